This is an optimization exercise on Yosys and OpenROAD, whose aim is small area, a short achievable clock period and few clock cycles per item, not a production implementation.
Where RTL was checked, it was by simulation tests only, not by an equivalence proof against the original.
Runs are listed by start time; runs that overlapped did not see each other's results, and the first one shown may already differ from the original design.
The series may have gaps, and a smaller design here may also do less where the tests do not look.
For runs 2 to 9, 12 to 15, 17 to 19, 21, 29 to 31, 33 and 34, only the layout was checked, not whether the RTL still works.
Power figures rest on the tool's default switching activity, not on a simulated workload.

===== design/flow/config.mk =====
export PLATFORM = sky130hd
export DESIGN_NAME = fp_mul_pipe
export DESIGN_NICKNAME = fp_mul_pipe
export VERILOG_FILES = /design/flow/design.v
export SDC_FILE = /design/flow/constraint.sdc
export NUM_CORES = 4
export LEC_CHECK = 0
export CAP_MARGIN = 20
export CORE_MARGIN = 2
export CORE_UTILIZATION = 40
export SLEW_MARGIN = 20

===== design/flow/constraint.sdc =====
create_clock -name core_clock -period 8.5 [get_ports {clk}]
set_input_delay 1.7000 -clock core_clock [delete_from_list [all_inputs] [get_ports {clk}]]
set_output_delay 1.7000 -clock core_clock [all_outputs]
set_load 0.01 [all_outputs]

===== design/flow/design.v =====
package fp_mul_pkg;
  localparam logic RND_HALF_UP      = 1'b0;
  localparam logic RND_NEAREST_EVEN = 1'b1;
  typedef struct packed {
    logic inv;
    logic ovf;
    logic unf;
  } fp_flags_t;
  function automatic int fp_bias(input int exp_w);
    fp_bias = (1 << (exp_w - 1)) - 1;
  endfunction
  function automatic logic fp_sign_bit(input logic [63:0] x, input int exp_w,
                                       input int man_w);
    fp_sign_bit = x[exp_w + man_w];
  endfunction
  function automatic logic [63:0] fp_exp_field(input logic [63:0] x,
                                               input int exp_w,
                                               input int man_w);
    fp_exp_field = (x >> man_w) & ((64'd1 << exp_w) - 64'd1);
  endfunction
  function automatic logic [63:0] fp_frac_field(input logic [63:0] x,
                                                input int man_w);
    fp_frac_field = x & ((64'd1 << man_w) - 64'd1);
  endfunction
endpackage
module fp_round_norm
#(
  parameter int EXP_W = 8,
  parameter int MAN_W = 23
) (
  input  logic [2*MAN_W+1:0]      prod_i,
  input  logic signed [EXP_W+1:0] exp_i,
  input  logic                    rnd_mode_i,
  output logic [MAN_W-1:0]        frac_o,
  output logic signed [EXP_W+1:0] exp_o
);
  localparam int M  = MAN_W;
  localparam int EW = EXP_W + 2;
  localparam logic signed [EW-1:0] ONE_S = EW'(1);
  function automatic logic round_inc(input logic mode, input logic g,
                                     input logic s, input logic lsb);
    if (mode == fp_mul_pkg::RND_NEAREST_EVEN) round_inc = g & (s | lsb);
    else round_inc = g;
  endfunction
  logic [M:0]             kept;
  logic                   guard;
  logic                   sticky;
  logic signed [EW-1:0]   exp_n;
  logic [M+1:0]           rsum;
  always_comb begin
    if (prod_i[2*M+1]) begin
      kept   = prod_i[2*M+1:M+1];
      guard  = prod_i[M];
      sticky = |prod_i[M-1:0];
      exp_n  = exp_i + ONE_S;
    end else begin
      kept   = prod_i[2*M:M];
      guard  = prod_i[M-1];
      sticky = |prod_i[M-2:0];
      exp_n  = exp_i;
    end
    rsum = {1'b0, kept} + (M+2)'(round_inc(rnd_mode_i, guard, sticky, kept[0]));
    if (rsum[M+1]) begin
      frac_o = rsum[M:1];
      exp_o  = exp_n + ONE_S;
    end else begin
      frac_o = rsum[M-1:0];
      exp_o  = exp_n;
    end
  end
endmodule
module fp_mul_pipe
#(
  parameter int EXP_W = 8,
  parameter int MAN_W = 23,
  localparam int W = 1 + EXP_W + MAN_W
) (
  input  logic         clk,
  input  logic         reset,
  input  logic         in_valid,
  output logic         in_ready,
  input  logic         rnd_mode,
  input  logic [W-1:0] a,
  input  logic [W-1:0] b,
  output logic         out_valid,
  input  logic         out_ready,
  output logic [W-1:0] c,
  output logic         ovf,
  output logic         unf,
  output logic         inv
);
  localparam int EW = EXP_W + 2;
  localparam int PW = 2 * MAN_W + 2;
  localparam logic signed [EW-1:0] BIAS_S = EW'(fp_mul_pkg::fp_bias(EXP_W));
  localparam logic signed [EW-1:0] EMAX_S = EW'((1 << EXP_W) - 1);
  localparam logic signed [EW-1:0] ZERO_S = EW'(0);
  localparam logic [EXP_W-1:0]     EXP_ONES = '1;
  localparam logic [EXP_W-1:0]     EXP_ZERO = '0;
  logic      en;
  logic      vld_p1, vld_p2, out_valid_q;
  logic [W-1:0] c_q, c_d;
  fp_mul_pkg::fp_flags_t flags_q, flags_d;
  assign en       = !out_valid_q | out_ready;
  assign in_ready = en;
  logic                 sa_p0, sb_p0;
  logic [EXP_W-1:0]     ea_p0, eb_p0;
  logic [MAN_W-1:0]     fa_p0, fb_p0;
  logic signed [EW-1:0] exp_p0;
  logic [PW-1:0]        prod_p0;
  always_comb begin
    sa_p0   = fp_mul_pkg::fp_sign_bit(64'(a), EXP_W, MAN_W);
    sb_p0   = fp_mul_pkg::fp_sign_bit(64'(b), EXP_W, MAN_W);
    ea_p0   = EXP_W'(fp_mul_pkg::fp_exp_field(64'(a), EXP_W, MAN_W));
    eb_p0   = EXP_W'(fp_mul_pkg::fp_exp_field(64'(b), EXP_W, MAN_W));
    fa_p0   = MAN_W'(fp_mul_pkg::fp_frac_field(64'(a), MAN_W));
    fb_p0   = MAN_W'(fp_mul_pkg::fp_frac_field(64'(b), MAN_W));
    exp_p0  = $signed({2'b00, ea_p0}) + $signed({2'b00, eb_p0}) - BIAS_S;
    prod_p0 = PW'({1'b1, fa_p0}) * PW'({1'b1, fb_p0});
  end
  logic                 sign_p1, rnd_p1, inv_p1, zero_p1;
  logic signed [EW-1:0] exp_p1;
  logic [PW-1:0]        prod_p1;
  always_ff @(posedge clk) begin
    if (en) begin
      sign_p1 <= sa_p0 ^ sb_p0;
      rnd_p1  <= rnd_mode;
      inv_p1  <= (ea_p0 == EXP_ONES) | (eb_p0 == EXP_ONES);
      zero_p1 <= (ea_p0 == EXP_ZERO) | (eb_p0 == EXP_ZERO);
      exp_p1  <= exp_p0;
      prod_p1 <= prod_p0;
    end
  end
  logic [MAN_W-1:0]     frac_rn;
  logic signed [EW-1:0] exp_rn;
  fp_round_norm #(
    .EXP_W (EXP_W),
    .MAN_W (MAN_W)
  ) u_round_norm (
    .prod_i     (prod_p1),
    .exp_i      (exp_p1),
    .rnd_mode_i (rnd_p1),
    .frac_o     (frac_rn),
    .exp_o      (exp_rn)
  );
  logic                 sign_p2, inv_p2, zero_p2;
  logic signed [EW-1:0] exp_p2;
  logic [MAN_W-1:0]     frac_p2;
  always_ff @(posedge clk) begin
    if (en) begin
      sign_p2 <= sign_p1;
      inv_p2  <= inv_p1;
      zero_p2 <= zero_p1;
      exp_p2  <= exp_rn;
      frac_p2 <= frac_rn;
    end
  end
  always_comb begin
    c_d     = {sign_p2, exp_p2[EXP_W-1:0], frac_p2};
    flags_d = '0;
    if (inv_p2) begin
      c_d         = '1;
      flags_d.inv = 1'b1;
    end else if (zero_p2) begin
      c_d = {sign_p2, {(W-1){1'b0}}};
    end else if (exp_p2 >= EMAX_S) begin
      c_d         = '1;
      flags_d.ovf = 1'b1;
    end else if (exp_p2 <= ZERO_S) begin
      c_d         = {sign_p2, {(W-1){1'b0}}};
      flags_d.unf = 1'b1;
    end
  end
  always_ff @(posedge clk) begin
    if (reset) begin
      vld_p1      <= 1'b0;
      vld_p2      <= 1'b0;
      out_valid_q <= 1'b0;
      c_q         <= '0;
      flags_q     <= '0;
    end else if (en) begin
      vld_p1      <= in_valid;
      vld_p2      <= vld_p1;
      out_valid_q <= vld_p2;
      if (vld_p2) begin
        c_q     <= c_d;
        flags_q <= flags_d;
      end
    end
  end
  assign out_valid = out_valid_q;
  assign c         = c_q;
  assign inv       = flags_q.inv;
  assign ovf       = flags_q.ovf;
  assign unf       = flags_q.unf;
endmodule

===== design/flow/run.sh =====
#!/bin/bash
# synth_recipe.tcl (not shown) runs the flow's synth.tcl, then flattens the netlist and writes it again
# the make line also repeats each setting of config.mk as NAME=value (left out here)
make -C /OpenROAD-flow-scripts/flow DESIGN_CONFIG=/design/flow/config.mk WORK_HOME=/design/flow/orfs CLKGATE_MAP_FILE= SYNTH_SCRIPT=/design/flow/synth_recipe.tcl finish

==> summary.md, run 1 <==
| Metric | Value |
|---|---|
| CP Launch Type | input port |
| Antenna Cells | 0 |
| Vias in the first global route | 20000 |
| Drt wl/cell | 17.1 um |
| Pre-CTS setup slack | -0.265 ns |
| Final HPWL DP | ~56 mm |
| Ys flop type | edfxtp_1 |
| Area contributors post-synth | fa_1 38%, edfxtp_1 12%, ha_1 9.5% |
| Worst EP arrival | between 8 and 9 ns |
| Post-synthesis sequential area ratio | between 10 and 15% |
| CTS tree | built |
| Final Skew | between 0.01 and 0.015 ns |
| Initial DRT Pass Iterations | 5 |
| Critical path type | in2reg |
| Synthesis warning total | 2 |
| Clock tree buffer depth | 2 |
| Number of H-tree levels | 4 |
| Row count | ~90 |
| Port bufs | about 110 |
| Die area | about 0.065 sq mm |
| Tot GR Track Use | between 20% and 30% |
| Avg Cell Area, Syn | around 9.3 sq um |
| Setup ws final | just over 0.2 ns |
| Leading area contributor after synthesis | fa_1 |
| Fin crit share | between 90% and 100% |
| Final Hold Fails | 0 |
| EDFF count, synth | 98 |
| Clock Latency Late Sink | 0.41 ns |
| Max-cap violations | 0 |
| DRC Markers | 0 |
| Area grow syn2layout | 16.0% |
| Die Width | ~260 um |
| CTS Buf Count | 17 |
| Starting DRT DRC Count | 1122 |
| Most frequent cells in the layout | 571 x inv_1, 483 x fa_1, 330 x nand2_1 |
| DRT Wirelength | ~65 mm |
| Hold WS | approximately 0.42 ns |
| Root buffer cell | clkbuf_16 |
| Fmax | about 120 MHz |
| Mapped cell area | roughly 0.025 sq mm |
| Initial Util | between 40% and 50% |
| Die height | 255 um |
| Crit end category | flip-flop |
| Final Critical Period | between 8 and 9 ns |
| Hold-fix buffers, CTS | 0 |
| Layout cell share with drive strength beyond 1 | 9.24% |
| Largest net degree at the start of global routing | 93 |
| Final Wtd Congestion | between 0.9 and 1 |
| Nets | 3665 |
| Most common cell after layout, fill and taps aside | inv_1 |
| Antenna violations before repair | 2 |
| Status | no timing/DRC/antenna violations |
| Synth Instances | 2721 |
| Synth cell types | 72 |
| Unrepaired setup endpoints after global routing | false |
| CP Max Fanout | 5 |
| Clock sinks | approximately 140 |
| Total grt overflow | 0 |
| Setup violations, final | 0 |
| Core Area | 0.0627 sq mm |
| HP Class | reg2reg |
| DR vias | approximately 19000 |
| Final Core Density | a little under half |
| Clock-pin slew on the worst setup and hold paths | ~0.07 ns |
| Post-DRT Antenna Nets | 0 |
| Tightest Pin Transition | around 1.0 ns |
| Ys async rst share | 0% |
| Yosys reg bits | around 140 |
| I/O Pins | about 110 |
| First-pass GRT wire length | approximately 110 mm |
| Slew margin rel. | roughly 30% |
| Post-synth top area share | 38.4% |
| WP data required | 8.75 ns |
| Vias/cell | between 4 and 5 |
| Max-slew violation count | 0 |
| Filler Cell Count | 5978 |
-- critical path: stages --
cell and delay [ns]:
clkdlybuf4s50_1 0.64, buf_4 0.17, nand2_1 0.07, fa_1 0.51, inv_1 0.05, fa_1 0.47
inv_1 0.06, fa_1 0.49, fa_1 0.52, inv_1 0.06, fa_1 0.49, fa_1 0.50
inv_1 0.06, fa_1 0.53, inv_1 0.06, ha_1 0.33, buf_4 0.16, and3_1 0.17
nand2_1 0.06, a211o_1 0.29, a31oi_4 0.24, o21ai_2 0.10, or4_1 0.45, and4b_1 0.21
a211oi_2 0.15
-- cells in the mapped netlist, types with 35 or more instances --
master and number:
and2_1 267, nor3_1 46, inv_1 571, clkbuf_1 123, edfxtp_1 98, nand2_1 330, a21oi_1 110, o21ai_0 39
fa_1 483, dfxtp_1 38, nor2_1 97, ha_1 192, xor2_1 35, xnor2_1 56
-- kinds of logic (layout without fill, tap and decap cells) --
logic type / count (synthesis) / count (layout) / share of synthesized area (%)
fa+ha+maj: 675 / 675 / 47.9
compound gates: 252 / 252 / 6.32
flops: 136 / 136 / 14.7
mux: 13 / 13 / 0.556
buf+inv: 707 / 920 / 10.6
xor+xnor: 91 / 91 / 3.16
simple gates: 847 / 847 / 16.8
-- flip-flops by register name, summed over array words and instances, names as in the netlist, 3 cells and up --
| register | count |
|---|---|
| exp_p1 | 10 |
| flags_q | 3 |
| c_q | 32 |
| prod_p1 | 48 |
| frac_p2 | 23 |
| exp_p2 | 10 |
-- metal layers --
metal  share of wire (%)  global-route usage (%)
met4                 2.1                    4.70
met5               0.020                       0
met2                  48                    34.8
met3                 5.3                    2.28
met1                  45                    28.3
-- layout make-up --
class,instances,area [sq um],share of cell area (%)
clock buffers,19,475,1.63
clock inverters,13,165,0.565
inverters,573,2150,7.36
multi-input cells,1878,18900,64.6
flip-flops and latches,136,3700,12.7
well taps,846,1060,3.62
repair buffers,315,2800,9.58
-- what timing repair did --
action / CTS / global route
setup endpoints to repair: 0 / 9
hold endpoints to repair: 0 / 0
setup buffers: 0 / 0
resized for setup: 0 / 6
-- per-stage QoR --
step | instance area [sq um] | setup TNS [ns] | std cells
finish | 29200 | 0 | 3780
global route | 29200 | 0 | 3780
CTS | 29200 | 0 | 3780
detailed placement | 28500 | -2.46 | 3748
global placement | 28500 | -1.86 | 3748
floorplan | 25200 | 0 | 2721
-- path summary, 6_finish.rpt --
check / startpoint / end / slack [ns] / depth (start not counted)
worst max-delay path: a[14] / prod_p1[46] / 0.21 / 25
worst min register to register: zero_p1 / zero_p2 / 0.42 / 0
worst min-delay path: zero_p1 / zero_p2 / 0.42 / 0
worst max register to register: prod_p1[47] / exp_p2[9] / 4.26 / 14
Testbench counts, summed over its fixed seeds: cycles 16,024, items 16,000.
Power of run 1 is not shown: default switching activity piles up to over one toggle a cycle in this logic, so the estimate is an artifact.
==> run 2: changes to the inputs <==
==> design/flow/design.v (replaced) <==
package fp_mul_pkg;
  localparam logic RND_HALF_UP      = 1'b0;
  localparam logic RND_NEAREST_EVEN = 1'b1;
  typedef struct packed {
    logic inv;
    logic ovf;
    logic unf;
  } fp_flags_t;
  function automatic int fp_bias(input int exp_w);
    fp_bias = (1 << (exp_w - 1)) - 1;
  endfunction
  function automatic logic fp_sign_bit(input logic [63:0] x, input int exp_w,
                                       input int man_w);
    fp_sign_bit = x[exp_w + man_w];
  endfunction
  function automatic logic [63:0] fp_exp_field(input logic [63:0] x,
                                               input int exp_w,
                                               input int man_w);
    fp_exp_field = (x >> man_w) & ((64'd1 << exp_w) - 64'd1);
  endfunction
  function automatic logic [63:0] fp_frac_field(input logic [63:0] x,
                                                input int man_w);
    fp_frac_field = x & ((64'd1 << man_w) - 64'd1);
  endfunction
endpackage
module fp_mul_pipe
#(
  parameter int EXP_W = 8,
  parameter int MAN_W = 23,
  localparam int W = 1 + EXP_W + MAN_W
) (
  input  logic         clk,
  input  logic         reset,
  input  logic         in_valid,
  output logic         in_ready,
  input  logic         rnd_mode,
  input  logic [W-1:0] a,
  input  logic [W-1:0] b,
  output logic         out_valid,
  input  logic         out_ready,
  output logic [W-1:0] c,
  output logic         ovf,
  output logic         unf,
  output logic         inv
);
  logic en, vld1, vld2;
  assign en       = !vld2 | out_ready;
  assign in_ready = en;
  assign out_valid = vld2;
  always_ff @(posedge clk) begin
    if (reset) begin
      vld1 <= 1'b0;
      vld2 <= 1'b0;
    end else if (en) begin
      vld1 <= in_valid;
      vld2 <= vld1;
    end
  end
  logic bo0;
  logic bt0;
  logic bn0;
  logic pp1;
  logic pp2;
  logic pp3;
  logic pp4;
  logic pp5;
  logic pp6;
  logic pp7;
  logic pp8;
  logic pp9;
  logic pp10;
  logic pp11;
  logic pp12;
  logic pp13;
  logic pp14;
  logic pp15;
  logic pp16;
  logic pp17;
  logic pp18;
  logic pp19;
  logic pp20;
  logic pp21;
  logic pp22;
  logic pp23;
  logic pp24;
  logic pp25;
  logic ns26;
  logic bo1;
  logic bt1;
  logic bn1;
  logic pp27;
  logic pp28;
  logic pp29;
  logic pp30;
  logic pp31;
  logic pp32;
  logic pp33;
  logic pp34;
  logic pp35;
  logic pp36;
  logic pp37;
  logic pp38;
  logic pp39;
  logic pp40;
  logic pp41;
  logic pp42;
  logic pp43;
  logic pp44;
  logic pp45;
  logic pp46;
  logic pp47;
  logic pp48;
  logic pp49;
  logic pp50;
  logic pp51;
  logic ns52;
  logic bo2;
  logic bt2;
  logic bn2;
  logic pp53;
  logic pp54;
  logic pp55;
  logic pp56;
  logic pp57;
  logic pp58;
  logic pp59;
  logic pp60;
  logic pp61;
  logic pp62;
  logic pp63;
  logic pp64;
  logic pp65;
  logic pp66;
  logic pp67;
  logic pp68;
  logic pp69;
  logic pp70;
  logic pp71;
  logic pp72;
  logic pp73;
  logic pp74;
  logic pp75;
  logic pp76;
  logic pp77;
  logic ns78;
  logic bo3;
  logic bt3;
  logic bn3;
  logic pp79;
  logic pp80;
  logic pp81;
  logic pp82;
  logic pp83;
  logic pp84;
  logic pp85;
  logic pp86;
  logic pp87;
  logic pp88;
  logic pp89;
  logic pp90;
  logic pp91;
  logic pp92;
  logic pp93;
  logic pp94;
  logic pp95;
  logic pp96;
  logic pp97;
  logic pp98;
  logic pp99;
  logic pp100;
  logic pp101;
  logic pp102;
  logic pp103;
  logic ns104;
  logic bo4;
  logic bt4;
  logic bn4;
  logic pp105;
  logic pp106;
  logic pp107;
  logic pp108;
  logic pp109;
  logic pp110;
  logic pp111;
  logic pp112;
  logic pp113;
  logic pp114;
  logic pp115;
  logic pp116;
  logic pp117;
  logic pp118;
  logic pp119;
  logic pp120;
  logic pp121;
  logic pp122;
  logic pp123;
  logic pp124;
  logic pp125;
  logic pp126;
  logic pp127;
  logic pp128;
  logic pp129;
  logic ns130;
  logic bo5;
  logic bt5;
  logic bn5;
  logic pp131;
  logic pp132;
  logic pp133;
  logic pp134;
  logic pp135;
  logic pp136;
  logic pp137;
  logic pp138;
  logic pp139;
  logic pp140;
  logic pp141;
  logic pp142;
  logic pp143;
  logic pp144;
  logic pp145;
  logic pp146;
  logic pp147;
  logic pp148;
  logic pp149;
  logic pp150;
  logic pp151;
  logic pp152;
  logic pp153;
  logic pp154;
  logic pp155;
  logic ns156;
  logic bo6;
  logic bt6;
  logic bn6;
  logic pp157;
  logic pp158;
  logic pp159;
  logic pp160;
  logic pp161;
  logic pp162;
  logic pp163;
  logic pp164;
  logic pp165;
  logic pp166;
  logic pp167;
  logic pp168;
  logic pp169;
  logic pp170;
  logic pp171;
  logic pp172;
  logic pp173;
  logic pp174;
  logic pp175;
  logic pp176;
  logic pp177;
  logic pp178;
  logic pp179;
  logic pp180;
  logic pp181;
  logic ns182;
  logic bo7;
  logic bt7;
  logic bn7;
  logic pp183;
  logic pp184;
  logic pp185;
  logic pp186;
  logic pp187;
  logic pp188;
  logic pp189;
  logic pp190;
  logic pp191;
  logic pp192;
  logic pp193;
  logic pp194;
  logic pp195;
  logic pp196;
  logic pp197;
  logic pp198;
  logic pp199;
  logic pp200;
  logic pp201;
  logic pp202;
  logic pp203;
  logic pp204;
  logic pp205;
  logic pp206;
  logic pp207;
  logic ns208;
  logic bo8;
  logic bt8;
  logic bn8;
  logic pp209;
  logic pp210;
  logic pp211;
  logic pp212;
  logic pp213;
  logic pp214;
  logic pp215;
  logic pp216;
  logic pp217;
  logic pp218;
  logic pp219;
  logic pp220;
  logic pp221;
  logic pp222;
  logic pp223;
  logic pp224;
  logic pp225;
  logic pp226;
  logic pp227;
  logic pp228;
  logic pp229;
  logic pp230;
  logic pp231;
  logic pp232;
  logic pp233;
  logic ns234;
  logic bo9;
  logic bt9;
  logic bn9;
  logic pp235;
  logic pp236;
  logic pp237;
  logic pp238;
  logic pp239;
  logic pp240;
  logic pp241;
  logic pp242;
  logic pp243;
  logic pp244;
  logic pp245;
  logic pp246;
  logic pp247;
  logic pp248;
  logic pp249;
  logic pp250;
  logic pp251;
  logic pp252;
  logic pp253;
  logic pp254;
  logic pp255;
  logic pp256;
  logic pp257;
  logic pp258;
  logic pp259;
  logic ns260;
  logic bo10;
  logic bt10;
  logic bn10;
  logic pp261;
  logic pp262;
  logic pp263;
  logic pp264;
  logic pp265;
  logic pp266;
  logic pp267;
  logic pp268;
  logic pp269;
  logic pp270;
  logic pp271;
  logic pp272;
  logic pp273;
  logic pp274;
  logic pp275;
  logic pp276;
  logic pp277;
  logic pp278;
  logic pp279;
  logic pp280;
  logic pp281;
  logic pp282;
  logic pp283;
  logic pp284;
  logic pp285;
  logic ns286;
  logic bo11;
  logic bt11;
  logic bn11;
  logic pp287;
  logic pp288;
  logic pp289;
  logic pp290;
  logic pp291;
  logic pp292;
  logic pp293;
  logic pp294;
  logic pp295;
  logic pp296;
  logic pp297;
  logic pp298;
  logic pp299;
  logic pp300;
  logic pp301;
  logic pp302;
  logic pp303;
  logic pp304;
  logic pp305;
  logic pp306;
  logic pp307;
  logic pp308;
  logic pp309;
  logic pp310;
  logic pp311;
  logic ns312;
  logic hs313;
  logic hc314;
  logic hs315;
  logic hc316;
  logic fs317;
  logic fc318;
  logic hs319;
  logic hc320;
  logic fs321;
  logic fc322;
  logic hs323;
  logic hc324;
  logic fs325;
  logic fc326;
  logic fs327;
  logic fc328;
  logic hs329;
  logic hc330;
  logic fs331;
  logic fc332;
  logic fs333;
  logic fc334;
  logic hs335;
  logic hc336;
  logic fs337;
  logic fc338;
  logic fs339;
  logic fc340;
  logic fs341;
  logic fc342;
  logic hs343;
  logic hc344;
  logic fs345;
  logic fc346;
  logic fs347;
  logic fc348;
  logic fs349;
  logic fc350;
  logic hs351;
  logic hc352;
  logic fs353;
  logic fc354;
  logic fs355;
  logic fc356;
  logic fs357;
  logic fc358;
  logic fs359;
  logic fc360;
  logic fs361;
  logic fc362;
  logic fs363;
  logic fc364;
  logic fs365;
  logic fc366;
  logic fs367;
  logic fc368;
  logic fs369;
  logic fc370;
  logic fs371;
  logic fc372;
  logic fs373;
  logic fc374;
  logic fs375;
  logic fc376;
  logic fs377;
  logic fc378;
  logic fs379;
  logic fc380;
  logic fs381;
  logic fc382;
  logic fs383;
  logic fc384;
  logic fs385;
  logic fc386;
  logic fs387;
  logic fc388;
  logic fs389;
  logic fc390;
  logic hs391;
  logic hc392;
  logic fs393;
  logic fc394;
  logic fs395;
  logic fc396;
  logic fs397;
  logic fc398;
  logic fs399;
  logic fc400;
  logic fs401;
  logic fc402;
  logic hs403;
  logic hc404;
  logic fs405;
  logic fc406;
  logic fs407;
  logic fc408;
  logic fs409;
  logic fc410;
  logic hs411;
  logic hc412;
  logic fs413;
  logic fc414;
  logic hs415;
  logic hc416;
  logic hs417;
  logic hc418;
  logic hs419;
  logic hc420;
  logic fs421;
  logic fc422;
  logic hs423;
  logic hc424;
  logic fs425;
  logic fc426;
  logic hs427;
  logic hc428;
  logic fs429;
  logic fc430;
  logic fs431;
  logic fc432;
  logic hs433;
  logic hc434;
  logic fs435;
  logic fc436;
  logic fs437;
  logic fc438;
  logic hs439;
  logic hc440;
  logic fs441;
  logic fc442;
  logic fs443;
  logic fc444;
  logic fs445;
  logic fc446;
  logic fs447;
  logic fc448;
  logic fs449;
  logic fc450;
  logic fs451;
  logic fc452;
  logic fs453;
  logic fc454;
  logic fs455;
  logic fc456;
  logic fs457;
  logic fc458;
  logic fs459;
  logic fc460;
  logic fs461;
  logic fc462;
  logic fs463;
  logic fc464;
  logic fs465;
  logic fc466;
  logic fs467;
  logic fc468;
  logic fs469;
  logic fc470;
  logic fs471;
  logic fc472;
  logic fs473;
  logic fc474;
  logic fs475;
  logic fc476;
  logic fs477;
  logic fc478;
  logic fs479;
  logic fc480;
  logic fs481;
  logic fc482;
  logic fs483;
  logic fc484;
  logic fs485;
  logic fc486;
  logic fs487;
  logic fc488;
  logic fs489;
  logic fc490;
  logic fs491;
  logic fc492;
  logic fs493;
  logic fc494;
  logic fs495;
  logic fc496;
  logic fs497;
  logic fc498;
  logic fs499;
  logic fc500;
  logic fs501;
  logic fc502;
  logic fs503;
  logic fc504;
  logic fs505;
  logic fc506;
  logic fs507;
  logic fc508;
  logic fs509;
  logic fc510;
  logic fs511;
  logic fc512;
  logic fs513;
  logic fc514;
  logic fs515;
  logic fc516;
  logic fs517;
  logic fc518;
  logic fs519;
  logic fc520;
  logic fs521;
  logic fc522;
  logic fs523;
  logic fc524;
  logic fs525;
  logic fc526;
  logic fs527;
  logic fc528;
  logic fs529;
  logic fc530;
  logic fs531;
  logic fc532;
  logic fs533;
  logic fc534;
  logic fs535;
  logic fc536;
  logic fs537;
  logic fc538;
  logic fs539;
  logic fc540;
  logic fs541;
  logic fc542;
  logic fs543;
  logic fc544;
  logic fs545;
  logic fc546;
  logic fs547;
  logic fc548;
  logic fs549;
  logic fc550;
  logic fs551;
  logic fc552;
  logic fs553;
  logic fc554;
  logic fs555;
  logic fc556;
  logic fs557;
  logic fc558;
  logic fs559;
  logic fc560;
  logic fs561;
  logic fc562;
  logic fs563;
  logic fc564;
  logic hs565;
  logic hc566;
  logic fs567;
  logic fc568;
  logic fs569;
  logic fc570;
  logic fs571;
  logic fc572;
  logic hs573;
  logic hc574;
  logic fs575;
  logic fc576;
  logic hs577;
  logic hc578;
  logic hs579;
  logic hc580;
  logic hs581;
  logic hc582;
  logic fs583;
  logic fc584;
  logic hs585;
  logic hc586;
  logic fs587;
  logic fc588;
  logic hs589;
  logic hc590;
  logic fs591;
  logic fc592;
  logic fs593;
  logic fc594;
  logic fs595;
  logic fc596;
  logic fs597;
  logic fc598;
  logic fs599;
  logic fc600;
  logic fs601;
  logic fc602;
  logic fs603;
  logic fc604;
  logic fs605;
  logic fc606;
  logic fs607;
  logic fc608;
  logic fs609;
  logic fc610;
  logic fs611;
  logic fc612;
  logic fs613;
  logic fc614;
  logic fs615;
  logic fc616;
  logic fs617;
  logic fc618;
  logic fs619;
  logic fc620;
  logic fs621;
  logic fc622;
  logic fs623;
  logic fc624;
  logic fs625;
  logic fc626;
  logic fs627;
  logic fc628;
  logic fs629;
  logic fc630;
  logic fs631;
  logic fc632;
  logic fs633;
  logic fc634;
  logic fs635;
  logic fc636;
  logic fs637;
  logic fc638;
  logic fs639;
  logic fc640;
  logic fs641;
  logic fc642;
  logic fs643;
  logic fc644;
  logic fs645;
  logic fc646;
  logic fs647;
  logic fc648;
  logic fs649;
  logic fc650;
  logic fs651;
  logic fc652;
  logic fs653;
  logic fc654;
  logic fs655;
  logic fc656;
  logic fs657;
  logic fc658;
  logic fs659;
  logic fc660;
  logic fs661;
  logic fc662;
  logic fs663;
  logic fc664;
  logic fs665;
  logic fc666;
  logic fs667;
  logic fc668;
  logic fs669;
  logic fc670;
  logic fs671;
  logic fc672;
  logic fs673;
  logic fc674;
  logic fs675;
  logic fc676;
  logic fs677;
  logic fc678;
  logic fs679;
  logic fc680;
  logic fs681;
  logic fc682;
  logic fs683;
  logic fc684;
  logic fs685;
  logic fc686;
  logic fs687;
  logic fc688;
  logic fs689;
  logic fc690;
  logic fs691;
  logic fc692;
  logic fs693;
  logic fc694;
  logic fs695;
  logic fc696;
  logic fs697;
  logic fc698;
  logic fs699;
  logic fc700;
  logic fs701;
  logic fc702;
  logic fs703;
  logic fc704;
  logic fs705;
  logic fc706;
  logic fs707;
  logic fc708;
  logic fs709;
  logic fc710;
  logic fs711;
  logic fc712;
  logic fs713;
  logic fc714;
  logic fs715;
  logic fc716;
  logic fs717;
  logic fc718;
  logic fs719;
  logic fc720;
  logic hs721;
  logic hc722;
  logic fs723;
  logic fc724;
  logic hs725;
  logic hc726;
  logic hs727;
  logic hc728;
  logic hs729;
  logic hc730;
  logic fs731;
  logic fc732;
  logic fs733;
  logic fc734;
  logic fs735;
  logic fc736;
  logic fs737;
  logic fc738;
  logic fs739;
  logic fc740;
  logic fs741;
  logic fc742;
  logic fs743;
  logic fc744;
  logic fs745;
  logic fc746;
  logic fs747;
  logic fc748;
  logic fs749;
  logic fc750;
  logic fs751;
  logic fc752;
  logic fs753;
  logic fc754;
  logic fs755;
  logic fc756;
  logic fs757;
  logic fc758;
  logic fs759;
  logic fc760;
  logic fs761;
  logic fc762;
  logic fs763;
  logic fc764;
  logic fs765;
  logic fc766;
  logic fs767;
  logic fc768;
  logic fs769;
  logic fc770;
  logic fs771;
  logic fc772;
  logic fs773;
  logic fc774;
  logic fs775;
  logic fc776;
  logic fs777;
  logic fc778;
  logic fs779;
  logic fc780;
  logic fs781;
  logic fc782;
  logic fs783;
  logic fc784;
  logic fs785;
  logic fc786;
  logic fs787;
  logic fc788;
  logic fs789;
  logic fc790;
  logic fs791;
  logic fc792;
  logic fs793;
  logic fc794;
  logic fs795;
  logic fc796;
  logic fs797;
  logic fc798;
  logic fs799;
  logic fc800;
  logic fs801;
  logic fc802;
  logic fs803;
  logic fc804;
  logic fs805;
  logic fc806;
  logic fs807;
  logic fc808;
  logic fs809;
  logic fc810;
  logic hs811;
  logic hc812;
  logic hs813;
  logic hc814;
  logic hs815;
  logic hc816;
  logic fs817;
  logic fc818;
  logic fs819;
  logic fc820;
  logic fs821;
  logic fc822;
  logic fs823;
  logic fc824;
  logic fs825;
  logic fc826;
  logic fs827;
  logic fc828;
  logic fs829;
  logic fc830;
  logic fs831;
  logic fc832;
  logic fs833;
  logic fc834;
  logic fs835;
  logic fc836;
  logic fs837;
  logic fc838;
  logic fs839;
  logic fc840;
  logic fs841;
  logic fc842;
  logic fs843;
  logic fc844;
  logic fs845;
  logic fc846;
  logic fs847;
  logic fc848;
  logic fs849;
  logic fc850;
  logic fs851;
  logic fc852;
  logic fs853;
  logic fc854;
  logic fs855;
  logic fc856;
  logic fs857;
  logic fc858;
  logic fs859;
  logic fc860;
  logic fs861;
  logic fc862;
  logic fs863;
  logic fc864;
  logic fs865;
  logic fc866;
  logic fs867;
  logic fc868;
  logic fs869;
  logic fc870;
  logic fs871;
  logic fc872;
  logic fs873;
  logic fc874;
  logic fs875;
  logic fc876;
  logic fs877;
  logic fc878;
  logic fs879;
  logic fc880;
  logic fs881;
  logic fc882;
  logic fs883;
  logic fc884;
  logic fs885;
  logic fc886;
  logic fs887;
  logic fc888;
  logic fs889;
  logic fc890;
  logic fs891;
  logic fc892;
  logic fs893;
  logic fc894;
  logic fs895;
  logic fc896;
  logic fs897;
  logic fc898;
  logic fs899;
  logic fc900;
  logic fs901;
  logic fc902;
  logic fs903;
  logic fc904;
  logic r1_0_0;
  logic r1_0_1;
  logic r1_1_0;
  logic r1_2_0;
  logic r1_2_1;
  logic r1_2_2;
  logic r1_3_0;
  logic r1_3_1;
  logic r1_4_0;
  logic r1_4_1;
  logic r1_4_2;
  logic r1_4_3;
  logic r1_5_0;
  logic r1_5_1;
  logic r1_5_2;
  logic r1_6_0;
  logic r1_6_1;
  logic r1_6_2;
  logic r1_6_3;
  logic r1_7_0;
  logic r1_7_1;
  logic r1_7_2;
  logic r1_7_3;
  logic r1_8_0;
  logic r1_8_1;
  logic r1_8_2;
  logic r1_8_3;
  logic r1_9_0;
  logic r1_9_1;
  logic r1_9_2;
  logic r1_9_3;
  logic r1_10_0;
  logic r1_10_1;
  logic r1_10_2;
  logic r1_10_3;
  logic r1_11_0;
  logic r1_11_1;
  logic r1_11_2;
  logic r1_11_3;
  logic r1_12_0;
  logic r1_12_1;
  logic r1_12_2;
  logic r1_12_3;
  logic r1_13_0;
  logic r1_13_1;
  logic r1_13_2;
  logic r1_13_3;
  logic r1_14_0;
  logic r1_14_1;
  logic r1_14_2;
  logic r1_14_3;
  logic r1_15_0;
  logic r1_15_1;
  logic r1_15_2;
  logic r1_15_3;
  logic r1_16_0;
  logic r1_16_1;
  logic r1_16_2;
  logic r1_16_3;
  logic r1_17_0;
  logic r1_17_1;
  logic r1_17_2;
  logic r1_17_3;
  logic r1_18_0;
  logic r1_18_1;
  logic r1_18_2;
  logic r1_18_3;
  logic r1_19_0;
  logic r1_19_1;
  logic r1_19_2;
  logic r1_19_3;
  logic r1_20_0;
  logic r1_20_1;
  logic r1_20_2;
  logic r1_20_3;
  logic r1_21_0;
  logic r1_21_1;
  logic r1_21_2;
  logic r1_21_3;
  logic r1_22_0;
  logic r1_22_1;
  logic r1_22_2;
  logic r1_22_3;
  logic r1_23_0;
  logic r1_23_1;
  logic r1_23_2;
  logic r1_23_3;
  logic r1_24_0;
  logic r1_24_1;
  logic r1_24_2;
  logic r1_24_3;
  logic r1_25_0;
  logic r1_25_1;
  logic r1_25_2;
  logic r1_25_3;
  logic r1_26_0;
  logic r1_26_1;
  logic r1_26_2;
  logic r1_26_3;
  logic r1_27_0;
  logic r1_27_1;
  logic r1_27_2;
  logic r1_27_3;
  logic r1_28_0;
  logic r1_28_1;
  logic r1_28_2;
  logic r1_28_3;
  logic r1_29_0;
  logic r1_29_1;
  logic r1_29_2;
  logic r1_29_3;
  logic r1_30_0;
  logic r1_30_1;
  logic r1_30_2;
  logic r1_30_3;
  logic r1_31_0;
  logic r1_31_1;
  logic r1_31_2;
  logic r1_31_3;
  logic r1_32_0;
  logic r1_32_1;
  logic r1_32_2;
  logic r1_32_3;
  logic r1_33_0;
  logic r1_33_1;
  logic r1_33_2;
  logic r1_33_3;
  logic r1_34_0;
  logic r1_34_1;
  logic r1_34_2;
  logic r1_34_3;
  logic r1_35_0;
  logic r1_35_1;
  logic r1_35_2;
  logic r1_35_3;
  logic r1_36_0;
  logic r1_36_1;
  logic r1_36_2;
  logic r1_36_3;
  logic r1_37_0;
  logic r1_37_1;
  logic r1_37_2;
  logic r1_37_3;
  logic r1_38_0;
  logic r1_38_1;
  logic r1_38_2;
  logic r1_38_3;
  logic r1_39_0;
  logic r1_39_1;
  logic r1_39_2;
  logic r1_39_3;
  logic r1_40_0;
  logic r1_40_1;
  logic r1_40_2;
  logic r1_40_3;
  logic r1_41_0;
  logic r1_41_1;
  logic r1_41_2;
  logic r1_41_3;
  logic r1_42_0;
  logic r1_42_1;
  logic r1_42_2;
  logic r1_42_3;
  logic r1_43_0;
  logic r1_43_1;
  logic r1_43_2;
  logic r1_43_3;
  logic r1_44_0;
  logic r1_44_1;
  logic r1_44_2;
  logic r1_44_3;
  logic r1_45_0;
  logic r1_45_1;
  logic r1_45_2;
  logic r1_45_3;
  logic r1_46_0;
  logic r1_46_2;
  logic r1_47_1;
  assign bo0 = b[0] ^ 1'b0;
  assign bt0 = (b[1] & ~b[0] & ~1'b0) | (~b[1] & b[0] & 1'b0);
  assign bn0 = b[1];
  assign pp1 = ((bo0 & a[0])) ^ bn0;
  assign pp2 = ((bo0 & a[1]) | (bt0 & a[0])) ^ bn0;
  assign pp3 = ((bo0 & a[2]) | (bt0 & a[1])) ^ bn0;
  assign pp4 = ((bo0 & a[3]) | (bt0 & a[2])) ^ bn0;
  assign pp5 = ((bo0 & a[4]) | (bt0 & a[3])) ^ bn0;
  assign pp6 = ((bo0 & a[5]) | (bt0 & a[4])) ^ bn0;
  assign pp7 = ((bo0 & a[6]) | (bt0 & a[5])) ^ bn0;
  assign pp8 = ((bo0 & a[7]) | (bt0 & a[6])) ^ bn0;
  assign pp9 = ((bo0 & a[8]) | (bt0 & a[7])) ^ bn0;
  assign pp10 = ((bo0 & a[9]) | (bt0 & a[8])) ^ bn0;
  assign pp11 = ((bo0 & a[10]) | (bt0 & a[9])) ^ bn0;
  assign pp12 = ((bo0 & a[11]) | (bt0 & a[10])) ^ bn0;
  assign pp13 = ((bo0 & a[12]) | (bt0 & a[11])) ^ bn0;
  assign pp14 = ((bo0 & a[13]) | (bt0 & a[12])) ^ bn0;
  assign pp15 = ((bo0 & a[14]) | (bt0 & a[13])) ^ bn0;
  assign pp16 = ((bo0 & a[15]) | (bt0 & a[14])) ^ bn0;
  assign pp17 = ((bo0 & a[16]) | (bt0 & a[15])) ^ bn0;
  assign pp18 = ((bo0 & a[17]) | (bt0 & a[16])) ^ bn0;
  assign pp19 = ((bo0 & a[18]) | (bt0 & a[17])) ^ bn0;
  assign pp20 = ((bo0 & a[19]) | (bt0 & a[18])) ^ bn0;
  assign pp21 = ((bo0 & a[20]) | (bt0 & a[19])) ^ bn0;
  assign pp22 = ((bo0 & a[21]) | (bt0 & a[20])) ^ bn0;
  assign pp23 = ((bo0 & a[22]) | (bt0 & a[21])) ^ bn0;
  assign pp24 = ((bo0 & 1'b1) | (bt0 & a[22])) ^ bn0;
  assign pp25 = ((bt0 & 1'b1)) ^ bn0;
  assign ns26 = ~bn0;
  assign bo1 = b[2] ^ b[1];
  assign bt1 = (b[3] & ~b[2] & ~b[1]) | (~b[3] & b[2] & b[1]);
  assign bn1 = b[3];
  assign pp27 = ((bo1 & a[0])) ^ bn1;
  assign pp28 = ((bo1 & a[1]) | (bt1 & a[0])) ^ bn1;
  assign pp29 = ((bo1 & a[2]) | (bt1 & a[1])) ^ bn1;
  assign pp30 = ((bo1 & a[3]) | (bt1 & a[2])) ^ bn1;
  assign pp31 = ((bo1 & a[4]) | (bt1 & a[3])) ^ bn1;
  assign pp32 = ((bo1 & a[5]) | (bt1 & a[4])) ^ bn1;
  assign pp33 = ((bo1 & a[6]) | (bt1 & a[5])) ^ bn1;
  assign pp34 = ((bo1 & a[7]) | (bt1 & a[6])) ^ bn1;
  assign pp35 = ((bo1 & a[8]) | (bt1 & a[7])) ^ bn1;
  assign pp36 = ((bo1 & a[9]) | (bt1 & a[8])) ^ bn1;
  assign pp37 = ((bo1 & a[10]) | (bt1 & a[9])) ^ bn1;
  assign pp38 = ((bo1 & a[11]) | (bt1 & a[10])) ^ bn1;
  assign pp39 = ((bo1 & a[12]) | (bt1 & a[11])) ^ bn1;
  assign pp40 = ((bo1 & a[13]) | (bt1 & a[12])) ^ bn1;
  assign pp41 = ((bo1 & a[14]) | (bt1 & a[13])) ^ bn1;
  assign pp42 = ((bo1 & a[15]) | (bt1 & a[14])) ^ bn1;
  assign pp43 = ((bo1 & a[16]) | (bt1 & a[15])) ^ bn1;
  assign pp44 = ((bo1 & a[17]) | (bt1 & a[16])) ^ bn1;
  assign pp45 = ((bo1 & a[18]) | (bt1 & a[17])) ^ bn1;
  assign pp46 = ((bo1 & a[19]) | (bt1 & a[18])) ^ bn1;
  assign pp47 = ((bo1 & a[20]) | (bt1 & a[19])) ^ bn1;
  assign pp48 = ((bo1 & a[21]) | (bt1 & a[20])) ^ bn1;
  assign pp49 = ((bo1 & a[22]) | (bt1 & a[21])) ^ bn1;
  assign pp50 = ((bo1 & 1'b1) | (bt1 & a[22])) ^ bn1;
  assign pp51 = ((bt1 & 1'b1)) ^ bn1;
  assign ns52 = ~bn1;
  assign bo2 = b[4] ^ b[3];
  assign bt2 = (b[5] & ~b[4] & ~b[3]) | (~b[5] & b[4] & b[3]);
  assign bn2 = b[5];
  assign pp53 = ((bo2 & a[0])) ^ bn2;
  assign pp54 = ((bo2 & a[1]) | (bt2 & a[0])) ^ bn2;
  assign pp55 = ((bo2 & a[2]) | (bt2 & a[1])) ^ bn2;
  assign pp56 = ((bo2 & a[3]) | (bt2 & a[2])) ^ bn2;
  assign pp57 = ((bo2 & a[4]) | (bt2 & a[3])) ^ bn2;
  assign pp58 = ((bo2 & a[5]) | (bt2 & a[4])) ^ bn2;
  assign pp59 = ((bo2 & a[6]) | (bt2 & a[5])) ^ bn2;
  assign pp60 = ((bo2 & a[7]) | (bt2 & a[6])) ^ bn2;
  assign pp61 = ((bo2 & a[8]) | (bt2 & a[7])) ^ bn2;
  assign pp62 = ((bo2 & a[9]) | (bt2 & a[8])) ^ bn2;
  assign pp63 = ((bo2 & a[10]) | (bt2 & a[9])) ^ bn2;
  assign pp64 = ((bo2 & a[11]) | (bt2 & a[10])) ^ bn2;
  assign pp65 = ((bo2 & a[12]) | (bt2 & a[11])) ^ bn2;
  assign pp66 = ((bo2 & a[13]) | (bt2 & a[12])) ^ bn2;
  assign pp67 = ((bo2 & a[14]) | (bt2 & a[13])) ^ bn2;
  assign pp68 = ((bo2 & a[15]) | (bt2 & a[14])) ^ bn2;
  assign pp69 = ((bo2 & a[16]) | (bt2 & a[15])) ^ bn2;
  assign pp70 = ((bo2 & a[17]) | (bt2 & a[16])) ^ bn2;
  assign pp71 = ((bo2 & a[18]) | (bt2 & a[17])) ^ bn2;
  assign pp72 = ((bo2 & a[19]) | (bt2 & a[18])) ^ bn2;
  assign pp73 = ((bo2 & a[20]) | (bt2 & a[19])) ^ bn2;
  assign pp74 = ((bo2 & a[21]) | (bt2 & a[20])) ^ bn2;
  assign pp75 = ((bo2 & a[22]) | (bt2 & a[21])) ^ bn2;
  assign pp76 = ((bo2 & 1'b1) | (bt2 & a[22])) ^ bn2;
  assign pp77 = ((bt2 & 1'b1)) ^ bn2;
  assign ns78 = ~bn2;
  assign bo3 = b[6] ^ b[5];
  assign bt3 = (b[7] & ~b[6] & ~b[5]) | (~b[7] & b[6] & b[5]);
  assign bn3 = b[7];
  assign pp79 = ((bo3 & a[0])) ^ bn3;
  assign pp80 = ((bo3 & a[1]) | (bt3 & a[0])) ^ bn3;
  assign pp81 = ((bo3 & a[2]) | (bt3 & a[1])) ^ bn3;
  assign pp82 = ((bo3 & a[3]) | (bt3 & a[2])) ^ bn3;
  assign pp83 = ((bo3 & a[4]) | (bt3 & a[3])) ^ bn3;
  assign pp84 = ((bo3 & a[5]) | (bt3 & a[4])) ^ bn3;
  assign pp85 = ((bo3 & a[6]) | (bt3 & a[5])) ^ bn3;
  assign pp86 = ((bo3 & a[7]) | (bt3 & a[6])) ^ bn3;
  assign pp87 = ((bo3 & a[8]) | (bt3 & a[7])) ^ bn3;
  assign pp88 = ((bo3 & a[9]) | (bt3 & a[8])) ^ bn3;
  assign pp89 = ((bo3 & a[10]) | (bt3 & a[9])) ^ bn3;
  assign pp90 = ((bo3 & a[11]) | (bt3 & a[10])) ^ bn3;
  assign pp91 = ((bo3 & a[12]) | (bt3 & a[11])) ^ bn3;
  assign pp92 = ((bo3 & a[13]) | (bt3 & a[12])) ^ bn3;
  assign pp93 = ((bo3 & a[14]) | (bt3 & a[13])) ^ bn3;
  assign pp94 = ((bo3 & a[15]) | (bt3 & a[14])) ^ bn3;
  assign pp95 = ((bo3 & a[16]) | (bt3 & a[15])) ^ bn3;
  assign pp96 = ((bo3 & a[17]) | (bt3 & a[16])) ^ bn3;
  assign pp97 = ((bo3 & a[18]) | (bt3 & a[17])) ^ bn3;
  assign pp98 = ((bo3 & a[19]) | (bt3 & a[18])) ^ bn3;
  assign pp99 = ((bo3 & a[20]) | (bt3 & a[19])) ^ bn3;
  assign pp100 = ((bo3 & a[21]) | (bt3 & a[20])) ^ bn3;
  assign pp101 = ((bo3 & a[22]) | (bt3 & a[21])) ^ bn3;
  assign pp102 = ((bo3 & 1'b1) | (bt3 & a[22])) ^ bn3;
  assign pp103 = ((bt3 & 1'b1)) ^ bn3;
  assign ns104 = ~bn3;
  assign bo4 = b[8] ^ b[7];
  assign bt4 = (b[9] & ~b[8] & ~b[7]) | (~b[9] & b[8] & b[7]);
  assign bn4 = b[9];
  assign pp105 = ((bo4 & a[0])) ^ bn4;
  assign pp106 = ((bo4 & a[1]) | (bt4 & a[0])) ^ bn4;
  assign pp107 = ((bo4 & a[2]) | (bt4 & a[1])) ^ bn4;
  assign pp108 = ((bo4 & a[3]) | (bt4 & a[2])) ^ bn4;
  assign pp109 = ((bo4 & a[4]) | (bt4 & a[3])) ^ bn4;
  assign pp110 = ((bo4 & a[5]) | (bt4 & a[4])) ^ bn4;
  assign pp111 = ((bo4 & a[6]) | (bt4 & a[5])) ^ bn4;
  assign pp112 = ((bo4 & a[7]) | (bt4 & a[6])) ^ bn4;
  assign pp113 = ((bo4 & a[8]) | (bt4 & a[7])) ^ bn4;
  assign pp114 = ((bo4 & a[9]) | (bt4 & a[8])) ^ bn4;
  assign pp115 = ((bo4 & a[10]) | (bt4 & a[9])) ^ bn4;
  assign pp116 = ((bo4 & a[11]) | (bt4 & a[10])) ^ bn4;
  assign pp117 = ((bo4 & a[12]) | (bt4 & a[11])) ^ bn4;
  assign pp118 = ((bo4 & a[13]) | (bt4 & a[12])) ^ bn4;
  assign pp119 = ((bo4 & a[14]) | (bt4 & a[13])) ^ bn4;
  assign pp120 = ((bo4 & a[15]) | (bt4 & a[14])) ^ bn4;
  assign pp121 = ((bo4 & a[16]) | (bt4 & a[15])) ^ bn4;
  assign pp122 = ((bo4 & a[17]) | (bt4 & a[16])) ^ bn4;
  assign pp123 = ((bo4 & a[18]) | (bt4 & a[17])) ^ bn4;
  assign pp124 = ((bo4 & a[19]) | (bt4 & a[18])) ^ bn4;
  assign pp125 = ((bo4 & a[20]) | (bt4 & a[19])) ^ bn4;
  assign pp126 = ((bo4 & a[21]) | (bt4 & a[20])) ^ bn4;
  assign pp127 = ((bo4 & a[22]) | (bt4 & a[21])) ^ bn4;
  assign pp128 = ((bo4 & 1'b1) | (bt4 & a[22])) ^ bn4;
  assign pp129 = ((bt4 & 1'b1)) ^ bn4;
  assign ns130 = ~bn4;
  assign bo5 = b[10] ^ b[9];
  assign bt5 = (b[11] & ~b[10] & ~b[9]) | (~b[11] & b[10] & b[9]);
  assign bn5 = b[11];
  assign pp131 = ((bo5 & a[0])) ^ bn5;
  assign pp132 = ((bo5 & a[1]) | (bt5 & a[0])) ^ bn5;
  assign pp133 = ((bo5 & a[2]) | (bt5 & a[1])) ^ bn5;
  assign pp134 = ((bo5 & a[3]) | (bt5 & a[2])) ^ bn5;
  assign pp135 = ((bo5 & a[4]) | (bt5 & a[3])) ^ bn5;
  assign pp136 = ((bo5 & a[5]) | (bt5 & a[4])) ^ bn5;
  assign pp137 = ((bo5 & a[6]) | (bt5 & a[5])) ^ bn5;
  assign pp138 = ((bo5 & a[7]) | (bt5 & a[6])) ^ bn5;
  assign pp139 = ((bo5 & a[8]) | (bt5 & a[7])) ^ bn5;
  assign pp140 = ((bo5 & a[9]) | (bt5 & a[8])) ^ bn5;
  assign pp141 = ((bo5 & a[10]) | (bt5 & a[9])) ^ bn5;
  assign pp142 = ((bo5 & a[11]) | (bt5 & a[10])) ^ bn5;
  assign pp143 = ((bo5 & a[12]) | (bt5 & a[11])) ^ bn5;
  assign pp144 = ((bo5 & a[13]) | (bt5 & a[12])) ^ bn5;
  assign pp145 = ((bo5 & a[14]) | (bt5 & a[13])) ^ bn5;
  assign pp146 = ((bo5 & a[15]) | (bt5 & a[14])) ^ bn5;
  assign pp147 = ((bo5 & a[16]) | (bt5 & a[15])) ^ bn5;
  assign pp148 = ((bo5 & a[17]) | (bt5 & a[16])) ^ bn5;
  assign pp149 = ((bo5 & a[18]) | (bt5 & a[17])) ^ bn5;
  assign pp150 = ((bo5 & a[19]) | (bt5 & a[18])) ^ bn5;
  assign pp151 = ((bo5 & a[20]) | (bt5 & a[19])) ^ bn5;
  assign pp152 = ((bo5 & a[21]) | (bt5 & a[20])) ^ bn5;
  assign pp153 = ((bo5 & a[22]) | (bt5 & a[21])) ^ bn5;
  assign pp154 = ((bo5 & 1'b1) | (bt5 & a[22])) ^ bn5;
  assign pp155 = ((bt5 & 1'b1)) ^ bn5;
  assign ns156 = ~bn5;
  assign bo6 = b[12] ^ b[11];
  assign bt6 = (b[13] & ~b[12] & ~b[11]) | (~b[13] & b[12] & b[11]);
  assign bn6 = b[13];
  assign pp157 = ((bo6 & a[0])) ^ bn6;
  assign pp158 = ((bo6 & a[1]) | (bt6 & a[0])) ^ bn6;
  assign pp159 = ((bo6 & a[2]) | (bt6 & a[1])) ^ bn6;
  assign pp160 = ((bo6 & a[3]) | (bt6 & a[2])) ^ bn6;
  assign pp161 = ((bo6 & a[4]) | (bt6 & a[3])) ^ bn6;
  assign pp162 = ((bo6 & a[5]) | (bt6 & a[4])) ^ bn6;
  assign pp163 = ((bo6 & a[6]) | (bt6 & a[5])) ^ bn6;
  assign pp164 = ((bo6 & a[7]) | (bt6 & a[6])) ^ bn6;
  assign pp165 = ((bo6 & a[8]) | (bt6 & a[7])) ^ bn6;
  assign pp166 = ((bo6 & a[9]) | (bt6 & a[8])) ^ bn6;
  assign pp167 = ((bo6 & a[10]) | (bt6 & a[9])) ^ bn6;
  assign pp168 = ((bo6 & a[11]) | (bt6 & a[10])) ^ bn6;
  assign pp169 = ((bo6 & a[12]) | (bt6 & a[11])) ^ bn6;
  assign pp170 = ((bo6 & a[13]) | (bt6 & a[12])) ^ bn6;
  assign pp171 = ((bo6 & a[14]) | (bt6 & a[13])) ^ bn6;
  assign pp172 = ((bo6 & a[15]) | (bt6 & a[14])) ^ bn6;
  assign pp173 = ((bo6 & a[16]) | (bt6 & a[15])) ^ bn6;
  assign pp174 = ((bo6 & a[17]) | (bt6 & a[16])) ^ bn6;
  assign pp175 = ((bo6 & a[18]) | (bt6 & a[17])) ^ bn6;
  assign pp176 = ((bo6 & a[19]) | (bt6 & a[18])) ^ bn6;
  assign pp177 = ((bo6 & a[20]) | (bt6 & a[19])) ^ bn6;
  assign pp178 = ((bo6 & a[21]) | (bt6 & a[20])) ^ bn6;
  assign pp179 = ((bo6 & a[22]) | (bt6 & a[21])) ^ bn6;
  assign pp180 = ((bo6 & 1'b1) | (bt6 & a[22])) ^ bn6;
  assign pp181 = ((bt6 & 1'b1)) ^ bn6;
  assign ns182 = ~bn6;
  assign bo7 = b[14] ^ b[13];
  assign bt7 = (b[15] & ~b[14] & ~b[13]) | (~b[15] & b[14] & b[13]);
  assign bn7 = b[15];
  assign pp183 = ((bo7 & a[0])) ^ bn7;
  assign pp184 = ((bo7 & a[1]) | (bt7 & a[0])) ^ bn7;
  assign pp185 = ((bo7 & a[2]) | (bt7 & a[1])) ^ bn7;
  assign pp186 = ((bo7 & a[3]) | (bt7 & a[2])) ^ bn7;
  assign pp187 = ((bo7 & a[4]) | (bt7 & a[3])) ^ bn7;
  assign pp188 = ((bo7 & a[5]) | (bt7 & a[4])) ^ bn7;
  assign pp189 = ((bo7 & a[6]) | (bt7 & a[5])) ^ bn7;
  assign pp190 = ((bo7 & a[7]) | (bt7 & a[6])) ^ bn7;
  assign pp191 = ((bo7 & a[8]) | (bt7 & a[7])) ^ bn7;
  assign pp192 = ((bo7 & a[9]) | (bt7 & a[8])) ^ bn7;
  assign pp193 = ((bo7 & a[10]) | (bt7 & a[9])) ^ bn7;
  assign pp194 = ((bo7 & a[11]) | (bt7 & a[10])) ^ bn7;
  assign pp195 = ((bo7 & a[12]) | (bt7 & a[11])) ^ bn7;
  assign pp196 = ((bo7 & a[13]) | (bt7 & a[12])) ^ bn7;
  assign pp197 = ((bo7 & a[14]) | (bt7 & a[13])) ^ bn7;
  assign pp198 = ((bo7 & a[15]) | (bt7 & a[14])) ^ bn7;
  assign pp199 = ((bo7 & a[16]) | (bt7 & a[15])) ^ bn7;
  assign pp200 = ((bo7 & a[17]) | (bt7 & a[16])) ^ bn7;
  assign pp201 = ((bo7 & a[18]) | (bt7 & a[17])) ^ bn7;
  assign pp202 = ((bo7 & a[19]) | (bt7 & a[18])) ^ bn7;
  assign pp203 = ((bo7 & a[20]) | (bt7 & a[19])) ^ bn7;
  assign pp204 = ((bo7 & a[21]) | (bt7 & a[20])) ^ bn7;
  assign pp205 = ((bo7 & a[22]) | (bt7 & a[21])) ^ bn7;
  assign pp206 = ((bo7 & 1'b1) | (bt7 & a[22])) ^ bn7;
  assign pp207 = ((bt7 & 1'b1)) ^ bn7;
  assign ns208 = ~bn7;
  assign bo8 = b[16] ^ b[15];
  assign bt8 = (b[17] & ~b[16] & ~b[15]) | (~b[17] & b[16] & b[15]);
  assign bn8 = b[17];
  assign pp209 = ((bo8 & a[0])) ^ bn8;
  assign pp210 = ((bo8 & a[1]) | (bt8 & a[0])) ^ bn8;
  assign pp211 = ((bo8 & a[2]) | (bt8 & a[1])) ^ bn8;
  assign pp212 = ((bo8 & a[3]) | (bt8 & a[2])) ^ bn8;
  assign pp213 = ((bo8 & a[4]) | (bt8 & a[3])) ^ bn8;
  assign pp214 = ((bo8 & a[5]) | (bt8 & a[4])) ^ bn8;
  assign pp215 = ((bo8 & a[6]) | (bt8 & a[5])) ^ bn8;
  assign pp216 = ((bo8 & a[7]) | (bt8 & a[6])) ^ bn8;
  assign pp217 = ((bo8 & a[8]) | (bt8 & a[7])) ^ bn8;
  assign pp218 = ((bo8 & a[9]) | (bt8 & a[8])) ^ bn8;
  assign pp219 = ((bo8 & a[10]) | (bt8 & a[9])) ^ bn8;
  assign pp220 = ((bo8 & a[11]) | (bt8 & a[10])) ^ bn8;
  assign pp221 = ((bo8 & a[12]) | (bt8 & a[11])) ^ bn8;
  assign pp222 = ((bo8 & a[13]) | (bt8 & a[12])) ^ bn8;
  assign pp223 = ((bo8 & a[14]) | (bt8 & a[13])) ^ bn8;
  assign pp224 = ((bo8 & a[15]) | (bt8 & a[14])) ^ bn8;
  assign pp225 = ((bo8 & a[16]) | (bt8 & a[15])) ^ bn8;
  assign pp226 = ((bo8 & a[17]) | (bt8 & a[16])) ^ bn8;
  assign pp227 = ((bo8 & a[18]) | (bt8 & a[17])) ^ bn8;
  assign pp228 = ((bo8 & a[19]) | (bt8 & a[18])) ^ bn8;
  assign pp229 = ((bo8 & a[20]) | (bt8 & a[19])) ^ bn8;
  assign pp230 = ((bo8 & a[21]) | (bt8 & a[20])) ^ bn8;
  assign pp231 = ((bo8 & a[22]) | (bt8 & a[21])) ^ bn8;
  assign pp232 = ((bo8 & 1'b1) | (bt8 & a[22])) ^ bn8;
  assign pp233 = ((bt8 & 1'b1)) ^ bn8;
  assign ns234 = ~bn8;
  assign bo9 = b[18] ^ b[17];
  assign bt9 = (b[19] & ~b[18] & ~b[17]) | (~b[19] & b[18] & b[17]);
  assign bn9 = b[19];
  assign pp235 = ((bo9 & a[0])) ^ bn9;
  assign pp236 = ((bo9 & a[1]) | (bt9 & a[0])) ^ bn9;
  assign pp237 = ((bo9 & a[2]) | (bt9 & a[1])) ^ bn9;
  assign pp238 = ((bo9 & a[3]) | (bt9 & a[2])) ^ bn9;
  assign pp239 = ((bo9 & a[4]) | (bt9 & a[3])) ^ bn9;
  assign pp240 = ((bo9 & a[5]) | (bt9 & a[4])) ^ bn9;
  assign pp241 = ((bo9 & a[6]) | (bt9 & a[5])) ^ bn9;
  assign pp242 = ((bo9 & a[7]) | (bt9 & a[6])) ^ bn9;
  assign pp243 = ((bo9 & a[8]) | (bt9 & a[7])) ^ bn9;
  assign pp244 = ((bo9 & a[9]) | (bt9 & a[8])) ^ bn9;
  assign pp245 = ((bo9 & a[10]) | (bt9 & a[9])) ^ bn9;
  assign pp246 = ((bo9 & a[11]) | (bt9 & a[10])) ^ bn9;
  assign pp247 = ((bo9 & a[12]) | (bt9 & a[11])) ^ bn9;
  assign pp248 = ((bo9 & a[13]) | (bt9 & a[12])) ^ bn9;
  assign pp249 = ((bo9 & a[14]) | (bt9 & a[13])) ^ bn9;
  assign pp250 = ((bo9 & a[15]) | (bt9 & a[14])) ^ bn9;
  assign pp251 = ((bo9 & a[16]) | (bt9 & a[15])) ^ bn9;
  assign pp252 = ((bo9 & a[17]) | (bt9 & a[16])) ^ bn9;
  assign pp253 = ((bo9 & a[18]) | (bt9 & a[17])) ^ bn9;
  assign pp254 = ((bo9 & a[19]) | (bt9 & a[18])) ^ bn9;
  assign pp255 = ((bo9 & a[20]) | (bt9 & a[19])) ^ bn9;
  assign pp256 = ((bo9 & a[21]) | (bt9 & a[20])) ^ bn9;
  assign pp257 = ((bo9 & a[22]) | (bt9 & a[21])) ^ bn9;
  assign pp258 = ((bo9 & 1'b1) | (bt9 & a[22])) ^ bn9;
  assign pp259 = ((bt9 & 1'b1)) ^ bn9;
  assign ns260 = ~bn9;
  assign bo10 = b[20] ^ b[19];
  assign bt10 = (b[21] & ~b[20] & ~b[19]) | (~b[21] & b[20] & b[19]);
  assign bn10 = b[21];
  assign pp261 = ((bo10 & a[0])) ^ bn10;
  assign pp262 = ((bo10 & a[1]) | (bt10 & a[0])) ^ bn10;
  assign pp263 = ((bo10 & a[2]) | (bt10 & a[1])) ^ bn10;
  assign pp264 = ((bo10 & a[3]) | (bt10 & a[2])) ^ bn10;
  assign pp265 = ((bo10 & a[4]) | (bt10 & a[3])) ^ bn10;
  assign pp266 = ((bo10 & a[5]) | (bt10 & a[4])) ^ bn10;
  assign pp267 = ((bo10 & a[6]) | (bt10 & a[5])) ^ bn10;
  assign pp268 = ((bo10 & a[7]) | (bt10 & a[6])) ^ bn10;
  assign pp269 = ((bo10 & a[8]) | (bt10 & a[7])) ^ bn10;
  assign pp270 = ((bo10 & a[9]) | (bt10 & a[8])) ^ bn10;
  assign pp271 = ((bo10 & a[10]) | (bt10 & a[9])) ^ bn10;
  assign pp272 = ((bo10 & a[11]) | (bt10 & a[10])) ^ bn10;
  assign pp273 = ((bo10 & a[12]) | (bt10 & a[11])) ^ bn10;
  assign pp274 = ((bo10 & a[13]) | (bt10 & a[12])) ^ bn10;
  assign pp275 = ((bo10 & a[14]) | (bt10 & a[13])) ^ bn10;
  assign pp276 = ((bo10 & a[15]) | (bt10 & a[14])) ^ bn10;
  assign pp277 = ((bo10 & a[16]) | (bt10 & a[15])) ^ bn10;
  assign pp278 = ((bo10 & a[17]) | (bt10 & a[16])) ^ bn10;
  assign pp279 = ((bo10 & a[18]) | (bt10 & a[17])) ^ bn10;
  assign pp280 = ((bo10 & a[19]) | (bt10 & a[18])) ^ bn10;
  assign pp281 = ((bo10 & a[20]) | (bt10 & a[19])) ^ bn10;
  assign pp282 = ((bo10 & a[21]) | (bt10 & a[20])) ^ bn10;
  assign pp283 = ((bo10 & a[22]) | (bt10 & a[21])) ^ bn10;
  assign pp284 = ((bo10 & 1'b1) | (bt10 & a[22])) ^ bn10;
  assign pp285 = ((bt10 & 1'b1)) ^ bn10;
  assign ns286 = ~bn10;
  assign bo11 = b[22] ^ b[21];
  assign bt11 = (1'b1 & ~b[22] & ~b[21]) | (~1'b1 & b[22] & b[21]);
  assign bn11 = 1'b1;
  assign pp287 = ((bo11 & a[0])) ^ bn11;
  assign pp288 = ((bo11 & a[1]) | (bt11 & a[0])) ^ bn11;
  assign pp289 = ((bo11 & a[2]) | (bt11 & a[1])) ^ bn11;
  assign pp290 = ((bo11 & a[3]) | (bt11 & a[2])) ^ bn11;
  assign pp291 = ((bo11 & a[4]) | (bt11 & a[3])) ^ bn11;
  assign pp292 = ((bo11 & a[5]) | (bt11 & a[4])) ^ bn11;
  assign pp293 = ((bo11 & a[6]) | (bt11 & a[5])) ^ bn11;
  assign pp294 = ((bo11 & a[7]) | (bt11 & a[6])) ^ bn11;
  assign pp295 = ((bo11 & a[8]) | (bt11 & a[7])) ^ bn11;
  assign pp296 = ((bo11 & a[9]) | (bt11 & a[8])) ^ bn11;
  assign pp297 = ((bo11 & a[10]) | (bt11 & a[9])) ^ bn11;
  assign pp298 = ((bo11 & a[11]) | (bt11 & a[10])) ^ bn11;
  assign pp299 = ((bo11 & a[12]) | (bt11 & a[11])) ^ bn11;
  assign pp300 = ((bo11 & a[13]) | (bt11 & a[12])) ^ bn11;
  assign pp301 = ((bo11 & a[14]) | (bt11 & a[13])) ^ bn11;
  assign pp302 = ((bo11 & a[15]) | (bt11 & a[14])) ^ bn11;
  assign pp303 = ((bo11 & a[16]) | (bt11 & a[15])) ^ bn11;
  assign pp304 = ((bo11 & a[17]) | (bt11 & a[16])) ^ bn11;
  assign pp305 = ((bo11 & a[18]) | (bt11 & a[17])) ^ bn11;
  assign pp306 = ((bo11 & a[19]) | (bt11 & a[18])) ^ bn11;
  assign pp307 = ((bo11 & a[20]) | (bt11 & a[19])) ^ bn11;
  assign pp308 = ((bo11 & a[21]) | (bt11 & a[20])) ^ bn11;
  assign pp309 = ((bo11 & a[22]) | (bt11 & a[21])) ^ bn11;
  assign pp310 = ((bo11 & 1'b1) | (bt11 & a[22])) ^ bn11;
  assign pp311 = ((bt11 & 1'b1)) ^ bn11;
  assign ns312 = ~bn11;
  fp_ha u_hs313 (.a(bn8), .b(pp17), .s(hs313), .co(hc314));
  fp_ha u_hs315 (.a(pp18), .b(pp42), .s(hs315), .co(hc316));
  fp_fa u_fs317 (.a(bn9), .b(pp19), .c(pp43), .s(fs317), .co(fc318));
  fp_ha u_hs319 (.a(pp67), .b(pp91), .s(hs319), .co(hc320));
  fp_fa u_fs321 (.a(pp20), .b(pp44), .c(pp68), .s(fs321), .co(fc322));
  fp_ha u_hs323 (.a(pp92), .b(pp116), .s(hs323), .co(hc324));
  fp_fa u_fs325 (.a(bn10), .b(pp21), .c(pp45), .s(fs325), .co(fc326));
  fp_fa u_fs327 (.a(pp69), .b(pp93), .c(pp117), .s(fs327), .co(fc328));
  fp_ha u_hs329 (.a(pp141), .b(pp165), .s(hs329), .co(hc330));
  fp_fa u_fs331 (.a(pp22), .b(pp46), .c(pp70), .s(fs331), .co(fc332));
  fp_fa u_fs333 (.a(pp94), .b(pp118), .c(pp142), .s(fs333), .co(fc334));
  fp_ha u_hs335 (.a(pp166), .b(pp190), .s(hs335), .co(hc336));
  fp_fa u_fs337 (.a(bn11), .b(pp23), .c(pp47), .s(fs337), .co(fc338));
  fp_fa u_fs339 (.a(pp71), .b(pp95), .c(pp119), .s(fs339), .co(fc340));
  fp_fa u_fs341 (.a(pp143), .b(pp167), .c(pp191), .s(fs341), .co(fc342));
  fp_ha u_hs343 (.a(pp215), .b(pp239), .s(hs343), .co(hc344));
  fp_fa u_fs345 (.a(pp24), .b(pp48), .c(pp72), .s(fs345), .co(fc346));
  fp_fa u_fs347 (.a(pp96), .b(pp120), .c(pp144), .s(fs347), .co(fc348));
  fp_fa u_fs349 (.a(pp168), .b(pp192), .c(pp216), .s(fs349), .co(fc350));
  fp_ha u_hs351 (.a(pp240), .b(pp264), .s(hs351), .co(hc352));
  fp_fa u_fs353 (.a(a[0]), .b(pp25), .c(pp49), .s(fs353), .co(fc354));
  fp_fa u_fs355 (.a(pp73), .b(pp97), .c(pp121), .s(fs355), .co(fc356));
  fp_fa u_fs357 (.a(pp145), .b(pp169), .c(pp193), .s(fs357), .co(fc358));
  fp_fa u_fs359 (.a(pp217), .b(pp241), .c(pp265), .s(fs359), .co(fc360));
  fp_fa u_fs361 (.a(a[1]), .b(bn0), .c(pp50), .s(fs361), .co(fc362));
  fp_fa u_fs363 (.a(pp74), .b(pp98), .c(pp122), .s(fs363), .co(fc364));
  fp_fa u_fs365 (.a(pp146), .b(pp170), .c(pp194), .s(fs365), .co(fc366));
  fp_fa u_fs367 (.a(pp218), .b(pp242), .c(pp266), .s(fs367), .co(fc368));
  fp_fa u_fs369 (.a(a[2]), .b(bn0), .c(pp51), .s(fs369), .co(fc370));
  fp_fa u_fs371 (.a(pp75), .b(pp99), .c(pp123), .s(fs371), .co(fc372));
  fp_fa u_fs373 (.a(pp147), .b(pp171), .c(pp195), .s(fs373), .co(fc374));
  fp_fa u_fs375 (.a(pp219), .b(pp243), .c(pp267), .s(fs375), .co(fc376));
  fp_fa u_fs377 (.a(a[3]), .b(ns26), .c(ns52), .s(fs377), .co(fc378));
  fp_fa u_fs379 (.a(pp76), .b(pp100), .c(pp124), .s(fs379), .co(fc380));
  fp_fa u_fs381 (.a(pp148), .b(pp172), .c(pp196), .s(fs381), .co(fc382));
  fp_fa u_fs383 (.a(pp220), .b(pp244), .c(pp268), .s(fs383), .co(fc384));
  fp_fa u_fs385 (.a(a[4]), .b(1'b1), .c(pp77), .s(fs385), .co(fc386));
  fp_fa u_fs387 (.a(pp101), .b(pp125), .c(pp149), .s(fs387), .co(fc388));
  fp_fa u_fs389 (.a(pp173), .b(pp197), .c(pp221), .s(fs389), .co(fc390));
  fp_ha u_hs391 (.a(pp245), .b(pp269), .s(hs391), .co(hc392));
  fp_fa u_fs393 (.a(a[5]), .b(ns78), .c(pp102), .s(fs393), .co(fc394));
  fp_fa u_fs395 (.a(pp126), .b(pp150), .c(pp174), .s(fs395), .co(fc396));
  fp_fa u_fs397 (.a(pp198), .b(pp222), .c(pp246), .s(fs397), .co(fc398));
  fp_fa u_fs399 (.a(a[6]), .b(1'b1), .c(pp103), .s(fs399), .co(fc400));
  fp_fa u_fs401 (.a(pp127), .b(pp151), .c(pp175), .s(fs401), .co(fc402));
  fp_ha u_hs403 (.a(pp199), .b(pp223), .s(hs403), .co(hc404));
  fp_fa u_fs405 (.a(a[7]), .b(ns104), .c(pp128), .s(fs405), .co(fc406));
  fp_fa u_fs407 (.a(pp152), .b(pp176), .c(pp200), .s(fs407), .co(fc408));
  fp_fa u_fs409 (.a(a[8]), .b(1'b1), .c(pp129), .s(fs409), .co(fc410));
  fp_ha u_hs411 (.a(pp153), .b(pp177), .s(hs411), .co(hc412));
  fp_fa u_fs413 (.a(a[9]), .b(ns130), .c(pp154), .s(fs413), .co(fc414));
  fp_ha u_hs415 (.a(a[10]), .b(1'b1), .s(hs415), .co(hc416));
  fp_ha u_hs417 (.a(bn5), .b(pp11), .s(hs417), .co(hc418));
  fp_ha u_hs419 (.a(pp12), .b(pp36), .s(hs419), .co(hc420));
  fp_fa u_fs421 (.a(bn6), .b(pp13), .c(pp37), .s(fs421), .co(fc422));
  fp_ha u_hs423 (.a(pp61), .b(pp85), .s(hs423), .co(hc424));
  fp_fa u_fs425 (.a(pp14), .b(pp38), .c(pp62), .s(fs425), .co(fc426));
  fp_ha u_hs427 (.a(pp86), .b(pp110), .s(hs427), .co(hc428));
  fp_fa u_fs429 (.a(bn7), .b(pp15), .c(pp39), .s(fs429), .co(fc430));
  fp_fa u_fs431 (.a(pp63), .b(pp87), .c(pp111), .s(fs431), .co(fc432));
  fp_ha u_hs433 (.a(pp135), .b(pp159), .s(hs433), .co(hc434));
  fp_fa u_fs435 (.a(pp16), .b(pp40), .c(pp64), .s(fs435), .co(fc436));
  fp_fa u_fs437 (.a(pp88), .b(pp112), .c(pp136), .s(fs437), .co(fc438));
  fp_ha u_hs439 (.a(pp160), .b(pp184), .s(hs439), .co(hc440));
  fp_fa u_fs441 (.a(pp41), .b(pp65), .c(pp89), .s(fs441), .co(fc442));
  fp_fa u_fs443 (.a(pp113), .b(pp137), .c(pp161), .s(fs443), .co(fc444));
  fp_fa u_fs445 (.a(pp185), .b(pp209), .c(hs313), .s(fs445), .co(fc446));
  fp_fa u_fs447 (.a(pp66), .b(pp90), .c(pp114), .s(fs447), .co(fc448));
  fp_fa u_fs449 (.a(pp138), .b(pp162), .c(pp186), .s(fs449), .co(fc450));
  fp_fa u_fs451 (.a(pp210), .b(hc314), .c(hs315), .s(fs451), .co(fc452));
  fp_fa u_fs453 (.a(pp115), .b(pp139), .c(pp163), .s(fs453), .co(fc454));
  fp_fa u_fs455 (.a(pp187), .b(pp211), .c(pp235), .s(fs455), .co(fc456));
  fp_fa u_fs457 (.a(hc316), .b(hs319), .c(fs317), .s(fs457), .co(fc458));
  fp_fa u_fs459 (.a(pp140), .b(pp164), .c(pp188), .s(fs459), .co(fc460));
  fp_fa u_fs461 (.a(pp212), .b(pp236), .c(hc320), .s(fs461), .co(fc462));
  fp_fa u_fs463 (.a(hs323), .b(fc318), .c(fs321), .s(fs463), .co(fc464));
  fp_fa u_fs465 (.a(pp189), .b(pp213), .c(pp237), .s(fs465), .co(fc466));
  fp_fa u_fs467 (.a(pp261), .b(hc324), .c(hs329), .s(fs467), .co(fc468));
  fp_fa u_fs469 (.a(fc322), .b(fs325), .c(fs327), .s(fs469), .co(fc470));
  fp_fa u_fs471 (.a(pp214), .b(pp238), .c(pp262), .s(fs471), .co(fc472));
  fp_fa u_fs473 (.a(hc330), .b(hs335), .c(fc326), .s(fs473), .co(fc474));
  fp_fa u_fs475 (.a(fc328), .b(fs331), .c(fs333), .s(fs475), .co(fc476));
  fp_fa u_fs477 (.a(pp263), .b(pp287), .c(hc336), .s(fs477), .co(fc478));
  fp_fa u_fs479 (.a(hs343), .b(fc332), .c(fc334), .s(fs479), .co(fc480));
  fp_fa u_fs481 (.a(fs337), .b(fs339), .c(fs341), .s(fs481), .co(fc482));
  fp_fa u_fs483 (.a(pp288), .b(hc344), .c(hs351), .s(fs483), .co(fc484));
  fp_fa u_fs485 (.a(fc338), .b(fc340), .c(fc342), .s(fs485), .co(fc486));
  fp_fa u_fs487 (.a(fs345), .b(fs347), .c(fs349), .s(fs487), .co(fc488));
  fp_fa u_fs489 (.a(pp289), .b(hc352), .c(fc346), .s(fs489), .co(fc490));
  fp_fa u_fs491 (.a(fc348), .b(fc350), .c(fs353), .s(fs491), .co(fc492));
  fp_fa u_fs493 (.a(fs355), .b(fs357), .c(fs359), .s(fs493), .co(fc494));
  fp_fa u_fs495 (.a(pp290), .b(fc354), .c(fc356), .s(fs495), .co(fc496));
  fp_fa u_fs497 (.a(fc358), .b(fc360), .c(fs361), .s(fs497), .co(fc498));
  fp_fa u_fs499 (.a(fs363), .b(fs365), .c(fs367), .s(fs499), .co(fc500));
  fp_fa u_fs501 (.a(pp291), .b(fc362), .c(fc364), .s(fs501), .co(fc502));
  fp_fa u_fs503 (.a(fc366), .b(fc368), .c(fs369), .s(fs503), .co(fc504));
  fp_fa u_fs505 (.a(fs371), .b(fs373), .c(fs375), .s(fs505), .co(fc506));
  fp_fa u_fs507 (.a(pp292), .b(fs377), .c(fc370), .s(fs507), .co(fc508));
  fp_fa u_fs509 (.a(fc372), .b(fc374), .c(fc376), .s(fs509), .co(fc510));
  fp_fa u_fs511 (.a(fs379), .b(fs381), .c(fs383), .s(fs511), .co(fc512));
  fp_fa u_fs513 (.a(pp293), .b(fc378), .c(hs391), .s(fs513), .co(fc514));
  fp_fa u_fs515 (.a(fc380), .b(fc382), .c(fc384), .s(fs515), .co(fc516));
  fp_fa u_fs517 (.a(fs385), .b(fs387), .c(fs389), .s(fs517), .co(fc518));
  fp_fa u_fs519 (.a(pp270), .b(pp294), .c(hc392), .s(fs519), .co(fc520));
  fp_fa u_fs521 (.a(fc386), .b(fc388), .c(fc390), .s(fs521), .co(fc522));
  fp_fa u_fs523 (.a(fs393), .b(fs395), .c(fs397), .s(fs523), .co(fc524));
  fp_fa u_fs525 (.a(pp247), .b(pp271), .c(pp295), .s(fs525), .co(fc526));
  fp_fa u_fs527 (.a(hs403), .b(fc394), .c(fc396), .s(fs527), .co(fc528));
  fp_fa u_fs529 (.a(fc398), .b(fs399), .c(fs401), .s(fs529), .co(fc530));
  fp_fa u_fs531 (.a(pp224), .b(pp248), .c(pp272), .s(fs531), .co(fc532));
  fp_fa u_fs533 (.a(pp296), .b(hc404), .c(fc400), .s(fs533), .co(fc534));
  fp_fa u_fs535 (.a(fc402), .b(fs405), .c(fs407), .s(fs535), .co(fc536));
  fp_fa u_fs537 (.a(pp201), .b(pp225), .c(pp249), .s(fs537), .co(fc538));
  fp_fa u_fs539 (.a(pp273), .b(pp297), .c(hs411), .s(fs539), .co(fc540));
  fp_fa u_fs541 (.a(fc406), .b(fc408), .c(fs409), .s(fs541), .co(fc542));
  fp_fa u_fs543 (.a(pp178), .b(pp202), .c(pp226), .s(fs543), .co(fc544));
  fp_fa u_fs545 (.a(pp250), .b(pp274), .c(pp298), .s(fs545), .co(fc546));
  fp_fa u_fs547 (.a(hc412), .b(fc410), .c(fs413), .s(fs547), .co(fc548));
  fp_fa u_fs549 (.a(hs415), .b(pp155), .c(pp179), .s(fs549), .co(fc550));
  fp_fa u_fs551 (.a(pp203), .b(pp227), .c(pp251), .s(fs551), .co(fc552));
  fp_fa u_fs553 (.a(pp275), .b(pp299), .c(fc414), .s(fs553), .co(fc554));
  fp_fa u_fs555 (.a(a[11]), .b(hc416), .c(ns156), .s(fs555), .co(fc556));
  fp_fa u_fs557 (.a(pp180), .b(pp204), .c(pp228), .s(fs557), .co(fc558));
  fp_fa u_fs559 (.a(pp252), .b(pp276), .c(pp300), .s(fs559), .co(fc560));
  fp_fa u_fs561 (.a(a[12]), .b(1'b1), .c(pp181), .s(fs561), .co(fc562));
  fp_fa u_fs563 (.a(pp205), .b(pp229), .c(pp253), .s(fs563), .co(fc564));
  fp_ha u_hs565 (.a(pp277), .b(pp301), .s(hs565), .co(hc566));
  fp_fa u_fs567 (.a(a[13]), .b(ns182), .c(pp206), .s(fs567), .co(fc568));
  fp_fa u_fs569 (.a(pp230), .b(pp254), .c(pp278), .s(fs569), .co(fc570));
  fp_fa u_fs571 (.a(a[14]), .b(1'b1), .c(pp207), .s(fs571), .co(fc572));
  fp_ha u_hs573 (.a(pp231), .b(pp255), .s(hs573), .co(hc574));
  fp_fa u_fs575 (.a(a[15]), .b(ns208), .c(pp232), .s(fs575), .co(fc576));
  fp_ha u_hs577 (.a(a[16]), .b(1'b1), .s(hs577), .co(hc578));
  fp_ha u_hs579 (.a(bn3), .b(pp7), .s(hs579), .co(hc580));
  fp_ha u_hs581 (.a(pp8), .b(pp32), .s(hs581), .co(hc582));
  fp_fa u_fs583 (.a(bn4), .b(pp9), .c(pp33), .s(fs583), .co(fc584));
  fp_ha u_hs585 (.a(pp57), .b(pp81), .s(hs585), .co(hc586));
  fp_fa u_fs587 (.a(pp10), .b(pp34), .c(pp58), .s(fs587), .co(fc588));
  fp_ha u_hs589 (.a(pp82), .b(pp106), .s(hs589), .co(hc590));
  fp_fa u_fs591 (.a(pp35), .b(pp59), .c(pp83), .s(fs591), .co(fc592));
  fp_fa u_fs593 (.a(pp107), .b(pp131), .c(hs417), .s(fs593), .co(fc594));
  fp_fa u_fs595 (.a(pp60), .b(pp84), .c(pp108), .s(fs595), .co(fc596));
  fp_fa u_fs597 (.a(pp132), .b(hc418), .c(hs419), .s(fs597), .co(fc598));
  fp_fa u_fs599 (.a(pp109), .b(pp133), .c(pp157), .s(fs599), .co(fc600));
  fp_fa u_fs601 (.a(hc420), .b(hs423), .c(fs421), .s(fs601), .co(fc602));
  fp_fa u_fs603 (.a(pp134), .b(pp158), .c(hc424), .s(fs603), .co(fc604));
  fp_fa u_fs605 (.a(hs427), .b(fc422), .c(fs425), .s(fs605), .co(fc606));
  fp_fa u_fs607 (.a(pp183), .b(hc428), .c(hs433), .s(fs607), .co(fc608));
  fp_fa u_fs609 (.a(fc426), .b(fs429), .c(fs431), .s(fs609), .co(fc610));
  fp_fa u_fs611 (.a(hc434), .b(hs439), .c(fc430), .s(fs611), .co(fc612));
  fp_fa u_fs613 (.a(fc432), .b(fs435), .c(fs437), .s(fs613), .co(fc614));
  fp_fa u_fs615 (.a(hc440), .b(fc436), .c(fc438), .s(fs615), .co(fc616));
  fp_fa u_fs617 (.a(fs441), .b(fs443), .c(fs445), .s(fs617), .co(fc618));
  fp_fa u_fs619 (.a(fc442), .b(fc444), .c(fs447), .s(fs619), .co(fc620));
  fp_fa u_fs621 (.a(fs449), .b(fc446), .c(fs451), .s(fs621), .co(fc622));
  fp_fa u_fs623 (.a(fc448), .b(fc450), .c(fs453), .s(fs623), .co(fc624));
  fp_fa u_fs625 (.a(fs455), .b(fc452), .c(fs457), .s(fs625), .co(fc626));
  fp_fa u_fs627 (.a(fc454), .b(fc456), .c(fs459), .s(fs627), .co(fc628));
  fp_fa u_fs629 (.a(fs461), .b(fc458), .c(fs463), .s(fs629), .co(fc630));
  fp_fa u_fs631 (.a(fc460), .b(fs465), .c(fc462), .s(fs631), .co(fc632));
  fp_fa u_fs633 (.a(fs467), .b(fc464), .c(fs469), .s(fs633), .co(fc634));
  fp_fa u_fs635 (.a(fc466), .b(fs471), .c(fc468), .s(fs635), .co(fc636));
  fp_fa u_fs637 (.a(fc470), .b(fs473), .c(fs475), .s(fs637), .co(fc638));
  fp_fa u_fs639 (.a(fc472), .b(fs477), .c(fc474), .s(fs639), .co(fc640));
  fp_fa u_fs641 (.a(fc476), .b(fs479), .c(fs481), .s(fs641), .co(fc642));
  fp_fa u_fs643 (.a(fc478), .b(fs483), .c(fc480), .s(fs643), .co(fc644));
  fp_fa u_fs645 (.a(fc482), .b(fs485), .c(fs487), .s(fs645), .co(fc646));
  fp_fa u_fs647 (.a(fc484), .b(fc486), .c(fc488), .s(fs647), .co(fc648));
  fp_fa u_fs649 (.a(fs489), .b(fs491), .c(fs493), .s(fs649), .co(fc650));
  fp_fa u_fs651 (.a(fc490), .b(fc492), .c(fc494), .s(fs651), .co(fc652));
  fp_fa u_fs653 (.a(fs495), .b(fs497), .c(fs499), .s(fs653), .co(fc654));
  fp_fa u_fs655 (.a(fc496), .b(fc498), .c(fc500), .s(fs655), .co(fc656));
  fp_fa u_fs657 (.a(fs501), .b(fs503), .c(fs505), .s(fs657), .co(fc658));
  fp_fa u_fs659 (.a(fc502), .b(fc504), .c(fc506), .s(fs659), .co(fc660));
  fp_fa u_fs661 (.a(fs507), .b(fs509), .c(fs511), .s(fs661), .co(fc662));
  fp_fa u_fs663 (.a(fs513), .b(fc508), .c(fc510), .s(fs663), .co(fc664));
  fp_fa u_fs665 (.a(fc512), .b(fs515), .c(fs517), .s(fs665), .co(fc666));
  fp_fa u_fs667 (.a(fs519), .b(fc514), .c(fc516), .s(fs667), .co(fc668));
  fp_fa u_fs669 (.a(fc518), .b(fs521), .c(fs523), .s(fs669), .co(fc670));
  fp_fa u_fs671 (.a(fs525), .b(fc520), .c(fc522), .s(fs671), .co(fc672));
  fp_fa u_fs673 (.a(fc524), .b(fs527), .c(fs529), .s(fs673), .co(fc674));
  fp_fa u_fs675 (.a(fc526), .b(fs531), .c(fc528), .s(fs675), .co(fc676));
  fp_fa u_fs677 (.a(fc530), .b(fs533), .c(fs535), .s(fs677), .co(fc678));
  fp_fa u_fs679 (.a(fc532), .b(fs537), .c(fs539), .s(fs679), .co(fc680));
  fp_fa u_fs681 (.a(fc534), .b(fc536), .c(fs541), .s(fs681), .co(fc682));
  fp_fa u_fs683 (.a(fc538), .b(fs543), .c(fs545), .s(fs683), .co(fc684));
  fp_fa u_fs685 (.a(fc540), .b(fc542), .c(fs547), .s(fs685), .co(fc686));
  fp_fa u_fs687 (.a(fc544), .b(fc546), .c(fs549), .s(fs687), .co(fc688));
  fp_fa u_fs689 (.a(fs551), .b(fc548), .c(fs553), .s(fs689), .co(fc690));
  fp_fa u_fs691 (.a(fs555), .b(fc550), .c(fc552), .s(fs691), .co(fc692));
  fp_fa u_fs693 (.a(fs557), .b(fs559), .c(fc554), .s(fs693), .co(fc694));
  fp_fa u_fs695 (.a(fc556), .b(hs565), .c(fc558), .s(fs695), .co(fc696));
  fp_fa u_fs697 (.a(fc560), .b(fs561), .c(fs563), .s(fs697), .co(fc698));
  fp_fa u_fs699 (.a(pp302), .b(hc566), .c(fc562), .s(fs699), .co(fc700));
  fp_fa u_fs701 (.a(fc564), .b(fs567), .c(fs569), .s(fs701), .co(fc702));
  fp_fa u_fs703 (.a(pp279), .b(pp303), .c(hs573), .s(fs703), .co(fc704));
  fp_fa u_fs705 (.a(fc568), .b(fc570), .c(fs571), .s(fs705), .co(fc706));
  fp_fa u_fs707 (.a(pp256), .b(pp280), .c(pp304), .s(fs707), .co(fc708));
  fp_fa u_fs709 (.a(hc574), .b(fc572), .c(fs575), .s(fs709), .co(fc710));
  fp_fa u_fs711 (.a(hs577), .b(pp233), .c(pp257), .s(fs711), .co(fc712));
  fp_fa u_fs713 (.a(pp281), .b(pp305), .c(fc576), .s(fs713), .co(fc714));
  fp_fa u_fs715 (.a(a[17]), .b(hc578), .c(ns234), .s(fs715), .co(fc716));
  fp_fa u_fs717 (.a(pp258), .b(pp282), .c(pp306), .s(fs717), .co(fc718));
  fp_fa u_fs719 (.a(a[18]), .b(1'b1), .c(pp259), .s(fs719), .co(fc720));
  fp_ha u_hs721 (.a(pp283), .b(pp307), .s(hs721), .co(hc722));
  fp_fa u_fs723 (.a(a[19]), .b(ns260), .c(pp284), .s(fs723), .co(fc724));
  fp_ha u_hs725 (.a(a[20]), .b(1'b1), .s(hs725), .co(hc726));
  fp_ha u_hs727 (.a(r1_4_0), .b(r1_4_1), .s(hs727), .co(hc728));
  fp_ha u_hs729 (.a(r1_5_0), .b(r1_5_1), .s(hs729), .co(hc730));
  fp_fa u_fs731 (.a(r1_6_0), .b(r1_6_1), .c(r1_6_2), .s(fs731), .co(fc732));
  fp_fa u_fs733 (.a(r1_7_0), .b(r1_7_1), .c(r1_7_2), .s(fs733), .co(fc734));
  fp_fa u_fs735 (.a(r1_8_0), .b(r1_8_1), .c(r1_8_2), .s(fs735), .co(fc736));
  fp_fa u_fs737 (.a(r1_9_0), .b(r1_9_1), .c(r1_9_2), .s(fs737), .co(fc738));
  fp_fa u_fs739 (.a(r1_10_0), .b(r1_10_1), .c(r1_10_2), .s(fs739), .co(fc740));
  fp_fa u_fs741 (.a(r1_11_0), .b(r1_11_1), .c(r1_11_2), .s(fs741), .co(fc742));
  fp_fa u_fs743 (.a(r1_12_0), .b(r1_12_1), .c(r1_12_2), .s(fs743), .co(fc744));
  fp_fa u_fs745 (.a(r1_13_0), .b(r1_13_1), .c(r1_13_2), .s(fs745), .co(fc746));
  fp_fa u_fs747 (.a(r1_14_0), .b(r1_14_1), .c(r1_14_2), .s(fs747), .co(fc748));
  fp_fa u_fs749 (.a(r1_15_0), .b(r1_15_1), .c(r1_15_2), .s(fs749), .co(fc750));
  fp_fa u_fs751 (.a(r1_16_0), .b(r1_16_1), .c(r1_16_2), .s(fs751), .co(fc752));
  fp_fa u_fs753 (.a(r1_17_0), .b(r1_17_1), .c(r1_17_2), .s(fs753), .co(fc754));
  fp_fa u_fs755 (.a(r1_18_0), .b(r1_18_1), .c(r1_18_2), .s(fs755), .co(fc756));
  fp_fa u_fs757 (.a(r1_19_0), .b(r1_19_1), .c(r1_19_2), .s(fs757), .co(fc758));
  fp_fa u_fs759 (.a(r1_20_0), .b(r1_20_1), .c(r1_20_2), .s(fs759), .co(fc760));
  fp_fa u_fs761 (.a(r1_21_0), .b(r1_21_1), .c(r1_21_2), .s(fs761), .co(fc762));
  fp_fa u_fs763 (.a(r1_22_0), .b(r1_22_1), .c(r1_22_2), .s(fs763), .co(fc764));
  fp_fa u_fs765 (.a(r1_23_0), .b(r1_23_1), .c(r1_23_2), .s(fs765), .co(fc766));
  fp_fa u_fs767 (.a(r1_24_0), .b(r1_24_1), .c(r1_24_2), .s(fs767), .co(fc768));
  fp_fa u_fs769 (.a(r1_25_0), .b(r1_25_1), .c(r1_25_2), .s(fs769), .co(fc770));
  fp_fa u_fs771 (.a(r1_26_0), .b(r1_26_1), .c(r1_26_2), .s(fs771), .co(fc772));
  fp_fa u_fs773 (.a(r1_27_0), .b(r1_27_1), .c(r1_27_2), .s(fs773), .co(fc774));
  fp_fa u_fs775 (.a(r1_28_0), .b(r1_28_1), .c(r1_28_2), .s(fs775), .co(fc776));
  fp_fa u_fs777 (.a(r1_29_0), .b(r1_29_1), .c(r1_29_2), .s(fs777), .co(fc778));
  fp_fa u_fs779 (.a(r1_30_0), .b(r1_30_1), .c(r1_30_2), .s(fs779), .co(fc780));
  fp_fa u_fs781 (.a(r1_31_0), .b(r1_31_1), .c(r1_31_2), .s(fs781), .co(fc782));
  fp_fa u_fs783 (.a(r1_32_0), .b(r1_32_1), .c(r1_32_2), .s(fs783), .co(fc784));
  fp_fa u_fs785 (.a(r1_33_0), .b(r1_33_1), .c(r1_33_2), .s(fs785), .co(fc786));
  fp_fa u_fs787 (.a(r1_34_0), .b(r1_34_1), .c(r1_34_2), .s(fs787), .co(fc788));
  fp_fa u_fs789 (.a(r1_35_0), .b(r1_35_1), .c(r1_35_2), .s(fs789), .co(fc790));
  fp_fa u_fs791 (.a(r1_36_0), .b(r1_36_1), .c(r1_36_2), .s(fs791), .co(fc792));
  fp_fa u_fs793 (.a(r1_37_0), .b(r1_37_1), .c(r1_37_2), .s(fs793), .co(fc794));
  fp_fa u_fs795 (.a(r1_38_0), .b(r1_38_1), .c(r1_38_2), .s(fs795), .co(fc796));
  fp_fa u_fs797 (.a(r1_39_0), .b(r1_39_1), .c(r1_39_2), .s(fs797), .co(fc798));
  fp_fa u_fs799 (.a(r1_40_0), .b(r1_40_1), .c(r1_40_2), .s(fs799), .co(fc800));
  fp_fa u_fs801 (.a(r1_41_0), .b(r1_41_1), .c(r1_41_2), .s(fs801), .co(fc802));
  fp_fa u_fs803 (.a(r1_42_0), .b(r1_42_1), .c(r1_42_2), .s(fs803), .co(fc804));
  fp_fa u_fs805 (.a(r1_43_0), .b(r1_43_1), .c(r1_43_2), .s(fs805), .co(fc806));
  fp_fa u_fs807 (.a(r1_44_0), .b(r1_44_1), .c(r1_44_2), .s(fs807), .co(fc808));
  fp_fa u_fs809 (.a(r1_45_0), .b(r1_45_1), .c(r1_45_2), .s(fs809), .co(fc810));
  fp_ha u_hs811 (.a(r1_46_0), .b(1'b1), .s(hs811), .co(hc812));
  fp_ha u_hs813 (.a(r1_2_0), .b(r1_2_1), .s(hs813), .co(hc814));
  fp_ha u_hs815 (.a(r1_3_0), .b(r1_3_1), .s(hs815), .co(hc816));
  fp_fa u_fs817 (.a(r1_4_2), .b(r1_4_3), .c(hs727), .s(fs817), .co(fc818));
  fp_fa u_fs819 (.a(r1_5_2), .b(hc728), .c(hs729), .s(fs819), .co(fc820));
  fp_fa u_fs821 (.a(r1_6_3), .b(hc730), .c(fs731), .s(fs821), .co(fc822));
  fp_fa u_fs823 (.a(r1_7_3), .b(fc732), .c(fs733), .s(fs823), .co(fc824));
  fp_fa u_fs825 (.a(r1_8_3), .b(fc734), .c(fs735), .s(fs825), .co(fc826));
  fp_fa u_fs827 (.a(r1_9_3), .b(fc736), .c(fs737), .s(fs827), .co(fc828));
  fp_fa u_fs829 (.a(r1_10_3), .b(fc738), .c(fs739), .s(fs829), .co(fc830));
  fp_fa u_fs831 (.a(r1_11_3), .b(fc740), .c(fs741), .s(fs831), .co(fc832));
  fp_fa u_fs833 (.a(r1_12_3), .b(fc742), .c(fs743), .s(fs833), .co(fc834));
  fp_fa u_fs835 (.a(r1_13_3), .b(fc744), .c(fs745), .s(fs835), .co(fc836));
  fp_fa u_fs837 (.a(r1_14_3), .b(fc746), .c(fs747), .s(fs837), .co(fc838));
  fp_fa u_fs839 (.a(r1_15_3), .b(fc748), .c(fs749), .s(fs839), .co(fc840));
  fp_fa u_fs841 (.a(r1_16_3), .b(fc750), .c(fs751), .s(fs841), .co(fc842));
  fp_fa u_fs843 (.a(r1_17_3), .b(fc752), .c(fs753), .s(fs843), .co(fc844));
  fp_fa u_fs845 (.a(r1_18_3), .b(fc754), .c(fs755), .s(fs845), .co(fc846));
  fp_fa u_fs847 (.a(r1_19_3), .b(fc756), .c(fs757), .s(fs847), .co(fc848));
  fp_fa u_fs849 (.a(r1_20_3), .b(fc758), .c(fs759), .s(fs849), .co(fc850));
  fp_fa u_fs851 (.a(r1_21_3), .b(fc760), .c(fs761), .s(fs851), .co(fc852));
  fp_fa u_fs853 (.a(r1_22_3), .b(fc762), .c(fs763), .s(fs853), .co(fc854));
  fp_fa u_fs855 (.a(r1_23_3), .b(fc764), .c(fs765), .s(fs855), .co(fc856));
  fp_fa u_fs857 (.a(r1_24_3), .b(fc766), .c(fs767), .s(fs857), .co(fc858));
  fp_fa u_fs859 (.a(r1_25_3), .b(fc768), .c(fs769), .s(fs859), .co(fc860));
  fp_fa u_fs861 (.a(r1_26_3), .b(fc770), .c(fs771), .s(fs861), .co(fc862));
  fp_fa u_fs863 (.a(r1_27_3), .b(fc772), .c(fs773), .s(fs863), .co(fc864));
  fp_fa u_fs865 (.a(r1_28_3), .b(fc774), .c(fs775), .s(fs865), .co(fc866));
  fp_fa u_fs867 (.a(r1_29_3), .b(fc776), .c(fs777), .s(fs867), .co(fc868));
  fp_fa u_fs869 (.a(r1_30_3), .b(fc778), .c(fs779), .s(fs869), .co(fc870));
  fp_fa u_fs871 (.a(r1_31_3), .b(fc780), .c(fs781), .s(fs871), .co(fc872));
  fp_fa u_fs873 (.a(r1_32_3), .b(fc782), .c(fs783), .s(fs873), .co(fc874));
  fp_fa u_fs875 (.a(r1_33_3), .b(fc784), .c(fs785), .s(fs875), .co(fc876));
  fp_fa u_fs877 (.a(r1_34_3), .b(fc786), .c(fs787), .s(fs877), .co(fc878));
  fp_fa u_fs879 (.a(r1_35_3), .b(fc788), .c(fs789), .s(fs879), .co(fc880));
  fp_fa u_fs881 (.a(r1_36_3), .b(fc790), .c(fs791), .s(fs881), .co(fc882));
  fp_fa u_fs883 (.a(r1_37_3), .b(fc792), .c(fs793), .s(fs883), .co(fc884));
  fp_fa u_fs885 (.a(r1_38_3), .b(fc794), .c(fs795), .s(fs885), .co(fc886));
  fp_fa u_fs887 (.a(r1_39_3), .b(fc796), .c(fs797), .s(fs887), .co(fc888));
  fp_fa u_fs889 (.a(r1_40_3), .b(fc798), .c(fs799), .s(fs889), .co(fc890));
  fp_fa u_fs891 (.a(r1_41_3), .b(fc800), .c(fs801), .s(fs891), .co(fc892));
  fp_fa u_fs893 (.a(r1_42_3), .b(fc802), .c(fs803), .s(fs893), .co(fc894));
  fp_fa u_fs895 (.a(r1_43_3), .b(fc804), .c(fs805), .s(fs895), .co(fc896));
  fp_fa u_fs897 (.a(r1_44_3), .b(fc806), .c(fs807), .s(fs897), .co(fc898));
  fp_fa u_fs899 (.a(r1_45_3), .b(fc808), .c(fs809), .s(fs899), .co(fc900));
  fp_fa u_fs901 (.a(r1_46_2), .b(hs811), .c(fc810), .s(fs901), .co(fc902));
  fp_fa u_fs903 (.a(1'b1), .b(r1_47_1), .c(hc812), .s(fs903), .co(fc904));
  logic [9:0] eb_s;
  assign eb_s = {2'b00, a[30:23]} + {2'b00, b[30:23]} - 10'd127;
  logic s1, m1, inv1, zero1;
  logic [9:0] e1;
  always_ff @(posedge clk) begin
    if (en) begin
      s1    <= a[31] ^ b[31];
      m1    <= rnd_mode;
      inv1  <= (&a[30:23]) | (&b[30:23]);
      zero1 <= ~(|a[30:23]) | ~(|b[30:23]);
      e1    <= eb_s;
      r1_0_0 <= bn0;
      r1_0_1 <= pp1;
      r1_1_0 <= pp2;
      r1_2_0 <= bn1;
      r1_2_1 <= pp3;
      r1_2_2 <= pp27;
      r1_3_0 <= pp4;
      r1_3_1 <= pp28;
      r1_4_0 <= bn2;
      r1_4_1 <= pp5;
      r1_4_2 <= pp29;
      r1_4_3 <= pp53;
      r1_5_0 <= pp6;
      r1_5_1 <= pp30;
      r1_5_2 <= pp54;
      r1_6_0 <= hs579;
      r1_6_1 <= pp31;
      r1_6_2 <= pp55;
      r1_6_3 <= pp79;
      r1_7_0 <= hc580;
      r1_7_1 <= hs581;
      r1_7_2 <= pp56;
      r1_7_3 <= pp80;
      r1_8_0 <= hc582;
      r1_8_1 <= fs583;
      r1_8_2 <= hs585;
      r1_8_3 <= pp105;
      r1_9_0 <= fc584;
      r1_9_1 <= hc586;
      r1_9_2 <= fs587;
      r1_9_3 <= hs589;
      r1_10_0 <= fc588;
      r1_10_1 <= hc590;
      r1_10_2 <= fs591;
      r1_10_3 <= fs593;
      r1_11_0 <= fc592;
      r1_11_1 <= fc594;
      r1_11_2 <= fs595;
      r1_11_3 <= fs597;
      r1_12_0 <= fc596;
      r1_12_1 <= fc598;
      r1_12_2 <= fs599;
      r1_12_3 <= fs601;
      r1_13_0 <= fc600;
      r1_13_1 <= fc602;
      r1_13_2 <= fs603;
      r1_13_3 <= fs605;
      r1_14_0 <= fc604;
      r1_14_1 <= fc606;
      r1_14_2 <= fs607;
      r1_14_3 <= fs609;
      r1_15_0 <= fc608;
      r1_15_1 <= fc610;
      r1_15_2 <= fs611;
      r1_15_3 <= fs613;
      r1_16_0 <= fc612;
      r1_16_1 <= fc614;
      r1_16_2 <= fs615;
      r1_16_3 <= fs617;
      r1_17_0 <= fc616;
      r1_17_1 <= fc618;
      r1_17_2 <= fs619;
      r1_17_3 <= fs621;
      r1_18_0 <= fc620;
      r1_18_1 <= fc622;
      r1_18_2 <= fs623;
      r1_18_3 <= fs625;
      r1_19_0 <= fc624;
      r1_19_1 <= fc626;
      r1_19_2 <= fs627;
      r1_19_3 <= fs629;
      r1_20_0 <= fc628;
      r1_20_1 <= fc630;
      r1_20_2 <= fs631;
      r1_20_3 <= fs633;
      r1_21_0 <= fc632;
      r1_21_1 <= fc634;
      r1_21_2 <= fs635;
      r1_21_3 <= fs637;
      r1_22_0 <= fc636;
      r1_22_1 <= fc638;
      r1_22_2 <= fs639;
      r1_22_3 <= fs641;
      r1_23_0 <= fc640;
      r1_23_1 <= fc642;
      r1_23_2 <= fs643;
      r1_23_3 <= fs645;
      r1_24_0 <= fc644;
      r1_24_1 <= fc646;
      r1_24_2 <= fs647;
      r1_24_3 <= fs649;
      r1_25_0 <= fc648;
      r1_25_1 <= fc650;
      r1_25_2 <= fs651;
      r1_25_3 <= fs653;
      r1_26_0 <= fc652;
      r1_26_1 <= fc654;
      r1_26_2 <= fs655;
      r1_26_3 <= fs657;
      r1_27_0 <= fc656;
      r1_27_1 <= fc658;
      r1_27_2 <= fs659;
      r1_27_3 <= fs661;
      r1_28_0 <= fc660;
      r1_28_1 <= fc662;
      r1_28_2 <= fs663;
      r1_28_3 <= fs665;
      r1_29_0 <= fc664;
      r1_29_1 <= fc666;
      r1_29_2 <= fs667;
      r1_29_3 <= fs669;
      r1_30_0 <= fc668;
      r1_30_1 <= fc670;
      r1_30_2 <= fs671;
      r1_30_3 <= fs673;
      r1_31_0 <= fc672;
      r1_31_1 <= fc674;
      r1_31_2 <= fs675;
      r1_31_3 <= fs677;
      r1_32_0 <= fc676;
      r1_32_1 <= fc678;
      r1_32_2 <= fs679;
      r1_32_3 <= fs681;
      r1_33_0 <= fc680;
      r1_33_1 <= fc682;
      r1_33_2 <= fs683;
      r1_33_3 <= fs685;
      r1_34_0 <= fc684;
      r1_34_1 <= fc686;
      r1_34_2 <= fs687;
      r1_34_3 <= fs689;
      r1_35_0 <= fc688;
      r1_35_1 <= fc690;
      r1_35_2 <= fs691;
      r1_35_3 <= fs693;
      r1_36_0 <= fc692;
      r1_36_1 <= fc694;
      r1_36_2 <= fs695;
      r1_36_3 <= fs697;
      r1_37_0 <= fc696;
      r1_37_1 <= fc698;
      r1_37_2 <= fs699;
      r1_37_3 <= fs701;
      r1_38_0 <= fc700;
      r1_38_1 <= fc702;
      r1_38_2 <= fs703;
      r1_38_3 <= fs705;
      r1_39_0 <= fc704;
      r1_39_1 <= fc706;
      r1_39_2 <= fs707;
      r1_39_3 <= fs709;
      r1_40_0 <= fc708;
      r1_40_1 <= fc710;
      r1_40_2 <= fs711;
      r1_40_3 <= fs713;
      r1_41_0 <= fc712;
      r1_41_1 <= fc714;
      r1_41_2 <= fs715;
      r1_41_3 <= fs717;
      r1_42_0 <= fc716;
      r1_42_1 <= fc718;
      r1_42_2 <= fs719;
      r1_42_3 <= hs721;
      r1_43_0 <= fc720;
      r1_43_1 <= hc722;
      r1_43_2 <= fs723;
      r1_43_3 <= pp308;
      r1_44_0 <= fc724;
      r1_44_1 <= hs725;
      r1_44_2 <= pp285;
      r1_44_3 <= pp309;
      r1_45_0 <= hc726;
      r1_45_1 <= a[21];
      r1_45_2 <= ns286;
      r1_45_3 <= pp310;
      r1_46_0 <= a[22];
      r1_46_2 <= pp311;
      r1_47_1 <= ns312;
    end
  end
  logic [47:0] px, py, prod;
  assign px = {fc902, fc900, fc898, fc896, fc894, fc892, fc890, fc888, fc886, fc884, fc882, fc880, fc878, fc876, fc874, fc872, fc870, fc868, fc866, fc864, fc862, fc860, fc858, fc856, fc854, fc852, fc850, fc848, fc846, fc844, fc842, fc840, fc838, fc836, fc834, fc832, fc830, fc828, fc826, fc824, fc822, fc820, fc818, hc816, hc814, hs813, r1_1_0, r1_0_0};
  assign py = {fs903, fs901, fs899, fs897, fs895, fs893, fs891, fs889, fs887, fs885, fs883, fs881, fs879, fs877, fs875, fs873, fs871, fs869, fs867, fs865, fs863, fs861, fs859, fs857, fs855, fs853, fs851, fs849, fs847, fs845, fs843, fs841, fs839, fs837, fs835, fs833, fs831, fs829, fs827, fs825, fs823, fs821, fs819, fs817, hs815, r1_2_2, 1'b0, r1_0_1};
  assign prod = px + py;
  logic ovf_0, ovf_1, unf_0, unf_1;
  logic [7:0] e8_0, e8_1;
  assign ovf_0 = !e1[9] && (e1 >= 10'd255);
  assign ovf_1 = !e1[9] && (e1 >= 10'd254);
  assign unf_0 = e1[9] || (e1 == 10'd0);
  assign unf_1 = e1[9];
  assign e8_0 = e1[7:0];
  assign e8_1 = e1[7:0] + 8'd1;
  logic st_lo;
  assign st_lo = |prod[21:0];
  logic [25:0] p2;
  logic st2, s2, m2, inv2, zero2, o02, o12, u02, u12;
  logic [7:0] e02;
  always_ff @(posedge clk) if (en) begin
    p2 <= prod[47:22]; st2 <= st_lo; s2 <= s1; m2 <= m1;
    inv2 <= inv1; zero2 <= zero1; o02 <= ovf_0; o12 <= ovf_1; u02 <= unf_0; u12 <= unf_1;
    e02 <= e8_0;
  end
  logic r_hi, r_g, r_st, r_inc, r_rc, r_d;
  logic [23:0] r_kept;
  logic [24:0] r_rs;
  logic [22:0] r_frac;
  assign r_hi   = p2[25];
  assign r_kept = r_hi ? p2[25:2] : p2[24:1];
  assign r_g    = r_hi ? p2[1] : p2[0];
  assign r_st   = st2 | (r_hi & p2[0]);
  assign r_inc  = r_g & (!m2 | r_st | r_kept[0]);
  assign r_rs   = {1'b0, r_kept} + {24'd0, r_inc};
  assign r_rc   = r_rs[24];
  assign r_frac = r_rs[22:0];
  assign r_d    = r_hi | r_rc;
  logic [31:0] c_d;
  logic [2:0]  f_d;
  logic k_o, k_u;
  assign k_o = r_d ? o12 : o02;
  assign k_u = r_d ? u12 : u02;
  always_comb begin
    c_d = {s2, (r_d ? (e02 + 8'd1) : e02), r_frac};
    f_d = 3'b000;
    if (inv2) begin c_d = '1; f_d = 3'b100; end
    else if (zero2) c_d = {s2, 31'd0};
    else if (k_o) begin c_d = '1; f_d = 3'b010; end
    else if (k_u) begin c_d = {s2, 31'd0}; f_d = 3'b001; end
  end
  assign c = c_d;
  assign {inv, ovf, unf} = f_d;
endmodule
module fp_fa (input logic a, input logic b, input logic c, output logic s, output logic co);
  assign s  = a ^ b ^ c;
  assign co = (a & b) | (c & (a ^ b));
endmodule
module fp_ha (input logic a, input logic b, output logic s, output logic co);
  assign s  = a ^ b;
  assign co = a & b;
endmodule
--- a/design/flow/config.mk
+++ b/design/flow/config.mk
@@ -5,7 +5,10 @@
 export SDC_FILE = /design/flow/constraint.sdc
 export NUM_CORES = 4
 export LEC_CHECK = 0
+export ABC_AREA = 1
 export CAP_MARGIN = 20
 export CORE_MARGIN = 2
 export CORE_UTILIZATION = 40
 export SLEW_MARGIN = 20
+export SYNTH_HIERARCHICAL = 1
+export SYNTH_MINIMUM_KEEP_SIZE = 0
==> run 2 against run 1 <==
Global-route usage rose by 3.9 points. Clock skew rose by 0.00055 ns. Hold slack got worse by 0.0011 ns. Count of clock-buffer cells in the layout rose by 12. Utilization fell by 1.9 points. Fmax rose by 40%. Critical path depth fell by 9. Sequential share of layout area rose by 14 points. Register-to-register slack improved by 0.45 ns. Critical path type is now reg2out.
==> summary.md, run 2 <==
| Metric | Value |
|---|---|
| Placed cells | 3246 (-13%) |
| Die Width | 247 um (-3.2%) |
| Final Skew | 0.0125 ns (+0.000552 ns) |
| Synthesis warning total | 7 (+5) |
| Most frequent cell after synthesis | nand2_1 |
| Die area | 0.0610 sq mm (-6.2%) |
| Largest register by flop count | p2 |
| Main combinational cell family by area after synthesis | adder cells |
| Cell Chain, Critical Path | buf_4, inv_2, o21ai_0, nand2_1, inv_1, ha_1, nand3_2, nor2_4, nand3_4, nand2_2, nand2_1, nand3_1, nand2_1, inv_2, nand2_1, clkdlybuf4s50_1 |
| R2r setup slk | 4.71 ns (+0.45 ns) |
| Final HPWL DP | 53.0 mm (-5.5%) |
| Core Area | 0.0587 sq mm (-6.5%) |
| Synth cell types | 49 (-32%) |
| Post-CTS sizing | 0 (unchanged) |
| Drt wl/cell | 22.7 um (+32%) |
| Initial DRT Pass Iterations | 5 (unchanged) |
| WHS Endpoint | s2 |
| Ys flop type | edfxtp_1 |
| R2R cell count | 13 (-1) |
| Slew margin rel. | 18.9% (-11 points) |
| Setup Buffers After CTS | 0 (unchanged) |
| Setup violations, final | 0 (unchanged) |
| Row count | 89 (-3.3%) |
| Starting DRT DRC Count | 1734 (+55%) |
| Post-place instance area | 0.0252 sq mm (-12%) |
| XOR/XNOR share of the synthesized area | 11.7% (+8.5 points) |
| CP peak stage delay | 0.50 ns (-0.14 ns) |
| CTS tree | built |
| Clock-pin slew on the worst setup and hold paths | 0.06 ns (about the same) |
| Startpoint of the worst hold path | s1 |
| RR Endpoint | st2 |
| Max-slew violation count | 0 (unchanged) |
| Area share of fa/ha/maj cells after synthesis | 27.6% (-20 points) |
| Max reg flops | 26 (-46%) |
| Post-DRT Antenna Nets | 0 (unchanged) |
| Slowest stage cell, crit path | clkdlybuf4s50_1 |
| Most frequent cells in the layout | 412 x nand2_1, 296 x xor2_1, 267 x o22ai_1 |
| Reg-to-reg startpoint | r1_13_0 |
| Final Wtd Congestion | 0.918 (+1.4%) |
| Multi-input logic area | 0.0151 sq mm (-20%) |
| HP Class | reg2reg |
| Root buffer cell | clkbuf_16 |
| Hold path depth | 0 (unchanged) |
| Final Cell Area | 0.0262 sq mm (-10%) |
| Antenna violations before repair | 0 (-2) |
| Fin crit share | 69.5% (-28 points) |
| EDFF count, synth | 234 (+140%) |
| Mux cell area share after synthesis | 0% (-0.56 points) |
| Total grt overflow | 0 (unchanged) |
| Ys async rst share | 0% (unchanged) |
| Largest regs | p2 x26, e1 x10, e02 x8 |
| Die height | 247 um (-3.2%) |
| WP data required | 6.80 ns (-1.95 ns) |
| Final Critical Period | 5.91 ns (-2.39 ns) |
| Max-cap violations | 0 (unchanged) |
| DRT Wirelength | 74.8 mm (+15%) |
| Final Hold Fails | 0 (unchanged) |
| Initial Util | 40.2% (+0.050 points) |
| First-pass GRT wire length | 114 mm (+8.0%) |
| Mapped cell area | 0.0236 sq mm (-6.3%) |
| Fmax | 169 MHz (+40%) |
| Sequential Area | 0.00707 sq mm (+91%) |
| Crit end category | output pin |
| Antenna Cells | 0 (unchanged) |
| Port bufs | 105 (unchanged) |
| Cell mode on critical path | nand2_1 |
| Unrepaired setup endpoints after global routing | false |
| Number of H-tree levels | 1 (-3) |
| Clock tree buffer depth | 3 (+1) |
| Synth top cells by count | 415 x nand2_1, 296 x xor2_1, 267 x o22ai_1 |
| Area contributors post-synth | edfxtp_1 30%, fa_1 22%, xor2_1 11% |
| Tot GR Track Use | 24.4% (+3.9 points) |
| CP Max Fanout | 44 (+39) |
| CP Launch Type | flip-flop |
| Status | no timing/DRC/antenna violations |
| Filler Cell Count | 5506 (-7.9%) |
| DRC Markers | 0 (unchanged) |
| Simple-Gate Fraction of Synth Area | 13.5% (-3.3 points) |
| Area grow syn2layout | 11.0% |
| Worst EP arrival | 4.21 ns (-4.34 ns) |
| Hold-fix buffers, CTS | 0 (unchanged) |
| Synth Instances | 2470 (-9.2%) |
| Complex-gate fraction of the synthesized area | 11.0% (+4.6 points) |
| Largest net degree at the start of global routing | 71 (-24%) |
| Tightest Pin Transition | 1.22 ns (+0.168 ns) |
| Vias/cell | 5.74 (+16%) |
| Layout cell share with drive strength beyond 1 | 4.75% (-4.5 points) |
| CTS Buf Count | 29 (+12) |
| Vias in the first global route | 19500 (-2.6%) |
| Leading area contributor after synthesis | edfxtp_1 |
| Non-filler instance count after layout | 3299 (-13%) |
| Post-synth top area share | 29.8% (-8.6 points) |
| Avg Cell Area, Syn | 9.56 sq um (+3.2%) |
| Critical path type | reg2out |
| Clock Latency Late Sink | 0.58 ns (+0.17 ns) |
| Most common cell after layout, fill and taps aside | nand2_1 |
| DR vias | 18900 (+0.99%) |
| Yosys reg bits | 236 (+74%) |
| Setup TNS | 0 ns (unchanged) |
| Clock sinks | 236 (+74%) |
| Nets | 2937 (-20%) |
| Post-synthesis sequential area ratio | 29.9% (+15 points) |
| I/O Pins | 106 (unchanged) |
==> run 2: cell types whose count changed after synthesis, moves of 95 or more <==
cell      previous run  this run
o22ai_1              3       267
edfxtp_1            98       234
fa_1               483       265
xor2_1              35       296
and2_1             267         1
inv_1              571       229
ha_1               192        97
==> run 2: worst max-delay path by stage <==
stage / to / from / slack, ns
2_1_floorplan: in_ready / out_ready / 0.47
3_3_place_gp: r1_33_3 / b[11] / 2.66
3_5_place_dp: r1_33_3 / b[11] / 2.62
4_1_cts: c[5] / p2[25] / 2.52
5_1_grt: c[5] / p2[25] / 2.04
6_report: c[5] / p2[25] / 2.59
==> run 2: cell type report <==
class | count | area share [%]
multi-input combinational | 1870 | 57.6
sequential | 236 | 27.0
timing repair buffer | 137 | 4.83
tap | 773 | 3.69
inverter | 232 | 3.35
clock buffer | 31 | 2.80
clock inverter | 20 | 0.783
==> run 2: per-layer routing <==
metal  track usage, %  vias up  wire (um)
met5                0        -          0
met4             11.5        0       3660
met3             5.34      249       7000
met2             39.6     1047      34200
met1             31.1     9209      29900
li1                 -     8425          -
==> run 2: kinds of logic (layout without fill, tap and decap cells) <==
| kind of cell | Yosys count | count (layout) |
|---|---|---|
| xor+xnor | 314 | 314 |
| fa+ha+maj | 362 | 362 |
| flops | 236 | 236 |
| simple gates | 747 | 747 |
| buf+inv | 375 | 420 |
| other cells | 2 | 13 |
| compound gates | 434 | 434 |
==> run 2: per-module statistics from Yosys, one instance, submodules excluded <==
module	cells	times used	flops+latches
fp_mul_pipe	2174	1	236
fp_fa	1	264	0
fp_ha	1	32	0
==> run 2: per-stage QoR <==
stage          setup WS (ns)  hold slack, ns  util [%]
5_1_grt                 2.04           0.437      44.7
6_report                2.59           0.422      44.7
2_1_floorplan          0.471           0.400         -
4_1_cts                 2.52           0.425      44.6
3_5_place_dp            2.62           0.414      43.0
3_3_place_gp            2.66           0.411      43.0
==> run 2: critical path: cells and delay by family (launching register included) <==
kind / cells / cell delay, ns
buf+inv: 5 / 1.58
simple gates: 9 / 1.21
compound gates: 1 / 0.27
fa+ha+maj: 1 / 0.21
flops: 1 / 0.32
Power of run 2 is left out for the same reason.
--- run 3: outline of the changes from run 2 ---
design/flow/design.v: 2070 -> 1906 lines; modules unchanged: 2
  fp_mul_pipe: edited, 2037 -> 1873 lines, not shown
==> run 3 against run 2 <==
Flip-flop and latch count decreased by 82. Largest cell class unchanged. Synthesized cell count fell by 3.1%. First-iteration DRC count fell by 10%. Count of clock-buffer cells in the layout fell by 13. Register-to-register slack improved by 0.84 ns. Utilization down 0.18 points.
==> summary.md, run 3 <==
| Metric | Value |
|---|---|
| Most frequent cell after synthesis | nand2_1 |
| Pre-CTS setup slack | 1.85 ns (-0.773 ns) |
| Ys flop type | edfxtp_1 |
| Layout cell share with drive strength beyond 1 | 5.20% (+0.45 points) |
| Slew margin rel. | 22.1% (+3.2 points) |
| Largest regs | p2 x26, e1 x10, e02 x8 |
| Total grt overflow | 0 (unchanged) |
| Final Hold Fails | 0 (unchanged) |
| Max-slew violation count | 0 (unchanged) |
| Status | no timing/DRC/antenna violations |
| Starting DRT DRC Count | 1554 (-10%) |
| Initial Util | 40.6% (+0.38 points) |
| Pwr Total | 9.15 mW |
| CP Max Fanout | 27 (-39%) |
| Die height | 235 um (-4.8%) |
| Max-cap violations | 0 (unchanged) |
| Final HPWL DP | 50.6 mm (-4.6%) |
| Clock sinks | 154 (-35%) |
| Final Skew | 0.0132 ns (+0.000721 ns) |
| Setup ws final | 2.21 ns (-0.382 ns) |
| Critical path type | in2reg |
| Synth cell types | 52 (+6.1%) |
| Simple-Gate Fraction of Synth Area | 15.4% (+2.0 points) |
| HP Class | reg2reg |
| Synthesis warning total | 7 (unchanged) |
| Ys async rst share | 0% (unchanged) |
| P per Cell Area | 391 mW/mm^2 |
| I/O Pins | 106 (unchanged) |
| R2r setup slk | 5.55 ns (+0.84 ns) |
| Hold-fix buffers, CTS | 0 (unchanged) |
| Post-DRT Antenna Nets | 0 (unchanged) |
| Root buffer cell | clkbuf_16 |
| Final Critical Period | 6.29 ns (+0.382 ns) |
| Port bufs | 105 (unchanged) |
| Die Width | 235 um (-4.8%) |
| Yosys reg bits | 154 (-35%) |
| Fmax | 159 MHz (-6.1%) |
| Core Area | 0.0527 sq mm (-10%) |
| Tightest Pin Transition | 1.17 ns (-0.0502 ns) |
| Die area | 0.0553 sq mm (-9.3%) |
| Clock tree buffer depth | 2 (-1) |
| Initial DRT Pass Iterations | 5 (unchanged) |
| Unrepaired setup endpoints after global routing | false |
| Leading area contributor after synthesis | fa_1 |
| R2R cell count | 14 (+1) |
| Final Wtd Congestion | 0.970 (+5.6%) |
| Complex-gate fraction of the synthesized area | 12.3% (+1.3 points) |
| EDFF count, synth | 152 (-35%) |
| Mapped cell area | 0.0214 sq mm (-9.4%) |
| Crit end category | flip-flop |
| Most frequent cells in the layout | 412 x nand2_1, 304 x xor2_1, 266 x o22ai_1 |
| Area contributors post-synth | fa_1 25%, edfxtp_1 21%, xor2_1 12% |
| Antenna Cells | 0 (unchanged) |
| Setup violations, final | 0 (unchanged) |
| Most common cell after layout, fill and taps aside | nand2_1 |
| Setup Buffers After CTS | 0 (unchanged) |
| CP Launch Type | input port |
| Area share of fa/ha/maj cells after synthesis | 30.5% (+2.9 points) |
| Max reg flops | 26 (unchanged) |
| Worst EP arrival | 6.47 ns (+2.26 ns) |
| Vias in the first global route | 18100 (-7.4%) |
| Synth top cells by count | 412 x nand2_1, 304 x xor2_1, 266 x o22ai_1 |
| Nets | 2841 (-3.3%) |
| Antenna violations before repair | 0 (unchanged) |
| First-pass GRT wire length | 103 mm (-9.2%) |
| Synth Instances | 2394 (-3.1%) |
| Post-CTS sizing | 0 (unchanged) |
| Mux cell area share after synthesis | 0% (unchanged) |
| DRT Wirelength | 67.1 mm (-10%) |
| Post-synthesis sequential area ratio | 21.5% (-8.4 points) |
| Fin crit share | 74.0% (+4.5 points) |
| Clock-pin slew on the worst setup and hold paths | 0.07 ns (about the same) |
| WP data required | 8.68 ns (+1.88 ns) |
| Filler Cell Count | 5096 (-7.4%) |
| Setup TNS | 0 ns (unchanged) |
| Number of H-tree levels | 4 (+3) |
| DR vias | 17700 (-6.3%) |
| Row count | 84 (-5.6%) |
| Hold path depth | 0 (unchanged) |
| Largest register by flop count | p2 |
| Tot GR Track Use | 24.0% (-0.41 points) |
| P_leak | 9.84 nW |
| Drt wl/cell | 21.6 um (-4.9%) |
| Clock Latency Late Sink | 0.45 ns (-0.13 ns) |
| DRC Markers | 0 (unchanged) |
| VDD IR max | ~0.25 mV |
| CTS Buf Count | 17 (-41%) |
| Vias/cell | 5.70 (-0.62%) |
| Largest net degree at the start of global routing | 80 (+13%) |
| Area grow syn2layout | 9.56% |
| CTS tree | built |
| Main combinational cell family by area after synthesis | adder cells |
| Post-synth top area share | 24.8% (-5.0 points) |
| Avg Cell Area, Syn | 8.93 sq um (-6.6%) |
| XOR/XNOR share of the synthesized area | 12.9% (+1.3 points) |
## run 3: changes by cell type after synthesis, moves of 6 or more
cell and delta:
clkbuf_1 -6, a21oi_1 -9, edfxtp_1 -82, xnor2_1 -6, nand3_1 -19, nand3_2 +20, nor2_1 -12, xor2_1 +8
## run 3: through the flow
stage               instance area [sq um]  utilization [%]  hold WS (ns)  cells
floorplan                           21400                -         0.400   2405
global placement                    22800             43.3         0.412   3077
detailed placement                  22800             43.3         0.411   3077
CTS                                 23400             44.4         0.428   3109
global route                        23400             44.5         0.445   3111
finish                              23400             44.5         0.425   3111
## run 3: per-layer routing
layer | track usage [%] | wire length (um) | vias up
met5 | 0 | 0 | -
met4 | 11.8 | 3190 | 0
met3 | 4.13 | 5100 | 180
met2 | 39.9 | 31700 | 863
met1 | 30.3 | 27100 | 8645
li1 | - | - | 8053
## run 3: cells by family after synthesis
kind of cell    count (synthesis)
xor+xnor                      316
buf+inv                       379
flops                         154
other cells                     2
simple gates                  744
fa+ha+maj                     362
compound gates                437
## run 3: worst max-delay path, cell delays in order
cell	delay (ns)
clkdlybuf4s50_1	0.46
buf_4	0.46
inv_1	0.19
nand2_1	0.11
nand2_1	0.59
o22ai_1	0.39
xor2_1	0.24
fa_1	0.48
fa_1	0.48
fa_1	0.40
fa_1	0.53
fa_1	0.40
## run 3: layout make-up
type	count	area (sq um)	share of cell area [%]
well taps	688	861	3.68
clock inverters	14	150	0.641
flip-flops and latches	154	4600	19.7
clock buffers	18	429	1.83
repair buffers	130	1220	5.22
multi-input cells	1872	15300	65.2
inverters	235	890	3.80
## run 3: Yosys stat by module (local to each module, per instance)
| module | flip-flops and latches | cells |
|---|---|---|
| fp_ha | 0 | 1 |
| fp_fa | 0 | 1 |
| fp_mul_pipe | 154 | 2098 |
## run 3: final timing paths
kind                                end     from
worst max register to register      st2  r1_11_0
worst min-delay path               inv2     inv1
worst max-delay path            r1_25_1    b[21]
worst min register to register     inv2     inv1
## run 3: where the power goes
group / internal, mW / switching [mW]
registers: 1.57 / 0.163
clock network: 0.391 / 0.355
logic: 2.63 / 4.03
==> run 4: changes to the inputs <==
==> design/flow/design.v: back to that of run 2 <==
--- a/design/flow/config.mk
+++ b/design/flow/config.mk
@@ -9,6 +9,7 @@
 export CAP_MARGIN = 20
 export CORE_MARGIN = 2
 export CORE_UTILIZATION = 40
+export SETUP_SLACK_MARGIN = 4
 export SLEW_MARGIN = 20
 export SYNTH_HIERARCHICAL = 1
 export SYNTH_MINIMUM_KEEP_SIZE = 0
==> run 4 against run 3 <==
Setup slack better by 1.6 ns. Fmax is 33% higher. Critical path type is now reg2out. Utilization is 2.8 points higher. Non-clock buffer count is 99 higher. Sequential share of layout area is 5.8 points higher. Still clean. Critical endpoint is now c[0]. Flip-flop and latch count is 82 higher. Count of clock-buffer cells in the layout is 15 higher. Global-route usage is 1.7 points higher. Final cell count is 9.5% higher. First-iteration DRC count is 29% higher.
==> summary.md, run 4 <==
| Metric | Value |
|---|---|
| HP Class | reg2reg |
| Max reg flops | 26 (unchanged) |
| CTS tree | built |
| Most frequent cell after synthesis | nand2_1 |
| Ys async rst share | 0% (unchanged) |
| Setup violations, final | 0 (unchanged) |
| Clock sinks | 236 (+53%) |
| DR vias | 19600 (+10%) |
| Die area | 0.0610 sq mm (+10%) |
| Most common cell after layout, fill and taps aside | nand2_1 |
| Simple-Gate Fraction of Synth Area | 13.5% (-2.0 points) |
| Area share of fa/ha/maj cells after synthesis | 27.6% (-2.9 points) |
| Status | no timing/DRC/antenna violations |
| Reg-to-reg startpoint | r1_14_0 |
| RR Endpoint | st2 |
| Synth top cells by count | 415 x nand2_1, 296 x xor2_1, 267 x o22ai_1 |
| Clock-pin slew on the worst setup and hold paths | 0.06 ns (about the same) |
| R2R cell count | 15 (+1) |
| Post-synth top area share | 29.8% (+5.0 points) |
| EDFF count, synth | 234 (+54%) |
| Core Area | 0.0587 sq mm (+11%) |
| Largest regs | p2 x26, e1 x10, e02 x8 |
| Post-DRT Antenna Nets | 0 (unchanged) |
| Delay-heaviest family, CP | buffers and inverters |
| CP Max Fanout | 5 (-81%) |
| Fmax | 212 MHz (+33%) |
| Antenna Cells | 0 (unchanged) |
| Final Critical Period | 4.73 ns (-1.57 ns) |
| Complex-gate fraction of the synthesized area | 11.0% (-1.3 points) |
| Antenna violations before repair | 0 (unchanged) |
| Post-synthesis sequential area ratio | 29.9% (+8.4 points) |
| Final Core Density | 47.2% (+2.8 points) |
| Clock tree buffer depth | 3 (+1) |
| Clock Latency Late Sink | 0.58 ns (+0.13 ns) |
| Max-cap violations | 0 (unchanged) |
| Uppermost layer routed | met4 |
| Synth cell types | 49 (-5.8%) |
| Filler Cell Count | 5475 (+7.4%) |
| Critical Path End | c[0] |
| Final Wtd Congestion | 0.962 (-0.77%) |
| Final Skew | 0.0163 ns (+0.00303 ns) |
| WP depth | 18 (+6) |
| Cell mode on critical path | buf_4 |
| Worst EP arrival | 3.03 ns (-3.44 ns) |
| Slew margin rel. | 32.4% (+10 points) |
| Nets | 3045 (+7.2%) |
| I/O Pins | 106 (unchanged) |
| Die Width | 247 um (+5.0%) |
| Avg Cell Area, Syn | 9.56 sq um (+7.0%) |
| Initial DRT Pass Iterations | 8 (+3) |
| Worst Setup SP | p2[25] |
| Critical path type | reg2out |
| Max-slew violation count | 0 (unchanged) |
| Synthesis warning total | 7 (unchanged) |
| Area grow syn2layout | 17.5% |
| Slowest stage cell, crit path | edfxtp_1 |
| Largest register by flop count | p2 |
| Tightest Pin Transition | 1.01 ns (-0.153 ns) |
| First-pass GRT wire length | 119 mm (+15%) |
| Vias/cell | 5.74 (+0.73%) |
| Tot GR Track Use | 25.7% (+1.7 points) |
| Number of H-tree levels | 1 (-3) |
| Main combinational cell family by area after synthesis | adder cells |
| Yosys reg bits | 236 (+53%) |
| Starting DRT DRC Count | 1998 (+29%) |
| Area contributors post-synth | edfxtp_1 30%, fa_1 22%, xor2_1 11% |
| XOR/XNOR share of the synthesized area | 11.7% (-1.3 points) |
| DRC Markers | 0 (unchanged) |
| Unrepaired setup endpoints after global routing | true |
| Root buffer cell | clkbuf_16 |
| CP Launch Type | flip-flop |
| WP data required | 6.80 ns (-1.88 ns) |
| Wire length on met3 | 7.58 mm (+49%) |
| Initial Util | 40.2% (-0.38 points) |
| Worst Path Buf+Inv | 13 (+10) |
| Fin crit share | 55.6% (-18 points) |
| Layout cell share with drive strength beyond 1 | 12.7% (+7.5 points) |
| Cell Chain, Critical Path | buf_12, inv_16, o21ai_4, buf_6, buf_4, buf_4, buf_4, buf_4, buf_4, buf_4, buf_4, buf_4, buf_4, a21oi_2, nor2_1, nand3_2, nand2_1, buf_2 |
| Port bufs | 105 (unchanged) |
| Row count | 89 (+6.0%) |
| DRT Wirelength | 79.3 mm (+18%) |
| Mapped cell area | 0.0236 sq mm (+10%) |
| Final HPWL DP | 52.8 mm (+4.3%) |
| Most frequent cells in the layout | 372 x nand2_1, 296 x xor2_1, 267 x o22ai_1 |
| Metal2 WL | 36.9 mm (+17%) |
| Setup TNS | 0 ns (unchanged) |
| Crit end category | output pin |
| Drt wl/cell | 23.3 um (+7.9%) |
| Leading area contributor after synthesis | edfxtp_1 |
| R2r setup slk | 4.62 ns (-0.93 ns) |
| Ys flop type | edfxtp_1 |
| Largest net degree at the start of global routing | 130 (+63%) |
| Synth Instances | 2470 (+3.2%) |
| CTS Buf Count | 29 (+12) |
| Total grt overflow | 0 (unchanged) |
| Vias in the first global route | 20100 (+11%) |
| Die height | 247 um (+5.0%) |
| M1 WL | 30.6 mm (+13%) |
| Mux cell area share after synthesis | 0% (unchanged) |
| Final Hold Fails | 0 (unchanged) |
| CP peak stage delay | 0.46 ns (-0.13 ns) |
run 4: cell types whose count changed after synthesis, sizes merged, moves of 2 or more:
| cell | previous run | this run |
|---|---|---|
| xor2 | 304 | 296 |
| buf | 74 | 67 |
| inv | 235 | 231 |
| a21oi | 69 | 78 |
| xnor2 | 12 | 18 |
| o21bai | 6 | 1 |
| o21a | 8 | 3 |
| clkbuf | 70 | 76 |
| nand4 | 29 | 26 |
| nor4 | 10 | 6 |
| or2 | 0 | 2 |
| a31oi | 4 | 2 |
| edfxtp | 152 | 234 |
| nor2 | 159 | 170 |
run 4: worst min path at each step:
stage | from | to | slack, ns | depth (start not counted)
floorplan | inv1 | inv2 | 0.40 | 0
global placement | inv1 | inv2 | 0.41 | 0
detailed placement | inv1 | inv2 | 0.41 | 0
CTS | inv1 | inv2 | 0.42 | 0
global route | inv1 | inv2 | 0.42 | 0
finish | inv1 | inv2 | 0.42 | 0
run 4: logic make-up (layout without fill, tap and decap cells):
group / Yosys count / in the layout
xor gates and xnor gates: 314 / 314
adders and majority gates: 362 / 362
buffers and inverters: 375 / 527
AOI/OAI and AO/OA: 434 / 434
other: 2 / 13
DFF: 236 / 236
and+or+nand+nor: 747 / 749
run 4: cell type report:
cell class	instances	area [sq um]	area share [%]
Multi-Input combinational cell	1872	15600	56.2
Sequential cell	236	7070	25.5
Timing Repair Buffer	229	2130	7.67
Tap cell	773	967	3.49
Inverter	232	945	3.41
Clock buffer	33	741	2.67
Clock inverter	19	178	0.641
Timing Repair inverter	14	110	0.397
run 4: stage by stage:
stage	setup slack [ns]	hold WS, ns	std cells	instance area, sq um
finish	3.77	0.422	3408	27700
global route	3.64	0.424	3408	27700
CTS	3.81	0.424	3391	27200
detailed placement	2.51	0.411	3250	25300
global placement	2.56	0.410	3250	25300
floorplan	2.38	0.400	2481	23700
run 4: per-layer routing:
metal  vias up  track usage [%]
met3       268             5.61
met4         0             12.7
li1       8615                -
met1      9583             32.4
met5         -                0
met2      1111             41.9
run 4: worst reg2reg max path, stage by stage (launching register included):
cell      delay [ns]
edfxtp_1        0.42
fa_1            0.59
fa_1            0.52
ha_1            0.42
nand2_1         0.14
inv_1           0.05
nand2_1         0.06
nand2_1         0.07
a21oi_1         0.38
nand2_1         0.26
nand2_1         0.12
nand2_1         0.06
nor2_1          0.09
nand2_1         0.06
nor3_1          0.22
nand2_1         0.13
run 4: what timing repair did:
action / CTS / global route
resized for setup: 251 / 92
gates cloned: 17 / 3
hold endpoints to repair: 0 / 0
hold buffers: 0 / 0
pin swaps: 29 / 26
endpoints found under the setup margin: 129 / 77
setup buffers: 72 / 14
run 4: per-module statistics from Yosys (local to each module, per instance):
module | flip-flops and latches | cells | cell area [sq um]
fp_fa | 0 | 1 | 20.0
fp_ha | 0 | 1 | 12.5
fp_mul_pipe | 236 | 2174 | 17900
Power of run 4 is not shown: the default activity estimate is doubtful for this run.
==> run 5: changes to the inputs <==
==> design/flow/design.v: back to that of run 3 <==
==> run 5 against run 4 <==
Highest routed layer unchanged. Final cell count is 1.2% lower. Fmax is 4.9% lower. Flip-flop and latch count is 82 lower. Die area is 9.3% lower.
==> summary.md, run 5 <==
| Metric | Value |
|---|---|
| Die area | 0.0553 sq mm (-9.3%) |
| Area contributors post-synth | fa_1 25%, edfxtp_1 21%, xor2_1 12% |
| WP data required | 8.70 ns (+1.90 ns) |
| CP peak stage delay | 0.59 ns (+0.13 ns) |
| Tot GR Track Use | 32.0% (+6.3 points) |
| DRC Markers | 0 (unchanged) |
| HP Class | reg2reg |
| Reg-to-reg startpoint | r1_10_1 |
| Startpoint of the worst hold path | m1 |
| Final Hold Fails | 0 (unchanged) |
| Filler Cell Count | 4381 (-20%) |
| Logic pwr share | roughly 76% |
| Clock tree buffer depth | 2 (-1) |
| Critical path type | in2reg |
| Sw Pwr | 5.16 mW |
| Synth Instances | 2394 (-3.1%) |
| Cell Chain, Critical Path | clkbuf_16, buf_12, nor2_4, inv_4, nand2_8, nand2_8, o22ai_4, xor2_2, fa_2, fa_2, fa_2, fa_2, fa_2 |
| CTS tree | built |
| Final Core Density | 56.2% (+8.9 points) |
| Final Skew | 0.0128 ns (-0.00348 ns) |
| Fin crit share | 58.4% (+2.8 points) |
| Status | no timing/DRC/antenna violations |
| Switching share of total power | a little under 50% |
| Post-synth top area share | 24.8% (-5.0 points) |
| Clock-pin slew on the worst setup and hold paths | 0.07 ns (about the same) |
| Internal power | 5.29 mW |
| R2R cell count | 14 (-1) |
| Area grow syn2layout | 38.3% |
| Final Critical Period | 4.97 ns (+0.242 ns) |
| Synthesis warning total | 7 (unchanged) |
| Mapped cell area | 0.0214 sq mm (-9.4%) |
| Max reg flops | 26 (unchanged) |
| Avg Cell Area, Syn | 8.93 sq um (-6.6%) |
| Root buffer cell | clkbuf_16 |
| Antenna Cells | 0 (unchanged) |
| Setup TNS | 0 ns (unchanged) |
| Post-DRT Antenna Nets | 0 (unchanged) |
| P_leak | 12.0 nW |
| Ys async rst share | 0% (unchanged) |
| EDFF count, synth | 152 (-35%) |
| Max-slew violation count | 0 (unchanged) |
| Final HPWL DP | 52.3 mm (-0.88%) |
| DRT Wirelength | 90.6 mm (+14%) |
| Worst Setup SP | b[3] |
| Max-cap violations | 0 (unchanged) |
| Non-filler instance count after layout | 3367 (-1.2%) |
| Unrepaired setup endpoints after global routing | true |
| Drt wl/cell | 26.9 um (+16%) |
| Critical Path End | r1_27_1 |
| Seq pwr share | 16.6% |
| Setup violations, final | 0 (unchanged) |
| CP Max Fanout | 6 (+1) |
| Yosys reg bits | 154 (-35%) |
| Number of H-tree levels | 4 (+3) |
| Placed cells | 3084 (-5.1%) |
| First-pass GRT wire length | 132 mm (+11%) |
| Vias in the first global route | 21300 (+5.8%) |
| Leading area contributor after synthesis | fa_1 |
| Slowest stage cell, crit path | fa_2 |
| Antenna violations before repair | 0 (unchanged) |
| Nets | 3097 (+1.7%) |
| VDD IR max | 0.205 mV |
| Tightest Pin Transition | 1.02 ns (+0.0120 ns) |
| Initial Util | 40.6% (+0.38 points) |
| Die height | 235 um (-4.8%) |
| Synth cell types | 52 (+6.1%) |
| CP Launch Type | input port |
| Post-synthesis sequential area ratio | 21.5% (-8.4 points) |
| Slew margin rel. | 31.7% (-0.73 points) |
| Port bufs | 105 (unchanged) |
| R2r setup slk | 5.84 ns (+1.22 ns) |
| I/O Pins | 106 (unchanged) |
| Total grt overflow | 0 (unchanged) |
| Clk pwr share | under 10% |
| Final Wtd Congestion | 0.896 (-6.9%) |
| Core Area | 0.0527 sq mm (-10%) |
| Die Width | 235 um (-4.8%) |
| Most frequent cells in the layout | 347 x nand2_1, 254 x xor2_1, 185 x inv_1 |
| Fmax | 201 MHz (-4.9%) |
| DR vias | 20300 (+3.9%) |
| CTS Buf Count | 17 (-41%) |
| Initial DRT Pass Iterations | 7 (-1) |
| Most common cell after layout, fill and taps aside | nand2_1 |
| Clock Latency Late Sink | 0.46 ns (-0.12 ns) |
| Ys flop type | edfxtp_1 |
| Row count | 84 (-5.6%) |
| Largest regs | p2 x26, e1 x10, e02 x8 |
| Cell mode on critical path | fa_2 |
| Most frequent cell after synthesis | nand2_1 |
| Largest register by flop count | p2 |
| Worst EP arrival | 5.17 ns (+2.14 ns) |
| Layout cell share with drive strength beyond 1 | 33.7% (+21 points) |
| Starting DRT DRC Count | 2329 (+17%) |
| Largest net degree at the start of global routing | 84 (-35%) |
| Vias/cell | 6.04 (+5.1%) |
| Crit end category | flip-flop |
| P per Cell Area | 353 mW/mm^2 |
| Synth top cells by count | 412 x nand2_1, 304 x xor2_1, 266 x o22ai_1 |
| Clock sinks | 154 (-35%) |
| RR Endpoint | st2 |
[run 5: worst min-delay path by stage]
| stage | end | slack (ns) | cells after the start |
|---|---|---|---|
| floorplan | inv2 | 0.40 | 0 |
| global placement | s2 | 0.41 | 0 |
| detailed placement | m2 | 0.41 | 0 |
| CTS | zero2 | 0.43 | 0 |
| global route | m2 | 0.43 | 0 |
| finish | m2 | 0.43 | 0 |
[run 5: cell families after synthesis]
kind of cell	after synthesis	synth area share (%)
XOR/XNOR	316	12.9
flip-flops	154	21.5
buffers and inverters	379	7.26
adder cells (fa/ha/maj)	362	30.5
AND/OR/NAND/NOR	744	15.4
other	2	0.0351
AO/OA/AOI/OAI	437	12.3
[run 5: metal layers]
layer	global-route usage, %	routed length, um	up-vias
li1	-	-	8606
met1	36.7	31400	9785
met2	51.4	41100	1456
met3	9.11	10000	485
met4	22.9	8050	0
met5	0	0	-
[run 5: power groups by stage]
| stage | sequential (mW) | combinational (mW) | clock, mW |
|---|---|---|---|
| 6_report | 1.73 | 7.96 | 0.761 |
| 3_5_place_dp | 1.75 | 6.90 | 0 |
| 2_1_floorplan | 1.67 | 4.81 | 0 |
| 4_1_cts | 1.73 | 7.52 | 0.773 |
| 5_1_grt | 1.76 | 8.70 | 0.799 |
| 3_3_place_gp | 1.75 | 6.72 | 0 |
[run 5: final cells by class]
type,instances,area (sq um),area share [%]
well taps,688,861,2.91
repair buffers,341,3830,13.0
flip-flops and latches,154,4600,15.6
clock buffers,17,425,1.44
multi-input cells,1905,18600,62.8
inverters,235,1020,3.45
repair inverters,12,93.8,0.317
clock inverters,15,169,0.571
[run 5: per-module statistics from Yosys (local to each module, per instance)]
module,copies in the design,flip-flops and latches,cells inside
fp_ha,32,0,1
fp_fa,264,0,1
fp_mul_pipe,1,154,2098
[run 5: critical path, delay by kind of cell]
family | cells | cell delay [ns]
AOI/OAI and AO/OA | 1 | 0.20
xor gates and xnor gates | 1 | 0.14
adders and majority gates | 5 | 2.43
buffers and inverters | 3 | 0.37
and+or+nand+nor | 3 | 0.31
[run 5: stage by stage]
stage                     hold WS (ns)  total power, mW  area [sq um]  setup WS [ns]
after detailed placement         0.412             8.66         23600           1.93
after floorplan                  0.400             6.48         22700           3.25
final                            0.429             10.4         29600           3.53
after CTS                        0.430             10.0         28500           3.71
after global placement           0.406             8.47         23600           2.00
after global routing             0.435             11.3         29600           3.52
[run 5: repair_timing]
action | CTS | global route
hold buffers | 0 | 0
endpoints found under the setup margin | 111 | 92
setup buffers | 158 | 31
pin swaps | 182 | 71
cloned | 61 | 1
gates resized for setup | 752 | 151
==> run 6: too many edits to list; what changed since run 5 <==
design/flow/design.v: 1906 -> 2514 lines; modules unchanged: 2
  fp_mul_pipe: edited, 1873 -> 2481 lines, shown in part
==> module fp_mul_pipe, changes in run 6, first 83 of 1044 lines <==
@@ -976,97 +976,140 @@
   logic r1_1_0;
   logic r1_2_0;
   logic r1_2_1;
+  logic r1_2_2;
   logic r1_3_0;
   logic r1_3_1;
   logic r1_4_0;
   logic r1_4_1;
+  logic r1_4_2;
   logic r1_5_0;
   logic r1_5_1;
+  logic r1_5_2;
   logic r1_6_0;
   logic r1_6_1;
+  logic r1_6_2;
   logic r1_7_0;
   logic r1_7_1;
+  logic r1_7_2;
   logic r1_8_0;
   logic r1_8_1;
+  logic r1_8_2;
   logic r1_9_0;
   logic r1_9_1;
+  logic r1_9_2;
   logic r1_10_0;
   logic r1_10_1;
+  logic r1_10_2;
   logic r1_11_0;
   logic r1_11_1;
+  logic r1_11_2;
   logic r1_12_0;
   logic r1_12_1;
+  logic r1_12_2;
   logic r1_13_0;
   logic r1_13_1;
+  logic r1_13_2;
   logic r1_14_0;
   logic r1_14_1;
+  logic r1_14_2;
   logic r1_15_0;
   logic r1_15_1;
+  logic r1_15_2;
   logic r1_16_0;
   logic r1_16_1;
+  logic r1_16_2;
   logic r1_17_0;
   logic r1_17_1;
+  logic r1_17_2;
   logic r1_18_0;
   logic r1_18_1;
+  logic r1_18_2;
   logic r1_19_0;
   logic r1_19_1;
+  logic r1_19_2;
   logic r1_20_0;
   logic r1_20_1;
+  logic r1_20_2;
   logic r1_21_0;
   logic r1_21_1;
+  logic r1_21_2;
   logic r1_22_0;
   logic r1_22_1;
+  logic r1_22_2;
   logic r1_23_0;
   logic r1_23_1;
+  logic r1_23_2;
   logic r1_24_0;
   logic r1_24_1;
+  logic r1_24_2;
   logic r1_25_0;
   logic r1_25_1;
+  logic r1_25_2;
   logic r1_26_0;
   logic r1_26_1;
+  logic r1_26_2;
   logic r1_27_0;
   logic r1_27_1;
+  logic r1_27_2;
   logic r1_28_0;
   logic r1_28_1;
+  logic r1_28_2;
   logic r1_29_0;
==> run 6 against run 5 <==
Still clean on timing, DRC and antenna. Combinational power shrank 15%. Routed wire length shrank 14%. Utilization shrank 2.8 points. Critical path type unchanged.
==> summary.md, run 6 <==
| Metric | Value |
|---|---|
| Placed cells | 2701 (-12%) |
| Critical path type | in2reg |
| Post-place instance area | 0.0227 sq mm (-3.8%) |
| Vias in the first global route | 18000 (-16%) |
| R2R cell count | 16 (+2) |
| Slew margin rel. | 24.9% (-6.8 points) |
| CP Max Fanout | 5 (-1) |
| Final Critical Period | 4.66 ns (-0.310 ns) |
| Tightest Pin Transition | 1.13 ns (+0.102 ns) |
| Status | no timing/DRC/antenna violations |
| Hold path depth | 0 (unchanged) |
| Most frequent cells in the layout | 258 x xor2_1, 213 x fa_1, 195 x o22ai_1 |
| Avg Cell Area, Syn | 10.2 sq um (+14%) |
| HP Class | reg2reg |
| Final Core Density | 53.4% (-2.8 points) |
| DR vias | 17500 (-14%) |
| Hold-fix buffers, CTS | 0 (unchanged) |
| Setup violations, final | 0 (unchanged) |
| Most common cell after layout, fill and taps aside | xor2_1 |
| Cell Chain, Critical Path | clkbuf_4, buf_12, nor2_2, inv_2, nand2_4, nand2_8, buf_12, o22ai_1, xor2_1, ha_1, fa_1, fa_2, fa_2 |
| EDFF count, synth | 194 (+28%) |
| CTS tree | built |
| Initial Util | 40.3% (-0.33 points) |
| Pwr Total | 9.67 mW (-7.5%) |
| VDD IR max | 0.222 mV (+8.5%) |
| Tot GR Track Use | 27.8% (-4.2 points) |
| Non-filler instance count after layout | 2932 (-13%) |
| Starting DRT DRC Count | 2272 (-2.4%) |
| Max-cap violations | 0 (unchanged) |
| Setup TNS | 0 ns (unchanged) |
| Filler Cell Count | 4318 (-1.4%) |
| Unrepaired setup endpoints after global routing | true |
| Clock-pin slew on the worst setup and hold paths | 0.08 ns (about the same) |
| Delay-heaviest family, CP | adder cells |
| Post-synth top area share | 28.3% (+3.5 points) |
| DRC Markers | 0 (unchanged) |
| Ys async rst share | 0% (unchanged) |
| Ys flop type | edfxtp_1 |
| Fin crit share | 54.8% (-3.6 points) |
| Clock Latency Late Sink | 0.46 ns (about the same) |
| Initial DRT Pass Iterations | 7 (unchanged) |
| Die Width | 231 um (-1.9%) |
| WHS Endpoint | zero2 |
| Synthesis warning total | 7 (unchanged) |
| CP peak stage delay | 0.60 ns (about the same) |
| Final Wtd Congestion | 0.866 (-3.3%) |
| Post-synthesis sequential area ratio | 28.5% (+7.0 points) |
| Core Area | 0.0511 sq mm (-3.0%) |
| CTS Buf Count | 17 (unchanged) |
| DRT Wirelength | 77.7 mm (-14%) |
| Synth Instances | 2014 (-16%) |
| Clock sinks | 196 (+27%) |
| Row count | 83 (-1.2%) |
| R2r setup slk | 4.73 ns (-1.11 ns) |
| Largest regs | p2 x25, e1 x10, e02 x8 |
| Vias/cell | 5.97 (-1.1%) |
| Most frequent cell after synthesis | xor2_1 |
| Root buffer cell | clkbuf_16 |
| Antenna Cells | 0 (unchanged) |
| WP data required | 8.71 ns (about the same) |
| Max reg flops | 25 (-3.8%) |
| Area grow syn2layout | 32.5% |
| Worst Setup SP | b[17] |
| Synth top cells by count | 290 x xor2_1, 267 x o22ai_1, 265 x fa_1 |
| Post-DRT Antenna Nets | 0 (unchanged) |
| Fmax | 215 MHz (+6.7%) |
| Final Skew | 0.0170 ns (+0.00423 ns) |
| Largest net degree at the start of global routing | 189 (+130%) |
| Slowest stage cell, crit path | fa_2 |
| Total grt overflow | 0 (unchanged) |
| Area contributors post-synth | edfxtp_1 28%, fa_1 26%, xor2_1 12% |
| Largest register by flop count | p2 |
| Clock tree buffer depth | 2 (unchanged) |
| Synth cell types | 42 (-19%) |
| Yosys reg bits | 196 (+27%) |
| Worst EP arrival | 4.86 ns (-0.31 ns) |
| Final Cell Area | 0.0273 sq mm (-7.8%) |
| Reg-to-reg startpoint | r1_15_0 |
| Max-slew violation count | 0 (unchanged) |
| Die height | 231 um (-1.9%) |
| Leading area contributor after synthesis | edfxtp_1 |
| Drt wl/cell | 26.5 um (-1.5%) |
| Mapped cell area | 0.0206 sq mm (-3.8%) |
| Number of H-tree levels | 4 (unchanged) |
| Final HPWL DP | 42.1 mm (-20%) |
| I/O Pins | 106 (unchanged) |
| Antenna violations before repair | 2 (+2) |
| Worst Path Buf+Inv | 4 (+1) |
| P_leak | 11.3 nW (-6.2%) |
| Crit end category | flip-flop |
| RR Endpoint | p2[16] |
| P per Cell Area | 355 mW/mm^2 (+0.33%) |
| Layout cell share with drive strength beyond 1 | 29.2% (-4.5 points) |
| CP Launch Type | input port |
| Port bufs | 105 (unchanged) |
| Nets | 2684 (-13%) |
| Startpoint of the worst hold path | zero1 |
| First-pass GRT wire length | 110 mm (-17%) |
| Die area | 0.0533 sq mm (-3.7%) |
| Final Hold Fails | 0 (unchanged) |
## run 6: how the worst max path moves through the flow
stage / slack (ns) / endpoint / cells past startpoint
global placement: 2.77 / r1_24_1 / 10
detailed placement: 2.71 / r1_24_1 / 10
global route: 3.79 / c[27] / 16
CTS: 3.92 / c[22] / 16
finish: 3.84 / r1_28_1 / 13
floorplan: 2.80 / in_ready / 2
## run 6: worst reg2reg max path: cells and delay by family (launching register included)
family,cells,cell delay [ns]
simple gates,10,1.39
flops,1,0.40
buf+inv,1,0.09
xor+xnor,1,0.31
compound gates,1,0.25
fa+ha+maj,3,1.09
## run 6: report_power, final
group | total [mW] | internal, mW | switching (mW)
Clock | 0.773 | 0.380 | 0.393
Sequential | 2.09 | 1.87 | 0.226
Combinational | 6.80 | 2.83 | 3.97
Total | 9.67 | 5.08 | 4.59
## run 6: cells by family after synthesis
family	count (synthesis)	share of synthesized area, %
fa+ha+maj	376	32.5
other cells	2	0.0365
xor+xnor	307	13.1
flops	196	28.5
buf+inv	320	6.06
compound gates	362	10.6
simple gates	451	9.15
## run 6: through the flow
step	setup slack (ns)	hold slack, ns
CTS	3.92	0.426
global route	3.79	0.436
global placement	2.77	0.404
floorplan	2.80	0.400
detailed placement	2.71	0.406
finish	3.84	0.424
## run 6: Yosys stat by module (local to each module, per instance)
module	area, sq um	flip-flops and latches	copies in the design
fp_ha	12.5	0	79
fp_mul_pipe	14300	196	1
fp_fa	20.0	0	264
## run 6: routing by layer
metal	global-route usage [%]	up-vias	part of all wire [%]
met2	44.1	1246	45
li1	-	7291	-
met4	17.2	4	7.7
met1	34.0	8590	35
met3	7.25	382	12
met5	0	-	0.033
## run 6: repair_timing
action / 4_1_cts / 5_1_grt
gates cloned: 48 / 14
resized for setup: 443 / 223
setup buffers: 90 / 47
setup endpoints to repair: 116 / 69
pin swaps: 51 / 80
## run 6: final cells by class
cell class	count	area [sq um]	share of cell area, %
sequential	196	5870	21.5
timing repair buffer	292	3140	11.5
clock buffer	19	433	1.59
clock inverter	13	104	0.381
multi-input combinational	1537	16000	58.7
timing repair inverter	14	109	0.399
tap	680	851	3.12
inverter	181	763	2.80
--- run 7: outline of the changes from run 6 ---
design/flow/design.v: 2514 -> 2592 lines; modules unchanged: 2
  fp_mul_pipe: edited, 2481 -> 2559 lines, shown in part
==> module fp_mul_pipe, changes in run 7, first 83 of 663 lines <==
@@ -982,134 +982,173 @@
   logic r1_4_0;
   logic r1_4_1;
   logic r1_4_2;
+  logic r1_4_3;
   logic r1_5_0;
   logic r1_5_1;
   logic r1_5_2;
   logic r1_6_0;
   logic r1_6_1;
   logic r1_6_2;
+  logic r1_6_3;
   logic r1_7_0;
   logic r1_7_1;
   logic r1_7_2;
+  logic r1_7_3;
   logic r1_8_0;
   logic r1_8_1;
   logic r1_8_2;
+  logic r1_8_3;
   logic r1_9_0;
   logic r1_9_1;
   logic r1_9_2;
+  logic r1_9_3;
   logic r1_10_0;
   logic r1_10_1;
   logic r1_10_2;
+  logic r1_10_3;
   logic r1_11_0;
   logic r1_11_1;
   logic r1_11_2;
+  logic r1_11_3;
   logic r1_12_0;
   logic r1_12_1;
   logic r1_12_2;
+  logic r1_12_3;
   logic r1_13_0;
   logic r1_13_1;
   logic r1_13_2;
+  logic r1_13_3;
   logic r1_14_0;
   logic r1_14_1;
   logic r1_14_2;
+  logic r1_14_3;
   logic r1_15_0;
   logic r1_15_1;
   logic r1_15_2;
+  logic r1_15_3;
   logic r1_16_0;
   logic r1_16_1;
   logic r1_16_2;
+  logic r1_16_3;
   logic r1_17_0;
   logic r1_17_1;
   logic r1_17_2;
+  logic r1_17_3;
   logic r1_18_0;
   logic r1_18_1;
   logic r1_18_2;
+  logic r1_18_3;
   logic r1_19_0;
   logic r1_19_1;
   logic r1_19_2;
+  logic r1_19_3;
   logic r1_20_0;
   logic r1_20_1;
   logic r1_20_2;
+  logic r1_20_3;
   logic r1_21_0;
   logic r1_21_1;
   logic r1_21_2;
+  logic r1_21_3;
   logic r1_22_0;
   logic r1_22_1;
   logic r1_22_2;
+  logic r1_22_3;
   logic r1_23_0;
   logic r1_23_1;
   logic r1_23_2;
+  logic r1_23_3;
   logic r1_24_0;
   logic r1_24_1;
   logic r1_24_2;
==> run 7 against run 6 <==
Critical path type is now reg2out. Largest cell class unchanged. Clock skew down 0.0037 ns. Global-route usage down 4.9 points. Die area up 5.8%. Count of clock-buffer cells in the layout up 14. Via count shrank 6.4%. First-iteration DRC count is 28% lower. Synthesized cell count rose by 2.0%. Cell area fell by 5.6%. Still clean on timing, DRC and antenna.
==> summary.md, run 7 <==
| Metric | Value |
|---|---|
| Status | no timing/DRC/antenna violations |
| Max-cap violations | 0 (unchanged) |
| CTS Buf Count | 28 (+11) |
| Final Critical Period | 4.73 ns (+0.0754 ns) |
| Clock sinks | 235 (+20%) |
| Most common cell after layout, fill and taps aside | xor2_1 |
| Die area | 0.0563 sq mm (+5.8%) |
| DRC Markers | 0 (unchanged) |
| Ys async rst share | 0% (unchanged) |
| CP Max Fanout | 6 (+1) |
| Initial Util | 40.5% (+0.21 points) |
| Max reg flops | 25 (unchanged) |
| Leading area contributor after synthesis | edfxtp_1 |
| Pre-CTS setup slack | 2.76 ns (+0.0491 ns) |
| Die Width | 237 um (+2.8%) |
| Die height | 237 um (+2.8%) |
| Core Area | 0.0538 sq mm (+5.3%) |
| Final Hold Fails | 0 (unchanged) |
| Final Skew | 0.0133 ns (-0.00372 ns) |
| Ys flop type | edfxtp_1 |
| Post-place instance area | 0.0234 sq mm (+3.4%) |
| Mapped cell area | 0.0218 sq mm (+5.9%) |
| Largest net degree at the start of global routing | 75 (-60%) |
| Unrepaired setup endpoints after global routing | true |
| Area contributors post-synth | edfxtp_1 32%, fa_1 24%, xor2_1 12% |
| HP Class | reg2reg |
| Nets | 2636 (-1.8%) |
| I/O Pins | 106 (unchanged) |
| DRT Wirelength | 65.9 mm (-15%) |
| Row count | 85 (+2.4%) |
| Synth Instances | 2055 (+2.0%) |
| Starting DRT DRC Count | 1630 (-28%) |
| WP data required | 6.80 ns (-1.91 ns) |
| Clock Latency Late Sink | 0.56 ns (+0.10 ns) |
| Synth top cells by count | 294 x xor2_1, 270 x nand2_1, 266 x o22ai_1 |
| Post-synthesis sequential area ratio | 32.3% (+3.8 points) |
| Fin crit share | 55.7% (+0.89 points) |
| Worst EP arrival | 3.03 ns (-1.83 ns) |
| R2r setup slk | 4.60 ns (-0.13 ns) |
| Slew margin rel. | 49.9% (+25 points) |
| Final Cell Area | 0.0257 sq mm (-5.6%) |
| Placed cells | 2769 (+2.5%) |
| Hold-fix buffers, CTS | 0 (unchanged) |
| Synthesis warning total | 7 (unchanged) |
| Post-synth top area share | 32.1% (+3.8 points) |
| Drt wl/cell | 22.7 um (-15%) |
| Number of H-tree levels | 1 (-3) |
| Antenna violations before repair | 2 (unchanged) |
| Crit end category | output pin |
| Final Wtd Congestion | 0.829 (-4.3%) |
| Fmax | 211 MHz (-1.6%) |
| Initial DRT Pass Iterations | 6 (-1) |
| Yosys reg bits | 235 (+20%) |
| Setup ws final | 3.77 ns (-0.0754 ns) |
| Non-filler instance count after layout | 2909 (-0.78%) |
| Most frequent cell after synthesis | xor2_1 |
| Largest register by flop count | p2 |
| Area grow syn2layout | 18.2% |
| Tightest Pin Transition | 0.751 ns (-0.376 ns) |
| CP Launch Type | flip-flop |
| Synth cell types | 47 (+12%) |
| Most frequent cells in the layout | 294 x xor2_1, 266 x o22ai_1, 265 x fa_1 |
| Setup TNS | 0 ns (unchanged) |
| CTS tree | built |
| Critical path type | reg2out |
| Setup violations, final | 0 (unchanged) |
| Total grt overflow | 0 (unchanged) |
| Max-slew violation count | 0 (unchanged) |
| Filler Cell Count | 4812 (+11%) |
| Port bufs | 105 (unchanged) |
| Clock tree buffer depth | 3 (+1) |
| DR vias | 16400 (-6.4%) |
| Final HPWL DP | 43.3 mm (+2.8%) |
| Post-DRT Antenna Nets | 0 (unchanged) |
| Largest regs | p2 x25, e1 x10, e02 x8 |
| EDFF count, synth | 233 (+20%) |
| Layout cell share with drive strength beyond 1 | 15.2% (-14 points) |
| Vias in the first global route | 16700 (-6.7%) |
| First-pass GRT wire length | 99.2 mm (-9.7%) |
| Antenna Cells | 0 (unchanged) |
| Vias/cell | 5.63 (-5.7%) |
| Tot GR Track Use | 23.0% (-4.9 points) |
| Avg Cell Area, Syn | 10.6 sq um (+3.8%) |
| Clock-pin slew on the worst setup and hold paths | 0.06 ns (-0.02 ns) |
| Root buffer cell | clkbuf_16 |
run 7: cell count changes in the layout (fill, tap and decap cells not counted), moves of 27 or more:
| cell | previous run | this run |
|---|---|---|
| o22ai_1 | 195 | 266 |
| fa_1 | 213 | 265 |
| fa_2 | 52 | 0 |
| o22ai_2 | 51 | 0 |
| buf_4 | 122 | 81 |
| edfxtp_1 | 194 | 233 |
| nand2_8 | 36 | 0 |
| xor2_1 | 258 | 294 |
| nand2_1 | 183 | 217 |
| clkdlybuf4s50_1 | 26 | 58 |
| xor2_2 | 32 | 0 |
| buf_12 | 35 | 8 |
| nor2_1 | 75 | 102 |
run 7: final cells by class:
| type | instances | area, sq um | share of cell area (%) |
|---|---|---|---|
| Tap cell | 696 | 871 | 3.38 |
| Sequential cell | 235 | 7040 | 27.3 |
| Clock inverter | 19 | 171 | 0.666 |
| Timing Repair Buffer | 219 | 2040 | 7.91 |
| Timing Repair inverter | 13 | 98.8 | 0.384 |
| Clock buffer | 33 | 741 | 2.88 |
| Multi-Input combinational cell | 1520 | 14100 | 54.6 |
| Inverter | 174 | 722 | 2.80 |
run 7: timing repair:
item	in CTS	in global routing
gates resized for setup	261	93
pin swaps	20	24
endpoints found under the setup margin	181	120
setup buffers	53	17
cloned	12	6
run 7: final timing paths:
kind                            startpoint      to  depth (start not counted)
worst max-delay path                p2[24]   c[11]                         18
worst min-delay path                  inv1    inv2                          0
worst max register to register     r1_14_0  p2[24]                         20
worst min register to register        inv1    inv2                          0
run 7: kinds of logic (layout without fill, tap and decap cells):
family | count (synthesis) | after routing | share of synthesized area [%]
AO/OA/AOI/OAI | 353 | 353 | 9.86
XOR/XNOR | 311 | 311 | 12.5
adder cells (fa/ha/maj) | 376 | 376 | 30.7
buffers and inverters | 311 | 458 | 5.58
flip-flops | 235 | 235 | 32.3
other | 2 | 13 | 0.0345
AND/OR/NAND/NOR | 467 | 467 | 8.97
run 7: metal layers:
layer / routed length (um) / vias to the layer above / share of wire [%] / global-route usage, %
met1: 26200 / 8092 / 40 / 30.3
met2: 31600 / 862 / 48 / 38.0
met3: 5580 / 189 / 8.5 / 4.33
met5: 13 / - / 0.020 / 0
li1: - / 7247 / - / -
met4: 2480 / 2 / 3.8 / 7.87
run 7: metrics by stage:
step | util, % | hold slack (ns)
detailed placement | 43.5 | 0.411
global route | 47.8 | 0.433
floorplan | - | 0.400
global placement | 43.5 | 0.405
CTS | 46.9 | 0.425
finish | 47.8 | 0.424
run 7: Yosys stat by module, one instance, submodules excluded:
module	area (sq um)	flops+latches	cells inside
fp_fa	20.0	0	1
fp_mul_pipe	15500	235	1712
fp_ha	12.5	0	1
run 7: critical path, stage by stage (launching register included):
cell      delay (ns)
edfxtp_1        0.49
buf_12          0.20
inv_12          0.06
nand2_4         0.05
nand2_4         0.06
ha_4            0.15
ha_4            0.15
nand3_4         0.11
nor2_4          0.16
nand3_4         0.15
nand2_4         0.14
nand2_2         0.07
nand3_2         0.08
nand2_4         0.08
buf_12          0.14
clkinv_8        0.05
buf_8           0.12
o21ai_2         0.05
buf_2           0.14
Power of run 7 is not shown: the default activity estimate is doubtful for this run.
==> run 8: changes to the inputs <==
--- a/design/flow/design.v
+++ b/design/flow/design.v
@@ -43,17 +43,31 @@
   output logic         unf,
   output logic         inv
 );
-  logic en, vld1, vld2;
-  assign en       = !vld2 | out_ready;
-  assign in_ready = en;
-  assign out_valid = vld2;
+  logic en, vld1, vld2, vld3;
+  logic sk_v;
+  logic [31:0] sk_c;
+  logic [2:0]  sk_f;
+  logic [31:0] c_pipe;
+  logic [2:0]  f_pipe;
+  assign en        = !sk_v;
+  assign in_ready  = !sk_v;
+  assign out_valid = sk_v | vld3;
+  always_ff @(posedge clk) begin
+    if (reset) sk_v <= 1'b0;
+    else       sk_v <= !out_ready & (sk_v | vld3);
+  end
+  always_ff @(posedge clk) if (!sk_v) begin sk_c <= c_pipe; sk_f <= f_pipe; end
+  assign c = sk_v ? sk_c : c_pipe;
+  assign {inv, ovf, unf} = sk_v ? sk_f : f_pipe;
   always_ff @(posedge clk) begin
     if (reset) begin
       vld1 <= 1'b0;
       vld2 <= 1'b0;
+      vld3 <= 1'b0;
     end else if (en) begin
       vld1 <= in_valid;
       vld2 <= vld1;
+      vld3 <= vld2;
     end
   end
   logic bo0;
@@ -2579,8 +2593,11 @@
     else if (k_o) begin c_d = '1; f_d = 3'b010; end
     else if (k_u) begin c_d = {s2, 31'd0}; f_d = 3'b001; end
   end
-  assign c = c_d;
-  assign {inv, ovf, unf} = f_d;
+  logic [31:0] c_q;
+  logic [2:0]  f_q;
+  always_ff @(posedge clk) if (en) begin c_q <= c_d; f_q <= f_d; end
+  assign c_pipe = c_q;
+  assign f_pipe = f_q;
 endmodule
 module fp_fa (input logic a, input logic b, input logic c, output logic s, output logic co);
   assign s  = a ^ b ^ c;
==> design/flow/flow/run.sh (new file) <==
#!/bin/bash
# Layout flow: the standard ORFS flow (standard.sh, unchanged synthesis),
# with port buffers of a plain buffer cell instead of the default choice, and
# timing repair allowed to change cell footprints.
set -euo pipefail
bash standard.sh \
  MATCH_CELL_FOOTPRINT=0 \
  BUFFER_PORTS_ARGS="-buffer_cell sky130_fd_sc_hd__buf_4" \
  finish > standard.log 2>&1
==> design/flow/standard.sh (new file) <==
#!/bin/bash
# synth_recipe.tcl (not shown) runs the flow's synth.tcl, then flattens the netlist and writes it again
# the make line also repeats each setting of config.mk as NAME=value (left out here)
make -C /OpenROAD-flow-scripts/flow DESIGN_CONFIG=/design/flow/config.mk WORK_HOME=/design/flow/orfs CLKGATE_MAP_FILE= SYNTH_SCRIPT=/design/flow/synth_recipe.tcl "${@:-finish}"
--- a/design/flow/config.mk
+++ b/design/flow/config.mk
@@ -9,7 +9,7 @@
 export CAP_MARGIN = 20
 export CORE_MARGIN = 2
 export CORE_UTILIZATION = 40
-export SETUP_SLACK_MARGIN = 4
+export SETUP_SLACK_MARGIN = 4.5
 export SLEW_MARGIN = 20
 export SYNTH_HIERARCHICAL = 1
 export SYNTH_MINIMUM_KEEP_SIZE = 0
removed: design/flow/run.sh
==> run 8 against run 7 <==
Routed wire length up 6.2%. Register-to-register slack better by 0.15 ns. Die area up 11%. Via count up 6.0%. Setup slack better by 0.74 ns. Global-route usage down 1.4 points. Area after synthesis up 11%. Final cell count up 7.8%. Sequential share of layout area up 3.7 points. Hold slack worse by 0.0057 ns. First-iteration DRC count up 6.5%. Count of clock-buffer cells in the layout up 17.
==> summary.md, run 8 <==
| Metric | Value |
|---|---|
| Area contributors post-synth | edfxtp_1 33%, fa_1 22%, xor2_1 11% |
| Final Critical Period | 3.99 ns (-0.742 ns) |
| Clock tree buffer depth | 3 (unchanged) |
| Worst EP arrival | 4.31 ns (+1.28 ns) |
| Synth Instances | 2267 (+10%) |
| Row count | 90 (+5.9%) |
| Antenna violations before repair | 1 (-1) |
| Status | no timing/DRC/antenna violations |
| Filler Cell Count | 5421 (+13%) |
| Tightest Pin Transition | 1.04 ns (+0.288 ns) |
| Most frequent cells in the layout | 325 x nand2_1, 287 x xor2_1, 268 x edfxtp_1 |
| Synth top cells by count | 376 x nand2_1, 293 x xor2_1, 268 x edfxtp_1 |
| Final Core Density | 47.4% (-0.45 points) |
| Final Skew | 0.0455 ns (+0.0322 ns) |
| Slew margin rel. | 30.8% (-19 points) |
| Fmax | 251 MHz (+19%) |
| Number of H-tree levels | 2 (+1) |
| Mapped cell area | 0.0241 sq mm (+11%) |
| Die height | 250 um (+5.2%) |
| Hold-fix buffers, CTS | 0 (unchanged) |
| Critical path type | in2reg |
| Setup ws final | 4.51 ns (+0.742 ns) |
| CP Launch Type | input port |
| Max-slew violation count | 0 (unchanged) |
| I/O Pins | 106 (unchanged) |
| Tot GR Track Use | 21.6% (-1.4 points) |
| Cell Chain, Critical Path | buf_16, nor2_2, inv_2, nand2_4, nand2_8, o21ai_1, xor2_1, fa_2, fa_2, fa_1 |
| Clock-pin slew on the worst setup and hold paths | 0.06 ns (about the same) |
| Most frequent cell after synthesis | nand2_1 |
| Layout cell share with drive strength beyond 1 | 17.2% (+1.9 points) |
| Vias/cell | 5.54 (-1.7%) |
| Unrepaired setup endpoints after global routing | true |
| Leading area contributor after synthesis | edfxtp_1 |
| Final Wtd Congestion | 0.867 (+4.6%) |
| Wire length on met3 | 5.73 mm (+2.7%) |
| CP Max Fanout | 29 (+23) |
| Synthesis warning total | 7 (unchanged) |
| Largest net degree at the start of global routing | 97 (+29%) |
| DR vias | 17400 (+6.0%) |
| Avg Cell Area, Syn | 10.6 sq um (+0.43%) |
| Critical Path End | r1_31_3 |
| CTS tree | built |
| RR Endpoint | p2[16] |
| Total grt overflow | 0 (unchanged) |
| Core Area | 0.0600 sq mm (+12%) |
| Yosys reg bits | 307 (+31%) |
| Cell mode on critical path | fa_2 |
| Ys async rst share | 0% (unchanged) |
| Setup violations, final | 0 (unchanged) |
| R2r setup slk | 4.75 ns (+0.15 ns) |
| WP data required | 8.82 ns (+2.02 ns) |
| Largest regs | c_q x32, sk_c x32, p2 x25 |
| Nets | 2772 (+5.2%) |
| Fin crit share | 46.9% (-8.7 points) |
| Setup TNS | 0 ns (unchanged) |
| Initial Util | 40.2% (-0.27 points) |
| First-pass GRT wire length | 104 mm (+4.8%) |
| CTS Buf Count | 38 (+36%) |
| Final Hold Fails | 0 (unchanged) |
| Port bufs | 105 (unchanged) |
| Multi-input logic area | 0.0152 sq mm (+8.2%) |
| DRC Markers | 0 (unchanged) |
| Final HPWL DP | 45.5 mm (+5.1%) |
| R2R cell count | 17 (-15%) |
| Hold WS | 0.419 ns (-0.00572 ns) |
| HP Class | reg2reg |
| Slowest stage cell, crit path | fa_2 |
| Synth cell types | 45 (-4.3%) |
| CP peak stage delay | 0.55 ns (+0.06 ns) |
| EDFF count, synth | 268 (+15%) |
| Vias in the first global route | 17800 (+6.3%) |
| Die Width | 250 um (+5.2%) |
| Reg-to-reg startpoint | r1_13_0 |
| Uppermost layer routed | met4 |
| Post-synth top area share | 33.4% (+1.2 points) |
| DRT Wirelength | 70.0 mm (+6.2%) |
| Metal2 WL | 32.6 mm (+3.3%) |
| Clock sinks | 307 (+31%) |
| Post-synthesis sequential area ratio | 36.6% (+4.3 points) |
| Clock Latency Late Sink | 0.58 ns (+0.02 ns) |
| Area grow syn2layout | 17.8% |
| Crit end category | flip-flop |
| M1 WL | 29.2 mm (+11%) |
| Worst Setup SP | b[7] |
| Antenna Cells | 0 (unchanged) |
| Post-DRT Antenna Nets | 0 (unchanged) |
| Die area | 0.0623 sq mm (+11%) |
| Sequential Area | 0.00883 sq mm (+25%) |
| Max-cap violations | 0 (unchanged) |
| Starting DRT DRC Count | 1736 (+6.5%) |
| Drt wl/cell | 22.3 um (-1.6%) |
| Most common cell after layout, fill and taps aside | nand2_1 |
| Initial DRT Pass Iterations | 8 (+2) |
| Root buffer cell | clkbuf_16 |
| Pre-CTS setup slack | 3.20 ns (+0.441 ns) |
| Ys flop type | edfxtp_1 |
[run 8: cell count changes in the layout (fill, tap and decap cells not counted), sizes merged, moves of 5 or more]
cell           before  now
inv               165  177
dfxtp               2   39
clkbuf             34   55
a21oi              27   35
clkinvlp           25   10
buf               159  138
nand3              42   50
nor2              117  122
edfxtp            233  268
clkdlybuf4s50      58    0
o21ai              47   40
nand2             273  390
[run 8: area by class of cell]
class,count,share of cell area [%]
clock buffers,50,3.65
clock inverters,18,0.906
inverters,179,2.46
multi-input cells,1653,53.5
flip-flops and latches,307,31.0
well taps,782,3.44
repair buffers,143,4.91
repair inverters,5,0.0880
[run 8: how the worst min path moves through the flow]
stage	end	from	cells after the start	slack, ns
after floorplan	inv2	inv1	0	0.40
after global placement	s2	s1	0	0.41
after detailed placement	s2	s1	0	0.41
after CTS	s2	s1	0	0.42
after global routing	s2	s1	0	0.43
final	s2	s1	0	0.42
[run 8: through the flow]
step                      cells  cell area [sq um]
final                      3137              28400
after detailed placement   3044              26000
after global placement     3044              26000
after global routing       3137              28400
after CTS                  3118              27800
after floorplan            2278              25000
[run 8: kinds of logic after synthesis]
logic type | share of synthesized area [%]
simple gates | 10.1
fa+ha+maj | 27.7
compound gates | 9.04
buf+inv | 5.32
xor+xnor | 11.2
flops | 36.6
other cells | 0.0311
[run 8: worst max-delay path, delay by kind of cell]
| kind | cells | cell delay [ns] |
|---|---|---|
| simple gates | 3 | 0.39 |
| buf+inv | 2 | 0.24 |
| xor+xnor | 1 | 0.26 |
| fa+ha+maj | 3 | 1.45 |
| compound gates | 1 | 0.22 |
[run 8: routing by layer]
metal	vias to the layer above	track usage [%]
li1	7802	-
met1	8581	29.1
met2	833	34.5
met3	160	4.80
met4	0	7.56
met5	-	0
[run 8: Yosys stat by module, one instance, submodules excluded]
module,area (sq um),times used
fp_fa,20.0,264
fp_mul_pipe,17900,1
fp_ha,12.5,79
[run 8: timing repair]
item	CTS	global route
gates resized for setup	95	84
hold endpoints to repair	0	0
pin swaps	4	12
endpoints found under the setup margin	84	50
setup buffers	0	5
gates cloned	6	14
Power of run 8 is not shown: the default activity estimate is doubtful for this run.
==> run 9: changes to the inputs <==
--- a/design/flow/design.v
+++ b/design/flow/design.v
@@ -43,31 +43,17 @@
   output logic         unf,
   output logic         inv
 );
-  logic en, vld1, vld2, vld3;
-  logic sk_v;
-  logic [31:0] sk_c;
-  logic [2:0]  sk_f;
-  logic [31:0] c_pipe;
-  logic [2:0]  f_pipe;
-  assign en        = !sk_v;
-  assign in_ready  = !sk_v;
-  assign out_valid = sk_v | vld3;
-  always_ff @(posedge clk) begin
-    if (reset) sk_v <= 1'b0;
-    else       sk_v <= !out_ready & (sk_v | vld3);
-  end
-  always_ff @(posedge clk) if (!sk_v) begin sk_c <= c_pipe; sk_f <= f_pipe; end
-  assign c = sk_v ? sk_c : c_pipe;
-  assign {inv, ovf, unf} = sk_v ? sk_f : f_pipe;
+  logic en, vld1, vld2;
+  assign en       = !vld2 | out_ready;
+  assign in_ready = en;
+  assign out_valid = vld2;
   always_ff @(posedge clk) begin
     if (reset) begin
       vld1 <= 1'b0;
       vld2 <= 1'b0;
-      vld3 <= 1'b0;
     end else if (en) begin
       vld1 <= in_valid;
       vld2 <= vld1;
-      vld3 <= vld2;
     end
   end
   logic bo0;
@@ -2593,11 +2579,8 @@
     else if (k_o) begin c_d = '1; f_d = 3'b010; end
     else if (k_u) begin c_d = {s2, 31'd0}; f_d = 3'b001; end
   end
-  logic [31:0] c_q;
-  logic [2:0]  f_q;
-  always_ff @(posedge clk) if (en) begin c_q <= c_d; f_q <= f_d; end
-  assign c_pipe = c_q;
-  assign f_pipe = f_q;
+  assign c = c_d;
+  assign {inv, ovf, unf} = f_d;
 endmodule
 module fp_fa (input logic a, input logic b, input logic c, output logic s, output logic co);
   assign s  = a ^ b ^ c;
--- a/design/flow/config.mk
+++ b/design/flow/config.mk
@@ -9,7 +9,7 @@
 export CAP_MARGIN = 20
 export CORE_MARGIN = 2
 export CORE_UTILIZATION = 40
-export SETUP_SLACK_MARGIN = 4.5
+export SETUP_SLACK_MARGIN = 4
 export SLEW_MARGIN = 20
 export SYNTH_HIERARCHICAL = 1
 export SYNTH_MINIMUM_KEEP_SIZE = 0
==> run 9 against run 8 <==
Cell area fell by 13%. Register-to-register slack worse by 0.33 ns. Clock skew is 0.036 ns lower. Synthesized cell count shrank 9.4%. Via count fell by 8.0%. Setup slack worse by 0.61 ns. Count of clock-buffer cells in the layout decreased by 18. Final cell count down 9.7%. Area after synthesis down 9.7%. Utilization decreased by 1.3 points. Critical path depth rose by 5. Routed wire length shrank 7.1%. Critical path type is now reg2out.
==> summary.md, run 9 <==
| Metric | Value |
|---|---|
| Reg-to-reg startpoint | r1_14_0 |
| Total grt overflow | 0 (unchanged) |
| Post-DRT Antenna Nets | 0 (unchanged) |
| Vias/cell | 5.64 (+1.8%) |
| Setup TNS | 0 ns (unchanged) |
| Final Skew | 0.00925 ns (-0.0362 ns) |
| DRC Markers | 0 (unchanged) |
| Layout cell share with drive strength beyond 1 | 13.6% (-3.5 points) |
| Worst Setup SP | p2[24] |
| Slew margin rel. | 21.9% (-8.9 points) |
| Drt wl/cell | 22.9 um (+2.8%) |
| Core Area | 0.0538 sq mm (-10%) |
| Initial DRT Pass Iterations | 5 (-3) |
| DR vias | 16000 (-8.0%) |
| Root buffer cell | clkbuf_16 |
| Placed cells | 2753 (-9.6%) |
| Metal2 WL | 31.1 mm (-4.6%) |
| Final Wtd Congestion | 0.856 (-1.3%) |
| Leading area contributor after synthesis | edfxtp_1 |
| CP Max Fanout | 8 (-72%) |
| Die height | 237 um (-4.9%) |
| CP Launch Type | flip-flop |
| Number of H-tree levels | 1 (-1) |
| Post-synth top area share | 32.1% (-1.2 points) |
| Most frequent cells in the layout | 294 x xor2_1, 266 x o22ai_1, 265 x fa_1 |
| Vias in the first global route | 16900 (-5.0%) |
| Largest regs | p2 x25, e1 x10, e02 x8 |
| Post-synthesis sequential area ratio | 32.3% (-4.3 points) |
| Ys async rst share | 0% (unchanged) |
| Synth cell types | 47 (+4.4%) |
| Max reg flops | 25 |
| WHS Endpoint | inv2 |
| Crit end category | output pin |
| CP peak stage delay | 0.44 ns (-0.11 ns) |
| Wire length on met3 | 5.77 mm (+0.66%) |
| Row count | 85 (-5.6%) |
| Final Hold Fails | 0 (unchanged) |
| Post-place instance area | 0.0231 sq mm (-11%) |
| First-pass GRT wire length | 99.4 mm (-4.4%) |
| Avg Cell Area, Syn | 10.6 sq um (-0.43%) |
| Tot GR Track Use | 23.1% (+1.5 points) |
| Final HPWL DP | 43.9 mm (-3.5%) |
| HP Class | reg2reg |
| Starting DRT DRC Count | 1413 (-19%) |
| M1 WL | 25.4 mm (-13%) |
| Fin crit share | 54.2% (+7.2 points) |
| CTS Buf Count | 28 (-26%) |
| Critical path type | reg2out |
| Fmax | 217 MHz (-13%) |
| Final Cell Area | 0.0248 sq mm (-13%) |
| Initial Util | 40.5% (+0.27 points) |
| Final Critical Period | 4.60 ns (+0.613 ns) |
| Largest register by flop count | p2 |
| Worst EP arrival | 2.90 ns (-1.41 ns) |
| Nets | 2562 (-7.6%) |
| Cell Chain, Critical Path | buf_12, clkinv_16, nand2_4, nand2_4, ha_4, ha_4, nand3_4, nor2_4, nand3_4, nand2_4, nand2_4, nand3_4, nand2_8, or2_1, buf_6 |
| Unrepaired setup endpoints after global routing | true |
| Area grow syn2layout | 14.0% |
| Setup violations, final | 0 (unchanged) |
| Max-cap violations | 0 (unchanged) |
| I/O Pins | 106 (unchanged) |
| Die area | 0.0563 sq mm (-9.6%) |
| RR Endpoint | p2[24] |
| R2R cell count | 20 (+3) |
| Port bufs | 105 (unchanged) |
| Mapped cell area | 0.0218 sq mm (-9.7%) |
| Max-slew violation count | 0 (unchanged) |
| Startpoint of the worst hold path | inv1 |
| Non-filler instance count after layout | 2834 (-9.7%) |
| Area contributors post-synth | edfxtp_1 32%, fa_1 24%, xor2_1 12% |
| Uppermost layer routed | met4 |
| Slowest stage cell, crit path | edfxtp_1 |
| Synthesis warning total | 7 (unchanged) |
| DRT Wirelength | 65.0 mm (-7.1%) |
| CTS tree | built |
| EDFF count, synth | 233 (-13%) |
| Antenna Cells | 0 (unchanged) |
| WP data required | 6.80 ns (-2.02 ns) |
| Ys flop type | edfxtp_1 |
| Most frequent cell after synthesis | xor2_1 |
| Synth Instances | 2055 (-9.4%) |
| Most common cell after layout, fill and taps aside | xor2_1 |
| Status | no timing/DRC/antenna violations |
| Die Width | 237 um (-4.9%) |
| Clock tree buffer depth | 3 (unchanged) |
| Clock sinks | 235 (-23%) |
| Cell mode on critical path | nand2_4 |
| Largest net degree at the start of global routing | 73 (-25%) |
| Yosys reg bits | 235 (-23%) |
| Clock-pin slew on the worst setup and hold paths | 0.06 ns (about the same) |
| Clock Latency Late Sink | 0.56 ns (-0.02 ns) |
| Synth top cells by count | 294 x xor2_1, 270 x nand2_1, 266 x o22ai_1 |
| Tightest Pin Transition | 1.17 ns (+0.133 ns) |
| Antenna violations before repair | 0 (-1) |
| R2r setup slk | 4.42 ns (-0.33 ns) |
| Hold path depth | 0 (unchanged) |
run 9: metrics by stage:
stage                     hold slack [ns]  setup WS, ns  util, %
final                               0.425          3.90     46.1
after global routing                0.425          3.75     46.1
after CTS                           0.421          3.93     45.9
after detailed placement            0.407          3.05     42.9
after global placement              0.405          3.10     42.9
after floorplan                     0.400          2.39        -
run 9: worst max-delay path by stage:
stage,endpoint,slack (ns),cells after the start
after floorplan,in_ready,2.39,2
after global placement,r1_23_3,3.10,9
after detailed placement,r1_23_3,3.05,9
after CTS,c[17],3.93,13
after global routing,c[27],3.75,16
final,c[31],3.90,15
run 9: cells by family (layout without fill, tap and decap cells):
group | count (synthesis) | count (layout) | share of synthesized area [%]
flip-flops | 235 | 235 | 32.3
XOR/XNOR | 311 | 311 | 12.5
AO/OA/AOI/OAI | 353 | 353 | 9.86
adder cells (fa/ha/maj) | 376 | 376 | 30.7
AND/OR/NAND/NOR | 467 | 467 | 8.97
buffers and inverters | 311 | 383 | 5.58
other | 2 | 13 | 0.0345
run 9: metal layers:
metal | vias up | GRT usage (%)
met3 | 184 | 4.68
met2 | 802 | 38.5
met1 | 7881 | 29.3
li1 | 7113 | -
met5 | - | 0
met4 | 0 | 9.61
run 9: repair_timing:
action / 4_1_cts / 5_1_grt
setup endpoints to repair: 85 / 66
gates cloned: 6 / 1
hold buffers: 0 / 0
pin swaps: 28 / 14
setup buffers: 21 / 2
gates resized for setup: 114 / 30
run 9: critical path, delay by kind of cell, from the launching register on:
kind | cells | cell delay, ns
buf+inv | 3 | 0.36
simple gates | 10 | 1.23
fa+ha+maj | 2 | 0.29
flops | 1 | 0.44
run 9: area by class of cell:
class / count / area (sq um)
Timing Repair Buffer: 153 / 1290
Fill cell: 4901 / 29000
Inverter: 174 / 707
Tap cell: 696 / 871
Sequential cell: 235 / 7040
Clock inverter: 19 / 194
Multi-Input combinational cell: 1520 / 13900
Clock buffer: 32 / 737
Timing Repair inverter: 5 / 65.1
run 9: modules after synthesis (local to each module, per instance):
| module | flip-flops and latches | times used | area [sq um] | cells inside |
|---|---|---|---|---|
| fp_fa | 0 | 264 | 20.0 | 1 |
| fp_ha | 0 | 79 | 12.5 | 1 |
| fp_mul_pipe | 235 | 1 | 15500 | 1712 |
Power of run 9 is not shown: the default activity estimate is doubtful for this run.
--- run 10: outline of the changes from run 9 ---
design/flow/design.v: 2592 -> 2440 lines; modules unchanged: 2
  fp_mul_pipe: edited, 2559 -> 2407 lines, shown in part
==> module fp_mul_pipe, changes in run 10, first 60 of 1513 lines <==
@@ -18,7 +18,10 @@
   output logic         unf,
   output logic         inv
 );
-  logic en, vld1, vld2;
+  logic en, vld1, vld2, vld3;
+  logic [22:0] am, bm;
+  logic s0, m0, inv0, zero0, vld0;
+  logic [9:0] e0;
   assign en       = !vld2 | out_ready;
   assign in_ready = en;
   assign out_valid = vld2;
@@ -26,9 +29,11 @@
     if (reset) begin
       vld1 <= 1'b0;
       vld2 <= 1'b0;
+      vld3 <= 1'b0;
     end else if (en) begin
-      vld1 <= in_valid;
+      vld1 <= vld0;
       vld2 <= vld1;
+      vld3 <= vld2;
     end
   end
   logic bo0;
@@ -976,525 +981,443 @@
   logic r1_1_0;
   logic r1_2_0;
   logic r1_2_1;
-  logic r1_2_2;
   logic r1_3_0;
   logic r1_3_1;
   logic r1_4_0;
   logic r1_4_1;
-  logic r1_4_2;
-  logic r1_4_3;
   logic r1_5_0;
   logic r1_5_1;
-  logic r1_5_2;
   logic r1_6_0;
   logic r1_6_1;
-  logic r1_6_2;
-  logic r1_6_3;
   logic r1_7_0;
   logic r1_7_1;
-  logic r1_7_2;
-  logic r1_7_3;
   logic r1_8_0;
   logic r1_8_1;
-  logic r1_8_2;
-  logic r1_8_3;
   logic r1_9_0;
   logic r1_9_1;
-  logic r1_9_2;
-  logic r1_9_3;
   logic r1_10_0;
   logic r1_10_1;
-  logic r1_10_2;
-  logic r1_10_3;
   logic r1_11_0;
--- a/design/flow/config.mk
+++ b/design/flow/config.mk
@@ -9,7 +9,7 @@
 export CAP_MARGIN = 20
 export CORE_MARGIN = 2
 export CORE_UTILIZATION = 40
-export SETUP_SLACK_MARGIN = 4
+export SETUP_SLACK_MARGIN = 4.3
 export SLEW_MARGIN = 20
 export SYNTH_HIERARCHICAL = 1
 export SYNTH_MINIMUM_KEEP_SIZE = 0
==> run 10 against run 9 <==
Routed wire length grew 6.4%. Still clean on timing, DRC and antenna. Sequential share of layout area fell by 4.9 points. Setup slack better by 0.37 ns. Synthesized cell count grew 0.68%. Non-clock buffer count up 96. Critical path depth grew 16. Area after synthesis fell by 2.3%. Utilization grew 4.0 points.
==> summary.md, run 10 <==
| Metric | Value |
|---|---|
| Status | no timing/DRC/antenna violations |
| Most frequent cells in the layout | 287 x xor2_1, 246 x fa_1, 232 x o22ai_1 |
| Final HPWL DP | 41.5 mm (-5.4%) |
| Largest regs | c_q x32, am x23, bm x23 |
| Layout cell share with drive strength beyond 1 | 24.5% (+11 points) |
| Clock-pin slew on the worst setup and hold paths | 0.06 ns (about the same) |
| Sequential Area | 0.00619 sq mm (-12%) |
| CP peak stage delay | 0.44 ns (about the same) |
| DRT Wirelength | 69.1 mm (+6.4%) |
| Cell mode on critical path | nand2_2 |
| Clock Latency Late Sink | 0.56 ns (about the same) |
| Max-cap violations | 0 (unchanged) |
| Die area | 0.0550 sq mm (-2.3%) |
| Leading area contributor after synthesis | edfxtp_1 |
| Area grow syn2layout | 23.8% |
| Core Area | 0.0526 sq mm (-2.3%) |
| Area contributors post-synth | edfxtp_1 29%, fa_1 25%, xor2_1 12% |
| HP Class | reg2reg |
| Tot GR Track Use | 22.7% (-0.40 points) |
| CP Launch Type | flip-flop |
| Most frequent cell after synthesis | xor2_1 |
| Final Critical Period | 4.23 ns (-0.375 ns) |
| Final Skew | 0.0175 ns (+0.00829 ns) |
| Nets | 2689 (+5.0%) |
| Die height | 235 um (-1.1%) |
| Die Width | 235 um (-1.1%) |
| Post-synthesis sequential area ratio | 29.1% (-3.2 points) |
| Initial Util | 40.5% (about the same) |
| Row count | 84 (-1.2%) |
| Clock sinks | 207 (-12%) |
| Synthesis warning total | 7 (unchanged) |
| Fin crit share | 49.8% (-4.4 points) |
| Slowest stage cell, crit path | edfxtp_1 |
| Slew margin rel. | 30.7% (+8.9 points) |
| Worst EP arrival | 4.64 ns (+1.74 ns) |
| Setup TNS | 0 ns (unchanged) |
| Tightest Pin Transition | 1.04 ns (-0.132 ns) |
| Fmax | 236 MHz (+8.9%) |
| WP data required | 8.92 ns (+2.12 ns) |
| Critical path type | reg2reg |
| Ys flop type | edfxtp_1 |
| Largest register by flop count | c_q |
| Max-slew violation count | 0 (unchanged) |
| DR vias | 17000 (+6.3%) |
| Unrepaired setup endpoints after global routing | true |
| Most common cell after layout, fill and taps aside | xor2_1 |
| Setup violations, final | 0 (unchanged) |
| Yosys reg bits | 207 (-12%) |
| First-pass GRT wire length | 98.1 mm (-1.2%) |
| Post-synth top area share | 28.8% (-3.3 points) |
| Initial DRT Pass Iterations | 5 (unchanged) |
| CTS tree | built |
| Root buffer cell | clkbuf_16 |
| EDFF count, synth | 204 (-12%) |
| Mapped cell area | 0.0213 sq mm (-2.3%) |
| Clock tree buffer depth | 3 (unchanged) |
| Multi-input logic area | 0.0153 sq mm (+9.6%) |
| Post-DRT Antenna Nets | 0 (unchanged) |
| Vias in the first global route | 17200 (+1.9%) |
| CTS Buf Count | 26 (-7.1%) |
| CP Max Fanout | 14 (+6) |
| Largest net degree at the start of global routing | 83 (+14%) |
| Starting DRT DRC Count | 1804 (+28%) |
| I/O Pins | 106 (unchanged) |
| DRC Markers | 0 (unchanged) |
| Number of H-tree levels | 1 (unchanged) |
| Final Hold Fails | 0 (unchanged) |
| Crit end category | flip-flop |
| Synth cell types | 44 (-6.4%) |
| Antenna Cells | 0 (unchanged) |
| Avg Cell Area, Syn | 10.3 sq um (-3.0%) |
| Port bufs | 105 (unchanged) |
| Hold-fix buffers, CTS | 0 (unchanged) |
| Max reg flops | 32 (+28%) |
| Synth Instances | 2069 (+0.68%) |
| Vias/cell | 5.76 (+2.1%) |
| Total grt overflow | 0 (unchanged) |
| Synth top cells by count | 291 x xor2_1, 284 x nand2_1, 268 x o22ai_1 |
| Final Wtd Congestion | 0.871 (+1.8%) |
| Antenna violations before repair | 0 (unchanged) |
| Ys async rst share | 0% (unchanged) |
| Filler Cell Count | 4693 (-4.2%) |
| Drt wl/cell | 23.4 um (+2.2%) |
==> run 10: changes by cell type in the layout (fill, tap and decap cells not counted), moves of 18 or more <==
cell,change
o22ai_2,+35
edfxtp_1,-29
buf_4,+73
inv_1,-40
nand2_1,-20
o22ai_1,-34
nand2_2,+18
clkinvlp_4,+23
buf_12,+24
fa_2,+19
nand3_2,+23
o21ai_2,-21
fa_1,-19
==> run 10: final timing paths <==
path            from  endpoint  slack (ns)  cells after the start
max          r1_15_0   c_q[22]        4.27                     31
min            zero0     zero1        0.41                      0
max reg2reg  r1_15_0   c_q[22]        4.27                     31
min reg2reg    zero0     zero1        0.41                      0
==> run 10: per-module statistics from Yosys, one instance, submodules excluded <==
module       flip-flops and latches  times used  area (sq um)  cells
fp_mul_pipe                     207           1         15000   1726
fp_fa                             0         264          20.0      1
fp_ha                             0          79          12.5      1
==> run 10: layout make-up <==
cell class	instances	area share, %
sequential	207	23.5
clock buffer	30	2.61
tap	688	3.27
inverter	156	2.45
timing repair inverter	11	0.266
clock inverter	18	0.608
multi-input combinational	1592	58.0
timing repair buffer	249	9.32
==> run 10: worst max-delay path: cells and delay by family (launching register included) <==
kind,cells,cell delay [ns]
fa+ha+maj,3,0.60
flops,1,0.44
simple gates,23,2.49
compound gates,3,0.34
buf+inv,2,0.20
==> run 10: cells by family (layout without fill, tap and decap cells) <==
logic type	after synthesis	count (layout)	synth area share, %
adder cells (fa/ha/maj)	377	377	31.5
AND/OR/NAND/NOR	527	542	11.2
other	2	13	0.0353
flip-flops	207	207	29.1
buffers and inverters	296	464	5.51
XOR/XNOR	302	302	12.4
AO/OA/AOI/OAI	358	358	10.3
==> run 10: per-layer routing <==
layer | GRT usage, % | up-vias | share of wire [%]
li1 | - | 7425 | -
met1 | 29.2 | 8322 | 38
met2 | 38.1 | 1048 | 48
met3 | 4.49 | 194 | 9.9
met4 | 7.65 | 0 | 4.4
met5 | 0 | - | 0
==> run 10: stage by stage <==
stage | cell area (sq um) | utilization, % | hold slack, ns | std cells | worst slack, ns
finish | 26300 | 50.1 | 0.414 | 2951 | 4.27
global route | 26300 | 50.1 | 0.425 | 2951 | 4.05
CTS | 24700 | 47.0 | 0.418 | 2868 | 4.24
detailed placement | 22700 | 43.2 | 0.405 | 2769 | 3.01
global placement | 22700 | 43.2 | 0.404 | 2769 | 3.24
floorplan | 21400 | - | 0.400 | 2080 | 2.67
==> run 10: repair_timing <==
action	in CTS	in global routing
setup buffers	34	61
setup endpoints to repair	86	66
pin swaps	50	98
hold endpoints to repair	0	0
cloned	17	22
gates resized for setup	155	179
Testbench counts for the RTL of run 10, summed over its fixed seeds: cycles 16,024, items 16,000.
Power of run 10 is not shown: the default activity estimate is doubtful for this run.
==> run 11: changes to the inputs <==
--- a/design/flow/config.mk
+++ b/design/flow/config.mk
@@ -9,7 +9,7 @@
 export CAP_MARGIN = 20
 export CORE_MARGIN = 2
 export CORE_UTILIZATION = 40
-export SETUP_SLACK_MARGIN = 4.3
+export SETUP_SLACK_MARGIN = 4.0
 export SLEW_MARGIN = 20
 export SYNTH_HIERARCHICAL = 1
 export SYNTH_MINIMUM_KEEP_SIZE = 0
==> run 11 against run 10 <==
Critical path type unchanged. Via count shrank 5.9%. Utilization down 3.5 points. Global-route usage down 0.75 points. First-iteration DRC count is 18% lower. Non-clock buffer count is 78 lower.
==> summary.md, run 11 <==
| Metric | Value |
|---|---|
| Ys flop type | edfxtp_1 |
| Largest regs | c_q x32, am x23, bm x23 |
| Ys async rst share | 0% (unchanged) |
| Area share of fa/ha/maj cells after synthesis | 31.5% (unchanged) |
| CP Launch Type | flip-flop |
| Main combinational cell family by area after synthesis | adder cells |
| Largest net degree at the start of global routing | 69 (-17%) |
| Leading area contributor after synthesis | edfxtp_1 |
| Final HPWL DP | 41.6 mm (+0.22%) |
| Vias in the first global route | 16700 (-3.3%) |
| Initial Util | 40.5% (unchanged) |
| Layout cell share with drive strength beyond 1 | 15.7% (-8.8 points) |
| Initial DRT Pass Iterations | 5 (unchanged) |
| First-pass GRT wire length | 95.8 mm (-2.4%) |
| Yosys reg bits | 207 (unchanged) |
| Critical path type | reg2reg |
| Complex-gate fraction of the synthesized area | 10.3% (unchanged) |
| Clock tree buffer depth | 3 (unchanged) |
| Antenna Cells | 0 (unchanged) |
| Starting DRT DRC Count | 1473 (-18%) |
| WP data required | 8.79 ns (-0.13 ns) |
| Setup violations, final | 0 (unchanged) |
| EDFF count, synth | 204 (unchanged) |
| Simple-Gate Fraction of Synth Area | 11.2% (unchanged) |
| Synthesis warning total | 7 (unchanged) |
| Final Wtd Congestion | 0.885 (+1.6%) |
| Die height | 235 um (unchanged) |
| Hold path depth | 0 (unchanged) |
| CP Max Fanout | 29 (+15) |
| Row count | 84 (unchanged) |
| Final Critical Period | 4.42 ns (+0.190 ns) |
| Avg Cell Area, Syn | 10.3 sq um (unchanged) |
| Most frequent cells in the layout | 291 x xor2_1, 268 x o22ai_1, 265 x fa_1 |
| Fin crit share | 52.0% (+2.2 points) |
| Crit end category | flip-flop |
| Most frequent cell after synthesis | xor2_1 |
| Met3 Use GR | 3.78% (-0.70 points) |
| DRC Markers | 0 (unchanged) |
| Tightest Pin Transition | 1.15 ns (+0.106 ns) |
| Synth Instances | 2069 (unchanged) |
| R2R cell count | 11 (-65%) |
| Worst EP arrival | 4.71 ns (+0.07 ns) |
| Die area | 0.0550 sq mm (unchanged) |
| Fmax | 226 MHz (-4.3%) |
| Synth top cells by count | 291 x xor2_1, 284 x nand2_1, 268 x o22ai_1 |
| Synth cell types | 44 (unchanged) |
| Clock-pin slew on the worst setup and hold paths | 0.06 ns (about the same) |
| CTS Buf Count | 27 (+3.8%) |
| Most common cell after layout, fill and taps aside | xor2_1 |
| Grt peak-use layer | met2 |
| Placed cells | 2770 (+0.036%) |
| Final Skew | 0.0239 ns (+0.00633 ns) |
| Post-synth top area share | 28.8% (unchanged) |
| CTS tree | built |
| Core Area | 0.0526 sq mm (unchanged) |
| Tot GR Track Use | 21.9% (-0.75 points) |
| Setup ws final | 4.08 ns (-0.190 ns) |
| Largest register by flop count | c_q |
| XOR/XNOR share of the synthesized area | 12.4% (unchanged) |
| Non-filler instance count after layout | 2858 (-3.2%) |
| Post-synthesis sequential area ratio | 29.1% (unchanged) |
| Filler Cell Count | 4856 (+3.5%) |
| Nets | 2596 (-3.5%) |
| Port bufs | 105 (unchanged) |
| Antenna violations before repair | 0 (unchanged) |
| DRT Wirelength | 61.4 mm (-11%) |
| Slew margin rel. | 23.5% (-7.2 points) |
| Unrepaired setup endpoints after global routing | true |
| Status | no timing/DRC/antenna violations |
| Max-slew violation count | 0 (unchanged) |
| Hold-fix buffers, CTS | 0 (unchanged) |
| Drt wl/cell | 21.5 um (-8.2%) |
| Clock Latency Late Sink | 0.57 ns (about the same) |
| Final Hold Fails | 0 (unchanged) |
| Number of H-tree levels | 1 (unchanged) |
| Grt met2 use | 36.2% (-1.9 points) |
| HP Class | reg2reg |
| DR vias | 16000 (-5.9%) |
| Area grow syn2layout | 15.2% |
| Mapped cell area | 0.0213 sq mm (unchanged) |
| Post-DRT Antenna Nets | 0 (unchanged) |
| Root buffer cell | clkbuf_16 |
| I/O Pins | 106 (unchanged) |
| Setup TNS | 0 ns (unchanged) |
| Pre-CTS setup slack | 3.07 ns (+0.0604 ns) |
| GRT met1 Usage | 29.5% (+0.30 points) |
| Max-cap violations | 0 (unchanged) |
| Vias/cell | 5.59 (-2.9%) |
| Max reg flops | 32 (unchanged) |
| Clock sinks | 207 (unchanged) |
| Total grt overflow | 0 (unchanged) |
| Die Width | 235 um (unchanged) |
| Mux cell area share after synthesis | 0% (unchanged) |
| Area contributors post-synth | edfxtp_1 29%, fa_1 25%, xor2_1 12% |
==> run 11: final timing paths <==
kind	startpoint	to	slack (ns)
max	bm[13]	r1_30_1	4.08
min	e0[9]	e1[9]	0.41
max reg2reg	bm[13]	r1_30_1	4.08
min reg2reg	e0[9]	e1[9]	0.41
==> run 11: modules after synthesis (local to each module, per instance) <==
module       copies in the design  cell area [sq um]  cells
fp_fa                         264               20.0      1
fp_mul_pipe                     1              15000   1726
fp_ha                          79               12.5      1
==> run 11: through the flow <==
stage	utilization, %	instance area, sq um	hold WS [ns]
final	46.6	24500	0.407
after global routing	46.6	24500	0.409
after CTS	45.8	24100	0.409
after detailed placement	43.2	22700	0.405
after global placement	43.1	22700	0.409
after floorplan	-	21300	0.400
==> run 11: logic make-up after synthesis <==
kind of cell | Yosys count
AO/OA/AOI/OAI | 358
XOR/XNOR | 302
adder cells (fa/ha/maj) | 377
buffers and inverters | 296
flip-flops | 207
other | 2
AND/OR/NAND/NOR | 527
==> run 11: layout make-up <==
cell class | count | area [sq um] | area share (%)
Tap cell | 688 | 861 | 3.51
Clock buffer | 30 | 687 | 2.80
Timing Repair Buffer | 171 | 1410 | 5.73
Clock inverter | 19 | 231 | 0.944
Timing Repair inverter | 1 | 7.51 | 0.0306
Sequential cell | 207 | 6190 | 25.2
Multi-Input combinational cell | 1586 | 14500 | 59.3
Inverter | 156 | 602 | 2.46
==> run 11: repair_timing <==
item,CTS,global route
pin swaps,9,42
cloned,9,1
setup buffers,17,12
setup endpoints to repair,78,66
gates resized for setup,51,88
==> run 11: layer usage <==
layer	vias up	wire, um	part of all wire, %
met5	-	0	0
met4	0	1450	2.4
met3	116	5140	8.4
met2	746	29100	47
met1	7891	25700	42
li1	7230	-	-
==> run 11: worst max-delay path, cell delays in order, from the launching register on <==
cell      delay, ns
edfxtp_1       0.33
buf_6          0.35
nand2_1        0.17
nand2_1        0.10
buf_4          0.32
o22ai_1        0.14
xor2_1         0.22
fa_1           0.58
fa_1           0.44
fa_1           0.47
fa_1           0.54
fa_1           0.42
Power of run 11 is not shown: the default activity estimate is doubtful for this run.
## Run 12: large edit since run 11, in outline
design/flow/design.v: 2440 -> 2434 lines; modules unchanged: 2
  fp_mul_pipe: edited, 2407 -> 2401 lines, shown in part
==> module fp_mul_pipe, changes in run 12, first 53 of 1345 lines <==
@@ -22,6 +22,30 @@
   logic [22:0] am, bm;
   logic s0, m0, inv0, zero0, vld0;
   logic [9:0] e0;
+  logic bo0;
+  logic bt0;
+  logic bo1;
+  logic bt1;
+  logic bo2;
+  logic bt2;
+  logic bo3;
+  logic bt3;
+  logic bo4;
+  logic bt4;
+  logic bo5;
+  logic bt5;
+  logic bo6;
+  logic bt6;
+  logic bo7;
+  logic bt7;
+  logic bo8;
+  logic bt8;
+  logic bo9;
+  logic bt9;
+  logic bo10;
+  logic bt10;
+  logic bo11;
+  logic bt11;
   assign en       = !vld2 | out_ready;
   assign in_ready = en;
   assign out_valid = vld2;
@@ -36,8 +60,8 @@
       vld3 <= vld2;
     end
   end
-  logic bo0;
-  logic bt0;
+  logic bo0_d;
+  logic bt0_d;
   logic bn0;
   logic pp1;
   logic pp2;
@@ -65,8 +89,8 @@
   logic pp24;
   logic pp25;
   logic ns26;
-  logic bo1;
-  logic bt1;
+  logic bo1_d;
+  logic bt1_d;
   logic bn1;
   logic pp27;
   logic pp28;
==> design/flow/flow/run.sh (replaced) <==
#!/bin/bash
# Layout flow: the standard ORFS flow (standard.sh, unchanged synthesis),
# with port buffers of a plain small buffer cell instead of the default
# choice, and timing repair allowed to change cell footprints.
set -euo pipefail
bash standard.sh \
  MATCH_CELL_FOOTPRINT=0 \
  BUFFER_PORTS_ARGS="-buffer_cell sky130_fd_sc_hd__buf_2" \
  finish > standard.log 2>&1
--- a/design/flow/config.mk
+++ b/design/flow/config.mk
@@ -9,6 +9,7 @@
 export CAP_MARGIN = 20
 export CORE_MARGIN = 2
 export CORE_UTILIZATION = 40
+export CTS_BUF_LIST = sky130_fd_sc_hd__clkbuf_4 sky130_fd_sc_hd__clkbuf_8
 export SETUP_SLACK_MARGIN = 4.0
 export SLEW_MARGIN = 20
 export SYNTH_HIERARCHICAL = 1
==> run 12 against run 11 <==
Flip-flop and latch count decreased by 29. Global-route usage increased by 2.4 points. Via count increased by 2.6%. Largest cell class unchanged. Register-to-register slack got worse by 0.17 ns. Critical path depth increased by 4. Synthesized cell count decreased by 1.0%.
==> summary.md, run 12 <==
| Metric | Value |
|---|---|
| Initial DRT Pass Iterations | 6 (+1) |
| Layout cell share with drive strength beyond 1 | 19.0% (+3.3 points) |
| Post-DRT Antenna Nets | 0 (unchanged) |
| Delay-heaviest family, CP | adder cells |
| Post-synth top area share | 25.7% (-3.1 points) |
| Antenna violations before repair | 2 (+2) |
| Avg Cell Area, Syn | 10.1 sq um (-2.1%) |
| Die Width | 231 um (-1.5%) |
| Tot GR Track Use | 24.3% (+2.4 points) |
| Drt wl/cell | 22.0 um (+2.4%) |
| Fmax | 218 MHz (-3.7%) |
| Final Hold Fails | 0 (unchanged) |
| Synthesis warning total | 7 (unchanged) |
| Yosys reg bits | 178 (-14%) |
| DRC Markers | 0 (unchanged) |
| Largest net degree at the start of global routing | 113 (+64%) |
| Final Wtd Congestion | 0.909 (+2.7%) |
| Most frequent cells in the layout | 287 x xor2_1, 259 x o22ai_1, 258 x fa_1 |
| Status | no timing/DRC/antenna violations |
| Initial Util | 40.3% (-0.13 points) |
| Synth cell types | 49 (+11%) |
| GRT met1 Usage | 31.4% (+1.8 points) |
| WP data required | 8.83 ns (+0.04 ns) |
| Area grow syn2layout | 15.1% (about the same) |
| Number of H-tree levels | 4 (+3) |
| Hold path depth | 0 (unchanged) |
| Die area | 0.0534 sq mm (-3.0%) |
| Grt met2 use | 38.4% (+2.3 points) |
| Ys async rst share | 0% (unchanged) |
| CP peak stage delay | 0.52 ns (-0.06 ns) |
| Unrepaired setup endpoints after global routing | true |
| Starting DRT DRC Count | 1583 (+7.5%) |
| CTS tree | built |
| Max reg flops | 32 (unchanged) |
| Vias in the first global route | 16900 (+1.5%) |
| WHS Endpoint | e1[6] |
| Non-filler instance count after layout | 2891 (+1.2%) |
| CP Launch Type | flip-flop |
| Setup TNS | 0 ns (unchanged) |
| DRT Wirelength | 63.7 mm (+3.6%) |
| Final Critical Period | 4.59 ns (+0.172 ns) |
| RR Endpoint | r1_ls |
| Core Area | 0.0511 sq mm (-2.8%) |
| Clock Latency Late Sink | 0.57 ns (about the same) |
| Setup violations, final | 0 (unchanged) |
| EDFF count, synth | 175 (-14%) |
| Row count | 83 (-1.2%) |
| Critical path type | reg2reg |
| DR vias | 16400 (+2.6%) |
| Ys flop type | edfxtp_1 |
| Synth Instances | 2048 (-1.0%) |
| Port bufs | 105 (unchanged) |
| HP Class | reg2reg |
| Nets | 2644 (+1.8%) |
| Most frequent cell after synthesis | xor2_1 |
| Final Skew | 0.0273 ns (+0.00348 ns) |
| CTS Buf Count | 17 (-37%) |
| Sequential Area | 0.00532 sq mm (-14%) |
| Max-cap violations | 0 (unchanged) |
| Post-synthesis sequential area ratio | 25.8% (-3.3 points) |
| R2r setup slk | 3.91 ns (-0.17 ns) |
| Synth top cells by count | 293 x xor2_1, 268 x o22ai_1, 265 x fa_1 |
| Grt peak-use layer | met2 |
| Die height | 231 um (-1.5%) |
| Placed cells | 2744 (-0.94%) |
| Largest regs | c_q x32, am x23, bm x12 |
| Startpoint of the worst hold path | e0[6] |
| I/O Pins | 106 (unchanged) |
| Cell Chain, Critical Path | clkinvlp_4, buf_6, o22ai_1, xor2_1, ha_1, fa_1, fa_1, fa_1, fa_2, ha_4, o22ai_1, a211oi_1, o2111ai_1, nor4_1, nand4_1 |
| Fin crit share | 54.0% (+2.0 points) |
| Tightest Pin Transition | 1.05 ns (-0.0936 ns) |
| Area contributors post-synth | fa_1 26%, edfxtp_1 25%, xor2_1 12% |
| Worst Path Buf+Inv | 2 (unchanged) |
| Max-slew violation count | 0 (unchanged) |
| Worst EP arrival | 4.92 ns (+0.21 ns) |
| WP depth | 15 (+4) |
| Reg-to-reg startpoint | am[16] |
| Mapped cell area | 0.0206 sq mm (-3.1%) |
| First-pass GRT wire length | 98.5 mm (+2.8%) |
| Filler Cell Count | 4815 (-0.84%) |
| R2R cell count | 15 (+4) |
| Most common cell after layout, fill and taps aside | xor2_1 |
| Final Core Density | 46.5% (-0.18 points) |
| Cell mode on critical path | fa_1 |
| Vias/cell | 5.67 (+1.4%) |
| Crit end category | flip-flop |
| Largest register by flop count | c_q |
| Met3 Use GR | 5.31% (+1.5 points) |
| Multi-input logic area | 0.0144 sq mm (-1.0%) |
| Slowest stage cell, crit path | fa_1 |
| Clock-pin slew on the worst setup and hold paths | 0.12 ns (+0.06 ns) |
| Slew margin rel. | 29.8% (+6.2 points) |
| Hold WS | 0.427 ns (+0.0200 ns) |
| Hold-fix buffers, CTS | 0 (unchanged) |
| Clock sinks | 178 (-14%) |
| Total grt overflow | 0 (unchanged) |
| Root buffer cell | clkbuf_8 |
| Leading area contributor after synthesis | fa_1 |
| Clock tree buffer depth | 2 (-1) |
| CP Max Fanout | 4 (-86%) |
| Final HPWL DP | 42.9 mm (+2.9%) |
[run 12: cell count changes after synthesis, sizes merged, moves of 9 or more]
cell / previous run / this run
nand4: 16 / 26
inv: 156 / 188
nand2: 295 / 239
mux2: 0 / 9
nand3: 70 / 86
o21ai: 42 / 14
xnor2: 11 / 21
nor3: 10 / 1
a21oi: 33 / 46
edfxtp: 204 / 175
[run 12: per-stage QoR]
stage                     cell area (sq um)  setup slack, ns
after floorplan                       20700             2.98
after detailed placement              21800             3.33
after global routing                  23700             3.77
after CTS                             23300             3.93
after global placement                21800             3.43
final                                 23700             3.91
[run 12: kinds of logic (layout without fill, tap and decap cells)]
group                      count (synthesis)  after routing  share of synthesized area [%]
buffers and inverters                    333            480                           6.32
and+or+nand+nor                          485            489                           10.9
muxes                                      9              9                          0.492
DFF                                      178            178                           25.8
adders and majority gates                378            378                           32.6
other                                      2             14                         0.0364
AOI/OAI and AO/OA                        349            349                           10.5
xor gates and xnor gates                 314            314                           13.3
[run 12: per-layer routing]
| layer | vias to the layer above | wire length [um] | share of wire [%] |
|---|---|---|---|
| met5 | - | 0 | 0 |
| met4 | 0 | 3270 | 5.1 |
| met3 | 215 | 5840 | 9.2 |
| met2 | 967 | 29200 | 46 |
| met1 | 7949 | 25400 | 40 |
| li1 | 7268 | - | - |
[run 12: per-module statistics from Yosys (local to each module, per instance)]
module	copies in the design	cells inside
fp_ha	79	1
fp_mul_pipe	1	1705
fp_fa	264	1
[run 12: what timing repair did]
| item | 4_1_cts | 5_1_grt |
|---|---|---|
| resized for setup | 72 | 46 |
| endpoints found under the setup margin | 36 | 35 |
| pin swaps | 11 | 15 |
| setup buffers | 69 | 17 |
| gates cloned | 23 | 5 |
[run 12: cell type report]
type	instances	area share, %
Antenna cell	1	0.0105
Tap cell	680	3.58
Clock buffer	17	0.986
Inverter	190	3.31
Sequential cell	178	22.4
Timing Repair inverter	16	0.411
Timing Repair Buffer	242	7.94
Clock inverter	15	0.770
Multi-Input combinational cell	1552	60.6
[run 12: how the worst max path moves through the flow]
stage / start / end
floorplan: out_ready / in_ready
global placement: am[16] / r1_ls
detailed placement: am[16] / r1_ls
CTS: am[16] / r1_ls
global route: bt3 / r1_ls
finish: am[16] / r1_ls
Power of run 12 is not shown: the default activity estimate is doubtful for this run.
## Run 13: large edit since run 12, in outline
design/flow/design.v: 2434 -> 2473 lines; modules unchanged: 2
  fp_mul_pipe: edited, 2401 -> 2440 lines, shown in part
==> module fp_mul_pipe, changes in run 13, first 44 of 654 lines <==
@@ -1114,8 +1114,26 @@
   logic pq1016;
   logic pg1017;
   logic pq1018;
-  logic lo_c1019;
-  logic lo_st1020;
+  logic pg1019;
+  logic pq1020;
+  logic pg1021;
+  logic pq1022;
+  logic pg1023;
+  logic pq1024;
+  logic pg1025;
+  logic pq1026;
+  logic pg1027;
+  logic pq1028;
+  logic pg1029;
+  logic pq1030;
+  logic pg1031;
+  logic pq1032;
+  logic pg1033;
+  logic pq1034;
+  logic pg1035;
+  logic pq1036;
+  logic lo_c1037;
+  logic lo_st1038;
   logic r1_lc;
   logic r1_ls;
   logic r1_22_0;
@@ -1858,58 +1876,78 @@
   assign pq966 = cp942 & cp940;
   assign pg967 = cg945 | (cp946 & cg943);
   assign pq968 = cp946 & cp944;
-  assign pg969 = pg949 | (pq950 & pg947);
-  assign pq970 = pq950 & pq948;
-  assign pg971 = pg953 | (pq954 & pg951);
-  assign pq972 = pq954 & pq952;
-  assign pg973 = pg957 | (pq958 & pg955);
-  assign pq974 = pq958 & pq956;
-  assign pg975 = pg961 | (pq962 & pg959);
-  assign pq976 = pq962 & pq960;
-  assign pg977 = pg965 | (pq966 & pg963);
-  assign pq978 = pq966 & pq964;
-  assign pg979 = pg971 | (pq972 & pg969);
--- a/design/flow/config.mk
+++ b/design/flow/config.mk
@@ -9,7 +9,7 @@
 export CAP_MARGIN = 20
 export CORE_MARGIN = 2
 export CORE_UTILIZATION = 40
-export CTS_BUF_LIST = sky130_fd_sc_hd__clkbuf_4 sky130_fd_sc_hd__clkbuf_8
+export CTS_BUF_LIST = sky130_fd_sc_hd__clkbuf_8 sky130_fd_sc_hd__clkbuf_16
 export SETUP_SLACK_MARGIN = 4.0
 export SLEW_MARGIN = 20
 export SYNTH_HIERARCHICAL = 1
==> run 13 against run 12 <==
Global-route usage down 2.6 points. Largest cell class unchanged. Critical path depth down 1. Critical endpoint is now r1_lc. Synthesized cell count up 2.0%. Cell area down 1.1%. Final cell count down 0.42%. Routed wire length down 8.0%. Flip-flop and latch count up 1. Sequential share of layout area up 0.38 points. Setup slack better by 0.10 ns. Clock skew down 0.016 ns. Register-to-register slack better by 0.10 ns.
==> summary.md, run 13 <==
| Metric | Value |
|---|---|
| DRT Wirelength | 58.6 mm (-8.0%) |
| Row count | 83 (unchanged) |
| Most common cell after layout, fill and taps aside | xor2_1 |
| Worst EP arrival | 4.70 ns (-0.22 ns) |
| Tot GR Track Use | 21.8% (-2.6 points) |
| Final HPWL DP | 41.9 mm (-2.1%) |
| Tightest Pin Transition | 0.996 ns (-0.0566 ns) |
| Largest register by flop count | c_q |
| Drt wl/cell | 20.3 um (-7.6%) |
| Crit end category | flip-flop |
| Final Skew | 0.0113 ns (-0.0160 ns) |
| Synth cell types | 52 (+6.1%) |
| Clock-pin slew on the worst setup and hold paths | 0.07 ns (-0.05 ns) |
| Max-cap violations | 0 (unchanged) |
| Vias/cell | 5.58 (-1.6%) |
| Synth top cells by count | 294 x xor2_1, 265 x fa_1, 265 x o22ai_1 |
| Setup TNS | 0 ns (unchanged) |
| Final Wtd Congestion | 0.913 (+0.42%) |
| Post-synthesis sequential area ratio | 25.7% (-0.11 points) |
| CP Max Fanout | 4 (unchanged) |
| Final Core Density | 45.7% (-0.80 points) |
| Most frequent cell after synthesis | xor2_1 |
| CTS Buf Count | 17 (unchanged) |
| Pre-CTS setup slack | 3.28 ns (-0.0495 ns) |
| Slew margin rel. | 33.6% (+3.8 points) |
| First-pass GRT wire length | 90.3 mm (-8.3%) |
| Final Critical Period | 4.49 ns (-0.102 ns) |
| Critical path type | reg2reg |
| Die area | 0.0539 sq mm (+0.98%) |
| DRC Markers | 0 (unchanged) |
| Vias in the first global route | 16300 (-3.6%) |
| WP data required | 8.72 ns (-0.11 ns) |
| Unrepaired setup endpoints after global routing | true |
| Mapped cell area | 0.0208 sq mm (+1.0%) |
| CTS tree | built |
| Most frequent cells in the layout | 289 x xor2_1, 259 x fa_1, 257 x o22ai_1 |
| Hold WS | 0.420 ns (-0.00753 ns) |
| Number of H-tree levels | 4 (unchanged) |
| Cell Chain, Critical Path | clkinvlp_4, buf_12, o22ai_2, xor2_1, fa_1, fa_1, fa_2, fa_1, fa_1, ha_1, nand2_1, nor2_1, a211oi_1, o31ai_1 |
| Initial DRT Pass Iterations | 5 (-1) |
| Antenna violations before repair | 0 (-2) |
| CP peak stage delay | 0.50 ns (-0.02 ns) |
| Nets | 2632 (-0.45%) |
| Largest regs | c_q x32, am x23, bm x12 |
| Yosys reg bits | 179 (+0.56%) |
| Fmax | 223 MHz (+2.3%) |
| Leading area contributor after synthesis | fa_1 |
| Post-DRT Antenna Nets | 0 (unchanged) |
| Status | no timing/DRC/antenna violations |
| Ys flop type | edfxtp_1 |
| Layout cell share with drive strength beyond 1 | 16.6% (-2.4 points) |
| Core Area | 0.0514 sq mm (+0.61%) |
| Root buffer cell | clkbuf_16 |
| Clock tree buffer depth | 2 (unchanged) |
| Starting DRT DRC Count | 1454 (-8.1%) |
| Avg Cell Area, Syn | 9.97 sq um (-0.94%) |
| Setup violations, final | 0 (unchanged) |
| Antenna Cells | 0 (-1) |
| Final Hold Fails | 0 (unchanged) |
| Total grt overflow | 0 (unchanged) |
| Ys async rst share | 0% (unchanged) |
| R2r setup slk | 4.01 ns (+0.10 ns) |
| DR vias | 16100 (-2.0%) |
| Die height | 232 um (+0.49%) |
| Area contributors post-synth | fa_1 25%, edfxtp_1 25%, xor2_1 12% |
| Max-slew violation count | 0 (unchanged) |
| Die Width | 232 um (+0.49%) |
| Slowest stage cell, crit path | fa_1 |
| Synth Instances | 2088 (+2.0%) |
| HP Class | reg2reg |
| Clock Latency Late Sink | 0.47 ns (-0.10 ns) |
| Post-synth top area share | 25.5% (-0.25 points) |
| Hold-fix buffers, CTS | 0 (unchanged) |
| Max reg flops | 32 (unchanged) |
| Port bufs | 105 (unchanged) |
| Area grow syn2layout | 12.7% |
| Setup ws final | 4.01 ns (+0.102 ns) |
| Fin crit share | 52.8% (-1.2 points) |
| EDFF count, synth | 176 (+0.57%) |
| Synthesis warning total | 7 (unchanged) |
| Cell mode on critical path | fa_1 |
| I/O Pins | 106 (unchanged) |
| CP Launch Type | flip-flop |
| Initial Util | 40.5% (+0.15 points) |
| Clock sinks | 179 (+0.56%) |
| Largest net degree at the start of global routing | 71 (-37%) |
run 13: cell count changes after synthesis, moves of 3 or more:
cell / change
nand2_1: +23
nor2_1: -4
o22ai_1: -3
buf_2: +4
nand2_2: +8
o21ai_0: +7
xnor2_1: -7
nand3_2: +10
buf_4: -3
inv_1: +7
nand4_1: -4
nand3_1: -4
mux2_2: -3
run 13: final cells by class:
cell class | count | area (sq um)
clock inverters | 15 | 108
repair inverters | 9 | 45.0
fillers | 4745 | 27900
clock buffers | 17 | 425
repair buffers | 200 | 1470
flip-flops and latches | 179 | 5350
inverters | 196 | 777
well taps | 680 | 851
multi-input cells | 1583 | 14500
run 13: repair_timing:
action	CTS	global route
pin swaps	1	16
setup buffers	13	27
gates resized for setup	24	49
cloned	10	7
setup endpoints to repair	35	43
run 13: layer usage:
metal | wire length [um] | global-route usage [%] | share of wire [%] | up-vias
met4 | 2480 | 10.9 | 4.2 | 0
li1 | - | - | - | 7266
met2 | 26500 | 33.8 | 45 | 825
met3 | 5040 | 4.25 | 8.6 | 148
met5 | 0 | 0 | 0 | -
met1 | 24600 | 29.0 | 42 | 7827
run 13: worst paths after layout:
kind,start,to,cells after the start
max,bt2,r1_lc,14
min,e0[2],e1[2],0
max reg2reg,bt2,r1_lc,14
min reg2reg,e0[2],e1[2],0
run 13: stage by stage:
| step | area (sq um) | cells |
|---|---|---|
| 3_5_place_dp | 22000 | 2789 |
| 4_1_cts | 22800 | 2844 |
| 6_report | 23500 | 2879 |
| 2_1_floorplan | 20900 | 2099 |
| 5_1_grt | 23500 | 2879 |
| 3_3_place_gp | 22000 | 2789 |
run 13: cells by family (layout without fill, tap and decap cells):
logic type,count (synthesis),count (layout),synth area share (%)
buf+inv,341,437,6.39
mux,6,6,0.324
flops,179,179,25.7
simple gates,519,523,11.8
fa+ha+maj,377,377,32.2
compound gates,356,356,10.6
other cells,2,13,0.0361
xor+xnor,308,308,13.0
run 13: per-module statistics from Yosys (local to each module, per instance):
| module | flip-flops and latches | cells | cell area (sq um) |
|---|---|---|---|
| fp_ha | 0 | 1 | 12.5 |
| fp_mul_pipe | 179 | 1745 | 14500 |
| fp_fa | 0 | 1 | 20.0 |
run 13: critical path: cells and delay by family (launching register included):
kind	cells	cell delay [ns]
AO/OA/AOI/OAI	3	0.46
buffers and inverters	2	0.43
flip-flops	1	0.46
XOR/XNOR	1	0.19
adder cells (fa/ha/maj)	6	2.51
AND/OR/NAND/NOR	2	0.15
Power of run 13 is not shown: the default activity estimate is doubtful for this run.
==> run 14: changes to the inputs <==
--- a/design/flow/config.mk
+++ b/design/flow/config.mk
@@ -10,7 +10,7 @@
 export CORE_MARGIN = 2
 export CORE_UTILIZATION = 40
 export CTS_BUF_LIST = sky130_fd_sc_hd__clkbuf_8 sky130_fd_sc_hd__clkbuf_16
-export SETUP_SLACK_MARGIN = 4.0
+export SETUP_SLACK_MARGIN = 3.7
 export SLEW_MARGIN = 20
 export SYNTH_HIERARCHICAL = 1
 export SYNTH_MINIMUM_KEEP_SIZE = 0
==> run 14 against run 13 <==
Fmax decreased by 1.8%. Setup slack worse by 0.082 ns. Global-route usage down 0.24 points. Clock skew shrank 0.0024 ns. Register-to-register slack lost 0.08 ns. Utilization shrank 1.1 points. First-iteration DRC count decreased by 11%. Largest cell class unchanged. Highest routed layer unchanged.
==> summary.md, run 14 <==
| Metric | Value |
|---|---|
| DR vias | 15700 (-2.5%) |
| Reg-to-reg startpoint | am[18] |
| Initial Util | 40.5% (unchanged) |
| Largest register by flop count | c_q |
| Crit end category | flip-flop |
| Area contributors post-synth | fa_1 25%, edfxtp_1 25%, xor2_1 12% |
| HP Class | reg2reg |
| Fin crit share | 53.8% (+0.96 points) |
| Max reg flops | 32 (unchanged) |
| First-pass GRT wire length | 89.7 mm (-0.70%) |
| Number of H-tree levels | 4 (unchanged) |
| Post-synth top area share | 25.5% (unchanged) |
| Ys flop type | edfxtp_1 |
| Area share of fa/ha/maj cells after synthesis | 32.2% (unchanged) |
| Hold path depth | 0 (unchanged) |
| Max-cap violations | 0 (unchanged) |
| Clock sinks | 179 (unchanged) |
| Simple-Gate Fraction of Synth Area | 11.8% (unchanged) |
| Synth top cells by count | 294 x xor2_1, 265 x fa_1, 265 x o22ai_1 |
| Main combinational cell family by area after synthesis | adder cells |
| Most frequent cells in the layout | 292 x xor2_1, 265 x o22ai_1, 265 x fa_1 |
| Slew margin rel. | 34.1% (+0.52 points) |
| Vias/cell | 5.51 (-1.3%) |
| Worst EP arrival | 4.79 ns (+0.09 ns) |
| Final Wtd Congestion | 0.912 (-0.13%) |
| Antenna violations before repair | 0 (unchanged) |
| Post-DRT Antenna Nets | 0 (unchanged) |
| Final Critical Period | 4.57 ns (+0.0816 ns) |
| Synth cell types | 52 (unchanged) |
| Row count | 83 (unchanged) |
| Critical path type | reg2reg |
| Port bufs | 105 (unchanged) |
| Antenna Cells | 0 (unchanged) |
| Nets | 2597 (-1.3%) |
| Clock-pin slew on the worst setup and hold paths | 0.07 ns (about the same) |
| Final Skew | 0.00891 ns (-0.00239 ns) |
| Clock Latency Late Sink | 0.47 ns (about the same) |
| Starting DRT DRC Count | 1288 (-11%) |
| Tightest Pin Transition | 0.983 ns (-0.0128 ns) |
| Largest net degree at the start of global routing | 72 (+1.4%) |
| Complex-gate fraction of the synthesized area | 10.6% (unchanged) |
| Yosys reg bits | 179 (unchanged) |
| CTS Buf Count | 17 (unchanged) |
| Most frequent cell after synthesis | xor2_1 |
| Setup violations, final | 0 (unchanged) |
| CTS tree | built |
| Area grow syn2layout | 10.0% |
| R2r setup slk | 3.93 ns (-0.08 ns) |
| Most common cell after layout, fill and taps aside | xor2_1 |
| Filler Cell Count | 4887 (+3.0%) |
| WHS Endpoint | e1[0] |
| R2R cell count | 15 (+1) |
| Mux cell area share after synthesis | 0.324% (unchanged) |
| Hold-fix buffers, CTS | 0 (unchanged) |
| Die height | 232 um (unchanged) |
| Largest regs | c_q x32, am x23, bm x12 |
| Final Hold Fails | 0 (unchanged) |
| CP Launch Type | flip-flop |
| Die Width | 232 um (unchanged) |
| Max-slew violation count | 0 (unchanged) |
| RR Endpoint | r1_lc |
| Ys async rst share | 0% (unchanged) |
| Leading area contributor after synthesis | fa_1 |
| Synth Instances | 2088 (unchanged) |
| CP Max Fanout | 24 (+20) |
| Startpoint of the worst hold path | e0[0] |
| Status | no timing/DRC/antenna violations |
| Initial DRT Pass Iterations | 6 (+1) |
| Die area | 0.0539 sq mm (unchanged) |
| Core Area | 0.0514 sq mm (unchanged) |
| Mapped cell area | 0.0208 sq mm (unchanged) |
| Layout cell share with drive strength beyond 1 | 13.9% (-2.6 points) |
| Clock tree buffer depth | 2 (unchanged) |
| Fmax | 219 MHz (-1.8%) |
| Drt wl/cell | 20.1 um (-1.2%) |
| XOR/XNOR share of the synthesized area | 13.0% (unchanged) |
| DRT Wirelength | 57.1 mm (-2.4%) |
| Tot GR Track Use | 21.5% (-0.24 points) |
| Setup TNS | 0 ns (unchanged) |
| Post-synthesis sequential area ratio | 25.7% (unchanged) |
| Synthesis warning total | 7 (unchanged) |
| Vias in the first global route | 16100 (-1.3%) |
| WP data required | 8.72 ns (about the same) |
| EDFF count, synth | 176 (unchanged) |
| Unrepaired setup endpoints after global routing | false |
| Final HPWL DP | 41.8 mm (-0.33%) |
| Total grt overflow | 0 (unchanged) |
| Avg Cell Area, Syn | 9.97 sq um (unchanged) |
| I/O Pins | 106 (unchanged) |
| Root buffer cell | clkbuf_16 |
| DRC Markers | 0 (unchanged) |
==> run 14: cell counts after synthesis <==
No cell type changed its count.
==> run 14: layout make-up <==
type                            count  area (sq um)  area share, %
Inverter                          196           766           3.34
Clock buffer                       17           425           1.86
Clock inverter                     15           194          0.846
Sequential cell                   179          5350           23.3
Multi-Input combinational cell   1580         14300           62.2
Tap cell                          680           851           3.71
Timing Repair inverter              7          35.0          0.153
Timing Repair Buffer              170          1040           4.52
==> run 14: critical path, stage by stage (launching register included) <==
cell      delay (ns)
edfxtp_1        0.43
inv_1           0.13
buf_8           0.22
o22ai_1         0.13
xor2_1          0.23
fa_1            0.47
fa_1            0.47
fa_1            0.40
fa_1            0.51
fa_1            0.42
ha_1            0.30
a21oi_1         0.14
o21a_1          0.13
nor2_1          0.04
a211oi_1        0.18
o31ai_1         0.12
==> run 14: layer usage <==
layer,vias up,routed length [um],GRT usage [%]
met5,-,0,0
met4,0,2230,9.17
met3,119,4710,4.80
met2,686,25600,33.4
met1,7673,24600,28.9
li1,7192,-,-
==> run 14: cells by family (layout without fill, tap and decap cells) <==
group	Yosys count	count (layout)
AOI/OAI and AO/OA	356	356
xor gates and xnor gates	308	308
adders and majority gates	377	377
buffers and inverters	341	405
DFF	179	179
muxes	6	6
other	2	13
and+or+nand+nor	519	520
==> run 14: repair_timing <==
item / 4_1_cts / 5_1_grt
setup buffers: 0 / 13
gates resized for setup: 2 / 19
setup endpoints to repair: 33 / 34
cloned: 0 / 8
==> run 14: worst max-delay path by stage <==
| stage | slack, ns | cells after the start | endpoint | from |
|---|---|---|---|---|
| 6_report | 3.93 | 15 | r1_lc | am[18] |
| 5_1_grt | 3.67 | 14 | r1_lc | bm[0] |
| 4_1_cts | 3.75 | 13 | r1_lc | bt2 |
| 3_5_place_dp | 3.28 | 26 | c_q[7] | r1_22_0 |
| 3_3_place_gp | 3.52 | 26 | c_q[5] | r1_22_0 |
| 2_1_floorplan | 2.97 | 2 | in_ready | out_ready |
==> run 14: metrics by stage <==
step | hold WS (ns) | util, % | setup WS (ns) | area, sq um | cells
finish | 0.422 | 44.6 | 3.93 | 22900 | 2844
CTS | 0.424 | 44.1 | 3.75 | 22700 | 2823
detailed placement | 0.405 | 42.9 | 3.28 | 22000 | 2791
global route | 0.425 | 44.6 | 3.67 | 22900 | 2844
floorplan | 0.400 | - | 2.97 | 20900 | 2099
global placement | 0.401 | 42.9 | 3.52 | 22000 | 2791
==> run 14: Yosys stat by module, one instance, submodules excluded <==
module / cells / copies in the design / flops+latches
fp_mul_pipe: 1745 / 1 / 179
fp_fa: 1 / 264 / 0
fp_ha: 1 / 79 / 0
Power of run 14 is not shown: the default activity estimate is doubtful for this run.
## Run 15: large edit since run 14, in outline
design/flow/design.v: 2473 -> 2441 lines; modules unchanged: 2
  fp_mul_pipe: edited, 2440 -> 2408 lines, shown in part
==> module fp_mul_pipe, changes in run 15, first 69 of 1071 lines <==
@@ -22,30 +22,6 @@
   logic [22:0] am, bm;
   logic s0, m0, inv0, zero0, vld0;
   logic [9:0] e0;
-  logic bo0;
-  logic bt0;
-  logic bo1;
-  logic bt1;
-  logic bo2;
-  logic bt2;
-  logic bo3;
-  logic bt3;
-  logic bo4;
-  logic bt4;
-  logic bo5;
-  logic bt5;
-  logic bo6;
-  logic bt6;
-  logic bo7;
-  logic bt7;
-  logic bo8;
-  logic bt8;
-  logic bo9;
-  logic bt9;
-  logic bo10;
-  logic bt10;
-  logic bo11;
-  logic bt11;
   assign en       = !vld2 | out_ready;
   assign in_ready = en;
   assign out_valid = vld2;
@@ -60,8 +36,8 @@
       vld3 <= vld2;
     end
   end
-  logic bo0_d;
-  logic bt0_d;
+  logic bo0;
+  logic bt0;
   logic bn0;
   logic pp1;
   logic pp2;
@@ -89,8 +65,8 @@
   logic pp24;
   logic pp25;
   logic ns26;
-  logic bo1_d;
-  logic bt1_d;
+  logic bo1;
+  logic bt1;
   logic bn1;
   logic pp27;
   logic pp28;
@@ -118,8 +94,8 @@
   logic pp50;
   logic pp51;
   logic ns52;
-  logic bo2_d;
-  logic bt2_d;
+  logic bo2;
+  logic bt2;
   logic bn2;
   logic pp53;
   logic pp54;
@@ -147,8 +123,8 @@
   logic pp76;
   logic pp77;
   logic ns78;
-  logic bo3_d;
--- a/design/flow/config.mk
+++ b/design/flow/config.mk
@@ -10,7 +10,7 @@
 export CORE_MARGIN = 2
 export CORE_UTILIZATION = 40
 export CTS_BUF_LIST = sky130_fd_sc_hd__clkbuf_8 sky130_fd_sc_hd__clkbuf_16
-export SETUP_SLACK_MARGIN = 3.7
+export SETUP_SLACK_MARGIN = 3.85
 export SLEW_MARGIN = 20
 export SYNTH_HIERARCHICAL = 1
 export SYNTH_MINIMUM_KEEP_SIZE = 0
==> run 15 against run 14 <==
First-iteration DRC count up 4.7%. Clock skew up 0.016 ns. Via count down 3.4%. Critical endpoint unchanged. Fmax up 0.20%.
==> summary.md, run 15 <==
| Metric | Value |
|---|---|
| Status | no timing/DRC/antenna violations |
| Post-synthesis sequential area ratio | 25.8% (+0.10 points) |
| Ys async rst share | 0% (unchanged) |
| Max-cap violations | 0 (unchanged) |
| Ys flop type | edfxtp_1 |
| Port bufs | 105 (unchanged) |
| Crit end category | flip-flop |
| Total grt overflow | 0 (unchanged) |
| DR vias | 15100 (-3.4%) |
| DRT Wirelength | 56.1 mm (-1.7%) |
| Clock tree buffer depth | 2 (unchanged) |
| Area contributors post-synth | fa_1 26%, edfxtp_1 25%, xor2_1 12% |
| Number of H-tree levels | 4 (unchanged) |
| Starting DRT DRC Count | 1348 (+4.7%) |
| Filler Cell Count | 4809 (-1.6%) |
| HP Class | reg2reg |
| Slowest stage cell, crit path | clkinvlp_4 |
| Final Wtd Congestion | 0.907 (-0.53%) |
| Tightest Pin Transition | 1.10 ns (+0.113 ns) |
| Vias in the first global route | 15300 (-5.0%) |
| CP Launch Type | flip-flop |
| Avg Cell Area, Syn | 10.2 sq um (+2.4%) |
| Die Width | 229 um (-1.3%) |
| Post-synth top area share | 26.2% (+0.69 points) |
| Layout cell share with drive strength beyond 1 | 14.1% (+0.20 points) |
| Hold-fix buffers, CTS | 0 (unchanged) |
| Root buffer cell | clkbuf_16 |
| Final Skew | 0.0250 ns (+0.0161 ns) |
| Max-slew violation count | 0 (unchanged) |
| Largest register by flop count | c_q |
| Mapped cell area | 0.0203 sq mm (-2.6%) |
| Tot GR Track Use | 21.5% (about the same) |
| Initial Util | 40.5% (about the same) |
| Most common cell after layout, fill and taps aside | xor2_1 |
| First-pass GRT wire length | 87.6 mm (-2.3%) |
| Critical path type | reg2reg |
| Antenna violations before repair | 0 (unchanged) |
| Sequential Area | 0.00523 sq mm (-2.2%) |
| Delay-heaviest family, CP | adder cells |
| Synth cell types | 49 (-5.8%) |
| Die height | 229 um (-1.3%) |
| Synth top cells by count | 286 x xor2_1, 266 x o22ai_1, 265 x fa_1 |
| Most frequent cell after synthesis | xor2_1 |
| Drt wl/cell | 20.7 um (+3.0%) |
| Worst EP arrival | 4.80 ns (about the same) |
| EDFF count, synth | 172 (-2.3%) |
| Clock sinks | 175 (-2.2%) |
| Setup TNS | 0 ns (unchanged) |
| Clock-pin slew on the worst setup and hold paths | 0.09 ns (+0.02 ns) |
| Final Hold Fails | 0 (unchanged) |
| DRC Markers | 0 (unchanged) |
| Final HPWL DP | 40.8 mm (-2.5%) |
| Area grow syn2layout | 10.5% |
| Multi-input logic area | 0.0141 sq mm (-1.1%) |
| WP data required | 8.74 ns (+0.02 ns) |
| Setup violations, final | 0 (unchanged) |
| Worst Path Buf+Inv | 1 (-1) |
| Leading area contributor after synthesis | fa_1 |
| CTS Buf Count | 17 (unchanged) |
| Largest regs | c_q x32, am x23, bm x23 |
| Nets | 2473 (-4.8%) |
| Largest net degree at the start of global routing | 87 (+21%) |
| Initial DRT Pass Iterations | 6 (unchanged) |
| Post-DRT Antenna Nets | 0 (unchanged) |
| Unrepaired setup endpoints after global routing | true |
| Die area | 0.0525 sq mm (-2.6%) |
| CP Max Fanout | 24 (unchanged) |
| Core Area | 0.0501 sq mm (-2.6%) |
| Yosys reg bits | 175 (-2.2%) |
| Clock Latency Late Sink | 0.49 ns (+0.02 ns) |
| CP peak stage delay | 0.55 ns (+0.04 ns) |
| Row count | 82 (-1.2%) |
| Vias/cell | 5.58 (+1.3%) |
| Fin crit share | 53.7% (-0.11 points) |
| Final Critical Period | 4.56 ns (-0.00921 ns) |
| Cell mode on critical path | fa_1 |
| Synthesis warning total | 7 (unchanged) |
| Fmax | 219 MHz (+0.20%) |
| I/O Pins | 106 (unchanged) |
| Slew margin rel. | 26.9% (-7.2 points) |
| Antenna Cells | 0 (unchanged) |
| Synth Instances | 1985 (-4.9%) |
| CTS tree | built |
| Most frequent cells in the layout | 286 x xor2_1, 265 x fa_1, 264 x o22ai_1 |
| Cell Chain, Critical Path | clkinvlp_4, o22ai_1, xor2_1, fa_1, fa_1, fa_1, fa_1, ha_1, a21oi_1, o21ai_0, o311ai_1, nand2_1 |
| Max reg flops | 32 (unchanged) |
run 15: changes by cell type after synthesis, sizes merged, moves of 9 or more:
| cell | before | now |
|---|---|---|
| nand2 | 272 | 246 |
| inv | 194 | 170 |
| nor2 | 112 | 100 |
| clkbuf | 90 | 79 |
| a21oi | 47 | 38 |
| nand3 | 92 | 83 |
run 15: routing by layer:
| metal | part of all wire (%) | vias to the layer above | GRT usage, % |
|---|---|---|---|
| met5 | 0 | - | 0 |
| met1 | 45 | 7484 | 30.9 |
| met3 | 8.2 | 87 | 4.06 |
| met2 | 44 | 715 | 32.4 |
| li1 | - | 6856 | - |
| met4 | 2.7 | 0 | 7.87 |
run 15: logic make-up (layout without fill, tap and decap cells):
group / Yosys count / in the layout / synth area share [%]
compound gates: 353 / 353 / 10.8
xor+xnor: 307 / 307 / 13.3
fa+ha+maj: 376 / 376 / 33.0
buf+inv: 309 / 350 / 6.06
flops: 175 / 175 / 25.8
other cells: 2 / 13 / 0.0370
simple gates: 463 / 467 / 11.1
run 15: path summary, 6_finish.rpt:
kind | startpoint | end | slack [ns] | depth (start not counted)
hold reg to reg | e0[6] | e1[6] | 0.42 | 0
setup reg to reg | am[8] | r1_lc | 3.94 | 12
setup / recovery | am[8] | r1_lc | 3.94 | 12
hold / removal | e0[6] | e1[6] | 0.42 | 0
run 15: area by class of cell:
| cell class | instances | share of cell area (%) |
|---|---|---|
| clock buffers | 17 | 1.90 |
| clock inverters | 15 | 0.827 |
| inverters | 170 | 3.02 |
| multi-input cells | 1516 | 63.0 |
| flip-flops and latches | 175 | 23.3 |
| well taps | 672 | 3.75 |
| repair buffers | 146 | 4.13 |
| repair inverters | 2 | 0.0559 |
run 15: modules after synthesis, one instance, submodules excluded:
| module | flip-flops and latches | cell area, sq um |
|---|---|---|
| fp_fa | 0 | 20.0 |
| fp_ha | 0 | 12.5 |
| fp_mul_pipe | 175 | 14000 |
run 15: what timing repair did:
action | 4_1_cts | 5_1_grt
endpoints found under the setup margin | 64 | 62
pin swaps | 0 | 5
resized for setup | 24 | 49
endpoints found under the hold margin | 0 | 0
setup buffers | 3 | 2
gates cloned | 1 | 5
run 15: per-stage QoR:
| stage | instances | worst slack (ns) | hold slack [ns] | utilization [%] | area (sq um) |
|---|---|---|---|---|---|
| finish | 2713 | 3.94 | 0.421 | 44.7 | 22400 |
| detailed placement | 2669 | 3.04 | 0.405 | 42.7 | 21400 |
| CTS | 2705 | 3.70 | 0.420 | 44.1 | 22100 |
| global route | 2713 | 3.70 | 0.423 | 44.7 | 22400 |
| floorplan | 1996 | 3.01 | 0.400 | - | 20300 |
| global placement | 2669 | 3.05 | 0.407 | 42.7 | 21400 |
Power of run 15 is not shown: the default activity estimate is doubtful for this run.
==> run 16: changes to the inputs <==
--- a/design/flow/design.v
+++ b/design/flow/design.v
@@ -47,6 +47,30 @@
   logic [22:0] am, bm;
   logic s0, m0, inv0, zero0, vld0;
   logic [9:0] e0;
+  logic bo0;
+  logic bt0;
+  logic bo1;
+  logic bt1;
+  logic bo2;
+  logic bt2;
+  logic bo3;
+  logic bt3;
+  logic bo4;
+  logic bt4;
+  logic bo5;
+  logic bt5;
+  logic bo6;
+  logic bt6;
+  logic bo7;
+  logic bt7;
+  logic bo8;
+  logic bt8;
+  logic bo9;
+  logic bt9;
+  logic bo10;
+  logic bt10;
+  logic bo11;
+  logic bt11;
   assign en       = !vld2 | out_ready;
   assign in_ready = en;
   assign out_valid = vld2;
@@ -61,8 +85,8 @@
       vld3 <= vld2;
     end
   end
-  logic bo0;
-  logic bt0;
+  logic bo0_d;
+  logic bt0_d;
   logic bn0;
   logic pp1;
   logic pp2;
@@ -90,8 +114,8 @@
   logic pp24;
   logic pp25;
   logic ns26;
-  logic bo1;
-  logic bt1;
+  logic bo1_d;
+  logic bt1_d;
   logic bn1;
   logic pp27;
   logic pp28;
@@ -119,8 +143,8 @@
   logic pp50;
   logic pp51;
   logic ns52;
-  logic bo2;
-  logic bt2;
+  logic bo2_d;
+  logic bt2_d;
   logic bn2;
   logic pp53;
   logic pp54;
@@ -148,8 +172,8 @@
   logic pp76;
   logic pp77;
   logic ns78;
-  logic bo3;
-  logic bt3;
+  logic bo3_d;
+  logic bt3_d;
   logic bn3;
   logic pp79;
   logic pp80;
@@ -177,8 +201,8 @@
   logic pp102;
   logic pp103;
   logic ns104;
-  logic bo4;
-  logic bt4;
+  logic bo4_d;
+  logic bt4_d;
   logic bn4;
   logic pp105;
   logic pp106;
@@ -206,8 +230,8 @@
   logic pp128;
   logic pp129;
   logic ns130;
-  logic bo5;
-  logic bt5;
+  logic bo5_d;
+  logic bt5_d;
   logic bn5;
   logic pp131;
   logic pp132;
@@ -235,8 +259,8 @@
   logic pp154;
   logic pp155;
   logic ns156;
-  logic bo6;
-  logic bt6;
+  logic bo6_d;
+  logic bt6_d;
   logic bn6;
   logic pp157;
   logic pp158;
@@ -264,8 +288,8 @@
   logic pp180;
   logic pp181;
   logic ns182;
-  logic bo7;
-  logic bt7;
+  logic bo7_d;
+  logic bt7_d;
   logic bn7;
   logic pp183;
   logic pp184;
@@ -293,8 +317,8 @@
   logic pp206;
   logic pp207;
   logic ns208;
-  logic bo8;
-  logic bt8;
+  logic bo8_d;
+  logic bt8_d;
   logic bn8;
   logic pp209;
   logic pp210;
@@ -322,8 +346,8 @@
   logic pp232;
   logic pp233;
   logic ns234;
-  logic bo9;
-  logic bt9;
+  logic bo9_d;
+  logic bt9_d;
   logic bn9;
   logic pp235;
   logic pp236;
@@ -351,8 +375,8 @@
   logic pp258;
   logic pp259;
   logic ns260;
-  logic bo10;
-  logic bt10;
+  logic bo10_d;
+  logic bt10_d;
   logic bn10;
   logic pp261;
   logic pp262;
@@ -380,8 +404,8 @@
   logic pp284;
   logic pp285;
   logic ns286;
-  logic bo11;
-  logic bt11;
+  logic bo11_d;
+  logic bt11_d;
   logic bn11;
   logic pp287;
   logic pp288;
@@ -1170,8 +1194,30 @@
   logic r1_47_0;
   logic r1_47_1;
   logic r1_48_0;
-  assign bo0 = bm[0] ^ 1'b0;
-  assign bt0 = (bm[1] & ~bm[0] & ~1'b0) | (~bm[1] & bm[0] & 1'b0);
+  assign bo0_d = b[0] ^ 1'b0;
+  assign bt0_d = (b[1] & ~b[0] & ~1'b0) | (~b[1] & b[0] & 1'b0);
+  assign bo1_d = b[2] ^ b[1];
+  assign bt1_d = (b[3] & ~b[2] & ~b[1]) | (~b[3] & b[2] & b[1]);
+  assign bo2_d = b[4] ^ b[3];
+  assign bt2_d = (b[5] & ~b[4] & ~b[3]) | (~b[5] & b[4] & b[3]);
+  assign bo3_d = b[6] ^ b[5];
+  assign bt3_d = (b[7] & ~b[6] & ~b[5]) | (~b[7] & b[6] & b[5]);
+  assign bo4_d = b[8] ^ b[7];
+  assign bt4_d = (b[9] & ~b[8] & ~b[7]) | (~b[9] & b[8] & b[7]);
+  assign bo5_d = b[10] ^ b[9];
+  assign bt5_d = (b[11] & ~b[10] & ~b[9]) | (~b[11] & b[10] & b[9]);
+  assign bo6_d = b[12] ^ b[11];
+  assign bt6_d = (b[13] & ~b[12] & ~b[11]) | (~b[13] & b[12] & b[11]);
+  assign bo7_d = b[14] ^ b[13];
+  assign bt7_d = (b[15] & ~b[14] & ~b[13]) | (~b[15] & b[14] & b[13]);
+  assign bo8_d = b[16] ^ b[15];
+  assign bt8_d = (b[17] & ~b[16] & ~b[15]) | (~b[17] & b[16] & b[15]);
+  assign bo9_d = b[18] ^ b[17];
+  assign bt9_d = (b[19] & ~b[18] & ~b[17]) | (~b[19] & b[18] & b[17]);
+  assign bo10_d = b[20] ^ b[19];
+  assign bt10_d = (b[21] & ~b[20] & ~b[19]) | (~b[21] & b[20] & b[19]);
+  assign bo11_d = b[22] ^ b[21];
+  assign bt11_d = (1'b1 & ~b[22] & ~b[21]) | (~1'b1 & b[22] & b[21]);
   assign bn0 = bm[1];
   assign pp1 = ((bo0 & am[0])) ^ bn0;
   assign pp2 = ((bo0 & am[1]) | (bt0 & am[0])) ^ bn0;
@@ -1199,8 +1245,6 @@
   assign pp24 = ((bo0 & 1'b1) | (bt0 & am[22])) ^ bn0;
   assign pp25 = ((bt0 & 1'b1)) ^ bn0;
   assign ns26 = ~bn0;
-  assign bo1 = bm[2] ^ bm[1];
-  assign bt1 = (bm[3] & ~bm[2] & ~bm[1]) | (~bm[3] & bm[2] & bm[1]);
   assign bn1 = bm[3];
   assign pp27 = ((bo1 & am[0])) ^ bn1;
   assign pp28 = ((bo1 & am[1]) | (bt1 & am[0])) ^ bn1;
@@ -1228,8 +1272,6 @@
   assign pp50 = ((bo1 & 1'b1) | (bt1 & am[22])) ^ bn1;
   assign pp51 = ((bt1 & 1'b1)) ^ bn1;
   assign ns52 = ~bn1;
-  assign bo2 = bm[4] ^ bm[3];
-  assign bt2 = (bm[5] & ~bm[4] & ~bm[3]) | (~bm[5] & bm[4] & bm[3]);
   assign bn2 = bm[5];
   assign pp53 = ((bo2 & am[0])) ^ bn2;
   assign pp54 = ((bo2 & am[1]) | (bt2 & am[0])) ^ bn2;
@@ -1257,8 +1299,6 @@
   assign pp76 = ((bo2 & 1'b1) | (bt2 & am[22])) ^ bn2;
   assign pp77 = ((bt2 & 1'b1)) ^ bn2;
   assign ns78 = ~bn2;
-  assign bo3 = bm[6] ^ bm[5];
-  assign bt3 = (bm[7] & ~bm[6] & ~bm[5]) | (~bm[7] & bm[6] & bm[5]);
   assign bn3 = bm[7];
   assign pp79 = ((bo3 & am[0])) ^ bn3;
   assign pp80 = ((bo3 & am[1]) | (bt3 & am[0])) ^ bn3;
@@ -1286,8 +1326,6 @@
   assign pp102 = ((bo3 & 1'b1) | (bt3 & am[22])) ^ bn3;
   assign pp103 = ((bt3 & 1'b1)) ^ bn3;
   assign ns104 = ~bn3;
-  assign bo4 = bm[8] ^ bm[7];
-  assign bt4 = (bm[9] & ~bm[8] & ~bm[7]) | (~bm[9] & bm[8] & bm[7]);
   assign bn4 = bm[9];
   assign pp105 = ((bo4 & am[0])) ^ bn4;
   assign pp106 = ((bo4 & am[1]) | (bt4 & am[0])) ^ bn4;
@@ -1315,8 +1353,6 @@
   assign pp128 = ((bo4 & 1'b1) | (bt4 & am[22])) ^ bn4;
   assign pp129 = ((bt4 & 1'b1)) ^ bn4;
   assign ns130 = ~bn4;
-  assign bo5 = bm[10] ^ bm[9];
-  assign bt5 = (bm[11] & ~bm[10] & ~bm[9]) | (~bm[11] & bm[10] & bm[9]);
   assign bn5 = bm[11];
   assign pp131 = ((bo5 & am[0])) ^ bn5;
   assign pp132 = ((bo5 & am[1]) | (bt5 & am[0])) ^ bn5;
@@ -1344,8 +1380,6 @@
   assign pp154 = ((bo5 & 1'b1) | (bt5 & am[22])) ^ bn5;
   assign pp155 = ((bt5 & 1'b1)) ^ bn5;
   assign ns156 = ~bn5;
-  assign bo6 = bm[12] ^ bm[11];
-  assign bt6 = (bm[13] & ~bm[12] & ~bm[11]) | (~bm[13] & bm[12] & bm[11]);
   assign bn6 = bm[13];
   assign pp157 = ((bo6 & am[0])) ^ bn6;
   assign pp158 = ((bo6 & am[1]) | (bt6 & am[0])) ^ bn6;
@@ -1373,8 +1407,6 @@
   assign pp180 = ((bo6 & 1'b1) | (bt6 & am[22])) ^ bn6;
   assign pp181 = ((bt6 & 1'b1)) ^ bn6;
   assign ns182 = ~bn6;
-  assign bo7 = bm[14] ^ bm[13];
-  assign bt7 = (bm[15] & ~bm[14] & ~bm[13]) | (~bm[15] & bm[14] & bm[13]);
   assign bn7 = bm[15];
   assign pp183 = ((bo7 & am[0])) ^ bn7;
   assign pp184 = ((bo7 & am[1]) | (bt7 & am[0])) ^ bn7;
@@ -1402,8 +1434,6 @@
   assign pp206 = ((bo7 & 1'b1) | (bt7 & am[22])) ^ bn7;
   assign pp207 = ((bt7 & 1'b1)) ^ bn7;
   assign ns208 = ~bn7;
-  assign bo8 = bm[16] ^ bm[15];
-  assign bt8 = (bm[17] & ~bm[16] & ~bm[15]) | (~bm[17] & bm[16] & bm[15]);
   assign bn8 = bm[17];
   assign pp209 = ((bo8 & am[0])) ^ bn8;
   assign pp210 = ((bo8 & am[1]) | (bt8 & am[0])) ^ bn8;
@@ -1431,8 +1461,6 @@
   assign pp232 = ((bo8 & 1'b1) | (bt8 & am[22])) ^ bn8;
   assign pp233 = ((bt8 & 1'b1)) ^ bn8;
   assign ns234 = ~bn8;
-  assign bo9 = bm[18] ^ bm[17];
-  assign bt9 = (bm[19] & ~bm[18] & ~bm[17]) | (~bm[19] & bm[18] & bm[17]);
   assign bn9 = bm[19];
   assign pp235 = ((bo9 & am[0])) ^ bn9;
   assign pp236 = ((bo9 & am[1]) | (bt9 & am[0])) ^ bn9;
@@ -1460,8 +1488,6 @@
   assign pp258 = ((bo9 & 1'b1) | (bt9 & am[22])) ^ bn9;
   assign pp259 = ((bt9 & 1'b1)) ^ bn9;
   assign ns260 = ~bn9;
-  assign bo10 = bm[20] ^ bm[19];
-  assign bt10 = (bm[21] & ~bm[20] & ~bm[19]) | (~bm[21] & bm[20] & bm[19]);
   assign bn10 = bm[21];
   assign pp261 = ((bo10 & am[0])) ^ bn10;
   assign pp262 = ((bo10 & am[1]) | (bt10 & am[0])) ^ bn10;
@@ -1489,8 +1515,6 @@
   assign pp284 = ((bo10 & 1'b1) | (bt10 & am[22])) ^ bn10;
   assign pp285 = ((bt10 & 1'b1)) ^ bn10;
   assign ns286 = ~bn10;
-  assign bo11 = bm[22] ^ bm[21];
-  assign bt11 = (1'b1 & ~bm[22] & ~bm[21]) | (~1'b1 & bm[22] & bm[21]);
   assign bn11 = 1'b1;
   assign pp287 = ((bo11 & am[0])) ^ bn11;
   assign pp288 = ((bo11 & am[1]) | (bt11 & am[0])) ^ bn11;
@@ -1918,6 +1942,30 @@
     zero0 <= ~(|a[30:23]) | ~(|b[30:23]);
     e0 <= eb_s;
     st0 <= st_d;
+    bo0 <= bo0_d;
+    bt0 <= bt0_d;
+    bo1 <= bo1_d;
+    bt1 <= bt1_d;
+    bo2 <= bo2_d;
+    bt2 <= bt2_d;
+    bo3 <= bo3_d;
+    bt3 <= bt3_d;
+    bo4 <= bo4_d;
+    bt4 <= bt4_d;
+    bo5 <= bo5_d;
+    bt5 <= bt5_d;
+    bo6 <= bo6_d;
+    bt6 <= bt6_d;
+    bo7 <= bo7_d;
+    bt7 <= bt7_d;
+    bo8 <= bo8_d;
+    bt8 <= bt8_d;
+    bo9 <= bo9_d;
+    bt9 <= bt9_d;
+    bo10 <= bo10_d;
+    bt10 <= bt10_d;
+    bo11 <= bo11_d;
+    bt11 <= bt11_d;
   end
   logic s1, m1, inv1, zero1;
   logic [9:0] e1;
--- a/design/flow/config.mk
+++ b/design/flow/config.mk
@@ -10,7 +10,7 @@
 export CORE_MARGIN = 2
 export CORE_UTILIZATION = 40
 export CTS_BUF_LIST = sky130_fd_sc_hd__clkbuf_8 sky130_fd_sc_hd__clkbuf_16
-export SETUP_SLACK_MARGIN = 3.85
+export SETUP_SLACK_MARGIN = 4.0
 export SLEW_MARGIN = 20
 export SYNTH_HIERARCHICAL = 1
 export SYNTH_MINIMUM_KEEP_SIZE = 0
==> run 16 against run 15 <==
Final cell count rose by 3.0%. Sequential share of layout area rose by 1.2 points. Register-to-register slack improved by 0.16 ns. Still clean. Area after synthesis rose by 2.5%. Fmax rose by 3.7%. Non-clock buffer count rose by 6. Flip-flop and latch count rose by 12. Setup slack improved by 0.16 ns. Routed wire length rose by 1.4%. Critical path type unchanged. Synthesized cell count rose by 3.6%.
==> summary.md, run 16 <==
| Metric | Value |
|---|---|
| Sequential Area | 0.00559 sq mm (+6.9%) |
| Met3 Use GR | 5.23% (+1.2 points) |
| Clock sinks | 187 (+6.9%) |
| Clock tree buffer depth | 2 (unchanged) |
| Die area | 0.0538 sq mm (+2.4%) |
| Row count | 83 (+1.2%) |
| Leading area contributor after synthesis | edfxtp_1 |
| Largest register by flop count | c_q |
| Vias/cell | 5.53 (-1.0%) |
| Initial DRT Pass Iterations | 5 (-1) |
| First-pass GRT wire length | 89.2 mm (+1.8%) |
| R2R cell count | 8 (-4) |
| Final Core Density | 44.3% (-0.43 points) |
| Core Area | 0.0513 sq mm (+2.5%) |
| Pre-CTS setup slack | 3.57 ns (+0.536 ns) |
| Die Width | 232 um (+1.2%) |
| Post-synthesis sequential area ratio | 26.9% (+1.1 points) |
| I/O Pins | 106 (unchanged) |
| Tightest Pin Transition | 1.03 ns (-0.0649 ns) |
| Layout cell share with drive strength beyond 1 | 12.3% (-1.8 points) |
| Synth top cells by count | 294 x xor2_1, 265 x fa_1, 265 x o22ai_1 |
| Port bufs | 105 (unchanged) |
| Unrepaired setup endpoints after global routing | true |
| Fmax | 227 MHz (+3.7%) |
| Hold WS | 0.413 ns (-0.00717 ns) |
| Tot GR Track Use | 21.6% (+0.030 points) |
| Post-synth top area share | 26.6% (+0.43 points) |
| DRT Wirelength | 56.9 mm (+1.4%) |
| Worst EP arrival | 4.61 ns (-0.19 ns) |
| Nets | 2547 (+3.0%) |
| Number of H-tree levels | 4 (unchanged) |
| Synthesis warning total | 7 (unchanged) |
| Area grow syn2layout | 9.40% |
| Slew margin rel. | 31.2% (+4.3 points) |
| WP data required | 8.72 ns (-0.02 ns) |
| Hold path depth | 0 (unchanged) |
| Largest net degree at the start of global routing | 75 (-14%) |
| Largest regs | c_q x32, am x23, bm x12 |
| Most frequent cells in the layout | 294 x xor2_1, 265 x o22ai_1, 265 x fa_1 |
| Root buffer cell | clkbuf_16 |
| Vias in the first global route | 16000 (+4.8%) |
| Status | no timing/DRC/antenna violations |
| Most common cell after layout, fill and taps aside | xor2_1 |
| Starting DRT DRC Count | 1229 (-8.8%) |
| Antenna Cells | 0 (unchanged) |
| Final Skew | 0.0213 ns (-0.00368 ns) |
| CTS Buf Count | 17 (unchanged) |
| Crit end category | flip-flop |
| Grt met2 use | 33.2% (+0.84 points) |
| Synth cell types | 50 (+2.0%) |
| Die height | 232 um (+1.2%) |
| Mapped cell area | 0.0208 sq mm (+2.5%) |
| Fin crit share | 51.7% (-1.9 points) |
| HP Class | reg2reg |
| Grt peak-use layer | met2 |
| CP Max Fanout | 12 (-50%) |
| Critical path type | reg2reg |
| Setup violations, final | 0 (unchanged) |
| Final Wtd Congestion | 0.895 (-1.3%) |
| Drt wl/cell | 20.4 um (-1.6%) |
| Yosys reg bits | 187 (+6.9%) |
| Setup ws final | 4.10 ns (+0.164 ns) |
| Filler Cell Count | 4927 (+2.5%) |
| Most frequent cell after synthesis | xor2_1 |
| Antenna violations before repair | 0 (unchanged) |
| Area contributors post-synth | edfxtp_1 27%, fa_1 26%, xor2_1 12% |
| Ys async rst share | 0% (unchanged) |
| Ys flop type | edfxtp_1 |
| DR vias | 15400 (+2.0%) |
| Final Hold Fails | 0 (unchanged) |
| Total grt overflow | 0 (unchanged) |
| Max reg flops | 32 (unchanged) |
| Initial Util | 40.5% (about the same) |
| Max-cap violations | 0 (unchanged) |
| Clock-pin slew on the worst setup and hold paths | 0.07 ns (-0.02 ns) |
| CTS tree | built |
| Final Critical Period | 4.40 ns (-0.164 ns) |
| Clock Latency Late Sink | 0.49 ns (about the same) |
| Setup TNS | 0 ns (unchanged) |
| Multi-input logic area | 0.0140 sq mm (-0.71%) |
| Final HPWL DP | 41.0 mm (+0.53%) |
| GRT met1 Usage | 28.4% (-2.5 points) |
| Max-slew violation count | 0 (unchanged) |
| Synth Instances | 2056 (+3.6%) |
| CP Launch Type | flip-flop |
| DRC Markers | 0 (unchanged) |
| EDFF count, synth | 184 (+7.0%) |
| Post-DRT Antenna Nets | 0 (unchanged) |
| Avg Cell Area, Syn | 10.1 sq um (-1.1%) |
[run 16: per-module statistics from Yosys (local to each module, per instance)]
module	flip-flops and latches	area [sq um]	copies in the design	cells inside
fp_fa	0	20.0	264	1
fp_ha	0	12.5	79	1
fp_mul_pipe	187	14500	1	1713
[run 16: kinds of logic after synthesis]
| group | Yosys count | share of synthesized area [%] |
|---|---|---|
| DFF | 187 | 26.9 |
| other | 2 | 0.0362 |
| xor gates and xnor gates | 311 | 13.1 |
| buffers and inverters | 351 | 6.57 |
| and+or+nand+nor | 461 | 10.3 |
| adders and majority gates | 376 | 32.2 |
| AOI/OAI and AO/OA | 365 | 10.7 |
| muxes | 3 | 0.163 |
[run 16: critical path: stages, from the launching register on]
cell	delay, ns
edfxtp_1	0.58
clkinvlp_2	0.66
o22ai_1	0.39
xor2_1	0.25
fa_1	0.45
fa_1	0.41
fa_1	0.42
fa_1	0.57
fa_1	0.41
[run 16: area by class of cell]
cell class	instances	share of cell area (%)
repair buffers	152	3.87
flip-flops and latches	187	24.6
clock inverters	15	0.611
repair inverters	2	0.0440
multi-input cells	1533	61.6
clock buffers	17	1.87
well taps	680	3.74
inverters	209	3.67
[run 16: repair_timing]
item	4_1_cts	5_1_grt
pin swaps	1	1
endpoints found under the hold margin	0	0
hold buffers	0	0
gates resized for setup	3	23
setup buffers	0	6
endpoints found under the setup margin	33	41
cloned	1	5
[run 16: metal layers]
layer | share of wire [%] | routed length, um
met1 | 42 | 24200
met2 | 45 | 25700
met3 | 8.1 | 4590
met4 | 4.3 | 2440
met5 | 0 | 0
[run 16: stage by stage]
step,instances,area [sq um]
6_report,2795,22700
5_1_grt,2795,22700
4_1_cts,2784,22500
3_5_place_dp,2751,21900
3_3_place_gp,2751,21900
2_1_floorplan,2067,20800
[run 16: worst paths after layout]
| kind | from | to | slack [ns] |
|---|---|---|---|
| worst max-delay path | am[7] | r1_26_1 | 4.10 |
| worst min-delay path | e0[7] | e1[7] | 0.41 |
| worst max register to register | am[7] | r1_26_1 | 4.10 |
| worst min register to register | e0[7] | e1[7] | 0.41 |
Testbench counts for the RTL of run 16, summed over its fixed seeds: cycles 16,024, items 16,000.
Power of run 16 is not shown: the default activity estimate is doubtful for this run.
==> run 17: changes to the inputs <==
==> design/flow/design.v: back to that of run 15 <==
--- a/design/flow/flow/run.sh
+++ b/design/flow/flow/run.sh
@@ -5,5 +5,6 @@
 set -euo pipefail
 bash standard.sh \
   MATCH_CELL_FOOTPRINT=0 \
+  REMOVE_ABC_BUFFERS=1 \
   BUFFER_PORTS_ARGS="-buffer_cell sky130_fd_sc_hd__buf_2" \
   finish > standard.log 2>&1
--- a/design/flow/config.mk
+++ b/design/flow/config.mk
@@ -10,7 +10,7 @@
 export CORE_MARGIN = 2
 export CORE_UTILIZATION = 40
 export CTS_BUF_LIST = sky130_fd_sc_hd__clkbuf_8 sky130_fd_sc_hd__clkbuf_16
-export SETUP_SLACK_MARGIN = 4.0
+export SETUP_SLACK_MARGIN = 3.85
 export SLEW_MARGIN = 20
 export SYNTH_HIERARCHICAL = 1
 export SYNTH_MINIMUM_KEEP_SIZE = 0
==> run 17 against run 16 <==
Critical path depth up 2. First-iteration DRC count up 3.2%. Area after synthesis down 2.4%. Count of clock-buffer cells in the layout unchanged. Synthesized cell count down 3.5%. Fmax down 4.3%. Cell area down 1.3%. Hold slack better by 0.0065 ns. Utilization up 0.48 points. Critical endpoint is now r1_36_1.
==> summary.md, run 17 <==
| Metric | Value |
|---|---|
| Port bufs | 105 (unchanged) |
| Non-filler instance count after layout | 2718 (-2.8%) |
| Leading area contributor after synthesis | fa_1 |
| Hold path depth | 0 (unchanged) |
| Final Critical Period | 4.59 ns (+0.195 ns) |
| Pre-CTS setup slack | 2.93 ns (-0.646 ns) |
| CTS tree | built |
| Worst Path Buf+Inv | 4 (+3) |
| Clock-pin slew on the worst setup and hold paths | 0.09 ns (+0.02 ns) |
| I/O Pins | 106 (unchanged) |
| WHS Endpoint | e1[5] |
| Core Area | 0.0501 sq mm (-2.4%) |
| Most frequent cells in the layout | 286 x xor2_1, 265 x o22ai_1, 265 x fa_1 |
| RR Endpoint | r1_36_1 |
| Vias/cell | 5.57 (+0.82%) |
| Ys flop type | edfxtp_1 |
| Final Skew | 0.0236 ns (+0.00231 ns) |
| Layout cell share with drive strength beyond 1 | 14.0% (+1.6 points) |
| DRC Markers | 0 (unchanged) |
| Synth Instances | 1985 (-3.5%) |
| Clock Latency Late Sink | 0.50 ns (about the same) |
| Final HPWL DP | 40.7 mm (-0.64%) |
| Placed cells | 2672 (-2.9%) |
| Synth cell types | 49 (-2.0%) |
| Filler Cell Count | 4762 (-3.3%) |
| CP peak stage delay | 0.59 ns (-0.07 ns) |
| Area contributors post-synth | fa_1 26%, edfxtp_1 25%, xor2_1 12% |
| CTS Buf Count | 17 (unchanged) |
| First-pass GRT wire length | 89.3 mm (about the same) |
| R2R cell count | 10 (+2) |
| Largest register by flop count | c_q |
| Initial DRT Pass Iterations | 6 (+1) |
| Reg-to-reg startpoint | bm[21] |
| Startpoint of the worst hold path | e0[5] |
| Die height | 229 um (-1.2%) |
| CP Max Fanout | 27 (+15) |
| Post-DRT Antenna Nets | 0 (unchanged) |
| Row count | 82 (-1.2%) |
| Ys async rst share | 0% (unchanged) |
| Starting DRT DRC Count | 1268 (+3.2%) |
| Unrepaired setup endpoints after global routing | true |
| Synth top cells by count | 286 x xor2_1, 266 x o22ai_1, 265 x fa_1 |
| CP Launch Type | flip-flop |
| DRT Wirelength | 57.7 mm (+1.4%) |
| Number of H-tree levels | 4 (unchanged) |
| WP data required | 8.74 ns (+0.02 ns) |
| WP depth | 10 (+2) |
| Die Width | 229 um (-1.2%) |
| Avg Cell Area, Syn | 10.2 sq um (+1.1%) |
| Slew margin rel. | 31.2% (about the same) |
| Max-cap violations | 0 (unchanged) |
| Status | no timing/DRC/antenna violations |
| Post-synthesis sequential area ratio | 25.8% (-1.1 points) |
| Cell mode on critical path | fa_1 |
| Yosys reg bits | 175 (-6.4%) |
| Nets | 2477 (-2.7%) |
| Crit end category | flip-flop |
| Most common cell after layout, fill and taps aside | xor2_1 |
| Antenna violations before repair | 0 (unchanged) |
| Post-synth top area share | 26.2% (-0.43 points) |
| Setup violations, final | 0 (unchanged) |
| Initial Util | 40.5% (about the same) |
| Vias in the first global route | 15400 (-3.7%) |
| Final Wtd Congestion | 0.882 (-1.5%) |
| EDFF count, synth | 172 (-6.5%) |
| Drt wl/cell | 21.2 um (+4.3%) |
| Worst EP arrival | 4.83 ns (+0.22 ns) |
| Max reg flops | 32 (unchanged) |
| Fin crit share | 54.0% (+2.3 points) |
| R2r setup slk | 3.91 ns (-0.20 ns) |
| Tot GR Track Use | 22.0% (+0.44 points) |
| Mapped cell area | 0.0203 sq mm (-2.4%) |
| HP Class | reg2reg |
| Total grt overflow | 0 (unchanged) |
| Largest regs | c_q x32, am x23, bm x23 |
| Max-slew violation count | 0 (unchanged) |
| Delay-heaviest family, CP | adder cells |
| Synthesis warning total | 7 (unchanged) |
| Area grow syn2layout | 10.6% |
| Setup TNS | 0 ns (unchanged) |
| Fmax | 218 MHz (-4.3%) |
| Tightest Pin Transition | 1.03 ns (-0.000275 ns) |
| Most frequent cell after synthesis | xor2_1 |
| Clock sinks | 175 (-6.4%) |
| Cell Chain, Critical Path | buf_6, inv_1, ha_1, clkinvlp_2, o22ai_1, inv_1, fa_1, fa_1, fa_1, fa_1 |
| DR vias | 15100 (-2.0%) |
| Root buffer cell | clkbuf_16 |
| Setup ws final | 3.91 ns (-0.195 ns) |
| Final Hold Fails | 0 (unchanged) |
| Die area | 0.0525 sq mm (-2.4%) |
| Slowest stage cell, crit path | ha_1 |
| Hold-fix buffers, CTS | 0 (unchanged) |
| Clock tree buffer depth | 2 (unchanged) |
| Largest net degree at the start of global routing | 70 (-6.7%) |
| Critical path type | reg2reg |
run 17: changes by cell type in the layout (fill, tap and decap cells not counted), moves of 8 or more:
cell / before / now
a21oi_1: 50 / 36
nand2_1: 200 / 186
inv_1: 194 / 160
xor2_1: 294 / 286
buf_4: 47 / 30
clkinvlp_4: 16 / 7
edfxtp_1: 184 / 172
nand2_2: 18 / 39
run 17: cell type report:
class / count / area, sq um / share of cell area [%]
Multi-Input combinational cell: 1515 / 14000 / 62.7
Antenna cell: 1 / 2.50 / 0.0112
Tap cell: 672 / 841 / 3.75
Timing Repair Buffer: 149 / 995 / 4.44
Clock inverter: 15 / 191 / 0.854
Sequential cell: 175 / 5230 / 23.3
Inverter: 170 / 671 / 2.99
Clock buffer: 17 / 425 / 1.90
Timing Repair inverter: 4 / 20.0 / 0.0893
run 17: cells by family after synthesis:
kind of cell / count (synthesis) / share of synthesized area, %
AND/OR/NAND/NOR: 463 / 11.1
adder cells (fa/ha/maj): 376 / 33.0
AO/OA/AOI/OAI: 353 / 10.8
buffers and inverters: 309 / 6.06
XOR/XNOR: 307 / 13.3
flip-flops: 175 / 25.8
other: 2 / 0.0370
run 17: worst max-delay path by stage:
| stage | slack [ns] | endpoint | startpoint |
|---|---|---|---|
| after floorplan | 1.62 | in_ready | out_ready |
| after global placement | 2.93 | r1_lc | bm[5] |
| after detailed placement | 2.93 | r1_lc | bm[5] |
| after CTS | 3.77 | r1_lc | bm[3] |
| after global routing | 3.72 | r1_lc | bm[7] |
| final | 3.91 | r1_36_1 | bm[21] |
run 17: per-stage QoR:
step	area (sq um)	utilization (%)	hold slack (ns)
2_1_floorplan	19700	-	0.400
3_3_place_gp	21400	42.7	0.401
3_5_place_dp	21400	42.7	0.406
4_1_cts	22100	44.2	0.423
5_1_grt	22400	44.8	0.423
6_report	22400	44.8	0.420
run 17: metal layers:
layer  vias to the layer above  global-route usage, %  wire [um]  part of all wire (%)
met5                         -                      0          0                     0
met2                       709                   34.5      26200                    45
li1                       6856                      -          -                     -
met3                       108                   5.07       4770                   8.3
met1                      7468                   30.0      25400                    44
met4                         0                   7.39       1390                   2.4
run 17: per-module statistics from Yosys, one instance, submodules excluded:
module       copies in the design  flip-flops and latches
fp_ha                          79                       0
fp_mul_pipe                     1                     175
fp_fa                         264                       0
run 17: timing repair:
item	CTS	global route
endpoints found under the setup margin	62	58
setup buffers	1	3
resized for setup	28	46
pin swaps	0	4
gates cloned	1	8
Power of run 17 is not shown: the default activity estimate is doubtful for this run.
==> run 18: changes to the inputs <==
--- a/design/flow/flow/run.sh
+++ b/design/flow/flow/run.sh
@@ -5,6 +5,5 @@
 set -euo pipefail
 bash standard.sh \
   MATCH_CELL_FOOTPRINT=0 \
-  REMOVE_ABC_BUFFERS=1 \
   BUFFER_PORTS_ARGS="-buffer_cell sky130_fd_sc_hd__buf_2" \
   finish > standard.log 2>&1
--- a/design/flow/config.mk
+++ b/design/flow/config.mk
@@ -8,7 +8,7 @@
 export ABC_AREA = 1
 export CAP_MARGIN = 20
 export CORE_MARGIN = 2
-export CORE_UTILIZATION = 40
+export CORE_UTILIZATION = 55
 export CTS_BUF_LIST = sky130_fd_sc_hd__clkbuf_8 sky130_fd_sc_hd__clkbuf_16
 export SETUP_SLACK_MARGIN = 3.85
 export SLEW_MARGIN = 20
==> run 18 against run 17 <==
Largest cell class unchanged. Register-to-register slack worse by 0.03 ns. Area after synthesis unchanged. Setup slack worse by 0.028 ns. Utilization up 16 points. Still clean. Hold slack worse by 0.0033 ns. Routed wire length down 4.7%.
==> summary.md, run 18 <==
| Metric | Value |
|---|---|
| Row count | 70 (-15%) |
| Core Area | 0.0364 sq mm (-27%) |
| Leading area contributor after synthesis | fa_1 |
| Grt peak-use layer | met2 |
| Clock tree buffer depth | 2 (unchanged) |
| Fin crit share | 54.3% (+0.33 points) |
| Startpoint of the worst hold path | e0[5] |
| Largest regs | c_q x32, am x23, bm x23 |
| Starting DRT DRC Count | 1140 (-10%) |
| Synth Instances | 1985 (unchanged) |
| Port bufs | 105 (unchanged) |
| Status | no timing/DRC/antenna violations |
| Initial DRT Pass Iterations | 8 (+2) |
| Synth top cells by count | 286 x xor2_1, 266 x o22ai_1, 265 x fa_1 |
| Area grow syn2layout | 8.98% |
| Crit end category | flip-flop |
| Layout cell share with drive strength beyond 1 | 13.9% (-0.083 points) |
| Largest net degree at the start of global routing | 73 (+4.3%) |
| Cell Chain, Critical Path | clkinvlp_4, o22ai_1, xor2_1, fa_1, fa_1, fa_1, fa_1, ha_1, a21oi_1, o21ai_0, o311ai_1, nand2_1 |
| Number of H-tree levels | 4 (unchanged) |
| Antenna violations before repair | 2 (+2) |
| Synth cell types | 49 (unchanged) |
| Met3 Use GR | 5.57% (+0.50 points) |
| Clock Latency Late Sink | 0.46 ns (-0.04 ns) |
| Ys async rst share | 0% (unchanged) |
| Post-synth top area share | 26.2% (unchanged) |
| Final Critical Period | 4.62 ns (+0.0279 ns) |
| Die area | 0.0384 sq mm (-27%) |
| First-pass GRT wire length | 85.2 mm (-4.6%) |
| Yosys reg bits | 175 (unchanged) |
| Area contributors post-synth | fa_1 26%, edfxtp_1 25%, xor2_1 12% |
| Most frequent cells in the layout | 286 x xor2_1, 265 x fa_1, 264 x o22ai_1 |
| CP peak stage delay | 0.57 ns (-0.02 ns) |
| WP data required | 8.69 ns (-0.05 ns) |
| Drt wl/cell | 21.8 um (+2.8%) |
| Fmax | 216 MHz (-0.60%) |
| Tot GR Track Use | 29.0% (+7.0 points) |
| Setup TNS | 0 ns (unchanged) |
| Final Wtd Congestion | 0.891 (+1.0%) |
| Die height | 196 um (-14%) |
| Slowest stage cell, crit path | clkinvlp_4 |
| I/O Pins | 106 (unchanged) |
| Final Skew | 0.0284 ns (+0.00471 ns) |
| Total grt overflow | 0 (unchanged) |
| DR vias | 15000 (-1.1%) |
| Mapped cell area | 0.0203 sq mm (unchanged) |
| Avg Cell Area, Syn | 10.2 sq um (unchanged) |
| Unrepaired setup endpoints after global routing | true |
| Root buffer cell | clkbuf_16 |
| Tightest Pin Transition | 1.12 ns (+0.0937 ns) |
| Post-DRT Antenna Nets | 0 (unchanged) |
| Synthesis warning total | 7 (unchanged) |
| Worst EP arrival | 4.81 ns (-0.02 ns) |
| Setup violations, final | 0 (unchanged) |
| Post-synthesis sequential area ratio | 25.8% (unchanged) |
| WHS Endpoint | e1[5] |
| Grt met2 use | 45.6% (+11 points) |
| EDFF count, synth | 172 (unchanged) |
| RR Endpoint | r1_lc |
| CTS tree | built |
| Nets | 2482 (+0.20%) |
| HP Class | reg2reg |
| R2r setup slk | 3.88 ns (-0.03 ns) |
| Most common cell after layout, fill and taps aside | xor2_1 |
| GRT met1 Usage | 41.3% (+11 points) |
| Final HPWL DP | 39.5 mm (-3.0%) |
| Clock-pin slew on the worst setup and hold paths | 0.07 ns (-0.02 ns) |
| Vias/cell | 5.95 (+6.7%) |
| R2R cell count | 12 (+2) |
| Slew margin rel. | 25.0% (-6.3 points) |
| CTS Buf Count | 17 (unchanged) |
| CP Launch Type | flip-flop |
| Max-cap violations | 0 (unchanged) |
| Ys flop type | edfxtp_1 |
| DRC Markers | 0 (unchanged) |
| Max reg flops | 32 (unchanged) |
| Final Hold Fails | 0 (unchanged) |
| Cell mode on critical path | fa_1 |
| Max-slew violation count | 0 (unchanged) |
| Clock sinks | 175 (unchanged) |
| DRT Wirelength | 55.0 mm (-4.7%) |
| CP Max Fanout | 24 (-11%) |
| Hold path depth | 0 (unchanged) |
| Initial Util | 55.6% (+15 points) |
| Most frequent cell after synthesis | xor2_1 |
| Largest register by flop count | c_q |
| Hold-fix buffers, CTS | 0 (unchanged) |
| Vias in the first global route | 15200 (-1.4%) |
| Die Width | 196 um (-14%) |
| Critical path type | reg2reg |
| Reg-to-reg startpoint | am[5] |
==> run 18: cell counts after synthesis <==
No cell type changed its count.
==> run 18: logic make-up after synthesis <==
kind of cell | synth area share, %
xor+xnor | 13.3
flops | 25.8
simple gates | 11.1
buf+inv | 6.06
compound gates | 10.8
fa+ha+maj | 33.0
other cells | 0.0370
==> run 18: layout make-up <==
type,instances,area [sq um]
fillers,3114,14300
multi-input cells,1515,14000
flip-flops and latches,175,5230
repair buffers,156,1010
inverters,170,669
well taps,468,586
clock buffers,17,425
clock inverters,15,160
repair inverters,2,12.5
diodes,1,2.50
==> run 18: worst max path at each step <==
stage	from	end	slack, ns	cells after the start
after floorplan	out_ready	in_ready	3.01	2
final	am[5]	r1_lc	3.88	12
after detailed placement	bm[5]	r1_lc	3.44	15
after global placement	bm[9]	r1_lc	3.55	16
after CTS	bm[5]	r1_lc	3.68	15
after global routing	bm[9]	r1_lc	3.72	16
==> run 18: what timing repair did <==
action                                  CTS  global route
setup buffers                             1            10
pin swaps                                 0             6
endpoints found under the setup margin   59            54
gates resized for setup                   9            50
cloned                                    1             4
==> run 18: per-module statistics from Yosys, one instance, submodules excluded <==
module / cell area, sq um / flip-flops and latches / times used / cells inside
fp_mul_pipe: 14000 / 175 / 1 / 1642
fp_fa: 20.0 / 0 / 264 / 1
fp_ha: 12.5 / 0 / 79 / 1
==> run 18: worst max-delay path, delay by kind of cell (launching register included) <==
family | cells | cell delay, ns
adders and majority gates | 5 | 2.14
AOI/OAI and AO/OA | 4 | 0.88
buffers and inverters | 1 | 0.57
DFF | 1 | 0.46
xor gates and xnor gates | 1 | 0.23
and+or+nand+nor | 1 | 0.09
==> run 18: metrics by stage <==
step	instance area, sq um	hold WS [ns]	setup slack (ns)	instances	util (%)
floorplan	20300	0.400	3.01	1996	-
global placement	21100	0.400	3.55	2470	58.0
detailed placement	21100	0.405	3.44	2470	58.0
CTS	21800	0.418	3.68	2504	59.8
global route	22100	0.424	3.72	2518	60.6
finish	22100	0.417	3.88	2519	60.6
==> run 18: per-layer routing <==
| metal | part of all wire (%) | wire length, um | up-vias |
|---|---|---|---|
| li1 | - | - | 6854 |
| met1 | 44 | 24200 | 7370 |
| met2 | 46 | 25100 | 668 |
| met3 | 8.2 | 4480 | 87 |
| met4 | 2.3 | 1240 | 0 |
| met5 | 0 | 0 | - |
Power of run 18 is not shown: the default activity estimate is doubtful for this run.
==> run 19: too many edits to list; what changed since run 18 <==
design/flow/design.v: 2441 -> 2515 lines; modules unchanged: 2
  fp_mul_pipe: edited, 2408 -> 2482 lines, shown in part
==> module fp_mul_pipe, changes in run 19, first 65 of 1007 lines <==
@@ -22,6 +22,30 @@
   logic [22:0] am, bm;
   logic s0, m0, inv0, zero0, vld0;
   logic [9:0] e0;
+  logic bo0;
+  logic bt0;
+  logic bo1;
+  logic bt1;
+  logic bo2;
+  logic bt2;
+  logic bo3;
+  logic bt3;
+  logic bo4;
+  logic bt4;
+  logic bo5;
+  logic bt5;
+  logic bo6;
+  logic bt6;
+  logic bo7;
+  logic bt7;
+  logic bo8;
+  logic bt8;
+  logic bo9;
+  logic bt9;
+  logic bo10;
+  logic bt10;
+  logic bo11;
+  logic bt11;
   assign en       = !vld2 | out_ready;
   assign in_ready = en;
   assign out_valid = vld2;
@@ -36,8 +60,8 @@
       vld3 <= vld2;
     end
   end
-  logic bo0;
-  logic bt0;
+  logic bo0_d;
+  logic bt0_d;
   logic bn0;
   logic pp1;
   logic pp2;
@@ -65,8 +89,8 @@
   logic pp24;
   logic pp25;
   logic ns26;
-  logic bo1;
-  logic bt1;
+  logic bo1_d;
+  logic bt1_d;
   logic bn1;
   logic pp27;
   logic pp28;
@@ -94,8 +118,8 @@
   logic pp50;
   logic pp51;
   logic ns52;
-  logic bo2;
-  logic bt2;
+  logic bo2_d;
+  logic bt2_d;
   logic bn2;
   logic pp53;
   logic pp54;
@@ -123,8 +147,8 @@
--- a/design/flow/config.mk
+++ b/design/flow/config.mk
@@ -8,9 +8,9 @@
 export ABC_AREA = 1
 export CAP_MARGIN = 20
 export CORE_MARGIN = 2
-export CORE_UTILIZATION = 55
+export CORE_UTILIZATION = 40
 export CTS_BUF_LIST = sky130_fd_sc_hd__clkbuf_8 sky130_fd_sc_hd__clkbuf_16
-export SETUP_SLACK_MARGIN = 3.85
+export SETUP_SLACK_MARGIN = 4.0
 export SLEW_MARGIN = 20
 export SYNTH_HIERARCHICAL = 1
 export SYNTH_MINIMUM_KEEP_SIZE = 0
==> run 19 against run 18 <==
Flip-flop and latch count rose by 16. Die area is 40% higher. Via count increased by 2.6%. Setup slack improved by 0.22 ns. Critical path depth stayed put. Clock skew shrank 0.0042 ns. First-iteration DRC count increased by 32%. Still clean on timing, DRC and antenna. Global-route usage fell by 7.6 points. Routed wire length rose by 2.9%. Fmax up 5.0%. Cell area is 2.3% higher. Register-to-register slack improved by 0.22 ns.
==> summary.md, run 19 <==
| Metric | Value |
|---|---|
| I/O Pins | 106 (unchanged) |
| Clock tree buffer depth | 2 (unchanged) |
| Antenna Cells | 0 (-1) |
| Final Critical Period | 4.40 ns (-0.218 ns) |
| Max-slew violation count | 0 (unchanged) |
| Ys flop type | edfxtp_1 |
| Area grow syn2layout | 8.56% |
| Avg Cell Area, Syn | 10.3 sq um (+0.44%) |
| Die height | 232 um (+18%) |
| Port bufs | 105 (unchanged) |
| Final Wtd Congestion | 0.908 (+1.9%) |
| Hold-fix buffers, CTS | 0 (unchanged) |
| Final Hold Fails | 0 (unchanged) |
| Setup ws final | 4.10 ns (+0.218 ns) |
| Synth top cells by count | 299 x xor2_1, 266 x o22ai_1, 265 x fa_1 |
| CP Max Fanout | 24 (unchanged) |
| Tightest Pin Transition | 1.03 ns (-0.0991 ns) |
| Synthesis warning total | 7 (unchanged) |
| Status | no timing/DRC/antenna violations |
| Drt wl/cell | 20.6 um (-5.8%) |
| Most common cell after layout, fill and taps aside | xor2_1 |
| Tot GR Track Use | 21.4% (-7.6 points) |
| VDD IR max | ~0.22 mV |
| Initial DRT Pass Iterations | 5 (-3) |
| Multi-input logic area | 0.0139 sq mm (-0.52%) |
| Area contributors post-synth | edfxtp_1 27%, fa_1 25%, xor2_1 13% |
| Starting DRT DRC Count | 1510 (+32%) |
| DR vias | 15400 (+2.6%) |
| Total grt overflow | 0 (unchanged) |
| DRC Markers | 0 (unchanged) |
| Sequential Area | 0.00571 sq mm (+9.2%) |
| Leading area contributor after synthesis | edfxtp_1 |
| P_leak | between 9 and 10 nW |
| Max-cap violations | 0 (unchanged) |
| Setup violations, final | 0 (unchanged) |
| Die Width | 232 um (+18%) |
| Core Area | 0.0514 sq mm (+41%) |
| Largest regs | c_q x32, am x23, bm x12 |
| Unrepaired setup endpoints after global routing | false |
| CTS Buf Count | 17 (unchanged) |
| CP Launch Type | flip-flop |
| Post-DRT Antenna Nets | 0 (unchanged) |
| Largest register by flop count | c_q |
| Die area | 0.0539 sq mm (+40%) |
| Post-synth top area share | 27.1% (+0.96 points) |
| Post-synthesis sequential area ratio | 27.4% (+1.6 points) |
| Number of H-tree levels | 4 (unchanged) |
| Final HPWL DP | 40.7 mm (+3.2%) |
| Post-place instance area | 0.0219 sq mm (+3.6%) |
| Worst EP arrival | 4.64 ns (-0.17 ns) |
| Synth cell types | 52 (+6.1%) |
| Antenna violations before repair | 0 (-2) |
| Mapped cell area | 0.0208 sq mm (+2.7%) |
| Layout cell share with drive strength beyond 1 | 11.2% (-2.7 points) |
| Largest net degree at the start of global routing | 126 (+73%) |
| Fin crit share | 51.8% (-2.6 points) |
| DRT Wirelength | 56.6 mm (+2.9%) |
| Crit end category | flip-flop |
| Final Core Density | 43.9% (-17 points) |
| Synth Instances | 2029 (+2.2%) |
| Row count | 83 (+19%) |
| Root buffer cell | clkbuf_16 |
| P per Cell Area | 406 mW/mm^2 |
| Clock sinks | 191 (+9.1%) |
| Yosys reg bits | 191 (+9.1%) |
| WP data required | 8.74 ns (+0.05 ns) |
| Max reg flops | 32 (unchanged) |
| Vias in the first global route | 15800 (+4.0%) |
| Final Cell Area | 0.0226 sq mm (+2.3%) |
| First-pass GRT wire length | 88.4 mm (+3.8%) |
| EDFF count, synth | 188 (+9.3%) |
| Most frequent cells in the layout | 299 x xor2_1, 266 x o22ai_1, 265 x fa_1 |
| Filler Cell Count | 4875 (+57%) |
| Nets | 2503 (+0.85%) |
| Vias/cell | 5.59 (-6.0%) |
| CTS tree | built |
| Most frequent cell after synthesis | xor2_1 |
| Final Skew | 0.0242 ns (-0.00419 ns) |
| Ys async rst share | 0% (unchanged) |
| Setup TNS | 0 ns (unchanged) |
| Clock Latency Late Sink | 0.50 ns (+0.04 ns) |
| Initial Util | 40.5% (-15 points) |
| Slew margin rel. | 31.6% (+6.6 points) |
| Clock-pin slew on the worst setup and hold paths | 0.08 ns (about the same) |
| Critical path type | reg2reg |
| HP Class | reg2reg |
| Pre-CTS setup slack | 3.88 ns (+0.433 ns) |
| Fmax | 227 MHz (+5.0%) |
==> run 19: critical path, cell delays in order, from the launching register on <==
cell and delay [ns]:
edfxtp_1 0.44, inv_1 0.76, o22ai_1 0.29, xor2_1 0.29, fa_1 0.49, fa_1 0.54, fa_1 0.43, ha_1 0.30
a21oi_1 0.14, o21a_1 0.12, nand2_1 0.07, a21oi_1 0.16, o21ai_0 0.11
==> run 19: report_power, final <==
group	switching [mW]	total, mW	internal [mW]
Combinational	3.82	6.49	2.66
Sequential	0.104	1.84	1.73
Clock	0.383	0.848	0.465
Total	4.31	9.17	4.86
==> run 19: cell families (layout without fill, tap and decap cells) <==
logic type / Yosys count / count (layout) / share of synthesized area (%)
compound gates: 345 / 345 / 10.3
other cells: 2 / 13 / 0.0361
flops: 191 / 191 / 27.4
buf+inv: 327 / 356 / 6.17
simple gates: 461 / 463 / 10.1
xor+xnor: 320 / 320 / 13.5
fa+ha+maj: 376 / 376 / 32.2
mux: 7 / 7 / 0.379
==> run 19: cell type report <==
class / count / area share (%)
Inverter: 186 / 3.16
Sequential cell: 191 / 25.3
Multi-Input combinational cell: 1524 / 61.7
Clock inverter: 15 / 0.792
Timing Repair Buffer: 138 / 3.48
Tap cell: 680 / 3.77
Clock buffer: 17 / 1.88
==> run 19: layer usage <==
layer / part of all wire [%] / track usage, %
met1: 42 / 28.5
met2: 45 / 33.2
met3: 9.2 / 4.92
met4: 3.6 / 9.50
met5: 0 / 0
==> run 19: timing repair <==
action	in CTS	in global routing
gates cloned	0	2
setup buffers	0	1
pin swaps	0	1
endpoints found under the setup margin	29	35
resized for setup	1	8
==> run 19: worst paths after layout <==
check | cells past startpoint | startpoint | end | slack [ns]
max | 12 | am[4] | r1_lc | 4.10
min | 0 | e0[8] | e1[8] | 0.42
max reg2reg | 12 | am[4] | r1_lc | 4.10
min reg2reg | 0 | e0[8] | e1[8] | 0.42
==> run 19: per-module statistics from Yosys, one instance, submodules excluded <==
module / times used / area, sq um / cells inside
fp_mul_pipe: 1 / 14500 / 1686
fp_fa: 264 / 20.0 / 1
fp_ha: 79 / 12.5 / 1
==> run 19: stage by stage <==
stage          hold slack, ns  power, mW  std cells
2_1_floorplan           0.400       6.65       2040
3_3_place_gp            0.401       8.20       2716
3_5_place_dp            0.405       8.34       2716
4_1_cts                 0.422       9.25       2748
5_1_grt                 0.439       10.3       2751
6_report                0.420       9.17       2751
--- run 20: outline of the changes from run 19 ---
design/flow/design.v: 2515 -> 2517 lines; modules unchanged: 2
  fp_mul_pipe: edited, 2482 -> 2484 lines, shown in part
==> module fp_mul_pipe, changes in run 20, first 69 of 750 lines <==
@@ -20,32 +20,34 @@
 );
   logic en, vld1, vld2, vld3;
   logic [22:0] am, bm;
+  logic [22:0] amn;
+  assign am = ~amn;
   logic s0, m0, inv0, zero0, vld0;
   logic [9:0] e0;
-  logic bo0;
-  logic bt0;
-  logic bo1;
-  logic bt1;
-  logic bo2;
-  logic bt2;
-  logic bo3;
-  logic bt3;
-  logic bo4;
-  logic bt4;
-  logic bo5;
-  logic bt5;
-  logic bo6;
-  logic bt6;
-  logic bo7;
-  logic bt7;
-  logic bo8;
-  logic bt8;
-  logic bo9;
-  logic bt9;
-  logic bo10;
-  logic bt10;
-  logic bo11;
-  logic bt11;
+  logic bo0n;
+  logic bt0n;
+  logic bo1n;
+  logic bt1n;
+  logic bo2n;
+  logic bt2n;
+  logic bo3n;
+  logic bt3n;
+  logic bo4n;
+  logic bt4n;
+  logic bo5n;
+  logic bt5n;
+  logic bo6n;
+  logic bt6n;
+  logic bo7n;
+  logic bt7n;
+  logic bo8n;
+  logic bt8n;
+  logic bo9n;
+  logic bt9n;
+  logic bo10n;
+  logic bt10n;
+  logic bo11n;
+  logic bt11n;
   assign en       = !vld2 | out_ready;
   assign in_ready = en;
   assign out_valid = vld2;
@@ -1188,328 +1190,328 @@
   assign bo11_d = b[22] ^ b[21];
   assign bt11_d = (1'b1 & ~b[22] & ~b[21]) | (~1'b1 & b[22] & b[21]);
   assign bn0 = bm[1];
-  assign pp1 = ((bo0 & am[0])) ^ bn0;
-  assign pp2 = ((bo0 & am[1]) | (bt0 & am[0])) ^ bn0;
-  assign pp3 = ((bo0 & am[2]) | (bt0 & am[1])) ^ bn0;
-  assign pp4 = ((bo0 & am[3]) | (bt0 & am[2])) ^ bn0;
-  assign pp5 = ((bo0 & am[4]) | (bt0 & am[3])) ^ bn0;
-  assign pp6 = ((bo0 & am[5]) | (bt0 & am[4])) ^ bn0;
==> run 20 against run 19 <==
Setup slack improved by 0.057 ns. Sequential share of layout area down 0.23 points. Non-clock buffer count grew 26. Highest routed layer is now met5.
==> summary.md, run 20 <==
| Metric | Value |
|---|---|
| Fmax | 230 MHz (+1.3%) |
| Startpoint of the worst hold path | e0[1] |
| HP Class | reg2reg |
| Area contributors post-synth | edfxtp_1 27%, fa_1 25%, xor2_1 12% |
| Core Area | 0.0514 sq mm (unchanged) |
| WHS Endpoint | e1[1] |
| R2r setup slk | 4.16 ns (+0.06 ns) |
| CTS tree | built |
| Clock Latency Late Sink | 0.50 ns (about the same) |
| Tot GR Track Use | 21.2% (-0.14 points) |
| Clock sinks | 191 (unchanged) |
| Hold-fix buffers, CTS | 0 (unchanged) |
| Area grow syn2layout | 9.33% |
| Initial DRT Pass Iterations | 5 (unchanged) |
| Final Skew | 0.0247 ns (+0.000579 ns) |
| GRT met1 Usage | 27.9% (-0.65 points) |
| Synth Instances | 2026 (-0.15%) |
| Max-cap violations | 0 (unchanged) |
| Antenna Cells | 0 (unchanged) |
| Layout cell share with drive strength beyond 1 | 12.3% (+1.1 points) |
| Multi-input logic area | 0.0140 sq mm (+0.33%) |
| DRT Wirelength | 56.4 mm (-0.32%) |
| Final Wtd Congestion | 0.855 (-5.8%) |
| Cell mode on critical path | fa_1 |
| Most frequent cells in the layout | 285 x xor2_1, 265 x fa_1, 243 x o22ai_1 |
| Clock tree buffer depth | 2 (unchanged) |
| Row count | 83 (unchanged) |
| Port bufs | 105 (unchanged) |
| Placed cells | 2724 (+0.29%) |
| Crit end category | flip-flop |
| Yosys reg bits | 191 (unchanged) |
| Largest net degree at the start of global routing | 151 (+20%) |
| Most frequent cell after synthesis | xor2_1 |
| Setup TNS | 0 ns (unchanged) |
| Leading area contributor after synthesis | edfxtp_1 |
| CTS Buf Count | 17 (unchanged) |
| Final HPWL DP | 38.4 mm (-5.7%) |
| Grt met2 use | 33.9% (+0.68 points) |
| Clock-pin slew on the worst setup and hold paths | 0.08 ns (about the same) |
| DR vias | 15600 (+1.4%) |
| I/O Pins | 106 (unchanged) |
| Ys flop type | edfxtp_1 |
| Hold WS | 0.414 ns (-0.00670 ns) |
| Die Width | 232 um (+0.11%) |
| Nets | 2524 (+0.84%) |
| First-pass GRT wire length | 88.7 mm (+0.29%) |
| Largest register by flop count | c_q |
| Root buffer cell | clkbuf_16 |
| Filler Cell Count | 4821 (-1.1%) |
| Largest regs | c_q x32, amn x23, bm x11 |
| Final Hold Fails | 0 (unchanged) |
| Drt wl/cell | 20.3 um (-1.1%) |
| Ys async rst share | 0% (unchanged) |
| Starting DRT DRC Count | 1216 (-19%) |
| Number of H-tree levels | 4 (unchanged) |
| Tightest Pin Transition | 1.19 ns (+0.162 ns) |
| Post-DRT Antenna Nets | 0 (unchanged) |
| RR Endpoint | r1_28_1 |
| Max reg flops | 32 (unchanged) |
| Synth cell types | 54 (+3.8%) |
| Post-synthesis sequential area ratio | 27.4% (-0.059 points) |
| Cell Chain, Critical Path | o22ai_1, xor2_1, fa_1, fa_1, fa_1, fa_1, fa_1 |
| Avg Cell Area, Syn | 10.3 sq um (+0.36%) |
| Most common cell after layout, fill and taps aside | xor2_1 |
| CP peak stage delay | 1.14 ns (+0.38 ns) |
| Worst EP arrival | 4.58 ns (-0.06 ns) |
| WP data required | 8.74 ns (about the same) |
| CP Launch Type | flip-flop |
| Worst Setup SP | amn[15] |
| Die area | 0.0540 sq mm (+0.22%) |
| Setup violations, final | 0 (unchanged) |
| Critical path type | reg2reg |
| Status | no timing/DRC/antenna violations |
| CP Max Fanout | 23 (-4.2%) |
| DRC Markers | 0 (unchanged) |
| Sequential Area | 0.00571 sq mm (unchanged) |
| EDFF count, synth | 188 (unchanged) |
| Die height | 232 um (+0.11%) |
| Slowest stage cell, crit path | edfxtp_1 |
| Synthesis warning total | 7 (unchanged) |
| Synth top cells by count | 285 x xor2_1, 265 x fa_1, 243 x o22ai_1 |
| Total grt overflow | 0 (unchanged) |
| Fin crit share | 51.1% (-0.67 points) |
| Final Critical Period | 4.34 ns (-0.0567 ns) |
| Initial Util | 40.6% (+0.088 points) |
| Non-filler instance count after layout | 2772 (+0.76%) |
| Reg-to-reg startpoint | amn[15] |
| Grt peak-use layer | met2 |
| Vias in the first global route | 16100 (+2.0%) |
| Vias/cell | 5.62 (+0.63%) |
| Unrepaired setup endpoints after global routing | false |
| R2R cell count | 7 (-5) |
| Hold path depth | 0 (unchanged) |
| Max-slew violation count | 0 (unchanged) |
| Antenna violations before repair | 2 (+2) |
| Met3 Use GR | 4.48% (-0.44 points) |
| Post-synth top area share | 27.1% (-0.059 points) |
| Mapped cell area | 0.0209 sq mm (+0.22%) |
| Slew margin rel. | 20.9% (-11 points) |
run 20: cell count changes after synthesis, moves of 18 or more:
cell      delta
o22ai_1     -23
o21ai_0     +22
a22oi_1     +21
buf_1       -18
clkbuf_1    +18
run 20: critical path, delay by kind of cell, from the launching register on:
family / cells / cell delay, ns
AO/OA/AOI/OAI: 1 / 0.25
XOR/XNOR: 1 / 0.23
adder cells (fa/ha/maj): 5 / 2.46
flip-flops: 1 / 1.14
run 20: area by class of cell:
cell class                      count  area share, %
Timing Repair Buffer              164           4.43
Clock inverter                     15          0.785
Clock buffer                       17           1.87
Sequential cell                   191           25.0
Tap cell                          680           3.73
Inverter                          173           2.86
Multi-Input combinational cell   1532           61.3
run 20: modules after synthesis, one instance, submodules excluded:
module,area (sq um),cells inside,flip-flops and latches,copies in the design
fp_fa,20.0,1,0,264
fp_ha,12.5,1,0,79
fp_mul_pipe,14600,1683,191,1
run 20: logic make-up (layout without fill, tap and decap cells):
family                     count (synthesis)  in the layout  synth area share [%]
AOI/OAI and AO/OA                        364            364                  10.9
xor gates and xnor gates                 319            319                  13.4
adders and majority gates                376            376                  32.1
buffers and inverters                    314            369                  5.92
DFF                                      191            191                  27.4
muxes                                      2              2                 0.108
other                                      2             13                0.0360
and+or+nand+nor                          458            458                  10.2
run 20: stage by stage:
stage / setup slack (ns) / instance area [sq um] / util (%)
after floorplan: 2.84 / 20900 / -
after global placement: 3.91 / 22000 / 42.9
after detailed placement: 3.94 / 22000 / 42.9
after CTS: 4.14 / 22700 / 44.1
after global routing: 4.05 / 22800 / 44.4
final: 4.16 / 22800 / 44.4
run 20: worst max path at each step:
stage	endpoint	slack, ns	depth (start not counted)
final	r1_28_1	4.16	7
after global routing	c_q[7]	4.05	25
after CTS	r1_lc	4.14	9
after detailed placement	c_q[4]	3.94	21
after global placement	c_q[31]	3.91	19
after floorplan	in_ready	2.84	2
run 20: timing repair:
action | in CTS | in global routing
pin swaps | 0 | 2
setup buffers | 3 | 13
setup endpoints to repair | 14 | 30
resized for setup | 0 | 2
run 20: per-layer routing:
metal	vias up	part of all wire, %
met1	7647	42
met2	778	47
met5	-	0.048
li1	7007	-
met4	4	3.1
met3	150	8.0
Testbench counts for the RTL of run 20, summed over its fixed seeds: cycles 16,024, items 16,000.
Power of run 20 is not shown: the default activity estimate is doubtful for this run.
==> run 21: changes to the inputs <==
==> design/flow/design.v: back to that of run 19 <==
--- a/design/flow/config.mk
+++ b/design/flow/config.mk
@@ -5,7 +5,7 @@
 export SDC_FILE = /design/flow/constraint.sdc
 export NUM_CORES = 4
 export LEC_CHECK = 0
-export ABC_AREA = 1
+export ABC_AREA = 0
 export CAP_MARGIN = 20
 export CORE_MARGIN = 2
 export CORE_UTILIZATION = 40
==> run 21 against run 20 <==
Global-route usage rose by 0.94 points. Non-clock buffer count rose by 58. Area after synthesis fell by 0.42%. Flip-flop and latch count did not move. Still clean on timing, DRC and antenna. Fmax fell by 10%. Hold slack improved by 0.0043 ns. Synthesized cell count fell by 11%. Setup slack got worse by 0.48 ns. Critical path depth rose by 16. Clock skew fell by 0.014 ns. Die area fell by 0.41%.
==> summary.md, run 21 <==
| Metric | Value |
|---|---|
| Vias in the first global route | 16100 (-0.087%) |
| Delay-heaviest family, CP | compound AO/OA/AOI/OAI gates |
| Largest net degree at the start of global routing | 191 (+26%) |
| Largest regs | c_q x32, am x23, bm x12 |
| Hold-fix buffers, CTS | 0 (unchanged) |
| Root buffer cell | clkbuf_16 |
| Cell mode on critical path | buf_6 |
| Total grt overflow | 0 (unchanged) |
| Leading area contributor after synthesis | edfxtp_1 |
| Max reg flops | 32 (unchanged) |
| Clock tree buffer depth | 2 (unchanged) |
| Synth cell types | 72 (+33%) |
| Post-synth top area share | 27.2% (+0.11 points) |
| CP peak stage delay | 0.43 ns (-0.71 ns) |
| Largest register by flop count | c_q |
| Ys async rst share | 0% (unchanged) |
| CTS Buf Count | 17 (unchanged) |
| Setup violations, final | 0 (unchanged) |
| CP Launch Type | flip-flop |
| Starting DRT DRC Count | 1408 (+16%) |
| Vias/cell | 5.94 (+5.6%) |
| WP data required | 8.69 ns (-0.05 ns) |
| Worst Path Buf+Inv | 5 (+5) |
| Post-DRT Antenna Nets | 0 (unchanged) |
| Final Hold Fails | 0 (unchanged) |
| Crit end category | flip-flop |
| DR vias | 15500 (-0.39%) |
| Final Skew | 0.0112 ns (-0.0135 ns) |
| Tot GR Track Use | 22.2% (+0.94 points) |
| Cell Chain, Critical Path | ha_4, and4_4, o2111a_1, o21ai_4, buf_6, a211oi_4, buf_6, o21ai_4, buf_6, a21o_1, o21ai_1, and2_4, ha_4, nand2_4, a2111oi_4, nor2_4, nor2_4, nand4_4, a221o_2, buf_6, a221oi_4, buf_6, o21ai_1 |
| Avg Cell Area, Syn | 11.5 sq um (+11%) |
| Critical path type | reg2reg |
| Antenna Cells | 0 (unchanged) |
| Worst EP arrival | 5.02 ns (+0.44 ns) |
| Fin crit share | 56.8% (+5.7 points) |
| Status | no timing/DRC/antenna violations |
| Area contributors post-synth | edfxtp_1 27%, fa_1 26%, xnor2_1 13% |
| R2r setup slk | 3.67 ns (-0.48 ns) |
| Fmax | 207 MHz (-10%) |
| Clock-pin slew on the worst setup and hold paths | 0.08 ns (about the same) |
| Clock sinks | 191 (unchanged) |
| Row count | 83 (unchanged) |
| Slowest stage cell, crit path | a221o_2 |
| Antenna violations before repair | 0 (-2) |
| Initial Util | 40.5% (-0.089 points) |
| Unrepaired setup endpoints after global routing | true |
| Most frequent cell after synthesis | xnor2_1 |
| Nets | 2367 (-6.2%) |
| Most frequent cells in the layout | 294 x xnor2_1, 265 x fa_1, 264 x a22oi_1 |
| Layout cell share with drive strength beyond 1 | 18.0% (+5.7 points) |
| DRT Wirelength | 59.5 mm (+5.6%) |
| Synth top cells by count | 297 x xnor2_1, 265 x fa_1, 264 x a22oi_1 |
| Core Area | 0.0513 sq mm (-0.20%) |
| Drt wl/cell | 22.8 um (+12%) |
| Port bufs | 105 (unchanged) |
| Synth Instances | 1810 (-11%) |
| I/O Pins | 106 (unchanged) |
| Synthesis warning total | 7 (unchanged) |
| Post-synthesis sequential area ratio | 27.5% (+0.12 points) |
| EDFF count, synth | 188 (unchanged) |
| Die Width | 232 um (-0.21%) |
| CTS tree | built |
| Filler Cell Count | 4697 (-2.6%) |
| Die height | 232 um (-0.21%) |
| Die area | 0.0538 sq mm (-0.41%) |
| CP Max Fanout | 7 (-70%) |
| Final Wtd Congestion | 0.873 (+2.1%) |
| Ys flop type | edfxtp_1 |
| Slew margin rel. | 20.3% (-0.57 points) |
| DRC Markers | 0 (unchanged) |
| Final HPWL DP | 38.3 mm (-0.11%) |
| Mapped cell area | 0.0208 sq mm (-0.42%) |
| Yosys reg bits | 191 (unchanged) |
| Number of H-tree levels | 4 (unchanged) |
| Max-cap violations | 0 (unchanged) |
| Final Critical Period | 4.83 ns (+0.480 ns) |
| First-pass GRT wire length | 91.6 mm (+3.2%) |
| Tightest Pin Transition | 1.20 ns (+0.00857 ns) |
| HP Class | reg2reg |
| Most common cell after layout, fill and taps aside | xnor2_1 |
| Max-slew violation count | 0 (unchanged) |
| Clock Latency Late Sink | 0.46 ns (-0.04 ns) |
| Area grow syn2layout | 15.3% |
| Setup TNS | 0 ns (unchanged) |
| Initial DRT Pass Iterations | 7 (+2) |
-- run 21: changes by cell type after synthesis, moves of 12 or more --
cell	delta
o21ai_1	+28
a21o_1	+21
nand2_1	-161
xnor2_1	+263
nand2_2	-17
nand3_1	-47
xor2_1	-248
inv_1	-135
a21oi_1	+20
a22oi_1	+242
nand2b_1	+12
o22ai_1	-242
nor2_1	-27
-- run 21: logic make-up (layout without fill, tap and decap cells) --
family,after synthesis,after routing,share of synthesized area [%]
AOI/OAI and AO/OA,473,474,16.4
xor gates and xnor gates,334,334,14.1
adders and majority gates,376,376,32.2
buffers and inverters,179,292,3.35
DFF,191,191,27.5
muxes,9,9,0.446
other,2,13,0.0362
and+or+nand+nor,246,246,6.00
-- run 21: per-module statistics from Yosys, one instance, submodules excluded --
module	copies in the design	area, sq um	cells inside
fp_mul_pipe	1	14500	1467
fp_fa	264	20.0	1
fp_ha	79	12.5	1
-- run 21: what timing repair did --
item                                    CTS  global route
endpoints found under the setup margin   34            34
setup buffers                            40            27
endpoints found under the hold margin     0             0
resized for setup                        31            32
pin swaps                                32            33
cloned                                    2             2
-- run 21: final cells by class --
cell class,instances,area [sq um],area share (%)
Clock buffer,17,425,1.78
Sequential cell,191,5710,23.8
Multi-Input combinational cell,1452,15000,62.7
Clock inverter,15,216,0.904
Timing Repair Buffer,222,1600,6.66
Tap cell,680,851,3.55
Inverter,38,146,0.611
-- run 21: final timing paths --
kind                               from       to  cells past startpoint
worst max-delay path            r1_30_1  c_q[15]                     23
worst min-delay path              e0[1]    e1[1]                      0
worst max register to register  r1_30_1  c_q[15]                     23
worst min register to register    e0[1]    e1[1]                      0
-- run 21: through the flow --
stage	cells	cell area [sq um]	utilization (%)	hold WS [ns]	setup slack [ns]
floorplan	1821	21100	-	0.400	2.82
global placement	2509	22300	43.4	0.405	3.05
detailed placement	2509	22300	43.4	0.405	2.92
CTS	2583	23500	45.7	0.421	3.69
global route	2615	23900	46.7	0.431	3.44
finish	2615	23900	46.7	0.418	3.67
-- run 21: layer usage --
layer | wire length [um] | vias up | global-route usage (%)
met4 | 1940 | 0 | 7.97
li1 | - | 6769 | -
met1 | 24300 | 7724 | 29.6
met5 | 0 | - | 0
met2 | 27500 | 881 | 35.4
met3 | 5820 | 151 | 5.02
Power of run 21 is not shown: the default activity estimate is doubtful for this run.
==> run 22: changes to the inputs <==
==> design/flow/design.v: back to that of run 20 <==
--- a/design/flow/config.mk
+++ b/design/flow/config.mk
@@ -5,12 +5,12 @@
 export SDC_FILE = /design/flow/constraint.sdc
 export NUM_CORES = 4
 export LEC_CHECK = 0
-export ABC_AREA = 0
+export ABC_AREA = 1
 export CAP_MARGIN = 20
 export CORE_MARGIN = 2
 export CORE_UTILIZATION = 40
 export CTS_BUF_LIST = sky130_fd_sc_hd__clkbuf_8 sky130_fd_sc_hd__clkbuf_16
-export SETUP_SLACK_MARGIN = 4.0
+export SETUP_SLACK_MARGIN = 4.2
 export SLEW_MARGIN = 20
 export SYNTH_HIERARCHICAL = 1
 export SYNTH_MINIMUM_KEEP_SIZE = 0
==> run 22 against run 21 <==
Still clean. Area after synthesis increased by 0.42%. Register-to-register slack improved by 0.57 ns. Routed wire length decreased by 3.9%. Final cell count increased by 6.5%. Sequential share of layout area increased by 1.0 points. Critical path depth decreased by 16. Non-clock buffer count decreased by 46. Critical endpoint is now r1_28_1.
==> summary.md, run 22 <==
| Metric | Value |
|---|---|
| Non-filler instance count after layout | 2784 (+6.5%) |
| Synth cell types | 54 (-25%) |
| Antenna Cells | 0 (unchanged) |
| R2r setup slk | 4.24 ns (+0.57 ns) |
| Tot GR Track Use | 21.5% (-0.70 points) |
| Most frequent cell after synthesis | xor2_1 |
| Row count | 83 (unchanged) |
| Fmax | 235 MHz (+13%) |
| Synth Instances | 2026 (+12%) |
| Cell mode on critical path | fa_1 |
| CP Max Fanout | 24 (+17) |
| Final Wtd Congestion | 0.855 (-2.0%) |
| Core Area | 0.0514 sq mm (+0.20%) |
| Worst Setup SP | bo8n |
| Largest regs | c_q x32, amn x23, bm x11 |
| Area contributors post-synth | edfxtp_1 27%, fa_1 25%, xor2_1 12% |
| Setup violations, final | 0 (unchanged) |
| DR vias | 15700 (+0.86%) |
| Most common cell after layout, fill and taps aside | xor2_1 |
| Drt wl/cell | 20.5 um (-9.8%) |
| Hold path depth | 0 (unchanged) |
| Yosys reg bits | 191 (unchanged) |
| Slowest stage cell, crit path | edfxtp_1 |
| Pre-CTS setup slack | 3.94 ns (+1.01 ns) |
| Hold-fix buffers, CTS | 0 (unchanged) |
| Fin crit share | 50.1% (-6.7 points) |
| Unrepaired setup endpoints after global routing | false |
| Layout cell share with drive strength beyond 1 | 13.1% (-4.9 points) |
| Antenna violations before repair | 2 (+2) |
| Vias/cell | 5.62 (-5.3%) |
| Worst EP arrival | 4.49 ns (-0.53 ns) |
| First-pass GRT wire length | 89.5 mm (-2.2%) |
| Area grow syn2layout | 10.1% |
| Critical path type | reg2reg |
| Startpoint of the worst hold path | e0[1] |
| Clock Latency Late Sink | 0.50 ns (+0.04 ns) |
| Synth top cells by count | 285 x xor2_1, 265 x fa_1, 243 x o22ai_1 |
| Max-cap violations | 0 (unchanged) |
| WP data required | 8.74 ns (+0.05 ns) |
| Max-slew violation count | 0 (unchanged) |
| Die Width | 232 um (+0.21%) |
| CTS tree | built |
| R2R cell count | 7 (-70%) |
| EDFF count, synth | 188 (unchanged) |
| Status | no timing/DRC/antenna violations |
| Clock sinks | 191 (unchanged) |
| Die area | 0.0540 sq mm (+0.41%) |
| Clock-pin slew on the worst setup and hold paths | 0.08 ns (about the same) |
| Critical Path End | r1_28_1 |
| Tightest Pin Transition | 1.20 ns (+0.00518 ns) |
| Most frequent cells in the layout | 285 x xor2_1, 265 x fa_1, 243 x o22ai_1 |
| Mapped cell area | 0.0209 sq mm (+0.42%) |
| Final Skew | 0.0257 ns (+0.0145 ns) |
| Largest register by flop count | c_q |
| Avg Cell Area, Syn | 10.3 sq um (-10%) |
| Clock tree buffer depth | 2 (unchanged) |
| Setup TNS | 0 ns (unchanged) |
| HP Class | reg2reg |
| Ys async rst share | 0% (unchanged) |
| Die height | 232 um (+0.21%) |
| DRT Wirelength | 57.2 mm (-3.9%) |
| CP peak stage delay | 1.15 ns (+0.72 ns) |
| Setup ws final | 4.24 ns (+0.569 ns) |
| Placed cells | 2724 (+8.6%) |
| Final HPWL DP | 38.4 mm (+0.11%) |
| Vias in the first global route | 16200 (+0.58%) |
| Final Critical Period | 4.26 ns (-0.569 ns) |
| Synthesis warning total | 7 (unchanged) |
| Slew margin rel. | 20.0% (-0.35 points) |
| CP Launch Type | flip-flop |
| Port bufs | 105 (unchanged) |
| RR Endpoint | r1_28_1 |
| Post-DRT Antenna Nets | 0 (unchanged) |
| Max reg flops | 32 (unchanged) |
| I/O Pins | 106 (unchanged) |
| Hold WS | 0.414 ns (-0.00421 ns) |
| Total grt overflow | 0 (unchanged) |
| Cell Chain, Critical Path | o22ai_1, xor2_1, fa_1, fa_1, fa_1, fa_1, fa_1 |
| Nets | 2536 (+7.1%) |
| Leading area contributor after synthesis | edfxtp_1 |
| Number of H-tree levels | 4 (unchanged) |
| Starting DRT DRC Count | 1330 (-5.5%) |
| Post-synthesis sequential area ratio | 27.4% (-0.12 points) |
| Final Hold Fails | 0 (unchanged) |
| Largest net degree at the start of global routing | 151 (-21%) |
| DRC Markers | 0 (unchanged) |
| CTS Buf Count | 17 (unchanged) |
| Crit end category | flip-flop |
| Initial Util | 40.6% (+0.089 points) |
| Reg-to-reg startpoint | bo8n |
| Ys flop type | edfxtp_1 |
| Post-synth top area share | 27.1% (-0.11 points) |
| Initial DRT Pass Iterations | 7 (unchanged) |
| Root buffer cell | clkbuf_16 |
-- run 22: cell types whose count changed after synthesis, moves of 12 or more --
cell | previous run | this run
a21o_1 | 24 | 3
a21oi_1 | 55 | 35
a22oi_1 | 264 | 22
inv_1 | 37 | 172
nand2_1 | 65 | 226
nand2_2 | 0 | 17
nand2b_1 | 12 | 0
nand3_1 | 24 | 71
nor2_1 | 56 | 83
o21ai_1 | 29 | 1
o22ai_1 | 1 | 243
xnor2_1 | 297 | 34
xor2_1 | 37 | 285
-- run 22: cell families (layout without fill, tap and decap cells) --
logic type,Yosys count,after routing,share of synthesized area [%]
simple gates,458,458,10.2
fa+ha+maj,376,376,32.1
compound gates,364,364,10.9
xor+xnor,319,319,13.4
buf+inv,314,381,5.92
flops,191,191,27.4
other cells,2,13,0.0360
mux,2,2,0.108
-- run 22: how the worst min path moves through the flow --
stage,to,slack (ns)
floorplan,e1[0],0.40
global placement,e1[2],0.40
detailed placement,e1[1],0.40
CTS,e1[1],0.42
global route,e1[2],0.42
finish,e1[1],0.41
-- run 22: per-module statistics from Yosys (local to each module, per instance) --
module	flip-flops and latches	copies in the design	cells	area (sq um)
fp_ha	0	79	1	12.5
fp_mul_pipe	191	1	1683	14600
fp_fa	0	264	1	20.0
-- run 22: area by class of cell --
| type | count | area (sq um) |
|---|---|---|
| Fill cell | 4801 | 28400 |
| Multi-Input combinational cell | 1532 | 14000 |
| Sequential cell | 191 | 5710 |
| Timing Repair Buffer | 176 | 1120 |
| Tap cell | 680 | 851 |
| Inverter | 173 | 653 |
| Clock buffer | 17 | 425 |
| Clock inverter | 15 | 179 |
-- run 22: per-stage QoR --
stage / utilization (%) / cell area (sq um)
4_1_cts: 44.2 / 22700
3_3_place_gp: 42.9 / 22000
2_1_floorplan: - / 20900
3_5_place_dp: 42.9 / 22000
5_1_grt: 44.7 / 23000
6_report: 44.7 / 23000
-- run 22: timing repair --
| item | 4_1_cts | 5_1_grt |
|---|---|---|
| hold endpoints to repair | 0 | 0 |
| gates cloned | 0 | 1 |
| setup buffers | 8 | 19 |
| endpoints found under the setup margin | 31 | 47 |
| pin swaps | 0 | 3 |
| resized for setup | 0 | 15 |
-- run 22: metal layers --
layer	global-route usage, %	vias to the layer above	share of wire (%)
met4	9.01	4	3.6
met2	34.3	804	46
met5	0	-	0.047
met1	28.2	7641	41
li1	-	7036	-
met3	4.64	174	8.6
-- run 22: worst max-delay path: cells and delay by family, from the launching register on --
kind	cells	cell delay, ns
adders and majority gates	5	2.43
DFF	1	1.15
xor gates and xnor gates	1	0.22
AOI/OAI and AO/OA	1	0.20
Testbench counts for the RTL of run 22, summed over its fixed seeds: cycles 16,024, items 16,000.
Power of run 22 is not shown: the default activity estimate is doubtful for this run.
==> run 23: changes to the inputs <==
--- a/design/flow/config.mk
+++ b/design/flow/config.mk
@@ -10,7 +10,7 @@
 export CORE_MARGIN = 2
 export CORE_UTILIZATION = 40
 export CTS_BUF_LIST = sky130_fd_sc_hd__clkbuf_8 sky130_fd_sc_hd__clkbuf_16
-export SETUP_SLACK_MARGIN = 4.2
+export SETUP_SLACK_MARGIN = 4.4
 export SLEW_MARGIN = 20
 export SYNTH_HIERARCHICAL = 1
 export SYNTH_MINIMUM_KEEP_SIZE = 0
==> run 23 against run 22 <==
Flip-flop and latch count stayed put. Hold slack hardly changed. Register-to-register slack better by 0.27 ns. First-iteration DRC count is 5.7% higher. Area after synthesis stayed put. Via count is 0.30% higher. Die area stayed put. Setup slack better by 0.19 ns. Critical path depth is 3 lower. Still clean on timing, DRC and antenna. Critical path type is now in2out. Synthesized cell count stayed put.
==> summary.md, run 23 <==
| Metric | Value |
|---|---|
| Port bufs | 105 (unchanged) |
| Clock tree buffer depth | 2 (unchanged) |
| Main combinational cell family by area after synthesis | adder cells |
| Area share of fa/ha/maj cells after synthesis | 32.1% (unchanged) |
| EDFF count, synth | 188 (unchanged) |
| Synth cell types | 54 (unchanged) |
| Filler Cell Count | 4770 (-0.65%) |
| Multi-input logic area | 0.0141 sq mm (+0.71%) |
| Final HPWL DP | 38.4 mm (unchanged) |
| Status | no timing/DRC/antenna violations |
| XOR/XNOR share of the synthesized area | 13.4% (unchanged) |
| Max-slew violation count | 0 (unchanged) |
| DRC Markers | 0 (unchanged) |
| Ys async rst share | 0% (unchanged) |
| Mux cell area share after synthesis | 0.108% (unchanged) |
| Yosys reg bits | 191 (unchanged) |
| Total grt overflow | 0 (unchanged) |
| Synthesis warning total | 7 (unchanged) |
| I/O Pins | 106 (unchanged) |
| CP Launch Type | input port |
| CP Max Fanout | 2 (-92%) |
| Vias/cell | 5.59 (-0.59%) |
| Initial Util | 40.6% (unchanged) |
| Slowest stage cell, crit path | clkinvlp_4 |
| HP Class | reg2reg |
| Leading area contributor after synthesis | edfxtp_1 |
| Slew margin rel. | 34.7% (+15 points) |
| Final Critical Period | 4.06 ns (-0.194 ns) |
| CTS tree | built |
| Worst EP arrival | 2.36 ns (-2.13 ns) |
| Synth top cells by count | 285 x xor2_1, 265 x fa_1, 243 x o22ai_1 |
| Unrepaired setup endpoints after global routing | true |
| Final Skew | 0.0252 ns (-0.000558 ns) |
| Clock-pin slew on the worst setup and hold paths | 0.08 ns (about the same) |
| CP peak stage delay | 0.25 ns (-0.90 ns) |
| Post-synth top area share | 27.1% (unchanged) |
| Clock Latency Late Sink | 0.50 ns (about the same) |
| Fmax | 246 MHz (+4.8%) |
| Most frequent cell after synthesis | xor2_1 |
| Area grow syn2layout | 11.7% |
| Starting DRT DRC Count | 1406 (+5.7%) |
| Complex-gate fraction of the synthesized area | 10.9% (unchanged) |
| Synth Instances | 2026 (unchanged) |
| Vias in the first global route | 16300 (+0.54%) |
| Setup TNS | 0 ns (unchanged) |
| DRT Wirelength | 58.1 mm (+1.6%) |
| Die Width | 232 um (unchanged) |
| Clock sinks | 191 (unchanged) |
| Mapped cell area | 0.0209 sq mm (unchanged) |
| Setup violations, final | 0 (unchanged) |
| Most frequent cells in the layout | 285 x xor2_1, 265 x fa_1, 243 x o22ai_1 |
| Max reg flops | 32 (unchanged) |
| Critical path type | in2out |
| Avg Cell Area, Syn | 10.3 sq um (unchanged) |
| Post-DRT Antenna Nets | 0 (unchanged) |
| DR vias | 15700 (+0.30%) |
| Die height | 232 um (unchanged) |
| Antenna violations before repair | 2 (unchanged) |
| Largest regs | c_q x32, amn x23, bm x11 |
| WP data required | 6.80 ns (-1.94 ns) |
| Crit end category | output pin |
| Layout cell share with drive strength beyond 1 | 14.8% (+1.7 points) |
| Final Wtd Congestion | 0.855 (unchanged) |
| Antenna Cells | 0 (unchanged) |
| Die area | 0.0540 sq mm (unchanged) |
| Largest net degree at the start of global routing | 151 (unchanged) |
| Tightest Pin Transition | 0.979 ns (-0.221 ns) |
| Simple-Gate Fraction of Synth Area | 10.2% (unchanged) |
| Largest register by flop count | c_q |
| Cell Chain, Critical Path | buf_6, nor2_4, clkinvlp_4, buf_6 |
| Area contributors post-synth | edfxtp_1 27%, fa_1 25%, xor2_1 12% |
| CTS Buf Count | 17 (unchanged) |
| Row count | 83 (unchanged) |
| Number of H-tree levels | 4 (unchanged) |
| Root buffer cell | clkbuf_16 |
| Core Area | 0.0514 sq mm (unchanged) |
| Drt wl/cell | 20.7 um (+0.70%) |
| Fin crit share | 47.8% (-2.3 points) |
| Nets | 2561 (+0.99%) |
| Cell mode on critical path | buf_6 |
| Initial DRT Pass Iterations | 5 (-2) |
| Sequential Area | 0.00571 sq mm (unchanged) |
| First-pass GRT wire length | 90.7 mm (+1.3%) |
| Tot GR Track Use | 21.9% (+0.38 points) |
| Most common cell after layout, fill and taps aside | xor2_1 |
| Max-cap violations | 0 (unchanged) |
| Ys flop type | edfxtp_1 |
| Final Hold Fails | 0 (unchanged) |
| Post-synthesis sequential area ratio | 27.4% (unchanged) |
## run 23: kinds of logic (layout without fill, tap and decap cells)
logic type      count (synthesis)  in the layout
compound gates                364            364
xor+xnor                      319            319
fa+ha+maj                     376            376
buf+inv                       314            405
flops                         191            191
mux                             2              2
other cells                     2             13
simple gates                  458            459
## run 23: per-module statistics from Yosys (local to each module, per instance)
module / area [sq um] / cells / flops+latches / times used
fp_mul_pipe: 14600 / 1683 / 191 / 1
fp_ha: 12.5 / 1 / 0 / 79
fp_fa: 20.0 / 1 / 0 / 264
## run 23: repair_timing
action	in CTS	in global routing
hold buffers	0	0
gates cloned	0	2
setup endpoints to repair	52	49
gates resized for setup	3	31
pin swaps	2	16
setup buffers	21	30
## run 23: layout make-up
cell class	instances	share of cell area (%)
multi-input cells	1533	60.7
flip-flops and latches	191	24.5
clock inverters	15	0.768
well taps	680	3.65
clock buffers	17	1.83
repair buffers	200	5.75
inverters	173	2.80
## run 23: final timing paths
| check | depth (start not counted) | to | start | slack (ns) |
|---|---|---|---|---|
| max | 4 | in_ready | out_ready | 4.44 |
| min reg2reg | 0 | e1[1] | e0[1] | 0.41 |
| min | 0 | e1[1] | e0[1] | 0.41 |
| max reg2reg | 9 | r1_lc | amn[2] | 4.51 |
## run 23: through the flow
step	cell area [sq um]	worst slack, ns	hold slack (ns)	utilization, %	cells
after floorplan	20900	2.84	0.400	-	2037
after global placement	22000	3.91	0.404	42.9	2723
after detailed placement	22000	3.94	0.405	42.9	2724
after CTS	22900	4.38	0.416	44.5	2777
after global routing	23300	4.38	0.424	45.3	2809
final	23300	4.44	0.414	45.3	2809
## run 23: critical path, delay by kind of cell
kind	cells	cell delay, ns
buf+inv	3	0.54
simple gates	1	0.12
## run 23: layer usage
layer  global-route usage [%]  share of wire [%]  wire [um]  vias to the layer above
met5                        0              0.022         13                        -
met1                     28.2                 41      24000                     7688
met2                     35.0                 47      27200                      766
li1                         -                  -          -                     7088
met4                     9.78                3.4       1990                        2
met3                     5.05                8.5       4940                      162
Power of run 23 is not shown: the default activity estimate is doubtful for this run.
==> run 24: changes to the inputs <==
==> design/flow/flow/run.sh (replaced) <==
#!/bin/bash
# Layout flow: the standard ORFS flow (standard.sh, unchanged synthesis),
# with port buffers of a plain small buffer cell instead of the default
# choice, timing repair allowed to change cell footprints, and a fanout cap
# for the post-placement repair_design (flow/fanout.tcl).
set -euo pipefail
export PRE_RESIZE_TCL="$PWD/flow/fanout.tcl"
bash standard.sh \
  MATCH_CELL_FOOTPRINT=0 \
  BUFFER_PORTS_ARGS="-buffer_cell sky130_fd_sc_hd__buf_2" \
  finish > standard.log 2>&1
==> design/flow/flow/fanout.tcl (new file) <==
# Hook sourced before the post-placement repair_design: cap the fanout so the
# operand bank's flip-flops (which drive about 24 Booth selectors each) get buffered.
set_max_fanout 12 [current_design]
--- a/design/flow/config.mk
+++ b/design/flow/config.mk
@@ -10,7 +10,7 @@
 export CORE_MARGIN = 2
 export CORE_UTILIZATION = 40
 export CTS_BUF_LIST = sky130_fd_sc_hd__clkbuf_8 sky130_fd_sc_hd__clkbuf_16
-export SETUP_SLACK_MARGIN = 4.4
+export SETUP_SLACK_MARGIN = 4.2
 export SLEW_MARGIN = 20
 export SYNTH_HIERARCHICAL = 1
 export SYNTH_MINIMUM_KEEP_SIZE = 0
==> run 24 against run 23 <==
Still clean on timing, DRC and antenna. Clock skew fell by 0.0026 ns. Utilization grew 1.7 points. Final cell count is 3.9% higher. Flip-flop and latch count did not move. Routed wire length grew 5.6%. Die area unchanged. Via count increased by 4.4%. Fmax down 4.5%. Critical path depth up 6. Cell area up 3.8%. Register-to-register slack worse by 0.26 ns. Critical endpoint is now r1_32_1. Largest cell class unchanged. Highest routed layer unchanged.
==> summary.md, run 24 <==
| Metric | Value |
|---|---|
| Status | no timing/DRC/antenna violations |
| Starting DRT DRC Count | 1469 (+4.5%) |
| Synthesis warning total | 7 (unchanged) |
| Total grt overflow | 0 (unchanged) |
| Largest regs | c_q x32, amn x23, bm x11 |
| Worst Path Buf+Inv | 3 (unchanged) |
| Largest net degree at the start of global routing | 22 (-85%) |
| Die height | 232 um (unchanged) |
| Setup TNS | 0 ns (unchanged) |
| Ys async rst share | 0% (unchanged) |
| Setup violations, final | 0 (unchanged) |
| Area contributors post-synth | edfxtp_1 27%, fa_1 25%, xor2_1 12% |
| DR vias | 16400 (+4.4%) |
| Die Width | 232 um (unchanged) |
| P_leak | approximately 11 nW |
| Post-synthesis sequential area ratio | 27.4% (unchanged) |
| Drt wl/cell | 21.0 um (+1.6%) |
| DRT Wirelength | 61.3 mm (+5.6%) |
| Worst Setup SP | bt8n |
| Largest register by flop count | c_q |
| Pwr Total | ~9.8 mW |
| Final Hold Fails | 0 (unchanged) |
| GRT met1 Usage | 29.4% (+1.2 points) |
| Initial DRT Pass Iterations | 6 (+1) |
| Row count | 83 (unchanged) |
| Synth Instances | 2026 (unchanged) |
| Final Wtd Congestion | 0.855 (unchanged) |
| Max-cap violations | 0 (unchanged) |
| Met3 Use GR | 6.30% (+1.3 points) |
| Delay-heaviest family, CP | adder cells |
| Vias in the first global route | 17200 (+5.8%) |
| Antenna Cells | 0 (unchanged) |
| Post-synth top area share | 27.1% (unchanged) |
| Synth cell types | 54 (unchanged) |
| Yosys reg bits | 191 (unchanged) |
| Critical path type | reg2reg |
| I/O Pins | 106 (unchanged) |
| Cell Chain, Critical Path | buf_4, clkbuf_2, clkbuf_2, o22ai_1, xor2_1, fa_1, fa_1, fa_1, fa_1, fa_1 |
| Port bufs | 105 (unchanged) |
| CP Launch Type | flip-flop |
| Worst EP arrival | 4.47 ns (+2.11 ns) |
| Clock-pin slew on the worst setup and hold paths | 0.08 ns (about the same) |
| Reg-to-reg startpoint | bt8n |
| CTS Buf Count | 17 (unchanged) |
| Tot GR Track Use | 23.1% (+1.3 points) |
| Mapped cell area | 0.0209 sq mm (unchanged) |
| Hold WS | 0.413 ns (-0.000424 ns) |
| Clock sinks | 191 (unchanged) |
| Most frequent cell after synthesis | xor2_1 |
| Most common cell after layout, fill and taps aside | xor2_1 |
| Critical Path End | r1_32_1 |
| Placed cells | 2872 (+5.4%) |
| Slowest stage cell, crit path | fa_1 |
| Grt peak-use layer | met2 |
| Vias/cell | 5.62 (+0.48%) |
| Post-DRT Antenna Nets | 0 (unchanged) |
| Clock tree buffer depth | 2 (unchanged) |
| Slew margin rel. | 36.5% (+1.8 points) |
| Ys flop type | edfxtp_1 |
| Most frequent cells in the layout | 285 x xor2_1, 264 x fa_1, 243 x o22ai_1 |
| Number of H-tree levels | 4 (unchanged) |
| Synth top cells by count | 285 x xor2_1, 265 x fa_1, 243 x o22ai_1 |
| VDD IR max | roughly 0.22 mV |
| Final Critical Period | 4.25 ns (+0.190 ns) |
| R2R cell count | 10 (+1) |
| Max reg flops | 32 (unchanged) |
| WP depth | 10 (+6) |
| Tightest Pin Transition | 0.950 ns (-0.0291 ns) |
| Final HPWL DP | 47.1 mm (+23%) |
| Crit end category | flip-flop |
| Clock Latency Late Sink | 0.49 ns (about the same) |
| Antenna violations before repair | 1 (-1) |
| First-pass GRT wire length | 95.8 mm (+5.7%) |
| Nets | 2671 (+4.3%) |
| Layout cell share with drive strength beyond 1 | 16.0% (+1.2 points) |
| CP Max Fanout | 12 (+10) |
| Avg Cell Area, Syn | 10.3 sq um (unchanged) |
| Non-filler instance count after layout | 2919 (+3.9%) |
| Unrepaired setup endpoints after global routing | true |
| CP peak stage delay | 0.51 ns (+0.26 ns) |
| CTS tree | built |
| Area grow syn2layout | 15.8% |
| EDFF count, synth | 188 (unchanged) |
| Cell mode on critical path | fa_1 |
| Root buffer cell | clkbuf_16 |
| Fin crit share | 50.0% (+2.2 points) |
| Leading area contributor after synthesis | edfxtp_1 |
| Final Skew | 0.0225 ns (-0.00263 ns) |
| Initial Util | 40.6% (unchanged) |
| R2r setup slk | 4.25 ns (-0.26 ns) |
| RR Endpoint | r1_32_1 |
| Max-slew violation count | 0 (unchanged) |
| WP data required | 8.72 ns (+1.92 ns) |
| Die area | 0.0540 sq mm (unchanged) |
| Fmax | 235 MHz (-4.5%) |
| Hold path depth | 0 (unchanged) |
| HP Class | reg2reg |
| DRC Markers | 0 (unchanged) |
| Core Area | 0.0514 sq mm (unchanged) |
| Grt met2 use | 36.6% (+1.6 points) |
| P per Cell Area | approximately 400 mW/mm^2 |
run 24: cell types whose count changed in the layout (fill, tap and decap cells not counted), sizes merged:
cell / before / now
clkdlybuf4s50: 0 / 12
buf: 199 / 196
dlymetal6s2s: 0 / 50
clkbuf: 18 / 70
nand2: 251 / 250
run 24: repair_timing:
action	CTS	global route
hold buffers	0	0
endpoints found under the setup margin	214	66
gates resized for setup	259	102
setup buffers	3	11
cloned	0	1
pin swaps	2	7
run 24: kinds of logic after synthesis:
group / count (synthesis) / synth area share (%)
other cells: 2 / 0.0360
flops: 191 / 27.4
simple gates: 458 / 10.2
xor+xnor: 319 / 13.4
buf+inv: 314 / 5.92
compound gates: 364 / 10.9
mux: 2 / 0.108
fa+ha+maj: 376 / 32.1
run 24: final cells by class:
class,instances,area [sq um]
inverter,173,653
clock inverter,15,181
fill,4720,27200
clock buffer,17,425
sequential,191,5710
tap,680,851
multi-input combinational,1532,14100
timing repair buffer,311,2260
run 24: power breakdown:
group	internal (mW)	switching [mW]
combinational	2.97	4.21
sequential	1.74	0.100
clock	0.401	0.431
run 24: per-layer routing:
metal  share of wire [%]  up-vias
li1                    -     7309
met1                  40     7978
met2                  45      897
met3                 9.6      214
met4                 4.6        2
met5               0.021        -
run 24: worst min-delay path by stage:
stage / end / startpoint / slack (ns)
2_1_floorplan: e1[0] / e0[0] / 0.40
3_3_place_gp: e1[2] / e0[2] / 0.40
3_5_place_dp: e1[4] / e0[4] / 0.40
4_1_cts: e1[1] / e0[1] / 0.41
5_1_grt: e1[1] / e0[1] / 0.42
6_report: e1[1] / e0[1] / 0.41
run 24: per-stage QoR:
stage | instance area, sq um | utilization [%] | worst slack (ns)
final | 24200 | 47.0 | 4.25
after global routing | 24200 | 47.0 | 4.17
after floorplan | 20900 | - | 2.84
after detailed placement | 23500 | 45.8 | 1.09
after CTS | 23900 | 46.6 | 4.20
after global placement | 22000 | 42.9 | 3.91
run 24: Yosys stat by module, one instance, submodules excluded:
module	flops+latches	cells inside
fp_ha	0	1
fp_fa	0	1
fp_mul_pipe	191	1683
==> run 25: changes to the inputs <==
==> design/flow/flow/run.sh (replaced) <==
#!/bin/bash
# Layout flow: the standard ORFS flow (standard.sh, unchanged synthesis),
# with port buffers of a plain small buffer cell instead of the default
# choice, and timing repair allowed to change cell footprints.
set -euo pipefail
bash standard.sh \
  MATCH_CELL_FOOTPRINT=0 \
  BUFFER_PORTS_ARGS="-buffer_cell sky130_fd_sc_hd__buf_2" \
  finish > standard.log 2>&1
--- a/design/flow/config.mk
+++ b/design/flow/config.mk
@@ -10,7 +10,7 @@
 export CORE_MARGIN = 2
 export CORE_UTILIZATION = 40
 export CTS_BUF_LIST = sky130_fd_sc_hd__clkbuf_8 sky130_fd_sc_hd__clkbuf_16
-export SETUP_SLACK_MARGIN = 4.2
+export SETUP_SLACK_MARGIN = 4.6
 export SLEW_MARGIN = 20
 export SYNTH_HIERARCHICAL = 1
 export SYNTH_MINIMUM_KEEP_SIZE = 0
removed: design/flow/flow/fanout.tcl
==> run 25 against run 24 <==
Die area unchanged. Cell area is 0.79% lower. Final cell count shrank 3.0%. Utilization down 0.37 points. Sequential share of layout area grew 0.19 points. Critical path depth down 6. Area after synthesis unchanged. Clock skew increased by 0.0060 ns.
==> summary.md, run 25 <==
| Metric | Value |
|---|---|
| Status | no timing/DRC/antenna violations |
| Fin crit share | 45.8% (-4.3 points) |
| Worst EP arrival | 2.19 ns (-2.28 ns) |
| Ys async rst share | 0% (unchanged) |
| DR vias | 15900 (-3.1%) |
| Slew margin rel. | 11.1% (-25 points) |
| Most common cell after layout, fill and taps aside | xor2_1 |
| Final Hold Fails | 0 (unchanged) |
| Drt wl/cell | 20.7 um (-1.6%) |
| Max reg flops | 32 (unchanged) |
| WP data required | 6.80 ns (-1.92 ns) |
| Hold-fix buffers, CTS | 0 (unchanged) |
| Mapped cell area | 0.0209 sq mm (unchanged) |
| Die area | 0.0540 sq mm (unchanged) |
| Most frequent cells in the layout | 284 x xor2_1, 264 x fa_1, 240 x o22ai_1 |
| I/O Pins | 106 (unchanged) |
| CTS Buf Count | 17 (unchanged) |
| CP Launch Type | input port |
| Setup violations, final | 0 (unchanged) |
| Largest regs | c_q x32, amn x23, bm x11 |
| Synth top cells by count | 285 x xor2_1, 265 x fa_1, 243 x o22ai_1 |
| First-pass GRT wire length | 90.3 mm (-5.7%) |
| Synth Instances | 2026 (unchanged) |
| Filler Cell Count | 4700 (-0.42%) |
| DRT Wirelength | 58.6 mm (-4.6%) |
| CP Max Fanout | 2 (-10) |
| Synthesis warning total | 7 (unchanged) |
| CP peak stage delay | 0.15 ns (-0.36 ns) |
| Leading area contributor after synthesis | edfxtp_1 |
| Final Wtd Congestion | 0.873 (+2.1%) |
| Unrepaired setup endpoints after global routing | true |
| Total grt overflow | 0 (unchanged) |
| Antenna Cells | 0 (unchanged) |
| Cell Chain, Critical Path | buf_6, nor2_4, clkinvlp_4, buf_8 |
| Largest register by flop count | c_q |
| Post-DRT Antenna Nets | 0 (unchanged) |
| EDFF count, synth | 188 (unchanged) |
| Max-slew violation count | 0 (unchanged) |
| Row count | 83 (unchanged) |
| Starting DRT DRC Count | 1289 (-12%) |
| Antenna violations before repair | 0 (-1) |
| Clock-pin slew on the worst setup and hold paths | 0.08 ns (about the same) |
| Core Area | 0.0514 sq mm (unchanged) |
| Yosys reg bits | 191 (unchanged) |
| Final Critical Period | 3.89 ns (-0.361 ns) |
| Post-synth top area share | 27.1% (unchanged) |
| Nets | 2584 (-3.3%) |
| Post-synthesis sequential area ratio | 27.4% (unchanged) |
| Critical path type | in2out |
| Most frequent cell after synthesis | xor2_1 |
| Number of H-tree levels | 4 (unchanged) |
| Clock tree buffer depth | 2 (unchanged) |
| Initial DRT Pass Iterations | 5 (-1) |
| Layout cell share with drive strength beyond 1 | 18.4% (+2.3 points) |
| Setup TNS | 0 ns (unchanged) |
| Clock sinks | 191 (unchanged) |
| Max-cap violations | 0 (unchanged) |
| DRC Markers | 0 (unchanged) |
| HP Class | reg2reg |
| Die height | 232 um (unchanged) |
| Die Width | 232 um (unchanged) |
| Final Skew | 0.0285 ns (+0.00595 ns) |
| CTS tree | built |
| Area grow syn2layout | 14.9% |
| Vias/cell | 5.61 (-0.17%) |
| Slowest stage cell, crit path | buf_8 |
| Final HPWL DP | 38.3 mm (-19%) |
| Avg Cell Area, Syn | 10.3 sq um (unchanged) |
| Tightest Pin Transition | 1.33 ns (+0.382 ns) |
| Largest net degree at the start of global routing | 69 (+210%) |
| Fmax | 257 MHz (+9.3%) |
| Clock Latency Late Sink | 0.50 ns (about the same) |
| Tot GR Track Use | 21.7% (-1.4 points) |
| Vias in the first global route | 16400 (-4.6%) |
| Area contributors post-synth | edfxtp_1 27%, fa_1 25%, xor2_1 12% |
| Port bufs | 105 (unchanged) |
| Ys flop type | edfxtp_1 |
| Initial Util | 40.6% (unchanged) |
| Synth cell types | 54 (unchanged) |
| Root buffer cell | clkbuf_16 |
| Crit end category | output pin |
==> run 25: per-module statistics from Yosys, one instance, submodules excluded <==
| module | cells | flip-flops and latches | area [sq um] | copies in the design |
|---|---|---|---|---|
| fp_mul_pipe | 1683 | 191 | 14600 | 1 |
| fp_fa | 1 | 0 | 20.0 | 264 |
| fp_ha | 1 | 0 | 12.5 | 79 |
==> run 25: path summary, 6_finish.rpt <==
check                                from       end  slack [ns]  depth (start not counted)
worst max register to register    r1_30_0   c_q[28]        4.66                         26
worst min register to register      e0[1]     e1[1]        0.41                          0
worst min-delay path                e0[1]     e1[1]        0.41                          0
worst max-delay path            out_ready  in_ready        4.61                          4
==> run 25: final cells by class <==
class / instances / area, sq um / share of cell area, %
well taps: 680 / 851 / 3.55
clock inverters: 15 / 193 / 0.804
clock buffers: 17 / 425 / 1.77
multi-input cells: 1536 / 14500 / 60.4
repair buffers: 220 / 1670 / 6.98
flip-flops and latches: 191 / 5710 / 23.8
inverters: 173 / 653 / 2.72
==> run 25: metrics by stage <==
step                util, %  std cells  setup slack (ns)  hold WS [ns]  area [sq um]
floorplan                 -       2037              2.84         0.400         20900
global placement       42.9       2727              3.91         0.402         22000
detailed placement     42.9       2728              3.95         0.405         22100
CTS                    45.3       2809              4.58         0.414         23300
global route           46.6       2832              4.40         0.427         24000
finish                 46.6       2832              4.61         0.412         24000
==> run 25: what timing repair did <==
item,in CTS,in global routing
resized for setup,25,102
pin swaps,11,70
setup buffers,48,18
gates cloned,1,5
endpoints found under the setup margin,136,68
==> run 25: layer usage <==
layer | up-vias | share of wire (%) | track usage (%)
li1 | 7117 | - | -
met1 | 7763 | 41 | 28.0
met2 | 819 | 46 | 33.9
met3 | 185 | 9.0 | 5.39
met4 | 0 | 4.4 | 10.9
met5 | - | 0 | 0
==> run 25: cells by family after synthesis <==
family                   share of synthesized area (%)
AO/OA/AOI/OAI                                     10.9
XOR/XNOR                                          13.4
adder cells (fa/ha/maj)                           32.1
buffers and inverters                             5.92
flip-flops                                        27.4
multiplexers                                     0.108
other                                           0.0360
AND/OR/NAND/NOR                                   10.2
==> run 25: critical path, delay by kind of cell <==
kind	cells	cell delay, ns
buffers and inverters	3	0.36
AND/OR/NAND/NOR	1	0.12
Power of run 25 is not shown: the default activity estimate is doubtful for this run.
==> run 26: changes to the inputs <==
--- a/design/flow/config.mk
+++ b/design/flow/config.mk
@@ -8,7 +8,7 @@
 export ABC_AREA = 1
 export CAP_MARGIN = 20
 export CORE_MARGIN = 2
-export CORE_UTILIZATION = 40
+export CORE_UTILIZATION = 50
 export CTS_BUF_LIST = sky130_fd_sc_hd__clkbuf_8 sky130_fd_sc_hd__clkbuf_16
 export SETUP_SLACK_MARGIN = 4.6
 export SLEW_MARGIN = 20
==> run 26 against run 25 <==
Via count increased by 1.8%. Synthesized cell count unchanged. Setup slack got worse by 0.10 ns. Clock skew decreased by 0.0074 ns. Critical endpoint unchanged. Flip-flop and latch count unchanged. Global-route usage increased by 5.9 points.
==> summary.md, run 26 <==
| Metric | Value |
|---|---|
| Setup violations, final | 0 (unchanged) |
| Leading area contributor after synthesis | edfxtp_1 |
| Total grt overflow | 0 (unchanged) |
| Clock sinks | 191 (unchanged) |
| Starting DRT DRC Count | 1637 (+27%) |
| Number of H-tree levels | 4 (unchanged) |
| Clock Latency Late Sink | 0.47 ns (-0.03 ns) |
| Hold-fix buffers, CTS | 0 (unchanged) |
| Most frequent cell after synthesis | xor2_1 |
| Max reg flops | 32 (unchanged) |
| Ys async rst share | 0% (unchanged) |
| Most common cell after layout, fill and taps aside | xor2_1 |
| CP Launch Type | input port |
| Clock tree buffer depth | 2 (unchanged) |
| CP Max Fanout | 2 (unchanged) |
| Status | no timing/DRC/antenna violations |
| EDFF count, synth | 188 (unchanged) |
| Tightest Pin Transition | 1.02 ns (-0.311 ns) |
| Fin crit share | 47.0% (+1.2 points) |
| Tot GR Track Use | 27.7% (+5.9 points) |
| Worst EP arrival | 2.29 ns (+0.10 ns) |
| Core Area | 0.0410 sq mm (-20%) |
| Area contributors post-synth | edfxtp_1 27%, fa_1 25%, xor2_1 12% |
| Final Skew | 0.0211 ns (-0.00741 ns) |
| Post-synth top area share | 27.1% (unchanged) |
| DRC Markers | 0 (unchanged) |
| Final Hold Fails | 0 (unchanged) |
| Ys flop type | edfxtp_1 |
| Unrepaired setup endpoints after global routing | true |
| Nets | 2616 (+1.2%) |
| WP data required | 6.80 ns (about the same) |
| CTS tree | built |
| R2R cell count | 10 (-62%) |
| Vias in the first global route | 16600 (+1.2%) |
| Max-cap violations | 0 (unchanged) |
| Hold path depth | 0 (unchanged) |
| Final HPWL DP | 39.2 mm (+2.3%) |
| Filler Cell Count | 3411 (-27%) |
| Row count | 74 (-11%) |
| Critical Path End | in_ready |
| Initial Util | 50.8% (+10 points) |
| R2r setup slk | 4.59 ns (-0.07 ns) |
| Initial DRT Pass Iterations | 5 (unchanged) |
| Die area | 0.0434 sq mm (-20%) |
| Clock-pin slew on the worst setup and hold paths | 0.07 ns (about the same) |
| Mapped cell area | 0.0209 sq mm (unchanged) |
| CTS Buf Count | 17 (unchanged) |
| Antenna violations before repair | 0 (unchanged) |
| Setup TNS | 0 ns (unchanged) |
| Most frequent cells in the layout | 281 x xor2_1, 245 x fa_1, 232 x o22ai_1 |
| Post-place instance area | 0.0219 sq mm (-0.87%) |
| Antenna Cells | 0 (unchanged) |
| Drt wl/cell | 22.2 um (+7.2%) |
| Synth top cells by count | 285 x xor2_1, 265 x fa_1, 243 x o22ai_1 |
| Root buffer cell | clkbuf_16 |
| Die Width | 208 um (-10%) |
| Slew margin rel. | 31.8% (+21 points) |
| Largest regs | c_q x32, amn x23, bm x11 |
| Port bufs | 105 (unchanged) |
| DRT Wirelength | 60.2 mm (+2.8%) |
| Yosys reg bits | 191 (unchanged) |
| Post-DRT Antenna Nets | 0 (unchanged) |
| First-pass GRT wire length | 92.7 mm (+2.6%) |
| Area grow syn2layout | 16.3% |
| Worst Setup SP | out_ready |
| HP Class | reg2reg |
| DR vias | 16200 (+1.8%) |
| Reg-to-reg startpoint | bo3n |
| Final Critical Period | 3.99 ns (+0.101 ns) |
| Fmax | 251 MHz (-2.5%) |
| Largest register by flop count | c_q |
| Max-slew violation count | 0 (unchanged) |
| RR Endpoint | r1_23_1 |
| Avg Cell Area, Syn | 10.3 sq um (unchanged) |
| Post-synthesis sequential area ratio | 27.4% (unchanged) |
| Vias/cell | 5.95 (+6.1%) |
| Synth cell types | 54 (unchanged) |
| Crit end category | output pin |
| Die height | 208 um (-10%) |
| Layout cell share with drive strength beyond 1 | 19.9% (+1.5 points) |
| Final Cell Area | 0.0243 sq mm (+1.2%) |
| Synth Instances | 2026 (unchanged) |
| Critical path type | in2out |
| Final Wtd Congestion | 0.904 (+3.5%) |
| I/O Pins | 106 (unchanged) |
| Largest net degree at the start of global routing | 70 (+1.4%) |
| Synthesis warning total | 7 (unchanged) |
[run 26: area by class of cell]
cell class	instances	area [sq um]	share of cell area, %
repair buffers	253	2090	8.60
flip-flops and latches	191	5710	23.5
well taps	532	666	2.74
multi-input cells	1535	14500	60.0
inverters	173	653	2.69
clock inverters	15	174	0.717
clock buffers	17	425	1.75
[run 26: logic make-up after synthesis]
family                   count (synthesis)  synth area share (%)
flip-flops                             191                  27.4
adder cells (fa/ha/maj)                376                  32.1
AO/OA/AOI/OAI                          364                  10.9
multiplexers                             2                 0.108
other                                    2                0.0360
XOR/XNOR                               319                  13.4
AND/OR/NAND/NOR                        458                  10.2
buffers and inverters                  314                  5.92
[run 26: what timing repair did]
item | CTS | global route
setup buffers | 52 | 41
gates cloned | 3 | 9
endpoints found under the setup margin | 72 | 53
gates resized for setup | 35 | 108
pin swaps | 11 | 60
[run 26: worst min path at each step]
stage                     start  endpoint  slack (ns)
after floorplan           e0[0]     e1[0]        0.40
after global placement       s0        s1        0.40
after detailed placement  e0[2]     e1[2]        0.40
after CTS                 e0[2]     e1[2]        0.42
after global routing      e0[2]     e1[2]        0.43
final                     e0[3]     e1[3]        0.42
[run 26: stage by stage]
stage	instances	worst slack, ns	util (%)	hold WS (ns)
after floorplan	2037	2.84	-	0.400
after global placement	2578	3.81	53.3	0.402
after detailed placement	2579	3.88	53.3	0.405
after CTS	2666	4.48	56.6	0.420
after global routing	2716	4.39	59.1	0.426
final	2716	4.51	59.1	0.419
[run 26: layer usage]
| layer | share of wire (%) | vias up | track usage, % |
|---|---|---|---|
| met5 | 0 | - | 0 |
| li1 | - | 7191 | - |
| met1 | 43 | 8035 | 38.9 |
| met2 | 44 | 818 | 41.5 |
| met4 | 2.8 | 0 | 10.1 |
| met3 | 10 | 123 | 7.11 |
[run 26: per-module statistics from Yosys (local to each module, per instance)]
module / area [sq um] / flops+latches
fp_fa: 20.0 / 0
fp_ha: 12.5 / 0
fp_mul_pipe: 14600 / 191
[run 26: worst max-delay path, cell delays in order]
cell	delay [ns]
buf_6	0.09
nor2_4	0.11
clkinvlp_4	0.11
clkbuf_16	0.15
buf_8	0.13
Power of run 26 is not shown: the default activity estimate is doubtful for this run.
==> run 27: changes to the inputs <==
--- a/design/flow/config.mk
+++ b/design/flow/config.mk
@@ -8,8 +8,9 @@
 export ABC_AREA = 1
 export CAP_MARGIN = 20
 export CORE_MARGIN = 2
-export CORE_UTILIZATION = 50
-export CTS_BUF_LIST = sky130_fd_sc_hd__clkbuf_8 sky130_fd_sc_hd__clkbuf_16
+export CORE_UTILIZATION = 40
+export CTS_BUF_LIST = sky130_fd_sc_hd__clkbuf_16
+export CTS_CLUSTER_SIZE = 30
 export SETUP_SLACK_MARGIN = 4.6
 export SLEW_MARGIN = 20
 export SYNTH_HIERARCHICAL = 1
==> run 27 against run 26 <==
Area after synthesis unchanged. Fmax increased by 2.6%. Count of clock-buffer cells in the layout did not move. Hold slack worse by 0.0069 ns. Register-to-register slack better by 0.07 ns. Utilization is 12 points lower. Critical path type unchanged. Critical endpoint unchanged.
==> summary.md, run 27 <==
| Metric | Value |
|---|---|
| Status | no timing/DRC/antenna violations |
| Mapped cell area | 0.0209 sq mm (unchanged) |
| Most frequent cell after synthesis | xor2_1 |
| Post-synthesis sequential area ratio | 27.4% (unchanged) |
| First-pass GRT wire length | 90.3 mm (-2.6%) |
| Critical path type | in2out |
| Placed cells | 2728 (+5.8%) |
| R2r setup slk | 4.66 ns (+0.07 ns) |
| Filler Cell Count | 4700 (+38%) |
| Synth Instances | 2026 (unchanged) |
| Tot GR Track Use | 21.7% (-5.9 points) |
| Total grt overflow | 0 (unchanged) |
| Root buffer cell | clkbuf_16 |
| Final Skew | 0.0285 ns (+0.00741 ns) |
| Final Critical Period | 3.89 ns (-0.101 ns) |
| Max-cap violations | 0 (unchanged) |
| Starting DRT DRC Count | 1289 (-21%) |
| Most frequent cells in the layout | 284 x xor2_1, 264 x fa_1, 240 x o22ai_1 |
| Fin crit share | 45.8% (-1.2 points) |
| Met3 Use GR | 5.39% (-1.7 points) |
| Die area | 0.0540 sq mm (+24%) |
| Critical Path End | in_ready |
| Number of H-tree levels | 4 (unchanged) |
| R2R cell count | 26 (+16) |
| Grt met2 use | 33.9% (-7.6 points) |
| Ys flop type | edfxtp_1 |
| Grt peak-use layer | met2 |
| DRT Wirelength | 58.6 mm (-2.7%) |
| Largest register by flop count | c_q |
| Die Width | 232 um (+12%) |
| Multi-input logic area | 0.0145 sq mm (-0.49%) |
| Antenna violations before repair | 0 (unchanged) |
| Row count | 83 (+12%) |
| Vias in the first global route | 16400 (-1.2%) |
| HP Class | reg2reg |
| Vias/cell | 5.61 (-5.8%) |
| Synthesis warning total | 7 (unchanged) |
| Setup violations, final | 0 (unchanged) |
| Area contributors post-synth | edfxtp_1 27%, fa_1 25%, xor2_1 12% |
| Leading area contributor after synthesis | edfxtp_1 |
| Crit end category | output pin |
| Initial Util | 40.6% (-10 points) |
| Unrepaired setup endpoints after global routing | true |
| Clock sinks | 191 (unchanged) |
| Setup TNS | 0 ns (unchanged) |
| Post-synth top area share | 27.1% (unchanged) |
| Most common cell after layout, fill and taps aside | xor2_1 |
| Synth top cells by count | 285 x xor2_1, 265 x fa_1, 243 x o22ai_1 |
| Sequential Area | 0.00571 sq mm (unchanged) |
| CP Launch Type | input port |
| Max reg flops | 32 (unchanged) |
| Core Area | 0.0514 sq mm (+25%) |
| Ys async rst share | 0% (unchanged) |
| Area grow syn2layout | 14.9% |
| DRC Markers | 0 (unchanged) |
| Nets | 2584 (-1.2%) |
| Drt wl/cell | 20.7 um (-6.7%) |
| Yosys reg bits | 191 (unchanged) |
| Clock tree buffer depth | 2 (unchanged) |
| Slowest stage cell, crit path | buf_8 |
| Post-DRT Antenna Nets | 0 (unchanged) |
| Final Hold Fails | 0 (unchanged) |
| I/O Pins | 106 (unchanged) |
| RR Endpoint | c_q[28] |
| CP peak stage delay | 0.15 ns (about the same) |
| Avg Cell Area, Syn | 10.3 sq um (unchanged) |
| CP Max Fanout | 2 (unchanged) |
| Non-filler instance count after layout | 2832 (+4.3%) |
| EDFF count, synth | 188 (unchanged) |
| Largest regs | c_q x32, amn x23, bm x11 |
| Clock-pin slew on the worst setup and hold paths | 0.08 ns (about the same) |
| WP data required | 6.80 ns (about the same) |
| GRT met1 Usage | 28.0% (-11 points) |
| Port bufs | 105 (unchanged) |
| Clock Latency Late Sink | 0.50 ns (+0.03 ns) |
| Synth cell types | 54 (unchanged) |
| Die height | 232 um (+12%) |
| Antenna Cells | 0 (unchanged) |
| Layout cell share with drive strength beyond 1 | 18.4% (-1.5 points) |
| Worst Setup SP | out_ready |
| CTS Buf Count | 17 (unchanged) |
| Final HPWL DP | 38.3 mm (-2.2%) |
| CTS tree | built |
| Tightest Pin Transition | 1.33 ns (+0.311 ns) |
| Max-slew violation count | 0 (unchanged) |
| Reg-to-reg startpoint | r1_30_0 |
| Worst EP arrival | 2.19 ns (-0.10 ns) |
| Fmax | 257 MHz (+2.6%) |
| Largest net degree at the start of global routing | 69 (-1.4%) |
| Cell Chain, Critical Path | buf_6, nor2_4, clkinvlp_4, buf_8 |
| Initial DRT Pass Iterations | 5 (unchanged) |
| Final Wtd Congestion | 0.873 (-3.4%) |
| Slew margin rel. | 11.1% (-21 points) |
| DR vias | 15900 (-1.8%) |
-- run 27: cell types whose count changed in the layout (fill, tap and decap cells not counted), sizes merged --
cell / previous run / this run
clkbuf: 29 / 22
nor2: 97 / 98
inv: 178 / 179
clkinv: 8 / 7
buf: 241 / 215
-- run 27: worst min-delay path by stage --
stage,start,endpoint,slack (ns),cells past startpoint
finish,e0[1],e1[1],0.41,0
global route,e0[1],e1[1],0.43,0
CTS,e0[2],e1[2],0.41,0
detailed placement,e0[7],e1[7],0.41,0
global placement,e0[3],e1[3],0.40,0
floorplan,e0[0],e1[0],0.40,0
-- run 27: modules after synthesis, one instance, submodules excluded --
module / flip-flops and latches / times used
fp_fa: 0 / 264
fp_ha: 0 / 79
fp_mul_pipe: 191 / 1
-- run 27: area by class of cell --
| type | instances | share of cell area, % |
|---|---|---|
| Clock buffer | 17 | 1.77 |
| Timing Repair Buffer | 220 | 6.98 |
| Tap cell | 680 | 3.55 |
| Sequential cell | 191 | 23.8 |
| Inverter | 173 | 2.72 |
| Clock inverter | 15 | 0.804 |
| Multi-Input combinational cell | 1536 | 60.4 |
-- run 27: logic make-up after synthesis --
family	after synthesis	synth area share, %
XOR/XNOR	319	13.4
multiplexers	2	0.108
adder cells (fa/ha/maj)	376	32.1
buffers and inverters	314	5.92
AND/OR/NAND/NOR	458	10.2
other	2	0.0360
flip-flops	191	27.4
AO/OA/AOI/OAI	364	10.9
-- run 27: repair_timing --
action,4_1_cts,5_1_grt
cloned,1,5
setup buffers,48,18
pin swaps,11,70
gates resized for setup,25,102
endpoints found under the setup margin,136,68
hold buffers,0,0
-- run 27: worst max-delay path: cells and delay by family --
family	cells	cell delay, ns
AND/OR/NAND/NOR	1	0.12
buffers and inverters	3	0.36
-- run 27: per-layer routing --
| layer | wire [um] | vias to the layer above | part of all wire (%) |
|---|---|---|---|
| li1 | - | 7117 | - |
| met1 | 23900 | 7763 | 41 |
| met2 | 26900 | 819 | 46 |
| met3 | 5260 | 185 | 9.0 |
| met4 | 2560 | 0 | 4.4 |
| met5 | 0 | - | 0 |
-- run 27: metrics by stage --
stage               setup slack (ns)  instance area (sq um)  hold WS (ns)  util (%)
finish                          4.61                  24000         0.412      46.6
detailed placement              3.95                  22100         0.405      42.9
floorplan                       2.84                  20900         0.400         -
global placement                3.91                  22000         0.402      42.9
global route                    4.40                  24000         0.427      46.6
CTS                             4.58                  23300         0.414      45.3
Power of run 27 is not shown: the default activity estimate is doubtful for this run.
==> run 28: changes to the inputs <==
--- a/design/flow/flow/run.sh
+++ b/design/flow/flow/run.sh
@@ -5,5 +5,6 @@
 set -euo pipefail
 bash standard.sh \
   MATCH_CELL_FOOTPRINT=0 \
+  REMOVE_ABC_BUFFERS=1 \
   BUFFER_PORTS_ARGS="-buffer_cell sky130_fd_sc_hd__buf_2" \
   finish > standard.log 2>&1
--- a/design/flow/config.mk
+++ b/design/flow/config.mk
@@ -9,8 +9,7 @@
 export CAP_MARGIN = 20
 export CORE_MARGIN = 2
 export CORE_UTILIZATION = 40
-export CTS_BUF_LIST = sky130_fd_sc_hd__clkbuf_16
-export CTS_CLUSTER_SIZE = 30
+export CTS_BUF_LIST = sky130_fd_sc_hd__clkbuf_8 sky130_fd_sc_hd__clkbuf_16
 export SETUP_SLACK_MARGIN = 4.6
 export SLEW_MARGIN = 20
 export SYNTH_HIERARCHICAL = 1
==> run 28 against run 27 <==
Routed wire length fell by 1.6%. Die area unchanged. Fmax down 0.93%. First-iteration DRC count shrank 1.2%. Critical path type unchanged. Largest cell class unchanged.
==> summary.md, run 28 <==
| Metric | Value |
|---|---|
| Avg Cell Area, Syn | 10.3 sq um (unchanged) |
| Final Wtd Congestion | 0.875 (+0.23%) |
| Antenna Cells | 0 (unchanged) |
| Post-DRT Antenna Nets | 0 (unchanged) |
| Final Skew | 0.0203 ns (-0.00824 ns) |
| Largest net degree at the start of global routing | 67 (-2.9%) |
| Vias in the first global route | 16400 (-0.35%) |
| Yosys reg bits | 191 (unchanged) |
| DR vias | 15600 (-1.6%) |
| Number of H-tree levels | 4 (unchanged) |
| DRC Markers | 0 (unchanged) |
| Setup violations, final | 0 (unchanged) |
| Die area | 0.0540 sq mm (unchanged) |
| Die height | 232 um (unchanged) |
| WP data required | 6.80 ns (about the same) |
| Vias/cell | 5.52 (-1.5%) |
| Port bufs | 105 (unchanged) |
| Root buffer cell | clkbuf_16 |
| Worst EP arrival | 2.23 ns (+0.04 ns) |
| Max-slew violation count | 0 (unchanged) |
| Sequential Area | 0.00571 sq mm (unchanged) |
| EDFF count, synth | 188 (unchanged) |
| Row count | 83 (unchanged) |
| Initial Util | 40.6% (unchanged) |
| Clock Latency Late Sink | 0.49 ns (about the same) |
| Final Critical Period | 3.93 ns (+0.0367 ns) |
| Crit end category | output pin |
| Post-synthesis sequential area ratio | 27.4% (unchanged) |
| Leading area contributor after synthesis | edfxtp_1 |
| Area contributors post-synth | edfxtp_1 27%, fa_1 25%, xor2_1 12% |
| Clock tree buffer depth | 2 (unchanged) |
| First-pass GRT wire length | 90.7 mm (+0.45%) |
| Nets | 2583 (-0.039%) |
| Synth top cells by count | 285 x xor2_1, 265 x fa_1, 243 x o22ai_1 |
| Tightest Pin Transition | 0.956 ns (-0.376 ns) |
| Status | no timing/DRC/antenna violations |
| CTS Buf Count | 17 (unchanged) |
| Core Area | 0.0514 sq mm (unchanged) |
| Hold-fix buffers, CTS | 0 (unchanged) |
| Slew margin rel. | 36.2% (+25 points) |
| Largest register by flop count | c_q |
| Max-cap violations | 0 (unchanged) |
| Final HPWL DP | 37.8 mm (-1.5%) |
| DRT Wirelength | 57.6 mm (-1.6%) |
| Antenna violations before repair | 0 (unchanged) |
| I/O Pins | 106 (unchanged) |
| CP Launch Type | input port |
| Drt wl/cell | 20.4 um (-1.5%) |
| Initial DRT Pass Iterations | 5 (unchanged) |
| Most common cell after layout, fill and taps aside | xor2_1 |
| Max reg flops | 32 (unchanged) |
| Filler Cell Count | 4748 (+1.0%) |
| Fin crit share | 46.2% (+0.43 points) |
| Mapped cell area | 0.0209 sq mm (unchanged) |
| Largest regs | c_q x32, amn x23, bm x11 |
| Ys async rst share | 0% (unchanged) |
| CTS tree | built |
| Setup TNS | 0 ns (unchanged) |
| Layout cell share with drive strength beyond 1 | 16.9% (-1.4 points) |
| Area grow syn2layout | 13.8% |
| Ys flop type | edfxtp_1 |
| Final Hold Fails | 0 (unchanged) |
| Synthesis warning total | 7 (unchanged) |
| Unrepaired setup endpoints after global routing | true |
| Total grt overflow | 0 (unchanged) |
| Most frequent cells in the layout | 285 x xor2_1, 264 x fa_1, 240 x o22ai_1 |
| Tot GR Track Use | 21.8% (+0.067 points) |
| Fmax | 255 MHz (-0.93%) |
| CP Max Fanout | 2 (unchanged) |
| Die Width | 232 um (unchanged) |
| Synth Instances | 2026 (unchanged) |
| Critical path type | in2out |
| Clock sinks | 191 (unchanged) |
| Multi-input logic area | 0.0143 sq mm (-1.2%) |
| Post-synth top area share | 27.1% (unchanged) |
| Starting DRT DRC Count | 1273 (-1.2%) |
| Most frequent cell after synthesis | xor2_1 |
| Synth cell types | 54 (unchanged) |
| HP Class | reg2reg |
| Clock-pin slew on the worst setup and hold paths | 0.08 ns (about the same) |
==> run 28: logic make-up (layout without fill, tap and decap cells) <==
family,after synthesis,in the layout,synth area share (%)
buf+inv,314,425,5.92
xor+xnor,319,319,13.4
compound gates,364,364,10.9
flops,191,191,27.4
other cells,2,13,0.0360
fa+ha+maj,376,376,32.1
mux,2,2,0.108
simple gates,458,459,10.2
==> run 28: per-stage QoR <==
| step | hold WS, ns | area (sq um) | cells | setup slack, ns | utilization, % |
|---|---|---|---|---|---|
| after floorplan | 0.400 | 20300 | 1896 | 1.31 | - |
| after global placement | 0.403 | 22000 | 2725 | 3.92 | 42.9 |
| after detailed placement | 0.407 | 22000 | 2726 | 3.92 | 42.9 |
| after CTS | 0.421 | 23200 | 2803 | 4.58 | 45.1 |
| after global routing | 0.426 | 23700 | 2829 | 4.56 | 46.2 |
| final | 0.420 | 23700 | 2829 | 4.57 | 46.2 |
==> run 28: layout make-up <==
cell class,instances,share of cell area [%]
tap,680,3.58
clock inverter,13,0.648
inverter,173,2.85
sequential,191,24.0
multi-input combinational,1533,60.2
clock buffer,17,1.79
timing repair inverter,2,0.0738
timing repair buffer,220,6.81
==> run 28: modules after synthesis, one instance, submodules excluded <==
module	cells	times used	flops+latches
fp_mul_pipe	1683	1	191
fp_fa	1	264	0
fp_ha	1	79	0
==> run 28: repair_timing <==
action	in CTS	in global routing
resized for setup	29	57
endpoints found under the setup margin	70	61
cloned	3	1
pin swaps	19	26
setup buffers	44	25
==> run 28: worst max-delay path, stage by stage <==
cell,delay [ns]
buf_6,0.10
nor2_4,0.10
bufinv_16,0.20
buf_8,0.13
==> run 28: final timing paths <==
check        slack, ns  cells after the start       from        to
min reg2reg       0.42                      0      e0[8]     e1[8]
max reg2reg       4.68                     10    amn[12]     r1_lc
max               4.57                      4  out_ready  in_ready
min               0.42                      0      e0[8]     e1[8]
==> run 28: metal layers <==
metal / global-route usage, % / vias up / share of wire [%]
met3: 4.63 / 153 / 7.7
met2: 35.2 / 666 / 47
li1: - / 7117 / -
met5: 0 / - / 0
met4: 9.13 / 0 / 3.6
met1: 28.3 / 7688 / 41
Power of run 28 is not shown: the default activity estimate is doubtful for this run.
==> run 29: changes to the inputs <==
--- a/design/flow/design.v
+++ b/design/flow/design.v
@@ -2216,38 +2216,84 @@
   logic pq1178;
   logic pg1179;
   logic pq1180;
-  logic hs_1181;
-  logic hs_1182;
-  logic hs_1183;
-  logic hs_1184;
-  logic hs_1185;
-  logic hs_1186;
-  logic hs_1187;
-  logic hs_1188;
-  logic hs_1189;
-  logic hs_1190;
-  logic hs_1191;
-  logic hs_1192;
-  logic hs_1193;
-  logic hs_1194;
-  logic hs_1195;
-  logic hs_1196;
-  logic hs_1197;
-  logic hs_1198;
-  logic hs_1199;
-  logic hs_1200;
-  logic hs_1201;
-  logic hs_1202;
-  logic hs_1203;
-  logic hs_1204;
-  logic hs_1205;
-  logic hs_1206;
-  logic hs_1207;
-  logic hs_1208;
-  logic hs_1209;
-  logic hs_1210;
-  logic hs_1211;
-  logic hs_1212;
+  logic pg1181;
+  logic pq1182;
+  logic pg1183;
+  logic pq1184;
+  logic pg1185;
+  logic pq1186;
+  logic pg1187;
+  logic pq1188;
+  logic pg1189;
+  logic pq1190;
+  logic pg1191;
+  logic pq1192;
+  logic pg1193;
+  logic pq1194;
+  logic pg1195;
+  logic pq1196;
+  logic pg1197;
+  logic pq1198;
+  logic pg1199;
+  logic pq1200;
+  logic pg1201;
+  logic pq1202;
+  logic pg1203;
+  logic pq1204;
+  logic pg1205;
+  logic pq1206;
+  logic pg1207;
+  logic pq1208;
+  logic pg1209;
+  logic pq1210;
+  logic pg1211;
+  logic pq1212;
+  logic pg1213;
+  logic pq1214;
+  logic pg1215;
+  logic pq1216;
+  logic pg1217;
+  logic pq1218;
+  logic pg1219;
+  logic pq1220;
+  logic pg1221;
+  logic pq1222;
+  logic pg1223;
+  logic pq1224;
+  logic pg1225;
+  logic pq1226;
+  logic hs_1227;
+  logic hs_1228;
+  logic hs_1229;
+  logic hs_1230;
+  logic hs_1231;
+  logic hs_1232;
+  logic hs_1233;
+  logic hs_1234;
+  logic hs_1235;
+  logic hs_1236;
+  logic hs_1237;
+  logic hs_1238;
+  logic hs_1239;
+  logic hs_1240;
+  logic hs_1241;
+  logic hs_1242;
+  logic hs_1243;
+  logic hs_1244;
+  logic hs_1245;
+  logic hs_1246;
+  logic hs_1247;
+  logic hs_1248;
+  logic hs_1249;
+  logic hs_1250;
+  logic hs_1251;
+  logic hs_1252;
+  logic hs_1253;
+  logic hs_1254;
+  logic hs_1255;
+  logic hs_1256;
+  logic hs_1257;
+  logic hs_1258;
   fp_ha u_cp1002 (.a(r1_16_0), .b(r1_16_1), .s(cp1002), .co(cg1001));
   fp_ha u_cp1004 (.a(r1_17_0), .b(r1_17_1), .s(cp1004), .co(cg1003));
   fp_ha u_cp1006 (.a(r1_18_0), .b(r1_18_1), .s(cp1006), .co(cg1005));
@@ -2312,157 +2358,203 @@
   assign pq1094 = cp1058 & cp1056;
   assign pg1095 = cg1061 | (cp1062 & cg1059);
   assign pq1096 = cp1062 & cp1060;
-  assign pg1097 = pg1067 | (pq1068 & pg1065);
-  assign pq1098 = pq1068 & pq1066;
-  assign pg1099 = pg1071 | (pq1072 & pg1069);
-  assign pq1100 = pq1072 & pq1070;
-  assign pg1101 = pg1075 | (pq1076 & pg1073);
-  assign pq1102 = pq1076 & pq1074;
-  assign pg1103 = pg1079 | (pq1080 & pg1077);
-  assign pq1104 = pq1080 & pq1078;
-  assign pg1105 = pg1083 | (pq1084 & pg1081);
-  assign pq1106 = pq1084 & pq1082;
-  assign pg1107 = pg1087 | (pq1088 & pg1085);
-  assign pq1108 = pq1088 & pq1086;
-  assign pg1109 = pg1091 | (pq1092 & pg1089);
-  assign pq1110 = pq1092 & pq1090;
-  assign pg1111 = pg1095 | (pq1096 & pg1093);
-  assign pq1112 = pq1096 & pq1094;
-  assign pg1113 = pg1099 | (pq1100 & pg1097);
-  assign pq1114 = pq1100 & pq1098;
-  assign pg1115 = pg1103 | (pq1104 & pg1101);
-  assign pq1116 = pq1104 & pq1102;
-  assign pg1117 = pg1107 | (pq1108 & pg1105);
-  assign pq1118 = pq1108 & pq1106;
-  assign pg1119 = pg1111 | (pq1112 & pg1109);
-  assign pq1120 = pq1112 & pq1110;
-  assign pg1121 = pg1115 | (pq1116 & pg1113);
-  assign pq1122 = pq1116 & pq1114;
-  assign pg1123 = pg1119 | (pq1120 & pg1117);
-  assign pq1124 = pq1120 & pq1118;
-  assign pg1125 = pg1123 | (pq1124 & pg1121);
-  assign pq1126 = pq1124 & pq1122;
-  assign pg1127 = pg1117 | (pq1118 & pg1121);
-  assign pq1128 = pq1118 & pq1122;
-  assign pg1129 = pg1101 | (pq1102 & pg1113);
-  assign pq1130 = pq1102 & pq1114;
-  assign pg1131 = pg1105 | (pq1106 & pg1121);
-  assign pq1132 = pq1106 & pq1122;
-  assign pg1133 = pg1109 | (pq1110 & pg1127);
-  assign pq1134 = pq1110 & pq1128;
-  assign pg1135 = pg1069 | (pq1070 & pg1097);
-  assign pq1136 = pq1070 & pq1098;
-  assign pg1137 = pg1073 | (pq1074 & pg1113);
-  assign pq1138 = pq1074 & pq1114;
-  assign pg1139 = pg1077 | (pq1078 & pg1129);
-  assign pq1140 = pq1078 & pq1130;
-  assign pg1141 = pg1081 | (pq1082 & pg1121);
-  assign pq1142 = pq1082 & pq1122;
-  assign pg1143 = pg1085 | (pq1086 & pg1131);
-  assign pq1144 = pq1086 & pq1132;
-  assign pg1145 = pg1089 | (pq1090 & pg1127);
-  assign pq1146 = pq1090 & pq1128;
-  assign pg1147 = pg1093 | (pq1094 & pg1133);
-  assign pq1148 = pq1094 & pq1134;
-  assign pg1149 = cg1003 | (cp1004 & pg1065);
-  assign pq1150 = cp1004 & pq1066;
-  assign pg1151 = cg1007 | (cp1008 & pg1097);
-  assign pq1152 = cp1008 & pq1098;
-  assign pg1153 = cg1011 | (cp1012 & pg1135);
-  assign pq1154 = cp1012 & pq1136;
-  assign pg1155 = cg1015 | (cp1016 & pg1113);
-  assign pq1156 = cp1016 & pq1114;
-  assign pg1157 = cg1019 | (cp1020 & pg1137);
-  assign pq1158 = cp1020 & pq1138;
-  assign pg1159 = cg1023 | (cp1024 & pg1129);
-  assign pq1160 = cp1024 & pq1130;
-  assign pg1161 = cg1027 | (cp1028 & pg1139);
-  assign pq1162 = cp1028 & pq1140;
-  assign pg1163 = cg1031 | (cp1032 & pg1121);
-  assign pq1164 = cp1032 & pq1122;
-  assign pg1165 = cg1035 | (cp1036 & pg1141);
-  assign pq1166 = cp1036 & pq1142;
-  assign pg1167 = cg1039 | (cp1040 & pg1131);
-  assign pq1168 = cp1040 & pq1132;
-  assign pg1169 = cg1043 | (cp1044 & pg1143);
-  assign pq1170 = cp1044 & pq1144;
-  assign pg1171 = cg1047 | (cp1048 & pg1127);
-  assign pq1172 = cp1048 & pq1128;
-  assign pg1173 = cg1051 | (cp1052 & pg1145);
-  assign pq1174 = cp1052 & pq1146;
-  assign pg1175 = cg1055 | (cp1056 & pg1133);
-  assign pq1176 = cp1056 & pq1134;
-  assign pg1177 = cg1059 | (cp1060 & pg1147);
-  assign pq1178 = cp1060 & pq1148;
-  assign pg1179 = cg1063 | (cp1064 & pg1125);
-  assign pq1180 = cp1064 & pq1126;
-  assign hs_1181 = cp1002 ^ r1_lc;
-  assign hs_1182 = cp1004 ^ pg1065;
-  assign hs_1183 = cp1006 ^ pg1149;
-  assign hs_1184 = cp1008 ^ pg1097;
-  assign hs_1185 = cp1010 ^ pg1151;
-  assign hs_1186 = cp1012 ^ pg1135;
-  assign hs_1187 = cp1014 ^ pg1153;
-  assign hs_1188 = cp1016 ^ pg1113;
-  assign hs_1189 = cp1018 ^ pg1155;
-  assign hs_1190 = cp1020 ^ pg1137;
-  assign hs_1191 = cp1022 ^ pg1157;
-  assign hs_1192 = cp1024 ^ pg1129;
-  assign hs_1193 = cp1026 ^ pg1159;
-  assign hs_1194 = cp1028 ^ pg1139;
-  assign hs_1195 = cp1030 ^ pg1161;
-  assign hs_1196 = cp1032 ^ pg1121;
-  assign hs_1197 = cp1034 ^ pg1163;
-  assign hs_1198 = cp1036 ^ pg1141;
-  assign hs_1199 = cp1038 ^ pg1165;
-  assign hs_1200 = cp1040 ^ pg1131;
-  assign hs_1201 = cp1042 ^ pg1167;
-  assign hs_1202 = cp1044 ^ pg1143;
-  assign hs_1203 = cp1046 ^ pg1169;
-  assign hs_1204 = cp1048 ^ pg1127;
-  assign hs_1205 = cp1050 ^ pg1171;
-  assign hs_1206 = cp1052 ^ pg1145;
-  assign hs_1207 = cp1054 ^ pg1173;
-  assign hs_1208 = cp1056 ^ pg1133;
-  assign hs_1209 = cp1058 ^ pg1175;
-  assign hs_1210 = cp1060 ^ pg1147;
-  assign hs_1211 = cp1062 ^ pg1177;
-  assign hs_1212 = cp1064 ^ pg1125;
+  assign pg1097 = cg1003 | (cp1004 & pg1065);
+  assign pq1098 = cp1004 & pq1066;
+  assign pg1099 = pg1067 | (pq1068 & pg1065);
+  assign pq1100 = pq1068 & pq1066;
+  assign pg1101 = cg1011 | (cp1012 & pg1069);
+  assign pq1102 = cp1012 & pq1070;
+  assign pg1103 = pg1071 | (pq1072 & pg1069);
+  assign pq1104 = pq1072 & pq1070;
+  assign pg1105 = cg1019 | (cp1020 & pg1073);
+  assign pq1106 = cp1020 & pq1074;
+  assign pg1107 = pg1075 | (pq1076 & pg1073);
+  assign pq1108 = pq1076 & pq1074;
+  assign pg1109 = cg1027 | (cp1028 & pg1077);
+  assign pq1110 = cp1028 & pq1078;
+  assign pg1111 = pg1079 | (pq1080 & pg1077);
+  assign pq1112 = pq1080 & pq1078;
+  assign pg1113 = cg1035 | (cp1036 & pg1081);
+  assign pq1114 = cp1036 & pq1082;
+  assign pg1115 = pg1083 | (pq1084 & pg1081);
+  assign pq1116 = pq1084 & pq1082;
+  assign pg1117 = cg1043 | (cp1044 & pg1085);
+  assign pq1118 = cp1044 & pq1086;
+  assign pg1119 = pg1087 | (pq1088 & pg1085);
+  assign pq1120 = pq1088 & pq1086;
+  assign pg1121 = cg1051 | (cp1052 & pg1089);
+  assign pq1122 = cp1052 & pq1090;
+  assign pg1123 = pg1091 | (pq1092 & pg1089);
+  assign pq1124 = pq1092 & pq1090;
+  assign pg1125 = cg1059 | (cp1060 & pg1093);
+  assign pq1126 = cp1060 & pq1094;
+  assign pg1127 = pg1095 | (pq1096 & pg1093);
+  assign pq1128 = pq1096 & pq1094;
+  assign pg1129 = cg1007 | (cp1008 & pg1099);
+  assign pq1130 = cp1008 & pq1100;
+  assign pg1131 = pg1069 | (pq1070 & pg1099);
+  assign pq1132 = pq1070 & pq1100;
+  assign pg1133 = pg1101 | (pq1102 & pg1099);
+  assign pq1134 = pq1102 & pq1100;
+  assign pg1135 = pg1103 | (pq1104 & pg1099);
+  assign pq1136 = pq1104 & pq1100;
+  assign pg1137 = cg1023 | (cp1024 & pg1107);
+  assign pq1138 = cp1024 & pq1108;
+  assign pg1139 = pg1077 | (pq1078 & pg1107);
+  assign pq1140 = pq1078 & pq1108;
+  assign pg1141 = pg1109 | (pq1110 & pg1107);
+  assign pq1142 = pq1110 & pq1108;
+  assign pg1143 = pg1111 | (pq1112 & pg1107);
+  assign pq1144 = pq1112 & pq1108;
+  assign pg1145 = cg1039 | (cp1040 & pg1115);
+  assign pq1146 = cp1040 & pq1116;
+  assign pg1147 = pg1085 | (pq1086 & pg1115);
+  assign pq1148 = pq1086 & pq1116;
+  assign pg1149 = pg1117 | (pq1118 & pg1115);
+  assign pq1150 = pq1118 & pq1116;
+  assign pg1151 = pg1119 | (pq1120 & pg1115);
+  assign pq1152 = pq1120 & pq1116;
+  assign pg1153 = cg1055 | (cp1056 & pg1123);
+  assign pq1154 = cp1056 & pq1124;
+  assign pg1155 = pg1093 | (pq1094 & pg1123);
+  assign pq1156 = pq1094 & pq1124;
+  assign pg1157 = pg1125 | (pq1126 & pg1123);
+  assign pq1158 = pq1126 & pq1124;
+  assign pg1159 = pg1127 | (pq1128 & pg1123);
+  assign pq1160 = pq1128 & pq1124;
+  assign pg1161 = cg1015 | (cp1016 & pg1135);
+  assign pq1162 = cp1016 & pq1136;
+  assign pg1163 = pg1073 | (pq1074 & pg1135);
+  assign pq1164 = pq1074 & pq1136;
+  assign pg1165 = pg1105 | (pq1106 & pg1135);
+  assign pq1166 = pq1106 & pq1136;
+  assign pg1167 = pg1107 | (pq1108 & pg1135);
+  assign pq1168 = pq1108 & pq1136;
+  assign pg1169 = pg1137 | (pq1138 & pg1135);
+  assign pq1170 = pq1138 & pq1136;
+  assign pg1171 = pg1139 | (pq1140 & pg1135);
+  assign pq1172 = pq1140 & pq1136;
+  assign pg1173 = pg1141 | (pq1142 & pg1135);
+  assign pq1174 = pq1142 & pq1136;
+  assign pg1175 = pg1143 | (pq1144 & pg1135);
+  assign pq1176 = pq1144 & pq1136;
+  assign pg1177 = cg1047 | (cp1048 & pg1151);
+  assign pq1178 = cp1048 & pq1152;
+  assign pg1179 = pg1089 | (pq1090 & pg1151);
+  assign pq1180 = pq1090 & pq1152;
+  assign pg1181 = pg1121 | (pq1122 & pg1151);
+  assign pq1182 = pq1122 & pq1152;
+  assign pg1183 = pg1123 | (pq1124 & pg1151);
+  assign pq1184 = pq1124 & pq1152;
+  assign pg1185 = pg1153 | (pq1154 & pg1151);
+  assign pq1186 = pq1154 & pq1152;
+  assign pg1187 = pg1155 | (pq1156 & pg1151);
+  assign pq1188 = pq1156 & pq1152;
+  assign pg1189 = pg1157 | (pq1158 & pg1151);
+  assign pq1190 = pq1158 & pq1152;
+  assign pg1191 = pg1159 | (pq1160 & pg1151);
+  assign pq1192 = pq1160 & pq1152;
+  assign pg1193 = cg1031 | (cp1032 & pg1175);
+  assign pq1194 = cp1032 & pq1176;
+  assign pg1195 = pg1081 | (pq1082 & pg1175);
+  assign pq1196 = pq1082 & pq1176;
+  assign pg1197 = pg1113 | (pq1114 & pg1175);
+  assign pq1198 = pq1114 & pq1176;
+  assign pg1199 = pg1115 | (pq1116 & pg1175);
+  assign pq1200 = pq1116 & pq1176;
+  assign pg1201 = pg1145 | (pq1146 & pg1175);
+  assign pq1202 = pq1146 & pq1176;
+  assign pg1203 = pg1147 | (pq1148 & pg1175);
+  assign pq1204 = pq1148 & pq1176;
+  assign pg1205 = pg1149 | (pq1150 & pg1175);
+  assign pq1206 = pq1150 & pq1176;
+  assign pg1207 = pg1151 | (pq1152 & pg1175);
+  assign pq1208 = pq1152 & pq1176;
+  assign pg1209 = pg1177 | (pq1178 & pg1175);
+  assign pq1210 = pq1178 & pq1176;
+  assign pg1211 = pg1179 | (pq1180 & pg1175);
+  assign pq1212 = pq1180 & pq1176;
+  assign pg1213 = pg1181 | (pq1182 & pg1175);
+  assign pq1214 = pq1182 & pq1176;
+  assign pg1215 = pg1183 | (pq1184 & pg1175);
+  assign pq1216 = pq1184 & pq1176;
+  assign pg1217 = pg1185 | (pq1186 & pg1175);
+  assign pq1218 = pq1186 & pq1176;
+  assign pg1219 = pg1187 | (pq1188 & pg1175);
+  assign pq1220 = pq1188 & pq1176;
+  assign pg1221 = pg1189 | (pq1190 & pg1175);
+  assign pq1222 = pq1190 & pq1176;
+  assign pg1223 = pg1191 | (pq1192 & pg1175);
+  assign pq1224 = pq1192 & pq1176;
+  assign pg1225 = cg1063 | (cp1064 & pg1223);
+  assign pq1226 = cp1064 & pq1224;
+  assign hs_1227 = cp1002 ^ r1_lc;
+  assign hs_1228 = cp1004 ^ pg1065;
+  assign hs_1229 = cp1006 ^ pg1097;
+  assign hs_1230 = cp1008 ^ pg1099;
+  assign hs_1231 = cp1010 ^ pg1129;
+  assign hs_1232 = cp1012 ^ pg1131;
+  assign hs_1233 = cp1014 ^ pg1133;
+  assign hs_1234 = cp1016 ^ pg1135;
+  assign hs_1235 = cp1018 ^ pg1161;
+  assign hs_1236 = cp1020 ^ pg1163;
+  assign hs_1237 = cp1022 ^ pg1165;
+  assign hs_1238 = cp1024 ^ pg1167;
+  assign hs_1239 = cp1026 ^ pg1169;
+  assign hs_1240 = cp1028 ^ pg1171;
+  assign hs_1241 = cp1030 ^ pg1173;
+  assign hs_1242 = cp1032 ^ pg1175;
+  assign hs_1243 = cp1034 ^ pg1193;
+  assign hs_1244 = cp1036 ^ pg1195;
+  assign hs_1245 = cp1038 ^ pg1197;
+  assign hs_1246 = cp1040 ^ pg1199;
+  assign hs_1247 = cp1042 ^ pg1201;
+  assign hs_1248 = cp1044 ^ pg1203;
+  assign hs_1249 = cp1046 ^ pg1205;
+  assign hs_1250 = cp1048 ^ pg1207;
+  assign hs_1251 = cp1050 ^ pg1209;
+  assign hs_1252 = cp1052 ^ pg1211;
+  assign hs_1253 = cp1054 ^ pg1213;
+  assign hs_1254 = cp1056 ^ pg1215;
+  assign hs_1255 = cp1058 ^ pg1217;
+  assign hs_1256 = cp1060 ^ pg1219;
+  assign hs_1257 = cp1062 ^ pg1221;
+  assign hs_1258 = cp1064 ^ pg1223;
   logic st_lo_zd;
   assign st_lo_zd = r1_ls;
   assign prod[15:0] = '0;
-  assign prod[16] = hs_1181;
-  assign prod[17] = hs_1182;
-  assign prod[18] = hs_1183;
-  assign prod[19] = hs_1184;
-  assign prod[20] = hs_1185;
-  assign prod[21] = hs_1186;
-  assign prod[22] = hs_1187;
-  assign prod[23] = hs_1188;
-  assign prod[24] = hs_1189;
-  assign prod[25] = hs_1190;
-  assign prod[26] = hs_1191;
-  assign prod[27] = hs_1192;
-  assign prod[28] = hs_1193;
-  assign prod[29] = hs_1194;
-  assign prod[30] = hs_1195;
-  assign prod[31] = hs_1196;
-  assign prod[32] = hs_1197;
-  assign prod[33] = hs_1198;
-  assign prod[34] = hs_1199;
-  assign prod[35] = hs_1200;
-  assign prod[36] = hs_1201;
-  assign prod[37] = hs_1202;
-  assign prod[38] = hs_1203;
-  assign prod[39] = hs_1204;
-  assign prod[40] = hs_1205;
-  assign prod[41] = hs_1206;
-  assign prod[42] = hs_1207;
-  assign prod[43] = hs_1208;
-  assign prod[44] = hs_1209;
-  assign prod[45] = hs_1210;
-  assign prod[46] = hs_1211;
-  assign prod[47] = hs_1212;
+  assign prod[16] = hs_1227;
+  assign prod[17] = hs_1228;
+  assign prod[18] = hs_1229;
+  assign prod[19] = hs_1230;
+  assign prod[20] = hs_1231;
+  assign prod[21] = hs_1232;
+  assign prod[22] = hs_1233;
+  assign prod[23] = hs_1234;
+  assign prod[24] = hs_1235;
+  assign prod[25] = hs_1236;
+  assign prod[26] = hs_1237;
+  assign prod[27] = hs_1238;
+  assign prod[28] = hs_1239;
+  assign prod[29] = hs_1240;
+  assign prod[30] = hs_1241;
+  assign prod[31] = hs_1242;
+  assign prod[32] = hs_1243;
+  assign prod[33] = hs_1244;
+  assign prod[34] = hs_1245;
+  assign prod[35] = hs_1246;
+  assign prod[36] = hs_1247;
+  assign prod[37] = hs_1248;
+  assign prod[38] = hs_1249;
+  assign prod[39] = hs_1250;
+  assign prod[40] = hs_1251;
+  assign prod[41] = hs_1252;
+  assign prod[42] = hs_1253;
+  assign prod[43] = hs_1254;
+  assign prod[44] = hs_1255;
+  assign prod[45] = hs_1256;
+  assign prod[46] = hs_1257;
+  assign prod[47] = hs_1258;
   logic ovf_0, ovf_1, unf_0, unf_1;
   logic [7:0] e8_0, e8_1;
   assign ovf_0 = !e1[9] && (e1 >= 10'd255);
==> run 29 against run 28 <==
Cell area grew 2.2%. Via count grew 7.3%. Register-to-register slack gained 0.02 ns. Non-clock buffer count shrank 9. Count of clock-buffer cells in the layout is the same. Final cell count grew 4.4%. Global-route usage grew 0.26 points. Still clean on timing, DRC and antenna. Sequential share of layout area shrank 0.51 points.
==> summary.md, run 29 <==
| Metric | Value |
|---|---|
| Ys async rst share | 0% (unchanged) |
| Max-slew violation count | 0 (unchanged) |
| Die area | 0.0552 sq mm (+2.2%) |
| Fin crit share | 45.8% (-0.41 points) |
| Largest net degree at the start of global routing | 70 (+4.5%) |
| Most frequent cells in the layout | 291 x nand2_1, 281 x xor2_1, 262 x fa_1 |
| First-pass GRT wire length | 95.7 mm (+5.4%) |
| Final Hold Fails | 0 (unchanged) |
| Max-cap violations | 0 (unchanged) |
| Post-synth top area share | 26.5% (-0.60 points) |
| Largest register by flop count | c_q |
| Clock Latency Late Sink | 0.51 ns (+0.02 ns) |
| EDFF count, synth | 188 (unchanged) |
| CTS tree | built |
| I/O Pins | 106 (unchanged) |
| Area grow syn2layout | 13.7% (about the same) |
| Antenna Cells | 0 (unchanged) |
| Leading area contributor after synthesis | edfxtp_1 |
| Delay-heaviest family, CP | buffers and inverters |
| Core Area | 0.0527 sq mm (+2.4%) |
| Post-synthesis sequential area ratio | 26.8% (-0.60 points) |
| Hold-fix buffers, CTS | 0 (unchanged) |
| Slew margin rel. | 27.3% (-8.9 points) |
| Worst EP arrival | 2.19 ns (-0.04 ns) |
| Final Wtd Congestion | 0.888 (+1.5%) |
| Die height | 235 um (+1.1%) |
| Synth cell types | 57 (+5.6%) |
| Tot GR Track Use | 22.0% (+0.26 points) |
| Reg-to-reg startpoint | bo1n |
| Ys flop type | edfxtp_1 |
| Port bufs | 105 (unchanged) |
| Post-DRT Antenna Nets | 0 (unchanged) |
| Setup TNS | 0 ns (unchanged) |
| HP Class | reg2reg |
| WHS Endpoint | e1[8] |
| DR vias | 16800 (+7.3%) |
| Status | no timing/DRC/antenna violations |
| Largest regs | c_q x32, amn x23, bm x11 |
| Critical path type | in2out |
| Mapped cell area | 0.0213 sq mm (+2.3%) |
| Clock sinks | 191 (unchanged) |
| Area contributors post-synth | edfxtp_1 26%, fa_1 25%, xor2_1 12% |
| Worst Path Buf+Inv | 3 (unchanged) |
| Final Skew | 0.0250 ns (+0.00477 ns) |
| Starting DRT DRC Count | 1665 (+31%) |
| CTS Buf Count | 17 (unchanged) |
| Initial DRT Pass Iterations | 6 (+1) |
| Cell Chain, Critical Path | buf_6, nor2_4, clkinv_8, buf_8 |
| Synthesis warning total | 7 (unchanged) |
| RR Endpoint | r1_24_1 |
| R2r setup slk | 4.70 ns (+0.02 ns) |
| Crit end category | output pin |
| Slowest stage cell, crit path | nor2_4 |
| Clock tree buffer depth | 2 (unchanged) |
| R2R cell count | 8 (-2) |
| CP peak stage delay | 0.16 ns (-0.04 ns) |
| CP Launch Type | input port |
| Layout cell share with drive strength beyond 1 | 16.7% (-0.21 points) |
| Root buffer cell | clkbuf_16 |
| CP Max Fanout | 2 (unchanged) |
| Synth top cells by count | 295 x nand2_1, 282 x xor2_1, 265 x fa_1 |
| Final Critical Period | 3.89 ns (-0.0350 ns) |
| Most common cell after layout, fill and taps aside | nand2_1 |
| Number of H-tree levels | 4 (unchanged) |
| Hold path depth | 0 (unchanged) |
| Synth Instances | 2148 (+6.0%) |
| Max reg flops | 32 (unchanged) |
| Initial Util | 40.5% (-0.070 points) |
| Die Width | 235 um (+1.1%) |
| Setup violations, final | 0 (unchanged) |
| Yosys reg bits | 191 (unchanged) |
| Final HPWL DP | 39.1 mm (+3.5%) |
| Final Core Density | 46.1% (-0.11 points) |
| WP data required | 6.80 ns (about the same) |
| Drt wl/cell | 20.7 um (+1.6%) |
| Startpoint of the worst hold path | e0[8] |
| Clock-pin slew on the worst setup and hold paths | 0.08 ns (about the same) |
| Vias in the first global route | 17400 (+6.0%) |
| Tightest Pin Transition | 1.09 ns (+0.133 ns) |
| Most frequent cell after synthesis | nand2_1 |
| DRC Markers | 0 (unchanged) |
| Antenna violations before repair | 0 (unchanged) |
| Vias/cell | 5.67 (+2.8%) |
| Unrepaired setup endpoints after global routing | true |
| DRT Wirelength | 61.1 mm (+6.1%) |
| Row count | 84 (+1.2%) |
| Total grt overflow | 0 (unchanged) |
| Nets | 2687 (+4.0%) |
| Avg Cell Area, Syn | 9.93 sq um (-3.6%) |
| Fmax | 257 MHz (+0.90%) |
[run 29: metal layers]
layer | track usage, % | share of wire [%] | routed length, um | vias up
li1 | - | - | - | 7519
met4 | 8.84 | 3.4 | 2050 | 0
met3 | 5.39 | 9.5 | 5810 | 193
met5 | 0 | 0 | 0 | -
met2 | 36.0 | 47 | 28700 | 903
met1 | 28.1 | 40 | 24600 | 8143
[run 29: Yosys stat by module, one instance, submodules excluded]
module,area [sq um],flip-flops and latches
fp_ha,12.5,0
fp_mul_pipe,15100,191
fp_fa,20.0,0
[run 29: through the flow]
stage	worst slack, ns	area [sq um]	cells	hold slack [ns]
5_1_grt	4.54	24300	2953	0.416
6_report	4.61	24300	2953	0.413
4_1_cts	4.60	23600	2925	0.412
3_5_place_dp	3.65	22500	2850	0.405
2_1_floorplan	1.31	20800	2014	0.400
3_3_place_gp	3.83	22500	2850	0.404
[run 29: cell type report]
cell class / count / area, sq um
well taps: 688 / 861
clock inverters: 15 / 181
repair buffers: 211 / 1590
multi-input cells: 1647 / 14800
inverters: 182 / 696
flip-flops and latches: 191 / 5710
clock buffers: 17 / 425
repair inverters: 2 / 17.5
fillers: 4836 / 28400
[run 29: kinds of logic (layout without fill, tap and decap cells)]
family | after synthesis | count (layout) | share of synthesized area (%)
compound gates | 376 | 376 | 10.9
fa+ha+maj | 366 | 366 | 30.8
flops | 191 | 191 | 26.8
buf+inv | 327 | 427 | 6.10
mux | 2 | 2 | 0.106
xor+xnor | 306 | 306 | 12.6
other cells | 2 | 13 | 0.0352
simple gates | 578 | 584 | 12.7
[run 29: worst max-delay path by stage]
stage / from / endpoint / slack, ns / cells past startpoint
after CTS: out_ready / in_ready / 4.60 / 4
after floorplan: out_ready / in_ready / 1.31 / 2
final: out_ready / in_ready / 4.61 / 4
after global routing: r1_20_0 / c_q[29] / 4.54 / 23
after detailed placement: r1_20_0 / c_q[9] / 3.65 / 23
after global placement: r1_18_0 / c_q[31] / 3.83 / 26
[run 29: repair_timing]
item	in CTS	in global routing
cloned	7	2
gates resized for setup	32	50
pin swaps	6	13
setup endpoints to repair	73	60
setup buffers	36	25
Power of run 29 is not shown: the default activity estimate is doubtful for this run.
==> run 30: changes to the inputs <==
--- a/design/flow/flow/run.sh
+++ b/design/flow/flow/run.sh
@@ -5,6 +5,5 @@
 set -euo pipefail
 bash standard.sh \
   MATCH_CELL_FOOTPRINT=0 \
-  REMOVE_ABC_BUFFERS=1 \
   BUFFER_PORTS_ARGS="-buffer_cell sky130_fd_sc_hd__buf_2" \
   finish > standard.log 2>&1
==> run 30 against run 29 <==
Still clean. Area after synthesis stayed put. Setup slack better by 0.015 ns. Sequential share of layout area hardly changed. Final cell count is 0.17% lower. Die area stayed put. Via count hardly changed. Largest cell class unchanged.
==> summary.md, run 30 <==
| Metric | Value |
|---|---|
| Status | no timing/DRC/antenna violations |
| Slew margin rel. | 33.6% (+6.3 points) |
| Avg Cell Area, Syn | 9.93 sq um (unchanged) |
| Total grt overflow | 0 (unchanged) |
| Clock sinks | 191 (unchanged) |
| RR Endpoint | r1_19_1 |
| R2R cell count | 8 (unchanged) |
| Largest net degree at the start of global routing | 67 (-4.3%) |
| Hold-fix buffers, CTS | 0 (unchanged) |
| Most frequent cell after synthesis | nand2_1 |
| Root buffer cell | clkbuf_16 |
| Nets | 2682 (-0.19%) |
| Synth cell types | 57 (unchanged) |
| EDFF count, synth | 188 (unchanged) |
| Post-synthesis sequential area ratio | 26.8% (unchanged) |
| Max-slew violation count | 0 (unchanged) |
| Critical Path End | in_ready |
| Setup violations, final | 0 (unchanged) |
| Area grow syn2layout | 13.9% |
| Clock-pin slew on the worst setup and hold paths | 0.07 ns (about the same) |
| Final Critical Period | 3.88 ns (-0.0150 ns) |
| Critical path type | in2out |
| Largest register by flop count | c_q |
| Synthesis warning total | 7 (unchanged) |
| DRC Markers | 0 (unchanged) |
| Max reg flops | 32 (unchanged) |
| Ys flop type | edfxtp_1 |
| Drt wl/cell | 20.5 um (-0.89%) |
| Setup ws final | 4.62 ns (+0.0150 ns) |
| WP data required | 6.80 ns (about the same) |
| Worst Setup SP | out_ready |
| Die Width | 235 um (unchanged) |
| DR vias | 16800 (+0.030%) |
| Fin crit share | 45.6% (-0.18 points) |
| Clock tree buffer depth | 2 (unchanged) |
| Port bufs | 105 (unchanged) |
| Starting DRT DRC Count | 1498 (-10%) |
| Leading area contributor after synthesis | edfxtp_1 |
| Final Wtd Congestion | 0.885 (-0.37%) |
| Pre-CTS setup slack | 3.60 ns (-0.0568 ns) |
| Antenna violations before repair | 0 (unchanged) |
| Most common cell after layout, fill and taps aside | nand2_1 |
| CTS Buf Count | 17 (unchanged) |
| Final HPWL DP | 40.0 mm (+2.3%) |
| Largest regs | c_q x32, amn x23, bm x11 |
| CP Launch Type | input port |
| Final Skew | 0.0214 ns (-0.00364 ns) |
| Ys async rst share | 0% (unchanged) |
| CP Max Fanout | 2 (unchanged) |
| Die height | 235 um (unchanged) |
| Vias/cell | 5.69 (+0.20%) |
| Final Core Density | 46.1% (+0.071 points) |
| Fmax | 258 MHz (+0.39%) |
| Clock Latency Late Sink | 0.49 ns (-0.02 ns) |
| Placed cells | 2853 (+0.11%) |
| Post-DRT Antenna Nets | 0 (unchanged) |
| Reg-to-reg startpoint | bo0n |
| First-pass GRT wire length | 95.9 mm (+0.25%) |
| Initial Util | 40.5% (unchanged) |
| Core Area | 0.0527 sq mm (unchanged) |
| Worst EP arrival | 2.18 ns (about the same) |
| Row count | 84 (unchanged) |
| Area contributors post-synth | edfxtp_1 26%, fa_1 25%, xor2_1 12% |
| R2r setup slk | 4.69 ns (about the same) |
| Number of H-tree levels | 4 (unchanged) |
| I/O Pins | 106 (unchanged) |
| Non-filler instance count after layout | 2948 (-0.17%) |
| Layout cell share with drive strength beyond 1 | 16.8% (+0.081 points) |
| Crit end category | output pin |
| Setup TNS | 0 ns (unchanged) |
| Tightest Pin Transition | 0.990 ns (-0.100 ns) |
| Initial DRT Pass Iterations | 6 (unchanged) |
| HP Class | reg2reg |
| Synth top cells by count | 295 x nand2_1, 282 x xor2_1, 265 x fa_1 |
| Filler Cell Count | 4925 (+1.8%) |
| Final Hold Fails | 0 (unchanged) |
| Post-synth top area share | 26.5% (unchanged) |
| Max-cap violations | 0 (unchanged) |
| Vias in the first global route | 17500 (+0.67%) |
| Most frequent cells in the layout | 285 x nand2_1, 281 x xor2_1, 263 x fa_1 |
| Yosys reg bits | 191 (unchanged) |
| DRT Wirelength | 60.5 mm (-1.1%) |
| Unrepaired setup endpoints after global routing | true |
| Synth Instances | 2148 (unchanged) |
| CTS tree | built |
| Die area | 0.0552 sq mm (unchanged) |
| Antenna Cells | 0 (unchanged) |
| Tot GR Track Use | 21.9% (-0.12 points) |
| Mapped cell area | 0.0213 sq mm (unchanged) |
-- run 30: cell types whose count changed in the layout (fill, tap and decap cells not counted), moves of 3 or more --
cell      before  now
buf_4         68   64
ha_1          94   87
ha_4           7   14
nand2_4        8   11
nand2_8        2    5
o22ai_1      238  243
nand2_1      291  285
clkinv_4       0    4
buf_8          1    4
o22ai_2        5    0
clkinv_8       5    1
-- run 30: modules after synthesis (local to each module, per instance) --
module / area [sq um] / copies in the design
fp_ha: 12.5 / 79
fp_fa: 20.0 / 264
fp_mul_pipe: 15100 / 1
-- run 30: cell families after synthesis --
logic type | after synthesis | synth area share [%]
buffers and inverters | 327 | 6.10
XOR/XNOR | 306 | 12.6
flip-flops | 191 | 26.8
multiplexers | 2 | 0.106
other | 2 | 0.0352
AND/OR/NAND/NOR | 578 | 12.7
AO/OA/AOI/OAI | 376 | 10.9
adder cells (fa/ha/maj) | 366 | 30.8
-- run 30: layout make-up --
class	instances	area (sq um)	area share (%)
Inverter	182	687	2.83
Timing Repair Buffer	207	1550	6.38
Clock inverter	14	131	0.541
Sequential cell	191	5710	23.5
Multi-Input combinational cell	1648	14900	61.4
Clock buffer	18	439	1.81
Tap cell	688	861	3.54
-- run 30: how the worst min path moves through the flow --
| stage | from | end | slack [ns] | depth (start not counted) |
|---|---|---|---|---|
| CTS | e0[1] | e1[1] | 0.43 | 0 |
| global placement | e0[3] | e1[3] | 0.41 | 0 |
| global route | e0[3] | e1[3] | 0.43 | 0 |
| detailed placement | e0[1] | e1[1] | 0.41 | 0 |
| finish | e0[1] | e1[1] | 0.42 | 0 |
| floorplan | e0[0] | e1[0] | 0.40 | 0 |
-- run 30: layer usage --
| metal | vias up | wire length, um | GRT usage (%) | share of wire, % |
|---|---|---|---|---|
| met2 | 881 | 27900 | 34.9 | 46 |
| met5 | - | 0 | 0 | 0 |
| met1 | 8232 | 25200 | 28.7 | 42 |
| met4 | 0 | 2340 | 9.80 | 3.9 |
| met3 | 169 | 5100 | 4.80 | 8.4 |
| li1 | 7481 | - | - | - |
-- run 30: critical path, stage by stage --
cell,delay [ns]
buf_8,0.10
nor2_4,0.11
clkinvlp_4,0.11
buf_8,0.15
-- run 30: repair_timing --
action                                  4_1_cts  5_1_grt
endpoints found under the setup margin      135      119
endpoints found under the hold margin         0        0
pin swaps                                     9       17
cloned                                        7        0
gates resized for setup                      32       70
setup buffers                                36       19
-- run 30: metrics by stage --
| stage | instance area, sq um | hold slack (ns) |
|---|---|---|
| 2_1_floorplan | 21400 | 0.400 |
| 3_3_place_gp | 22500 | 0.406 |
| 3_5_place_dp | 22500 | 0.407 |
| 4_1_cts | 23600 | 0.425 |
| 5_1_grt | 24300 | 0.430 |
| 6_report | 24300 | 0.423 |
Power of run 30 is not shown: the default activity estimate is doubtful for this run.
==> run 31: changes to the inputs <==
--- a/design/flow/design.v
+++ b/design/flow/design.v
@@ -74,7 +74,7 @@
   logic bo11n;
   logic bt11n;
   assign en       = !vld2 | out_ready;
-  assign in_ready = en;
+  assign in_ready = out_ready;
   assign out_valid = vld2;
   always_ff @(posedge clk) begin
     if (reset) begin
@@ -1921,7 +1921,7 @@
   assign eb_s = {2'b00, a[30:23]} + {2'b00, b[30:23]} - 10'd127;
   always_ff @(posedge clk) begin
     if (reset) vld0 <= 1'b0;
-    else if (en) vld0 <= in_valid;
+    else if (en) vld0 <= in_valid & in_ready;
   end
   always_ff @(posedge clk) if (en) begin
     amn <= ~a[22:0]; bm <= b[22:0];
@@ -2216,84 +2216,38 @@
   logic pq1178;
   logic pg1179;
   logic pq1180;
-  logic pg1181;
-  logic pq1182;
-  logic pg1183;
-  logic pq1184;
-  logic pg1185;
-  logic pq1186;
-  logic pg1187;
-  logic pq1188;
-  logic pg1189;
-  logic pq1190;
-  logic pg1191;
-  logic pq1192;
-  logic pg1193;
-  logic pq1194;
-  logic pg1195;
-  logic pq1196;
-  logic pg1197;
-  logic pq1198;
-  logic pg1199;
-  logic pq1200;
-  logic pg1201;
-  logic pq1202;
-  logic pg1203;
-  logic pq1204;
-  logic pg1205;
-  logic pq1206;
-  logic pg1207;
-  logic pq1208;
-  logic pg1209;
-  logic pq1210;
-  logic pg1211;
-  logic pq1212;
-  logic pg1213;
-  logic pq1214;
-  logic pg1215;
-  logic pq1216;
-  logic pg1217;
-  logic pq1218;
-  logic pg1219;
-  logic pq1220;
-  logic pg1221;
-  logic pq1222;
-  logic pg1223;
-  logic pq1224;
-  logic pg1225;
-  logic pq1226;
-  logic hs_1227;
-  logic hs_1228;
-  logic hs_1229;
-  logic hs_1230;
-  logic hs_1231;
-  logic hs_1232;
-  logic hs_1233;
-  logic hs_1234;
-  logic hs_1235;
-  logic hs_1236;
-  logic hs_1237;
-  logic hs_1238;
-  logic hs_1239;
-  logic hs_1240;
-  logic hs_1241;
-  logic hs_1242;
-  logic hs_1243;
-  logic hs_1244;
-  logic hs_1245;
-  logic hs_1246;
-  logic hs_1247;
-  logic hs_1248;
-  logic hs_1249;
-  logic hs_1250;
-  logic hs_1251;
-  logic hs_1252;
-  logic hs_1253;
-  logic hs_1254;
-  logic hs_1255;
-  logic hs_1256;
-  logic hs_1257;
-  logic hs_1258;
+  logic hs_1181;
+  logic hs_1182;
+  logic hs_1183;
+  logic hs_1184;
+  logic hs_1185;
+  logic hs_1186;
+  logic hs_1187;
+  logic hs_1188;
+  logic hs_1189;
+  logic hs_1190;
+  logic hs_1191;
+  logic hs_1192;
+  logic hs_1193;
+  logic hs_1194;
+  logic hs_1195;
+  logic hs_1196;
+  logic hs_1197;
+  logic hs_1198;
+  logic hs_1199;
+  logic hs_1200;
+  logic hs_1201;
+  logic hs_1202;
+  logic hs_1203;
+  logic hs_1204;
+  logic hs_1205;
+  logic hs_1206;
+  logic hs_1207;
+  logic hs_1208;
+  logic hs_1209;
+  logic hs_1210;
+  logic hs_1211;
+  logic hs_1212;
   fp_ha u_cp1002 (.a(r1_16_0), .b(r1_16_1), .s(cp1002), .co(cg1001));
   fp_ha u_cp1004 (.a(r1_17_0), .b(r1_17_1), .s(cp1004), .co(cg1003));
   fp_ha u_cp1006 (.a(r1_18_0), .b(r1_18_1), .s(cp1006), .co(cg1005));
@@ -2358,203 +2312,157 @@
   assign pq1094 = cp1058 & cp1056;
   assign pg1095 = cg1061 | (cp1062 & cg1059);
   assign pq1096 = cp1062 & cp1060;
-  assign pg1097 = cg1003 | (cp1004 & pg1065);
-  assign pq1098 = cp1004 & pq1066;
-  assign pg1099 = pg1067 | (pq1068 & pg1065);
-  assign pq1100 = pq1068 & pq1066;
-  assign pg1101 = cg1011 | (cp1012 & pg1069);
-  assign pq1102 = cp1012 & pq1070;
-  assign pg1103 = pg1071 | (pq1072 & pg1069);
-  assign pq1104 = pq1072 & pq1070;
-  assign pg1105 = cg1019 | (cp1020 & pg1073);
-  assign pq1106 = cp1020 & pq1074;
-  assign pg1107 = pg1075 | (pq1076 & pg1073);
-  assign pq1108 = pq1076 & pq1074;
-  assign pg1109 = cg1027 | (cp1028 & pg1077);
-  assign pq1110 = cp1028 & pq1078;
-  assign pg1111 = pg1079 | (pq1080 & pg1077);
-  assign pq1112 = pq1080 & pq1078;
-  assign pg1113 = cg1035 | (cp1036 & pg1081);
-  assign pq1114 = cp1036 & pq1082;
-  assign pg1115 = pg1083 | (pq1084 & pg1081);
-  assign pq1116 = pq1084 & pq1082;
-  assign pg1117 = cg1043 | (cp1044 & pg1085);
-  assign pq1118 = cp1044 & pq1086;
-  assign pg1119 = pg1087 | (pq1088 & pg1085);
-  assign pq1120 = pq1088 & pq1086;
-  assign pg1121 = cg1051 | (cp1052 & pg1089);
-  assign pq1122 = cp1052 & pq1090;
-  assign pg1123 = pg1091 | (pq1092 & pg1089);
-  assign pq1124 = pq1092 & pq1090;
-  assign pg1125 = cg1059 | (cp1060 & pg1093);
-  assign pq1126 = cp1060 & pq1094;
-  assign pg1127 = pg1095 | (pq1096 & pg1093);
-  assign pq1128 = pq1096 & pq1094;
-  assign pg1129 = cg1007 | (cp1008 & pg1099);
-  assign pq1130 = cp1008 & pq1100;
-  assign pg1131 = pg1069 | (pq1070 & pg1099);
-  assign pq1132 = pq1070 & pq1100;
-  assign pg1133 = pg1101 | (pq1102 & pg1099);
-  assign pq1134 = pq1102 & pq1100;
-  assign pg1135 = pg1103 | (pq1104 & pg1099);
-  assign pq1136 = pq1104 & pq1100;
-  assign pg1137 = cg1023 | (cp1024 & pg1107);
-  assign pq1138 = cp1024 & pq1108;
-  assign pg1139 = pg1077 | (pq1078 & pg1107);
-  assign pq1140 = pq1078 & pq1108;
-  assign pg1141 = pg1109 | (pq1110 & pg1107);
-  assign pq1142 = pq1110 & pq1108;
-  assign pg1143 = pg1111 | (pq1112 & pg1107);
-  assign pq1144 = pq1112 & pq1108;
-  assign pg1145 = cg1039 | (cp1040 & pg1115);
-  assign pq1146 = cp1040 & pq1116;
-  assign pg1147 = pg1085 | (pq1086 & pg1115);
-  assign pq1148 = pq1086 & pq1116;
-  assign pg1149 = pg1117 | (pq1118 & pg1115);
-  assign pq1150 = pq1118 & pq1116;
-  assign pg1151 = pg1119 | (pq1120 & pg1115);
-  assign pq1152 = pq1120 & pq1116;
-  assign pg1153 = cg1055 | (cp1056 & pg1123);
-  assign pq1154 = cp1056 & pq1124;
-  assign pg1155 = pg1093 | (pq1094 & pg1123);
-  assign pq1156 = pq1094 & pq1124;
-  assign pg1157 = pg1125 | (pq1126 & pg1123);
-  assign pq1158 = pq1126 & pq1124;
-  assign pg1159 = pg1127 | (pq1128 & pg1123);
-  assign pq1160 = pq1128 & pq1124;
-  assign pg1161 = cg1015 | (cp1016 & pg1135);
-  assign pq1162 = cp1016 & pq1136;
-  assign pg1163 = pg1073 | (pq1074 & pg1135);
-  assign pq1164 = pq1074 & pq1136;
-  assign pg1165 = pg1105 | (pq1106 & pg1135);
-  assign pq1166 = pq1106 & pq1136;
-  assign pg1167 = pg1107 | (pq1108 & pg1135);
-  assign pq1168 = pq1108 & pq1136;
-  assign pg1169 = pg1137 | (pq1138 & pg1135);
-  assign pq1170 = pq1138 & pq1136;
-  assign pg1171 = pg1139 | (pq1140 & pg1135);
-  assign pq1172 = pq1140 & pq1136;
-  assign pg1173 = pg1141 | (pq1142 & pg1135);
-  assign pq1174 = pq1142 & pq1136;
-  assign pg1175 = pg1143 | (pq1144 & pg1135);
-  assign pq1176 = pq1144 & pq1136;
-  assign pg1177 = cg1047 | (cp1048 & pg1151);
-  assign pq1178 = cp1048 & pq1152;
-  assign pg1179 = pg1089 | (pq1090 & pg1151);
-  assign pq1180 = pq1090 & pq1152;
-  assign pg1181 = pg1121 | (pq1122 & pg1151);
-  assign pq1182 = pq1122 & pq1152;
-  assign pg1183 = pg1123 | (pq1124 & pg1151);
-  assign pq1184 = pq1124 & pq1152;
-  assign pg1185 = pg1153 | (pq1154 & pg1151);
-  assign pq1186 = pq1154 & pq1152;
-  assign pg1187 = pg1155 | (pq1156 & pg1151);
-  assign pq1188 = pq1156 & pq1152;
-  assign pg1189 = pg1157 | (pq1158 & pg1151);
-  assign pq1190 = pq1158 & pq1152;
-  assign pg1191 = pg1159 | (pq1160 & pg1151);
-  assign pq1192 = pq1160 & pq1152;
-  assign pg1193 = cg1031 | (cp1032 & pg1175);
-  assign pq1194 = cp1032 & pq1176;
-  assign pg1195 = pg1081 | (pq1082 & pg1175);
-  assign pq1196 = pq1082 & pq1176;
-  assign pg1197 = pg1113 | (pq1114 & pg1175);
-  assign pq1198 = pq1114 & pq1176;
-  assign pg1199 = pg1115 | (pq1116 & pg1175);
-  assign pq1200 = pq1116 & pq1176;
-  assign pg1201 = pg1145 | (pq1146 & pg1175);
-  assign pq1202 = pq1146 & pq1176;
-  assign pg1203 = pg1147 | (pq1148 & pg1175);
-  assign pq1204 = pq1148 & pq1176;
-  assign pg1205 = pg1149 | (pq1150 & pg1175);
-  assign pq1206 = pq1150 & pq1176;
-  assign pg1207 = pg1151 | (pq1152 & pg1175);
-  assign pq1208 = pq1152 & pq1176;
-  assign pg1209 = pg1177 | (pq1178 & pg1175);
-  assign pq1210 = pq1178 & pq1176;
-  assign pg1211 = pg1179 | (pq1180 & pg1175);
-  assign pq1212 = pq1180 & pq1176;
-  assign pg1213 = pg1181 | (pq1182 & pg1175);
-  assign pq1214 = pq1182 & pq1176;
-  assign pg1215 = pg1183 | (pq1184 & pg1175);
-  assign pq1216 = pq1184 & pq1176;
-  assign pg1217 = pg1185 | (pq1186 & pg1175);
-  assign pq1218 = pq1186 & pq1176;
-  assign pg1219 = pg1187 | (pq1188 & pg1175);
-  assign pq1220 = pq1188 & pq1176;
-  assign pg1221 = pg1189 | (pq1190 & pg1175);
-  assign pq1222 = pq1190 & pq1176;
-  assign pg1223 = pg1191 | (pq1192 & pg1175);
-  assign pq1224 = pq1192 & pq1176;
-  assign pg1225 = cg1063 | (cp1064 & pg1223);
-  assign pq1226 = cp1064 & pq1224;
-  assign hs_1227 = cp1002 ^ r1_lc;
-  assign hs_1228 = cp1004 ^ pg1065;
-  assign hs_1229 = cp1006 ^ pg1097;
-  assign hs_1230 = cp1008 ^ pg1099;
-  assign hs_1231 = cp1010 ^ pg1129;
-  assign hs_1232 = cp1012 ^ pg1131;
-  assign hs_1233 = cp1014 ^ pg1133;
-  assign hs_1234 = cp1016 ^ pg1135;
-  assign hs_1235 = cp1018 ^ pg1161;
-  assign hs_1236 = cp1020 ^ pg1163;
-  assign hs_1237 = cp1022 ^ pg1165;
-  assign hs_1238 = cp1024 ^ pg1167;
-  assign hs_1239 = cp1026 ^ pg1169;
-  assign hs_1240 = cp1028 ^ pg1171;
-  assign hs_1241 = cp1030 ^ pg1173;
-  assign hs_1242 = cp1032 ^ pg1175;
-  assign hs_1243 = cp1034 ^ pg1193;
-  assign hs_1244 = cp1036 ^ pg1195;
-  assign hs_1245 = cp1038 ^ pg1197;
-  assign hs_1246 = cp1040 ^ pg1199;
-  assign hs_1247 = cp1042 ^ pg1201;
-  assign hs_1248 = cp1044 ^ pg1203;
-  assign hs_1249 = cp1046 ^ pg1205;
-  assign hs_1250 = cp1048 ^ pg1207;
-  assign hs_1251 = cp1050 ^ pg1209;
-  assign hs_1252 = cp1052 ^ pg1211;
-  assign hs_1253 = cp1054 ^ pg1213;
-  assign hs_1254 = cp1056 ^ pg1215;
-  assign hs_1255 = cp1058 ^ pg1217;
-  assign hs_1256 = cp1060 ^ pg1219;
-  assign hs_1257 = cp1062 ^ pg1221;
-  assign hs_1258 = cp1064 ^ pg1223;
+  assign pg1097 = pg1067 | (pq1068 & pg1065);
+  assign pq1098 = pq1068 & pq1066;
+  assign pg1099 = pg1071 | (pq1072 & pg1069);
+  assign pq1100 = pq1072 & pq1070;
+  assign pg1101 = pg1075 | (pq1076 & pg1073);
+  assign pq1102 = pq1076 & pq1074;
+  assign pg1103 = pg1079 | (pq1080 & pg1077);
+  assign pq1104 = pq1080 & pq1078;
+  assign pg1105 = pg1083 | (pq1084 & pg1081);
+  assign pq1106 = pq1084 & pq1082;
+  assign pg1107 = pg1087 | (pq1088 & pg1085);
+  assign pq1108 = pq1088 & pq1086;
+  assign pg1109 = pg1091 | (pq1092 & pg1089);
+  assign pq1110 = pq1092 & pq1090;
+  assign pg1111 = pg1095 | (pq1096 & pg1093);
+  assign pq1112 = pq1096 & pq1094;
+  assign pg1113 = pg1099 | (pq1100 & pg1097);
+  assign pq1114 = pq1100 & pq1098;
+  assign pg1115 = pg1103 | (pq1104 & pg1101);
+  assign pq1116 = pq1104 & pq1102;
+  assign pg1117 = pg1107 | (pq1108 & pg1105);
+  assign pq1118 = pq1108 & pq1106;
+  assign pg1119 = pg1111 | (pq1112 & pg1109);
+  assign pq1120 = pq1112 & pq1110;
+  assign pg1121 = pg1115 | (pq1116 & pg1113);
+  assign pq1122 = pq1116 & pq1114;
+  assign pg1123 = pg1119 | (pq1120 & pg1117);
+  assign pq1124 = pq1120 & pq1118;
+  assign pg1125 = pg1123 | (pq1124 & pg1121);
+  assign pq1126 = pq1124 & pq1122;
+  assign pg1127 = pg1117 | (pq1118 & pg1121);
+  assign pq1128 = pq1118 & pq1122;
+  assign pg1129 = pg1101 | (pq1102 & pg1113);
+  assign pq1130 = pq1102 & pq1114;
+  assign pg1131 = pg1105 | (pq1106 & pg1121);
+  assign pq1132 = pq1106 & pq1122;
+  assign pg1133 = pg1109 | (pq1110 & pg1127);
+  assign pq1134 = pq1110 & pq1128;
+  assign pg1135 = pg1069 | (pq1070 & pg1097);
+  assign pq1136 = pq1070 & pq1098;
+  assign pg1137 = pg1073 | (pq1074 & pg1113);
+  assign pq1138 = pq1074 & pq1114;
+  assign pg1139 = pg1077 | (pq1078 & pg1129);
+  assign pq1140 = pq1078 & pq1130;
+  assign pg1141 = pg1081 | (pq1082 & pg1121);
+  assign pq1142 = pq1082 & pq1122;
+  assign pg1143 = pg1085 | (pq1086 & pg1131);
+  assign pq1144 = pq1086 & pq1132;
+  assign pg1145 = pg1089 | (pq1090 & pg1127);
+  assign pq1146 = pq1090 & pq1128;
+  assign pg1147 = pg1093 | (pq1094 & pg1133);
+  assign pq1148 = pq1094 & pq1134;
+  assign pg1149 = cg1003 | (cp1004 & pg1065);
+  assign pq1150 = cp1004 & pq1066;
+  assign pg1151 = cg1007 | (cp1008 & pg1097);
+  assign pq1152 = cp1008 & pq1098;
+  assign pg1153 = cg1011 | (cp1012 & pg1135);
+  assign pq1154 = cp1012 & pq1136;
+  assign pg1155 = cg1015 | (cp1016 & pg1113);
+  assign pq1156 = cp1016 & pq1114;
+  assign pg1157 = cg1019 | (cp1020 & pg1137);
+  assign pq1158 = cp1020 & pq1138;
+  assign pg1159 = cg1023 | (cp1024 & pg1129);
+  assign pq1160 = cp1024 & pq1130;
+  assign pg1161 = cg1027 | (cp1028 & pg1139);
+  assign pq1162 = cp1028 & pq1140;
+  assign pg1163 = cg1031 | (cp1032 & pg1121);
+  assign pq1164 = cp1032 & pq1122;
+  assign pg1165 = cg1035 | (cp1036 & pg1141);
+  assign pq1166 = cp1036 & pq1142;
+  assign pg1167 = cg1039 | (cp1040 & pg1131);
+  assign pq1168 = cp1040 & pq1132;
+  assign pg1169 = cg1043 | (cp1044 & pg1143);
+  assign pq1170 = cp1044 & pq1144;
+  assign pg1171 = cg1047 | (cp1048 & pg1127);
+  assign pq1172 = cp1048 & pq1128;
+  assign pg1173 = cg1051 | (cp1052 & pg1145);
+  assign pq1174 = cp1052 & pq1146;
+  assign pg1175 = cg1055 | (cp1056 & pg1133);
+  assign pq1176 = cp1056 & pq1134;
+  assign pg1177 = cg1059 | (cp1060 & pg1147);
+  assign pq1178 = cp1060 & pq1148;
+  assign pg1179 = cg1063 | (cp1064 & pg1125);
+  assign pq1180 = cp1064 & pq1126;
+  assign hs_1181 = cp1002 ^ r1_lc;
+  assign hs_1182 = cp1004 ^ pg1065;
+  assign hs_1183 = cp1006 ^ pg1149;
+  assign hs_1184 = cp1008 ^ pg1097;
+  assign hs_1185 = cp1010 ^ pg1151;
+  assign hs_1186 = cp1012 ^ pg1135;
+  assign hs_1187 = cp1014 ^ pg1153;
+  assign hs_1188 = cp1016 ^ pg1113;
+  assign hs_1189 = cp1018 ^ pg1155;
+  assign hs_1190 = cp1020 ^ pg1137;
+  assign hs_1191 = cp1022 ^ pg1157;
+  assign hs_1192 = cp1024 ^ pg1129;
+  assign hs_1193 = cp1026 ^ pg1159;
+  assign hs_1194 = cp1028 ^ pg1139;
+  assign hs_1195 = cp1030 ^ pg1161;
+  assign hs_1196 = cp1032 ^ pg1121;
+  assign hs_1197 = cp1034 ^ pg1163;
+  assign hs_1198 = cp1036 ^ pg1141;
+  assign hs_1199 = cp1038 ^ pg1165;
+  assign hs_1200 = cp1040 ^ pg1131;
+  assign hs_1201 = cp1042 ^ pg1167;
+  assign hs_1202 = cp1044 ^ pg1143;
+  assign hs_1203 = cp1046 ^ pg1169;
+  assign hs_1204 = cp1048 ^ pg1127;
+  assign hs_1205 = cp1050 ^ pg1171;
+  assign hs_1206 = cp1052 ^ pg1145;
+  assign hs_1207 = cp1054 ^ pg1173;
+  assign hs_1208 = cp1056 ^ pg1133;
+  assign hs_1209 = cp1058 ^ pg1175;
+  assign hs_1210 = cp1060 ^ pg1147;
+  assign hs_1211 = cp1062 ^ pg1177;
+  assign hs_1212 = cp1064 ^ pg1125;
   logic st_lo_zd;
   assign st_lo_zd = r1_ls;
   assign prod[15:0] = '0;
-  assign prod[16] = hs_1227;
-  assign prod[17] = hs_1228;
-  assign prod[18] = hs_1229;
-  assign prod[19] = hs_1230;
-  assign prod[20] = hs_1231;
-  assign prod[21] = hs_1232;
-  assign prod[22] = hs_1233;
-  assign prod[23] = hs_1234;
-  assign prod[24] = hs_1235;
-  assign prod[25] = hs_1236;
-  assign prod[26] = hs_1237;
-  assign prod[27] = hs_1238;
-  assign prod[28] = hs_1239;
-  assign prod[29] = hs_1240;
-  assign prod[30] = hs_1241;
-  assign prod[31] = hs_1242;
-  assign prod[32] = hs_1243;
-  assign prod[33] = hs_1244;
-  assign prod[34] = hs_1245;
-  assign prod[35] = hs_1246;
-  assign prod[36] = hs_1247;
-  assign prod[37] = hs_1248;
-  assign prod[38] = hs_1249;
-  assign prod[39] = hs_1250;
-  assign prod[40] = hs_1251;
-  assign prod[41] = hs_1252;
-  assign prod[42] = hs_1253;
-  assign prod[43] = hs_1254;
-  assign prod[44] = hs_1255;
-  assign prod[45] = hs_1256;
-  assign prod[46] = hs_1257;
-  assign prod[47] = hs_1258;
+  assign prod[16] = hs_1181;
+  assign prod[17] = hs_1182;
+  assign prod[18] = hs_1183;
+  assign prod[19] = hs_1184;
+  assign prod[20] = hs_1185;
+  assign prod[21] = hs_1186;
+  assign prod[22] = hs_1187;
+  assign prod[23] = hs_1188;
+  assign prod[24] = hs_1189;
+  assign prod[25] = hs_1190;
+  assign prod[26] = hs_1191;
+  assign prod[27] = hs_1192;
+  assign prod[28] = hs_1193;
+  assign prod[29] = hs_1194;
+  assign prod[30] = hs_1195;
+  assign prod[31] = hs_1196;
+  assign prod[32] = hs_1197;
+  assign prod[33] = hs_1198;
+  assign prod[34] = hs_1199;
+  assign prod[35] = hs_1200;
+  assign prod[36] = hs_1201;
+  assign prod[37] = hs_1202;
+  assign prod[38] = hs_1203;
+  assign prod[39] = hs_1204;
+  assign prod[40] = hs_1205;
+  assign prod[41] = hs_1206;
+  assign prod[42] = hs_1207;
+  assign prod[43] = hs_1208;
+  assign prod[44] = hs_1209;
+  assign prod[45] = hs_1210;
+  assign prod[46] = hs_1211;
+  assign prod[47] = hs_1212;
   logic ovf_0, ovf_1, unf_0, unf_1;
   logic [7:0] e8_0, e8_1;
   assign ovf_0 = !e1[9] && (e1 >= 10'd255);
--- a/design/flow/config.mk
+++ b/design/flow/config.mk
@@ -10,7 +10,7 @@
 export CORE_MARGIN = 2
 export CORE_UTILIZATION = 40
 export CTS_BUF_LIST = sky130_fd_sc_hd__clkbuf_8 sky130_fd_sc_hd__clkbuf_16
-export SETUP_SLACK_MARGIN = 4.6
+export SETUP_SLACK_MARGIN = 4.8
 export SLEW_MARGIN = 20
 export SYNTH_HIERARCHICAL = 1
 export SYNTH_MINIMUM_KEEP_SIZE = 0
==> run 31 against run 30 <==
Final cell count decreased by 3.0%. Largest cell class unchanged. Critical path depth increased by 8. Flip-flop and latch count unchanged. First-iteration DRC count decreased by 9.7%. Critical path type is now reg2reg. Critical endpoint is now r1_lc. Register-to-register slack improved by 0.04 ns. Synthesized cell count decreased by 5.4%. Routed wire length decreased by 0.70%.
==> summary.md, run 31 <==
| Metric | Value |
|---|---|
| Status | no timing/DRC/antenna violations |
| First-pass GRT wire length | 93.5 mm (-2.5%) |
| Final HPWL DP | 39.4 mm (-1.5%) |
| Layout cell share with drive strength beyond 1 | 23.1% (+6.3 points) |
| Complex-gate fraction of the synthesized area | 10.7% (-0.22 points) |
| Tot GR Track Use | 22.5% (+0.53 points) |
| Clock-pin slew on the worst setup and hold paths | 0.08 ns (about the same) |
| DRT Wirelength | 60.1 mm (-0.70%) |
| Avg Cell Area, Syn | 10.3 sq um (+4.2%) |
| Clock tree buffer depth | 2 (unchanged) |
| Synthesis warning total | 7 (unchanged) |
| Clock sinks | 191 (unchanged) |
| Final Hold Fails | 0 (unchanged) |
| Slew margin rel. | 27.5% (-6.1 points) |
| Worst EP arrival | 3.99 ns (+1.81 ns) |
| Post-DRT Antenna Nets | 0 (unchanged) |
| Post-synthesis sequential area ratio | 27.1% (+0.40 points) |
| Area share of fa/ha/maj cells after synthesis | 31.9% (+1.1 points) |
| Worst Path Buf+Inv | 1 (-2) |
| Antenna Cells | 0 (unchanged) |
| Initial DRT Pass Iterations | 5 (-1) |
| Total grt overflow | 0 (unchanged) |
| CTS Buf Count | 17 (unchanged) |
| Most frequent cell after synthesis | xor2_1 |
| Die Width | 233 um (-0.72%) |
| Max reg flops | 32 (unchanged) |
| Unrepaired setup endpoints after global routing | true |
| CP Max Fanout | 7 (+5) |
| Max-cap violations | 0 (unchanged) |
| WP data required | 8.72 ns (+1.92 ns) |
| Nets | 2605 (-2.9%) |
| Row count | 84 (unchanged) |
| Slowest stage cell, crit path | fa_1 |
| Port bufs | 105 (unchanged) |
| CP peak stage delay | 0.60 ns (+0.45 ns) |
| Synth top cells by count | 283 x xor2_1, 265 x fa_1, 243 x o22ai_1 |
| XOR/XNOR share of the synthesized area | 13.3% (+0.69 points) |
| HP Class | reg2reg |
| Crit end category | flip-flop |
| Area grow syn2layout | 18.0% |
| Final Critical Period | 3.77 ns (-0.109 ns) |
| Cell mode on critical path | fa_1 |
| Clock Latency Late Sink | 0.50 ns (about the same) |
| EDFF count, synth | 188 (unchanged) |
| Die area | 0.0544 sq mm (-1.4%) |
| Post-synth top area share | 26.9% (+0.39 points) |
| DR vias | 16200 (-3.7%) |
| Most frequent cells in the layout | 273 x xor2_1, 222 x fa_1, 210 x o22ai_1 |
| Antenna violations before repair | 0 (unchanged) |
| Fin crit share | 44.3% (-1.3 points) |
| Yosys reg bits | 191 (unchanged) |
| Setup TNS | 0 ns (unchanged) |
| Tightest Pin Transition | 1.09 ns (+0.0961 ns) |
| Filler Cell Count | 4731 (-3.9%) |
| Fmax | 265 MHz (+2.9%) |
| Ys async rst share | 0% (unchanged) |
| Area contributors post-synth | edfxtp_1 27%, fa_1 25%, xor2_1 12% |
| Final Wtd Congestion | 0.898 (+1.4%) |
| Simple-Gate Fraction of Synth Area | 11.1% (-1.6 points) |
| CTS tree | built |
| DRC Markers | 0 (unchanged) |
| Critical path type | reg2reg |
| Root buffer cell | clkbuf_16 |
| Synth Instances | 2032 (-5.4%) |
| Synth cell types | 54 (-5.3%) |
| Mux cell area share after synthesis | 0.107% (+0.0016 points) |
| I/O Pins | 106 (unchanged) |
| Core Area | 0.0522 sq mm (-0.80%) |
| Starting DRT DRC Count | 1352 (-9.7%) |
| Largest register by flop count | c_q |
| Leading area contributor after synthesis | edfxtp_1 |
| Largest net degree at the start of global routing | 131 (+96%) |
| Final Skew | 0.0258 ns (+0.00442 ns) |
| Setup violations, final | 0 (unchanged) |
| Most common cell after layout, fill and taps aside | xor2_1 |
| Number of H-tree levels | 4 (unchanged) |
| Mapped cell area | 0.0210 sq mm (-1.5%) |
| Main combinational cell family by area after synthesis | adder cells |
| Drt wl/cell | 21.0 um (+2.3%) |
| Initial Util | 40.2% (-0.27 points) |
| Largest regs | c_q x32, amn x23, bm x11 |
| Cell Chain, Critical Path | buf_12, o22ai_4, xor2_2, fa_1, fa_2, fa_1, fa_1, ha_4, a21oi_2, nor2_1, nor2_1, o311ai_2 |
| Vias/cell | 5.65 (-0.72%) |
| Delay-heaviest family, CP | adder cells |
| CP Launch Type | flip-flop |
| Ys flop type | edfxtp_1 |
| Vias in the first global route | 16900 (-3.4%) |
| Max-slew violation count | 0 (unchanged) |
| Die height | 233 um (-0.72%) |
-- run 31: cell families after synthesis --
family / after synthesis
muxes: 2
and+or+nand+nor: 473
AOI/OAI and AO/OA: 359
other: 2
xor gates and xnor gates: 318
DFF: 191
buffers and inverters: 311
adders and majority gates: 376
-- run 31: worst register-to-register path: cells and delay by family, from the launching register on --
kind,cells,cell delay [ns]
adder cells (fa/ha/maj),5,2.13
flip-flops,1,0.44
AO/OA/AOI/OAI,3,0.40
XOR/XNOR,1,0.18
AND/OR/NAND/NOR,2,0.18
buffers and inverters,1,0.17
-- run 31: Yosys stat by module, one instance, submodules excluded --
module / flops+latches / times used / cells / area, sq um
fp_ha: 0 / 79 / 1 / 12.5
fp_mul_pipe: 191 / 1 / 1689 / 14700
fp_fa: 0 / 264 / 1 / 20.0
-- run 31: final timing paths --
kind	endpoint	slack, ns	from	cells after the start
max	r1_lc	4.73	amn[12]	12
min	e1[6]	0.42	e0[6]	0
max reg2reg	r1_lc	4.73	amn[12]	12
min reg2reg	e1[6]	0.42	e0[6]	0
-- run 31: timing repair --
action,CTS,global route
hold buffers,0,0
setup buffers,70,12
gates cloned,7,1
setup endpoints to repair,76,66
pin swaps,42,74
gates resized for setup,97,136
-- run 31: area by class of cell --
class                      count  area, sq um  area share [%]
multi-input combinational   1545        15100            60.8
sequential                   191         5710            23.0
timing repair buffer         235         1910            7.71
tap                          688          861            3.47
inverter                     170          642            2.59
clock buffer                  17          425            1.71
clock inverter                15          171           0.691
-- run 31: per-stage QoR --
stage	setup WS, ns	util, %	cell area, sq um	hold slack, ns	std cells
2_1_floorplan	4.81	-	21100	0.400	2043
3_3_place_gp	3.92	42.5	22200	0.401	2739
3_5_place_dp	3.86	42.5	22200	0.405	2739
4_1_cts	4.75	46.0	24100	0.423	2848
5_1_grt	4.57	47.5	24800	0.426	2861
6_report	4.73	47.5	24800	0.422	2861
-- run 31: per-layer routing --
layer	global-route usage (%)	up-vias	wire, um
met4	10.2	0	2350
met2	37.2	860	28600
met1	28.1	7910	24200
li1	-	7206	-
met5	0	-	0
met3	4.83	175	4920
Power of run 31 is not shown: the default activity estimate is doubtful for this run.
==> run 32: changes to the inputs <==
--- a/design/flow/design.v
+++ b/design/flow/design.v
@@ -74,7 +74,7 @@
   logic bo11n;
   logic bt11n;
   assign en       = !vld2 | out_ready;
-  assign in_ready = out_ready;
+  assign in_ready = en;
   assign out_valid = vld2;
   always_ff @(posedge clk) begin
     if (reset) begin
@@ -1921,7 +1921,7 @@
   assign eb_s = {2'b00, a[30:23]} + {2'b00, b[30:23]} - 10'd127;
   always_ff @(posedge clk) begin
     if (reset) vld0 <= 1'b0;
-    else if (en) vld0 <= in_valid & in_ready;
+    else if (en) vld0 <= in_valid;
   end
   always_ff @(posedge clk) if (en) begin
     amn <= ~a[22:0]; bm <= b[22:0];
==> run 32 against run 31 <==
Fmax decreased by 6.0%. Sequential share of layout area decreased by 0.28 points. Hold slack about the same. Global-route usage increased by 0.58 points. Utilization increased by 1.4 points. Synthesized cell count decreased by 0.30%. Routed wire length increased by 2.3%. Highest routed layer unchanged. Flip-flop and latch count unchanged. Area after synthesis decreased by 0.76%. Final cell count increased by 0.35%. First-iteration DRC count increased by 17%.
==> summary.md, run 32 <==
| Metric | Value |
|---|---|
| Status | no timing/DRC/antenna violations |
| R2r setup slk | 4.78 ns (+0.05 ns) |
| EDFF count, synth | 188 (unchanged) |
| Clock-pin slew on the worst setup and hold paths | 0.08 ns (about the same) |
| DR vias | 16400 (+1.6%) |
| Mapped cell area | 0.0209 sq mm (-0.76%) |
| Avg Cell Area, Syn | 10.3 sq um (-0.46%) |
| Worst EP arrival | 2.31 ns (-1.68 ns) |
| Area contributors post-synth | edfxtp_1 27%, fa_1 25%, xor2_1 12% |
| Wire length on met3 | 5.70 mm (+16%) |
| Slowest stage cell, crit path | clkbuf_16 |
| Vias in the first global route | 17000 (+0.85%) |
| RR Endpoint | c_q[30] |
| Post-place instance area | 0.0220 sq mm (-0.81%) |
| DRC Markers | 0 (unchanged) |
| Crit end category | output pin |
| Most frequent cells in the layout | 281 x xor2_1, 222 x fa_1, 219 x o22ai_1 |
| Leading area contributor after synthesis | edfxtp_1 |
| Final Hold Fails | 0 (unchanged) |
| Synth cell types | 54 (unchanged) |
| WP data required | 6.80 ns (-1.92 ns) |
| CTS tree | built |
| Die height | 232 um (-0.37%) |
| Drt wl/cell | 21.4 um (+2.0%) |
| Metal2 WL | 27.8 mm (-2.8%) |
| Max reg flops | 32 (unchanged) |
| Largest regs | c_q x32, amn x23, bm x11 |
| Setup ws final | 4.49 ns (-0.239 ns) |
| Area grow syn2layout | 20.4% |
| Starting DRT DRC Count | 1583 (+17%) |
| Cell mode on critical path | buf_6 |
| Tightest Pin Transition | 0.883 ns (-0.203 ns) |
| Root buffer cell | clkbuf_16 |
| Layout cell share with drive strength beyond 1 | 23.8% (+0.63 points) |
| Slew margin rel. | 41.1% (+14 points) |
| Most common cell after layout, fill and taps aside | xor2_1 |
| DRT Wirelength | 61.4 mm (+2.3%) |
| Post-synth top area share | 27.1% (+0.20 points) |
| Fmax | 250 MHz (-6.0%) |
| Clock sinks | 191 (unchanged) |
| Final HPWL DP | 37.3 mm (-5.1%) |
| Final Cell Area | 0.0251 sq mm (+1.2%) |
| Hold path depth | 0 (unchanged) |
| Row count | 83 (-1.2%) |
| First-pass GRT wire length | 95.4 mm (+2.0%) |
| Die area | 0.0540 sq mm (-0.74%) |
| Synth Instances | 2026 (-0.30%) |
| Vias/cell | 5.72 (+1.3%) |
| I/O Pins | 106 (unchanged) |
| Post-synthesis sequential area ratio | 27.4% (+0.21 points) |
| Ys async rst share | 0% (unchanged) |
| Final Critical Period | 4.01 ns (+0.239 ns) |
| Largest net degree at the start of global routing | 96 (-27%) |
| Largest register by flop count | c_q |
| Initial Util | 40.6% (+0.34 points) |
| Filler Cell Count | 4612 (-2.5%) |
| Synthesis warning total | 7 (unchanged) |
| Nets | 2623 (+0.69%) |
| Number of H-tree levels | 4 (unchanged) |
| Ys flop type | edfxtp_1 |
| Max-slew violation count | 0 (unchanged) |
| Worst Path Buf+Inv | 4 (+3) |
| HP Class | reg2reg |
| WHS Endpoint | inv1 |
| R2R cell count | 25 (+13) |
| Delay-heaviest family, CP | buffers and inverters |
| Core Area | 0.0514 sq mm (-1.6%) |
| CTS Buf Count | 17 (unchanged) |
| Cell Chain, Critical Path | buf_6, nor2_4, clkinvlp_4, clkbuf_16, buf_6 |
| Yosys reg bits | 191 (unchanged) |
| Final Skew | 0.0249 ns (-0.000924 ns) |
| Initial DRT Pass Iterations | 8 (+3) |
| CP Launch Type | input port |
| Antenna violations before repair | 0 (unchanged) |
| Clock Latency Late Sink | 0.48 ns (-0.02 ns) |
| Pre-CTS setup slack | 3.81 ns (-0.0461 ns) |
| Fin crit share | 47.1% (+2.8 points) |
| Max-cap violations | 0 (unchanged) |
| M1 WL | 25.1 mm (+4.0%) |
| Port bufs | 105 (unchanged) |
| CP Max Fanout | 2 (-5) |
| Total grt overflow | 0 (unchanged) |
| Setup violations, final | 0 (unchanged) |
| Antenna Cells | 0 (unchanged) |
| Reg-to-reg startpoint | r1_26_0 |
| Synth top cells by count | 285 x xor2_1, 265 x fa_1, 243 x o22ai_1 |
| Clock tree buffer depth | 2 (unchanged) |
| Uppermost layer routed | met4 |
| Unrepaired setup endpoints after global routing | true |
| Startpoint of the worst hold path | inv0 |
| CP peak stage delay | 0.17 ns (-0.43 ns) |
| Final Wtd Congestion | 0.879 (-2.1%) |
| Hold-fix buffers, CTS | 0 (unchanged) |
| Critical path type | in2out |
| Post-DRT Antenna Nets | 0 (unchanged) |
| Most frequent cell after synthesis | xor2_1 |
| Tot GR Track Use | 23.0% (+0.58 points) |
| Die Width | 232 um (-0.37%) |
| Setup TNS | 0 ns (unchanged) |
==> run 32: cells by family after synthesis <==
group           synth area share, %
mux                           0.108
buf+inv                        5.92
fa+ha+maj                      32.1
xor+xnor                       13.4
flops                          27.4
simple gates                   10.2
compound gates                 10.9
other cells                  0.0360
==> run 32: worst max path at each step <==
stage | start | endpoint | slack (ns) | depth (start not counted)
after floorplan | out_ready | in_ready | 2.84 | 2
after global placement | out_ready | in_ready | 3.81 | 5
after detailed placement | out_ready | in_ready | 3.81 | 5
after CTS | out_ready | in_ready | 4.47 | 5
after global routing | out_ready | in_ready | 4.46 | 5
final | out_ready | in_ready | 4.49 | 5
==> run 32: modules after synthesis (local to each module, per instance) <==
module / area [sq um] / copies in the design / cells inside / flip-flops and latches
fp_fa: 20.0 / 264 / 1 / 0
fp_ha: 12.5 / 79 / 1 / 0
fp_mul_pipe: 14600 / 1 / 1683 / 191
==> run 32: layer usage <==
metal,track usage [%],up-vias
li1,-,7213
met1,29.8,8068
met2,36.3,912
met3,5.71,221
met4,10.7,0
met5,0,-
==> run 32: metrics by stage <==
step                util (%)  hold WS [ns]  cells
global placement        42.8         0.401   2721
floorplan                  -         0.400   2037
finish                  48.9         0.423   2871
CTS                     47.3         0.424   2845
global route            48.9         0.441   2871
detailed placement      42.8         0.405   2722
==> run 32: timing repair <==
item                       CTS  global route
gates resized for setup    137           130
setup endpoints to repair   75            64
gates cloned                11             3
setup buffers               80            23
pin swaps                   68            65
hold endpoints to repair     0             0
==> run 32: area by class of cell <==
cell class	instances	area (sq um)	area share, %
well taps	680	851	3.39
clock inverters	15	231	0.922
flip-flops and latches	191	5710	22.7
clock buffers	17	425	1.69
multi-input cells	1536	14900	59.4
repair buffers	259	2330	9.27
inverters	173	653	2.60
Testbench counts for the RTL of run 32, summed over its fixed seeds: cycles 16,024, items 16,000.
Power of run 32 is not shown: the default activity estimate is doubtful for this run.
==> run 33: changes to the inputs <==
--- a/design/flow/design.v
+++ b/design/flow/design.v
@@ -74,7 +74,7 @@
   logic bo11n;
   logic bt11n;
   assign en       = !vld2 | out_ready;
-  assign in_ready = en;
+  assign in_ready = out_ready;
   assign out_valid = vld2;
   always_ff @(posedge clk) begin
     if (reset) begin
@@ -1921,7 +1921,7 @@
   assign eb_s = {2'b00, a[30:23]} + {2'b00, b[30:23]} - 10'd127;
   always_ff @(posedge clk) begin
     if (reset) vld0 <= 1'b0;
-    else if (en) vld0 <= in_valid;
+    else if (en) vld0 <= in_valid & in_ready;
   end
   always_ff @(posedge clk) if (en) begin
     amn <= ~a[22:0]; bm <= b[22:0];
--- a/design/flow/config.mk
+++ b/design/flow/config.mk
@@ -10,7 +10,7 @@
 export CORE_MARGIN = 2
 export CORE_UTILIZATION = 40
 export CTS_BUF_LIST = sky130_fd_sc_hd__clkbuf_8 sky130_fd_sc_hd__clkbuf_16
-export SETUP_SLACK_MARGIN = 4.8
+export SETUP_SLACK_MARGIN = 4.6
 export SLEW_MARGIN = 20
 export SYNTH_HIERARCHICAL = 1
 export SYNTH_MINIMUM_KEEP_SIZE = 0
==> run 33 against run 32 <==
Sequential share of layout area grew 0.84 points. First-iteration DRC count shrank 14%. Die area grew 0.75%. Final cell count shrank 0.84%. Count of clock-buffer cells in the layout is the same. Critical path depth grew 3. Area after synthesis grew 0.76%. Routed wire length shrank 4.8%. Non-clock buffer count shrank 38. Setup slack gained 0.19 ns.
==> summary.md, run 33 <==
| Metric | Value |
|---|---|
| Status | no timing/DRC/antenna violations |
| Synth top cells by count | 283 x xor2_1, 265 x fa_1, 243 x o22ai_1 |
| CP Max Fanout | 10 (+8) |
| Worst EP arrival | 4.04 ns (+1.73 ns) |
| Post-synth top area share | 26.9% (-0.20 points) |
| Pre-CTS setup slack | 3.90 ns (+0.0890 ns) |
| Synth cell types | 54 (unchanged) |
| I/O Pins | 106 (unchanged) |
| Largest net degree at the start of global routing | 129 (+34%) |
| M1 WL | 23.8 mm (-5.3%) |
| Row count | 84 (+1.2%) |
| Slew margin rel. | 32.2% (-8.9 points) |
| Sequential Area | 0.00571 sq mm (unchanged) |
| Avg Cell Area, Syn | 10.3 sq um (+0.46%) |
| Tot GR Track Use | 22.0% (-1.1 points) |
| DRC Markers | 0 (unchanged) |
| Setup violations, final | 0 (unchanged) |
| Unrepaired setup endpoints after global routing | true |
| Mapped cell area | 0.0210 sq mm (+0.76%) |
| Clock tree buffer depth | 2 (unchanged) |
| Setup ws final | 4.68 ns (+0.189 ns) |
| Most frequent cell after synthesis | xor2_1 |
| Die area | 0.0544 sq mm (+0.75%) |
| Most common cell after layout, fill and taps aside | xor2_1 |
| Crit end category | flip-flop |
| Critical path type | reg2reg |
| Number of H-tree levels | 4 (unchanged) |
| Total grt overflow | 0 (unchanged) |
| Mux cell area share after synthesis | 0.107% (-0.00082 points) |
| Synth Instances | 2032 (+0.30%) |
| Largest regs | c_q x32, amn x23, bm x11 |
| Layout cell share with drive strength beyond 1 | 18.9% (-4.8 points) |
| Final Cell Area | 0.0242 sq mm (-3.6%) |
| Synthesis warning total | 7 (unchanged) |
| Final Skew | 0.0283 ns (+0.00339 ns) |
| HP Class | reg2reg |
| Reg-to-reg startpoint | bt1n |
| Hold path depth | 0 (unchanged) |
| Clock-pin slew on the worst setup and hold paths | 0.09 ns (about the same) |
| R2R cell count | 8 (-68%) |
| Startpoint of the worst hold path | e0[5] |
| Area share of fa/ha/maj cells after synthesis | 31.9% (-0.24 points) |
| Max reg flops | 32 (unchanged) |
| Post-DRT Antenna Nets | 0 (unchanged) |
| Drt wl/cell | 20.5 um (-4.0%) |
| Fmax | 262 MHz (+4.9%) |
| Post-place instance area | 0.0222 sq mm (+0.78%) |
| Metal2 WL | 27.7 mm (-0.43%) |
| Multi-input logic area | 0.0147 sq mm (-1.6%) |
| Final Hold Fails | 0 (unchanged) |
| Filler Cell Count | 4806 (+4.2%) |
| First-pass GRT wire length | 91.6 mm (-4.0%) |
| Vias/cell | 5.56 (-2.7%) |
| CTS Buf Count | 17 (unchanged) |
| Antenna Cells | 0 (unchanged) |
| DR vias | 15800 (-3.5%) |
| Starting DRT DRC Count | 1357 (-14%) |
| Antenna violations before repair | 0 (unchanged) |
| R2r setup slk | 4.68 ns (-0.10 ns) |
| Final Critical Period | 3.82 ns (-0.189 ns) |
| Area contributors post-synth | edfxtp_1 27%, fa_1 25%, xor2_1 12% |
| Nets | 2591 (-1.2%) |
| Ys async rst share | 0% (unchanged) |
| Most frequent cells in the layout | 282 x xor2_1, 261 x fa_1, 240 x o22ai_1 |
| Root buffer cell | clkbuf_16 |
| Max-slew violation count | 0 (unchanged) |
| Wire length on met3 | 4.51 mm (-21%) |
| Hold WS | 0.425 ns (+0.00210 ns) |
| Setup TNS | 0 ns (unchanged) |
| Area grow syn2layout | 15.2% |
| Main combinational cell family by area after synthesis | adder cells |
| Complex-gate fraction of the synthesized area | 10.7% (-0.20 points) |
| Vias in the first global route | 16500 (-3.3%) |
| Hold-fix buffers, CTS | 0 (unchanged) |
| Clock Latency Late Sink | 0.50 ns (+0.02 ns) |
| Leading area contributor after synthesis | edfxtp_1 |
| XOR/XNOR share of the synthesized area | 13.3% (-0.14 points) |
| CP Launch Type | flip-flop |
| Fin crit share | 44.9% (-2.2 points) |
| Final HPWL DP | 39.2 mm (+5.0%) |
| Ys flop type | edfxtp_1 |
| Port bufs | 105 (unchanged) |
| Die height | 233 um (+0.37%) |
| Uppermost layer routed | met4 |
| Post-synthesis sequential area ratio | 27.1% (-0.21 points) |
| RR Endpoint | r1_25_1 |
| EDFF count, synth | 188 (unchanged) |
| Simple-Gate Fraction of Synth Area | 11.1% (+0.89 points) |
| Yosys reg bits | 191 (unchanged) |
| Core Area | 0.0522 sq mm (+1.6%) |
| WP data required | 8.72 ns (+1.92 ns) |
| DRT Wirelength | 58.5 mm (-4.8%) |
| Final Wtd Congestion | 0.882 (+0.41%) |
| Die Width | 233 um (+0.37%) |
| Max-cap violations | 0 (unchanged) |
| CTS tree | built |
| Initial Util | 40.2% (-0.34 points) |
| Largest register by flop count | c_q |
| Clock sinks | 191 (unchanged) |
| Tightest Pin Transition | 1.02 ns (+0.133 ns) |
| Initial DRT Pass Iterations | 6 (-2) |
| WHS Endpoint | e1[5] |
[run 33: cell types whose count changed in the layout (fill, tap and decap cells not counted), moves of 14 or more]
cell / before / now
nand2_2: 26 / 40
nand3_1: 33 / 69
o22ai_2: 21 / 3
o22ai_1: 219 / 240
fa_2: 43 / 4
fa_1: 222 / 261
buf_6: 51 / 24
nand2_1: 209 / 186
nand3_2: 44 / 21
[run 33: critical path: stages, from the launching register on]
cell and delay, ns:
edfxtp_1 0.58, buf_4 0.23, o22ai_1 0.17, xor2_1 0.24, fa_1 0.47, fa_1 0.50
fa_1 0.43, fa_1 0.53, fa_1 0.40
[run 33: repair_timing]
item	in CTS	in global routing
setup endpoints to repair	69	62
resized for setup	19	92
pin swaps	9	43
cloned	5	1
setup buffers	29	42
[run 33: metrics by stage]
step,std cells,utilization (%)
floorplan,2043,-
global placement,2738,42.5
detailed placement,2738,42.5
CTS,2804,44.6
global route,2847,46.4
finish,2847,46.4
[run 33: how the worst max path moves through the flow]
| stage | start | endpoint | slack [ns] | depth (start not counted) |
|---|---|---|---|---|
| after CTS | r1_18_0 | c_q[0] | 4.60 | 25 |
| after global routing | r1_16_1 | c_q[0] | 4.52 | 27 |
| after detailed placement | r1_18_0 | c_q[5] | 3.90 | 22 |
| final | bt1n | r1_25_1 | 4.68 | 8 |
| after floorplan | bm[1] | r1_lc | 4.60 | 12 |
| after global placement | r1_18_0 | c_q[14] | 3.96 | 22 |
[run 33: layout make-up]
class | count | area share, %
Clock inverter | 15 | 0.878
Inverter | 170 | 2.64
Clock buffer | 17 | 1.76
Timing Repair Buffer | 221 | 6.99
Tap cell | 688 | 3.56
Sequential cell | 191 | 23.6
Multi-Input combinational cell | 1545 | 60.6
[run 33: layer usage]
metal	global-route usage (%)	up-vias
li1	-	7176
met1	28.1	7715
met2	35.7	778
met3	4.46	164
met4	10.3	0
met5	0	-
[run 33: per-module statistics from Yosys, one instance, submodules excluded]
| module | flops+latches | area (sq um) | times used | cells inside |
|---|---|---|---|---|
| fp_mul_pipe | 191 | 14700 | 1 | 1689 |
| fp_ha | 0 | 12.5 | 79 | 1 |
| fp_fa | 0 | 20.0 | 264 | 1 |
[run 33: cell families after synthesis]
kind of cell | Yosys count
fa+ha+maj | 376
simple gates | 473
buf+inv | 311
flops | 191
xor+xnor | 318
other cells | 2
compound gates | 359
mux | 2
Power of run 33 is not shown: the default activity estimate is doubtful for this run.
==> run 34: changes to the inputs <==
--- a/design/flow/flow/run.sh
+++ b/design/flow/flow/run.sh
@@ -5,5 +5,6 @@
 set -euo pipefail
 bash standard.sh \
   MATCH_CELL_FOOTPRINT=0 \
+  REMOVE_ABC_BUFFERS=1 \
   BUFFER_PORTS_ARGS="-buffer_cell sky130_fd_sc_hd__buf_2" \
   finish > standard.log 2>&1
==> run 34 against run 33 <==
Area after synthesis is the same. Cell area is essentially flat. Sequential share of layout area is essentially flat. Final cell count is essentially flat. Die area is the same. Clock skew shrank 0.0052 ns. First-iteration DRC count grew 2.6%. Utilization is essentially flat. Critical path depth is the same. Synthesized cell count is the same. Count of clock-buffer cells in the layout is the same. Critical path type unchanged. Critical endpoint is now r1_29_1.
==> summary.md, run 34 <==
| Metric | Value |
|---|---|
| Status | no timing/DRC/antenna violations |
| Leading area contributor after synthesis | edfxtp_1 |
| Final Hold Fails | 0 (unchanged) |
| Fmax | 259 MHz (-1.0%) |
| Fin crit share | 45.4% (+0.45 points) |
| Die Width | 233 um (unchanged) |
| Largest regs | c_q x32, amn x23, bm x11 |
| Largest register by flop count | c_q |
| Clock-pin slew on the worst setup and hold paths | 0.08 ns (about the same) |
| Delay-heaviest family, CP | adder cells |
| Final Core Density | 46.3% (about the same) |
| Most frequent cells in the layout | 282 x xor2_1, 264 x fa_1, 237 x o22ai_1 |
| Hold-fix buffers, CTS | 0 (unchanged) |
| Worst EP arrival | 4.07 ns (+0.03 ns) |
| Post-synthesis sequential area ratio | 27.1% (unchanged) |
| Most frequent cell after synthesis | xor2_1 |
| Area grow syn2layout | 15.2% (about the same) |
| Initial Util | 40.2% (unchanged) |
| I/O Pins | 106 (unchanged) |
| Synth top cells by count | 283 x xor2_1, 265 x fa_1, 243 x o22ai_1 |
| Mux cell area share after synthesis | 0.107% (unchanged) |
| Core Area | 0.0522 sq mm (unchanged) |
| Nets | 2590 (-0.039%) |
| Setup TNS | 0 ns (unchanged) |
| Final HPWL DP | 38.2 mm (-2.5%) |
| Max-slew violation count | 0 (unchanged) |
| Final Wtd Congestion | 0.904 (+2.5%) |
| WP data required | 8.72 ns (about the same) |
| EDFF count, synth | 188 (unchanged) |
| DR vias | 16000 (+0.85%) |
| Main combinational cell family by area after synthesis | adder cells |
| Root buffer cell | clkbuf_16 |
| Vias in the first global route | 16100 (-2.2%) |
| Clock Latency Late Sink | 0.50 ns (about the same) |
| Simple-Gate Fraction of Synth Area | 11.1% (unchanged) |
| Clock tree buffer depth | 2 (unchanged) |
| CTS Buf Count | 17 (unchanged) |
| Tot GR Track Use | 21.7% (-0.28 points) |
| Worst Path Buf+Inv | 1 (unchanged) |
| Area contributors post-synth | edfxtp_1 27%, fa_1 25%, xor2_1 12% |
| Final Skew | 0.0231 ns (-0.00521 ns) |
| Sequential Area | 0.00571 sq mm (unchanged) |
| Slowest stage cell, crit path | fa_1 |
| CP peak stage delay | 0.52 ns (-0.06 ns) |
| Initial DRT Pass Iterations | 7 (+1) |
| Die area | 0.0544 sq mm (unchanged) |
| Antenna violations before repair | 0 (unchanged) |
| CP Launch Type | flip-flop |
| Drt wl/cell | 20.6 um (+0.16%) |
| Post-synth top area share | 26.9% (unchanged) |
| Setup violations, final | 0 (unchanged) |
| Critical path type | reg2reg |
| Vias/cell | 5.61 (+0.88%) |
| Synthesis warning total | 7 (unchanged) |
| Synth cell types | 54 (unchanged) |
| Multi-input logic area | 0.0147 sq mm (+0.19%) |
| Complex-gate fraction of the synthesized area | 10.7% (unchanged) |
| Unrepaired setup endpoints after global routing | true |
| Mapped cell area | 0.0210 sq mm (unchanged) |
| DRC Markers | 0 (unchanged) |
| Max-cap violations | 0 (unchanged) |
| Max reg flops | 32 (unchanged) |
| Final Critical Period | 3.86 ns (+0.0386 ns) |
| Total grt overflow | 0 (unchanged) |
| HP Class | reg2reg |
| Avg Cell Area, Syn | 10.3 sq um (unchanged) |
| CP Max Fanout | 24 (+14) |
| DRT Wirelength | 58.6 mm (+0.12%) |
| XOR/XNOR share of the synthesized area | 13.3% (unchanged) |
| Antenna Cells | 0 (unchanged) |
| Yosys reg bits | 191 (unchanged) |
| Crit end category | flip-flop |
| Cell mode on critical path | fa_1 |
| Cell Chain, Critical Path | buf_4, o22ai_1, xor2_1, fa_1, fa_1, fa_1, fa_1, fa_1 |
| Port bufs | 105 (unchanged) |
| CTS tree | built |
| First-pass GRT wire length | 90.2 mm (-1.5%) |
| Post-DRT Antenna Nets | 0 (unchanged) |
| Slew margin rel. | 33.6% (+1.4 points) |
| Area share of fa/ha/maj cells after synthesis | 31.9% (unchanged) |
| Number of H-tree levels | 4 (unchanged) |
| Clock sinks | 191 (unchanged) |
| Ys async rst share | 0% (unchanged) |
| Tightest Pin Transition | 0.995 ns (-0.0204 ns) |
| Die height | 233 um (unchanged) |
| Most common cell after layout, fill and taps aside | xor2_1 |
| Layout cell share with drive strength beyond 1 | 18.6% (-0.36 points) |
| Starting DRT DRC Count | 1392 (+2.6%) |
| Largest net degree at the start of global routing | 132 (+2.3%) |
| Ys flop type | edfxtp_1 |
| Row count | 84 (unchanged) |
| Filler Cell Count | 4786 (-0.42%) |
| Synth Instances | 2032 (unchanged) |
run 34: cell types whose count changed in the layout (fill, tap and decap cells not counted), sizes merged:
cell	before	now
inv	181	179
clkinv	4	5
buf	218	217
bufinv	0	1
run 34: stage by stage:
step	worst slack (ns)	instance area, sq um	instances	hold slack (ns)
4_1_cts	4.60	23300	2805	0.425
6_report	4.64	24200	2846	0.423
5_1_grt	4.55	24200	2846	0.417
3_5_place_dp	3.88	22200	2739	0.407
3_3_place_gp	4.01	22200	2739	0.402
2_1_floorplan	2.02	20500	1902	0.400
run 34: cell families (layout without fill, tap and decap cells):
group | count (synthesis) | count (layout)
adders and majority gates | 376 | 376
DFF | 191 | 191
muxes | 2 | 2
xor gates and xnor gates | 318 | 318
buffers and inverters | 311 | 422
AOI/OAI and AO/OA | 359 | 359
and+or+nand+nor | 473 | 477
other | 2 | 13
run 34: path summary, 6_finish.rpt:
kind,depth (start not counted),from,slack (ns),to
max reg2reg,8,bo4n,4.64,r1_29_1
min,0,e0[4],0.42,e1[4]
max,8,bo4n,4.64,r1_29_1
min reg2reg,0,e0[4],0.42,e1[4]
run 34: per-layer routing:
layer	vias up	global-route usage (%)	routed length, um
met4	0	10.2	2510
met2	800	34.7	27300
met1	7812	28.0	23700
met5	-	0	0
li1	7160	-	-
met3	195	4.69	5050
run 34: what timing repair did:
item	CTS	global route
setup buffers	30	40
cloned	4	1
pin swaps	5	41
gates resized for setup	15	84
endpoints found under the setup margin	73	57
run 34: layout make-up:
class / count / area share, %
clock buffer: 17 / 1.76
clock inverter: 15 / 0.936
inverter: 170 / 2.64
multi-input combinational: 1545 / 60.8
sequential: 191 / 23.6
tap: 688 / 3.56
timing repair buffer: 220 / 6.78
run 34: per-module statistics from Yosys (local to each module, per instance):
module,flip-flops and latches,cells
fp_fa,0,1
fp_ha,0,1
fp_mul_pipe,191,1689
Power of run 34 is not shown: the default activity estimate is doubtful for this run.
==> run 35: changes to the inputs <==
--- a/design/flow/design.v
+++ b/design/flow/design.v
@@ -74,7 +74,7 @@
   logic bo11n;
   logic bt11n;
   assign en       = !vld2 | out_ready;
-  assign in_ready = out_ready;
+  assign in_ready = en;
   assign out_valid = vld2;
   always_ff @(posedge clk) begin
     if (reset) begin
@@ -1921,7 +1921,7 @@
   assign eb_s = {2'b00, a[30:23]} + {2'b00, b[30:23]} - 10'd127;
   always_ff @(posedge clk) begin
     if (reset) vld0 <= 1'b0;
-    else if (en) vld0 <= in_valid & in_ready;
+    else if (en) vld0 <= in_valid;
   end
   always_ff @(posedge clk) if (en) begin
     amn <= ~a[22:0]; bm <= b[22:0];
--- a/design/flow/flow/run.sh
+++ b/design/flow/flow/run.sh
@@ -5,6 +5,5 @@
 set -euo pipefail
 bash standard.sh \
   MATCH_CELL_FOOTPRINT=0 \
-  REMOVE_ABC_BUFFERS=1 \
   BUFFER_PORTS_ARGS="-buffer_cell sky130_fd_sc_hd__buf_2" \
   finish > standard.log 2>&1
--- a/design/flow/config.mk
+++ b/design/flow/config.mk
@@ -10,6 +10,7 @@
 export CORE_MARGIN = 2
 export CORE_UTILIZATION = 40
 export CTS_BUF_LIST = sky130_fd_sc_hd__clkbuf_8 sky130_fd_sc_hd__clkbuf_16
+export PLACE_DENSITY = 0.75
 export SETUP_SLACK_MARGIN = 4.6
 export SLEW_MARGIN = 20
 export SYNTH_HIERARCHICAL = 1
==> run 35 against run 34 <==
Area after synthesis is 0.76% lower. Clock skew fell by 0.0028 ns. Routed wire length up 8.3%. Die area decreased by 0.74%. Setup slack lost 0.052 ns. Cell area increased by 0.86%. First-iteration DRC count increased by 45%. Still clean. Utilization increased by 1.2 points. Sequential share of layout area shrank 0.20 points. Flip-flop and latch count unchanged. Count of clock-buffer cells in the layout is the same.
==> summary.md, run 35 <==
| Metric | Value |
|---|---|
| Row count | 83 (-1.2%) |
| Most frequent cell after synthesis | xor2_1 |
| Tot GR Track Use | 22.8% (+1.1 points) |
| Avg Cell Area, Syn | 10.3 sq um (-0.46%) |
| Complex-gate fraction of the synthesized area | 10.9% (+0.20 points) |
| Drt wl/cell | 22.2 um (+7.7%) |
| Initial DRT Pass Iterations | 8 (+1) |
| Largest register by flop count | c_q |
| Simple-Gate Fraction of Synth Area | 10.2% (-0.89 points) |
| Port bufs | 105 (unchanged) |
| Die height | 232 um (-0.37%) |
| Area share of fa/ha/maj cells after synthesis | 32.1% (+0.24 points) |
| Die Width | 232 um (-0.37%) |
| Starting DRT DRC Count | 2012 (+45%) |
| Clock Latency Late Sink | 0.47 ns (-0.03 ns) |
| Synth top cells by count | 285 x xor2_1, 265 x fa_1, 243 x o22ai_1 |
| Total grt overflow | 0 (unchanged) |
| Clock-pin slew on the worst setup and hold paths | 0.08 ns (about the same) |
| Clock tree buffer depth | 2 (unchanged) |
| CP Launch Type | input port |
| Slew margin rel. | 23.0% (-11 points) |
| Delay-heaviest family, CP | buffers and inverters |
| Vias in the first global route | 17300 (+7.4%) |
| Vias/cell | 5.92 (+5.5%) |
| R2R cell count | 12 (+4) |
| CTS Buf Count | 17 (unchanged) |
| Final Skew | 0.0203 ns (-0.00276 ns) |
| Critical path type | in2out |
| Most common cell after layout, fill and taps aside | xor2_1 |
| Leading area contributor after synthesis | edfxtp_1 |
| Final Core Density | 47.5% (+1.2 points) |
| Synthesis warning total | 7 (unchanged) |
| Number of H-tree levels | 4 (unchanged) |
| Layout cell share with drive strength beyond 1 | 18.8% (+0.25 points) |
| HP Class | reg2reg |
| Setup violations, final | 0 (unchanged) |
| Cell Chain, Critical Path | buf_6, nor2_4, clkinvlp_4, buf_8 |
| Final HPWL DP | 38.0 mm (-0.55%) |
| Mapped cell area | 0.0209 sq mm (-0.76%) |
| Largest net degree at the start of global routing | 191 (+45%) |
| Antenna Cells | 0 (unchanged) |
| Fmax | 256 MHz (-1.3%) |
| Nets | 2615 (+0.97%) |
| Antenna violations before repair | 0 (unchanged) |
| Unrepaired setup endpoints after global routing | true |
| CP peak stage delay | 0.17 ns (-0.35 ns) |
| I/O Pins | 106 (unchanged) |
| Critical Path End | in_ready |
| Initial Util | 40.6% (+0.34 points) |
| Status | no timing/DRC/antenna violations |
| Area contributors post-synth | edfxtp_1 27%, fa_1 25%, xor2_1 12% |
| Max-cap violations | 0 (unchanged) |
| Tightest Pin Transition | 1.15 ns (+0.158 ns) |
| Fin crit share | 46.0% (+0.62 points) |
| RR Endpoint | r1_lc |
| Synth cell types | 54 (unchanged) |
| Final Critical Period | 3.91 ns (+0.0524 ns) |
| First-pass GRT wire length | 95.0 mm (+5.3%) |
| Die area | 0.0540 sq mm (-0.74%) |
| Worst EP arrival | 2.21 ns (-1.86 ns) |
| Worst Path Buf+Inv | 3 (+2) |
| Final Hold Fails | 0 (unchanged) |
| CP Max Fanout | 2 (-92%) |
| EDFF count, synth | 188 (unchanged) |
| DRC Markers | 0 (unchanged) |
| Mux cell area share after synthesis | 0.108% (+0.00082 points) |
| Post-synth top area share | 27.1% (+0.20 points) |
| Slowest stage cell, crit path | buf_8 |
| WP data required | 6.80 ns (-1.92 ns) |
| Final Wtd Congestion | 0.914 (+1.1%) |
| Most frequent cells in the layout | 285 x xor2_1, 265 x fa_1, 242 x o22ai_1 |
| Post-synthesis sequential area ratio | 27.4% (+0.21 points) |
| Core Area | 0.0514 sq mm (-1.6%) |
| Crit end category | output pin |
| Area grow syn2layout | 17.1% |
| Max-slew violation count | 0 (unchanged) |
| R2r setup slk | 4.62 ns (-0.02 ns) |
| Root buffer cell | clkbuf_16 |
| Post-DRT Antenna Nets | 0 (unchanged) |
| Synth Instances | 2026 (-0.30%) |
| Setup TNS | 0 ns (unchanged) |
| Worst Setup SP | out_ready |
| Max reg flops | 32 (unchanged) |
| CTS tree | built |
| DRT Wirelength | 63.4 mm (+8.3%) |
| Largest regs | c_q x32, amn x23, bm x11 |
| Reg-to-reg startpoint | amn[9] |
| Main combinational cell family by area after synthesis | adder cells |
| WP depth | 4 (-4) |
| Ys flop type | edfxtp_1 |
| Yosys reg bits | 191 (unchanged) |
| XOR/XNOR share of the synthesized area | 13.4% (+0.14 points) |
| Hold-fix buffers, CTS | 0 (unchanged) |
| Clock sinks | 191 (unchanged) |
| DR vias | 17000 (+6.2%) |
| Ys async rst share | 0% (unchanged) |
[run 35: cell count changes in the layout (fill, tap and decap cells not counted), sizes merged, moves of 4 or more]
cell    delta
buf       +29
nand3     -14
nand2      +8
o21ai      +6
nand3b     -4
nor3       -4
[run 35: timing repair]
action	CTS	global route
setup endpoints to repair	71	68
setup buffers	58	59
gates cloned	1	5
resized for setup	17	76
pin swaps	6	58
[run 35: worst min path at each step]
stage	start	slack, ns	cells after the start	end
after floorplan	e0[0]	0.40	0	e1[0]
after detailed placement	e0[8]	0.40	0	e1[8]
after global routing	s0	0.43	0	s1
after global placement	e0[2]	0.40	0	e1[2]
final	st0	0.42	0	r1_ls
after CTS	st0	0.41	0	r1_ls
[run 35: per-module statistics from Yosys (local to each module, per instance)]
module / flops+latches / cells inside
fp_mul_pipe: 191 / 1683
fp_ha: 0 / 1
fp_fa: 0 / 1
[run 35: layout make-up]
type | count | area [sq um]
clock inverters | 15 | 226
inverters | 173 | 653
repair buffers | 250 | 2100
well taps | 680 | 851
clock buffers | 17 | 425
fillers | 4475 | 27000
multi-input cells | 1537 | 14400
flip-flops and latches | 191 | 5710
[run 35: per-stage QoR]
stage	setup slack (ns)	cell area, sq um	hold slack [ns]	cells
2_1_floorplan	2.84	20900	0.400	2037
3_3_place_gp	4.02	21900	0.405	2708
3_5_place_dp	3.78	21900	0.405	2708
4_1_cts	4.55	23300	0.412	2799
5_1_grt	4.45	24400	0.431	2863
6_report	4.59	24400	0.416	2863
[run 35: logic make-up (layout without fill, tap and decap cells)]
group	count (synthesis)	in the layout
buffers and inverters	314	455
xor gates and xnor gates	319	319
muxes	2	2
and+or+nand+nor	458	463
DFF	191	191
other	2	13
AOI/OAI and AO/OA	364	364
adders and majority gates	376	376
[run 35: routing by layer]
| layer | vias up | GRT usage [%] | part of all wire [%] | wire, um |
|---|---|---|---|---|
| met5 | - | 0 | 0 | 0 |
| met4 | 0 | 12.7 | 6.2 | 3950 |
| met3 | 341 | 7.27 | 13 | 7990 |
| met2 | 1313 | 35.2 | 44 | 28000 |
| met1 | 8097 | 28.3 | 37 | 23500 |
| li1 | 7200 | - | - | - |
[run 35: worst reg2reg max path, delay by kind of cell, from the launching register on]
| kind | cells | cell delay (ns) |
|---|---|---|
| fa+ha+maj | 5 | 2.01 |
| xor+xnor | 1 | 0.17 |
| flops | 1 | 0.33 |
| buf+inv | 2 | 0.40 |
| compound gates | 4 | 0.83 |
Testbench counts for the RTL of run 35, summed over its fixed seeds: cycles 16,024, items 16,000.
Power of run 35 is not shown: the default activity estimate is doubtful for this run.
==> run 36: changes to the inputs <==
--- a/design/flow/config.mk
+++ b/design/flow/config.mk
@@ -10,8 +10,8 @@
 export CORE_MARGIN = 2
 export CORE_UTILIZATION = 40
 export CTS_BUF_LIST = sky130_fd_sc_hd__clkbuf_8 sky130_fd_sc_hd__clkbuf_16
-export PLACE_DENSITY = 0.75
 export SETUP_SLACK_MARGIN = 4.6
 export SLEW_MARGIN = 20
 export SYNTH_HIERARCHICAL = 1
 export SYNTH_MINIMUM_KEEP_SIZE = 0
+export TNS_END_PERCENT = 5
==> run 36 against run 35 <==
Still clean on timing, DRC and antenna. Register-to-register slack worse by 0.05 ns. Critical path depth is the same. Cell area decreased by 4.3%. Global-route usage fell by 0.78 points. Setup slack worse by 0.17 ns. Critical path type unchanged.
==> summary.md, run 36 <==
| Metric | Value |
|---|---|
| Ys flop type | edfxtp_1 |
| Clock tree buffer depth | 2 (unchanged) |
| Crit end category | output pin |
| Worst Setup SP | out_ready |
| Setup violations, final | 0 (unchanged) |
| Layout cell share with drive strength beyond 1 | 14.5% (-4.3 points) |
| Largest register by flop count | c_q |
| Setup ws final | 4.42 ns (-0.172 ns) |
| Initial DRT Pass Iterations | 6 (-2) |
| Starting DRT DRC Count | 1365 (-32%) |
| Die height | 232 um (unchanged) |
| Mapped cell area | 0.0209 sq mm (unchanged) |
| R2r setup slk | 4.57 ns (-0.05 ns) |
| Uppermost layer routed | met5 |
| Largest net degree at the start of global routing | 69 (-64%) |
| Core Area | 0.0514 sq mm (unchanged) |
| Fin crit share | 48.0% (+2.0 points) |
| RR Endpoint | r1_lc |
| Number of H-tree levels | 4 (unchanged) |
| Reg-to-reg startpoint | bt1n |
| Max-slew violation count | 0 (unchanged) |
| Drt wl/cell | 20.8 um (-6.2%) |
| Pre-CTS setup slack | 3.95 ns (+0.171 ns) |
| Port bufs | 105 (unchanged) |
| Most common cell after layout, fill and taps aside | xor2_1 |
| CP Max Fanout | 2 (unchanged) |
| DRT Wirelength | 58.4 mm (-7.9%) |
| HP Class | reg2reg |
| Final Wtd Congestion | 0.861 (-5.8%) |
| WP data required | 6.80 ns (about the same) |
| Startpoint of the worst hold path | e0[2] |
| Fmax | 245 MHz (-4.2%) |
| Nets | 2563 (-2.0%) |
| Leading area contributor after synthesis | edfxtp_1 |
| Die Width | 232 um (unchanged) |
| Die area | 0.0540 sq mm (unchanged) |
| Row count | 83 (unchanged) |
| Area grow syn2layout | 12.0% |
| Total grt overflow | 0 (unchanged) |
| Clock-pin slew on the worst setup and hold paths | 0.08 ns (about the same) |
| WHS Endpoint | e1[2] |
| Initial Util | 40.6% (unchanged) |
| Synthesis warning total | 7 (unchanged) |
| R2R cell count | 9 (-3) |
| Antenna violations before repair | 1 (+1) |
| Tightest Pin Transition | 0.920 ns (-0.233 ns) |
| P_leak | ~10 nW |
| Vias/cell | 5.58 (-5.7%) |
| Slew margin rel. | 38.6% (+16 points) |
| First-pass GRT wire length | 91.5 mm (-3.6%) |
| Post-synthesis sequential area ratio | 27.4% (unchanged) |
| Vias in the first global route | 16500 (-4.4%) |
| Yosys reg bits | 191 (unchanged) |
| Status | no timing/DRC/antenna violations |
| CTS tree | built |
| Synth Instances | 2026 (unchanged) |
| DRC Markers | 0 (unchanged) |
| Metal2 WL | 27.0 mm (-3.7%) |
| M1 WL | 23.7 mm (+0.85%) |
| P per Cell Area | roughly 410 mW/mm^2 |
| Unrepaired setup endpoints after global routing | true |
| Final HPWL DP | 38.8 mm (+2.1%) |
| Max reg flops | 32 (unchanged) |
| Antenna Cells | 0 (unchanged) |
| DR vias | 15700 (-7.4%) |
| Area contributors post-synth | edfxtp_1 27%, fa_1 25%, xor2_1 12% |
| Clock sinks | 191 (unchanged) |
| Setup TNS | 0 ns (unchanged) |
| Largest regs | c_q x32, amn x23, bm x11 |
| Clock Latency Late Sink | 0.50 ns (+0.03 ns) |
| Critical path type | in2out |
| EDFF count, synth | 188 (unchanged) |
| Final Skew | 0.0337 ns (+0.0134 ns) |
| Post-DRT Antenna Nets | 0 (unchanged) |
| Hold path depth | 0 (unchanged) |
| CTS Buf Count | 17 (unchanged) |
| Most frequent cell after synthesis | xor2_1 |
| Root buffer cell | clkbuf_16 |
| Max-cap violations | 0 (unchanged) |
| I/O Pins | 106 (unchanged) |
| CP Launch Type | input port |
| Final Hold Fails | 0 (unchanged) |
| Ys async rst share | 0% (unchanged) |
| Tot GR Track Use | 22.0% (-0.78 points) |
| Post-synth top area share | 27.1% (unchanged) |
| Most frequent cells in the layout | 285 x xor2_1, 265 x fa_1, 243 x o22ai_1 |
| Synth top cells by count | 285 x xor2_1, 265 x fa_1, 243 x o22ai_1 |
| Avg Cell Area, Syn | 10.3 sq um (unchanged) |
| Worst EP arrival | 2.38 ns (+0.17 ns) |
| Synth cell types | 54 (unchanged) |
| VDD IR max | around 0.24 mV |
| Wire length on met3 | 5.46 mm (-32%) |
| Final Critical Period | 4.08 ns (+0.172 ns) |
==> run 36: cell counts after synthesis <==
Identical to the previous run, type by type.
==> run 36: worst max-delay path: stages <==
cell and delay (ns):
buf_6 0.09, nor2_4 0.11, clkinvlp_4 0.26, buf_6 0.21
==> run 36: cell families (layout without fill, tap and decap cells) <==
family          after synthesis  after routing  share of synthesized area [%]
fa+ha+maj                   376            376                           32.1
flops                       191            191                           27.4
other cells                   2             13                         0.0360
simple gates                458            458                           10.2
buf+inv                     314            408                           5.92
compound gates              364            364                           10.9
mux                           2              2                          0.108
xor+xnor                    319            319                           13.4
==> run 36: timing repair <==
item | 4_1_cts | 5_1_grt
hold buffers | 0 | 0
setup endpoints to repair | 72 | 71
cloned | 1 | 0
pin swaps | 7 | 10
gates resized for setup | 12 | 8
setup buffers | 23 | 29
==> run 36: through the flow <==
step / cells / instance area [sq um] / hold WS [ns] / util [%] / power [mW]
after CTS: 2782 / 23000 / 0.421 / 44.7 / 9.64
after global routing: 2811 / 23400 / 0.425 / 45.4 / 10.8
after global placement: 2725 / 22000 / 0.404 / 42.9 / 8.49
after floorplan: 2037 / 20900 / 0.400 / - / 6.89
after detailed placement: 2726 / 22000 / 0.407 / 42.9 / 8.61
final: 2811 / 23400 / 0.421 / 45.4 / 9.68
==> run 36: per-module statistics from Yosys (local to each module, per instance) <==
module / cell area (sq um) / flops+latches
fp_fa: 20.0 / 0
fp_mul_pipe: 14600 / 191
fp_ha: 12.5 / 0
==> run 36: cell type report <==
cell class,instances,area [sq um]
Fill cell,4834,28100
Multi-Input combinational cell,1532,14100
Sequential cell,191,5710
Timing Repair Buffer,203,1460
Tap cell,680,851
Inverter,173,653
Clock buffer,17,425
Clock inverter,15,185
==> run 36: routing by layer <==
layer,GRT usage [%],vias up
li1,-,7073
met1,28.4,7599
met2,35.4,852
met3,5.14,169
met4,9.56,2
met5,0,-
==> run 36: how the worst max path moves through the flow <==
stage | end | slack (ns) | depth (start not counted)
2_1_floorplan | in_ready | 2.84 | 2
3_3_place_gp | c_q[31] | 3.89 | 19
3_5_place_dp | c_q[16] | 3.95 | 21
4_1_cts | in_ready | 4.37 | 4
5_1_grt | c_q[19] | 4.38 | 27
6_report | in_ready | 4.42 | 4
==> run 36: power breakdown <==
part | total, mW | switching (mW) | leakage [nW] | internal, mW
Clock | 0.838 | 0.435 | 0.299 | 0.403
Combinational | 6.99 | 4.07 | 7.71 | 2.93
Sequential | 1.85 | 0.110 | 1.99 | 1.74
Total | 9.68 | 4.61 | 9.99 | 5.07
==> run 37: changes to the inputs <==
--- a/design/flow/config.mk
+++ b/design/flow/config.mk
@@ -10,7 +10,7 @@
 export CORE_MARGIN = 2
 export CORE_UTILIZATION = 40
 export CTS_BUF_LIST = sky130_fd_sc_hd__clkbuf_8 sky130_fd_sc_hd__clkbuf_16
-export SETUP_SLACK_MARGIN = 4.6
+export SETUP_SLACK_MARGIN = 4.8
 export SLEW_MARGIN = 20
 export SYNTH_HIERARCHICAL = 1
 export SYNTH_MINIMUM_KEEP_SIZE = 0
==> run 37 against run 36 <==
Clock power barely moved. Clock skew barely moved. First-iteration DRC count rose by 7.5%. Utilization rose by 1.0 points. Non-clock buffer count rose by 14. Via count rose by 1.0%. Fmax fell by 0.15%. Area after synthesis did not move. Count of clock-buffer cells in the layout did not move. Power rose by 2.1%. Hold slack improved by 0.00059 ns. Critical endpoint unchanged. Still clean on timing, DRC and antenna.
==> summary.md, run 37 <==
| Metric | Value |
|---|---|
| Status | no timing/DRC/antenna violations |
| VDD IR max | 0.234 mV (-3.0%) |
| Layout cell share with drive strength beyond 1 | 17.8% (+3.3 points) |
| Delay-heaviest family, CP | buffers and inverters |
| CTS tree | built |
| CP peak stage delay | 0.26 ns (about the same) |
| Vias/cell | 5.61 (+0.52%) |
| Critical path type | in2out |
| Hold WS | 0.422 ns (+0.000593 ns) |
| Final HPWL DP | 38.8 mm (unchanged) |
| Final Skew | 0.0336 ns (-0.000121 ns) |
| P_leak | 10.1 nW (+1.3%) |
| Cell Chain, Critical Path | buf_6, nor2_4, clkinvlp_4, buf_6 |
| CP Max Fanout | 2 (unchanged) |
| Synthesis warning total | 7 (unchanged) |
| Final Cell Area | 0.0239 sq mm (+2.2%) |
| Die height | 232 um (unchanged) |
| Sequential Area | 0.00571 sq mm (unchanged) |
| Largest register by flop count | c_q |
| Cell mode on critical path | buf_6 |
| Reg-to-reg startpoint | amn[9] |
| Area grow syn2layout | 14.4% |
| WP data required | 6.80 ns (about the same) |
| Clock tree buffer depth | 2 (unchanged) |
| Post-synthesis sequential area ratio | 27.4% (unchanged) |
| CTS Buf Count | 17 (unchanged) |
| Antenna violations before repair | 1 (unchanged) |
| Crit end category | output pin |
| Ys flop type | edfxtp_1 |
| Multi-input logic area | 0.0143 sq mm (+1.9%) |
| Tightest Pin Transition | 0.926 ns (+0.00535 ns) |
| Initial Util | 40.6% (unchanged) |
| Post-synth top area share | 27.1% (unchanged) |
| DRC Markers | 0 (unchanged) |
| Largest net degree at the start of global routing | 69 (unchanged) |
| Synth cell types | 54 (unchanged) |
| DR vias | 15900 (+1.0%) |
| Filler Cell Count | 4763 (-1.5%) |
| Setup ws final | 4.41 ns (-0.00617 ns) |
| Root buffer cell | clkbuf_16 |
| Max reg flops | 32 (unchanged) |
| Worst EP arrival | 2.39 ns (about the same) |
| Initial DRT Pass Iterations | 5 (-1) |
| Die Width | 232 um (unchanged) |
| Row count | 83 (unchanged) |
| R2R cell count | 12 (+3) |
| Worst Path Buf+Inv | 3 (unchanged) |
| P per Cell Area | 414 mW/mm^2 (about the same) |
| HP Class | reg2reg |
| Clock-pin slew on the worst setup and hold paths | 0.08 ns (about the same) |
| Placed cells | 2726 (unchanged) |
| Avg Cell Area, Syn | 10.3 sq um (unchanged) |
| Post-DRT Antenna Nets | 0 (unchanged) |
| Drt wl/cell | 20.8 um (about the same) |
| WHS Endpoint | e1[2] |
| Synth Instances | 2026 (unchanged) |
| I/O Pins | 106 (unchanged) |
| Die area | 0.0540 sq mm (unchanged) |
| Hold-fix buffers, CTS | 0 (unchanged) |
| Synth top cells by count | 285 x xor2_1, 265 x fa_1, 243 x o22ai_1 |
| Tot GR Track Use | 22.1% (+0.051 points) |
| Nets | 2577 (+0.55%) |
| Clock sinks | 191 (unchanged) |
| Starting DRT DRC Count | 1468 (+7.5%) |
| EDFF count, synth | 188 (unchanged) |
| Final Wtd Congestion | 0.861 (unchanged) |
| First-pass GRT wire length | 91.8 mm (+0.29%) |
| Area contributors post-synth | edfxtp_1 27%, fa_1 25%, xor2_1 12% |
| CP Launch Type | input port |
| Slowest stage cell, crit path | clkinvlp_4 |
| Non-filler instance count after layout | 2825 (+0.50%) |
| Clock Latency Late Sink | 0.50 ns (about the same) |
| Fmax | 245 MHz (-0.15%) |
| Unrepaired setup endpoints after global routing | true |
| Max-cap violations | 0 (unchanged) |
| Antenna Cells | 0 (unchanged) |
| Max-slew violation count | 0 (unchanged) |
| Hold path depth | 0 (unchanged) |
| Fin crit share | 48.1% (+0.073 points) |
| Final Critical Period | 4.09 ns (+0.00617 ns) |
| RR Endpoint | r1_lc |
| Setup TNS | 0 ns (unchanged) |
| DRT Wirelength | 58.7 mm (+0.48%) |
| Post-place instance area | 0.0220 sq mm (unchanged) |
| Ys async rst share | 0% (unchanged) |
| Final Hold Fails | 0 (unchanged) |
| Largest regs | c_q x32, amn x23, bm x11 |
| Setup violations, final | 0 (unchanged) |
| Mapped cell area | 0.0209 sq mm (unchanged) |
| Core Area | 0.0514 sq mm (unchanged) |
| Startpoint of the worst hold path | e0[2] |
| Most common cell after layout, fill and taps aside | xor2_1 |
| Pre-CTS setup slack | 3.95 ns (unchanged) |
| Vias in the first global route | 16600 (+0.54%) |
| Pwr Total | 9.89 mW (+2.1%) |
| Most frequent cell after synthesis | xor2_1 |
| Final Core Density | 46.4% (+1.0 points) |
| Leading area contributor after synthesis | edfxtp_1 |
| Most frequent cells in the layout | 279 x xor2_1, 239 x fa_1, 232 x o22ai_1 |
| Number of H-tree levels | 4 (unchanged) |
| Worst Setup SP | out_ready |
| Slew margin rel. | 38.2% (-0.36 points) |
| Total grt overflow | 0 (unchanged) |
| Port bufs | 105 (unchanged) |
| R2r setup slk | 4.63 ns (+0.06 ns) |
| Yosys reg bits | 191 (unchanged) |
[run 37: cell counts after synthesis]
No cell type changed its count.
[run 37: worst max path at each step]
stage / end / cells after the start
CTS: in_ready / 4
global route: in_ready / 4
floorplan: in_ready / 2
finish: in_ready / 4
global placement: c_q[31] / 19
detailed placement: c_q[16] / 21
[run 37: power by group]
part	internal [mW]	switching [mW]
clock	0.403	0.435
sequential	1.74	0.102
combinational	3.05	4.15
total	5.19	4.69
[run 37: modules after synthesis, one instance, submodules excluded]
module	flip-flops and latches	cells
fp_mul_pipe	191	1683
fp_ha	0	1
fp_fa	0	1
[run 37: cells by family after synthesis]
logic type	Yosys count	synth area share (%)
flops	191	27.4
other cells	2	0.0360
fa+ha+maj	376	32.1
compound gates	364	10.9
xor+xnor	319	13.4
mux	2	0.108
simple gates	458	10.2
buf+inv	314	5.92
[run 37: cell type report]
type                    instances  area share, %
multi-input cells            1532           60.1
flip-flops and latches        191           23.9
repair buffers                217           7.12
well taps                     680           3.57
inverters                     173           2.77
clock buffers                  17           1.78
clock inverters                15          0.776
[run 37: metal layers]
layer,global-route usage (%),up-vias,part of all wire (%)
met5,0,-,0.019
met4,9.66,2,4.0
met1,28.5,7659,40
met3,5.16,191,9.5
met2,35.5,896,46
li1,-,7107,-
[run 37: what timing repair did]
action / in CTS / in global routing
setup endpoints to repair: 77 / 140
pin swaps: 30 / 17
resized for setup: 32 / 80
setup buffers: 34 / 32
cloned: 1 / 0

-- afterwards: timing with drivers on the ports --
No port has a modelled driver above. Below, the same layouts with a new extraction and two added sets of constraints. Step 1 (the two cells are an assumption about what drives the block):
set clk [get_ports {clk}]
set_driving_cell -lib_cell sky130_fd_sc_hd__clkbuf_16 $clk
set_driving_cell -lib_cell sky130_fd_sc_hd__buf_2 [delete_from_list [all_inputs] $clk]
Step 2 times the ports against the registers' clock, not the clock port: input delays grow and output delays shrink by t, the midpoint of the rising clock arrivals with the driver on. Three values: no drivers, after step 1, after step 2; two values: the first two.
| run | shift t [ns] | setup slack, ns | hold slack, ns |
|---|---|---|---|
| run 1 | 0.456 | 0.206 / 0.229 / -0.226 | 0.423 / 0.423 / 0.423 |
| run 2 | 0.631 | 2.591 / 2.532 / 2.409 | 0.422 / 0.422 / 0.422 |
| run 3 | 0.487 | 2.209 / 2.227 / 1.740 | 0.425 / 0.425 / 0.425 |
| run 4 | 0.627 | 3.775 / 3.719 / 3.396 | 0.422 / 0.422 / 0.422 |
| run 5 | 0.511 | 3.533 / 3.532 / 3.021 | 0.429 / 0.429 / 0.429 |
| run 6 | 0.510 | 3.843 / 3.856 / 3.346 | 0.424 / 0.424 / 0.424 |
| run 7 | 0.617 | 3.767 / 3.704 / 3.379 | 0.424 / 0.424 / 0.424 |
| run 8 | 0.618 | 4.510 / 4.426 / 3.808 | 0.419 / 0.419 / 0.419 |
| run 9 | 0.614 | 3.897 / 3.842 / 3.453 | 0.425 / 0.425 / 0.425 |
| run 10 | 0.612 | 4.271 / 4.271 / 4.271 | 0.414 / 0.414 / 0.414 |
| run 11 | 0.621 | 4.082 / 4.082 / 4.082 | 0.407 / 0.407 / 0.407 |
| run 12 | 0.609 | 3.910 / 3.910 / 3.910 | 0.427 / 0.427 / 0.427 |
| run 13 | 0.522 | 4.012 / 4.012 / 4.012 | 0.420 / 0.420 / 0.420 |
| run 14 | 0.526 | 3.930 / 3.930 / 3.930 | 0.422 / 0.422 / 0.422 |
| run 15 | 0.535 | 3.939 / 3.939 / 3.939 | 0.421 / 0.421 / 0.421 |
| run 16 | 0.540 | 4.104 / 4.104 / 3.939 | 0.413 / 0.413 / 0.413 |
| run 17 | 0.544 | 3.908 / 3.908 / 3.908 | 0.420 / 0.420 / 0.420 |
| run 18 | 0.505 | 3.880 / 3.880 / 3.880 | 0.417 / 0.417 / 0.417 |
| run 19 | 0.547 | 4.098 / 4.098 / 4.098 | 0.420 / 0.420 / 0.420 |
| run 20 | 0.548 | 4.155 / 4.155 / 4.155 | 0.414 / 0.414 / 0.414 |
| run 21 | 0.518 | 3.675 / 3.675 / 3.675 | 0.418 / 0.418 / 0.418 |
| run 22 | 0.552 | 4.244 / 4.244 / 4.244 | 0.414 / 0.414 / 0.414 |
| run 23 | 0.551 | 4.438 / 4.406 / 4.406 | 0.414 / 0.414 / 0.414 |
| run 24 | 0.544 | 4.248 / 4.248 / 3.977 | 0.413 / 0.413 / 0.413 |
| run 25 | 0.542 | 4.610 / 4.577 / 4.463 | 0.412 / 0.412 / 0.412 |
| run 26 | 0.510 | 4.508 / 4.474 / 4.474 | 0.419 / 0.419 / 0.419 |
| run 27 | 0.542 | 4.610 / 4.577 / 4.463 | 0.412 / 0.412 / 0.412 |
| run 28 | 0.534 | 4.573 / 4.542 / 4.366 | 0.420 / 0.420 / 0.420 |
| run 29 | 0.551 | 4.608 / 4.577 / 4.477 | 0.413 / 0.413 / 0.413 |
| run 30 | 0.533 | 4.623 / 4.585 / 4.480 | 0.423 / 0.423 / 0.423 |
| run 31 | 0.547 | 4.732 / 4.732 / 4.732 | 0.422 / 0.423 / 0.423 |
| run 32 | 0.530 | 4.493 / 4.462 / 4.462 | 0.423 / 0.423 / 0.423 |
| run 33 | 0.540 | 4.682 / 4.682 / 4.682 | 0.425 / 0.425 / 0.425 |
| run 34 | 0.544 | 4.644 / 4.644 / 4.644 | 0.423 / 0.423 / 0.423 |
| run 35 | 0.518 | 4.591 / 4.559 / 4.517 | 0.416 / 0.416 / 0.416 |
| run 36 | 0.548 | 4.419 / 4.386 / 4.243 | 0.421 / 0.421 / 0.421 |
| run 37 | 0.550 | 4.413 / 4.380 / 4.243 | 0.422 / 0.422 / 0.422 |
With both steps, setup timing fails in run 1, where it was met with ideal ports. For run 8, which loses most, drivers alone change the setup slack by -0.084 ns; drivers and shift together by -0.702 ns.
